Context: an optimization exercise on an open-source flow, tuned for small area and a short achievable clock period. The choices shown serve that exercise and are no tape-out recipe.
At most, simulation tests tie the RTL to the original design; equivalence was not proved.
Runs are listed by start time; runs that overlapped did not see each other's results, and the first one shown may already differ from the original design.
Some runs may be left out. An edit can pass the tests and still lose a function that they never use.
Only the layout flow was run in runs 4 to 7, 16, 17 and 31 to 33; the RTL was not checked for function there.
Power figures rest on the tool's default switching activity, not on a simulated workload.

<file path="design.v">
package fft_stream_pkg;
  localparam int SAMPLE_W = 16;
  typedef struct packed {
    logic signed [SAMPLE_W-1:0] im;
    logic signed [SAMPLE_W-1:0] re;
  } cplx_t;
  typedef logic [31:0] mag_t;
  typedef enum logic [1:0] {
    ST_IDLE  = 2'd0,
    ST_ACCUM = 2'd1,
    ST_LAST  = 2'd2
  } trk_state_e;
endpackage
module cplx_mag_sq
#(
  parameter int IDX_W = 6
) (
  input  logic             clk,
  input  logic             rst,
  input  logic             en,
  input  logic             in_valid,
  input  fft_stream_pkg::cplx_t in_data,
  input  logic [IDX_W-1:0] in_idx,
  output logic             out_valid,
  output fft_stream_pkg::mag_t out_mag,
  output logic [IDX_W-1:0] out_idx
);
  logic signed [31:0] re_ext_s;
  logic signed [31:0] im_ext_s;
  logic signed [31:0] re_sq_r;
  logic signed [31:0] im_sq_r;
  logic               s1_valid_r;
  logic [IDX_W-1:0]   s1_idx_r;
  logic               s2_valid_r;
  fft_stream_pkg::mag_t               s2_mag_r;
  logic [IDX_W-1:0]   s2_idx_r;
  assign re_ext_s = {{(32-fft_stream_pkg::SAMPLE_W){in_data.re[fft_stream_pkg::SAMPLE_W-1]}}, in_data.re};
  assign im_ext_s = {{(32-fft_stream_pkg::SAMPLE_W){in_data.im[fft_stream_pkg::SAMPLE_W-1]}}, in_data.im};
  always_ff @(posedge clk) begin
    if (rst) begin
      re_sq_r    <= 32'sd0;
      im_sq_r    <= 32'sd0;
      s1_valid_r <= 1'b0;
      s1_idx_r   <= {IDX_W{1'b0}};
      s2_valid_r <= 1'b0;
      s2_mag_r   <= 32'd0;
      s2_idx_r   <= {IDX_W{1'b0}};
    end else if (en) begin
      re_sq_r    <= re_ext_s * re_ext_s;
      im_sq_r    <= im_ext_s * im_ext_s;
      s1_valid_r <= in_valid;
      s1_idx_r   <= in_idx;
      s2_valid_r <= s1_valid_r;
      s2_mag_r   <= fft_stream_pkg::mag_t'(re_sq_r) + fft_stream_pkg::mag_t'(im_sq_r);
      s2_idx_r   <= s1_idx_r;
    end else begin
      re_sq_r    <= re_sq_r;
      im_sq_r    <= im_sq_r;
      s1_valid_r <= s1_valid_r;
      s1_idx_r   <= s1_idx_r;
      s2_valid_r <= s2_valid_r;
      s2_mag_r   <= s2_mag_r;
      s2_idx_r   <= s2_idx_r;
    end
  end
  assign out_valid = s2_valid_r;
  assign out_mag   = s2_mag_r;
  assign out_idx   = s2_idx_r;
endmodule
module fft_mag_sq_frame
#(
  parameter  int FFT_LEN = 64,
  localparam int IDX_W   = $clog2(FFT_LEN)
) (
  input  logic             aclk,
  input  logic             areset,
  input  logic [31:0]      slave_tdata,
  input  logic             slave_tvalid,
  output logic             slave_tready,
  output logic [31:0]      master_tdata,
  output logic             master_tvalid,
  input  logic             master_tready,
  output logic             master_tlast,
  output logic [IDX_W-1:0] peak_bin,
  output logic [31:0]      peak_mag,
  output logic             peak_valid
);
  localparam logic [IDX_W-1:0] LAST_IDX = IDX_W'(FFT_LEN - 1);
  logic             en_s, accept_s, hs_s, is_last_s, load_peak_s;
  logic             out_valid_s;
  fft_stream_pkg::mag_t             out_mag_s;
  logic [IDX_W-1:0] out_idx_s;
  logic [IDX_W-1:0] bin_cnt_r;
  fft_stream_pkg::mag_t             run_max_r, max_next_s, peak_mag_r;
  logic [IDX_W-1:0] run_bin_r, bin_next_s, peak_bin_r;
  logic             peak_valid_r;
  fft_stream_pkg::trk_state_e       state_r, state_next_s;
  assign en_s         = !out_valid_s || master_tready;
  assign slave_tready = en_s && !areset;
  assign accept_s     = slave_tvalid && slave_tready;
  assign hs_s         = out_valid_s && master_tready;
  assign is_last_s    = (out_idx_s == LAST_IDX);
  cplx_mag_sq #(.IDX_W(IDX_W)) u_mag (
    .clk      (aclk),
    .rst      (areset),
    .en       (en_s),
    .in_valid (accept_s),
    .in_data  (fft_stream_pkg::cplx_t'(slave_tdata)),
    .in_idx   (bin_cnt_r),
    .out_valid(out_valid_s),
    .out_mag  (out_mag_s),
    .out_idx  (out_idx_s)
  );
  always_ff @(posedge aclk) begin
    if (areset) begin
      bin_cnt_r <= {IDX_W{1'b0}};
    end else if (accept_s) begin
      bin_cnt_r <= (bin_cnt_r == LAST_IDX) ? {IDX_W{1'b0}} : bin_cnt_r + IDX_W'(1);
    end else begin
      bin_cnt_r <= bin_cnt_r;
    end
  end
  always_comb begin
    state_next_s = state_r;
    case (state_r)
      fft_stream_pkg::ST_IDLE: begin
        if (hs_s) state_next_s = is_last_s ? fft_stream_pkg::ST_LAST : fft_stream_pkg::ST_ACCUM;
        else      state_next_s = fft_stream_pkg::ST_IDLE;
      end
      fft_stream_pkg::ST_ACCUM: begin
        if (hs_s && is_last_s) state_next_s = fft_stream_pkg::ST_LAST;
        else                   state_next_s = fft_stream_pkg::ST_ACCUM;
      end
      fft_stream_pkg::ST_LAST: begin
        if (hs_s) state_next_s = fft_stream_pkg::ST_ACCUM;
        else      state_next_s = fft_stream_pkg::ST_IDLE;
      end
      default: state_next_s = fft_stream_pkg::ST_IDLE;
    endcase
    load_peak_s = (state_next_s == fft_stream_pkg::ST_LAST);
  end
  always_comb begin
    max_next_s = run_max_r;
    bin_next_s = run_bin_r;
    if (hs_s && (out_idx_s == {IDX_W{1'b0}})) begin
      max_next_s = out_mag_s;
      bin_next_s = out_idx_s;
    end else if (hs_s && (out_mag_s > run_max_r)) begin
      max_next_s = out_mag_s;
      bin_next_s = out_idx_s;
    end else begin
      max_next_s = run_max_r;
      bin_next_s = run_bin_r;
    end
  end
  always_ff @(posedge aclk) begin
    if (areset) begin
      state_r      <= fft_stream_pkg::ST_IDLE;
      run_max_r    <= 32'd0;
      run_bin_r    <= {IDX_W{1'b0}};
      peak_mag_r   <= 32'd0;
      peak_bin_r   <= {IDX_W{1'b0}};
      peak_valid_r <= 1'b0;
    end else begin
      state_r      <= state_next_s;
      run_max_r    <= max_next_s;
      run_bin_r    <= bin_next_s;
      peak_valid_r <= load_peak_s;
      if (load_peak_s) begin
        peak_mag_r <= max_next_s;
        peak_bin_r <= bin_next_s;
      end else begin
        peak_mag_r <= peak_mag_r;
        peak_bin_r <= peak_bin_r;
      end
    end
  end
  assign master_tvalid = out_valid_s;
  assign master_tdata  = out_mag_s;
  assign master_tlast  = out_valid_s && is_last_s;
  assign peak_bin      = peak_bin_r;
  assign peak_mag      = peak_mag_r;
  assign peak_valid    = peak_valid_r;
endmodule
</file>
<file path="run.sh">
#!/bin/bash
# synth_recipe.tcl (not shown) runs the flow's synth.tcl, then flattens the netlist and writes it again
# the make line also repeats each setting of config.mk as NAME=value (left out here)
make -C /OpenROAD-flow-scripts/flow DESIGN_CONFIG=/design/flow/config.mk WORK_HOME=/design/flow/orfs CLKGATE_MAP_FILE= SYNTH_SCRIPT=/design/flow/synth_recipe.tcl finish
</file>
<file path="config.mk">
export PLATFORM = sky130hd
export DESIGN_NAME = fft_mag_sq_frame
export DESIGN_NICKNAME = fft_mag_sq_frame
export VERILOG_FILES = /design/flow/design.v
export SDC_FILE = /design/flow/constraint.sdc
export NUM_CORES = 4
export LEC_CHECK = 0
export CAP_MARGIN = 20
export CORE_MARGIN = 2
export CORE_UTILIZATION = 40
export SLEW_MARGIN = 20
</file>
<file path="constraint.sdc">
create_clock -name core_clock -period 7.0 [get_ports {aclk}]
set_input_delay 1.4000 -clock core_clock [delete_from_list [all_inputs] [get_ports {aclk}]]
set_output_delay 1.4000 -clock core_clock [all_outputs]
set_load 0.01 [all_outputs]
</file>
==> results_dict.tcl, run 1 <==
set metrics [dict create \
    status "complete, no violations" \
    crit_family "adder cells" \
    worstSkewPairLatency_ns 0.44 \
    slew_headroom_pct 42.05 \
    yosys.area.top_type_share_pct 35.69 \
    core_um2 64700 \
    viasPerCell 4.755 \
    die_h_um 260.2 \
    post_dp_cell_area_um2 30850 \
    grt_pass1_vias 20990 \
    syn_area_per_cell_um2 8.998 \
    critPathLaunch "slave_tdata[28]" \
    arrival_ns 7.11 \
    fin_crit_sh_pct 97.22 \
    route.detailed.drc 0 \
    place_congestion 0.8560 \
    dr_wl_met2_um 29950 \
    max_freq_mhz 146.9 \
    required_ns 7.30 \
    final_common_cell "inv_1" \
    worstSetupPathType "in -> reg" \
    grt.overflow.total 0 \
    setup_viol 0 \
    drive_gt1_share_pct 16.64 \
    numPortBuffers 109 \
    wl_met3_um 1507 \
    hold_viol 0 \
    cts.sinks 192 \
    synth_ff_type "dfxtp_1" \
    maxCapViolCount 0 \
    synth-edff-count 0 \
    crit_slowest_cell "fa_1" \
    path_cells "clkdlybuf4s50_1 > buf_6 > buf_4 > nand2_1 > fa_1 > fa_1 > fa_1 > inv_1 > fa_1 > fa_1 > inv_1 > fa_1 > inv_1 > ha_4 > buf_4 > inv_1 > o32ai_4 > o2111ai_1 > and2_4 > a311oi_4 > or4_1 > nand3_1 > a21oi_1" \
    die-area_um2 67680 \
    wl_per_cell_um 14.29 \
    post-dp-hpwl_um 51040 \
    max_stage_delay_ns 0.52 \
    grtUsageTotal_pct 18.51 \
    reg2reg_from "u_mag.re_sq_r[9]" \
    die_x_um 260.2 \
    async_flop_share_pct 0 \
    end_kind "register" \
    final_area_um2 32100 \
    first_pass_iters 6 \
    diodes 0 \
    critPathLaunchType "input port" \
    syn2layout_area_growth_pct 22.30 \
    synthCells 2917 \
    netlist_area_um2 26250 \
    crit_path_max_fanout 7 \
    wirelength_um 59990 \
    min_from "u_mag.im_sq_r[28]" \
    vias 19960 \
    met1Wirelength_um 27900 \
    hold_path.class "reg -> reg" \
    num_io_pins 110 \
    synth-seq-cells 192 \
    cts_tree "done" \
    yosysSeqAreaShare_pct 14.64 \
    cts_buffers 17 \
    cts.reportedPaths.clkPinSlew_ns 0.08 \
    yosys_warnings 2 \
    postRouteAntennaNets 0 \
    start_util_pct 40.57 \
    clk_path_buf_depth 2 \
    post_synth_num_cell_types 69 \
    grt_pass1_wl_um 102200 \
    rows 93 \
    drt_iter0_drc 919 \
    fin_crit_ns 6.806 \
    antenna_found_initial 0 \
    final_cell_mix "648 x inv_1, 451 x fa_1, 359 x buf_4" \
    fin_worst_skew_ns 0.01430 \
    yosysTopAreaCell "fa_1" \
    clockRootBuffer "clkbuf_16" \
    critPathBufInv 8 \
    syn-num-nets 3662 \
    drv_slew 0 \
    tightest_slew_ns 0.8684 \
    synth.area.top_cells "fa_1 36%, dfxtp_1 15%, ha_1 11%, inv_1 9.4%, nand2_1 4.4%" \
    route.top_layer_used "met4" \
    cts-htree-levels 4 \
    cpMostUsedCell "fa_1" \
    grt_max_degree 78 \
    nets 4074 \
]
[state kept, by name, summed over array words and instances, names as in the netlist]
name and count:
u_mag.re_sq_r 31, run_max_r 32, peak_valid_r 1, peak_mag_r 32, u_mag.s2_valid_r 1, u_mag.s2_mag_r 32
state_r 1, u_mag.s1_valid_r 1, u_mag.s1_idx_r 6, u_mag.s2_idx_r 6, peak_bin_r 6, run_bin_r 6
bin_cnt_r 6, u_mag.im_sq_r 31
[Yosys cell counts (3+ instances only)]
cell        n
a211o_1     3
a211oi_1   51
a211oi_2    4
a21o_1     52
a21oi_1   138
a221oi_1    3
a22oi_1     3
a31o_2     10
a31oi_1    10
a32o_1      5
and2_1     87
and3_1     10
buf_2       3
clkbuf_1   95
dfxtp_1   192
fa_1      468
ha_1      241
inv_1     659
mux2i_1    40
nand2_1   307
nand2b_1   17
nand3_1    31
nand3b_1    3
nand4_1    13
nor2_1    191
nor2b_1    10
nor3_1     19
nor4_1      3
o211ai_1    5
o21a_1     10
o21ai_0    52
o21ai_2     3
o21bai_1   10
o31ai_1     6
or2_2       4
or3_1       8
or4_1       3
xnor2_1    73
xor2_1     36
[what timing repair did]
action,4_1_cts,5_1_grt
hold endpoints to repair,0,0
pin swaps,16,66
cloned,0,3
setup endpoints to repair,16,32
resized for setup,35,144
hold buffers,0,0
setup buffers,4,15
[worst paths after layout]
kind	endpoint	slack (ns)	cells past startpoint
min reg2reg	u_mag.im_sq_r[28]	0.46	2
max reg2reg	u_mag.s2_mag_r[23]	4.12	10
max	u_mag.im_sq_r[29]	0.19	23
min	u_mag.im_sq_r[28]	0.46	2
[stage by stage]
| step | TNS, ns | std cells | setup WS (ns) | hold slack [ns] | utilization (%) |
|---|---|---|---|---|---|
| after global placement | -13.92 | 4143 | -0.6713 | 0.4406 | 47.68 |
| after global routing | -0.01734 | 4197 | -0.01659 | 0.4733 | 49.62 |
| after detailed placement | -14.75 | 4143 | -0.6951 | 0.4456 | 47.68 |
| final | 0 | 4197 | 0.1943 | 0.4557 | 49.62 |
| after CTS | -0.03803 | 4179 | -0.03803 | 0.4564 | 48.69 |
| after floorplan | 0 | 2917 | 0.05637 | 0.4291 | - |
[area by class of cell]
type                    count  area (um^2)
clock buffers              18        429.2
clock inverters            14        146.4
fillers                  6266        32600
inverters                 660         2477
multi-input cells        1965        20040
flip-flops and latches    192         3844
well taps                 855         1070
repair buffers            493         4099
[worst min-delay path, stage by stage, from the launching register on]
cell and delay (ns):
dfxtp_1 0.32, nand2_1 0.05, o21ai_1 0.05
[per-layer routing]
metal	GRT usage, %	vias up
li1	-	9848
met3	1.384	37
met2	32.69	221
met4	2.429	0
met1	25.45	9851
met5	0	-
[cells by family (layout without fill, tap and decap cells)]
| kind of cell | after synthesis | count (layout) | share of synthesized area (%) |
|---|---|---|---|
| multiplexers | 40 | 40 | 1.525 |
| XOR/XNOR | 109 | 109 | 3.637 |
| adder cells (fa/ha/maj) | 709 | 709 | 47.18 |
| flip-flops | 192 | 192 | 14.64 |
| AO/OA/AOI/OAI | 394 | 394 | 10.01 |
| AND/OR/NAND/NOR | 713 | 713 | 12.11 |
| buffers and inverters | 760 | 1185 | 10.90 |
Power of run 1 is left out: the tool's default activity adds up to more than one toggle a clock period on the data nets, which glitch-free logic cannot reach.
==> run 2, diff against run 1 <==
==> design.v (replaced) <==
package fft_stream_pkg;
  localparam int SAMPLE_W = 16;
endpackage
module cplx_mag_sq (
  input  logic [15:0] a,
  input  logic [15:0] b,
  output logic [31:0] row0,
  output logic [31:0] row1
);
  wire pa_0_1 = a[0] & a[1];
  wire pa_0_2 = a[0] & a[2];
  wire pa_0_3 = a[0] & a[3];
  wire pa_0_4 = a[0] & a[4];
  wire pa_0_5 = a[0] & a[5];
  wire pa_0_6 = a[0] & a[6];
  wire pa_0_7 = a[0] & a[7];
  wire pa_0_8 = a[0] & a[8];
  wire pa_0_9 = a[0] & a[9];
  wire pa_0_10 = a[0] & a[10];
  wire pa_0_11 = a[0] & a[11];
  wire pa_0_12 = a[0] & a[12];
  wire pa_0_13 = a[0] & a[13];
  wire pa_0_14 = a[0] & a[14];
  wire pa_1_2 = a[1] & a[2];
  wire pa_1_3 = a[1] & a[3];
  wire pa_1_4 = a[1] & a[4];
  wire pa_1_5 = a[1] & a[5];
  wire pa_1_6 = a[1] & a[6];
  wire pa_1_7 = a[1] & a[7];
  wire pa_1_8 = a[1] & a[8];
  wire pa_1_9 = a[1] & a[9];
  wire pa_1_10 = a[1] & a[10];
  wire pa_1_11 = a[1] & a[11];
  wire pa_1_12 = a[1] & a[12];
  wire pa_1_13 = a[1] & a[13];
  wire pa_1_14 = a[1] & a[14];
  wire pa_2_3 = a[2] & a[3];
  wire pa_2_4 = a[2] & a[4];
  wire pa_2_5 = a[2] & a[5];
  wire pa_2_6 = a[2] & a[6];
  wire pa_2_7 = a[2] & a[7];
  wire pa_2_8 = a[2] & a[8];
  wire pa_2_9 = a[2] & a[9];
  wire pa_2_10 = a[2] & a[10];
  wire pa_2_11 = a[2] & a[11];
  wire pa_2_12 = a[2] & a[12];
  wire pa_2_13 = a[2] & a[13];
  wire pa_2_14 = a[2] & a[14];
  wire pa_3_4 = a[3] & a[4];
  wire pa_3_5 = a[3] & a[5];
  wire pa_3_6 = a[3] & a[6];
  wire pa_3_7 = a[3] & a[7];
  wire pa_3_8 = a[3] & a[8];
  wire pa_3_9 = a[3] & a[9];
  wire pa_3_10 = a[3] & a[10];
  wire pa_3_11 = a[3] & a[11];
  wire pa_3_12 = a[3] & a[12];
  wire pa_3_13 = a[3] & a[13];
  wire pa_3_14 = a[3] & a[14];
  wire pa_4_5 = a[4] & a[5];
  wire pa_4_6 = a[4] & a[6];
  wire pa_4_7 = a[4] & a[7];
  wire pa_4_8 = a[4] & a[8];
  wire pa_4_9 = a[4] & a[9];
  wire pa_4_10 = a[4] & a[10];
  wire pa_4_11 = a[4] & a[11];
  wire pa_4_12 = a[4] & a[12];
  wire pa_4_13 = a[4] & a[13];
  wire pa_4_14 = a[4] & a[14];
  wire pa_5_6 = a[5] & a[6];
  wire pa_5_7 = a[5] & a[7];
  wire pa_5_8 = a[5] & a[8];
  wire pa_5_9 = a[5] & a[9];
  wire pa_5_10 = a[5] & a[10];
  wire pa_5_11 = a[5] & a[11];
  wire pa_5_12 = a[5] & a[12];
  wire pa_5_13 = a[5] & a[13];
  wire pa_5_14 = a[5] & a[14];
  wire pa_6_7 = a[6] & a[7];
  wire pa_6_8 = a[6] & a[8];
  wire pa_6_9 = a[6] & a[9];
  wire pa_6_10 = a[6] & a[10];
  wire pa_6_11 = a[6] & a[11];
  wire pa_6_12 = a[6] & a[12];
  wire pa_6_13 = a[6] & a[13];
  wire pa_6_14 = a[6] & a[14];
  wire pa_7_8 = a[7] & a[8];
  wire pa_7_9 = a[7] & a[9];
  wire pa_7_10 = a[7] & a[10];
  wire pa_7_11 = a[7] & a[11];
  wire pa_7_12 = a[7] & a[12];
  wire pa_7_13 = a[7] & a[13];
  wire pa_7_14 = a[7] & a[14];
  wire pa_8_9 = a[8] & a[9];
  wire pa_8_10 = a[8] & a[10];
  wire pa_8_11 = a[8] & a[11];
  wire pa_8_12 = a[8] & a[12];
  wire pa_8_13 = a[8] & a[13];
  wire pa_8_14 = a[8] & a[14];
  wire pa_9_10 = a[9] & a[10];
  wire pa_9_11 = a[9] & a[11];
  wire pa_9_12 = a[9] & a[12];
  wire pa_9_13 = a[9] & a[13];
  wire pa_9_14 = a[9] & a[14];
  wire pa_10_11 = a[10] & a[11];
  wire pa_10_12 = a[10] & a[12];
  wire pa_10_13 = a[10] & a[13];
  wire pa_10_14 = a[10] & a[14];
  wire pa_11_12 = a[11] & a[12];
  wire pa_11_13 = a[11] & a[13];
  wire pa_11_14 = a[11] & a[14];
  wire pa_12_13 = a[12] & a[13];
  wire pa_12_14 = a[12] & a[14];
  wire pa_13_14 = a[13] & a[14];
  wire pb_0_1 = b[0] & b[1];
  wire pb_0_2 = b[0] & b[2];
  wire pb_0_3 = b[0] & b[3];
  wire pb_0_4 = b[0] & b[4];
  wire pb_0_5 = b[0] & b[5];
  wire pb_0_6 = b[0] & b[6];
  wire pb_0_7 = b[0] & b[7];
  wire pb_0_8 = b[0] & b[8];
  wire pb_0_9 = b[0] & b[9];
  wire pb_0_10 = b[0] & b[10];
  wire pb_0_11 = b[0] & b[11];
  wire pb_0_12 = b[0] & b[12];
  wire pb_0_13 = b[0] & b[13];
  wire pb_0_14 = b[0] & b[14];
  wire pb_1_2 = b[1] & b[2];
  wire pb_1_3 = b[1] & b[3];
  wire pb_1_4 = b[1] & b[4];
  wire pb_1_5 = b[1] & b[5];
  wire pb_1_6 = b[1] & b[6];
  wire pb_1_7 = b[1] & b[7];
  wire pb_1_8 = b[1] & b[8];
  wire pb_1_9 = b[1] & b[9];
  wire pb_1_10 = b[1] & b[10];
  wire pb_1_11 = b[1] & b[11];
  wire pb_1_12 = b[1] & b[12];
  wire pb_1_13 = b[1] & b[13];
  wire pb_1_14 = b[1] & b[14];
  wire pb_2_3 = b[2] & b[3];
  wire pb_2_4 = b[2] & b[4];
  wire pb_2_5 = b[2] & b[5];
  wire pb_2_6 = b[2] & b[6];
  wire pb_2_7 = b[2] & b[7];
  wire pb_2_8 = b[2] & b[8];
  wire pb_2_9 = b[2] & b[9];
  wire pb_2_10 = b[2] & b[10];
  wire pb_2_11 = b[2] & b[11];
  wire pb_2_12 = b[2] & b[12];
  wire pb_2_13 = b[2] & b[13];
  wire pb_2_14 = b[2] & b[14];
  wire pb_3_4 = b[3] & b[4];
  wire pb_3_5 = b[3] & b[5];
  wire pb_3_6 = b[3] & b[6];
  wire pb_3_7 = b[3] & b[7];
  wire pb_3_8 = b[3] & b[8];
  wire pb_3_9 = b[3] & b[9];
  wire pb_3_10 = b[3] & b[10];
  wire pb_3_11 = b[3] & b[11];
  wire pb_3_12 = b[3] & b[12];
  wire pb_3_13 = b[3] & b[13];
  wire pb_3_14 = b[3] & b[14];
  wire pb_4_5 = b[4] & b[5];
  wire pb_4_6 = b[4] & b[6];
  wire pb_4_7 = b[4] & b[7];
  wire pb_4_8 = b[4] & b[8];
  wire pb_4_9 = b[4] & b[9];
  wire pb_4_10 = b[4] & b[10];
  wire pb_4_11 = b[4] & b[11];
  wire pb_4_12 = b[4] & b[12];
  wire pb_4_13 = b[4] & b[13];
  wire pb_4_14 = b[4] & b[14];
  wire pb_5_6 = b[5] & b[6];
  wire pb_5_7 = b[5] & b[7];
  wire pb_5_8 = b[5] & b[8];
  wire pb_5_9 = b[5] & b[9];
  wire pb_5_10 = b[5] & b[10];
  wire pb_5_11 = b[5] & b[11];
  wire pb_5_12 = b[5] & b[12];
  wire pb_5_13 = b[5] & b[13];
  wire pb_5_14 = b[5] & b[14];
  wire pb_6_7 = b[6] & b[7];
  wire pb_6_8 = b[6] & b[8];
  wire pb_6_9 = b[6] & b[9];
  wire pb_6_10 = b[6] & b[10];
  wire pb_6_11 = b[6] & b[11];
  wire pb_6_12 = b[6] & b[12];
  wire pb_6_13 = b[6] & b[13];
  wire pb_6_14 = b[6] & b[14];
  wire pb_7_8 = b[7] & b[8];
  wire pb_7_9 = b[7] & b[9];
  wire pb_7_10 = b[7] & b[10];
  wire pb_7_11 = b[7] & b[11];
  wire pb_7_12 = b[7] & b[12];
  wire pb_7_13 = b[7] & b[13];
  wire pb_7_14 = b[7] & b[14];
  wire pb_8_9 = b[8] & b[9];
  wire pb_8_10 = b[8] & b[10];
  wire pb_8_11 = b[8] & b[11];
  wire pb_8_12 = b[8] & b[12];
  wire pb_8_13 = b[8] & b[13];
  wire pb_8_14 = b[8] & b[14];
  wire pb_9_10 = b[9] & b[10];
  wire pb_9_11 = b[9] & b[11];
  wire pb_9_12 = b[9] & b[12];
  wire pb_9_13 = b[9] & b[13];
  wire pb_9_14 = b[9] & b[14];
  wire pb_10_11 = b[10] & b[11];
  wire pb_10_12 = b[10] & b[12];
  wire pb_10_13 = b[10] & b[13];
  wire pb_10_14 = b[10] & b[14];
  wire pb_11_12 = b[11] & b[12];
  wire pb_11_13 = b[11] & b[13];
  wire pb_11_14 = b[11] & b[14];
  wire pb_12_13 = b[12] & b[13];
  wire pb_12_14 = b[12] & b[14];
  wire pb_13_14 = b[13] & b[14];
  wire hs0 = a[6] ^ b[6];
  wire hc0 = a[6] & b[6];
  wire fs1 = a[7] ^ b[7] ^ pa_0_13;
  wire fc1 = (a[7] & b[7]) | (a[7] & pa_0_13) | (b[7] & pa_0_13);
  wire hs2 = pa_1_12 ^ pa_2_11;
  wire hc2 = pa_1_12 & pa_2_11;
  wire fs3 = pa_0_14 ^ pa_1_13 ^ pa_2_12;
  wire fc3 = (pa_0_14 & pa_1_13) | (pa_0_14 & pa_2_12) | (pa_1_13 & pa_2_12);
  wire hs4 = pa_3_11 ^ pa_4_10;
  wire hc4 = pa_3_11 & pa_4_10;
  wire fs5 = a[8] ^ b[8] ^ pa_1_14;
  wire fc5 = (a[8] & b[8]) | (a[8] & pa_1_14) | (b[8] & pa_1_14);
  wire fs6 = pa_2_13 ^ pa_3_12 ^ pa_4_11;
  wire fc6 = (pa_2_13 & pa_3_12) | (pa_2_13 & pa_4_11) | (pa_3_12 & pa_4_11);
  wire hs7 = pa_5_10 ^ pa_6_9;
  wire hc7 = pa_5_10 & pa_6_9;
  wire fs8 = pa_2_14 ^ pa_3_13 ^ pa_4_12;
  wire fc8 = (pa_2_14 & pa_3_13) | (pa_2_14 & pa_4_12) | (pa_3_13 & pa_4_12);
  wire fs9 = a[9] ^ b[9] ^ pa_3_14;
  wire fc9 = (a[9] & b[9]) | (a[9] & pa_3_14) | (b[9] & pa_3_14);
  wire hs10 = a[4] ^ b[4];
  wire hc10 = a[4] & b[4];
  wire fs11 = a[5] ^ b[5] ^ pa_0_9;
  wire fc11 = (a[5] & b[5]) | (a[5] & pa_0_9) | (b[5] & pa_0_9);
  wire hs12 = pa_1_8 ^ pa_2_7;
  wire hc12 = pa_1_8 & pa_2_7;
  wire fs13 = pa_0_10 ^ pa_1_9 ^ pa_2_8;
  wire fc13 = (pa_0_10 & pa_1_9) | (pa_0_10 & pa_2_8) | (pa_1_9 & pa_2_8);
  wire hs14 = pa_3_7 ^ pa_4_6;
  wire hc14 = pa_3_7 & pa_4_6;
  wire fs15 = pa_0_11 ^ pa_1_10 ^ pa_2_9;
  wire fc15 = (pa_0_11 & pa_1_10) | (pa_0_11 & pa_2_9) | (pa_1_10 & pa_2_9);
  wire fs16 = pa_3_8 ^ pa_4_7 ^ pa_5_6;
  wire fc16 = (pa_3_8 & pa_4_7) | (pa_3_8 & pa_5_6) | (pa_4_7 & pa_5_6);
  wire fs17 = pb_0_11 ^ pb_1_10 ^ pb_2_9;
  wire fc17 = (pb_0_11 & pb_1_10) | (pb_0_11 & pb_2_9) | (pb_1_10 & pb_2_9);
  wire fs18 = pa_0_12 ^ pa_1_11 ^ pa_2_10;
  wire fc18 = (pa_0_12 & pa_1_11) | (pa_0_12 & pa_2_10) | (pa_1_11 & pa_2_10);
  wire fs19 = pa_3_9 ^ pa_4_8 ^ pa_5_7;
  wire fc19 = (pa_3_9 & pa_4_8) | (pa_3_9 & pa_5_7) | (pa_4_8 & pa_5_7);
  wire fs20 = pb_0_12 ^ pb_1_11 ^ pb_2_10;
  wire fc20 = (pb_0_12 & pb_1_11) | (pb_0_12 & pb_2_10) | (pb_1_11 & pb_2_10);
  wire hs21 = pb_3_9 ^ pb_4_8;
  wire hc21 = pb_3_9 & pb_4_8;
  wire fs22 = pa_3_10 ^ pa_4_9 ^ pa_5_8;
  wire fc22 = (pa_3_10 & pa_4_9) | (pa_3_10 & pa_5_8) | (pa_4_9 & pa_5_8);
  wire fs23 = pa_6_7 ^ pb_0_13 ^ pb_1_12;
  wire fc23 = (pa_6_7 & pb_0_13) | (pa_6_7 & pb_1_12) | (pb_0_13 & pb_1_12);
  wire fs24 = pb_2_11 ^ pb_3_10 ^ pb_4_9;
  wire fc24 = (pb_2_11 & pb_3_10) | (pb_2_11 & pb_4_9) | (pb_3_10 & pb_4_9);
  wire fs25 = pb_5_8 ^ pb_6_7 ^ hs2;
  wire fc25 = (pb_5_8 & pb_6_7) | (pb_5_8 & hs2) | (pb_6_7 & hs2);
  wire fs26 = pa_5_9 ^ pa_6_8 ^ pb_0_14;
  wire fc26 = (pa_5_9 & pa_6_8) | (pa_5_9 & pb_0_14) | (pa_6_8 & pb_0_14);
  wire fs27 = pb_1_13 ^ pb_2_12 ^ pb_3_11;
  wire fc27 = (pb_1_13 & pb_2_12) | (pb_1_13 & pb_3_11) | (pb_2_12 & pb_3_11);
  wire fs28 = pb_4_10 ^ pb_5_9 ^ pb_6_8;
  wire fc28 = (pb_4_10 & pb_5_9) | (pb_4_10 & pb_6_8) | (pb_5_9 & pb_6_8);
  wire fs29 = hc2 ^ hs4 ^ fc1;
  wire fc29 = (hc2 & hs4) | (hc2 & fc1) | (hs4 & fc1);
  wire fs30 = pa_7_8 ^ pb_1_14 ^ pb_2_13;
  wire fc30 = (pa_7_8 & pb_1_14) | (pa_7_8 & pb_2_13) | (pb_1_14 & pb_2_13);
  wire fs31 = pb_3_12 ^ pb_4_11 ^ pb_5_10;
  wire fc31 = (pb_3_12 & pb_4_11) | (pb_3_12 & pb_5_10) | (pb_4_11 & pb_5_10);
  wire fs32 = pb_6_9 ^ pb_7_8 ^ hc4;
  wire fc32 = (pb_6_9 & pb_7_8) | (pb_6_9 & hc4) | (pb_7_8 & hc4);
  wire fs33 = hs7 ^ fc3 ^ fs5;
  wire fc33 = (hs7 & fc3) | (hs7 & fs5) | (fc3 & fs5);
  wire fs34 = pa_5_11 ^ pa_6_10 ^ pa_7_9;
  wire fc34 = (pa_5_11 & pa_6_10) | (pa_5_11 & pa_7_9) | (pa_6_10 & pa_7_9);
  wire fs35 = pb_2_14 ^ pb_3_13 ^ pb_4_12;
  wire fc35 = (pb_2_14 & pb_3_13) | (pb_2_14 & pb_4_12) | (pb_3_13 & pb_4_12);
  wire fs36 = pb_5_11 ^ pb_6_10 ^ pb_7_9;
  wire fc36 = (pb_5_11 & pb_6_10) | (pb_5_11 & pb_7_9) | (pb_6_10 & pb_7_9);
  wire fs37 = hc7 ^ fc5 ^ fc6;
  wire fc37 = (hc7 & fc5) | (hc7 & fc6) | (fc5 & fc6);
  wire fs38 = pa_4_13 ^ pa_5_12 ^ pa_6_11;
  wire fc38 = (pa_4_13 & pa_5_12) | (pa_4_13 & pa_6_11) | (pa_5_12 & pa_6_11);
  wire fs39 = pa_7_10 ^ pa_8_9 ^ pb_3_14;
  wire fc39 = (pa_7_10 & pa_8_9) | (pa_7_10 & pb_3_14) | (pa_8_9 & pb_3_14);
  wire fs40 = pb_4_13 ^ pb_5_12 ^ pb_6_11;
  wire fc40 = (pb_4_13 & pb_5_12) | (pb_4_13 & pb_6_11) | (pb_5_12 & pb_6_11);
  wire fs41 = pb_7_10 ^ pb_8_9 ^ fc8;
  wire fc41 = (pb_7_10 & pb_8_9) | (pb_7_10 & fc8) | (pb_8_9 & fc8);
  wire fs42 = pa_4_14 ^ pa_5_13 ^ pa_6_12;
  wire fc42 = (pa_4_14 & pa_5_13) | (pa_4_14 & pa_6_12) | (pa_5_13 & pa_6_12);
  wire fs43 = pa_7_11 ^ pa_8_10 ^ pb_4_14;
  wire fc43 = (pa_7_11 & pa_8_10) | (pa_7_11 & pb_4_14) | (pa_8_10 & pb_4_14);
  wire fs44 = pb_5_13 ^ pb_6_12 ^ pb_7_11;
  wire fc44 = (pb_5_13 & pb_6_12) | (pb_5_13 & pb_7_11) | (pb_6_12 & pb_7_11);
  wire fs45 = a[10] ^ b[10] ^ pa_5_14;
  wire fc45 = (a[10] & b[10]) | (a[10] & pa_5_14) | (b[10] & pa_5_14);
  wire fs46 = pa_6_13 ^ pa_7_12 ^ pa_8_11;
  wire fc46 = (pa_6_13 & pa_7_12) | (pa_6_13 & pa_8_11) | (pa_7_12 & pa_8_11);
  wire fs47 = pa_9_10 ^ pb_5_14 ^ pb_6_13;
  wire fc47 = (pa_9_10 & pb_5_14) | (pa_9_10 & pb_6_13) | (pb_5_14 & pb_6_13);
  wire fs48 = pa_6_14 ^ pa_7_13 ^ pa_8_12;
  wire fc48 = (pa_6_14 & pa_7_13) | (pa_6_14 & pa_8_12) | (pa_7_13 & pa_8_12);
  wire fs49 = a[11] ^ b[11] ^ pa_7_14;
  wire fc49 = (a[11] & b[11]) | (a[11] & pa_7_14) | (b[11] & pa_7_14);
  wire fs50 = a[3] ^ b[3] ^ pa_0_5;
  wire fc50 = (a[3] & b[3]) | (a[3] & pa_0_5) | (b[3] & pa_0_5);
  wire hs51 = pa_0_6 ^ pa_1_5;
  wire hc51 = pa_0_6 & pa_1_5;
  wire fs52 = pa_0_7 ^ pa_1_6 ^ pa_2_5;
  wire fc52 = (pa_0_7 & pa_1_6) | (pa_0_7 & pa_2_5) | (pa_1_6 & pa_2_5);
  wire fs53 = pa_3_4 ^ pb_0_7 ^ pb_1_6;
  wire fc53 = (pa_3_4 & pb_0_7) | (pa_3_4 & pb_1_6) | (pb_0_7 & pb_1_6);
  wire fs54 = pa_0_8 ^ pa_1_7 ^ pa_2_6;
  wire fc54 = (pa_0_8 & pa_1_7) | (pa_0_8 & pa_2_6) | (pa_1_7 & pa_2_6);
  wire fs55 = pa_3_5 ^ pb_0_8 ^ pb_1_7;
  wire fc55 = (pa_3_5 & pb_0_8) | (pa_3_5 & pb_1_7) | (pb_0_8 & pb_1_7);
  wire hs56 = pb_2_6 ^ pb_3_5;
  wire hc56 = pb_2_6 & pb_3_5;
  wire fs57 = pa_3_6 ^ pa_4_5 ^ pb_0_9;
  wire fc57 = (pa_3_6 & pa_4_5) | (pa_3_6 & pb_0_9) | (pa_4_5 & pb_0_9);
  wire fs58 = pb_1_8 ^ pb_2_7 ^ pb_3_6;
  wire fc58 = (pb_1_8 & pb_2_7) | (pb_1_8 & pb_3_6) | (pb_2_7 & pb_3_6);
  wire fs59 = pb_4_5 ^ hs12 ^ fs11;
  wire fc59 = (pb_4_5 & hs12) | (pb_4_5 & fs11) | (hs12 & fs11);
  wire fs60 = pb_0_10 ^ pb_1_9 ^ pb_2_8;
  wire fc60 = (pb_0_10 & pb_1_9) | (pb_0_10 & pb_2_8) | (pb_1_9 & pb_2_8);
  wire fs61 = pb_3_7 ^ pb_4_6 ^ hc12;
  wire fc61 = (pb_3_7 & pb_4_6) | (pb_3_7 & hc12) | (pb_4_6 & hc12);
  wire fs62 = hs14 ^ fc11 ^ fs13;
  wire fc62 = (hs14 & fc11) | (hs14 & fs13) | (fc11 & fs13);
  wire fs63 = pb_3_8 ^ pb_4_7 ^ pb_5_6;
  wire fc63 = (pb_3_8 & pb_4_7) | (pb_3_8 & pb_5_6) | (pb_4_7 & pb_5_6);
  wire fs64 = hs0 ^ hc14 ^ fc13;
  wire fc64 = (hs0 & hc14) | (hs0 & fc13) | (hc14 & fc13);
  wire fs65 = fs15 ^ fs16 ^ fs17;
  wire fc65 = (fs15 & fs16) | (fs15 & fs17) | (fs16 & fs17);
  wire fs66 = pb_5_7 ^ hc0 ^ hs21;
  wire fc66 = (pb_5_7 & hc0) | (pb_5_7 & hs21) | (hc0 & hs21);
  wire fs67 = fc15 ^ fc16 ^ fc17;
  wire fc67 = (fc15 & fc16) | (fc15 & fc17) | (fc16 & fc17);
  wire fs68 = fs18 ^ fs19 ^ fs20;
  wire fc68 = (fs18 & fs19) | (fs18 & fs20) | (fs19 & fs20);
  wire fs69 = hc21 ^ fc18 ^ fc19;
  wire fc69 = (hc21 & fc18) | (hc21 & fc19) | (fc18 & fc19);
  wire fs70 = fc20 ^ fs22 ^ fs23;
  wire fc70 = (fc20 & fs22) | (fc20 & fs23) | (fs22 & fs23);
  wire fs71 = fs24 ^ fs1 ^ fs25;
  wire fc71 = (fs24 & fs1) | (fs24 & fs25) | (fs1 & fs25);
  wire fs72 = fc22 ^ fc23 ^ fc24;
  wire fc72 = (fc22 & fc23) | (fc22 & fc24) | (fc23 & fc24);
  wire fs73 = fs26 ^ fs27 ^ fs28;
  wire fc73 = (fs26 & fs27) | (fs26 & fs28) | (fs27 & fs28);
  wire fs74 = fs3 ^ fc25 ^ fs29;
  wire fc74 = (fs3 & fc25) | (fs3 & fs29) | (fc25 & fs29);
  wire fs75 = fc26 ^ fc27 ^ fc28;
  wire fc75 = (fc26 & fc27) | (fc26 & fc28) | (fc27 & fc28);
  wire fs76 = fs30 ^ fs31 ^ fs6;
  wire fc76 = (fs30 & fs31) | (fs30 & fs6) | (fs31 & fs6);
  wire fs77 = fs32 ^ fc29 ^ fs33;
  wire fc77 = (fs32 & fc29) | (fs32 & fs33) | (fc29 & fs33);
  wire fs78 = fc30 ^ fc31 ^ fs34;
  wire fc78 = (fc30 & fc31) | (fc30 & fs34) | (fc31 & fs34);
  wire fs79 = fs35 ^ fs36 ^ fs8;
  wire fc79 = (fs35 & fs36) | (fs35 & fs8) | (fs36 & fs8);
  wire fs80 = fc32 ^ fs37 ^ fc33;
  wire fc80 = (fc32 & fs37) | (fc32 & fc33) | (fs37 & fc33);
  wire fs81 = fc34 ^ fc35 ^ fc36;
  wire fc81 = (fc34 & fc35) | (fc34 & fc36) | (fc35 & fc36);
  wire fs82 = fs38 ^ fs39 ^ fs40;
  wire fc82 = (fs38 & fs39) | (fs38 & fs40) | (fs39 & fs40);
  wire fs83 = fs9 ^ fc37 ^ fs41;
  wire fc83 = (fs9 & fc37) | (fs9 & fs41) | (fc37 & fs41);
  wire fs84 = pb_8_10 ^ fc9 ^ fc38;
  wire fc84 = (pb_8_10 & fc9) | (pb_8_10 & fc38) | (fc9 & fc38);
  wire fs85 = fc39 ^ fc40 ^ fs42;
  wire fc85 = (fc39 & fc40) | (fc39 & fs42) | (fc40 & fs42);
  wire fs86 = fs43 ^ fs44 ^ fc41;
  wire fc86 = (fs43 & fs44) | (fs43 & fc41) | (fs44 & fc41);
  wire fs87 = pb_7_12 ^ pb_8_11 ^ pb_9_10;
  wire fc87 = (pb_7_12 & pb_8_11) | (pb_7_12 & pb_9_10) | (pb_8_11 & pb_9_10);
  wire fs88 = fc42 ^ fc43 ^ fc44;
  wire fc88 = (fc42 & fc43) | (fc42 & fc44) | (fc43 & fc44);
  wire fs89 = fs45 ^ fs46 ^ fs47;
  wire fc89 = (fs45 & fs46) | (fs45 & fs47) | (fs46 & fs47);
  wire fs90 = pa_9_11 ^ pb_6_14 ^ pb_7_13;
  wire fc90 = (pa_9_11 & pb_6_14) | (pa_9_11 & pb_7_13) | (pb_6_14 & pb_7_13);
  wire fs91 = pb_8_12 ^ pb_9_11 ^ fc45;
  wire fc91 = (pb_8_12 & pb_9_11) | (pb_8_12 & fc45) | (pb_9_11 & fc45);
  wire fs92 = fc46 ^ fc47 ^ fs48;
  wire fc92 = (fc46 & fc47) | (fc46 & fs48) | (fc47 & fs48);
  wire fs93 = pa_8_13 ^ pa_9_12 ^ pa_10_11;
  wire fc93 = (pa_8_13 & pa_9_12) | (pa_8_13 & pa_10_11) | (pa_9_12 & pa_10_11);
  wire fs94 = pb_7_14 ^ pb_8_13 ^ pb_9_12;
  wire fc94 = (pb_7_14 & pb_8_13) | (pb_7_14 & pb_9_12) | (pb_8_13 & pb_9_12);
  wire fs95 = pb_10_11 ^ fc48 ^ fs49;
  wire fc95 = (pb_10_11 & fc48) | (pb_10_11 & fs49) | (fc48 & fs49);
  wire fs96 = pa_8_14 ^ pa_9_13 ^ pa_10_12;
  wire fc96 = (pa_8_14 & pa_9_13) | (pa_8_14 & pa_10_12) | (pa_9_13 & pa_10_12);
  wire fs97 = pb_8_14 ^ pb_9_13 ^ pb_10_12;
  wire fc97 = (pb_8_14 & pb_9_13) | (pb_8_14 & pb_10_12) | (pb_9_13 & pb_10_12);
  wire fs98 = a[12] ^ b[12] ^ pa_9_14;
  wire fc98 = (a[12] & b[12]) | (a[12] & pa_9_14) | (b[12] & pa_9_14);
  wire fs99 = pa_10_13 ^ pa_11_12 ^ pb_9_14;
  wire fc99 = (pa_10_13 & pa_11_12) | (pa_10_13 & pb_9_14) | (pa_11_12 & pb_9_14);
  wire fs100 = a[2] ^ b[2] ^ pa_0_3;
  wire fc100 = (a[2] & b[2]) | (a[2] & pa_0_3) | (b[2] & pa_0_3);
  wire hs101 = pa_0_4 ^ pa_1_3;
  wire hc101 = pa_0_4 & pa_1_3;
  wire fs102 = pa_1_4 ^ pa_2_3 ^ pb_0_5;
  wire fc102 = (pa_1_4 & pa_2_3) | (pa_1_4 & pb_0_5) | (pa_2_3 & pb_0_5);
  wire hs103 = pb_1_4 ^ pb_2_3;
  wire hc103 = pb_1_4 & pb_2_3;
  wire fs104 = pa_2_4 ^ pb_0_6 ^ pb_1_5;
  wire fc104 = (pa_2_4 & pb_0_6) | (pa_2_4 & pb_1_5) | (pb_0_6 & pb_1_5);
  wire fs105 = pb_2_4 ^ hs51 ^ fc50;
  wire fc105 = (pb_2_4 & hs51) | (pb_2_4 & fc50) | (hs51 & fc50);
  wire fs106 = pb_2_5 ^ pb_3_4 ^ hs10;
  wire fc106 = (pb_2_5 & pb_3_4) | (pb_2_5 & hs10) | (pb_3_4 & hs10);
  wire fs107 = hc51 ^ fs52 ^ fs53;
  wire fc107 = (hc51 & fs52) | (hc51 & fs53) | (fs52 & fs53);
  wire fs108 = hc10 ^ hs56 ^ fc52;
  wire fc108 = (hc10 & hs56) | (hc10 & fc52) | (hs56 & fc52);
  wire fs109 = fc53 ^ fs54 ^ fs55;
  wire fc109 = (fc53 & fs54) | (fc53 & fs55) | (fs54 & fs55);
  wire fs110 = hc56 ^ fc54 ^ fc55;
  wire fc110 = (hc56 & fc54) | (hc56 & fc55) | (fc54 & fc55);
  wire fs111 = fs57 ^ fs58 ^ fs59;
  wire fc111 = (fs57 & fs58) | (fs57 & fs59) | (fs58 & fs59);
  wire fs112 = fc57 ^ fc58 ^ fs60;
  wire fc112 = (fc57 & fc58) | (fc57 & fs60) | (fc58 & fs60);
  wire fs113 = fs61 ^ fc59 ^ fs62;
  wire fc113 = (fs61 & fc59) | (fs61 & fs62) | (fc59 & fs62);
  wire fs114 = fc60 ^ fs63 ^ fc61;
  wire fc114 = (fc60 & fs63) | (fc60 & fc61) | (fs63 & fc61);
  wire fs115 = fs64 ^ fc62 ^ fs65;
  wire fc115 = (fs64 & fc62) | (fs64 & fs65) | (fc62 & fs65);
  wire fs116 = fc63 ^ fs66 ^ fc64;
  wire fc116 = (fc63 & fs66) | (fc63 & fc64) | (fs66 & fc64);
  wire fs117 = fs67 ^ fc65 ^ fs68;
  wire fc117 = (fs67 & fc65) | (fs67 & fs68) | (fc65 & fs68);
  wire fs118 = fc66 ^ fc67 ^ fs69;
  wire fc118 = (fc66 & fc67) | (fc66 & fs69) | (fc67 & fs69);
  wire fs119 = fc68 ^ fs70 ^ fs71;
  wire fc119 = (fc68 & fs70) | (fc68 & fs71) | (fs70 & fs71);
  wire fs120 = fc69 ^ fs72 ^ fc70;
  wire fc120 = (fc69 & fs72) | (fc69 & fc70) | (fs72 & fc70);
  wire fs121 = fs73 ^ fc71 ^ fs74;
  wire fc121 = (fs73 & fc71) | (fs73 & fs74) | (fc71 & fs74);
  wire fs122 = fc72 ^ fs75 ^ fc73;
  wire fc122 = (fc72 & fs75) | (fc72 & fc73) | (fs75 & fc73);
  wire fs123 = fs76 ^ fc74 ^ fs77;
  wire fc123 = (fs76 & fc74) | (fs76 & fs77) | (fc74 & fs77);
  wire fs124 = fc75 ^ fc76 ^ fs78;
  wire fc124 = (fc75 & fc76) | (fc75 & fs78) | (fc76 & fs78);
  wire fs125 = fs79 ^ fc77 ^ fs80;
  wire fc125 = (fs79 & fc77) | (fs79 & fs80) | (fc77 & fs80);
  wire fs126 = fs81 ^ fc78 ^ fc79;
  wire fc126 = (fs81 & fc78) | (fs81 & fc79) | (fc78 & fc79);
  wire fs127 = fs82 ^ fc80 ^ fs83;
  wire fc127 = (fs82 & fc80) | (fs82 & fs83) | (fc80 & fs83);
  wire fs128 = fc81 ^ fs84 ^ fc82;
  wire fc128 = (fc81 & fs84) | (fc81 & fc82) | (fs84 & fc82);
  wire fs129 = fs85 ^ fs86 ^ fc83;
  wire fc129 = (fs85 & fs86) | (fs85 & fc83) | (fs86 & fc83);
  wire fs130 = fs87 ^ fc84 ^ fs88;
  wire fc130 = (fs87 & fc84) | (fs87 & fs88) | (fc84 & fs88);
  wire fs131 = fc85 ^ fs89 ^ fc86;
  wire fc131 = (fc85 & fs89) | (fc85 & fc86) | (fs89 & fc86);
  wire fs132 = fc87 ^ fs90 ^ fc88;
  wire fc132 = (fc87 & fs90) | (fc87 & fc88) | (fs90 & fc88);
  wire fs133 = fs91 ^ fc89 ^ fs92;
  wire fc133 = (fs91 & fc89) | (fs91 & fs92) | (fc89 & fs92);
  wire fs134 = fc90 ^ fs93 ^ fs94;
  wire fc134 = (fc90 & fs93) | (fc90 & fs94) | (fs93 & fs94);
  wire fs135 = fc91 ^ fc92 ^ fs95;
  wire fc135 = (fc91 & fc92) | (fc91 & fs95) | (fc92 & fs95);
  wire fs136 = fc49 ^ fc93 ^ fc94;
  wire fc136 = (fc49 & fc93) | (fc49 & fc94) | (fc93 & fc94);
  wire fs137 = fs96 ^ fs97 ^ fc95;
  wire fc137 = (fs96 & fs97) | (fs96 & fc95) | (fs97 & fc95);
  wire fs138 = pb_10_13 ^ pb_11_12 ^ fc96;
  wire fc138 = (pb_10_13 & pb_11_12) | (pb_10_13 & fc96) | (pb_11_12 & fc96);
  wire fs139 = fc97 ^ fs98 ^ fs99;
  wire fc139 = (fc97 & fs98) | (fc97 & fs99) | (fs98 & fs99);
  wire fs140 = pa_10_14 ^ pa_11_13 ^ pb_10_14;
  wire fc140 = (pa_10_14 & pa_11_13) | (pa_10_14 & pb_10_14) | (pa_11_13 & pb_10_14);
  wire fs141 = pb_11_13 ^ fc98 ^ fc99;
  wire fc141 = (pb_11_13 & fc98) | (pb_11_13 & fc99) | (fc98 & fc99);
  wire fs142 = a[13] ^ b[13] ^ pa_11_14;
  wire fc142 = (a[13] & b[13]) | (a[13] & pa_11_14) | (b[13] & pa_11_14);
  wire fs143 = pa_12_13 ^ pb_11_14 ^ pb_12_13;
  wire fc143 = (pa_12_13 & pb_11_14) | (pa_12_13 & pb_12_13) | (pb_11_14 & pb_12_13);
  wire hs144 = a[1] ^ b[1];
  wire hc144 = a[1] & b[1];
  wire hs145 = pa_1_2 ^ pb_0_3;
  wire hc145 = pa_1_2 & pb_0_3;
  wire fs146 = pb_0_4 ^ pb_1_3 ^ hs101;
  wire fc146 = (pb_0_4 & pb_1_3) | (pb_0_4 & hs101) | (pb_1_3 & hs101);
  wire fs147 = hc101 ^ hs103 ^ fs102;
  wire fc147 = (hc101 & hs103) | (hc101 & fs102) | (hs103 & fs102);
  wire fs148 = hc103 ^ fc102 ^ fs104;
  wire fc148 = (hc103 & fc102) | (hc103 & fs104) | (fc102 & fs104);
  wire fs149 = fc104 ^ fs106 ^ fc105;
  wire fc149 = (fc104 & fs106) | (fc104 & fc105) | (fs106 & fc105);
  wire fs150 = fc106 ^ fs108 ^ fc107;
  wire fc150 = (fc106 & fs108) | (fc106 & fc107) | (fs108 & fc107);
  wire fs151 = fc108 ^ fs110 ^ fc109;
  wire fc151 = (fc108 & fs110) | (fc108 & fc109) | (fs110 & fc109);
  wire fs152 = fc110 ^ fs112 ^ fc111;
  wire fc152 = (fc110 & fs112) | (fc110 & fc111) | (fs112 & fc111);
  wire fs153 = fc112 ^ fs114 ^ fc113;
  wire fc153 = (fc112 & fs114) | (fc112 & fc113) | (fs114 & fc113);
  wire fs154 = fc114 ^ fs116 ^ fc115;
  wire fc154 = (fc114 & fs116) | (fc114 & fc115) | (fs116 & fc115);
  wire fs155 = fc116 ^ fc117 ^ fs118;
  wire fc155 = (fc116 & fc117) | (fc116 & fs118) | (fc117 & fs118);
  wire fs156 = fc118 ^ fs120 ^ fc119;
  wire fc156 = (fc118 & fs120) | (fc118 & fc119) | (fs120 & fc119);
  wire fs157 = fc120 ^ fs122 ^ fc121;
  wire fc157 = (fc120 & fs122) | (fc120 & fc121) | (fs122 & fc121);
  wire fs158 = fc122 ^ fs124 ^ fs125;
  wire fc158 = (fc122 & fs124) | (fc122 & fs125) | (fs124 & fs125);
  wire fs159 = fc124 ^ fs126 ^ fc125;
  wire fc159 = (fc124 & fs126) | (fc124 & fc125) | (fs126 & fc125);
  wire fs160 = fc126 ^ fs128 ^ fs129;
  wire fc160 = (fc126 & fs128) | (fc126 & fs129) | (fs128 & fs129);
  wire fs161 = fc128 ^ fs130 ^ fs131;
  wire fc161 = (fc128 & fs130) | (fc128 & fs131) | (fs130 & fs131);
  wire fs162 = fs132 ^ fc130 ^ fs133;
  wire fc162 = (fs132 & fc130) | (fs132 & fs133) | (fc130 & fs133);
  wire fs163 = fs134 ^ fc132 ^ fc133;
  wire fc163 = (fs134 & fc132) | (fs134 & fc133) | (fc132 & fc133);
  wire fs164 = fs136 ^ fc134 ^ fc135;
  wire fc164 = (fs136 & fc134) | (fs136 & fc135) | (fc134 & fc135);
  wire fs165 = fc136 ^ fs138 ^ fs139;
  wire fc165 = (fc136 & fs138) | (fc136 & fs139) | (fs138 & fs139);
  wire fs166 = fs140 ^ fc138 ^ fs141;
  wire fc166 = (fs140 & fc138) | (fs140 & fs141) | (fc138 & fs141);
  wire fs167 = fc140 ^ fs142 ^ fs143;
  wire fc167 = (fc140 & fs142) | (fc140 & fs143) | (fs142 & fs143);
  wire fs168 = pa_12_14 ^ pb_12_14 ^ fc142;
  wire fc168 = (pa_12_14 & pb_12_14) | (pa_12_14 & fc142) | (pb_12_14 & fc142);
  wire fs169 = a[14] ^ b[14] ^ pa_13_14;
  wire fc169 = (a[14] & b[14]) | (a[14] & pa_13_14) | (b[14] & pa_13_14);
  wire hs170 = pa_0_1 ^ pb_0_1;
  wire hc170 = pa_0_1 & pb_0_1;
  wire fs171 = pa_0_2 ^ pb_0_2 ^ hc144;
  wire fc171 = (pa_0_2 & pb_0_2) | (pa_0_2 & hc144) | (pb_0_2 & hc144);
  wire fs172 = pb_1_2 ^ hs145 ^ fs100;
  wire fc172 = (pb_1_2 & hs145) | (pb_1_2 & fs100) | (hs145 & fs100);
  wire fs173 = hc145 ^ fc100 ^ fs146;
  wire fc173 = (hc145 & fc100) | (hc145 & fs146) | (fc100 & fs146);
  wire fs174 = fs50 ^ fc146 ^ fs147;
  wire fc174 = (fs50 & fc146) | (fs50 & fs147) | (fc146 & fs147);
  wire fs175 = fs105 ^ fc147 ^ fs148;
  wire fc175 = (fs105 & fc147) | (fs105 & fs148) | (fc147 & fs148);
  wire fs176 = fc148 ^ fs107 ^ fs149;
  wire fc176 = (fc148 & fs107) | (fc148 & fs149) | (fs107 & fs149);
  wire fs177 = fs109 ^ fc149 ^ fs150;
  wire fc177 = (fs109 & fc149) | (fs109 & fs150) | (fc149 & fs150);
  wire fs178 = fc150 ^ fs151 ^ fs111;
  wire fc178 = (fc150 & fs151) | (fc150 & fs111) | (fs151 & fs111);
  wire fs179 = fc151 ^ fs113 ^ fs152;
  wire fc179 = (fc151 & fs113) | (fc151 & fs152) | (fs113 & fs152);
  wire fs180 = fs115 ^ fc152 ^ fs153;
  wire fc180 = (fs115 & fc152) | (fs115 & fs153) | (fc152 & fs153);
  wire fs181 = fs117 ^ fc153 ^ fs154;
  wire fc181 = (fs117 & fc153) | (fs117 & fs154) | (fc153 & fs154);
  wire fs182 = fs119 ^ fc154 ^ fs155;
  wire fc182 = (fs119 & fc154) | (fs119 & fs155) | (fc154 & fs155);
  wire fs183 = fc155 ^ fs121 ^ fs156;
  wire fc183 = (fc155 & fs121) | (fc155 & fs156) | (fs121 & fs156);
  wire fs184 = fs123 ^ fc156 ^ fs157;
  wire fc184 = (fs123 & fc156) | (fs123 & fs157) | (fc156 & fs157);
  wire fs185 = fc123 ^ fc157 ^ fs158;
  wire fc185 = (fc123 & fc157) | (fc123 & fs158) | (fc157 & fs158);
  wire fs186 = fs127 ^ fc158 ^ fs159;
  wire fc186 = (fs127 & fc158) | (fs127 & fs159) | (fc158 & fs159);
  wire fs187 = fc127 ^ fc159 ^ fs160;
  wire fc187 = (fc127 & fc159) | (fc127 & fs160) | (fc159 & fs160);
  wire fs188 = fc129 ^ fs161 ^ fc160;
  wire fc188 = (fc129 & fs161) | (fc129 & fc160) | (fs161 & fc160);
  wire fs189 = fc131 ^ fs162 ^ fc161;
  wire fc189 = (fc131 & fs162) | (fc131 & fc161) | (fs162 & fc161);
  wire fs190 = fs135 ^ fs163 ^ fc162;
  wire fc190 = (fs135 & fs163) | (fs135 & fc162) | (fs163 & fc162);
  wire fs191 = fs137 ^ fc163 ^ fs164;
  wire fc191 = (fs137 & fc163) | (fs137 & fs164) | (fc163 & fs164);
  wire fs192 = fc137 ^ fs165 ^ fc164;
  wire fc192 = (fc137 & fs165) | (fc137 & fc164) | (fs165 & fc164);
  wire fs193 = fc139 ^ fc165 ^ fs166;
  wire fc193 = (fc139 & fc165) | (fc139 & fs166) | (fc165 & fs166);
  wire fs194 = fc141 ^ fs167 ^ fc166;
  wire fc194 = (fc141 & fs167) | (fc141 & fc166) | (fs167 & fc166);
  wire fs195 = fc143 ^ fs168 ^ fc167;
  wire fc195 = (fc143 & fs168) | (fc143 & fc167) | (fs168 & fc167);
  wire fs196 = pb_13_14 ^ fs169 ^ fc168;
  wire fc196 = (pb_13_14 & fs169) | (pb_13_14 & fc168) | (fs169 & fc168);
  assign row0 = {1'b0, a[15], fc169, fs196, fs195, fs194, fs193, fs192, fs191, fs190, fs189, fs188, fs187, fs186, fs185, fs184, fs183, fs182, fs181, fs180, fs179, fs178, fs177, fs176, fs175, fs174, fs173, fs172, fs171, hs170, 1'b0, a[0]};
  assign row1 = {1'b0, b[15], fc196, fc195, fc194, fc193, fc192, fc191, fc190, fc189, fc188, fc187, fc186, fc185, fc184, fc183, fc182, fc181, fc180, fc179, fc178, fc177, fc176, fc175, fc174, fc173, fc172, fc171, hc170, hs144, 1'b0, b[0]};
endmodule
module fft_mag_sq_frame
#(
  parameter  int FFT_LEN = 64,
  localparam int IDX_W   = $clog2(FFT_LEN)
) (
  input  logic             aclk,
  input  logic             areset,
  input  logic [31:0]      slave_tdata,
  input  logic             slave_tvalid,
  output logic             slave_tready,
  output logic [31:0]      master_tdata,
  output logic             master_tvalid,
  input  logic             master_tready,
  output logic             master_tlast,
  output logic [IDX_W-1:0] peak_bin,
  output logic [31:0]      peak_mag,
  output logic             peak_valid
);
  localparam logic [IDX_W-1:0] LAST_IDX = IDX_W'(FFT_LEN - 1);
  logic             en_s, hs_s, first_s, last_s, upd_s;
  logic [15:0]      re_s, im_s, re_abs_s, im_abs_s;
  logic [31:0]      row0_s, row1_s, mag_s;
  logic             s1_valid_r, s2_valid_r;
  logic [15:0]      s1_re_r, s1_im_r;
  logic [31:0]      s2_row0_r, s2_row1_r;
  logic [IDX_W-1:0] bin_cnt_r;
  logic [31:0]      run_max_r, peak_mag_r;
  logic [IDX_W-1:0] run_bin_r, peak_bin_r;
  logic             peak_valid_r;
  assign en_s         = master_tready;
  assign slave_tready = master_tready;
  assign re_s     = slave_tdata[15:0];
  assign im_s     = slave_tdata[31:16];
  assign re_abs_s = re_s[15] ? (~re_s + 16'd1) : re_s;
  assign im_abs_s = im_s[15] ? (~im_s + 16'd1) : im_s;
  always_ff @(posedge aclk) begin
    if (areset) begin
      s1_valid_r <= 1'b0;
      s2_valid_r <= 1'b0;
    end else if (en_s) begin
      s1_valid_r <= slave_tvalid;
      s2_valid_r <= s1_valid_r;
    end
  end
  always_ff @(posedge aclk) begin
    if (en_s) begin
      s1_re_r   <= re_abs_s;
      s1_im_r   <= im_abs_s;
      s2_row0_r <= row0_s;
      s2_row1_r <= row1_s;
    end
  end
  cplx_mag_sq u_mag (
    .a   (s1_re_r),
    .b   (s1_im_r),
    .row0(row0_s),
    .row1(row1_s)
  );
  assign mag_s = s2_row0_r + s2_row1_r;
  assign hs_s    = s2_valid_r && master_tready;
  assign first_s = (bin_cnt_r == {IDX_W{1'b0}});
  assign last_s  = (bin_cnt_r == LAST_IDX);
  always_ff @(posedge aclk) begin
    if (areset) begin
      bin_cnt_r <= {IDX_W{1'b0}};
    end else if (hs_s) begin
      bin_cnt_r <= bin_cnt_r + IDX_W'(1);
    end
  end
  assign upd_s = first_s || (mag_s > run_max_r);
  always_ff @(posedge aclk) begin
    if (hs_s && upd_s) begin
      run_max_r <= mag_s;
      run_bin_r <= bin_cnt_r;
    end
    if (hs_s && last_s) begin
      peak_mag_r <= upd_s ? mag_s : run_max_r;
      peak_bin_r <= upd_s ? bin_cnt_r : run_bin_r;
    end
  end
  always_ff @(posedge aclk) begin
    if (areset) begin
      peak_valid_r <= 1'b0;
    end else begin
      peak_valid_r <= hs_s && last_s;
    end
  end
  assign master_tvalid = s2_valid_r;
  assign master_tdata  = mag_s;
  assign master_tlast  = last_s;
  assign peak_bin      = peak_bin_r;
  assign peak_mag      = peak_mag_r;
  assign peak_valid    = peak_valid_r;
endmodule
==> results_dict.tcl, run 2 <==
set metrics [dict create \
    p_leak_uw 0.007233 \
    numPortBuffers 109 \
    drt_iter0_drc 483 \
    path_cells "ha_1 > a211oi_1 > o21ai_0 > a2111oi_0 > nor3_1 > nor2_1 > o21ai_0 > xor2_1 > ha_1 > nand4_1 > nor4_1 > nor2b_1 > a21o_1 > a21o_2 > and2_1 > buf_4" \
    final_cell_mix "258 x inv_1, 182 x fa_1, 168 x edfxtp_1" \
    cts_resized 0 \
    setup_viol 0 \
    syn_area_per_cell_um2 10.95 \
    synth-seq-cells 177 \
    cts_buffers 17 \
    setup_slack_ns 1.434 \
    rows 70 \
    worstSetupPathType "reg -> reg" \
    max_stage_delay_ns 0.80 \
    hold_path.class "reg -> reg" \
    crit_family "simple AND/OR/NAND/NOR gates" \
    post-cts-setup-buffer-count 0 \
    cts-htree-levels 4 \
    die-area_um2 38360 \
    required_ns 7.12 \
    worstSkewPairLatency_ns 0.45 \
    critPathLaunchType "register" \
    final_area_um2 16810 \
    grt_max_degree 61 \
    antenna_found_initial 0 \
    synthCells 1345 \
    vias 9513 \
    swShare_pct 43.64 \
    status "complete, no violations" \
    clockRootBuffer "clkbuf_16" \
    synth-edff-count 168 \
    holdBufCountCts 0 \
    synth.most_common_cell "inv_1" \
    clkPwrFrac_pct 12.0 \
    fin_crit_sh_pct 79.51 \
    yosysSeqAreaShare_pct 35.49 \
    die_h_um 195.8 \
    drive_gt1_share_pct 4.441 \
    hold_viol 0 \
    clk_path_buf_depth 2 \
    power_per_cell_area_nw_per_um2 464.1 \
    yosys.area.top_type_share_pct 34.27 \
    top_regs "peak_mag_r: 32 flops, run_max_r: 32 flops" \
    pwr-share-seq_pct 24.1 \
    crit_path_max_fanout 25 \
    p_int_uw 4397 \
    fin_worst_skew_ns 0.01231 \
    viasPerCell 4.983 \
    wirelength_um 32670 \
    grt_pass1_wl_um 53190 \
    wl_per_cell_um 17.12 \
    post_synth_num_cell_types 61 \
    rsz0062_at_grt "false" \
    final.setup.tns_ns 0 \
    place_congestion 0.8358 \
    p_sw_uw 3405 \
    final_common_cell "inv_1" \
    arrival_ns 5.69 \
    yosys_warnings 1 \
    end_kind "register" \
    drv_slew 0 \
    die_x_um 195.8 \
    grt_pass1_vias 9998 \
    postRouteAntennaNets 0 \
    first_pass_iters 5 \
    cts.sinks 177 \
    syn2layout_area_growth_pct 14.19 \
    slew_headroom_pct 39.03 \
    core_um2 36430 \
    grt.overflow.total 0 \
    pre_cts_ws_ns 1.478 \
    max_freq_mhz 179.7 \
    num_io_pins 110 \
    nets 1728 \
    grtUsageTotal_pct 17.93 \
    synth_ff_type "edfxtp_1" \
    maxCapViolCount 0 \
    post-dp-hpwl_um 24350 \
    start_util_pct 40.41 \
    syn-num-nets 1645 \
    crit_slowest_cell "a2111oi_0" \
    diodes 0 \
    cts.reportedPaths.clkPinSlew_ns 0.08 \
    vdd_drop_max_v 0.0002213 \
    yosysTopAreaCell "edfxtp_1" \
    netlist_area_um2 14720 \
    cts_tree "done" \
    critPathBufInv 1 \
    route.detailed.drc 0 \
    tightest_slew_ns 0.8915 \
    async_flop_share_pct 0 \
    p_comb_share_pct 63.9 \
    fin_crit_ns 5.566 \
    finalCoreUtilization_pct 46.14 \
    post_dp_cell_area_um2 16240 \
    ys_top_cells_by_count "258 x inv_1, 182 x fa_1, 168 x edfxtp_1" \
    synth.area.top_cells "edfxtp_1 34%, fa_1 25%, ha_1 7.0%, inv_1 6.6%, and2_1 6.5%" \
]
-- run 2: cell count changes after synthesis, moves of 37 or more --
cell / previous run / this run
fa_1: 468 / 182
nor2_1: 191 / 34
edfxtp_1: 0 / 168
a211oi_1: 51 / 5
dfxtp_1: 192 / 9
ha_1: 241 / 82
inv_1: 659 / 258
clkbuf_1: 95 / 44
and2_1: 87 / 154
mux2i_1: 40 / 3
a21oi_1: 138 / 34
nand2_1: 307 / 105
-- run 2: power groups by stage --
| stage | clock [uW] | sequential [uW] | combinational, uW |
|---|---|---|---|
| finish | 940 | 1880 | 4980 |
| global route | 1000 | 1900 | 5660 |
| CTS | 962 | 1880 | 5040 |
| detailed placement | 0 | 1900 | 5020 |
| global placement | 0 | 1900 | 4890 |
| floorplan | 0 | 1800 | 3260 |
-- run 2: cell type report --
class | instances | area (um^2)
repair buffers | 113 | 1119
multi-input cells | 861 | 8346
clock inverters | 14 | 138.9
fillers | 3409 | 19620
inverters | 258 | 968.4
flip-flops and latches | 177 | 5225
clock buffers | 18 | 429.2
well taps | 468 | 585.6
-- run 2: final timing paths --
path,start,endpoint,slack (ns),cells after the start
worst max-delay path,s2_row0_r[3],run_max_r[6],1.43,16
worst min-delay path,s1_im_r[15],s2_row1_r[30],0.43,0
worst max register to register,s2_row0_r[3],run_max_r[6],1.43,16
worst min register to register,s1_im_r[15],s2_row1_r[30],0.43,0
-- run 2: worst reg2reg max path: stages, from the launching register on --
cell and delay, ns:
edfxtp_1 0.40, ha_1 0.32, a211oi_1 0.34, o21ai_0 0.18, a2111oi_0 0.80, nor3_1 0.12, nor2_1 0.30, o21ai_0 0.18
xor2_1 0.21, ha_1 0.33, nand4_1 0.16, nor4_1 0.43, nor2b_1 0.19, a21o_1 0.14, a21o_2 0.09, and2_1 0.56
buf_4 0.45
-- run 2: logic make-up after synthesis --
| group | count (synthesis) | share of synthesized area [%] |
|---|---|---|
| xor gates and xnor gates | 56 | 3.332 |
| DFF | 177 | 35.49 |
| muxes | 21 | 1.606 |
| adders and majority gates | 264 | 31.72 |
| AOI/OAI and AO/OA | 158 | 7.029 |
| and+or+nand+nor | 362 | 12.96 |
| buffers and inverters | 307 | 7.862 |
-- run 2: per-layer routing --
layer	track usage [%]	up-vias	wire length [um]
li1	-	4518	-
met1	24.73	4720	15310
met2	29.43	240	15390
met3	2.630	35	1456
met4	5.415	0	513
met5	0	-	0
-- run 2: stage by stage --
step | total power [uW] | cells | hold WS [ns]
after floorplan | 5056 | 1345 | 0.4003
after global placement | 6787 | 1877 | 0.4076
after detailed placement | 6921 | 1877 | 0.4179
after CTS | 7881 | 1909 | 0.4326
after global routing | 8567 | 1909 | 0.4565
final | 7801 | 1909 | 0.4300
==> run 3, diff against run 2 <==
==> design.v (replaced) <==
package fft_stream_pkg;
  localparam int SAMPLE_W = 16;
endpackage
module mag_fa (
  input  logic a,
  input  logic b,
  input  logic c,
  output logic s,
  output logic co
);
  assign s  = a ^ b ^ c;
  assign co = (a & b) | (a & c) | (b & c);
endmodule
module fft_mag_sq_frame
#(
  parameter  int FFT_LEN = 64,
  localparam int IDX_W   = $clog2(FFT_LEN)
) (
  input  logic             aclk,
  input  logic             areset,
  input  logic [31:0]      slave_tdata,
  input  logic             slave_tvalid,
  output logic             slave_tready,
  output logic [31:0]      master_tdata,
  output logic             master_tvalid,
  input  logic             master_tready,
  output logic             master_tlast,
  output logic [IDX_W-1:0] peak_bin,
  output logic [31:0]      peak_mag,
  output logic             peak_valid
);
  localparam logic [IDX_W-1:0] LAST_IDX = IDX_W'(FFT_LEN - 1);
  logic             en_s, hs_s, first_s, last_s, upd_s;
  logic [15:0]      re_s, im_s, re_abs_s, im_abs_s;
  logic [31:0]      row0_s, row1_s, mag_s;
  logic [15:0]      tree_a_s, tree_b_s;
  logic [31:0]      tree_row0_s, tree_row1_s;
  logic             s1_valid_r, s2_valid_r;
  logic [15:0]      s1_re_r, s1_im_r;
  logic [31:0]      s2_row0_r, s2_row1_r;
  logic [IDX_W-1:0] bin_cnt_r;
  logic [31:0]      run_max_r, peak_mag_r;
  logic [IDX_W-1:0] run_bin_r, peak_bin_r;
  logic             peak_valid_r;
  assign en_s         = master_tready;
  assign slave_tready = master_tready;
  assign re_s     = slave_tdata[15:0];
  assign im_s     = slave_tdata[31:16];
  assign re_abs_s = re_s[15] ? (~re_s + 16'd1) : re_s;
  assign im_abs_s = im_s[15] ? (~im_s + 16'd1) : im_s;
  always_ff @(posedge aclk) begin
    if (areset) begin
      s1_valid_r <= 1'b0;
      s2_valid_r <= 1'b0;
    end else if (en_s) begin
      s1_valid_r <= slave_tvalid;
      s2_valid_r <= s1_valid_r;
    end
  end
  always_ff @(posedge aclk) begin
    if (en_s) begin
      s1_re_r   <= re_abs_s;
      s1_im_r   <= im_abs_s;
      s2_row0_r <= row0_s;
      s2_row1_r <= row1_s;
    end
  end
  assign tree_a_s = s1_re_r;
  assign tree_b_s = s1_im_r;
  assign row0_s   = tree_row0_s;
  assign row1_s   = tree_row1_s;
  wire ppa_0_1 = tree_a_s[0] & tree_a_s[1];
  wire ppa_0_2 = tree_a_s[0] & tree_a_s[2];
  wire ppa_0_3 = tree_a_s[0] & tree_a_s[3];
  wire ppa_0_4 = tree_a_s[0] & tree_a_s[4];
  wire ppa_0_5 = tree_a_s[0] & tree_a_s[5];
  wire ppa_0_6 = tree_a_s[0] & tree_a_s[6];
  wire ppa_0_7 = tree_a_s[0] & tree_a_s[7];
  wire ppa_0_8 = tree_a_s[0] & tree_a_s[8];
  wire ppa_0_9 = tree_a_s[0] & tree_a_s[9];
  wire ppa_0_10 = tree_a_s[0] & tree_a_s[10];
  wire ppa_0_11 = tree_a_s[0] & tree_a_s[11];
  wire ppa_0_12 = tree_a_s[0] & tree_a_s[12];
  wire ppa_0_13 = tree_a_s[0] & tree_a_s[13];
  wire ppa_0_14 = tree_a_s[0] & tree_a_s[14];
  wire ppa_1_2 = tree_a_s[1] & tree_a_s[2];
  wire ppa_1_3 = tree_a_s[1] & tree_a_s[3];
  wire ppa_1_4 = tree_a_s[1] & tree_a_s[4];
  wire ppa_1_5 = tree_a_s[1] & tree_a_s[5];
  wire ppa_1_6 = tree_a_s[1] & tree_a_s[6];
  wire ppa_1_7 = tree_a_s[1] & tree_a_s[7];
  wire ppa_1_8 = tree_a_s[1] & tree_a_s[8];
  wire ppa_1_9 = tree_a_s[1] & tree_a_s[9];
  wire ppa_1_10 = tree_a_s[1] & tree_a_s[10];
  wire ppa_1_11 = tree_a_s[1] & tree_a_s[11];
  wire ppa_1_12 = tree_a_s[1] & tree_a_s[12];
  wire ppa_1_13 = tree_a_s[1] & tree_a_s[13];
  wire ppa_1_14 = tree_a_s[1] & tree_a_s[14];
  wire ppa_2_3 = tree_a_s[2] & tree_a_s[3];
  wire ppa_2_4 = tree_a_s[2] & tree_a_s[4];
  wire ppa_2_5 = tree_a_s[2] & tree_a_s[5];
  wire ppa_2_6 = tree_a_s[2] & tree_a_s[6];
  wire ppa_2_7 = tree_a_s[2] & tree_a_s[7];
  wire ppa_2_8 = tree_a_s[2] & tree_a_s[8];
  wire ppa_2_9 = tree_a_s[2] & tree_a_s[9];
  wire ppa_2_10 = tree_a_s[2] & tree_a_s[10];
  wire ppa_2_11 = tree_a_s[2] & tree_a_s[11];
  wire ppa_2_12 = tree_a_s[2] & tree_a_s[12];
  wire ppa_2_13 = tree_a_s[2] & tree_a_s[13];
  wire ppa_2_14 = tree_a_s[2] & tree_a_s[14];
  wire ppa_3_4 = tree_a_s[3] & tree_a_s[4];
  wire ppa_3_5 = tree_a_s[3] & tree_a_s[5];
  wire ppa_3_6 = tree_a_s[3] & tree_a_s[6];
  wire ppa_3_7 = tree_a_s[3] & tree_a_s[7];
  wire ppa_3_8 = tree_a_s[3] & tree_a_s[8];
  wire ppa_3_9 = tree_a_s[3] & tree_a_s[9];
  wire ppa_3_10 = tree_a_s[3] & tree_a_s[10];
  wire ppa_3_11 = tree_a_s[3] & tree_a_s[11];
  wire ppa_3_12 = tree_a_s[3] & tree_a_s[12];
  wire ppa_3_13 = tree_a_s[3] & tree_a_s[13];
  wire ppa_3_14 = tree_a_s[3] & tree_a_s[14];
  wire ppa_4_5 = tree_a_s[4] & tree_a_s[5];
  wire ppa_4_6 = tree_a_s[4] & tree_a_s[6];
  wire ppa_4_7 = tree_a_s[4] & tree_a_s[7];
  wire ppa_4_8 = tree_a_s[4] & tree_a_s[8];
  wire ppa_4_9 = tree_a_s[4] & tree_a_s[9];
  wire ppa_4_10 = tree_a_s[4] & tree_a_s[10];
  wire ppa_4_11 = tree_a_s[4] & tree_a_s[11];
  wire ppa_4_12 = tree_a_s[4] & tree_a_s[12];
  wire ppa_4_13 = tree_a_s[4] & tree_a_s[13];
  wire ppa_4_14 = tree_a_s[4] & tree_a_s[14];
  wire ppa_5_6 = tree_a_s[5] & tree_a_s[6];
  wire ppa_5_7 = tree_a_s[5] & tree_a_s[7];
  wire ppa_5_8 = tree_a_s[5] & tree_a_s[8];
  wire ppa_5_9 = tree_a_s[5] & tree_a_s[9];
  wire ppa_5_10 = tree_a_s[5] & tree_a_s[10];
  wire ppa_5_11 = tree_a_s[5] & tree_a_s[11];
  wire ppa_5_12 = tree_a_s[5] & tree_a_s[12];
  wire ppa_5_13 = tree_a_s[5] & tree_a_s[13];
  wire ppa_5_14 = tree_a_s[5] & tree_a_s[14];
  wire ppa_6_7 = tree_a_s[6] & tree_a_s[7];
  wire ppa_6_8 = tree_a_s[6] & tree_a_s[8];
  wire ppa_6_9 = tree_a_s[6] & tree_a_s[9];
  wire ppa_6_10 = tree_a_s[6] & tree_a_s[10];
  wire ppa_6_11 = tree_a_s[6] & tree_a_s[11];
  wire ppa_6_12 = tree_a_s[6] & tree_a_s[12];
  wire ppa_6_13 = tree_a_s[6] & tree_a_s[13];
  wire ppa_6_14 = tree_a_s[6] & tree_a_s[14];
  wire ppa_7_8 = tree_a_s[7] & tree_a_s[8];
  wire ppa_7_9 = tree_a_s[7] & tree_a_s[9];
  wire ppa_7_10 = tree_a_s[7] & tree_a_s[10];
  wire ppa_7_11 = tree_a_s[7] & tree_a_s[11];
  wire ppa_7_12 = tree_a_s[7] & tree_a_s[12];
  wire ppa_7_13 = tree_a_s[7] & tree_a_s[13];
  wire ppa_7_14 = tree_a_s[7] & tree_a_s[14];
  wire ppa_8_9 = tree_a_s[8] & tree_a_s[9];
  wire ppa_8_10 = tree_a_s[8] & tree_a_s[10];
  wire ppa_8_11 = tree_a_s[8] & tree_a_s[11];
  wire ppa_8_12 = tree_a_s[8] & tree_a_s[12];
  wire ppa_8_13 = tree_a_s[8] & tree_a_s[13];
  wire ppa_8_14 = tree_a_s[8] & tree_a_s[14];
  wire ppa_9_10 = tree_a_s[9] & tree_a_s[10];
  wire ppa_9_11 = tree_a_s[9] & tree_a_s[11];
  wire ppa_9_12 = tree_a_s[9] & tree_a_s[12];
  wire ppa_9_13 = tree_a_s[9] & tree_a_s[13];
  wire ppa_9_14 = tree_a_s[9] & tree_a_s[14];
  wire ppa_10_11 = tree_a_s[10] & tree_a_s[11];
  wire ppa_10_12 = tree_a_s[10] & tree_a_s[12];
  wire ppa_10_13 = tree_a_s[10] & tree_a_s[13];
  wire ppa_10_14 = tree_a_s[10] & tree_a_s[14];
  wire ppa_11_12 = tree_a_s[11] & tree_a_s[12];
  wire ppa_11_13 = tree_a_s[11] & tree_a_s[13];
  wire ppa_11_14 = tree_a_s[11] & tree_a_s[14];
  wire ppa_12_13 = tree_a_s[12] & tree_a_s[13];
  wire ppa_12_14 = tree_a_s[12] & tree_a_s[14];
  wire ppa_13_14 = tree_a_s[13] & tree_a_s[14];
  wire ppb_0_1 = tree_b_s[0] & tree_b_s[1];
  wire ppb_0_2 = tree_b_s[0] & tree_b_s[2];
  wire ppb_0_3 = tree_b_s[0] & tree_b_s[3];
  wire ppb_0_4 = tree_b_s[0] & tree_b_s[4];
  wire ppb_0_5 = tree_b_s[0] & tree_b_s[5];
  wire ppb_0_6 = tree_b_s[0] & tree_b_s[6];
  wire ppb_0_7 = tree_b_s[0] & tree_b_s[7];
  wire ppb_0_8 = tree_b_s[0] & tree_b_s[8];
  wire ppb_0_9 = tree_b_s[0] & tree_b_s[9];
  wire ppb_0_10 = tree_b_s[0] & tree_b_s[10];
  wire ppb_0_11 = tree_b_s[0] & tree_b_s[11];
  wire ppb_0_12 = tree_b_s[0] & tree_b_s[12];
  wire ppb_0_13 = tree_b_s[0] & tree_b_s[13];
  wire ppb_0_14 = tree_b_s[0] & tree_b_s[14];
  wire ppb_1_2 = tree_b_s[1] & tree_b_s[2];
  wire ppb_1_3 = tree_b_s[1] & tree_b_s[3];
  wire ppb_1_4 = tree_b_s[1] & tree_b_s[4];
  wire ppb_1_5 = tree_b_s[1] & tree_b_s[5];
  wire ppb_1_6 = tree_b_s[1] & tree_b_s[6];
  wire ppb_1_7 = tree_b_s[1] & tree_b_s[7];
  wire ppb_1_8 = tree_b_s[1] & tree_b_s[8];
  wire ppb_1_9 = tree_b_s[1] & tree_b_s[9];
  wire ppb_1_10 = tree_b_s[1] & tree_b_s[10];
  wire ppb_1_11 = tree_b_s[1] & tree_b_s[11];
  wire ppb_1_12 = tree_b_s[1] & tree_b_s[12];
  wire ppb_1_13 = tree_b_s[1] & tree_b_s[13];
  wire ppb_1_14 = tree_b_s[1] & tree_b_s[14];
  wire ppb_2_3 = tree_b_s[2] & tree_b_s[3];
  wire ppb_2_4 = tree_b_s[2] & tree_b_s[4];
  wire ppb_2_5 = tree_b_s[2] & tree_b_s[5];
  wire ppb_2_6 = tree_b_s[2] & tree_b_s[6];
  wire ppb_2_7 = tree_b_s[2] & tree_b_s[7];
  wire ppb_2_8 = tree_b_s[2] & tree_b_s[8];
  wire ppb_2_9 = tree_b_s[2] & tree_b_s[9];
  wire ppb_2_10 = tree_b_s[2] & tree_b_s[10];
  wire ppb_2_11 = tree_b_s[2] & tree_b_s[11];
  wire ppb_2_12 = tree_b_s[2] & tree_b_s[12];
  wire ppb_2_13 = tree_b_s[2] & tree_b_s[13];
  wire ppb_2_14 = tree_b_s[2] & tree_b_s[14];
  wire ppb_3_4 = tree_b_s[3] & tree_b_s[4];
  wire ppb_3_5 = tree_b_s[3] & tree_b_s[5];
  wire ppb_3_6 = tree_b_s[3] & tree_b_s[6];
  wire ppb_3_7 = tree_b_s[3] & tree_b_s[7];
  wire ppb_3_8 = tree_b_s[3] & tree_b_s[8];
  wire ppb_3_9 = tree_b_s[3] & tree_b_s[9];
  wire ppb_3_10 = tree_b_s[3] & tree_b_s[10];
  wire ppb_3_11 = tree_b_s[3] & tree_b_s[11];
  wire ppb_3_12 = tree_b_s[3] & tree_b_s[12];
  wire ppb_3_13 = tree_b_s[3] & tree_b_s[13];
  wire ppb_3_14 = tree_b_s[3] & tree_b_s[14];
  wire ppb_4_5 = tree_b_s[4] & tree_b_s[5];
  wire ppb_4_6 = tree_b_s[4] & tree_b_s[6];
  wire ppb_4_7 = tree_b_s[4] & tree_b_s[7];
  wire ppb_4_8 = tree_b_s[4] & tree_b_s[8];
  wire ppb_4_9 = tree_b_s[4] & tree_b_s[9];
  wire ppb_4_10 = tree_b_s[4] & tree_b_s[10];
  wire ppb_4_11 = tree_b_s[4] & tree_b_s[11];
  wire ppb_4_12 = tree_b_s[4] & tree_b_s[12];
  wire ppb_4_13 = tree_b_s[4] & tree_b_s[13];
  wire ppb_4_14 = tree_b_s[4] & tree_b_s[14];
  wire ppb_5_6 = tree_b_s[5] & tree_b_s[6];
  wire ppb_5_7 = tree_b_s[5] & tree_b_s[7];
  wire ppb_5_8 = tree_b_s[5] & tree_b_s[8];
  wire ppb_5_9 = tree_b_s[5] & tree_b_s[9];
  wire ppb_5_10 = tree_b_s[5] & tree_b_s[10];
  wire ppb_5_11 = tree_b_s[5] & tree_b_s[11];
  wire ppb_5_12 = tree_b_s[5] & tree_b_s[12];
  wire ppb_5_13 = tree_b_s[5] & tree_b_s[13];
  wire ppb_5_14 = tree_b_s[5] & tree_b_s[14];
  wire ppb_6_7 = tree_b_s[6] & tree_b_s[7];
  wire ppb_6_8 = tree_b_s[6] & tree_b_s[8];
  wire ppb_6_9 = tree_b_s[6] & tree_b_s[9];
  wire ppb_6_10 = tree_b_s[6] & tree_b_s[10];
  wire ppb_6_11 = tree_b_s[6] & tree_b_s[11];
  wire ppb_6_12 = tree_b_s[6] & tree_b_s[12];
  wire ppb_6_13 = tree_b_s[6] & tree_b_s[13];
  wire ppb_6_14 = tree_b_s[6] & tree_b_s[14];
  wire ppb_7_8 = tree_b_s[7] & tree_b_s[8];
  wire ppb_7_9 = tree_b_s[7] & tree_b_s[9];
  wire ppb_7_10 = tree_b_s[7] & tree_b_s[10];
  wire ppb_7_11 = tree_b_s[7] & tree_b_s[11];
  wire ppb_7_12 = tree_b_s[7] & tree_b_s[12];
  wire ppb_7_13 = tree_b_s[7] & tree_b_s[13];
  wire ppb_7_14 = tree_b_s[7] & tree_b_s[14];
  wire ppb_8_9 = tree_b_s[8] & tree_b_s[9];
  wire ppb_8_10 = tree_b_s[8] & tree_b_s[10];
  wire ppb_8_11 = tree_b_s[8] & tree_b_s[11];
  wire ppb_8_12 = tree_b_s[8] & tree_b_s[12];
  wire ppb_8_13 = tree_b_s[8] & tree_b_s[13];
  wire ppb_8_14 = tree_b_s[8] & tree_b_s[14];
  wire ppb_9_10 = tree_b_s[9] & tree_b_s[10];
  wire ppb_9_11 = tree_b_s[9] & tree_b_s[11];
  wire ppb_9_12 = tree_b_s[9] & tree_b_s[12];
  wire ppb_9_13 = tree_b_s[9] & tree_b_s[13];
  wire ppb_9_14 = tree_b_s[9] & tree_b_s[14];
  wire ppb_10_11 = tree_b_s[10] & tree_b_s[11];
  wire ppb_10_12 = tree_b_s[10] & tree_b_s[12];
  wire ppb_10_13 = tree_b_s[10] & tree_b_s[13];
  wire ppb_10_14 = tree_b_s[10] & tree_b_s[14];
  wire ppb_11_12 = tree_b_s[11] & tree_b_s[12];
  wire ppb_11_13 = tree_b_s[11] & tree_b_s[13];
  wire ppb_11_14 = tree_b_s[11] & tree_b_s[14];
  wire ppb_12_13 = tree_b_s[12] & tree_b_s[13];
  wire ppb_12_14 = tree_b_s[12] & tree_b_s[14];
  wire ppb_13_14 = tree_b_s[13] & tree_b_s[14];
  wire ha0_s = tree_a_s[6] ^ tree_b_s[6];
  wire ha0_c = tree_a_s[6] & tree_b_s[6];
  wire fa1_s, fa1_c;
  mag_fa u_fa1 (.a(tree_a_s[7]), .b(tree_b_s[7]), .c(ppa_0_13), .s(fa1_s), .co(fa1_c));
  wire ha2_s = ppa_1_12 ^ ppa_2_11;
  wire ha2_c = ppa_1_12 & ppa_2_11;
  wire fa3_s, fa3_c;
  mag_fa u_fa3 (.a(ppa_0_14), .b(ppa_1_13), .c(ppa_2_12), .s(fa3_s), .co(fa3_c));
  wire ha4_s = ppa_3_11 ^ ppa_4_10;
  wire ha4_c = ppa_3_11 & ppa_4_10;
  wire fa5_s, fa5_c;
  mag_fa u_fa5 (.a(tree_a_s[8]), .b(tree_b_s[8]), .c(ppa_1_14), .s(fa5_s), .co(fa5_c));
  wire fa6_s, fa6_c;
  mag_fa u_fa6 (.a(ppa_2_13), .b(ppa_3_12), .c(ppa_4_11), .s(fa6_s), .co(fa6_c));
  wire ha7_s = ppa_5_10 ^ ppa_6_9;
  wire ha7_c = ppa_5_10 & ppa_6_9;
  wire fa8_s, fa8_c;
  mag_fa u_fa8 (.a(ppa_2_14), .b(ppa_3_13), .c(ppa_4_12), .s(fa8_s), .co(fa8_c));
  wire fa9_s, fa9_c;
  mag_fa u_fa9 (.a(tree_a_s[9]), .b(tree_b_s[9]), .c(ppa_3_14), .s(fa9_s), .co(fa9_c));
  wire ha10_s = tree_a_s[4] ^ tree_b_s[4];
  wire ha10_c = tree_a_s[4] & tree_b_s[4];
  wire fa11_s, fa11_c;
  mag_fa u_fa11 (.a(tree_a_s[5]), .b(tree_b_s[5]), .c(ppa_0_9), .s(fa11_s), .co(fa11_c));
  wire ha12_s = ppa_1_8 ^ ppa_2_7;
  wire ha12_c = ppa_1_8 & ppa_2_7;
  wire fa13_s, fa13_c;
  mag_fa u_fa13 (.a(ppa_0_10), .b(ppa_1_9), .c(ppa_2_8), .s(fa13_s), .co(fa13_c));
  wire ha14_s = ppa_3_7 ^ ppa_4_6;
  wire ha14_c = ppa_3_7 & ppa_4_6;
  wire fa15_s, fa15_c;
  mag_fa u_fa15 (.a(ppa_0_11), .b(ppa_1_10), .c(ppa_2_9), .s(fa15_s), .co(fa15_c));
  wire fa16_s, fa16_c;
  mag_fa u_fa16 (.a(ppa_3_8), .b(ppa_4_7), .c(ppa_5_6), .s(fa16_s), .co(fa16_c));
  wire fa17_s, fa17_c;
  mag_fa u_fa17 (.a(ppb_0_11), .b(ppb_1_10), .c(ppb_2_9), .s(fa17_s), .co(fa17_c));
  wire fa18_s, fa18_c;
  mag_fa u_fa18 (.a(ppa_0_12), .b(ppa_1_11), .c(ppa_2_10), .s(fa18_s), .co(fa18_c));
  wire fa19_s, fa19_c;
  mag_fa u_fa19 (.a(ppa_3_9), .b(ppa_4_8), .c(ppa_5_7), .s(fa19_s), .co(fa19_c));
  wire fa20_s, fa20_c;
  mag_fa u_fa20 (.a(ppb_0_12), .b(ppb_1_11), .c(ppb_2_10), .s(fa20_s), .co(fa20_c));
  wire ha21_s = ppb_3_9 ^ ppb_4_8;
  wire ha21_c = ppb_3_9 & ppb_4_8;
  wire fa22_s, fa22_c;
  mag_fa u_fa22 (.a(ppa_3_10), .b(ppa_4_9), .c(ppa_5_8), .s(fa22_s), .co(fa22_c));
  wire fa23_s, fa23_c;
  mag_fa u_fa23 (.a(ppa_6_7), .b(ppb_0_13), .c(ppb_1_12), .s(fa23_s), .co(fa23_c));
  wire fa24_s, fa24_c;
  mag_fa u_fa24 (.a(ppb_2_11), .b(ppb_3_10), .c(ppb_4_9), .s(fa24_s), .co(fa24_c));
  wire fa25_s, fa25_c;
  mag_fa u_fa25 (.a(ppb_5_8), .b(ppb_6_7), .c(ha2_s), .s(fa25_s), .co(fa25_c));
  wire fa26_s, fa26_c;
  mag_fa u_fa26 (.a(ppa_5_9), .b(ppa_6_8), .c(ppb_0_14), .s(fa26_s), .co(fa26_c));
  wire fa27_s, fa27_c;
  mag_fa u_fa27 (.a(ppb_1_13), .b(ppb_2_12), .c(ppb_3_11), .s(fa27_s), .co(fa27_c));
  wire fa28_s, fa28_c;
  mag_fa u_fa28 (.a(ppb_4_10), .b(ppb_5_9), .c(ppb_6_8), .s(fa28_s), .co(fa28_c));
  wire fa29_s, fa29_c;
  mag_fa u_fa29 (.a(ha2_c), .b(ha4_s), .c(fa1_c), .s(fa29_s), .co(fa29_c));
  wire fa30_s, fa30_c;
  mag_fa u_fa30 (.a(ppa_7_8), .b(ppb_1_14), .c(ppb_2_13), .s(fa30_s), .co(fa30_c));
  wire fa31_s, fa31_c;
  mag_fa u_fa31 (.a(ppb_3_12), .b(ppb_4_11), .c(ppb_5_10), .s(fa31_s), .co(fa31_c));
  wire fa32_s, fa32_c;
  mag_fa u_fa32 (.a(ppb_6_9), .b(ppb_7_8), .c(ha4_c), .s(fa32_s), .co(fa32_c));
  wire fa33_s, fa33_c;
  mag_fa u_fa33 (.a(ha7_s), .b(fa3_c), .c(fa5_s), .s(fa33_s), .co(fa33_c));
  wire fa34_s, fa34_c;
  mag_fa u_fa34 (.a(ppa_5_11), .b(ppa_6_10), .c(ppa_7_9), .s(fa34_s), .co(fa34_c));
  wire fa35_s, fa35_c;
  mag_fa u_fa35 (.a(ppb_2_14), .b(ppb_3_13), .c(ppb_4_12), .s(fa35_s), .co(fa35_c));
  wire fa36_s, fa36_c;
  mag_fa u_fa36 (.a(ppb_5_11), .b(ppb_6_10), .c(ppb_7_9), .s(fa36_s), .co(fa36_c));
  wire fa37_s, fa37_c;
  mag_fa u_fa37 (.a(ha7_c), .b(fa5_c), .c(fa6_c), .s(fa37_s), .co(fa37_c));
  wire fa38_s, fa38_c;
  mag_fa u_fa38 (.a(ppa_4_13), .b(ppa_5_12), .c(ppa_6_11), .s(fa38_s), .co(fa38_c));
  wire fa39_s, fa39_c;
  mag_fa u_fa39 (.a(ppa_7_10), .b(ppa_8_9), .c(ppb_3_14), .s(fa39_s), .co(fa39_c));
  wire fa40_s, fa40_c;
  mag_fa u_fa40 (.a(ppb_4_13), .b(ppb_5_12), .c(ppb_6_11), .s(fa40_s), .co(fa40_c));
  wire fa41_s, fa41_c;
  mag_fa u_fa41 (.a(ppb_7_10), .b(ppb_8_9), .c(fa8_c), .s(fa41_s), .co(fa41_c));
  wire fa42_s, fa42_c;
  mag_fa u_fa42 (.a(ppa_4_14), .b(ppa_5_13), .c(ppa_6_12), .s(fa42_s), .co(fa42_c));
  wire fa43_s, fa43_c;
  mag_fa u_fa43 (.a(ppa_7_11), .b(ppa_8_10), .c(ppb_4_14), .s(fa43_s), .co(fa43_c));
  wire fa44_s, fa44_c;
  mag_fa u_fa44 (.a(ppb_5_13), .b(ppb_6_12), .c(ppb_7_11), .s(fa44_s), .co(fa44_c));
  wire fa45_s, fa45_c;
  mag_fa u_fa45 (.a(tree_a_s[10]), .b(tree_b_s[10]), .c(ppa_5_14), .s(fa45_s), .co(fa45_c));
  wire fa46_s, fa46_c;
  mag_fa u_fa46 (.a(ppa_6_13), .b(ppa_7_12), .c(ppa_8_11), .s(fa46_s), .co(fa46_c));
  wire fa47_s, fa47_c;
  mag_fa u_fa47 (.a(ppa_9_10), .b(ppb_5_14), .c(ppb_6_13), .s(fa47_s), .co(fa47_c));
  wire fa48_s, fa48_c;
  mag_fa u_fa48 (.a(ppa_6_14), .b(ppa_7_13), .c(ppa_8_12), .s(fa48_s), .co(fa48_c));
  wire fa49_s, fa49_c;
  mag_fa u_fa49 (.a(tree_a_s[11]), .b(tree_b_s[11]), .c(ppa_7_14), .s(fa49_s), .co(fa49_c));
  wire fa50_s, fa50_c;
  mag_fa u_fa50 (.a(tree_a_s[3]), .b(tree_b_s[3]), .c(ppa_0_5), .s(fa50_s), .co(fa50_c));
  wire ha51_s = ppa_0_6 ^ ppa_1_5;
  wire ha51_c = ppa_0_6 & ppa_1_5;
  wire fa52_s, fa52_c;
  mag_fa u_fa52 (.a(ppa_0_7), .b(ppa_1_6), .c(ppa_2_5), .s(fa52_s), .co(fa52_c));
  wire fa53_s, fa53_c;
  mag_fa u_fa53 (.a(ppa_3_4), .b(ppb_0_7), .c(ppb_1_6), .s(fa53_s), .co(fa53_c));
  wire fa54_s, fa54_c;
  mag_fa u_fa54 (.a(ppa_0_8), .b(ppa_1_7), .c(ppa_2_6), .s(fa54_s), .co(fa54_c));
  wire fa55_s, fa55_c;
  mag_fa u_fa55 (.a(ppa_3_5), .b(ppb_0_8), .c(ppb_1_7), .s(fa55_s), .co(fa55_c));
  wire ha56_s = ppb_2_6 ^ ppb_3_5;
  wire ha56_c = ppb_2_6 & ppb_3_5;
  wire fa57_s, fa57_c;
  mag_fa u_fa57 (.a(ppa_3_6), .b(ppa_4_5), .c(ppb_0_9), .s(fa57_s), .co(fa57_c));
  wire fa58_s, fa58_c;
  mag_fa u_fa58 (.a(ppb_1_8), .b(ppb_2_7), .c(ppb_3_6), .s(fa58_s), .co(fa58_c));
  wire fa59_s, fa59_c;
  mag_fa u_fa59 (.a(ppb_4_5), .b(ha12_s), .c(fa11_s), .s(fa59_s), .co(fa59_c));
  wire fa60_s, fa60_c;
  mag_fa u_fa60 (.a(ppb_0_10), .b(ppb_1_9), .c(ppb_2_8), .s(fa60_s), .co(fa60_c));
  wire fa61_s, fa61_c;
  mag_fa u_fa61 (.a(ppb_3_7), .b(ppb_4_6), .c(ha12_c), .s(fa61_s), .co(fa61_c));
  wire fa62_s, fa62_c;
  mag_fa u_fa62 (.a(ha14_s), .b(fa11_c), .c(fa13_s), .s(fa62_s), .co(fa62_c));
  wire fa63_s, fa63_c;
  mag_fa u_fa63 (.a(ppb_3_8), .b(ppb_4_7), .c(ppb_5_6), .s(fa63_s), .co(fa63_c));
  wire fa64_s, fa64_c;
  mag_fa u_fa64 (.a(ha0_s), .b(ha14_c), .c(fa13_c), .s(fa64_s), .co(fa64_c));
  wire fa65_s, fa65_c;
  mag_fa u_fa65 (.a(fa15_s), .b(fa16_s), .c(fa17_s), .s(fa65_s), .co(fa65_c));
  wire fa66_s, fa66_c;
  mag_fa u_fa66 (.a(ppb_5_7), .b(ha0_c), .c(ha21_s), .s(fa66_s), .co(fa66_c));
  wire fa67_s, fa67_c;
  mag_fa u_fa67 (.a(fa15_c), .b(fa16_c), .c(fa17_c), .s(fa67_s), .co(fa67_c));
  wire fa68_s, fa68_c;
  mag_fa u_fa68 (.a(fa18_s), .b(fa19_s), .c(fa20_s), .s(fa68_s), .co(fa68_c));
  wire fa69_s, fa69_c;
  mag_fa u_fa69 (.a(ha21_c), .b(fa18_c), .c(fa19_c), .s(fa69_s), .co(fa69_c));
  wire fa70_s, fa70_c;
  mag_fa u_fa70 (.a(fa20_c), .b(fa22_s), .c(fa23_s), .s(fa70_s), .co(fa70_c));
  wire fa71_s, fa71_c;
  mag_fa u_fa71 (.a(fa24_s), .b(fa1_s), .c(fa25_s), .s(fa71_s), .co(fa71_c));
  wire fa72_s, fa72_c;
  mag_fa u_fa72 (.a(fa22_c), .b(fa23_c), .c(fa24_c), .s(fa72_s), .co(fa72_c));
  wire fa73_s, fa73_c;
  mag_fa u_fa73 (.a(fa26_s), .b(fa27_s), .c(fa28_s), .s(fa73_s), .co(fa73_c));
  wire fa74_s, fa74_c;
  mag_fa u_fa74 (.a(fa3_s), .b(fa25_c), .c(fa29_s), .s(fa74_s), .co(fa74_c));
  wire fa75_s, fa75_c;
  mag_fa u_fa75 (.a(fa26_c), .b(fa27_c), .c(fa28_c), .s(fa75_s), .co(fa75_c));
  wire fa76_s, fa76_c;
  mag_fa u_fa76 (.a(fa30_s), .b(fa31_s), .c(fa6_s), .s(fa76_s), .co(fa76_c));
  wire fa77_s, fa77_c;
  mag_fa u_fa77 (.a(fa32_s), .b(fa29_c), .c(fa33_s), .s(fa77_s), .co(fa77_c));
  wire fa78_s, fa78_c;
  mag_fa u_fa78 (.a(fa30_c), .b(fa31_c), .c(fa34_s), .s(fa78_s), .co(fa78_c));
  wire fa79_s, fa79_c;
  mag_fa u_fa79 (.a(fa35_s), .b(fa36_s), .c(fa8_s), .s(fa79_s), .co(fa79_c));
  wire fa80_s, fa80_c;
  mag_fa u_fa80 (.a(fa32_c), .b(fa37_s), .c(fa33_c), .s(fa80_s), .co(fa80_c));
  wire fa81_s, fa81_c;
  mag_fa u_fa81 (.a(fa34_c), .b(fa35_c), .c(fa36_c), .s(fa81_s), .co(fa81_c));
  wire fa82_s, fa82_c;
  mag_fa u_fa82 (.a(fa38_s), .b(fa39_s), .c(fa40_s), .s(fa82_s), .co(fa82_c));
  wire fa83_s, fa83_c;
  mag_fa u_fa83 (.a(fa9_s), .b(fa37_c), .c(fa41_s), .s(fa83_s), .co(fa83_c));
  wire fa84_s, fa84_c;
  mag_fa u_fa84 (.a(ppb_8_10), .b(fa9_c), .c(fa38_c), .s(fa84_s), .co(fa84_c));
  wire fa85_s, fa85_c;
  mag_fa u_fa85 (.a(fa39_c), .b(fa40_c), .c(fa42_s), .s(fa85_s), .co(fa85_c));
  wire fa86_s, fa86_c;
  mag_fa u_fa86 (.a(fa43_s), .b(fa44_s), .c(fa41_c), .s(fa86_s), .co(fa86_c));
  wire fa87_s, fa87_c;
  mag_fa u_fa87 (.a(ppb_7_12), .b(ppb_8_11), .c(ppb_9_10), .s(fa87_s), .co(fa87_c));
  wire fa88_s, fa88_c;
  mag_fa u_fa88 (.a(fa42_c), .b(fa43_c), .c(fa44_c), .s(fa88_s), .co(fa88_c));
  wire fa89_s, fa89_c;
  mag_fa u_fa89 (.a(fa45_s), .b(fa46_s), .c(fa47_s), .s(fa89_s), .co(fa89_c));
  wire fa90_s, fa90_c;
  mag_fa u_fa90 (.a(ppa_9_11), .b(ppb_6_14), .c(ppb_7_13), .s(fa90_s), .co(fa90_c));
  wire fa91_s, fa91_c;
  mag_fa u_fa91 (.a(ppb_8_12), .b(ppb_9_11), .c(fa45_c), .s(fa91_s), .co(fa91_c));
  wire fa92_s, fa92_c;
  mag_fa u_fa92 (.a(fa46_c), .b(fa47_c), .c(fa48_s), .s(fa92_s), .co(fa92_c));
  wire fa93_s, fa93_c;
  mag_fa u_fa93 (.a(ppa_8_13), .b(ppa_9_12), .c(ppa_10_11), .s(fa93_s), .co(fa93_c));
  wire fa94_s, fa94_c;
  mag_fa u_fa94 (.a(ppb_7_14), .b(ppb_8_13), .c(ppb_9_12), .s(fa94_s), .co(fa94_c));
  wire fa95_s, fa95_c;
  mag_fa u_fa95 (.a(ppb_10_11), .b(fa48_c), .c(fa49_s), .s(fa95_s), .co(fa95_c));
  wire fa96_s, fa96_c;
  mag_fa u_fa96 (.a(ppa_8_14), .b(ppa_9_13), .c(ppa_10_12), .s(fa96_s), .co(fa96_c));
  wire fa97_s, fa97_c;
  mag_fa u_fa97 (.a(ppb_8_14), .b(ppb_9_13), .c(ppb_10_12), .s(fa97_s), .co(fa97_c));
  wire fa98_s, fa98_c;
  mag_fa u_fa98 (.a(tree_a_s[12]), .b(tree_b_s[12]), .c(ppa_9_14), .s(fa98_s), .co(fa98_c));
  wire fa99_s, fa99_c;
  mag_fa u_fa99 (.a(ppa_10_13), .b(ppa_11_12), .c(ppb_9_14), .s(fa99_s), .co(fa99_c));
  wire fa100_s, fa100_c;
  mag_fa u_fa100 (.a(tree_a_s[2]), .b(tree_b_s[2]), .c(ppa_0_3), .s(fa100_s), .co(fa100_c));
  wire ha101_s = ppa_0_4 ^ ppa_1_3;
  wire ha101_c = ppa_0_4 & ppa_1_3;
  wire fa102_s, fa102_c;
  mag_fa u_fa102 (.a(ppa_1_4), .b(ppa_2_3), .c(ppb_0_5), .s(fa102_s), .co(fa102_c));
  wire ha103_s = ppb_1_4 ^ ppb_2_3;
  wire ha103_c = ppb_1_4 & ppb_2_3;
  wire fa104_s, fa104_c;
  mag_fa u_fa104 (.a(ppa_2_4), .b(ppb_0_6), .c(ppb_1_5), .s(fa104_s), .co(fa104_c));
  wire fa105_s, fa105_c;
  mag_fa u_fa105 (.a(ppb_2_4), .b(ha51_s), .c(fa50_c), .s(fa105_s), .co(fa105_c));
  wire fa106_s, fa106_c;
  mag_fa u_fa106 (.a(ppb_2_5), .b(ppb_3_4), .c(ha10_s), .s(fa106_s), .co(fa106_c));
  wire fa107_s, fa107_c;
  mag_fa u_fa107 (.a(ha51_c), .b(fa52_s), .c(fa53_s), .s(fa107_s), .co(fa107_c));
  wire fa108_s, fa108_c;
  mag_fa u_fa108 (.a(ha10_c), .b(ha56_s), .c(fa52_c), .s(fa108_s), .co(fa108_c));
  wire fa109_s, fa109_c;
  mag_fa u_fa109 (.a(fa53_c), .b(fa54_s), .c(fa55_s), .s(fa109_s), .co(fa109_c));
  wire fa110_s, fa110_c;
  mag_fa u_fa110 (.a(ha56_c), .b(fa54_c), .c(fa55_c), .s(fa110_s), .co(fa110_c));
  wire fa111_s, fa111_c;
  mag_fa u_fa111 (.a(fa57_s), .b(fa58_s), .c(fa59_s), .s(fa111_s), .co(fa111_c));
  wire fa112_s, fa112_c;
  mag_fa u_fa112 (.a(fa57_c), .b(fa58_c), .c(fa60_s), .s(fa112_s), .co(fa112_c));
  wire fa113_s, fa113_c;
  mag_fa u_fa113 (.a(fa61_s), .b(fa59_c), .c(fa62_s), .s(fa113_s), .co(fa113_c));
  wire fa114_s, fa114_c;
  mag_fa u_fa114 (.a(fa60_c), .b(fa63_s), .c(fa61_c), .s(fa114_s), .co(fa114_c));
  wire fa115_s, fa115_c;
  mag_fa u_fa115 (.a(fa64_s), .b(fa62_c), .c(fa65_s), .s(fa115_s), .co(fa115_c));
  wire fa116_s, fa116_c;
  mag_fa u_fa116 (.a(fa63_c), .b(fa66_s), .c(fa64_c), .s(fa116_s), .co(fa116_c));
  wire fa117_s, fa117_c;
  mag_fa u_fa117 (.a(fa67_s), .b(fa65_c), .c(fa68_s), .s(fa117_s), .co(fa117_c));
  wire fa118_s, fa118_c;
  mag_fa u_fa118 (.a(fa66_c), .b(fa67_c), .c(fa69_s), .s(fa118_s), .co(fa118_c));
  wire fa119_s, fa119_c;
  mag_fa u_fa119 (.a(fa68_c), .b(fa70_s), .c(fa71_s), .s(fa119_s), .co(fa119_c));
  wire fa120_s, fa120_c;
  mag_fa u_fa120 (.a(fa69_c), .b(fa72_s), .c(fa70_c), .s(fa120_s), .co(fa120_c));
  wire fa121_s, fa121_c;
  mag_fa u_fa121 (.a(fa73_s), .b(fa71_c), .c(fa74_s), .s(fa121_s), .co(fa121_c));
  wire fa122_s, fa122_c;
  mag_fa u_fa122 (.a(fa72_c), .b(fa75_s), .c(fa73_c), .s(fa122_s), .co(fa122_c));
  wire fa123_s, fa123_c;
  mag_fa u_fa123 (.a(fa76_s), .b(fa74_c), .c(fa77_s), .s(fa123_s), .co(fa123_c));
  wire fa124_s, fa124_c;
  mag_fa u_fa124 (.a(fa75_c), .b(fa76_c), .c(fa78_s), .s(fa124_s), .co(fa124_c));
  wire fa125_s, fa125_c;
  mag_fa u_fa125 (.a(fa79_s), .b(fa77_c), .c(fa80_s), .s(fa125_s), .co(fa125_c));
  wire fa126_s, fa126_c;
  mag_fa u_fa126 (.a(fa81_s), .b(fa78_c), .c(fa79_c), .s(fa126_s), .co(fa126_c));
  wire fa127_s, fa127_c;
  mag_fa u_fa127 (.a(fa82_s), .b(fa80_c), .c(fa83_s), .s(fa127_s), .co(fa127_c));
  wire fa128_s, fa128_c;
  mag_fa u_fa128 (.a(fa81_c), .b(fa84_s), .c(fa82_c), .s(fa128_s), .co(fa128_c));
  wire fa129_s, fa129_c;
  mag_fa u_fa129 (.a(fa85_s), .b(fa86_s), .c(fa83_c), .s(fa129_s), .co(fa129_c));
  wire fa130_s, fa130_c;
  mag_fa u_fa130 (.a(fa87_s), .b(fa84_c), .c(fa88_s), .s(fa130_s), .co(fa130_c));
  wire fa131_s, fa131_c;
  mag_fa u_fa131 (.a(fa85_c), .b(fa89_s), .c(fa86_c), .s(fa131_s), .co(fa131_c));
  wire fa132_s, fa132_c;
  mag_fa u_fa132 (.a(fa87_c), .b(fa90_s), .c(fa88_c), .s(fa132_s), .co(fa132_c));
  wire fa133_s, fa133_c;
  mag_fa u_fa133 (.a(fa91_s), .b(fa89_c), .c(fa92_s), .s(fa133_s), .co(fa133_c));
  wire fa134_s, fa134_c;
  mag_fa u_fa134 (.a(fa90_c), .b(fa93_s), .c(fa94_s), .s(fa134_s), .co(fa134_c));
  wire fa135_s, fa135_c;
  mag_fa u_fa135 (.a(fa91_c), .b(fa92_c), .c(fa95_s), .s(fa135_s), .co(fa135_c));
  wire fa136_s, fa136_c;
  mag_fa u_fa136 (.a(fa49_c), .b(fa93_c), .c(fa94_c), .s(fa136_s), .co(fa136_c));
  wire fa137_s, fa137_c;
  mag_fa u_fa137 (.a(fa96_s), .b(fa97_s), .c(fa95_c), .s(fa137_s), .co(fa137_c));
  wire fa138_s, fa138_c;
  mag_fa u_fa138 (.a(ppb_10_13), .b(ppb_11_12), .c(fa96_c), .s(fa138_s), .co(fa138_c));
  wire fa139_s, fa139_c;
  mag_fa u_fa139 (.a(fa97_c), .b(fa98_s), .c(fa99_s), .s(fa139_s), .co(fa139_c));
  wire fa140_s, fa140_c;
  mag_fa u_fa140 (.a(ppa_10_14), .b(ppa_11_13), .c(ppb_10_14), .s(fa140_s), .co(fa140_c));
  wire fa141_s, fa141_c;
  mag_fa u_fa141 (.a(ppb_11_13), .b(fa98_c), .c(fa99_c), .s(fa141_s), .co(fa141_c));
  wire fa142_s, fa142_c;
  mag_fa u_fa142 (.a(tree_a_s[13]), .b(tree_b_s[13]), .c(ppa_11_14), .s(fa142_s), .co(fa142_c));
  wire fa143_s, fa143_c;
  mag_fa u_fa143 (.a(ppa_12_13), .b(ppb_11_14), .c(ppb_12_13), .s(fa143_s), .co(fa143_c));
  wire ha144_s = tree_a_s[1] ^ tree_b_s[1];
  wire ha144_c = tree_a_s[1] & tree_b_s[1];
  wire ha145_s = ppa_1_2 ^ ppb_0_3;
  wire ha145_c = ppa_1_2 & ppb_0_3;
  wire fa146_s, fa146_c;
  mag_fa u_fa146 (.a(ppb_0_4), .b(ppb_1_3), .c(ha101_s), .s(fa146_s), .co(fa146_c));
  wire fa147_s, fa147_c;
  mag_fa u_fa147 (.a(ha101_c), .b(ha103_s), .c(fa102_s), .s(fa147_s), .co(fa147_c));
  wire fa148_s, fa148_c;
  mag_fa u_fa148 (.a(ha103_c), .b(fa102_c), .c(fa104_s), .s(fa148_s), .co(fa148_c));
  wire fa149_s, fa149_c;
  mag_fa u_fa149 (.a(fa104_c), .b(fa106_s), .c(fa105_c), .s(fa149_s), .co(fa149_c));
  wire fa150_s, fa150_c;
  mag_fa u_fa150 (.a(fa106_c), .b(fa108_s), .c(fa107_c), .s(fa150_s), .co(fa150_c));
  wire fa151_s, fa151_c;
  mag_fa u_fa151 (.a(fa108_c), .b(fa110_s), .c(fa109_c), .s(fa151_s), .co(fa151_c));
  wire fa152_s, fa152_c;
  mag_fa u_fa152 (.a(fa110_c), .b(fa112_s), .c(fa111_c), .s(fa152_s), .co(fa152_c));
  wire fa153_s, fa153_c;
  mag_fa u_fa153 (.a(fa112_c), .b(fa114_s), .c(fa113_c), .s(fa153_s), .co(fa153_c));
  wire fa154_s, fa154_c;
  mag_fa u_fa154 (.a(fa114_c), .b(fa116_s), .c(fa115_c), .s(fa154_s), .co(fa154_c));
  wire fa155_s, fa155_c;
  mag_fa u_fa155 (.a(fa116_c), .b(fa117_c), .c(fa118_s), .s(fa155_s), .co(fa155_c));
  wire fa156_s, fa156_c;
  mag_fa u_fa156 (.a(fa118_c), .b(fa120_s), .c(fa119_c), .s(fa156_s), .co(fa156_c));
  wire fa157_s, fa157_c;
  mag_fa u_fa157 (.a(fa120_c), .b(fa122_s), .c(fa121_c), .s(fa157_s), .co(fa157_c));
  wire fa158_s, fa158_c;
  mag_fa u_fa158 (.a(fa122_c), .b(fa124_s), .c(fa125_s), .s(fa158_s), .co(fa158_c));
  wire fa159_s, fa159_c;
  mag_fa u_fa159 (.a(fa124_c), .b(fa126_s), .c(fa125_c), .s(fa159_s), .co(fa159_c));
  wire fa160_s, fa160_c;
  mag_fa u_fa160 (.a(fa126_c), .b(fa128_s), .c(fa129_s), .s(fa160_s), .co(fa160_c));
  wire fa161_s, fa161_c;
  mag_fa u_fa161 (.a(fa128_c), .b(fa130_s), .c(fa131_s), .s(fa161_s), .co(fa161_c));
  wire fa162_s, fa162_c;
  mag_fa u_fa162 (.a(fa132_s), .b(fa130_c), .c(fa133_s), .s(fa162_s), .co(fa162_c));
  wire fa163_s, fa163_c;
  mag_fa u_fa163 (.a(fa134_s), .b(fa132_c), .c(fa133_c), .s(fa163_s), .co(fa163_c));
  wire fa164_s, fa164_c;
  mag_fa u_fa164 (.a(fa136_s), .b(fa134_c), .c(fa135_c), .s(fa164_s), .co(fa164_c));
  wire fa165_s, fa165_c;
  mag_fa u_fa165 (.a(fa136_c), .b(fa138_s), .c(fa139_s), .s(fa165_s), .co(fa165_c));
  wire fa166_s, fa166_c;
  mag_fa u_fa166 (.a(fa140_s), .b(fa138_c), .c(fa141_s), .s(fa166_s), .co(fa166_c));
  wire fa167_s, fa167_c;
  mag_fa u_fa167 (.a(fa140_c), .b(fa142_s), .c(fa143_s), .s(fa167_s), .co(fa167_c));
  wire fa168_s, fa168_c;
  mag_fa u_fa168 (.a(ppa_12_14), .b(ppb_12_14), .c(fa142_c), .s(fa168_s), .co(fa168_c));
  wire fa169_s, fa169_c;
  mag_fa u_fa169 (.a(tree_a_s[14]), .b(tree_b_s[14]), .c(ppa_13_14), .s(fa169_s), .co(fa169_c));
  wire ha170_s = ppa_0_1 ^ ppb_0_1;
  wire ha170_c = ppa_0_1 & ppb_0_1;
  wire fa171_s, fa171_c;
  mag_fa u_fa171 (.a(ppa_0_2), .b(ppb_0_2), .c(ha144_c), .s(fa171_s), .co(fa171_c));
  wire fa172_s, fa172_c;
  mag_fa u_fa172 (.a(ppb_1_2), .b(ha145_s), .c(fa100_s), .s(fa172_s), .co(fa172_c));
  wire fa173_s, fa173_c;
  mag_fa u_fa173 (.a(ha145_c), .b(fa100_c), .c(fa146_s), .s(fa173_s), .co(fa173_c));
  wire fa174_s, fa174_c;
  mag_fa u_fa174 (.a(fa50_s), .b(fa146_c), .c(fa147_s), .s(fa174_s), .co(fa174_c));
  wire fa175_s, fa175_c;
  mag_fa u_fa175 (.a(fa105_s), .b(fa147_c), .c(fa148_s), .s(fa175_s), .co(fa175_c));
  wire fa176_s, fa176_c;
  mag_fa u_fa176 (.a(fa148_c), .b(fa107_s), .c(fa149_s), .s(fa176_s), .co(fa176_c));
  wire fa177_s, fa177_c;
  mag_fa u_fa177 (.a(fa109_s), .b(fa149_c), .c(fa150_s), .s(fa177_s), .co(fa177_c));
  wire fa178_s, fa178_c;
  mag_fa u_fa178 (.a(fa150_c), .b(fa151_s), .c(fa111_s), .s(fa178_s), .co(fa178_c));
  wire fa179_s, fa179_c;
  mag_fa u_fa179 (.a(fa151_c), .b(fa113_s), .c(fa152_s), .s(fa179_s), .co(fa179_c));
  wire fa180_s, fa180_c;
  mag_fa u_fa180 (.a(fa115_s), .b(fa152_c), .c(fa153_s), .s(fa180_s), .co(fa180_c));
  wire fa181_s, fa181_c;
  mag_fa u_fa181 (.a(fa117_s), .b(fa153_c), .c(fa154_s), .s(fa181_s), .co(fa181_c));
  wire fa182_s, fa182_c;
  mag_fa u_fa182 (.a(fa119_s), .b(fa154_c), .c(fa155_s), .s(fa182_s), .co(fa182_c));
  wire fa183_s, fa183_c;
  mag_fa u_fa183 (.a(fa155_c), .b(fa121_s), .c(fa156_s), .s(fa183_s), .co(fa183_c));
  wire fa184_s, fa184_c;
  mag_fa u_fa184 (.a(fa123_s), .b(fa156_c), .c(fa157_s), .s(fa184_s), .co(fa184_c));
  wire fa185_s, fa185_c;
  mag_fa u_fa185 (.a(fa123_c), .b(fa157_c), .c(fa158_s), .s(fa185_s), .co(fa185_c));
  wire fa186_s, fa186_c;
  mag_fa u_fa186 (.a(fa127_s), .b(fa158_c), .c(fa159_s), .s(fa186_s), .co(fa186_c));
  wire fa187_s, fa187_c;
  mag_fa u_fa187 (.a(fa127_c), .b(fa159_c), .c(fa160_s), .s(fa187_s), .co(fa187_c));
  wire fa188_s, fa188_c;
  mag_fa u_fa188 (.a(fa129_c), .b(fa161_s), .c(fa160_c), .s(fa188_s), .co(fa188_c));
  wire fa189_s, fa189_c;
  mag_fa u_fa189 (.a(fa131_c), .b(fa162_s), .c(fa161_c), .s(fa189_s), .co(fa189_c));
  wire fa190_s, fa190_c;
  mag_fa u_fa190 (.a(fa135_s), .b(fa163_s), .c(fa162_c), .s(fa190_s), .co(fa190_c));
  wire fa191_s, fa191_c;
  mag_fa u_fa191 (.a(fa137_s), .b(fa163_c), .c(fa164_s), .s(fa191_s), .co(fa191_c));
  wire fa192_s, fa192_c;
  mag_fa u_fa192 (.a(fa137_c), .b(fa165_s), .c(fa164_c), .s(fa192_s), .co(fa192_c));
  wire fa193_s, fa193_c;
  mag_fa u_fa193 (.a(fa139_c), .b(fa165_c), .c(fa166_s), .s(fa193_s), .co(fa193_c));
  wire fa194_s, fa194_c;
  mag_fa u_fa194 (.a(fa141_c), .b(fa167_s), .c(fa166_c), .s(fa194_s), .co(fa194_c));
  wire fa195_s, fa195_c;
  mag_fa u_fa195 (.a(fa143_c), .b(fa168_s), .c(fa167_c), .s(fa195_s), .co(fa195_c));
  wire fa196_s, fa196_c;
  mag_fa u_fa196 (.a(ppb_13_14), .b(fa169_s), .c(fa168_c), .s(fa196_s), .co(fa196_c));
  assign tree_row0_s = {1'b0, tree_a_s[15], fa169_c, fa196_s, fa195_s, fa194_s, fa193_s, fa192_s, fa191_s, fa190_s, fa189_s, fa188_s, fa187_s, fa186_s, fa185_s, fa184_s, fa183_s, fa182_s, fa181_s, fa180_s, fa179_s, fa178_s, fa177_s, fa176_s, fa175_s, fa174_s, fa173_s, fa172_s, fa171_s, ha170_s, 1'b0, tree_a_s[0]};
  assign tree_row1_s = {1'b0, tree_b_s[15], fa196_c, fa195_c, fa194_c, fa193_c, fa192_c, fa191_c, fa190_c, fa189_c, fa188_c, fa187_c, fa186_c, fa185_c, fa184_c, fa183_c, fa182_c, fa181_c, fa180_c, fa179_c, fa178_c, fa177_c, fa176_c, fa175_c, fa174_c, fa173_c, fa172_c, fa171_c, ha170_c, ha144_s, 1'b0, tree_b_s[0]};
  assign mag_s = s2_row0_r + s2_row1_r;
  assign hs_s    = s2_valid_r && master_tready;
  assign first_s = (bin_cnt_r == {IDX_W{1'b0}});
  assign last_s  = (bin_cnt_r == LAST_IDX);
  always_ff @(posedge aclk) begin
    if (areset) begin
      bin_cnt_r <= {IDX_W{1'b0}};
    end else if (hs_s) begin
      bin_cnt_r <= bin_cnt_r + IDX_W'(1);
    end
  end
  assign upd_s = first_s || (mag_s > run_max_r);
  always_ff @(posedge aclk) begin
    if (hs_s && upd_s) begin
      run_max_r <= mag_s;
      run_bin_r <= bin_cnt_r;
    end
    if (hs_s && last_s) begin
      peak_mag_r <= upd_s ? mag_s : run_max_r;
      peak_bin_r <= upd_s ? bin_cnt_r : run_bin_r;
    end
  end
  always_ff @(posedge aclk) begin
    if (areset) begin
      peak_valid_r <= 1'b0;
    end else begin
      peak_valid_r <= hs_s && last_s;
    end
  end
  assign master_tvalid = s2_valid_r;
  assign master_tdata  = mag_s;
  assign master_tlast  = last_s;
  assign peak_bin      = peak_bin_r;
  assign peak_mag      = peak_mag_r;
  assign peak_valid    = peak_valid_r;
endmodule
--- a/config.mk
+++ b/config.mk
@@ -10,2 +10,4 @@
 export CORE_UTILIZATION = 40
 export SLEW_MARGIN = 20
+export SYNTH_HIERARCHICAL = 1
+export SYNTH_MINIMUM_KEEP_SIZE = 0
==> results_dict.tcl, run 3 <==
set metrics [dict create \
    start_util_pct 40.59 \
    core_um2 34460 \
    tightest_slew_ns 0.8852 \
    p_leak_uw 0.006318 \
    netlist_area_um2 13990 \
    num-fill-cells 3108 \
    required_ns 7.10 \
    p_sw_uw 3150 \
    max_stage_delay_ns 0.53 \
    end_kind "register" \
    pwr-share-seq_pct 24.8 \
    rsz0062_at_grt "false" \
    grt_pass1_vias 9196 \
    wirelength_um 31280 \
    route.detailed.drc 0 \
    clkPwrFrac_pct 12.7 \
    holdBufCountCts 0 \
    postRouteAntennaNets 0 \
    yosys.area.top_type_share_pct 36.07 \
    die_h_um 191.0 \
    path_cells "ha_1 > fa_1 > a211oi_2 > o21ai_1 > a211oi_2 > o21ai_1 > a211o_1 > a221oi_2 > xnor2_1 > ha_1 > nand4_1 > nor4_1 > o31ai_1 > o311ai_1 > nand2_1 > a21boi_4 > nor2_4 > buf_4" \
    synth.most_common_cell "and2_1" \
    place_congestion 0.8472 \
    num_io_pins 110 \
    worstSkewPairLatency_ns 0.44 \
    post-cts-setup-buffer-count 0 \
    synth_ff_type "edfxtp_1" \
    fin_worst_skew_ns 0.01434 \
    final_cell_mix "211 x and2_1, 183 x fa_1, 168 x edfxtp_1" \
    grtUsageTotal_pct 18.32 \
    cts.reportedPaths.clkPinSlew_ns 0.08 \
    gr-max-usage-layer "met2" \
    clk_path_buf_depth 2 \
    cts_tree "done" \
    diodes 0 \
    drv_slew 0 \
    hold_viol 0 \
    finalPower_uw 7586 \
    fin_crit_ns 5.597 \
    cts_buffers 17 \
    die_x_um 191.0 \
    antenna_found_initial 0 \
    synthCells 1095 \
    worstSetupPathType "reg -> reg" \
    swShare_pct 41.53 \
    drive_gt1_share_pct 6.856 \
    grt_use_met2_pct 29.40 \
    die-area_um2 36480 \
    async_flop_share_pct 0 \
    final_common_cell "and2_1" \
    synth-seq-cells 177 \
    syn_area_per_cell_um2 12.77 \
    maxCapViolCount 0 \
    yosysTopAreaCell "edfxtp_1" \
    slew_headroom_pct 40.67 \
    hold_path.class "reg -> reg" \
    arrival_ns 5.69 \
    post-dp-hpwl_um 22860 \
    ys_top_cells_by_count "211 x and2_1, 183 x fa_1, 168 x edfxtp_1" \
    fin_crit_sh_pct 79.95 \
    drt_iter0_drc 442 \
    vias 8584 \
    critPathLaunchType "register" \
    max_freq_mhz 178.7 \
    cts_resized 0 \
    rows 68 \
    power_per_cell_area_nw_per_um2 471.0 \
    final.setup.tns_ns 0 \
    grt.overflow.total 0 \
    yosysSeqAreaShare_pct 37.36 \
    top_regs "peak_mag_r: 32 flops, run_max_r: 32 flops" \
    first_pass_iters 5 \
    synth.area.top_cells "edfxtp_1 36%, fa_1 26%, and2_1 9.4%, ha_1 7.2%, mux2_2 3.0%" \
    viasPerCell 5.199 \
    wl_per_cell_um 18.95 \
    nets 1483 \
    use_met1_pct 26.12 \
    crit_path_max_fanout 28 \
    p_int_uw 4436 \
    post_synth_num_cell_types 56 \
    synth-edff-count 168 \
    clockRootBuffer "clkbuf_16" \
    grt_pass1_wl_um 50940 \
    syn2layout_area_growth_pct 15.16 \
    setup_viol 0 \
    grt_max_degree 62 \
    vdd_drop_max_v 0.0002611 \
    status "complete, no violations" \
    cts-htree-levels 4 \
    cts.sinks 177 \
    syn-num-nets 1395 \
    crit_slowest_cell "nor4_1" \
    numPortBuffers 109 \
    p_comb_share_pct 62.5 \
    use_met3_pct 2.589 \
    yosys_warnings 7 \
]
## run 3: cell count changes in the layout (fill, tap and decap cells not counted), moves of 5 or more
cell,delta
mux2_2,+21
xor2_1,+8
a21o_1,-11
nand4_1,-5
o21ai_0,-22
or3_1,+5
xnor2_1,-7
nand3_1,+10
o21bai_1,+7
nand2_1,-64
inv_1,-214
nor2_1,-15
and2_1,+57
a21oi_1,+7
## run 3: cell type report
cell class	instances	area, um^2	share of cell area [%]
clock inverter	14	162.7	1.010
clock buffer	18	429.2	2.664
timing repair buffer	113	1119	6.945
tap	455	569.3	3.535
sequential	177	5225	32.44
multi-input combinational	830	8437	52.38
inverter	44	165.2	1.025
## run 3: power groups by stage
stage | Combinational (uW) | Clock [uW] | Sequential (uW)
4_1_cts | 4790 | 989 | 1880
3_5_place_dp | 4760 | 0 | 1910
6_report | 4740 | 963 | 1880
2_1_floorplan | 3150 | 0 | 1810
5_1_grt | 5390 | 1030 | 1910
3_3_place_gp | 4680 | 0 | 1900
## run 3: per-module statistics from Yosys (local to each module, per instance)
module / flip-flops and latches / cells inside / copies in the design / area [um^2]
mag_fa: 0 / 1 / 182 / 20.02
fft_mag_sq_frame: 177 / 913 / 1 / 10340
## run 3: through the flow
step / cell area [um^2] / hold WS [ns] / setup slack [ns] / utilization, % / std cells
2_1_floorplan: 13990 / 0.4003 / 0.9075 / - / 1095
3_3_place_gp: 15510 / 0.4735 / 1.426 / 45.03 / 1619
3_5_place_dp: 15510 / 0.4973 / 1.354 / 45.03 / 1619
4_1_cts: 16110 / 0.5193 / 1.311 / 46.74 / 1651
5_1_grt: 16110 / 0.5524 / 0.9825 / 46.74 / 1651
6_report: 16110 / 0.5121 / 1.403 / 46.74 / 1651
## run 3: path summary, 6_finish.rpt
kind | start | to | slack (ns) | depth (start not counted)
hold reg to reg | s1_valid_r | s1_valid_r | 0.51 | 2
setup / recovery | s2_row0_r[2] | run_max_r[14] | 1.40 | 18
hold / removal | s1_valid_r | s1_valid_r | 0.51 | 2
setup reg to reg | s2_row0_r[2] | run_max_r[14] | 1.40 | 18
## run 3: cell families after synthesis
kind of cell,Yosys count,share of synthesized area (%)
and+or+nand+nor,339,13.91
adders and majority gates,264,33.44
DFF,177,37.36
AOI/OAI and AO/OA,131,6.110
buffers and inverters,88,2.487
xor gates and xnor gates,57,3.570
muxes,39,3.122
## run 3: critical path: cells and delay by family (launching register included)
kind | cells | cell delay (ns)
buffers and inverters | 1 | 0.41
AOI/OAI and AO/OA | 9 | 2.11
and+or+nand+nor | 4 | 1.15
DFF | 1 | 0.38
adders and majority gates | 3 | 1.01
xor gates and xnor gates | 1 | 0.18
## run 3: metal layers
layer / up-vias / part of all wire [%]
met3: 29 / 4.6
met2: 235 / 46
met5: - / 0
li1: 3975 / -
met4: 0 / 1.5
met1: 4345 / 48
==> run 4, diff against run 3 <==
--- a/design.v
+++ b/design.v
@@ -70,244 +70,244 @@
   assign row0_s   = tree_row0_s;
   assign row1_s   = tree_row1_s;
-  wire ppa_0_1 = tree_a_s[0] & tree_a_s[1];
-  wire ppa_0_2 = tree_a_s[0] & tree_a_s[2];
-  wire ppa_0_3 = tree_a_s[0] & tree_a_s[3];
-  wire ppa_0_4 = tree_a_s[0] & tree_a_s[4];
-  wire ppa_0_5 = tree_a_s[0] & tree_a_s[5];
-  wire ppa_0_6 = tree_a_s[0] & tree_a_s[6];
-  wire ppa_0_7 = tree_a_s[0] & tree_a_s[7];
-  wire ppa_0_8 = tree_a_s[0] & tree_a_s[8];
-  wire ppa_0_9 = tree_a_s[0] & tree_a_s[9];
-  wire ppa_0_10 = tree_a_s[0] & tree_a_s[10];
-  wire ppa_0_11 = tree_a_s[0] & tree_a_s[11];
-  wire ppa_0_12 = tree_a_s[0] & tree_a_s[12];
-  wire ppa_0_13 = tree_a_s[0] & tree_a_s[13];
-  wire ppa_0_14 = tree_a_s[0] & tree_a_s[14];
-  wire ppa_1_2 = tree_a_s[1] & tree_a_s[2];
-  wire ppa_1_3 = tree_a_s[1] & tree_a_s[3];
-  wire ppa_1_4 = tree_a_s[1] & tree_a_s[4];
-  wire ppa_1_5 = tree_a_s[1] & tree_a_s[5];
-  wire ppa_1_6 = tree_a_s[1] & tree_a_s[6];
-  wire ppa_1_7 = tree_a_s[1] & tree_a_s[7];
-  wire ppa_1_8 = tree_a_s[1] & tree_a_s[8];
-  wire ppa_1_9 = tree_a_s[1] & tree_a_s[9];
-  wire ppa_1_10 = tree_a_s[1] & tree_a_s[10];
-  wire ppa_1_11 = tree_a_s[1] & tree_a_s[11];
-  wire ppa_1_12 = tree_a_s[1] & tree_a_s[12];
-  wire ppa_1_13 = tree_a_s[1] & tree_a_s[13];
-  wire ppa_1_14 = tree_a_s[1] & tree_a_s[14];
-  wire ppa_2_3 = tree_a_s[2] & tree_a_s[3];
-  wire ppa_2_4 = tree_a_s[2] & tree_a_s[4];
-  wire ppa_2_5 = tree_a_s[2] & tree_a_s[5];
-  wire ppa_2_6 = tree_a_s[2] & tree_a_s[6];
-  wire ppa_2_7 = tree_a_s[2] & tree_a_s[7];
-  wire ppa_2_8 = tree_a_s[2] & tree_a_s[8];
-  wire ppa_2_9 = tree_a_s[2] & tree_a_s[9];
-  wire ppa_2_10 = tree_a_s[2] & tree_a_s[10];
-  wire ppa_2_11 = tree_a_s[2] & tree_a_s[11];
-  wire ppa_2_12 = tree_a_s[2] & tree_a_s[12];
-  wire ppa_2_13 = tree_a_s[2] & tree_a_s[13];
-  wire ppa_2_14 = tree_a_s[2] & tree_a_s[14];
-  wire ppa_3_4 = tree_a_s[3] & tree_a_s[4];
-  wire ppa_3_5 = tree_a_s[3] & tree_a_s[5];
-  wire ppa_3_6 = tree_a_s[3] & tree_a_s[6];
-  wire ppa_3_7 = tree_a_s[3] & tree_a_s[7];
-  wire ppa_3_8 = tree_a_s[3] & tree_a_s[8];
-  wire ppa_3_9 = tree_a_s[3] & tree_a_s[9];
-  wire ppa_3_10 = tree_a_s[3] & tree_a_s[10];
-  wire ppa_3_11 = tree_a_s[3] & tree_a_s[11];
-  wire ppa_3_12 = tree_a_s[3] & tree_a_s[12];
-  wire ppa_3_13 = tree_a_s[3] & tree_a_s[13];
-  wire ppa_3_14 = tree_a_s[3] & tree_a_s[14];
-  wire ppa_4_5 = tree_a_s[4] & tree_a_s[5];
-  wire ppa_4_6 = tree_a_s[4] & tree_a_s[6];
-  wire ppa_4_7 = tree_a_s[4] & tree_a_s[7];
-  wire ppa_4_8 = tree_a_s[4] & tree_a_s[8];
-  wire ppa_4_9 = tree_a_s[4] & tree_a_s[9];
-  wire ppa_4_10 = tree_a_s[4] & tree_a_s[10];
-  wire ppa_4_11 = tree_a_s[4] & tree_a_s[11];
-  wire ppa_4_12 = tree_a_s[4] & tree_a_s[12];
-  wire ppa_4_13 = tree_a_s[4] & tree_a_s[13];
-  wire ppa_4_14 = tree_a_s[4] & tree_a_s[14];
-  wire ppa_5_6 = tree_a_s[5] & tree_a_s[6];
-  wire ppa_5_7 = tree_a_s[5] & tree_a_s[7];
-  wire ppa_5_8 = tree_a_s[5] & tree_a_s[8];
-  wire ppa_5_9 = tree_a_s[5] & tree_a_s[9];
-  wire ppa_5_10 = tree_a_s[5] & tree_a_s[10];
-  wire ppa_5_11 = tree_a_s[5] & tree_a_s[11];
-  wire ppa_5_12 = tree_a_s[5] & tree_a_s[12];
-  wire ppa_5_13 = tree_a_s[5] & tree_a_s[13];
-  wire ppa_5_14 = tree_a_s[5] & tree_a_s[14];
-  wire ppa_6_7 = tree_a_s[6] & tree_a_s[7];
-  wire ppa_6_8 = tree_a_s[6] & tree_a_s[8];
-  wire ppa_6_9 = tree_a_s[6] & tree_a_s[9];
-  wire ppa_6_10 = tree_a_s[6] & tree_a_s[10];
-  wire ppa_6_11 = tree_a_s[6] & tree_a_s[11];
-  wire ppa_6_12 = tree_a_s[6] & tree_a_s[12];
-  wire ppa_6_13 = tree_a_s[6] & tree_a_s[13];
-  wire ppa_6_14 = tree_a_s[6] & tree_a_s[14];
-  wire ppa_7_8 = tree_a_s[7] & tree_a_s[8];
-  wire ppa_7_9 = tree_a_s[7] & tree_a_s[9];
-  wire ppa_7_10 = tree_a_s[7] & tree_a_s[10];
-  wire ppa_7_11 = tree_a_s[7] & tree_a_s[11];
-  wire ppa_7_12 = tree_a_s[7] & tree_a_s[12];
-  wire ppa_7_13 = tree_a_s[7] & tree_a_s[13];
-  wire ppa_7_14 = tree_a_s[7] & tree_a_s[14];
-  wire ppa_8_9 = tree_a_s[8] & tree_a_s[9];
-  wire ppa_8_10 = tree_a_s[8] & tree_a_s[10];
-  wire ppa_8_11 = tree_a_s[8] & tree_a_s[11];
-  wire ppa_8_12 = tree_a_s[8] & tree_a_s[12];
-  wire ppa_8_13 = tree_a_s[8] & tree_a_s[13];
-  wire ppa_8_14 = tree_a_s[8] & tree_a_s[14];
-  wire ppa_9_10 = tree_a_s[9] & tree_a_s[10];
-  wire ppa_9_11 = tree_a_s[9] & tree_a_s[11];
-  wire ppa_9_12 = tree_a_s[9] & tree_a_s[12];
-  wire ppa_9_13 = tree_a_s[9] & tree_a_s[13];
-  wire ppa_9_14 = tree_a_s[9] & tree_a_s[14];
-  wire ppa_10_11 = tree_a_s[10] & tree_a_s[11];
-  wire ppa_10_12 = tree_a_s[10] & tree_a_s[12];
-  wire ppa_10_13 = tree_a_s[10] & tree_a_s[13];
-  wire ppa_10_14 = tree_a_s[10] & tree_a_s[14];
-  wire ppa_11_12 = tree_a_s[11] & tree_a_s[12];
-  wire ppa_11_13 = tree_a_s[11] & tree_a_s[13];
-  wire ppa_11_14 = tree_a_s[11] & tree_a_s[14];
-  wire ppa_12_13 = tree_a_s[12] & tree_a_s[13];
-  wire ppa_12_14 = tree_a_s[12] & tree_a_s[14];
-  wire ppa_13_14 = tree_a_s[13] & tree_a_s[14];
-  wire ppb_0_1 = tree_b_s[0] & tree_b_s[1];
-  wire ppb_0_2 = tree_b_s[0] & tree_b_s[2];
-  wire ppb_0_3 = tree_b_s[0] & tree_b_s[3];
-  wire ppb_0_4 = tree_b_s[0] & tree_b_s[4];
-  wire ppb_0_5 = tree_b_s[0] & tree_b_s[5];
-  wire ppb_0_6 = tree_b_s[0] & tree_b_s[6];
-  wire ppb_0_7 = tree_b_s[0] & tree_b_s[7];
-  wire ppb_0_8 = tree_b_s[0] & tree_b_s[8];
-  wire ppb_0_9 = tree_b_s[0] & tree_b_s[9];
-  wire ppb_0_10 = tree_b_s[0] & tree_b_s[10];
-  wire ppb_0_11 = tree_b_s[0] & tree_b_s[11];
-  wire ppb_0_12 = tree_b_s[0] & tree_b_s[12];
-  wire ppb_0_13 = tree_b_s[0] & tree_b_s[13];
-  wire ppb_0_14 = tree_b_s[0] & tree_b_s[14];
-  wire ppb_1_2 = tree_b_s[1] & tree_b_s[2];
-  wire ppb_1_3 = tree_b_s[1] & tree_b_s[3];
-  wire ppb_1_4 = tree_b_s[1] & tree_b_s[4];
-  wire ppb_1_5 = tree_b_s[1] & tree_b_s[5];
-  wire ppb_1_6 = tree_b_s[1] & tree_b_s[6];
-  wire ppb_1_7 = tree_b_s[1] & tree_b_s[7];
-  wire ppb_1_8 = tree_b_s[1] & tree_b_s[8];
-  wire ppb_1_9 = tree_b_s[1] & tree_b_s[9];
-  wire ppb_1_10 = tree_b_s[1] & tree_b_s[10];
-  wire ppb_1_11 = tree_b_s[1] & tree_b_s[11];
-  wire ppb_1_12 = tree_b_s[1] & tree_b_s[12];
-  wire ppb_1_13 = tree_b_s[1] & tree_b_s[13];
-  wire ppb_1_14 = tree_b_s[1] & tree_b_s[14];
-  wire ppb_2_3 = tree_b_s[2] & tree_b_s[3];
-  wire ppb_2_4 = tree_b_s[2] & tree_b_s[4];
-  wire ppb_2_5 = tree_b_s[2] & tree_b_s[5];
-  wire ppb_2_6 = tree_b_s[2] & tree_b_s[6];
-  wire ppb_2_7 = tree_b_s[2] & tree_b_s[7];
-  wire ppb_2_8 = tree_b_s[2] & tree_b_s[8];
-  wire ppb_2_9 = tree_b_s[2] & tree_b_s[9];
-  wire ppb_2_10 = tree_b_s[2] & tree_b_s[10];
-  wire ppb_2_11 = tree_b_s[2] & tree_b_s[11];
-  wire ppb_2_12 = tree_b_s[2] & tree_b_s[12];
-  wire ppb_2_13 = tree_b_s[2] & tree_b_s[13];
-  wire ppb_2_14 = tree_b_s[2] & tree_b_s[14];
-  wire ppb_3_4 = tree_b_s[3] & tree_b_s[4];
-  wire ppb_3_5 = tree_b_s[3] & tree_b_s[5];
-  wire ppb_3_6 = tree_b_s[3] & tree_b_s[6];
-  wire ppb_3_7 = tree_b_s[3] & tree_b_s[7];
-  wire ppb_3_8 = tree_b_s[3] & tree_b_s[8];
-  wire ppb_3_9 = tree_b_s[3] & tree_b_s[9];
-  wire ppb_3_10 = tree_b_s[3] & tree_b_s[10];
-  wire ppb_3_11 = tree_b_s[3] & tree_b_s[11];
-  wire ppb_3_12 = tree_b_s[3] & tree_b_s[12];
-  wire ppb_3_13 = tree_b_s[3] & tree_b_s[13];
-  wire ppb_3_14 = tree_b_s[3] & tree_b_s[14];
-  wire ppb_4_5 = tree_b_s[4] & tree_b_s[5];
-  wire ppb_4_6 = tree_b_s[4] & tree_b_s[6];
-  wire ppb_4_7 = tree_b_s[4] & tree_b_s[7];
-  wire ppb_4_8 = tree_b_s[4] & tree_b_s[8];
-  wire ppb_4_9 = tree_b_s[4] & tree_b_s[9];
-  wire ppb_4_10 = tree_b_s[4] & tree_b_s[10];
-  wire ppb_4_11 = tree_b_s[4] & tree_b_s[11];
-  wire ppb_4_12 = tree_b_s[4] & tree_b_s[12];
-  wire ppb_4_13 = tree_b_s[4] & tree_b_s[13];
-  wire ppb_4_14 = tree_b_s[4] & tree_b_s[14];
-  wire ppb_5_6 = tree_b_s[5] & tree_b_s[6];
-  wire ppb_5_7 = tree_b_s[5] & tree_b_s[7];
-  wire ppb_5_8 = tree_b_s[5] & tree_b_s[8];
-  wire ppb_5_9 = tree_b_s[5] & tree_b_s[9];
-  wire ppb_5_10 = tree_b_s[5] & tree_b_s[10];
-  wire ppb_5_11 = tree_b_s[5] & tree_b_s[11];
-  wire ppb_5_12 = tree_b_s[5] & tree_b_s[12];
-  wire ppb_5_13 = tree_b_s[5] & tree_b_s[13];
-  wire ppb_5_14 = tree_b_s[5] & tree_b_s[14];
-  wire ppb_6_7 = tree_b_s[6] & tree_b_s[7];
-  wire ppb_6_8 = tree_b_s[6] & tree_b_s[8];
-  wire ppb_6_9 = tree_b_s[6] & tree_b_s[9];
-  wire ppb_6_10 = tree_b_s[6] & tree_b_s[10];
-  wire ppb_6_11 = tree_b_s[6] & tree_b_s[11];
-  wire ppb_6_12 = tree_b_s[6] & tree_b_s[12];
-  wire ppb_6_13 = tree_b_s[6] & tree_b_s[13];
-  wire ppb_6_14 = tree_b_s[6] & tree_b_s[14];
-  wire ppb_7_8 = tree_b_s[7] & tree_b_s[8];
-  wire ppb_7_9 = tree_b_s[7] & tree_b_s[9];
-  wire ppb_7_10 = tree_b_s[7] & tree_b_s[10];
-  wire ppb_7_11 = tree_b_s[7] & tree_b_s[11];
-  wire ppb_7_12 = tree_b_s[7] & tree_b_s[12];
-  wire ppb_7_13 = tree_b_s[7] & tree_b_s[13];
-  wire ppb_7_14 = tree_b_s[7] & tree_b_s[14];
-  wire ppb_8_9 = tree_b_s[8] & tree_b_s[9];
-  wire ppb_8_10 = tree_b_s[8] & tree_b_s[10];
-  wire ppb_8_11 = tree_b_s[8] & tree_b_s[11];
-  wire ppb_8_12 = tree_b_s[8] & tree_b_s[12];
-  wire ppb_8_13 = tree_b_s[8] & tree_b_s[13];
-  wire ppb_8_14 = tree_b_s[8] & tree_b_s[14];
-  wire ppb_9_10 = tree_b_s[9] & tree_b_s[10];
-  wire ppb_9_11 = tree_b_s[9] & tree_b_s[11];
-  wire ppb_9_12 = tree_b_s[9] & tree_b_s[12];
-  wire ppb_9_13 = tree_b_s[9] & tree_b_s[13];
-  wire ppb_9_14 = tree_b_s[9] & tree_b_s[14];
-  wire ppb_10_11 = tree_b_s[10] & tree_b_s[11];
-  wire ppb_10_12 = tree_b_s[10] & tree_b_s[12];
-  wire ppb_10_13 = tree_b_s[10] & tree_b_s[13];
-  wire ppb_10_14 = tree_b_s[10] & tree_b_s[14];
-  wire ppb_11_12 = tree_b_s[11] & tree_b_s[12];
-  wire ppb_11_13 = tree_b_s[11] & tree_b_s[13];
-  wire ppb_11_14 = tree_b_s[11] & tree_b_s[14];
-  wire ppb_12_13 = tree_b_s[12] & tree_b_s[13];
-  wire ppb_12_14 = tree_b_s[12] & tree_b_s[14];
-  wire ppb_13_14 = tree_b_s[13] & tree_b_s[14];
-  wire ha0_s = tree_a_s[6] ^ tree_b_s[6];
-  wire ha0_c = tree_a_s[6] & tree_b_s[6];
+  wire ppa_0_1 = ~(tree_a_s[0] & tree_a_s[1]);
+  wire ppa_0_2 = ~(tree_a_s[0] & tree_a_s[2]);
+  wire ppa_0_3 = ~(tree_a_s[0] & tree_a_s[3]);
+  wire ppa_0_4 = ~(tree_a_s[0] & tree_a_s[4]);
+  wire ppa_0_5 = ~(tree_a_s[0] & tree_a_s[5]);
+  wire ppa_0_6 = ~(tree_a_s[0] & tree_a_s[6]);
+  wire ppa_0_7 = ~(tree_a_s[0] & tree_a_s[7]);
+  wire ppa_0_8 = ~(tree_a_s[0] & tree_a_s[8]);
+  wire ppa_0_9 = ~(tree_a_s[0] & tree_a_s[9]);
+  wire ppa_0_10 = ~(tree_a_s[0] & tree_a_s[10]);
+  wire ppa_0_11 = ~(tree_a_s[0] & tree_a_s[11]);
+  wire ppa_0_12 = ~(tree_a_s[0] & tree_a_s[12]);
+  wire ppa_0_13 = ~(tree_a_s[0] & tree_a_s[13]);
+  wire ppa_0_14 = ~(tree_a_s[0] & tree_a_s[14]);
+  wire ppa_1_2 = ~(tree_a_s[1] & tree_a_s[2]);
+  wire ppa_1_3 = ~(tree_a_s[1] & tree_a_s[3]);
+  wire ppa_1_4 = ~(tree_a_s[1] & tree_a_s[4]);
+  wire ppa_1_5 = ~(tree_a_s[1] & tree_a_s[5]);
+  wire ppa_1_6 = ~(tree_a_s[1] & tree_a_s[6]);
+  wire ppa_1_7 = ~(tree_a_s[1] & tree_a_s[7]);
+  wire ppa_1_8 = ~(tree_a_s[1] & tree_a_s[8]);
+  wire ppa_1_9 = ~(tree_a_s[1] & tree_a_s[9]);
+  wire ppa_1_10 = ~(tree_a_s[1] & tree_a_s[10]);
+  wire ppa_1_11 = ~(tree_a_s[1] & tree_a_s[11]);
+  wire ppa_1_12 = ~(tree_a_s[1] & tree_a_s[12]);
+  wire ppa_1_13 = ~(tree_a_s[1] & tree_a_s[13]);
+  wire ppa_1_14 = ~(tree_a_s[1] & tree_a_s[14]);
+  wire ppa_2_3 = ~(tree_a_s[2] & tree_a_s[3]);
+  wire ppa_2_4 = ~(tree_a_s[2] & tree_a_s[4]);
+  wire ppa_2_5 = ~(tree_a_s[2] & tree_a_s[5]);
+  wire ppa_2_6 = ~(tree_a_s[2] & tree_a_s[6]);
+  wire ppa_2_7 = ~(tree_a_s[2] & tree_a_s[7]);
+  wire ppa_2_8 = ~(tree_a_s[2] & tree_a_s[8]);
+  wire ppa_2_9 = ~(tree_a_s[2] & tree_a_s[9]);
+  wire ppa_2_10 = ~(tree_a_s[2] & tree_a_s[10]);
+  wire ppa_2_11 = ~(tree_a_s[2] & tree_a_s[11]);
+  wire ppa_2_12 = ~(tree_a_s[2] & tree_a_s[12]);
+  wire ppa_2_13 = ~(tree_a_s[2] & tree_a_s[13]);
+  wire ppa_2_14 = ~(tree_a_s[2] & tree_a_s[14]);
+  wire ppa_3_4 = ~(tree_a_s[3] & tree_a_s[4]);
+  wire ppa_3_5 = ~(tree_a_s[3] & tree_a_s[5]);
+  wire ppa_3_6 = ~(tree_a_s[3] & tree_a_s[6]);
+  wire ppa_3_7 = ~(tree_a_s[3] & tree_a_s[7]);
+  wire ppa_3_8 = ~(tree_a_s[3] & tree_a_s[8]);
+  wire ppa_3_9 = ~(tree_a_s[3] & tree_a_s[9]);
+  wire ppa_3_10 = ~(tree_a_s[3] & tree_a_s[10]);
+  wire ppa_3_11 = ~(tree_a_s[3] & tree_a_s[11]);
+  wire ppa_3_12 = ~(tree_a_s[3] & tree_a_s[12]);
+  wire ppa_3_13 = ~(tree_a_s[3] & tree_a_s[13]);
+  wire ppa_3_14 = ~(tree_a_s[3] & tree_a_s[14]);
+  wire ppa_4_5 = ~(tree_a_s[4] & tree_a_s[5]);
+  wire ppa_4_6 = ~(tree_a_s[4] & tree_a_s[6]);
+  wire ppa_4_7 = ~(tree_a_s[4] & tree_a_s[7]);
+  wire ppa_4_8 = ~(tree_a_s[4] & tree_a_s[8]);
+  wire ppa_4_9 = ~(tree_a_s[4] & tree_a_s[9]);
+  wire ppa_4_10 = ~(tree_a_s[4] & tree_a_s[10]);
+  wire ppa_4_11 = ~(tree_a_s[4] & tree_a_s[11]);
+  wire ppa_4_12 = ~(tree_a_s[4] & tree_a_s[12]);
+  wire ppa_4_13 = ~(tree_a_s[4] & tree_a_s[13]);
+  wire ppa_4_14 = ~(tree_a_s[4] & tree_a_s[14]);
+  wire ppa_5_6 = ~(tree_a_s[5] & tree_a_s[6]);
+  wire ppa_5_7 = ~(tree_a_s[5] & tree_a_s[7]);
+  wire ppa_5_8 = ~(tree_a_s[5] & tree_a_s[8]);
+  wire ppa_5_9 = ~(tree_a_s[5] & tree_a_s[9]);
+  wire ppa_5_10 = ~(tree_a_s[5] & tree_a_s[10]);
+  wire ppa_5_11 = ~(tree_a_s[5] & tree_a_s[11]);
+  wire ppa_5_12 = ~(tree_a_s[5] & tree_a_s[12]);
+  wire ppa_5_13 = ~(tree_a_s[5] & tree_a_s[13]);
+  wire ppa_5_14 = ~(tree_a_s[5] & tree_a_s[14]);
+  wire ppa_6_7 = ~(tree_a_s[6] & tree_a_s[7]);
+  wire ppa_6_8 = ~(tree_a_s[6] & tree_a_s[8]);
+  wire ppa_6_9 = ~(tree_a_s[6] & tree_a_s[9]);
+  wire ppa_6_10 = ~(tree_a_s[6] & tree_a_s[10]);
+  wire ppa_6_11 = ~(tree_a_s[6] & tree_a_s[11]);
+  wire ppa_6_12 = ~(tree_a_s[6] & tree_a_s[12]);
+  wire ppa_6_13 = ~(tree_a_s[6] & tree_a_s[13]);
+  wire ppa_6_14 = ~(tree_a_s[6] & tree_a_s[14]);
+  wire ppa_7_8 = ~(tree_a_s[7] & tree_a_s[8]);
+  wire ppa_7_9 = ~(tree_a_s[7] & tree_a_s[9]);
+  wire ppa_7_10 = ~(tree_a_s[7] & tree_a_s[10]);
+  wire ppa_7_11 = ~(tree_a_s[7] & tree_a_s[11]);
+  wire ppa_7_12 = ~(tree_a_s[7] & tree_a_s[12]);
+  wire ppa_7_13 = ~(tree_a_s[7] & tree_a_s[13]);
+  wire ppa_7_14 = ~(tree_a_s[7] & tree_a_s[14]);
+  wire ppa_8_9 = ~(tree_a_s[8] & tree_a_s[9]);
+  wire ppa_8_10 = ~(tree_a_s[8] & tree_a_s[10]);
+  wire ppa_8_11 = ~(tree_a_s[8] & tree_a_s[11]);
+  wire ppa_8_12 = ~(tree_a_s[8] & tree_a_s[12]);
+  wire ppa_8_13 = ~(tree_a_s[8] & tree_a_s[13]);
+  wire ppa_8_14 = ~(tree_a_s[8] & tree_a_s[14]);
+  wire ppa_9_10 = ~(tree_a_s[9] & tree_a_s[10]);
+  wire ppa_9_11 = ~(tree_a_s[9] & tree_a_s[11]);
+  wire ppa_9_12 = ~(tree_a_s[9] & tree_a_s[12]);
+  wire ppa_9_13 = ~(tree_a_s[9] & tree_a_s[13]);
+  wire ppa_9_14 = ~(tree_a_s[9] & tree_a_s[14]);
+  wire ppa_10_11 = ~(tree_a_s[10] & tree_a_s[11]);
+  wire ppa_10_12 = ~(tree_a_s[10] & tree_a_s[12]);
+  wire ppa_10_13 = ~(tree_a_s[10] & tree_a_s[13]);
+  wire ppa_10_14 = ~(tree_a_s[10] & tree_a_s[14]);
+  wire ppa_11_12 = ~(tree_a_s[11] & tree_a_s[12]);
+  wire ppa_11_13 = ~(tree_a_s[11] & tree_a_s[13]);
+  wire ppa_11_14 = ~(tree_a_s[11] & tree_a_s[14]);
+  wire ppa_12_13 = ~(tree_a_s[12] & tree_a_s[13]);
+  wire ppa_12_14 = ~(tree_a_s[12] & tree_a_s[14]);
+  wire ppa_13_14 = ~(tree_a_s[13] & tree_a_s[14]);
+  wire ppb_0_1 = ~(tree_b_s[0] & tree_b_s[1]);
+  wire ppb_0_2 = ~(tree_b_s[0] & tree_b_s[2]);
+  wire ppb_0_3 = ~(tree_b_s[0] & tree_b_s[3]);
+  wire ppb_0_4 = ~(tree_b_s[0] & tree_b_s[4]);
+  wire ppb_0_5 = ~(tree_b_s[0] & tree_b_s[5]);
+  wire ppb_0_6 = ~(tree_b_s[0] & tree_b_s[6]);
+  wire ppb_0_7 = ~(tree_b_s[0] & tree_b_s[7]);
+  wire ppb_0_8 = ~(tree_b_s[0] & tree_b_s[8]);
+  wire ppb_0_9 = ~(tree_b_s[0] & tree_b_s[9]);
+  wire ppb_0_10 = ~(tree_b_s[0] & tree_b_s[10]);
+  wire ppb_0_11 = ~(tree_b_s[0] & tree_b_s[11]);
+  wire ppb_0_12 = ~(tree_b_s[0] & tree_b_s[12]);
+  wire ppb_0_13 = ~(tree_b_s[0] & tree_b_s[13]);
+  wire ppb_0_14 = ~(tree_b_s[0] & tree_b_s[14]);
+  wire ppb_1_2 = ~(tree_b_s[1] & tree_b_s[2]);
+  wire ppb_1_3 = ~(tree_b_s[1] & tree_b_s[3]);
+  wire ppb_1_4 = ~(tree_b_s[1] & tree_b_s[4]);
+  wire ppb_1_5 = ~(tree_b_s[1] & tree_b_s[5]);
+  wire ppb_1_6 = ~(tree_b_s[1] & tree_b_s[6]);
+  wire ppb_1_7 = ~(tree_b_s[1] & tree_b_s[7]);
+  wire ppb_1_8 = ~(tree_b_s[1] & tree_b_s[8]);
+  wire ppb_1_9 = ~(tree_b_s[1] & tree_b_s[9]);
+  wire ppb_1_10 = ~(tree_b_s[1] & tree_b_s[10]);
+  wire ppb_1_11 = ~(tree_b_s[1] & tree_b_s[11]);
+  wire ppb_1_12 = ~(tree_b_s[1] & tree_b_s[12]);
+  wire ppb_1_13 = ~(tree_b_s[1] & tree_b_s[13]);
+  wire ppb_1_14 = ~(tree_b_s[1] & tree_b_s[14]);
+  wire ppb_2_3 = ~(tree_b_s[2] & tree_b_s[3]);
+  wire ppb_2_4 = ~(tree_b_s[2] & tree_b_s[4]);
+  wire ppb_2_5 = ~(tree_b_s[2] & tree_b_s[5]);
+  wire ppb_2_6 = ~(tree_b_s[2] & tree_b_s[6]);
+  wire ppb_2_7 = ~(tree_b_s[2] & tree_b_s[7]);
+  wire ppb_2_8 = ~(tree_b_s[2] & tree_b_s[8]);
+  wire ppb_2_9 = ~(tree_b_s[2] & tree_b_s[9]);
+  wire ppb_2_10 = ~(tree_b_s[2] & tree_b_s[10]);
+  wire ppb_2_11 = ~(tree_b_s[2] & tree_b_s[11]);
+  wire ppb_2_12 = ~(tree_b_s[2] & tree_b_s[12]);
+  wire ppb_2_13 = ~(tree_b_s[2] & tree_b_s[13]);
+  wire ppb_2_14 = ~(tree_b_s[2] & tree_b_s[14]);
+  wire ppb_3_4 = ~(tree_b_s[3] & tree_b_s[4]);
+  wire ppb_3_5 = ~(tree_b_s[3] & tree_b_s[5]);
+  wire ppb_3_6 = ~(tree_b_s[3] & tree_b_s[6]);
+  wire ppb_3_7 = ~(tree_b_s[3] & tree_b_s[7]);
+  wire ppb_3_8 = ~(tree_b_s[3] & tree_b_s[8]);
+  wire ppb_3_9 = ~(tree_b_s[3] & tree_b_s[9]);
+  wire ppb_3_10 = ~(tree_b_s[3] & tree_b_s[10]);
+  wire ppb_3_11 = ~(tree_b_s[3] & tree_b_s[11]);
+  wire ppb_3_12 = ~(tree_b_s[3] & tree_b_s[12]);
+  wire ppb_3_13 = ~(tree_b_s[3] & tree_b_s[13]);
+  wire ppb_3_14 = ~(tree_b_s[3] & tree_b_s[14]);
+  wire ppb_4_5 = ~(tree_b_s[4] & tree_b_s[5]);
+  wire ppb_4_6 = ~(tree_b_s[4] & tree_b_s[6]);
+  wire ppb_4_7 = ~(tree_b_s[4] & tree_b_s[7]);
+  wire ppb_4_8 = ~(tree_b_s[4] & tree_b_s[8]);
+  wire ppb_4_9 = ~(tree_b_s[4] & tree_b_s[9]);
+  wire ppb_4_10 = ~(tree_b_s[4] & tree_b_s[10]);
+  wire ppb_4_11 = ~(tree_b_s[4] & tree_b_s[11]);
+  wire ppb_4_12 = ~(tree_b_s[4] & tree_b_s[12]);
+  wire ppb_4_13 = ~(tree_b_s[4] & tree_b_s[13]);
+  wire ppb_4_14 = ~(tree_b_s[4] & tree_b_s[14]);
+  wire ppb_5_6 = ~(tree_b_s[5] & tree_b_s[6]);
+  wire ppb_5_7 = ~(tree_b_s[5] & tree_b_s[7]);
+  wire ppb_5_8 = ~(tree_b_s[5] & tree_b_s[8]);
+  wire ppb_5_9 = ~(tree_b_s[5] & tree_b_s[9]);
+  wire ppb_5_10 = ~(tree_b_s[5] & tree_b_s[10]);
+  wire ppb_5_11 = ~(tree_b_s[5] & tree_b_s[11]);
+  wire ppb_5_12 = ~(tree_b_s[5] & tree_b_s[12]);
+  wire ppb_5_13 = ~(tree_b_s[5] & tree_b_s[13]);
+  wire ppb_5_14 = ~(tree_b_s[5] & tree_b_s[14]);
+  wire ppb_6_7 = ~(tree_b_s[6] & tree_b_s[7]);
+  wire ppb_6_8 = ~(tree_b_s[6] & tree_b_s[8]);
+  wire ppb_6_9 = ~(tree_b_s[6] & tree_b_s[9]);
+  wire ppb_6_10 = ~(tree_b_s[6] & tree_b_s[10]);
+  wire ppb_6_11 = ~(tree_b_s[6] & tree_b_s[11]);
+  wire ppb_6_12 = ~(tree_b_s[6] & tree_b_s[12]);
+  wire ppb_6_13 = ~(tree_b_s[6] & tree_b_s[13]);
+  wire ppb_6_14 = ~(tree_b_s[6] & tree_b_s[14]);
+  wire ppb_7_8 = ~(tree_b_s[7] & tree_b_s[8]);
+  wire ppb_7_9 = ~(tree_b_s[7] & tree_b_s[9]);
+  wire ppb_7_10 = ~(tree_b_s[7] & tree_b_s[10]);
+  wire ppb_7_11 = ~(tree_b_s[7] & tree_b_s[11]);
+  wire ppb_7_12 = ~(tree_b_s[7] & tree_b_s[12]);
+  wire ppb_7_13 = ~(tree_b_s[7] & tree_b_s[13]);
+  wire ppb_7_14 = ~(tree_b_s[7] & tree_b_s[14]);
+  wire ppb_8_9 = ~(tree_b_s[8] & tree_b_s[9]);
+  wire ppb_8_10 = ~(tree_b_s[8] & tree_b_s[10]);
+  wire ppb_8_11 = ~(tree_b_s[8] & tree_b_s[11]);
+  wire ppb_8_12 = ~(tree_b_s[8] & tree_b_s[12]);
+  wire ppb_8_13 = ~(tree_b_s[8] & tree_b_s[13]);
+  wire ppb_8_14 = ~(tree_b_s[8] & tree_b_s[14]);
+  wire ppb_9_10 = ~(tree_b_s[9] & tree_b_s[10]);
+  wire ppb_9_11 = ~(tree_b_s[9] & tree_b_s[11]);
+  wire ppb_9_12 = ~(tree_b_s[9] & tree_b_s[12]);
+  wire ppb_9_13 = ~(tree_b_s[9] & tree_b_s[13]);
+  wire ppb_9_14 = ~(tree_b_s[9] & tree_b_s[14]);
+  wire ppb_10_11 = ~(tree_b_s[10] & tree_b_s[11]);
+  wire ppb_10_12 = ~(tree_b_s[10] & tree_b_s[12]);
+  wire ppb_10_13 = ~(tree_b_s[10] & tree_b_s[13]);
+  wire ppb_10_14 = ~(tree_b_s[10] & tree_b_s[14]);
+  wire ppb_11_12 = ~(tree_b_s[11] & tree_b_s[12]);
+  wire ppb_11_13 = ~(tree_b_s[11] & tree_b_s[13]);
+  wire ppb_11_14 = ~(tree_b_s[11] & tree_b_s[14]);
+  wire ppb_12_13 = ~(tree_b_s[12] & tree_b_s[13]);
+  wire ppb_12_14 = ~(tree_b_s[12] & tree_b_s[14]);
+  wire ppb_13_14 = ~(tree_b_s[13] & tree_b_s[14]);
+  wire ha0_s = ~(~tree_a_s[6] ^ ~tree_b_s[6]);
+  wire ha0_c = ~tree_a_s[6] | ~tree_b_s[6];
   wire fa1_s, fa1_c;
-  mag_fa u_fa1 (.a(tree_a_s[7]), .b(tree_b_s[7]), .c(ppa_0_13), .s(fa1_s), .co(fa1_c));
-  wire ha2_s = ppa_1_12 ^ ppa_2_11;
-  wire ha2_c = ppa_1_12 & ppa_2_11;
+  mag_fa u_fa1 (.a(~tree_a_s[7]), .b(~tree_b_s[7]), .c(ppa_0_13), .s(fa1_s), .co(fa1_c));
+  wire ha2_s = ~(ppa_1_12 ^ ppa_2_11);
+  wire ha2_c = ppa_1_12 | ppa_2_11;
   wire fa3_s, fa3_c;
   mag_fa u_fa3 (.a(ppa_0_14), .b(ppa_1_13), .c(ppa_2_12), .s(fa3_s), .co(fa3_c));
-  wire ha4_s = ppa_3_11 ^ ppa_4_10;
-  wire ha4_c = ppa_3_11 & ppa_4_10;
+  wire ha4_s = ~(ppa_3_11 ^ ppa_4_10);
+  wire ha4_c = ppa_3_11 | ppa_4_10;
   wire fa5_s, fa5_c;
-  mag_fa u_fa5 (.a(tree_a_s[8]), .b(tree_b_s[8]), .c(ppa_1_14), .s(fa5_s), .co(fa5_c));
+  mag_fa u_fa5 (.a(~tree_a_s[8]), .b(~tree_b_s[8]), .c(ppa_1_14), .s(fa5_s), .co(fa5_c));
   wire fa6_s, fa6_c;
   mag_fa u_fa6 (.a(ppa_2_13), .b(ppa_3_12), .c(ppa_4_11), .s(fa6_s), .co(fa6_c));
-  wire ha7_s = ppa_5_10 ^ ppa_6_9;
-  wire ha7_c = ppa_5_10 & ppa_6_9;
+  wire ha7_s = ~(ppa_5_10 ^ ppa_6_9);
+  wire ha7_c = ppa_5_10 | ppa_6_9;
   wire fa8_s, fa8_c;
   mag_fa u_fa8 (.a(ppa_2_14), .b(ppa_3_13), .c(ppa_4_12), .s(fa8_s), .co(fa8_c));
   wire fa9_s, fa9_c;
-  mag_fa u_fa9 (.a(tree_a_s[9]), .b(tree_b_s[9]), .c(ppa_3_14), .s(fa9_s), .co(fa9_c));
-  wire ha10_s = tree_a_s[4] ^ tree_b_s[4];
-  wire ha10_c = tree_a_s[4] & tree_b_s[4];
+  mag_fa u_fa9 (.a(~tree_a_s[9]), .b(~tree_b_s[9]), .c(ppa_3_14), .s(fa9_s), .co(fa9_c));
+  wire ha10_s = ~(~tree_a_s[4] ^ ~tree_b_s[4]);
+  wire ha10_c = ~tree_a_s[4] | ~tree_b_s[4];
   wire fa11_s, fa11_c;
-  mag_fa u_fa11 (.a(tree_a_s[5]), .b(tree_b_s[5]), .c(ppa_0_9), .s(fa11_s), .co(fa11_c));
-  wire ha12_s = ppa_1_8 ^ ppa_2_7;
-  wire ha12_c = ppa_1_8 & ppa_2_7;
+  mag_fa u_fa11 (.a(~tree_a_s[5]), .b(~tree_b_s[5]), .c(ppa_0_9), .s(fa11_s), .co(fa11_c));
+  wire ha12_s = ~(ppa_1_8 ^ ppa_2_7);
+  wire ha12_c = ppa_1_8 | ppa_2_7;
   wire fa13_s, fa13_c;
   mag_fa u_fa13 (.a(ppa_0_10), .b(ppa_1_9), .c(ppa_2_8), .s(fa13_s), .co(fa13_c));
-  wire ha14_s = ppa_3_7 ^ ppa_4_6;
-  wire ha14_c = ppa_3_7 & ppa_4_6;
+  wire ha14_s = ~(ppa_3_7 ^ ppa_4_6);
+  wire ha14_c = ppa_3_7 | ppa_4_6;
   wire fa15_s, fa15_c;
   mag_fa u_fa15 (.a(ppa_0_11), .b(ppa_1_10), .c(ppa_2_9), .s(fa15_s), .co(fa15_c));
@@ -322,6 +322,6 @@
   wire fa20_s, fa20_c;
   mag_fa u_fa20 (.a(ppb_0_12), .b(ppb_1_11), .c(ppb_2_10), .s(fa20_s), .co(fa20_c));
-  wire ha21_s = ppb_3_9 ^ ppb_4_8;
-  wire ha21_c = ppb_3_9 & ppb_4_8;
+  wire ha21_s = ~(ppb_3_9 ^ ppb_4_8);
+  wire ha21_c = ppb_3_9 | ppb_4_8;
   wire fa22_s, fa22_c;
   mag_fa u_fa22 (.a(ppa_3_10), .b(ppa_4_9), .c(ppa_5_8), .s(fa22_s), .co(fa22_c));
@@ -371,5 +371,5 @@
   mag_fa u_fa44 (.a(ppb_5_13), .b(ppb_6_12), .c(ppb_7_11), .s(fa44_s), .co(fa44_c));
   wire fa45_s, fa45_c;
-  mag_fa u_fa45 (.a(tree_a_s[10]), .b(tree_b_s[10]), .c(ppa_5_14), .s(fa45_s), .co(fa45_c));
+  mag_fa u_fa45 (.a(~tree_a_s[10]), .b(~tree_b_s[10]), .c(ppa_5_14), .s(fa45_s), .co(fa45_c));
   wire fa46_s, fa46_c;
   mag_fa u_fa46 (.a(ppa_6_13), .b(ppa_7_12), .c(ppa_8_11), .s(fa46_s), .co(fa46_c));
@@ -379,9 +379,9 @@
   mag_fa u_fa48 (.a(ppa_6_14), .b(ppa_7_13), .c(ppa_8_12), .s(fa48_s), .co(fa48_c));
   wire fa49_s, fa49_c;
-  mag_fa u_fa49 (.a(tree_a_s[11]), .b(tree_b_s[11]), .c(ppa_7_14), .s(fa49_s), .co(fa49_c));
+  mag_fa u_fa49 (.a(~tree_a_s[11]), .b(~tree_b_s[11]), .c(ppa_7_14), .s(fa49_s), .co(fa49_c));
   wire fa50_s, fa50_c;
-  mag_fa u_fa50 (.a(tree_a_s[3]), .b(tree_b_s[3]), .c(ppa_0_5), .s(fa50_s), .co(fa50_c));
-  wire ha51_s = ppa_0_6 ^ ppa_1_5;
-  wire ha51_c = ppa_0_6 & ppa_1_5;
+  mag_fa u_fa50 (.a(~tree_a_s[3]), .b(~tree_b_s[3]), .c(ppa_0_5), .s(fa50_s), .co(fa50_c));
+  wire ha51_s = ~(ppa_0_6 ^ ppa_1_5);
+  wire ha51_c = ppa_0_6 | ppa_1_5;
   wire fa52_s, fa52_c;
   mag_fa u_fa52 (.a(ppa_0_7), .b(ppa_1_6), .c(ppa_2_5), .s(fa52_s), .co(fa52_c));
@@ -392,6 +392,6 @@
   wire fa55_s, fa55_c;
   mag_fa u_fa55 (.a(ppa_3_5), .b(ppb_0_8), .c(ppb_1_7), .s(fa55_s), .co(fa55_c));
-  wire ha56_s = ppb_2_6 ^ ppb_3_5;
-  wire ha56_c = ppb_2_6 & ppb_3_5;
+  wire ha56_s = ~(ppb_2_6 ^ ppb_3_5);
+  wire ha56_c = ppb_2_6 | ppb_3_5;
   wire fa57_s, fa57_c;
   mag_fa u_fa57 (.a(ppa_3_6), .b(ppa_4_5), .c(ppb_0_9), .s(fa57_s), .co(fa57_c));
@@ -477,15 +477,15 @@
   mag_fa u_fa97 (.a(ppb_8_14), .b(ppb_9_13), .c(ppb_10_12), .s(fa97_s), .co(fa97_c));
   wire fa98_s, fa98_c;
-  mag_fa u_fa98 (.a(tree_a_s[12]), .b(tree_b_s[12]), .c(ppa_9_14), .s(fa98_s), .co(fa98_c));
+  mag_fa u_fa98 (.a(~tree_a_s[12]), .b(~tree_b_s[12]), .c(ppa_9_14), .s(fa98_s), .co(fa98_c));
   wire fa99_s, fa99_c;
   mag_fa u_fa99 (.a(ppa_10_13), .b(ppa_11_12), .c(ppb_9_14), .s(fa99_s), .co(fa99_c));
   wire fa100_s, fa100_c;
-  mag_fa u_fa100 (.a(tree_a_s[2]), .b(tree_b_s[2]), .c(ppa_0_3), .s(fa100_s), .co(fa100_c));
-  wire ha101_s = ppa_0_4 ^ ppa_1_3;
-  wire ha101_c = ppa_0_4 & ppa_1_3;
+  mag_fa u_fa100 (.a(~tree_a_s[2]), .b(~tree_b_s[2]), .c(ppa_0_3), .s(fa100_s), .co(fa100_c));
+  wire ha101_s = ~(ppa_0_4 ^ ppa_1_3);
+  wire ha101_c = ppa_0_4 | ppa_1_3;
   wire fa102_s, fa102_c;
   mag_fa u_fa102 (.a(ppa_1_4), .b(ppa_2_3), .c(ppb_0_5), .s(fa102_s), .co(fa102_c));
-  wire ha103_s = ppb_1_4 ^ ppb_2_3;
-  wire ha103_c = ppb_1_4 & ppb_2_3;
+  wire ha103_s = ~(ppb_1_4 ^ ppb_2_3);
+  wire ha103_c = ppb_1_4 | ppb_2_3;
   wire fa104_s, fa104_c;
   mag_fa u_fa104 (.a(ppa_2_4), .b(ppb_0_6), .c(ppb_1_5), .s(fa104_s), .co(fa104_c));
@@ -565,11 +565,11 @@
   mag_fa u_fa141 (.a(ppb_11_13), .b(fa98_c), .c(fa99_c), .s(fa141_s), .co(fa141_c));
   wire fa142_s, fa142_c;
-  mag_fa u_fa142 (.a(tree_a_s[13]), .b(tree_b_s[13]), .c(ppa_11_14), .s(fa142_s), .co(fa142_c));
+  mag_fa u_fa142 (.a(~tree_a_s[13]), .b(~tree_b_s[13]), .c(ppa_11_14), .s(fa142_s), .co(fa142_c));
   wire fa143_s, fa143_c;
   mag_fa u_fa143 (.a(ppa_12_13), .b(ppb_11_14), .c(ppb_12_13), .s(fa143_s), .co(fa143_c));
-  wire ha144_s = tree_a_s[1] ^ tree_b_s[1];
-  wire ha144_c = tree_a_s[1] & tree_b_s[1];
-  wire ha145_s = ppa_1_2 ^ ppb_0_3;
-  wire ha145_c = ppa_1_2 & ppb_0_3;
+  wire ha144_s = ~(~tree_a_s[1] ^ ~tree_b_s[1]);
+  wire ha144_c = ~tree_a_s[1] | ~tree_b_s[1];
+  wire ha145_s = ~(ppa_1_2 ^ ppb_0_3);
+  wire ha145_c = ppa_1_2 | ppb_0_3;
   wire fa146_s, fa146_c;
   mag_fa u_fa146 (.a(ppb_0_4), .b(ppb_1_3), .c(ha101_s), .s(fa146_s), .co(fa146_c));
@@ -619,7 +619,7 @@
   mag_fa u_fa168 (.a(ppa_12_14), .b(ppb_12_14), .c(fa142_c), .s(fa168_s), .co(fa168_c));
   wire fa169_s, fa169_c;
-  mag_fa u_fa169 (.a(tree_a_s[14]), .b(tree_b_s[14]), .c(ppa_13_14), .s(fa169_s), .co(fa169_c));
-  wire ha170_s = ppa_0_1 ^ ppb_0_1;
-  wire ha170_c = ppa_0_1 & ppb_0_1;
+  mag_fa u_fa169 (.a(~tree_a_s[14]), .b(~tree_b_s[14]), .c(ppa_13_14), .s(fa169_s), .co(fa169_c));
+  wire ha170_s = ~(ppa_0_1 ^ ppb_0_1);
+  wire ha170_c = ppa_0_1 | ppb_0_1;
   wire fa171_s, fa171_c;
   mag_fa u_fa171 (.a(ppa_0_2), .b(ppb_0_2), .c(ha144_c), .s(fa171_s), .co(fa171_c));
@@ -674,7 +674,7 @@
   wire fa196_s, fa196_c;
   mag_fa u_fa196 (.a(ppb_13_14), .b(fa169_s), .c(fa168_c), .s(fa196_s), .co(fa196_c));
-  assign tree_row0_s = {1'b0, tree_a_s[15], fa169_c, fa196_s, fa195_s, fa194_s, fa193_s, fa192_s, fa191_s, fa190_s, fa189_s, fa188_s, fa187_s, fa186_s, fa185_s, fa184_s, fa183_s, fa182_s, fa181_s, fa180_s, fa179_s, fa178_s, fa177_s, fa176_s, fa175_s, fa174_s, fa173_s, fa172_s, fa171_s, ha170_s, 1'b0, tree_a_s[0]};
-  assign tree_row1_s = {1'b0, tree_b_s[15], fa196_c, fa195_c, fa194_c, fa193_c, fa192_c, fa191_c, fa190_c, fa189_c, fa188_c, fa187_c, fa186_c, fa185_c, fa184_c, fa183_c, fa182_c, fa181_c, fa180_c, fa179_c, fa178_c, fa177_c, fa176_c, fa175_c, fa174_c, fa173_c, fa172_c, fa171_c, ha170_c, ha144_s, 1'b0, tree_b_s[0]};
-  assign mag_s = s2_row0_r + s2_row1_r;
+  assign tree_row0_s = {1'b1, ~tree_a_s[15], fa169_c, fa196_s, fa195_s, fa194_s, fa193_s, fa192_s, fa191_s, fa190_s, fa189_s, fa188_s, fa187_s, fa186_s, fa185_s, fa184_s, fa183_s, fa182_s, fa181_s, fa180_s, fa179_s, fa178_s, fa177_s, fa176_s, fa175_s, fa174_s, fa173_s, fa172_s, fa171_s, ha170_s, 1'b1, ~tree_a_s[0]};
+  assign tree_row1_s = {1'b1, ~tree_b_s[15], fa196_c, fa195_c, fa194_c, fa193_c, fa192_c, fa191_c, fa190_c, fa189_c, fa188_c, fa187_c, fa186_c, fa185_c, fa184_c, fa183_c, fa182_c, fa181_c, fa180_c, fa179_c, fa178_c, fa177_c, fa176_c, fa175_c, fa174_c, fa173_c, fa172_c, fa171_c, ha170_c, ha144_s, 1'b1, ~tree_b_s[0]};
+  assign mag_s = ~(s2_row0_r + s2_row1_r + 32'd1);
   assign hs_s    = s2_valid_r && master_tready;
   assign first_s = (bin_cnt_r == {IDX_W{1'b0}});
--- a/config.mk
+++ b/config.mk
@@ -6,7 +6,9 @@
 export NUM_CORES = 4
 export LEC_CHECK = 0
+export ABC_CLOCK_PERIOD_IN_PS = 3500
 export CAP_MARGIN = 20
 export CORE_MARGIN = 2
 export CORE_UTILIZATION = 40
+export SETUP_SLACK_MARGIN = 3.2
 export SLEW_MARGIN = 20
 export SYNTH_HIERARCHICAL = 1
==> results_dict.tcl, run 4 <==
set metrics [dict create \
    final_cell_mix "228 x nand2_1, 182 x fa_1, 168 x edfxtp_1" \
    finalCoreUtilization_pct 53.22 \
    drv_slew 0 \
    holdBufCountCts 0 \
    cts-htree-levels 4 \
    yosysTopAreaCell "edfxtp_1" \
    grt_pass1_vias 10320 \
    num_io_pins 110 \
    top_regs "peak_mag_r: 32 flops, run_max_r: 32 flops" \
    wl_per_cell_um 19.21 \
    fin_worst_skew_ns 0.01227 \
    worstSetupPathType "reg -> reg" \
    route.detailed.drc 0 \
    arrival_ns 4.89 \
    worstSkewPairLatency_ns 0.44 \
    syn2layout_area_growth_pct 31.96 \
    fin_crit_sh_pct 67.50 \
    drt_iter0_drc 716 \
    diodes 0 \
    ff2ff_setup_slack_ns 2.27 \
    post_synth_num_cell_types 54 \
    synth-edff-count 168 \
    cts.reportedPaths.clkPinSlew_ns 0.07 \
    clk_path_buf_depth 2 \
    final-seq-area_um2 5225 \
    vias 9825 \
    syn-num-nets 1474 \
    tightest_slew_ns 1.059 \
    rows 68 \
    fin_crit_ns 4.725 \
    end_kind "register" \
    critPathLaunch "s2_row0_r[13]" \
    max_freq_mhz 211.6 \
    yosysSeqAreaShare_pct 37.79 \
    grt_max_degree 63 \
    die-area_um2 36070 \
    grt.overflow.total 0 \
    synth.most_common_cell "nand2_1" \
    yosys.area.top_type_share_pct 36.48 \
    die_x_um 189.9 \
    die_h_um 189.9 \
    post-dp-hpwl_um 23730 \
    wirelength_um 36280 \
    slew_headroom_pct 28.74 \
    nets 1720 \
    antenna_found_initial 0 \
    core_um2 34290 \
    ys_top_cells_by_count "232 x nand2_1, 183 x fa_1, 168 x edfxtp_1" \
    async_flop_share_pct 0 \
    synth.area.top_cells "edfxtp_1 36%, fa_1 26%, ha_1 7.3%, nand2_1 6.3%, inv_1 2.9%" \
    synth_ff_type "edfxtp_1" \
    syn_area_per_cell_um2 11.78 \
    min_from "s1_valid_r" \
    cts_tree "done" \
    drive_gt1_share_pct 24.28 \
    cts.sinks 177 \
    grt_pass1_wl_um 56050 \
    setup_viol 0 \
    grtUsageTotal_pct 20.36 \
    r2r_cells 21 \
    viasPerCell 5.204 \
    final_area_um2 18250 \
    rr_endpoint "run_bin_r[5]" \
    clockRootBuffer "clkbuf_16" \
    reg2reg_from "s2_row0_r[13]" \
    crit_path_max_fanout 4 \
    maxCapViolCount 0 \
    critPathCapture "run_bin_r[5]" \
    num-fill-cells 2841 \
    hold_path.class "reg -> reg" \
    final_common_cell "nand2_1" \
    synth-seq-cells 177 \
    hold_viol 0 \
    required_ns 7.16 \
    first_pass_iters 5 \
    numPortBuffers 109 \
    status "complete, no violations" \
    post_dp_cell_area_um2 15430 \
    final.setup.tns_ns 0 \
    place_congestion 0.8531 \
    cts_buffers 17 \
    netlist_area_um2 13830 \
    multi_input_area_um2 8803 \
    yosys_warnings 7 \
    start_util_pct 40.33 \
    rsz0062_at_grt "true" \
    synthCells 1174 \
    critPathLaunchType "register" \
    postRouteAntennaNets 0 \
]
run 4: Yosys stat by module, one instance, submodules excluded:
module / flops+latches / cells inside / cell area, um^2
mag_fa: 0 / 1 / 20.02
fft_mag_sq_frame: 177 / 992 / 10180
run 4: area by class of cell:
| cell class | instances | share of cell area [%] |
|---|---|---|
| Clock buffer | 17 | 2.331 |
| Tap cell | 455 | 3.120 |
| Sequential cell | 177 | 28.63 |
| Multi-Input combinational cell | 849 | 48.24 |
| Timing Repair Buffer | 267 | 14.19 |
| Clock inverter | 15 | 1.255 |
| Inverter | 108 | 2.222 |
run 4: kinds of logic after synthesis:
family	after synthesis	share of synthesized area [%]
and+or+nand+nor	357	11.33
adders and majority gates	264	33.82
DFF	177	37.79
buffers and inverters	150	4.135
AOI/OAI and AO/OA	130	6.107
xor gates and xnor gates	57	3.665
muxes	39	3.158
run 4: per-layer routing:
layer  up-vias  global-route usage (%)  share of wire (%)
met3        70                   4.685                6.9
met1      4923                   26.62                 42
met4         0                   8.646                3.1
met2       387                   32.69                 48
li1       4445                       -                  -
met5         -                       0                  0
run 4: how the worst min path moves through the flow:
stage	cells after the start	endpoint
6_report	2	s1_valid_r
5_1_grt	2	s2_valid_r
4_1_cts	2	s2_valid_r
2_1_floorplan	2	s1_valid_r
3_5_place_dp	2	s1_valid_r
3_3_place_gp	2	s1_valid_r
run 4: worst max-delay path, stage by stage (launching register included):
cell and delay, ns:
edfxtp_1 0.42, ha_4 0.26, a21o_1 0.18, a21o_1 0.17
or4_4 0.41, or3_4 0.38, and2_4 0.20, a21oi_4 0.15
xor2_2 0.10, buf_4 0.17, ha_4 0.27, nand4_1 0.15
a21oi_1 0.21, a211oi_2 0.07, o311ai_1 0.25, nand2_1 0.15
a21boi_4 0.17, buf_6 0.17, buf_12 0.12, nor2_4 0.14
buf_6 0.15, clkbuf_16 0.14
run 4: what timing repair did:
item                                    in CTS  in global routing
endpoints found under the setup margin     118                118
cloned                                       5                  3
pin swaps                                   43                 37
setup buffers                              105                 44
resized for setup                          182                 69
run 4: through the flow:
| stage | hold WS [ns] | worst slack [ns] | std cells |
|---|---|---|---|
| global route | 0.5591 | 2.090 | 1888 |
| detailed placement | 0.4951 | 1.122 | 1699 |
| CTS | 0.5155 | 2.380 | 1841 |
| global placement | 0.4881 | 1.127 | 1699 |
| floorplan | 0.4601 | 2.384 | 1174 |
| finish | 0.5088 | 2.275 | 1888 |
Power of run 4 is not shown: the default activity estimate is doubtful for this run.
==> run 5, diff against run 4 <==
--- a/design.v
+++ b/design.v
@@ -33,10 +33,10 @@
   logic             en_s, hs_s, first_s, last_s, upd_s;
   logic [15:0]      re_s, im_s, re_abs_s, im_abs_s;
-  logic [31:0]      row0_s, row1_s, mag_s;
+  logic [31:0]      row0_s, row1_s, sum_s, mag_s;
   logic [15:0]      tree_a_s, tree_b_s;
   logic [31:0]      tree_row0_s, tree_row1_s;
-  logic             s1_valid_r, s2_valid_r;
+  logic             s1_valid_r, s2_valid_r, s3_valid_r;
   logic [15:0]      s1_re_r, s1_im_r;
-  logic [31:0]      s2_row0_r, s2_row1_r;
+  logic [31:0]      s2_row0_r, s2_row1_r, s3_mag_r;
   logic [IDX_W-1:0] bin_cnt_r;
   logic [31:0]      run_max_r, peak_mag_r;
@@ -53,7 +53,9 @@
       s1_valid_r <= 1'b0;
       s2_valid_r <= 1'b0;
+      s3_valid_r <= 1'b0;
     end else if (en_s) begin
       s1_valid_r <= slave_tvalid;
       s2_valid_r <= s1_valid_r;
+      s3_valid_r <= s2_valid_r;
     end
   end
@@ -64,4 +66,5 @@
       s2_row0_r <= row0_s;
       s2_row1_r <= row1_s;
+      s3_mag_r  <= sum_s;
     end
   end
@@ -676,6 +679,7 @@
   assign tree_row0_s = {1'b1, ~tree_a_s[15], fa169_c, fa196_s, fa195_s, fa194_s, fa193_s, fa192_s, fa191_s, fa190_s, fa189_s, fa188_s, fa187_s, fa186_s, fa185_s, fa184_s, fa183_s, fa182_s, fa181_s, fa180_s, fa179_s, fa178_s, fa177_s, fa176_s, fa175_s, fa174_s, fa173_s, fa172_s, fa171_s, ha170_s, 1'b1, ~tree_a_s[0]};
   assign tree_row1_s = {1'b1, ~tree_b_s[15], fa196_c, fa195_c, fa194_c, fa193_c, fa192_c, fa191_c, fa190_c, fa189_c, fa188_c, fa187_c, fa186_c, fa185_c, fa184_c, fa183_c, fa182_c, fa181_c, fa180_c, fa179_c, fa178_c, fa177_c, fa176_c, fa175_c, fa174_c, fa173_c, fa172_c, fa171_c, ha170_c, ha144_s, 1'b1, ~tree_b_s[0]};
-  assign mag_s = ~(s2_row0_r + s2_row1_r + 32'd1);
-  assign hs_s    = s2_valid_r && master_tready;
+  assign sum_s = ~(s2_row0_r + s2_row1_r + 32'd1);
+  assign mag_s = s3_mag_r;
+  assign hs_s    = s3_valid_r && master_tready;
   assign first_s = (bin_cnt_r == {IDX_W{1'b0}});
   assign last_s  = (bin_cnt_r == LAST_IDX);
@@ -705,5 +709,5 @@
     end
   end
-  assign master_tvalid = s2_valid_r;
+  assign master_tvalid = s3_valid_r;
   assign master_tdata  = mag_s;
   assign master_tlast  = last_s;
==> results_dict.tcl, run 5 <==
set metrics [dict create \
    cts_resized 0 \
    synth_ff_type "edfxtp_1" \
    start_util_pct 40.59 \
    clkPwrFrac_pct 17.6 \
    num_io_pins 110 \
    wirelength_um 36170 \
    fin_crit_ns 3.746 \
    slew_headroom_pct 43.02 \
    die_h_um 202.0 \
    drv_slew 0 \
    p_leak_uw 0.006818 \
    yosys_warnings 7 \
    holdWs_ns 0.4958 \
    p_int_uw 4655 \
    p_sw_uw 3037 \
    cts_buffers 25 \
    yosysTopAreaCell "edfxtp_1" \
    maxCapViolCount 0 \
    ff2ff_setup_slack_ns 3.25 \
    post-place-cells 1916 \
    swShare_pct 39.48 \
    pwr-share-seq_pct 28.9 \
    hold_viol 0 \
    p_comb_share_pct 53.5 \
    postRouteAntennaNets 0 \
    syn_area_per_cell_um2 11.65 \
    fin_worst_skew_ns 0.009566 \
    r2r_cells 6 \
    critPathLaunchType "register" \
    rows 72 \
    nets 1782 \
    worstSkewPairLatency_ns 0.53 \
    wl_per_cell_um 17.91 \
    antenna_found_initial 0 \
    top_regs "peak_mag_r: 32 flops, run_max_r: 32 flops, s3_mag_r: 32 flops" \
    setup_viol 0 \
    cts.reportedPaths.clkPinSlew_ns 0.06 \
    clk_path_buf_depth 3 \
    arrival_ns 4.02 \
    grt_pass1_vias 10810 \
    die-area_um2 40820 \
    clockRootBuffer "clkbuf_16" \
    hold_path.class "reg -> reg" \
    diodes 0 \
    cts.sinks 210 \
    synth-seq-cells 210 \
    power_per_cell_area_nw_per_um2 413.2 \
    finalPower_uw 7692 \
    cts-htree-levels 1 \
    ys_top_cells_by_count "288 x nand2_1, 200 x edfxtp_1, 183 x fa_1" \
    min_path_cells 0 \
    end_kind "register" \
    synth.area.top_cells "edfxtp_1 38%, fa_1 23%, nand2_1 6.9%, ha_1 6.5%, o311ai_2 2.8%" \
    numPortBuffers 109 \
    netlist_area_um2 15690 \
    worstSetupPathType "reg -> reg" \
    final-seq-area_um2 6206 \
    drive_gt1_share_pct 9.460 \
    place_congestion 0.8765 \
    cts_tree "done" \
    vdd_drop_max_v 0.0002336 \
    route.detailed.drc 0 \
    hold_end "run_bin_r[4]" \
    first_pass_iters 6 \
    final_common_cell "nand2_1" \
    num-fill-cells 3477 \
    post-dp-hpwl_um 26640 \
    yosys.area.top_type_share_pct 38.29 \
    async_flop_share_pct 0 \
    final.setup.tns_ns 0 \
    critPathLaunch "s1_im_r[0]" \
    grt_pass1_wl_um 58320 \
    grt.overflow.total 0 \
    drt_iter0_drc 674 \
    finalCoreUtilization_pct 48.17 \
    multi_input_area_um2 8795 \
    fin_crit_sh_pct 53.51 \
    vias 10640 \
    tightest_slew_ns 0.8529 \
    yosysSeqAreaShare_pct 39.56 \
    required_ns 7.27 \
    min_from "bin_cnt_r[4]" \
    final_cell_mix "288 x nand2_1, 200 x edfxtp_1, 183 x fa_1" \
    grt_max_degree 67 \
    grtUsageTotal_pct 18.03 \
    syn2layout_area_growth_pct 18.68 \
    max_freq_mhz 267.0 \
    crit_path_max_fanout 14 \
    synth.most_common_cell "nand2_1" \
    synth-edff-count 200 \
    post_synth_num_cell_types 64 \
    core_um2 38650 \
    syn-num-nets 1647 \
    status "complete, no violations" \
    rsz0062_at_grt "false" \
    viasPerCell 5.268 \
    die_x_um 202.0 \
    instances_no_fill 2019 \
    holdBufCountCts 0 \
    reg2reg_from "s1_im_r[0]" \
    rr_endpoint "s2_row0_r[14]" \
    synthCells 1347 \
]
run 5: power groups by stage:
stage | Combinational (uW) | Sequential (uW) | Clock, uW
global placement | 3880 | 2310 | 0
floorplan | 2850 | 2200 | 0
detailed placement | 3980 | 2310 | 0
global route | 4660 | 2260 | 1440
CTS | 4050 | 2260 | 1380
finish | 4120 | 2220 | 1350
run 5: worst max path at each step:
stage | endpoint | slack (ns) | depth (start not counted)
2_1_floorplan | s2_row0_r[17] | 3.21 | 8
3_3_place_gp | s2_row0_r[17] | 3.06 | 7
3_5_place_dp | s2_row0_r[17] | 3.00 | 7
4_1_cts | s2_row0_r[17] | 3.20 | 9
5_1_grt | s2_row0_r[14] | 3.21 | 6
6_report | s2_row0_r[14] | 3.25 | 6
run 5: area by class of cell:
cell class | count | share of cell area (%)
Clock buffer | 34 | 3.932
Clock inverter | 12 | 0.7527
Inverter | 111 | 2.238
Multi-Input combinational cell | 958 | 47.24
Sequential cell | 210 | 33.34
Tap cell | 518 | 3.481
Timing Repair Buffer | 176 | 9.019
run 5: Yosys stat by module (local to each module, per instance):
module            area, um^2  times used  flip-flops and latches  cells inside
mag_fa                 20.02         182                       0             1
fft_mag_sq_frame       12040           1                     210          1165
run 5: stage by stage:
| step | cell area, um^2 | worst slack (ns) |
|---|---|---|
| 2_1_floorplan | 15700 | 3.211 |
| 3_3_place_gp | 17230 | 3.062 |
| 3_5_place_dp | 17230 | 2.998 |
| 4_1_cts | 18290 | 3.201 |
| 5_1_grt | 18620 | 3.205 |
| 6_report | 18620 | 3.254 |
run 5: logic make-up (layout without fill, tap and decap cells):
logic type / count (synthesis) / count (layout) / synth area share (%)
AOI/OAI and AO/OA: 215 / 215 / 11.20
xor gates and xnor gates: 52 / 52 / 2.903
adders and majority gates: 264 / 264 / 29.82
buffers and inverters: 179 / 333 / 4.523
DFF: 210 / 210 / 39.56
muxes: 9 / 9 / 0.5743
and+or+nand+nor: 418 / 418 / 11.42
run 5: timing repair:
item / in CTS / in global routing
setup buffers: 25 / 32
endpoints found under the setup margin: 7 / 16
endpoints found under the hold margin: 0 / 0
cloned: 0 / 0
run 5: layer usage:
layer / wire [um] / global-route usage, % / up-vias
met3: 2515 / 3.047 / 50
met2: 16990 / 29.52 / 392
met5: 0 / 0 / -
li1: - / - / 4983
met4: 819 / 5.147 / 0
met1: 15850 / 24.79 / 5212
run 5: critical path: stages (launching register included):
cell and delay (ns):
edfxtp_1 0.78, nand2_1 0.17, fa_1 0.64, fa_1 0.45, fa_1 0.42, fa_1 0.60
fa_1 0.42
==> run 6, diff against run 5 <==
==> flow/run.sh (new file) <==
#!/bin/bash
set -euo pipefail
bash standard.sh "BUFFER_PORTS_ARGS=-buffer_cell sky130_fd_sc_hd__buf_1" finish > standard.log 2>&1
==> standard.sh (new file) <==
#!/bin/bash
# synth_recipe.tcl (not shown) runs the flow's synth.tcl, then flattens the netlist and writes it again
# the make line also repeats each setting of config.mk as NAME=value (left out here)
make -C /OpenROAD-flow-scripts/flow DESIGN_CONFIG=/design/flow/config.mk WORK_HOME=/design/flow/orfs CLKGATE_MAP_FILE= SYNTH_SCRIPT=/design/flow/synth_recipe.tcl "${@:-finish}"
removed: run.sh
==> results_dict.tcl, run 6 <==
set metrics [dict create \
    min_path_cells 2 \
    wl_per_cell_um 18.30 \
    core_um2 38650 \
    power_per_cell_area_nw_per_um2 417.2 \
    num_io_pins 110 \
    viasPerCell 5.298 \
    critPathLaunchType "register" \
    clk_path_buf_depth 3 \
    r2r_cells 6 \
    top_regs "peak_mag_r: 32 flops, run_max_r: 32 flops, s3_mag_r: 32 flops" \
    start_util_pct 40.59 \
    max_freq_mhz 267.8 \
    setup_viol 0 \
    cts_buffers 25 \
    synth.area.top_cells "edfxtp_1 38%, fa_1 23%, nand2_1 6.9%, ha_1 6.5%, o311ai_2 2.8%" \
    holdBufCountCts 0 \
    diodes 0 \
    end_kind "register" \
    vias 10660 \
    drt_iter0_drc 626 \
    fin_crit_ns 3.734 \
    synth-seq-cells 210 \
    final.setup.tns_ns 0 \
    critPathLaunch "s1_im_r[6]" \
    p_leak_uw 0.006429 \
    fin_crit_sh_pct 53.34 \
    drv_slew 0 \
    final_area_um2 17770 \
    ys_top_cells_by_count "288 x nand2_1, 200 x edfxtp_1, 183 x fa_1" \
    synthCells 1347 \
    antenna_found_initial 0 \
    path_cells "nand2_1 > fa_1 > fa_1 > fa_1 > fa_1 > fa_1" \
    cpMostUsedCell "fa_1" \
    route.detailed.drc 0 \
    numPortBuffers 109 \
    grt.overflow.total 0 \
    grtUsageTotal_pct 18.31 \
    syn2layout_area_growth_pct 13.26 \
    yosys_warnings 7 \
    hold_path.class "reg -> reg" \
    vdd_drop_max_v 0.0002504 \
    reg2reg_from "s1_im_r[6]" \
    cts-htree-levels 1 \
    required_ns 7.26 \
    maxCapViolCount 0 \
    grt_pass1_wl_um 59070 \
    critPathCapture "s2_row0_r[17]" \
    synth_ff_type "edfxtp_1" \
    tightest_slew_ns 0.9384 \
    use_met1_pct 25.81 \
    rows 72 \
    final_common_cell "nand2_1" \
    crit_slowest_cell "edfxtp_1" \
    die_h_um 202.0 \
    yosysSeqAreaShare_pct 39.56 \
    synth-edff-count 200 \
    cts.reportedPaths.clkPinSlew_ns 0.06 \
    synth.most_common_cell "nand2_1" \
    first_pass_iters 5 \
    gr-max-usage-layer "met2" \
    cts_tree "done" \
    worstSetupPathType "reg -> reg" \
    syn_area_per_cell_um2 11.65 \
    crit_path_max_fanout 15 \
    status "complete, no violations" \
    pre_cts_ws_ns 2.986 \
    drive_gt1_share_pct 9.176 \
    cp.depth 6 \
    place_congestion 0.8732 \
    netlist_area_um2 15690 \
    syn-num-nets 1647 \
    rr_endpoint "s2_row0_r[17]" \
    post_synth_num_cell_types 64 \
    critPathBufInv 0 \
    wirelength_um 36800 \
    final_cell_mix "288 x nand2_1, 200 x edfxtp_1, 183 x fa_1" \
    setup_slack_ns 3.266 \
    max_stage_delay_ns 0.80 \
    grt_pass1_vias 10810 \
    fin_worst_skew_ns 0.01454 \
    hold_viol 0 \
    use_met3_pct 3.064 \
    grt_max_degree 66 \
    post_dp_cell_area_um2 16550 \
    grt_use_met2_pct 29.49 \
    arrival_ns 3.99 \
    clockRootBuffer "clkbuf_16" \
    postRouteAntennaNets 0 \
    holdWs_ns 0.5106 \
    worstSkewPairLatency_ns 0.53 \
    crit_family "adder cells" \
    die_x_um 202.0 \
    async_flop_share_pct 0 \
    finalCoreUtilization_pct 45.97 \
    die-area_um2 40820 \
    post-dp-hpwl_um 27540 \
    slew_headroom_pct 37.30 \
    ff2ff_setup_slack_ns 3.27 \
    cts.sinks 210 \
    yosysTopAreaCell "edfxtp_1" \
    yosys.area.top_type_share_pct 38.29 \
    nets 1776 \
    rsz0062_at_grt "true" \
]
run 6: cell counts after synthesis:
No cell type changed its count.
run 6: layer usage:
| layer | vias up | share of wire (%) |
|---|---|---|
| li1 | 4962 | - |
| met4 | 0 | 2.5 |
| met1 | 5279 | 45 |
| met3 | 72 | 6.3 |
| met2 | 342 | 46 |
| met5 | - | 0 |
run 6: worst min path at each step:
stage	from	endpoint	slack, ns
global route	bin_cnt_r[4]	run_bin_r[4]	0.53
global placement	s2_valid_r	s3_valid_r	0.47
finish	s2_valid_r	s2_valid_r	0.51
detailed placement	bin_cnt_r[4]	run_bin_r[4]	0.50
CTS	bin_cnt_r[4]	run_bin_r[4]	0.51
floorplan	bin_cnt_r[4]	run_bin_r[4]	0.45
run 6: cell type report:
class,count,area [um^2]
Tap cell,518,648.1
Fill cell,3552,20880
Clock buffer,28,636.9
Timing Repair Buffer,170,945.9
Multi-Input combinational cell,958,8805
Inverter,111,416.7
Clock inverter,16,107.6
Sequential cell,210,6206
run 6: per-module statistics from Yosys, one instance, submodules excluded:
module            area [um^2]  flip-flops and latches  copies in the design  cells
mag_fa                  20.02                       0                   182      1
fft_mag_sq_frame        12040                     210                     1   1165
run 6: kinds of logic (layout without fill, tap and decap cells):
kind of cell    after synthesis  count (layout)  share of synthesized area [%]
simple gates                418             418                          11.42
xor+xnor                     52              52                          2.903
mux                           9               9                         0.5743
flops                       210             210                          39.56
compound gates              215             215                          11.20
fa+ha+maj                   264             264                          29.82
buf+inv                     179             325                          4.523
run 6: power breakdown:
group / switching [uW] / internal, uW / total (uW)
clock: 503 / 686 / 1190
combinational: 2300 / 1690 / 3990
sequential: 232 / 2000 / 2230
total: 3040 / 4370 / 7410
run 6: timing repair:
action                                  in CTS  in global routing
resized for setup                            1                  1
pin swaps                                    0                  1
setup buffers                               29                 23
endpoints found under the setup margin      46                 47
run 6: per-stage QoR:
stage	total power, uW	instances
5_1_grt	8066	2011
4_1_cts	7428	1988
3_3_place_gp	6055	1915
2_1_floorplan	5046	1347
3_5_place_dp	6192	1915
6_report	7412	2011
run 6: worst reg2reg max path, stage by stage, from the launching register on:
cell      delay (ns)
edfxtp_1        0.80
nand2_1         0.17
fa_1            0.59
fa_1            0.45
fa_1            0.59
fa_1            0.43
fa_1            0.44
==> run 7, diff against run 6 <==
--- a/config.mk
+++ b/config.mk
@@ -6,9 +6,9 @@
 export NUM_CORES = 4
 export LEC_CHECK = 0
-export ABC_CLOCK_PERIOD_IN_PS = 3500
+export ABC_CLOCK_PERIOD_IN_PS = 3300
 export CAP_MARGIN = 20
 export CORE_MARGIN = 2
 export CORE_UTILIZATION = 40
-export SETUP_SLACK_MARGIN = 3.2
+export SETUP_SLACK_MARGIN = 3.6
 export SLEW_MARGIN = 20
 export SYNTH_HIERARCHICAL = 1
==> results_dict.tcl, run 7 <==
set metrics [dict create \
    ff2ff_setup_slack_ns 3.39 \
    hold_path.class "reg -> reg" \
    num-fill-cells 3539 \
    grt_max_degree 66 \
    syn2layout_area_growth_pct 17.97 \
    holdBufCountCts 0 \
    post_synth_num_cell_types 64 \
    grt_pass1_vias 11170 \
    clk_path_buf_depth 3 \
    clockRootBuffer "clkbuf_16" \
    die_x_um 202.0 \
    fin_crit_ns 3.609 \
    vias 10860 \
    final_common_cell "nand2_1" \
    synth.most_common_cell "nand2_1" \
    antenna_found_initial 0 \
    end_kind "register" \
    post-dp-hpwl_um 27700 \
    final_area_um2 18510 \
    grt_pass1_wl_um 61200 \
    async_flop_share_pct 0 \
    max_stage_delay_ns 0.54 \
    wl_per_cell_um 18.70 \
    die_h_um 202.0 \
    drv_slew 0 \
    rows 72 \
    netlist_area_um2 15690 \
    cts.sinks 210 \
    cts_tree "done" \
    place_congestion 0.8777 \
    grt.overflow.total 0 \
    yosysSeqAreaShare_pct 39.56 \
    rsz0062_at_grt "true" \
    required_ns 7.29 \
    arrival_ns 3.89 \
    yosys.area.top_type_share_pct 38.29 \
    diodes 0 \
    hold_end "s3_valid_r" \
    min_from "s2_valid_r" \
    slew_headroom_pct 42.40 \
    power_per_cell_area_nw_per_um2 413.7 \
    post_dp_cell_area_um2 16590 \
    final.setup.tns_ns 0 \
    pre_cts_ws_ns 3.053 \
    yosysTopAreaCell "edfxtp_1" \
    synth.area.top_cells "edfxtp_1 38%, fa_1 23%, nand2_1 6.9%, ha_1 6.5%, o311ai_2 2.8%" \
    final_cell_mix "277 x nand2_1, 200 x edfxtp_1, 150 x fa_1" \
    start_util_pct 40.59 \
    critPathLaunchType "register" \
    vdd_drop_max_v 0.0001893 \
    die-area_um2 40820 \
    maxCapViolCount 0 \
    synth-edff-count 200 \
    crit_slowest_cell "fa_1" \
    max_freq_mhz 277.1 \
    first_pass_iters 5 \
    cts-htree-levels 1 \
    rr_endpoint "s2_row0_r[17]" \
    grtUsageTotal_pct 19.01 \
    p_leak_uw 0.006738 \
    cts.reportedPaths.clkPinSlew_ns 0.06 \
    syn-num-nets 1647 \
    yosys_warnings 7 \
    core_um2 38650 \
    setup_viol 0 \
    worstSetupPathType "reg -> reg" \
    multi_input_area_um2 8972 \
    synth-seq-cells 210 \
    tightest_slew_ns 0.8621 \
    status "complete, no violations" \
    hold_viol 0 \
    numPortBuffers 109 \
    drt_iter0_drc 586 \
    synthCells 1347 \
    worstSkewPairLatency_ns 0.55 \
    num_io_pins 110 \
    ys_top_cells_by_count "288 x nand2_1, 200 x edfxtp_1, 183 x fa_1" \
    path_cells "nand2_1 > fa_1 > fa_2 > fa_1 > fa_1 > fa_1 > fa_2" \
    r2r_cells 7 \
    reg2reg_from "s1_re_r[0]" \
    postRouteAntennaNets 0 \
    final-seq-area_um2 6206 \
    synth_ff_type "edfxtp_1" \
    min_path_cells 2 \
    setup_slack_ns 3.391 \
    nets 1820 \
    drive_gt1_share_pct 15.26 \
    route.detailed.drc 0 \
    cpMostUsedCell "fa_1" \
    crit_path_max_fanout 3 \
    top_regs "peak_mag_r: 32 flops, run_max_r: 32 flops, s3_mag_r: 32 flops" \
    syn_area_per_cell_um2 11.65 \
    wirelength_um 38480 \
    cts_buffers 26 \
    fin_worst_skew_ns 0.008700 \
    viasPerCell 5.278 \
    fin_crit_sh_pct 51.55 \
]
-- run 7: worst max-delay path, delay by kind of cell (launching register included) --
family                   cells  cell delay [ns]
AND/OR/NAND/NOR              1             0.12
adder cells (fa/ha/maj)      6             2.76
flip-flops                   1             0.46
-- run 7: per-module statistics from Yosys, one instance, submodules excluded --
module	area, um^2	cells inside	flops+latches	times used
mag_fa	20.02	1	0	182
fft_mag_sq_frame	12040	1165	210	1
-- run 7: area by class of cell --
class / instances / area share [%]
Multi-Input combinational cell: 959 / 48.49
Clock buffer: 29 / 3.577
Sequential cell: 210 / 33.54
Timing Repair Buffer: 212 / 7.749
Tap cell: 518 / 3.502
Inverter: 111 / 2.272
Clock inverter: 19 / 0.8790
-- run 7: power breakdown --
part | switching (uW) | internal [uW] | total [uW] | leakage, uW
clock | 538 | 757 | 1300 | 0.000404
sequential | 213 | 2000 | 2210 | 0.00196
combinational | 2360 | 1790 | 4150 | 0.00437
-- run 7: cell families after synthesis --
family	after synthesis	share of synthesized area, %
compound gates	215	11.20
simple gates	418	11.42
xor+xnor	52	2.903
mux	9	0.5743
fa+ha+maj	264	29.82
buf+inv	179	4.523
flops	210	39.56
-- run 7: timing repair --
action,in CTS,in global routing
pin swaps,19,11
cloned,0,1
gates resized for setup,48,24
setup buffers,86,6
endpoints found under the setup margin,101,94
-- run 7: per-layer routing --
metal,vias to the layer above,GRT usage [%],routed length [um]
met5,-,0,0
met2,347,31.20,17990
li1,5067,-,-
met3,69,3.257,2246
met4,0,5.278,1052
met1,5379,26.11,17190
-- run 7: metrics by stage --
stage	std cells	total power, uW	utilization, %	hold slack (ns)
after floorplan	1347	5068	-	0.4534
after global placement	1917	6055	42.92	0.4790
after detailed placement	1917	6176	42.92	0.4855
after CTS	2051	7649	47.55	0.4989
after global routing	2058	8294	47.88	0.5190
final	2058	7655	47.88	0.4914
-- run 7: how the worst max path moves through the flow --
stage | end | from | cells after the start
3_5_place_dp | s2_row0_r[17] | s1_re_r[13] | 7
3_3_place_gp | s2_row0_r[17] | s1_re_r[13] | 7
6_report | s2_row0_r[17] | s1_re_r[0] | 7
2_1_floorplan | s2_row0_r[17] | s1_re_r[8] | 8
4_1_cts | s2_row0_r[17] | s1_re_r[4] | 8
5_1_grt | s2_row0_r[17] | s1_re_r[2] | 8
==> run 8, diff against run 7 <==
--- a/design.v
+++ b/design.v
@@ -36,7 +36,11 @@
   logic [15:0]      tree_a_s, tree_b_s;
   logic [31:0]      tree_row0_s, tree_row1_s;
+  logic             tree_cin_s;
   logic             s1_valid_r, s2_valid_r, s3_valid_r;
   logic [15:0]      s1_re_r, s1_im_r;
-  logic [31:0]      s2_row0_r, s2_row1_r, s3_mag_r;
+  logic [31:0]      s3_mag_r;
+  logic [31:0]      s2_row0_r;
+  logic [31:8]      s2_row1_r;
+  logic             s2_cin_r;
   logic [IDX_W-1:0] bin_cnt_r;
   logic [31:0]      run_max_r, peak_mag_r;
@@ -65,5 +69,6 @@
       s1_im_r   <= im_abs_s;
       s2_row0_r <= row0_s;
-      s2_row1_r <= row1_s;
+      s2_row1_r <= row1_s[31:8];
+      s2_cin_r  <= tree_cin_s;
       s3_mag_r  <= sum_s;
     end
@@ -677,7 +682,23 @@
   wire fa196_s, fa196_c;
   mag_fa u_fa196 (.a(ppb_13_14), .b(fa169_s), .c(fa168_c), .s(fa196_s), .co(fa196_c));
-  assign tree_row0_s = {1'b1, ~tree_a_s[15], fa169_c, fa196_s, fa195_s, fa194_s, fa193_s, fa192_s, fa191_s, fa190_s, fa189_s, fa188_s, fa187_s, fa186_s, fa185_s, fa184_s, fa183_s, fa182_s, fa181_s, fa180_s, fa179_s, fa178_s, fa177_s, fa176_s, fa175_s, fa174_s, fa173_s, fa172_s, fa171_s, ha170_s, 1'b1, ~tree_a_s[0]};
-  assign tree_row1_s = {1'b1, ~tree_b_s[15], fa196_c, fa195_c, fa194_c, fa193_c, fa192_c, fa191_c, fa190_c, fa189_c, fa188_c, fa187_c, fa186_c, fa185_c, fa184_c, fa183_c, fa182_c, fa181_c, fa180_c, fa179_c, fa178_c, fa177_c, fa176_c, fa175_c, fa174_c, fa173_c, fa172_c, fa171_c, ha170_c, ha144_s, 1'b1, ~tree_b_s[0]};
-  assign sum_s = ~(s2_row0_r + s2_row1_r + 32'd1);
+  wire lo0_s = ~(~tree_a_s[0] ^ ~tree_b_s[0]);
+  wire lo0_c = ~tree_a_s[0] | ~tree_b_s[0];
+  wire lo2_s = ~(ha170_s ^ ha144_s);
+  wire lo2_c = ha170_s | ha144_s;
+  wire lo3_s, lo3_c;
+  mag_fa u_lo3 (.a(fa171_s), .b(ha170_c), .c(lo2_c), .s(lo3_s), .co(lo3_c));
+  wire lo4_s, lo4_c;
+  mag_fa u_lo4 (.a(fa172_s), .b(fa171_c), .c(lo3_c), .s(lo4_s), .co(lo4_c));
+  wire lo5_s, lo5_c;
+  mag_fa u_lo5 (.a(fa173_s), .b(fa172_c), .c(lo4_c), .s(lo5_s), .co(lo5_c));
+  wire lo6_s, lo6_c;
+  mag_fa u_lo6 (.a(fa174_s), .b(fa173_c), .c(lo5_c), .s(lo6_s), .co(lo6_c));
+  wire lo7_s, lo7_c;
+  mag_fa u_lo7 (.a(fa175_s), .b(fa174_c), .c(lo6_c), .s(lo7_s), .co(lo7_c));
+  assign tree_row0_s = {1'b1, ~tree_a_s[15], fa169_c, fa196_s, fa195_s, fa194_s, fa193_s, fa192_s, fa191_s, fa190_s, fa189_s, fa188_s, fa187_s, fa186_s, fa185_s, fa184_s, fa183_s, fa182_s, fa181_s, fa180_s, fa179_s, fa178_s, fa177_s, fa176_s, lo7_s, lo6_s, lo5_s, lo4_s, lo3_s, lo2_s, lo0_c, lo0_s};
+  assign tree_row1_s = {1'b1, ~tree_b_s[15], fa196_c, fa195_c, fa194_c, fa193_c, fa192_c, fa191_c, fa190_c, fa189_c, fa188_c, fa187_c, fa186_c, fa185_c, fa184_c, fa183_c, fa182_c, fa181_c, fa180_c, fa179_c, fa178_c, fa177_c, fa176_c, fa175_c, 1'b1, 1'b1, 1'b1, 1'b1, 1'b1, 1'b1, 1'b1, 1'b1};
+  assign tree_cin_s = lo7_c;
+  assign sum_s[7:0]  = ~s2_row0_r[7:0];
+  assign sum_s[31:8] = ~(s2_row0_r[31:8] + s2_row1_r + 24'(s2_cin_r));
   assign mag_s = s3_mag_r;
   assign hs_s    = s3_valid_r && master_tready;
--- a/config.mk
+++ b/config.mk
@@ -6,9 +6,9 @@
 export NUM_CORES = 4
 export LEC_CHECK = 0
-export ABC_CLOCK_PERIOD_IN_PS = 3300
+export ABC_CLOCK_PERIOD_IN_PS = 3500
 export CAP_MARGIN = 20
 export CORE_MARGIN = 2
 export CORE_UTILIZATION = 40
-export SETUP_SLACK_MARGIN = 3.6
+export SETUP_SLACK_MARGIN = 3.2
 export SLEW_MARGIN = 20
 export SYNTH_HIERARCHICAL = 1
==> results_dict.tcl, run 8 <==
set metrics [dict create \
    status "complete, no violations" \
    post_synth_num_cell_types 63 \
    synthSimpleGateAreaFrac_pct 11.15 \
    worstSetupPathType "reg -> reg" \
    async_flop_share_pct 0 \
    max_freq_mhz 269.3 \
    crit_path_max_fanout 4 \
    die_h_um 198.3 \
    drive_gt1_share_pct 8.193 \
    drv_slew 0 \
    cts_buffers 25 \
    diodes 0 \
    antenna_found_initial 0 \
    r2r_cells 8 \
    end_kind "register" \
    grt_max_degree 84 \
    cts-htree-levels 1 \
    synthCells 1281 \
    synth.area.top_cells "edfxtp_1 39%, fa_1 25%, nand2_1 6.7%, ha_1 6.2%, inv_1 3.0%" \
    power_per_cell_area_nw_per_um2 399.5 \
    numPortBuffers 109 \
    min_path_cells 0 \
    synth.most_common_cell "nand2_1" \
    required_ns 7.26 \
    first_pass_iters 5 \
    nets 1710 \
    yosysSeqAreaShare_pct 40.08 \
    yosysTopAreaCell "edfxtp_1" \
    cts.sinks 205 \
    fin_crit_sh_pct 53.06 \
    path_cells "buf_4 > nand2_1 > fa_1 > fa_1 > fa_1 > fa_1 > fa_1 > fa_1" \
    arrival_ns 3.97 \
    synth_ff_type "edfxtp_1" \
    final_common_cell "nand2_1" \
    synth_xor_area_share_pct 2.609 \
    synth-seq-cells 205 \
    grt.overflow.total 0 \
    wl_per_cell_um 17.46 \
    hold_viol 0 \
    vdd_drop_max_v 0.0002123 \
    post-dp-hpwl_um 25000 \
    fin_crit_ns 3.714 \
    yosys.area.top_type_share_pct 38.76 \
    final.setup.tns_ns 0 \
    synth_comb_area_leader "adder cells" \
    maxCapViolCount 0 \
    post-place-cells 1846 \
    yosys_warnings 7 \
    setup_viol 0 \
    die-area_um2 39340 \
    core_um2 37400 \
    syn_area_per_cell_um2 11.79 \
    fin_worst_skew_ns 0.009100 \
    num_io_pins 110 \
    synth_compound_area_share_pct 9.458 \
    place_congestion 0.9064 \
    muxShareOfSynthArea_pct 0.6708 \
    cts_tree "done" \
    instances_no_fill 1939 \
    clk_path_buf_depth 3 \
    tightest_slew_ns 1.073 \
    worstSkewPairLatency_ns 0.52 \
    start_util_pct 40.40 \
    wirelength_um 33860 \
    rsz0062_at_grt "true" \
    final_cell_mix "267 x nand2_1, 195 x edfxtp_1, 188 x fa_1" \
    vias 10030 \
    postRouteAntennaNets 0 \
    synth_fa_ha_area_share_pct 31.25 \
    slew_headroom_pct 28.47 \
    critPathLaunchType "register" \
    viasPerCell 5.173 \
    cts.reportedPaths.clkPinSlew_ns 0.06 \
    grtUsageTotal_pct 17.56 \
    syn2layout_area_growth_pct 13.48 \
    route.detailed.drc 0 \
    rows 71 \
    p_leak_uw 0.006282 \
    ys_top_cells_by_count "268 x nand2_1, 195 x edfxtp_1, 189 x fa_1" \
    grt_pass1_vias 9962 \
    max_stage_delay_ns 0.52 \
    hold_path.class "reg -> reg" \
    synth-edff-count 195 \
    drt_iter0_drc 611 \
    grt_pass1_wl_um 53850 \
    netlist_area_um2 15110 \
    clockRootBuffer "clkbuf_16" \
    cpMostUsedCell "fa_1" \
    syn-num-nets 1581 \
    top_regs "peak_mag_r: 32 flops, run_max_r: 32 flops, s3_mag_r: 32 flops" \
    die_x_um 198.3 \
    crit_slowest_cell "fa_1" \
]
==> run 8: path summary, 6_finish.rpt <==
kind / startpoint / to / slack [ns]
max: s1_re_r[13] / s2_row0_r[19] / 3.29
min: bin_cnt_r[4] / run_bin_r[4] / 0.50
max reg2reg: s1_re_r[13] / s2_row0_r[19] / 3.29
min reg2reg: bin_cnt_r[4] / run_bin_r[4] / 0.50
==> run 8: metal layers <==
layer  track usage [%]  share of wire, %
met5                 0                 0
met4             4.623               2.2
met3             3.611               7.5
met2             27.52                44
met1             24.92                46
==> run 8: per-module statistics from Yosys, one instance, submodules excluded <==
| module | area [um^2] | cells inside | flip-flops and latches |
|---|---|---|---|
| mag_fa | 20.02 | 1 | 0 |
| fft_mag_sq_frame | 11360 | 1094 | 205 |
==> run 8: cell type report <==
type	instances	area, um^2
multi-input cells	893	8359
flip-flops and latches	205	6056
repair buffers	166	898.4
fillers	3447	20250
clock inverters	16	105.1
clock buffers	29	640.6
inverters	119	446.7
well taps	511	639.4
==> run 8: cells by family (layout without fill, tap and decap cells) <==
group                      Yosys count  count (layout)
xor gates and xnor gates            45              45
and+or+nand+nor                    389             389
adders and majority gates          264             264
buffers and inverters              183             330
muxes                               10              10
AOI/OAI and AO/OA                  185             185
DFF                                205             205
==> run 8: critical path, delay by kind of cell (launching register included) <==
kind,cells,cell delay [ns]
flops,1,0.45
buf+inv,1,0.17
simple gates,1,0.07
fa+ha+maj,6,2.76
==> run 8: report_power, final <==
part | internal, uW | switching, uW
sequential | 1960 | 211
combinational | 1530 | 1980
clock | 688 | 486
total | 4170 | 2680
==> run 8: timing repair <==
action,4_1_cts,5_1_grt
resized for setup,0,5
setup endpoints to repair,10,43
setup buffers,33,15
hold buffers,0,0
pin swaps,0,1
==> run 8: per-stage QoR <==
step                      setup slack, ns  total power (uW)  area (um^2)  hold slack, ns  util (%)
after floorplan                     3.210              4687        15120          0.4534         -
after global placement              3.067              5548        15980          0.4722     42.72
after detailed placement            2.952              5676        15980          0.4795     42.72
after CTS                           3.204              6908        16970          0.4949     45.37
after global routing                3.186              7538        17150          0.4979     45.84
final                               3.286              6849        17150          0.4964     45.84
==> run 9, diff against run 8 <==
--- a/config.mk
+++ b/config.mk
@@ -10,4 +10,6 @@
 export CORE_MARGIN = 2
 export CORE_UTILIZATION = 40
+export CTS_BUF_LIST = sky130_fd_sc_hd__clkbuf_8
+export CTS_CLUSTER_SIZE = 12
 export SETUP_SLACK_MARGIN = 3.2
 export SLEW_MARGIN = 20
==> results_dict.tcl, run 9 <==
set metrics [dict create \
    yosys.area.top_type_share_pct 38.76 \
    num_io_pins 110 \
    syn-num-nets 1581 \
    yosys_warnings 7 \
    wirelength_um 34120 \
    post_dp_cell_area_um2 15980 \
    synth.area.top_cells "edfxtp_1 39%, fa_1 25%, nand2_1 6.7%, ha_1 6.2%, inv_1 3.0%" \
    netlist_area_um2 15110 \
    worstSetupPathType "reg -> reg" \
    die-area_um2 39340 \
    r2r_cells 6 \
    final_area_um2 17090 \
    ys_top_cells_by_count "268 x nand2_1, 195 x edfxtp_1, 189 x fa_1" \
    final.setup.tns_ns 0 \
    crit_path_max_fanout 15 \
    required_ns 7.26 \
    vdd_drop_max_v 0.0001410 \
    hold_viol 0 \
    post-dp-hpwl_um 25000 \
    grt_pass1_wl_um 54020 \
    met1Wirelength_um 15670 \
    ff2ff_setup_slack_ns 3.28 \
    post_synth_num_cell_types 63 \
    start_util_pct 40.40 \
    synth-seq-cells 205 \
    rr_endpoint "s2_row0_r[20]" \
    setup_viol 0 \
    clkPwrFrac_pct 15.6 \
    hold_path.class "reg -> reg" \
    cts.sinks 205 \
    final_cell_mix "267 x nand2_1, 195 x edfxtp_1, 187 x fa_1" \
    rsz0062_at_grt "true" \
    diodes 0 \
    synth.most_common_cell "nand2_1" \
    pwr-share-seq_pct 32.3 \
    dr_wl_met2_um 15100 \
    synth_ff_type "edfxtp_1" \
    drive_gt1_share_pct 8.771 \
    wl_met3_um 2419 \
    first_pass_iters 5 \
    critPathLaunchType "register" \
    grt_pass1_vias 10050 \
    route.detailed.drc 0 \
    rows 71 \
    fin_crit_sh_pct 53.16 \
    arrival_ns 3.98 \
    yosysTopAreaCell "edfxtp_1" \
    antenna_found_initial 0 \
    place_congestion 0.9064 \
    max_freq_mhz 268.7 \
    swShare_pct 39.95 \
    postRouteAntennaNets 0 \
    critPathCapture "s2_row0_r[20]" \
    power_per_cell_area_nw_per_um2 393.9 \
    yosysSeqAreaShare_pct 40.08 \
    worstSkewPairLatency_ns 0.55 \
    numPortBuffers 109 \
    nets 1721 \
    p_leak_uw 0.006289 \
    grt.overflow.total 0 \
    setup_slack_ns 3.279 \
    cts_buffers 37 \
    syn_area_per_cell_um2 11.79 \
    grt_max_degree 84 \
    top_regs "peak_mag_r: 32 flops, run_max_r: 32 flops, s3_mag_r: 32 flops" \
    route.top_layer_used "met4" \
    drt_iter0_drc 560 \
    reg2reg_from "s1_im_r[10]" \
    die_h_um 198.3 \
    wl_per_cell_um 17.42 \
    synth-edff-count 195 \
    p_sw_uw 2690 \
    clockRootBuffer "clkbuf_8" \
    core_um2 37400 \
    grtUsageTotal_pct 17.73 \
    vias 10100 \
    p_comb_share_pct 52.1 \
    fin_worst_skew_ns 0.03158 \
    p_int_uw 4042 \
    maxCapViolCount 0 \
    end_kind "register" \
    critPathLaunch "s1_im_r[10]" \
    final_common_cell "nand2_1" \
    clk_path_buf_depth 3 \
    cts.reportedPaths.clkPinSlew_ns 0.06 \
    cts-htree-levels 2 \
    drv_slew 0 \
    cts_tree "done" \
    async_flop_share_pct 0 \
    synthCells 1281 \
    num-fill-cells 3481 \
    viasPerCell 5.157 \
    fin_crit_ns 3.721 \
    slew_headroom_pct 29.89 \
    status "complete, no violations" \
    syn2layout_area_growth_pct 13.12 \
    finalPower_uw 6732 \
    tightest_slew_ns 1.052 \
    pre_cts_ws_ns 2.952 \
    die_x_um 198.3 \
]
==> run 9: Yosys stat by module, one instance, submodules excluded <==
| module | times used | flops+latches |
|---|---|---|
| fft_mag_sq_frame | 1 | 205 |
| mag_fa | 187 | 0 |
==> run 9: worst min-delay path by stage <==
| stage | cells past startpoint | to | slack, ns | start |
|---|---|---|---|---|
| finish | 0 | run_bin_r[4] | 0.50 | bin_cnt_r[4] |
| global route | 0 | run_bin_r[4] | 0.50 | bin_cnt_r[4] |
| CTS | 0 | run_bin_r[4] | 0.50 | bin_cnt_r[4] |
| detailed placement | 0 | run_bin_r[4] | 0.48 | bin_cnt_r[4] |
| global placement | 0 | run_bin_r[4] | 0.47 | bin_cnt_r[4] |
| floorplan | 0 | run_bin_r[4] | 0.45 | bin_cnt_r[4] |
==> run 9: final cells by class <==
cell class	instances	area, um^2	share of cell area, %
Multi-Input combinational cell	893	8362	48.93
Sequential cell	205	6056	35.43
Timing Repair Buffer	165	907.1	5.308
Tap cell	511	639.4	3.741
Clock buffer	39	536.8	3.141
Inverter	119	446.7	2.614
Clock inverter	27	142.6	0.8346
==> run 9: stage by stage <==
step / utilization [%] / std cells / hold WS [ns]
after floorplan: - / 1281 / 0.4534
after detailed placement: 42.72 / 1846 / 0.4795
after global placement: 42.72 / 1846 / 0.4722
final: 45.70 / 1959 / 0.4991
after global routing: 45.70 / 1959 / 0.4999
after CTS: 45.26 / 1948 / 0.4950
==> run 9: layer usage <==
metal | track usage, % | vias up
met5 | 0 | -
met4 | 5.709 | 0
met3 | 3.696 | 63
met2 | 27.56 | 342
met1 | 24.90 | 4957
li1 | - | 4741
==> run 9: cells by family after synthesis <==
group	share of synthesized area [%]
simple gates	11.15
fa+ha+maj	31.25
flops	40.08
compound gates	9.458
buf+inv	4.778
xor+xnor	2.609
mux	0.6708
==> run 9: what timing repair did <==
item	4_1_cts	5_1_grt
cloned	0	0
hold buffers	0	0
resized for setup	0	7
setup endpoints to repair	10	46
pin swaps	0	2
setup buffers	36	11
==> run 9: worst max-delay path: stages, from the launching register on <==
cell	delay [ns]
edfxtp_1	0.76
inv_1	0.14
fa_1	0.53
fa_1	0.53
fa_1	0.58
fa_1	0.45
fa_1	0.45
==> run 9: power by group through the flow <==
stage / Clock (uW) / Sequential (uW) / Combinational (uW)
2_1_floorplan: 0 / 2150 / 2540
3_3_place_gp: 0 / 2240 / 3310
3_5_place_dp: 0 / 2250 / 3430
4_1_cts: 1090 / 2190 / 3510
5_1_grt: 1140 / 2210 / 4070
6_report: 1050 / 2170 / 3510
==> run 10, diff against run 9 <==
--- a/config.mk
+++ b/config.mk
@@ -6,10 +6,9 @@
 export NUM_CORES = 4
 export LEC_CHECK = 0
+export ABC_AREA = 1
 export ABC_CLOCK_PERIOD_IN_PS = 3500
 export CAP_MARGIN = 20
 export CORE_MARGIN = 2
 export CORE_UTILIZATION = 40
-export CTS_BUF_LIST = sky130_fd_sc_hd__clkbuf_8
-export CTS_CLUSTER_SIZE = 12
 export SETUP_SLACK_MARGIN = 3.2
 export SLEW_MARGIN = 20
==> results_dict.tcl, run 10 <==
set metrics [dict create \
    numPortBuffers 109 \
    num_io_pins 110 \
    first_pass_iters 5 \
    power_per_cell_area_nw_per_um2 401.3 \
    crit_path_max_fanout 15 \
    drv_slew 0 \
    place_congestion 0.8753 \
    die-area_um2 38630 \
    route.detailed.drc 0 \
    num-fill-cells 3415 \
    reg2reg_from "s1_im_r[9]" \
    drive_gt1_share_pct 7.517 \
    grtUsageTotal_pct 17.64 \
    hold_end "s3_valid_r" \
    yosysSeqAreaShare_pct 40.84 \
    async_flop_share_pct 0 \
    vdd_drop_max_v 0.0001501 \
    slew_headroom_pct 48.72 \
    yosys.area.top_type_share_pct 39.49 \
    min_path_cells 2 \
    grt_pass1_vias 10180 \
    syn_area_per_cell_um2 10.62 \
    cts.sinks 205 \
    arrival_ns 4.00 \
    clk_path_buf_depth 3 \
    grt_pass1_wl_um 53370 \
    drt_iter0_drc 521 \
    hold_viol 0 \
    clockRootBuffer "clkbuf_16" \
    cts.reportedPaths.clkPinSlew_ns 0.06 \
    syn-num-nets 1697 \
    cts_tree "done" \
    wl_per_cell_um 16.35 \
    postRouteAntennaNets 0 \
    hold_path.class "reg -> reg" \
    setup_viol 0 \
    grt_max_degree 51 \
    cts_buffers 23 \
    p_leak_uw 0.007010 \
    tightest_slew_ns 0.7692 \
    post-dp-hpwl_um 24890 \
    worstSkewPairLatency_ns 0.54 \
    netlist_area_um2 14830 \
    r2r_cells 6 \
    grt.overflow.total 0 \
    rows 70 \
    core_um2 36520 \
    holdBufCountCts 0 \
    cts_resized 0 \
    fin_worst_skew_ns 0.01142 \
    min_from "s2_valid_r" \
    final_common_cell "nand2_1" \
    maxCapViolCount 0 \
    viasPerCell 4.900 \
    final_cell_mix "407 x nand2_1, 195 x edfxtp_1, 189 x fa_1" \
    rr_endpoint "s2_row0_r[17]" \
    start_util_pct 40.60 \
    die_x_um 196.5 \
    synth.area.top_cells "edfxtp_1 39%, fa_1 26%, nand2_1 10%, ha_1 6.3%, inv_1 4.7%" \
    finalPower_uw 6883 \
    final.setup.tns_ns 0 \
    end_kind "register" \
    synth_ff_type "edfxtp_1" \
    synth.most_common_cell "nand2_1" \
    rsz0062_at_grt "false" \
    syn2layout_area_growth_pct 15.64 \
    max_freq_mhz 268.2 \
    die_h_um 196.5 \
    post_synth_num_cell_types 30 \
    nets 1866 \
    vias 10050 \
    diodes 0 \
    required_ns 7.27 \
    synth-edff-count 195 \
    fin_crit_ns 3.729 \
    top_regs "peak_mag_r: 32 flops, run_max_r: 32 flops, s3_mag_r: 32 flops" \
    fin_crit_sh_pct 53.27 \
    synthCells 1397 \
    critPathLaunchType "register" \
    yosys_warnings 7 \
    wirelength_um 33530 \
    yosysTopAreaCell "edfxtp_1" \
    ys_top_cells_by_count "407 x nand2_1, 195 x edfxtp_1, 189 x fa_1" \
    cts-htree-levels 1 \
    antenna_found_initial 0 \
    status "complete, no violations" \
    ff2ff_setup_slack_ns 3.27 \
    synth-seq-cells 205 \
    worstSetupPathType "reg -> reg" \
]
-- run 10: final cells by class --
cell class	instances	area, um^2	share of cell area, %
multi-input cells	961	7890	46.01
flip-flops and latches	205	6056	35.31
repair buffers	189	1151	6.712
inverters	186	698.2	4.071
clock buffers	34	666.9	3.889
well taps	468	585.6	3.415
clock inverters	8	101.3	0.5910
-- run 10: what timing repair did --
item                                    in CTS  in global routing
pin swaps                                    0                  1
endpoints found under the setup margin      10                 11
setup buffers                               36                 37
-- run 10: stage by stage --
stage | util (%) | instance area, um^2 | hold WS [ns] | setup slack (ns) | std cells
floorplan | - | 14840 | 0.4495 | 3.203 | 1397
global placement | 42.97 | 15700 | 0.4570 | 3.044 | 1936
detailed placement | 42.97 | 15700 | 0.4690 | 3.012 | 1936
CTS | 45.89 | 16760 | 0.4834 | 3.204 | 2014
global route | 46.95 | 17150 | 0.5112 | 3.208 | 2051
finish | 46.95 | 17150 | 0.4802 | 3.271 | 2051
-- run 10: worst max-delay path by stage --
stage	startpoint	to	slack (ns)	cells after the start
after floorplan	s1_re_r[8]	s2_row0_r[17]	3.20	8
after global placement	s1_re_r[2]	s2_row0_r[17]	3.04	7
after detailed placement	s1_re_r[8]	s2_row0_r[17]	3.01	7
after CTS	s1_re_r[6]	s2_row0_r[18]	3.20	9
after global routing	s1_im_r[9]	s2_row0_r[18]	3.21	6
final	s1_im_r[9]	s2_row0_r[17]	3.27	6
-- run 10: per-module statistics from Yosys, one instance, submodules excluded --
module	area, um^2	flops+latches	cells inside
fft_mag_sq_frame	11090	205	1210
mag_fa	20.02	0	1
-- run 10: logic make-up after synthesis --
group	after synthesis	synth area share, %
AOI/OAI and AO/OA	100	3.679
xor gates and xnor gates	45	2.658
adders and majority gates	264	31.84
buffers and inverters	231	6.109
DFF	205	40.84
and+or+nand+nor	552	14.88
-- run 10: metal layers --
layer / up-vias / part of all wire (%) / track usage [%]
met5: - / 0 / 0
met4: 0 / 3.1 / 4.910
met3: 63 / 6.6 / 3.799
met2: 300 / 45 / 28.34
met1: 4870 / 46 / 24.29
li1: 4817 / - / -
-- run 10: where the power goes --
group / leakage [uW] / total [uW] / internal (uW) / switching [uW]
logic: 0.00471 / 3510 / 1460 / 2050
clock network: 0.000377 / 1220 / 734 / 485
registers: 0.00192 / 2150 / 1970 / 186
-- run 10: worst max-delay path: stages (launching register included) --
cell and delay [ns]:
edfxtp_1 0.84, nand2_1 0.17, fa_1 0.54, fa_1 0.50, fa_1 0.49, fa_1 0.51, fa_1 0.41
==> run 11, diff against run 10 <==
--- a/config.mk
+++ b/config.mk
@@ -6,9 +6,10 @@
 export NUM_CORES = 4
 export LEC_CHECK = 0
-export ABC_AREA = 1
 export ABC_CLOCK_PERIOD_IN_PS = 3500
 export CAP_MARGIN = 20
 export CORE_MARGIN = 2
 export CORE_UTILIZATION = 40
+export CTS_BUF_LIST = sky130_fd_sc_hd__clkbuf_8
+export CTS_CLUSTER_SIZE = 18
 export SETUP_SLACK_MARGIN = 3.2
 export SLEW_MARGIN = 20
==> results_dict.tcl, run 11 <==
set metrics [dict create \
    hold_path.class "reg -> reg" \
    synth_ff_type "edfxtp_1" \
    synth.most_common_cell "nand2_1" \
    num-fill-cells 3467 \
    final.setup.tns_ns 0 \
    holdBufCountCts 0 \
    p_int_uw 4010 \
    synth.area.top_cells "edfxtp_1 39%, fa_1 25%, nand2_1 6.7%, ha_1 6.2%, inv_1 3.0%" \
    antenna_found_initial 0 \
    netlist_area_um2 15110 \
    synthCells 1281 \
    yosysTopAreaCell "edfxtp_1" \
    p_comb_share_pct 52.3 \
    post-dp-hpwl_um 25000 \
    syn_area_per_cell_um2 11.79 \
    path_cells "inv_1 > fa_1 > fa_1 > fa_1 > fa_1 > fa_1" \
    drt_iter0_drc 604 \
    grt_max_degree 84 \
    muxShareOfSynthArea_pct 0.6708 \
    yosys_warnings 7 \
    clkPwrFrac_pct 15.3 \
    critPathLaunchType "register" \
    rsz0062_at_grt "true" \
    synth_compound_area_share_pct 9.458 \
    cpMostUsedCell "fa_1" \
    cts.reportedPaths.clkPinSlew_ns 0.06 \
    clk_path_buf_depth 3 \
    ys_top_cells_by_count "268 x nand2_1, 195 x edfxtp_1, 189 x fa_1" \
    die_x_um 198.3 \
    top_regs "peak_mag_r: 32 flops, run_max_r: 32 flops, s3_mag_r: 32 flops" \
    worstSkewPairLatency_ns 0.57 \
    crit_family "adder cells" \
    arrival_ns 4.02 \
    synth_fa_ha_area_share_pct 31.25 \
    diodes 0 \
    grt.overflow.total 0 \
    crit_path_max_fanout 15 \
    fin_worst_skew_ns 0.02031 \
    p_sw_uw 2699 \
    p_leak_uw 0.006285 \
    vias 10140 \
    grtUsageTotal_pct 17.88 \
    required_ns 7.29 \
    max_stage_delay_ns 0.77 \
    postRouteAntennaNets 0 \
    start_util_pct 40.40 \
    setup_viol 0 \
    synth-seq-cells 205 \
    cts_tree "done" \
    numPortBuffers 109 \
    final_cell_mix "268 x nand2_1, 195 x edfxtp_1, 187 x fa_1" \
    max_freq_mhz 268.5 \
    wirelength_um 34160 \
    route.detailed.drc 0 \
    pwr-share-seq_pct 32.3 \
    status "complete, no violations" \
    cts_buffers 37 \
    nets 1721 \
    drive_gt1_share_pct 8.909 \
    critPathBufInv 1 \
    die-area_um2 39340 \
    place_congestion 0.9064 \
    cts.sinks 205 \
    maxCapViolCount 0 \
    hold_viol 0 \
    yosys.area.top_type_share_pct 38.76 \
    fin_crit_sh_pct 53.21 \
    syn2layout_area_growth_pct 13.13 \
    yosysSeqAreaShare_pct 40.08 \
    async_flop_share_pct 0 \
    post_synth_num_cell_types 63 \
    worstSetupPathType "reg -> reg" \
    drv_slew 0 \
    synth_comb_area_leader "adder cells" \
    setup_slack_ns 3.276 \
    final_common_cell "nand2_1" \
    die_h_um 198.3 \
    crit_slowest_cell "edfxtp_1" \
    clockRootBuffer "clkbuf_8" \
    synthSimpleGateAreaFrac_pct 11.15 \
    pre_cts_ws_ns 2.952 \
    syn-num-nets 1581 \
    grt_pass1_wl_um 54140 \
    end_kind "register" \
    first_pass_iters 5 \
    grt_pass1_vias 10030 \
    power_per_cell_area_nw_per_um2 392.5 \
    num_io_pins 110 \
    wl_per_cell_um 17.44 \
    slew_headroom_pct 30.13 \
    synth_xor_area_share_pct 2.609 \
    cts-htree-levels 2 \
    core_um2 37400 \
    synth-edff-count 195 \
    rows 71 \
    viasPerCell 5.177 \
    swShare_pct 40.23 \
    fin_crit_ns 3.724 \
    vdd_drop_max_v 0.0001372 \
    tightest_slew_ns 1.048 \
]
==> run 11: final cells by class <==
type	instances	area, um^2	share of cell area, %
Inverter	119	446.7	2.613
Multi-Input combinational cell	893	8359	48.91
Clock buffer	39	536.8	3.141
Timing Repair Buffer	165	928.4	5.432
Clock inverter	27	125.1	0.7321
Tap cell	511	639.4	3.741
Sequential cell	205	6056	35.43
==> run 11: power by group through the flow <==
stage	Sequential (uW)	Clock (uW)	Combinational [uW]
global route	2200	1120	4070
detailed placement	2250	0	3430
floorplan	2150	0	2540
finish	2170	1030	3510
CTS	2190	1070	3510
global placement	2240	0	3310
==> run 11: kinds of logic after synthesis <==
kind of cell	Yosys count
flops	205
xor+xnor	45
compound gates	185
mux	10
simple gates	389
fa+ha+maj	264
buf+inv	183
==> run 11: timing repair <==
item	CTS	global route
setup endpoints to repair	10	47
resized for setup	0	5
pin swaps	0	1
setup buffers	36	11
==> run 11: through the flow <==
stage	area, um^2	power (uW)	hold slack, ns	util [%]	std cells
global placement	15980	5548	0.4722	42.72	1846
detailed placement	15980	5676	0.4795	42.72	1846
CTS	16920	6771	0.4949	45.24	1948
finish	17090	6709	0.4991	45.70	1959
floorplan	15120	4687	0.4534	-	1281
global route	17090	7391	0.4999	45.70	1959
==> run 11: worst paths after layout <==
check,slack (ns),cells past startpoint,end,startpoint
setup / recovery,3.28,6,s2_row0_r[20],s1_im_r[10]
hold / removal,0.50,0,run_bin_r[4],bin_cnt_r[4]
setup reg to reg,3.28,6,s2_row0_r[20],s1_im_r[10]
hold reg to reg,0.50,0,run_bin_r[4],bin_cnt_r[4]
==> run 11: modules after synthesis, one instance, submodules excluded <==
module / copies in the design / flip-flops and latches / cell area [um^2] / cells
fft_mag_sq_frame: 1 / 205 / 11360 / 1094
mag_fa: 187 / 0 / 20.02 / 1
==> run 11: routing by layer <==
metal	global-route usage, %	wire length [um]	up-vias
li1	-	-	4739
met1	24.76	15500	4984
met2	27.76	15130	355
met3	4.088	2646	63
met4	6.099	888	0
met5	0	0	-
==> run 12, diff against run 11 <==
--- a/config.mk
+++ b/config.mk
@@ -9,7 +9,5 @@
 export CAP_MARGIN = 20
 export CORE_MARGIN = 2
-export CORE_UTILIZATION = 40
-export CTS_BUF_LIST = sky130_fd_sc_hd__clkbuf_8
-export CTS_CLUSTER_SIZE = 18
+export CORE_UTILIZATION = 60
 export SETUP_SLACK_MARGIN = 3.2
 export SLEW_MARGIN = 20
==> results_dict.tcl, run 12 <==
set metrics [dict create \
    grtUsageTotal_pct 25.11 \
    r2r_cells 6 \
    path_cells "nand2_1 > fa_1 > fa_1 > fa_1 > fa_1 > fa_1" \
    die_h_um 162.7 \
    cts-htree-levels 1 \
    antenna_found_initial 0 \
    drt_iter0_drc 673 \
    instances_no_fill 1763 \
    grt_pass1_wl_um 51860 \
    synth.most_common_cell "nand2_1" \
    async_flop_share_pct 0 \
    status "complete, no violations" \
    max_freq_mhz 267.7 \
    wirelength_um 32440 \
    power_per_cell_area_nw_per_um2 400.0 \
    post_synth_num_cell_types 63 \
    grt_pass1_vias 10040 \
    drive_gt1_share_pct 8.514 \
    clockRootBuffer "clkbuf_16" \
    netlist_area_um2 15110 \
    ys_top_cells_by_count "268 x nand2_1, 195 x edfxtp_1, 189 x fa_1" \
    crit_path_max_fanout 15 \
    p_leak_uw 0.006306 \
    fin_crit_ns 3.736 \
    crit_slowest_cell "edfxtp_1" \
    synth-edff-count 195 \
    die_x_um 162.7 \
    post-dp-hpwl_um 23270 \
    hold_path.class "reg -> reg" \
    use_met1_pct 34.31 \
    worstSetupPathType "reg -> reg" \
    syn-num-nets 1581 \
    synth-seq-cells 205 \
    die-area_um2 26470 \
    crit_family "adder cells" \
    cp.depth 6 \
    critPathLaunchType "register" \
    final_common_cell "nand2_1" \
    numPortBuffers 109 \
    viasPerCell 5.720 \
    rsz0062_at_grt "true" \
    drv_slew 0 \
    wl_per_cell_um 18.40 \
    fin_worst_skew_ns 0.02703 \
    clk_path_buf_depth 3 \
    critPathCapture "s2_row0_r[19]" \
    end_kind "register" \
    ff2ff_setup_slack_ns 3.26 \
    max_stage_delay_ns 0.83 \
    setup_viol 0 \
    cts_buffers 23 \
    yosysTopAreaCell "edfxtp_1" \
    synthCells 1281 \
    nets 1718 \
    place_congestion 0.8770 \
    holdBufCountCts 0 \
    diodes 0 \
    rr_endpoint "s2_row0_r[19]" \
    cts_tree "done" \
    maxCapViolCount 0 \
    cts.sinks 205 \
    fin_crit_sh_pct 53.37 \
    postRouteAntennaNets 0 \
    synth_ff_type "edfxtp_1" \
    worstSkewPairLatency_ns 0.51 \
    syn2layout_area_growth_pct 12.26 \
    num-fill-cells 1926 \
    num_io_pins 110 \
    use_met3_pct 4.074 \
    hold_viol 0 \
    first_pass_iters 7 \
    vdd_drop_max_v 0.0003041 \
    arrival_ns 3.96 \
    route.detailed.drc 0 \
    tightest_slew_ns 0.8659 \
    slew_headroom_pct 42.27 \
    multi_input_area_um2 8371 \
    grt.overflow.total 0 \
    post-place-cells 1664 \
    final-seq-area_um2 6056 \
    critPathLaunch "s1_im_r[12]" \
    yosysSeqAreaShare_pct 40.08 \
    syn_area_per_cell_um2 11.79 \
    gr-max-usage-layer "met2" \
    final_cell_mix "268 x nand2_1, 195 x edfxtp_1, 189 x fa_1" \
    grt_max_degree 66 \
    required_ns 7.23 \
    top_regs "peak_mag_r: 32 flops, run_max_r: 32 flops, s3_mag_r: 32 flops" \
    start_util_pct 60.52 \
    cts.reportedPaths.clkPinSlew_ns 0.06 \
    core_um2 24960 \
    rows 58 \
    reg2reg_from "s1_im_r[12]" \
    cpMostUsedCell "fa_1" \
    critPathBufInv 0 \
    yosys_warnings 7 \
    grt_use_met2_pct 42.24 \
    synth.area.top_cells "edfxtp_1 39%, fa_1 25%, nand2_1 6.7%, ha_1 6.2%, inv_1 3.0%" \
    yosys.area.top_type_share_pct 38.76 \
    vias 10090 \
    final.setup.tns_ns 0 \
]
run 12: cell counts after synthesis:
No cell type changed its count.
run 12: cell families after synthesis:
group | after synthesis | share of synthesized area, %
simple gates | 389 | 11.15
fa+ha+maj | 264 | 31.25
flops | 205 | 40.08
compound gates | 185 | 9.458
buf+inv | 183 | 4.778
xor+xnor | 45 | 2.609
mux | 10 | 0.6708
run 12: final cells by class:
type / count / area share [%]
clock buffer: 25 / 3.438
clock inverter: 15 / 0.7820
inverter: 119 / 2.634
multi-input combinational: 894 / 49.35
sequential: 205 / 35.71
tap: 330 / 2.435
timing repair buffer: 175 / 5.651
run 12: worst min-delay path by stage:
| stage | startpoint | endpoint | slack (ns) | cells after the start |
|---|---|---|---|---|
| 2_1_floorplan | bin_cnt_r[4] | run_bin_r[4] | 0.45 | 0 |
| 3_3_place_gp | bin_cnt_r[4] | run_bin_r[4] | 0.47 | 0 |
| 3_5_place_dp | bin_cnt_r[4] | run_bin_r[4] | 0.47 | 0 |
| 4_1_cts | bin_cnt_r[4] | run_bin_r[4] | 0.49 | 0 |
| 5_1_grt | bin_cnt_r[4] | run_bin_r[4] | 0.51 | 0 |
| 6_report | bin_cnt_r[4] | run_bin_r[4] | 0.49 | 0 |
run 12: where the power goes:
part           internal (uW)  switching (uW)
Sequential              1960             218
Clock                    673             469
Combinational           1520            1950
run 12: per-module statistics from Yosys (local to each module, per instance):
module            area, um^2  flip-flops and latches  copies in the design  cells
mag_fa                 20.02                       0                   187      1
fft_mag_sq_frame       11360                     205                     1   1094
run 12: metrics by stage:
step	area, um^2	hold WS (ns)	power (uW)	utilization [%]	setup WS [ns]
detailed placement	15740	0.4723	5620	63.06	3.003
CTS	16750	0.4861	6823	67.11	3.201
floorplan	15120	0.4534	4687	-	3.210
global route	16960	0.5082	7419	67.94	3.180
finish	16960	0.4852	6784	67.94	3.264
global placement	15740	0.4666	5471	63.06	3.116
run 12: metal layers:
| layer | vias up | wire length [um] |
|---|---|---|
| met1 | 4951 | 13880 |
| met5 | - | 0 |
| met3 | 51 | 2113 |
| met4 | 0 | 771 |
| met2 | 365 | 15670 |
| li1 | 4718 | - |
run 12: worst register-to-register path: cells and delay by family, from the launching register on:
kind / cells / cell delay (ns)
simple gates: 1 / 0.18
flops: 1 / 0.83
fa+ha+maj: 5 / 2.45
run 12: what timing repair did:
item / in CTS / in global routing
cloned: 1 / 0
setup endpoints to repair: 48 / 26
setup buffers: 38 / 20
pin swaps: 1 / 0
resized for setup: 0 / 1
==> run 13, diff against run 12 <==
--- a/config.mk
+++ b/config.mk
@@ -9,5 +9,8 @@
 export CAP_MARGIN = 20
 export CORE_MARGIN = 2
-export CORE_UTILIZATION = 60
+export CORE_UTILIZATION = 40
+export CTS_BUF_LIST = sky130_fd_sc_hd__clkbuf_8
+export CTS_CLUSTER_DIAMETER = 60
+export CTS_CLUSTER_SIZE = 20
 export SETUP_SLACK_MARGIN = 3.2
 export SLEW_MARGIN = 20
==> results_dict.tcl, run 13 <==
set metrics [dict create \
    pwr-share-seq_pct 33.1 \
    grt_pass1_vias 9899 \
    maxCapViolCount 0 \
    p_int_uw 3850 \
    grt.overflow.total 0 \
    power_per_cell_area_nw_per_um2 388.2 \
    first_pass_iters 5 \
    nets 1702 \
    end_kind "register" \
    drt_iter0_drc 600 \
    hold_viol 0 \
    drv_slew 0 \
    ys_top_cells_by_count "268 x nand2_1, 195 x edfxtp_1, 189 x fa_1" \
    cts.reportedPaths.clkPinSlew_ns 0.10 \
    required_ns 7.29 \
    netlist_area_um2 15110 \
    fin_crit_ns 3.707 \
    arrival_ns 4.00 \
    p_comb_share_pct 53.5 \
    die_x_um 198.3 \
    postRouteAntennaNets 0 \
    slew_headroom_pct 29.30 \
    p_leak_uw 0.006146 \
    path_cells "nand2_1 > fa_1 > fa_1 > fa_1 > fa_1 > fa_1" \
    instances_no_fill 1927 \
    use_met3_pct 3.441 \
    fin_crit_sh_pct 52.95 \
    synth-seq-cells 205 \
    crit_slowest_cell "edfxtp_1" \
    max_stage_delay_ns 0.79 \
    die-area_um2 39340 \
    synth.area.top_cells "edfxtp_1 39%, fa_1 25%, nand2_1 6.7%, ha_1 6.2%, inv_1 3.0%" \
    wirelength_um 33690 \
    post-dp-hpwl_um 25000 \
    critPathLaunchType "register" \
    syn2layout_area_growth_pct 11.75 \
    grtUsageTotal_pct 17.50 \
    tightest_slew_ns 1.061 \
    vias 9939 \
    cts-htree-levels 1 \
    max_freq_mhz 269.8 \
    cpMostUsedCell "fa_1" \
    post_synth_num_cell_types 63 \
    grt_pass1_wl_um 53660 \
    final.setup.tns_ns 0 \
    syn-num-nets 1581 \
    rows 71 \
    post-place-cells 1846 \
    status "complete, no violations" \
    swShare_pct 41.25 \
    numPortBuffers 109 \
    worstSkewPairLatency_ns 0.57 \
    diodes 0 \
    antenna_found_initial 0 \
    final_cell_mix "266 x nand2_1, 195 x edfxtp_1, 185 x fa_1" \
    synth-edff-count 195 \
    grt_max_degree 84 \
    setup_viol 0 \
    yosysTopAreaCell "edfxtp_1" \
    synth.most_common_cell "nand2_1" \
    worstSetupPathType "reg -> reg" \
    rsz0062_at_grt "true" \
    cts_tree "done" \
    hold_path.class "reg -> reg" \
    yosys.area.top_type_share_pct 38.76 \
    core_um2 37400 \
    async_flop_share_pct 0 \
    synthCells 1281 \
    route.detailed.drc 0 \
    place_congestion 0.9064 \
    p_sw_uw 2704 \
    vdd_drop_max_v 0.0001728 \
    clkPwrFrac_pct 13.4 \
    gr-max-usage-layer "met2" \
    die_h_um 198.3 \
    drive_gt1_share_pct 8.263 \
    holdBufCountCts 0 \
    clockRootBuffer "clkbuf_8" \
    grt_use_met2_pct 27.24 \
    clk_path_buf_depth 3 \
    yosys_warnings 7 \
    final_common_cell "nand2_1" \
    cts_buffers 21 \
    num_io_pins 110 \
    num-fill-cells 3469 \
    synth_ff_type "edfxtp_1" \
    viasPerCell 5.158 \
    cts.sinks 205 \
    wl_per_cell_um 17.48 \
    syn_area_per_cell_um2 11.79 \
    yosysSeqAreaShare_pct 40.08 \
    use_met1_pct 24.91 \
    top_regs "peak_mag_r: 32 flops, run_max_r: 32 flops, s3_mag_r: 32 flops" \
    fin_worst_skew_ns 0.03368 \
    crit_path_max_fanout 15 \
    start_util_pct 40.40 \
]
==> run 13: cell counts after synthesis <==
No cell type changed its count.
==> run 13: logic make-up (layout without fill, tap and decap cells) <==
group	count (synthesis)	in the layout	share of synthesized area, %
simple gates	389	389	11.15
fa+ha+maj	264	264	31.25
flops	205	205	40.08
compound gates	185	185	9.458
buf+inv	183	318	4.778
xor+xnor	45	45	2.609
mux	10	10	0.6708
==> run 13: layer usage <==
metal / vias to the layer above / wire [um]
met3: 46 / 2565
met1: 4886 / 15370
met4: 0 / 799
li1: 4689 / -
met5: - / 0
met2: 318 / 14950
==> run 13: final cells by class <==
cell class,instances,area [um^2],share of cell area [%]
well taps,511,639.4,3.787
repair buffers,162,868.3,5.143
clock buffers,21,289.0,1.712
flip-flops and latches,205,6056,35.87
clock inverters,16,215.2,1.275
multi-input cells,893,8369,49.57
inverters,119,446.7,2.646
==> run 13: power groups by stage <==
stage	combinational (uW)	clock, uW	sequential (uW)
CTS	3510	914	2180
detailed placement	3430	0	2250
floorplan	2540	0	2150
global route	4070	962	2200
global placement	3310	0	2240
finish	3510	879	2170
==> run 13: worst paths after layout <==
check / from / slack [ns] / cells past startpoint / to
setup / recovery: s1_im_r[14] / 3.29 / 6 / s2_row0_r[17]
setup reg to reg: s1_im_r[14] / 3.29 / 6 / s2_row0_r[17]
hold reg to reg: s2_valid_r / 0.51 / 2 / s3_valid_r
hold / removal: s2_valid_r / 0.51 / 2 / s3_valid_r
==> run 13: worst max-delay path, delay by kind of cell (launching register included) <==
family	cells	cell delay [ns]
adder cells (fa/ha/maj)	5	2.49
flip-flops	1	0.79
AND/OR/NAND/NOR	1	0.17
==> run 13: per-module statistics from Yosys (local to each module, per instance) <==
module            area (um^2)  flip-flops and latches  copies in the design  cells
fft_mag_sq_frame        11360                     205                     1   1094
mag_fa                  20.02                       0                   187      1
==> run 13: timing repair <==
item	CTS	global route
resized for setup	0	9
pin swaps	0	2
setup buffers	35	9
endpoints found under the setup margin	10	46
==> run 13: through the flow <==
step | power (uW) | hold WS, ns | setup slack [ns] | instance area [um^2] | utilization, %
floorplan | 4687 | 0.4534 | 3.210 | 15120 | -
global placement | 5548 | 0.4722 | 3.067 | 15980 | 42.72
detailed placement | 5676 | 0.4795 | 2.952 | 15980 | 42.72
CTS | 6605 | 0.5077 | 3.211 | 16740 | 44.77
global route | 7232 | 0.5140 | 3.171 | 16880 | 45.14
finish | 6554 | 0.5085 | 3.293 | 16880 | 45.14
==> run 14, diff against run 13 <==
--- a/config.mk
+++ b/config.mk
@@ -11,6 +11,6 @@
 export CORE_UTILIZATION = 40
 export CTS_BUF_LIST = sky130_fd_sc_hd__clkbuf_8
-export CTS_CLUSTER_DIAMETER = 60
-export CTS_CLUSTER_SIZE = 20
+export CTS_CLUSTER_DIAMETER = 50
+export CTS_CLUSTER_SIZE = 16
 export SETUP_SLACK_MARGIN = 3.2
 export SLEW_MARGIN = 20
==> results_dict.tcl, run 14 <==
set metrics [dict create \
    required_ns 7.31 \
    status "complete, no violations" \
    hold_path.class "reg -> reg" \
    drt_iter0_drc 576 \
    netlist_area_um2 15110 \
    die_h_um 198.3 \
    drv_slew 0 \
    synth_ff_type "edfxtp_1" \
    grt_pass1_vias 9909 \
    syn_area_per_cell_um2 11.79 \
    start_util_pct 40.40 \
    grtUsageTotal_pct 17.37 \
    synth.area.top_cells "edfxtp_1 39%, fa_1 25%, nand2_1 6.7%, ha_1 6.2%, inv_1 3.0%" \
    cts_buffers 23 \
    end_kind "register" \
    place_congestion 0.9064 \
    crit_family "adder cells" \
    ys_top_cells_by_count "268 x nand2_1, 195 x edfxtp_1, 189 x fa_1" \
    fin_crit_sh_pct 53.18 \
    dr_wl_met2_um 14860 \
    max_stage_delay_ns 0.49 \
    die-area_um2 39340 \
    cpMostUsedCell "fa_1" \
    min_path_cells 0 \
    yosys_warnings 7 \
    post-dp-hpwl_um 25000 \
    synthCells 1281 \
    worstSkewPairLatency_ns 0.59 \
    critPathBufInv 2 \
    clockRootBuffer "clkbuf_8" \
    yosysSeqAreaShare_pct 40.08 \
    vias 10020 \
    diodes 0 \
    r2r_cells 9 \
    post_dp_cell_area_um2 15980 \
    drive_gt1_share_pct 8.945 \
    fin_worst_skew_ns 0.03162 \
    setup_viol 0 \
    final_cell_mix "267 x nand2_1, 195 x edfxtp_1, 187 x fa_1" \
    postRouteAntennaNets 0 \
    yosysTopAreaCell "edfxtp_1" \
    core_um2 37400 \
    yosys.area.top_type_share_pct 38.76 \
    num-fill-cells 3459 \
    post_synth_num_cell_types 63 \
    holdWs_ns 0.4987 \
    crit_slowest_cell "edfxtp_1" \
    top_regs "peak_mag_r: 32 flops, run_max_r: 32 flops, s3_mag_r: 32 flops" \
    cts.reportedPaths.clkPinSlew_ns 0.09 \
    arrival_ns 4.03 \
    clk_path_buf_depth 3 \
    synth-edff-count 195 \
    antenna_found_initial 0 \
    syn-num-nets 1581 \
    p_leak_uw 0.006209 \
    viasPerCell 5.161 \
    first_pass_iters 5 \
    cts_tree "done" \
    cts.sinks 205 \
    rsz0062_at_grt "true" \
    final.setup.tns_ns 0 \
    route.top_layer_used "met4" \
    vdd_drop_max_v 0.0002277 \
    nets 1715 \
    final-seq-area_um2 6056 \
    maxCapViolCount 0 \
    met1Wirelength_um 15570 \
    final_area_um2 16980 \
    rows 71 \
    async_flop_share_pct 0 \
    final_common_cell "nand2_1" \
    max_freq_mhz 268.6 \
    worstSetupPathType "reg -> reg" \
    cp.depth 9 \
    path_cells "buf_4 > ha_1 > inv_1 > fa_1 > fa_1 > fa_1 > fa_1 > fa_1 > fa_1" \
    num_io_pins 110 \
    crit_path_max_fanout 7 \
    route.detailed.drc 0 \
    multi_input_area_um2 8362 \
    finalCoreUtilization_pct 45.39 \
    grt.overflow.total 0 \
    wl_met3_um 2357 \
    grt_pass1_wl_um 53360 \
    wirelength_um 33590 \
    hold_viol 0 \
    numPortBuffers 109 \
    holdBufCountCts 0 \
    fin_crit_ns 3.723 \
    grt_max_degree 84 \
    syn2layout_area_growth_pct 12.36 \
    critPathLaunchType "register" \
    die_x_um 198.3 \
    cts-htree-levels 1 \
    power_per_cell_area_nw_per_um2 385.8 \
    synth.most_common_cell "nand2_1" \
    slew_headroom_pct 29.82 \
    synth-seq-cells 205 \
    wl_per_cell_um 17.30 \
    tightest_slew_ns 1.053 \
]
run 14: cell counts after synthesis:
No cell type changed its count.
run 14: worst paths after layout:
path | start | endpoint | slack [ns]
hold reg to reg | bin_cnt_r[4] | run_bin_r[4] | 0.50
setup reg to reg | s1_re_r[1] | s2_row0_r[7] | 3.28
setup / recovery | s1_re_r[1] | s2_row0_r[7] | 3.28
hold / removal | bin_cnt_r[4] | run_bin_r[4] | 0.50
run 14: modules after synthesis, one instance, submodules excluded:
module            flip-flops and latches  area, um^2  copies in the design  cells inside
fft_mag_sq_frame                     205       11360                     1          1094
mag_fa                                 0       20.02                   187             1
run 14: stage by stage:
stage,cells,total power (uW),setup WS (ns)
after floorplan,1281,4687,3.210
after global placement,1846,5548,3.067
after detailed placement,1846,5676,2.952
after CTS,1928,6595,3.249
after global routing,1942,7219,3.146
final,1942,6549,3.277
run 14: timing repair:
action	4_1_cts	5_1_grt
setup buffers	41	14
resized for setup	0	6
endpoints found under the setup margin	10	45
pin swaps	0	2
run 14: area by class of cell:
type,instances,share of cell area (%)
multi-input cells,893,49.26
flip-flops and latches,205,35.67
repair buffers,173,5.749
well taps,511,3.766
inverters,119,2.631
clock buffers,23,1.865
clock inverters,18,1.054
run 14: where the power goes:
part | leakage (uW) | internal (uW) | switching [uW]
Sequential | 0.00192 | 1950 | 209
Clock | 0.000254 | 377 | 489
Combinational | 0.00403 | 1540 | 1980
Total | 0.00621 | 3870 | 2680
run 14: worst register-to-register path: stages (launching register included):
cell and delay (ns):
edfxtp_1 0.49, buf_4 0.22, ha_1 0.19, inv_1 0.08
fa_1 0.44, fa_1 0.44, fa_1 0.39, fa_1 0.39
fa_1 0.39, fa_1 0.44
run 14: routing by layer:
layer	vias to the layer above	global-route usage (%)
met5	-	0
met4	0	4.567
met3	60	3.509
met2	336	27.28
met1	4910	24.64
li1	4717	-
run 14: cells by family after synthesis:
| group | after synthesis | synth area share [%] |
|---|---|---|
| simple gates | 389 | 11.15 |
| fa+ha+maj | 264 | 31.25 |
| flops | 205 | 40.08 |
| compound gates | 185 | 9.458 |
| buf+inv | 183 | 4.778 |
| xor+xnor | 45 | 2.609 |
| mux | 10 | 0.6708 |
==> run 15, diff against run 14 <==
--- a/config.mk
+++ b/config.mk
@@ -11,7 +11,7 @@
 export CORE_UTILIZATION = 40
 export CTS_BUF_LIST = sky130_fd_sc_hd__clkbuf_8
-export CTS_CLUSTER_DIAMETER = 50
-export CTS_CLUSTER_SIZE = 16
-export SETUP_SLACK_MARGIN = 3.2
+export CTS_CLUSTER_DIAMETER = 60
+export CTS_CLUSTER_SIZE = 20
+export SETUP_SLACK_MARGIN = 2.9
 export SLEW_MARGIN = 20
 export SYNTH_HIERARCHICAL = 1
==> results_dict.tcl, run 15 <==
set metrics [dict create \
    status "complete, no violations" \
    die-area_um2 39340 \
    ff2ff_setup_slack_ns 3.03 \
    final_common_cell "nand2_1" \
    diodes 0 \
    path_cells "nand2_1 > fa_1 > fa_1 > fa_1 > fa_1 > fa_1 > fa_1" \
    crit_slowest_cell "edfxtp_1" \
    yosys.area.top_type_share_pct 38.76 \
    vias 9877 \
    viasPerCell 5.196 \
    tightest_slew_ns 1.047 \
    rr_endpoint "s2_row0_r[17]" \
    p_leak_uw 0.006007 \
    wl_per_cell_um 17.23 \
    num-fill-cells 3474 \
    crit_family "adder cells" \
    numPortBuffers 109 \
    setup_slack_ns 3.026 \
    rows 71 \
    synth.most_common_cell "nand2_1" \
    core_um2 37400 \
    drv_slew 0 \
    max_stage_delay_ns 0.72 \
    holdWs_ns 0.5071 \
    pre_cts_ws_ns 2.952 \
    fin_worst_skew_ns 0.03568 \
    grt_pass1_wl_um 52560 \
    post_synth_num_cell_types 63 \
    worstSkewPairLatency_ns 0.57 \
    wirelength_um 32760 \
    worstSetupPathType "reg -> reg" \
    post-cts-setup-buffer-count 0 \
    async_flop_share_pct 0 \
    die_h_um 198.3 \
    antenna_found_initial 0 \
    holdBufCountCts 0 \
    route.detailed.drc 0 \
    grtUsageTotal_pct 17.05 \
    hold_path.class "reg -> reg" \
    drive_gt1_share_pct 6.043 \
    postRouteAntennaNets 0 \
    arrival_ns 4.27 \
    hold_viol 0 \
    vdd_drop_max_v 0.0001721 \
    grt_pass1_vias 9664 \
    critPathLaunch "s1_re_r[0]" \
    die_x_um 198.3 \
    rsz0062_at_grt "false" \
    crit_path_max_fanout 15 \
    cts.sinks 205 \
    syn-num-nets 1581 \
    final_cell_mix "268 x nand2_1, 195 x edfxtp_1, 189 x fa_1" \
    fin_crit_sh_pct 56.78 \
    cpMostUsedCell "fa_1" \
    yosys_warnings 7 \
    cts_tree "done" \
    required_ns 7.29 \
    syn_area_per_cell_um2 11.79 \
    clockRootBuffer "clkbuf_8" \
    power_per_cell_area_nw_per_um2 391.3 \
    num_io_pins 110 \
    end_kind "register" \
    synthCells 1281 \
    yosysTopAreaCell "edfxtp_1" \
    setup_viol 0 \
    clk_path_buf_depth 3 \
    synth-seq-cells 205 \
    max_freq_mhz 251.6 \
    synth-edff-count 195 \
    synth.area.top_cells "edfxtp_1 39%, fa_1 25%, nand2_1 6.7%, ha_1 6.2%, inv_1 3.0%" \
    cts_resized 0 \
    cp.depth 7 \
    grt_max_degree 84 \
    drt_iter0_drc 611 \
    slew_headroom_pct 30.19 \
    cts_buffers 21 \
    final.setup.tns_ns 0 \
    post-place-cells 1846 \
    cts.reportedPaths.clkPinSlew_ns 0.10 \
    nets 1676 \
    grt.overflow.total 0 \
    critPathBufInv 0 \
    cts-htree-levels 1 \
    synth_ff_type "edfxtp_1" \
    syn2layout_area_growth_pct 10.06 \
    reg2reg_from "s1_re_r[0]" \
    place_congestion 0.9064 \
    start_util_pct 40.40 \
    first_pass_iters 5 \
    critPathLaunchType "register" \
    maxCapViolCount 0 \
    critPathCapture "s2_row0_r[17]" \
    instances_no_fill 1901 \
    post-dp-hpwl_um 25000 \
    ys_top_cells_by_count "268 x nand2_1, 195 x edfxtp_1, 189 x fa_1" \
    top_regs "peak_mag_r: 32 flops, run_max_r: 32 flops, s3_mag_r: 32 flops" \
    netlist_area_um2 15110 \
    fin_crit_ns 3.974 \
    yosysSeqAreaShare_pct 40.08 \
    r2r_cells 7 \
    finalPower_uw 6507 \
]
==> run 15: cell counts after synthesis <==
No cell type changed its count.
==> run 15: cells by family (layout without fill, tap and decap cells) <==
family | after synthesis | count (layout) | synth area share [%]
simple gates | 389 | 389 | 11.15
fa+ha+maj | 264 | 264 | 31.25
flops | 205 | 205 | 40.08
compound gates | 185 | 185 | 9.458
buf+inv | 183 | 292 | 4.778
xor+xnor | 45 | 45 | 2.609
mux | 10 | 10 | 0.6708
==> run 15: worst min path at each step <==
| stage | startpoint | endpoint | slack (ns) | depth (start not counted) |
|---|---|---|---|---|
| after floorplan | bin_cnt_r[4] | run_bin_r[4] | 0.45 | 0 |
| after global placement | bin_cnt_r[4] | run_bin_r[4] | 0.47 | 0 |
| after detailed placement | bin_cnt_r[4] | run_bin_r[4] | 0.48 | 0 |
| after CTS | bin_cnt_r[4] | run_bin_r[4] | 0.51 | 0 |
| after global routing | bin_cnt_r[4] | run_bin_r[4] | 0.51 | 0 |
| final | s1_valid_r | s1_valid_r | 0.51 | 2 |
==> run 15: power by group <==
part / switching [uW] / internal, uW
Sequential: 254 / 1950
Combinational: 1920 / 1500
Clock: 515 / 366
Total: 2690 / 3820
==> run 15: final cells by class <==
class | count | area (um^2) | share of cell area, %
Timing Repair Buffer | 136 | 628.1 | 3.777
Inverter | 119 | 446.7 | 2.686
Multi-Input combinational cell | 893 | 8354 | 50.24
Clock inverter | 16 | 215.2 | 1.294
Clock buffer | 21 | 289.0 | 1.738
Tap cell | 511 | 639.4 | 3.845
Sequential cell | 205 | 6056 | 36.42
==> run 15: per-stage QoR <==
stage	cell area, um^2	util [%]
after floorplan	15120	-
after global placement	15980	42.72
after detailed placement	15980	42.72
after CTS	16480	44.07
after global routing	16630	44.46
final	16630	44.46
==> run 15: worst min-delay path, stage by stage (launching register included) <==
cell     delay (ns)
dfxtp_1        0.34
mux2i_1        0.07
nor2_1         0.07
==> run 15: per-module statistics from Yosys (local to each module, per instance) <==
module | cell area (um^2) | copies in the design
fft_mag_sq_frame | 11360 | 1
mag_fa | 20.02 | 187
==> run 15: layer usage <==
layer  global-route usage (%)  up-vias  share of wire [%]
met1                    24.58     4870                 46
met2                    26.58      317                 44
met4                    4.066        0                2.2
met5                        0        -                  0
met3                    3.355       50                7.2
li1                         -     4640                  -
==> run 16, diff against run 15 <==
--- a/design.v
+++ b/design.v
@@ -33,49 +33,16 @@
   logic             en_s, hs_s, first_s, last_s, upd_s;
   logic [15:0]      re_s, im_s, re_abs_s, im_abs_s;
-  logic [31:0]      row0_s, row1_s, sum_s, mag_s;
+  logic [31:0]      sum_s, mag_s;
   logic [15:0]      tree_a_s, tree_b_s;
-  logic [31:0]      tree_row0_s, tree_row1_s;
-  logic             tree_cin_s;
   logic             s1_valid_r, s2_valid_r, s3_valid_r;
   logic [15:0]      s1_re_r, s1_im_r;
   logic [31:0]      s3_mag_r;
-  logic [31:0]      s2_row0_r;
-  logic [31:8]      s2_row1_r;
-  logic             s2_cin_r;
   logic [IDX_W-1:0] bin_cnt_r;
   logic [31:0]      run_max_r, peak_mag_r;
   logic [IDX_W-1:0] run_bin_r, peak_bin_r;
   logic             peak_valid_r;
-  assign en_s         = master_tready;
-  assign slave_tready = master_tready;
-  assign re_s     = slave_tdata[15:0];
-  assign im_s     = slave_tdata[31:16];
-  assign re_abs_s = re_s[15] ? (~re_s + 16'd1) : re_s;
-  assign im_abs_s = im_s[15] ? (~im_s + 16'd1) : im_s;
-  always_ff @(posedge aclk) begin
-    if (areset) begin
-      s1_valid_r <= 1'b0;
-      s2_valid_r <= 1'b0;
-      s3_valid_r <= 1'b0;
-    end else if (en_s) begin
-      s1_valid_r <= slave_tvalid;
-      s2_valid_r <= s1_valid_r;
-      s3_valid_r <= s2_valid_r;
-    end
-  end
-  always_ff @(posedge aclk) begin
-    if (en_s) begin
-      s1_re_r   <= re_abs_s;
-      s1_im_r   <= im_abs_s;
-      s2_row0_r <= row0_s;
-      s2_row1_r <= row1_s[31:8];
-      s2_cin_r  <= tree_cin_s;
-      s3_mag_r  <= sum_s;
-    end
-  end
   assign tree_a_s = s1_re_r;
   assign tree_b_s = s1_im_r;
-  assign row0_s   = tree_row0_s;
-  assign row1_s   = tree_row1_s;
+  logic [69:0] tree_bits_s, s2_bits_r;
   wire ppa_0_1 = ~(tree_a_s[0] & tree_a_s[1]);
   wire ppa_0_2 = ~(tree_a_s[0] & tree_a_s[2]);
@@ -654,51 +621,72 @@
   wire fa182_s, fa182_c;
   mag_fa u_fa182 (.a(fa119_s), .b(fa154_c), .c(fa155_s), .s(fa182_s), .co(fa182_c));
-  wire fa183_s, fa183_c;
-  mag_fa u_fa183 (.a(fa155_c), .b(fa121_s), .c(fa156_s), .s(fa183_s), .co(fa183_c));
-  wire fa184_s, fa184_c;
-  mag_fa u_fa184 (.a(fa123_s), .b(fa156_c), .c(fa157_s), .s(fa184_s), .co(fa184_c));
-  wire fa185_s, fa185_c;
-  mag_fa u_fa185 (.a(fa123_c), .b(fa157_c), .c(fa158_s), .s(fa185_s), .co(fa185_c));
-  wire fa186_s, fa186_c;
-  mag_fa u_fa186 (.a(fa127_s), .b(fa158_c), .c(fa159_s), .s(fa186_s), .co(fa186_c));
-  wire fa187_s, fa187_c;
-  mag_fa u_fa187 (.a(fa127_c), .b(fa159_c), .c(fa160_s), .s(fa187_s), .co(fa187_c));
-  wire fa188_s, fa188_c;
-  mag_fa u_fa188 (.a(fa129_c), .b(fa161_s), .c(fa160_c), .s(fa188_s), .co(fa188_c));
-  wire fa189_s, fa189_c;
-  mag_fa u_fa189 (.a(fa131_c), .b(fa162_s), .c(fa161_c), .s(fa189_s), .co(fa189_c));
-  wire fa190_s, fa190_c;
-  mag_fa u_fa190 (.a(fa135_s), .b(fa163_s), .c(fa162_c), .s(fa190_s), .co(fa190_c));
-  wire fa191_s, fa191_c;
-  mag_fa u_fa191 (.a(fa137_s), .b(fa163_c), .c(fa164_s), .s(fa191_s), .co(fa191_c));
-  wire fa192_s, fa192_c;
-  mag_fa u_fa192 (.a(fa137_c), .b(fa165_s), .c(fa164_c), .s(fa192_s), .co(fa192_c));
-  wire fa193_s, fa193_c;
-  mag_fa u_fa193 (.a(fa139_c), .b(fa165_c), .c(fa166_s), .s(fa193_s), .co(fa193_c));
-  wire fa194_s, fa194_c;
-  mag_fa u_fa194 (.a(fa141_c), .b(fa167_s), .c(fa166_c), .s(fa194_s), .co(fa194_c));
-  wire fa195_s, fa195_c;
-  mag_fa u_fa195 (.a(fa143_c), .b(fa168_s), .c(fa167_c), .s(fa195_s), .co(fa195_c));
-  wire fa196_s, fa196_c;
-  mag_fa u_fa196 (.a(ppb_13_14), .b(fa169_s), .c(fa168_c), .s(fa196_s), .co(fa196_c));
-  wire lo0_s = ~(~tree_a_s[0] ^ ~tree_b_s[0]);
-  wire lo0_c = ~tree_a_s[0] | ~tree_b_s[0];
-  wire lo2_s = ~(ha170_s ^ ha144_s);
-  wire lo2_c = ha170_s | ha144_s;
-  wire lo3_s, lo3_c;
-  mag_fa u_lo3 (.a(fa171_s), .b(ha170_c), .c(lo2_c), .s(lo3_s), .co(lo3_c));
-  wire lo4_s, lo4_c;
-  mag_fa u_lo4 (.a(fa172_s), .b(fa171_c), .c(lo3_c), .s(lo4_s), .co(lo4_c));
-  wire lo5_s, lo5_c;
-  mag_fa u_lo5 (.a(fa173_s), .b(fa172_c), .c(lo4_c), .s(lo5_s), .co(lo5_c));
-  wire lo6_s, lo6_c;
-  mag_fa u_lo6 (.a(fa174_s), .b(fa173_c), .c(lo5_c), .s(lo6_s), .co(lo6_c));
-  wire lo7_s, lo7_c;
-  mag_fa u_lo7 (.a(fa175_s), .b(fa174_c), .c(lo6_c), .s(lo7_s), .co(lo7_c));
-  assign tree_row0_s = {1'b1, ~tree_a_s[15], fa169_c, fa196_s, fa195_s, fa194_s, fa193_s, fa192_s, fa191_s, fa190_s, fa189_s, fa188_s, fa187_s, fa186_s, fa185_s, fa184_s, fa183_s, fa182_s, fa181_s, fa180_s, fa179_s, fa178_s, fa177_s, fa176_s, lo7_s, lo6_s, lo5_s, lo4_s, lo3_s, lo2_s, lo0_c, lo0_s};
-  assign tree_row1_s = {1'b1, ~tree_b_s[15], fa196_c, fa195_c, fa194_c, fa193_c, fa192_c, fa191_c, fa190_c, fa189_c, fa188_c, fa187_c, fa186_c, fa185_c, fa184_c, fa183_c, fa182_c, fa181_c, fa180_c, fa179_c, fa178_c, fa177_c, fa176_c, fa175_c, 1'b1, 1'b1, 1'b1, 1'b1, 1'b1, 1'b1, 1'b1, 1'b1};
-  assign tree_cin_s = lo7_c;
-  assign sum_s[7:0]  = ~s2_row0_r[7:0];
-  assign sum_s[31:8] = ~(s2_row0_r[31:8] + s2_row1_r + 24'(s2_cin_r));
+  wire lo183_s = ~(~tree_a_s[0] ^ ~tree_b_s[0]);
+  wire lo183_c = ~tree_a_s[0] | ~tree_b_s[0];
+  wire lo184_s = ~(ha170_s ^ ha144_s);
+  wire lo184_c = ha170_s | ha144_s;
+  wire lo185_s, lo185_c;
+  mag_fa u_lo185 (.a(fa171_s), .b(ha170_c), .c(lo184_c), .s(lo185_s), .co(lo185_c));
+  wire lo186_s, lo186_c;
+  mag_fa u_lo186 (.a(fa172_s), .b(fa171_c), .c(lo185_c), .s(lo186_s), .co(lo186_c));
+  wire lo187_s, lo187_c;
+  mag_fa u_lo187 (.a(fa173_s), .b(fa172_c), .c(lo186_c), .s(lo187_s), .co(lo187_c));
+  wire lo188_s, lo188_c;
+  mag_fa u_lo188 (.a(fa174_s), .b(fa173_c), .c(lo187_c), .s(lo188_s), .co(lo188_c));
+  assign tree_bits_s = {lo188_c, ~tree_b_s[15], ~tree_a_s[15], fa169_c, fa168_c, fa169_s, ppb_13_14, fa167_c, fa168_s, fa143_c, fa166_c, fa167_s, fa141_c, fa166_s, fa165_c, fa139_c, fa164_c, fa165_s, fa137_c, fa164_s, fa163_c, fa137_s, fa162_c, fa163_s, fa135_s, fa161_c, fa162_s, fa131_c, fa160_c, fa161_s, fa129_c, fa160_s, fa159_c, fa127_c, fa159_s, fa158_c, fa127_s, fa158_s, fa157_c, fa123_c, fa157_s, fa156_c, fa123_s, fa182_c, fa156_s, fa121_s, fa155_c, fa181_c, fa182_s, fa180_c, fa181_s, fa179_c, fa180_s, fa178_c, fa179_s, fa177_c, fa178_s, fa176_c, fa177_s, fa175_c, fa176_s, fa174_c, fa175_s, lo188_s, lo187_s, lo186_s, lo185_s, lo184_s, lo183_c, lo183_s};
+  assign en_s         = master_tready;
+  assign slave_tready = master_tready;
+  assign re_s     = slave_tdata[15:0];
+  assign im_s     = slave_tdata[31:16];
+  assign re_abs_s = re_s[15] ? (~re_s + 16'd1) : re_s;
+  assign im_abs_s = im_s[15] ? (~im_s + 16'd1) : im_s;
+  always_ff @(posedge aclk) begin
+    if (areset) begin
+      s1_valid_r <= 1'b0;
+      s2_valid_r <= 1'b0;
+      s3_valid_r <= 1'b0;
+    end else if (en_s) begin
+      s1_valid_r <= slave_tvalid;
+      s2_valid_r <= s1_valid_r;
+      s3_valid_r <= s2_valid_r;
+    end
+  end
+  always_ff @(posedge aclk) begin
+    if (en_s) begin
+      s1_re_r   <= re_abs_s;
+      s1_im_r   <= im_abs_s;
+      s2_bits_r <= tree_bits_s;
+      s3_mag_r  <= sum_s;
+    end
+  end
+  wire pf189_s, pf189_c;
+  mag_fa u_pf189 (.a(s2_bits_r[23]), .b(s2_bits_r[24]), .c(s2_bits_r[25]), .s(pf189_s), .co(pf189_c));
+  wire pf190_s, pf190_c;
+  mag_fa u_pf190 (.a(s2_bits_r[27]), .b(s2_bits_r[28]), .c(s2_bits_r[29]), .s(pf190_s), .co(pf190_c));
+  wire pf191_s, pf191_c;
+  mag_fa u_pf191 (.a(s2_bits_r[30]), .b(s2_bits_r[31]), .c(s2_bits_r[32]), .s(pf191_s), .co(pf191_c));
+  wire pf192_s, pf192_c;
+  mag_fa u_pf192 (.a(s2_bits_r[33]), .b(s2_bits_r[34]), .c(s2_bits_r[35]), .s(pf192_s), .co(pf192_c));
+  wire pf193_s, pf193_c;
+  mag_fa u_pf193 (.a(s2_bits_r[36]), .b(s2_bits_r[37]), .c(s2_bits_r[38]), .s(pf193_s), .co(pf193_c));
+  wire pf194_s, pf194_c;
+  mag_fa u_pf194 (.a(s2_bits_r[39]), .b(s2_bits_r[40]), .c(s2_bits_r[41]), .s(pf194_s), .co(pf194_c));
+  wire pf195_s, pf195_c;
+  mag_fa u_pf195 (.a(s2_bits_r[42]), .b(s2_bits_r[43]), .c(s2_bits_r[44]), .s(pf195_s), .co(pf195_c));
+  wire pf196_s, pf196_c;
+  mag_fa u_pf196 (.a(s2_bits_r[45]), .b(s2_bits_r[46]), .c(s2_bits_r[47]), .s(pf196_s), .co(pf196_c));
+  wire pf197_s, pf197_c;
+  mag_fa u_pf197 (.a(s2_bits_r[48]), .b(s2_bits_r[49]), .c(s2_bits_r[50]), .s(pf197_s), .co(pf197_c));
+  wire pf198_s, pf198_c;
+  mag_fa u_pf198 (.a(s2_bits_r[51]), .b(s2_bits_r[52]), .c(s2_bits_r[53]), .s(pf198_s), .co(pf198_c));
+  wire pf199_s, pf199_c;
+  mag_fa u_pf199 (.a(s2_bits_r[54]), .b(s2_bits_r[55]), .c(s2_bits_r[56]), .s(pf199_s), .co(pf199_c));
+  wire pf200_s, pf200_c;
+  mag_fa u_pf200 (.a(s2_bits_r[57]), .b(s2_bits_r[58]), .c(s2_bits_r[59]), .s(pf200_s), .co(pf200_c));
+  wire pf201_s, pf201_c;
+  mag_fa u_pf201 (.a(s2_bits_r[60]), .b(s2_bits_r[61]), .c(s2_bits_r[62]), .s(pf201_s), .co(pf201_c));
+  wire pf202_s, pf202_c;
+  mag_fa u_pf202 (.a(s2_bits_r[63]), .b(s2_bits_r[64]), .c(s2_bits_r[65]), .s(pf202_s), .co(pf202_c));
+  assign sum_s[6:0] = ~{s2_bits_r[6], s2_bits_r[5], s2_bits_r[4], s2_bits_r[3], s2_bits_r[2], s2_bits_r[1], s2_bits_r[0]};
+  assign sum_s[31:7] = ~({1'b1, s2_bits_r[67], s2_bits_r[66], pf202_s, pf201_s, pf200_s, pf199_s, pf198_s, pf197_s, pf196_s, pf195_s, pf194_s, pf193_s, pf192_s, pf191_s, pf190_s, pf189_s, s2_bits_r[21], s2_bits_r[19], s2_bits_r[17], s2_bits_r[15], s2_bits_r[13], s2_bits_r[11], s2_bits_r[9], s2_bits_r[7]} + {1'b1, s2_bits_r[68], pf202_c, pf201_c, pf200_c, pf199_c, pf198_c, pf197_c, pf196_c, pf195_c, pf194_c, pf193_c, pf192_c, pf191_c, pf190_c, pf189_c, s2_bits_r[26], s2_bits_r[22], s2_bits_r[20], s2_bits_r[18], s2_bits_r[16], s2_bits_r[14], s2_bits_r[12], s2_bits_r[10], s2_bits_r[8]} + 25'(s2_bits_r[69]));
   assign mag_s = s3_mag_r;
   assign hs_s    = s3_valid_r && master_tready;
--- a/config.mk
+++ b/config.mk
@@ -6,12 +6,12 @@
 export NUM_CORES = 4
 export LEC_CHECK = 0
-export ABC_CLOCK_PERIOD_IN_PS = 3500
+export ABC_CLOCK_PERIOD_IN_PS = 3300
 export CAP_MARGIN = 20
 export CORE_MARGIN = 2
 export CORE_UTILIZATION = 40
 export CTS_BUF_LIST = sky130_fd_sc_hd__clkbuf_8
-export CTS_CLUSTER_DIAMETER = 60
-export CTS_CLUSTER_SIZE = 20
-export SETUP_SLACK_MARGIN = 2.9
+export CTS_CLUSTER_DIAMETER = 50
+export CTS_CLUSTER_SIZE = 16
+export SETUP_SLACK_MARGIN = 3.5
 export SLEW_MARGIN = 20
 export SYNTH_HIERARCHICAL = 1
==> results_dict.tcl, run 16 <==
set metrics [dict create \
    async_flop_share_pct 0 \
    drv_slew 0 \
    diodes 0 \
    die_x_um 197.8 \
    max_freq_mhz 294.2 \
    reg2reg_from "s1_re_r[4]" \
    yosys.area.top_type_share_pct 41.98 \
    hold_end "run_bin_r[4]" \
    synth.area.top_cells "edfxtp_1 42%, fa_1 25%, ha_1 6.3%, nand2_1 5.7%, inv_1 2.9%" \
    post-dp-hpwl_um 23460 \
    instances_no_fill 1841 \
    p_leak_uw 0.006570 \
    synthCells 1176 \
    hold_path.class "reg -> reg" \
    grtUsageTotal_pct 17.49 \
    viasPerCell 5.047 \
    min_path_cells 0 \
    multi_input_area_um2 7920 \
    critPathLaunchType "register" \
    antenna_found_initial 0 \
    synth-seq-cells 220 \
    synth.most_common_cell "nand2_1" \
    cts_buffers 28 \
    syn2layout_area_growth_pct 13.88 \
    grt_max_degree 59 \
    rows 70 \
    nets 1652 \
    route.detailed.drc 0 \
    maxCapViolCount 0 \
    cts.reportedPaths.clkPinSlew_ns 0.09 \
    clk_path_buf_depth 3 \
    grt_pass1_vias 9905 \
    fin_crit_ns 3.400 \
    finalPower_uw 6969 \
    power_per_cell_area_nw_per_um2 407.4 \
    final_cell_mix "230 x nand2_1, 210 x edfxtp_1, 188 x fa_1" \
    arrival_ns 3.71 \
    place_congestion 0.8732 \
    grt_pass1_wl_um 53190 \
    status "complete, no violations" \
    fin_crit_sh_pct 48.56 \
    num_io_pins 110 \
    post-place-cells 1718 \
    end_kind "register" \
    yosysSeqAreaShare_pct 43.32 \
    synth_ff_type "edfxtp_1" \
    syn_area_per_cell_um2 12.77 \
    die-area_um2 39120 \
    setup_viol 0 \
    vias 9292 \
    required_ns 7.31 \
    postRouteAntennaNets 0 \
    yosys_warnings 7 \
    slew_headroom_pct 50.91 \
    rr_endpoint "s2_bits_r[19]" \
    netlist_area_um2 15020 \
    vdd_drop_max_v 0.0001931 \
    final_common_cell "nand2_1" \
    crit_path_max_fanout 7 \
    hold_viol 0 \
    holdBufCountCts 0 \
    grt.overflow.total 0 \
    largest_register "s2_bits_r" \
    ys_top_cells_by_count "230 x nand2_1, 210 x edfxtp_1, 188 x fa_1" \
    core_um2 36790 \
    worstSkewPairLatency_ns 0.59 \
    yosysTopAreaCell "edfxtp_1" \
    synth-edff-count 210 \
    wirelength_um 33150 \
    syn-num-nets 1476 \
    fin_worst_skew_ns 0.02377 \
    largest_reg_flops 70 \
    wl_per_cell_um 18.00 \
    ff2ff_setup_slack_ns 3.60 \
    final-seq-area_um2 6506 \
    numPortBuffers 109 \
    drt_iter0_drc 542 \
    cts-htree-levels 1 \
    cts_tree "done" \
    post_synth_num_cell_types 51 \
    r2r_cells 8 \
    final.setup.tns_ns 0 \
    start_util_pct 40.83 \
    rsz0062_at_grt "false" \
    num-fill-cells 3316 \
    worstSetupPathType "reg -> reg" \
    first_pass_iters 6 \
    die_h_um 197.8 \
    clockRootBuffer "clkbuf_8" \
    min_from "bin_cnt_r[4]" \
    tightest_slew_ns 0.7363 \
    cts.sinks 220 \
    drive_gt1_share_pct 12.60 \
]
## run 16: cell types whose count changed after synthesis, sizes merged, moves of 5 or more
| cell | previous run | this run |
|---|---|---|
| xnor2 | 30 | 42 |
| o311ai | 31 | 0 |
| clkbuf | 53 | 35 |
| nand2 | 268 | 230 |
| a21oi | 36 | 31 |
| xor2 | 15 | 8 |
| buf | 11 | 4 |
| a21o | 9 | 24 |
| o2111ai | 34 | 0 |
| mux2 | 1 | 34 |
| edfxtp | 195 | 210 |
## run 16: what timing repair did
item / 4_1_cts / 5_1_grt
cloned: 1 / 0
pin swaps: 2 / 0
hold endpoints to repair: 0 / 0
setup buffers: 63 / 8
endpoints found under the setup margin: 57 / 6
resized for setup: 2 / 0
## run 16: stage by stage
step                      util, %  hold slack, ns  instance area (um^2)  setup WS [ns]
after floorplan                 -          0.4310                 15030          3.632
after global placement      43.19          0.4598                 15890          3.110
after detailed placement    43.19          0.4658                 15890          2.994
after CTS                   46.34          0.4882                 17050          3.529
after global routing        46.50          0.5119                 17110          3.513
final                       46.50          0.4824                 17110          3.600
## run 16: worst max-delay path by stage
stage / from / slack, ns / cells after the start / to
2_1_floorplan: s1_re_r[0] / 3.63 / 7 / s2_bits_r[21]
3_3_place_gp: s3_mag_r[29] / 3.11 / 7 / run_max_r[7]
3_5_place_dp: s3_mag_r[31] / 2.99 / 7 / run_max_r[10]
4_1_cts: s1_im_r[7] / 3.53 / 6 / s2_bits_r[32]
5_1_grt: s1_re_r[4] / 3.51 / 6 / s2_bits_r[19]
6_report: s1_re_r[4] / 3.60 / 8 / s2_bits_r[19]
## run 16: power by group
group	leakage (uW)	internal [uW]	switching, uW
logic	0.00419	1650	2010
registers	0.00206	2080	200
clock network	0.000318	492	539
total	0.00657	4220	2750
## run 16: area by class of cell
cell class	count	area share (%)
clock inverter	22	1.280
sequential	220	38.04
multi-input combinational	800	46.30
timing repair buffer	184	6.035
inverter	118	2.589
clock buffer	29	2.333
tap	468	3.423
## run 16: logic make-up after synthesis
kind of cell	Yosys count	share of synthesized area (%)
simple gates	333	9.629
fa+ha+maj	264	31.39
flops	220	43.32
buf+inv	157	4.098
compound gates	111	4.915
xor+xnor	50	2.915
mux	41	3.740
## run 16: layer usage
| metal | global-route usage (%) | vias up | part of all wire [%] |
|---|---|---|---|
| met5 | 0 | - | 0 |
| met4 | 5.904 | 0 | 2.7 |
| met3 | 3.952 | 64 | 7.5 |
| met2 | 28.05 | 345 | 46 |
| met1 | 23.57 | 4584 | 44 |
| li1 | - | 4299 | - |
## run 16: worst max-delay path: stages (launching register included)
cell,delay (ns)
edfxtp_1,0.56
buf_4,0.23
and2_1,0.13
ha_1,0.26
inv_1,0.05
fa_1,0.44
fa_1,0.43
fa_1,0.57
fa_1,0.44
## run 16: Yosys stat by module, one instance, submodules excluded
module | cell area, um^2 | copies in the design | flops+latches | cells
mag_fa | 20.02 | 186 | 0 | 1
fft_mag_sq_frame | 11300 | 1 | 220 | 990
==> run 17, diff against run 16 <==
--- a/config.mk
+++ b/config.mk
@@ -6,5 +6,5 @@
 export NUM_CORES = 4
 export LEC_CHECK = 0
-export ABC_CLOCK_PERIOD_IN_PS = 3300
+export ABC_CLOCK_PERIOD_IN_PS = 3500
 export CAP_MARGIN = 20
 export CORE_MARGIN = 2
@@ -13,5 +13,5 @@
 export CTS_CLUSTER_DIAMETER = 50
 export CTS_CLUSTER_SIZE = 16
-export SETUP_SLACK_MARGIN = 3.5
+export SETUP_SLACK_MARGIN = 3.2
 export SLEW_MARGIN = 20
 export SYNTH_HIERARCHICAL = 1
==> results_dict.tcl, run 17 <==
set metrics [dict create \
    cts-htree-levels 1 \
    instances_no_fill 1771 \
    final.setup.tns_ns 0 \
    route.detailed.drc 0 \
    cts_tree "done" \
    numPortBuffers 109 \
    syn_area_per_cell_um2 12.77 \
    largest_register "s2_bits_r" \
    post_synth_num_cell_types 51 \
    place_congestion 0.9030 \
    drv_slew 0 \
    yosysTopAreaCell "edfxtp_1" \
    swShare_pct 38.46 \
    p_sw_uw 2650 \
    maxCapViolCount 0 \
    vdd_drop_max_v 0.0001852 \
    p_comb_share_pct 50.0 \
    num_io_pins 110 \
    yosys.area.top_type_share_pct 41.98 \
    rsz0062_at_grt "false" \
    viasPerCell 5.026 \
    path_cells "nand2_1 > fa_1 > fa_1 > fa_1 > fa_1 > fa_1" \
    syn-num-nets 1476 \
    clk_path_buf_depth 3 \
    min_from "bin_cnt_r[4]" \
    die_x_um 197.8 \
    wl_per_cell_um 17.50 \
    first_pass_iters 5 \
    grtUsageTotal_pct 16.22 \
    largest_reg_flops 70 \
    yosysSeqAreaShare_pct 43.32 \
    synth-edff-count 210 \
    syn2layout_area_growth_pct 10.35 \
    end_kind "register" \
    rows 70 \
    wirelength_um 31000 \
    grt_pass1_vias 9179 \
    reg2reg_from "s1_re_r[8]" \
    antenna_found_initial 0 \
    critPathLaunch "s1_re_r[8]" \
    synthCells 1176 \
    grt_pass1_wl_um 49650 \
    critPathLaunchType "register" \
    clkPwrFrac_pct 15.8 \
    tightest_slew_ns 0.7732 \
    die-area_um2 39120 \
    crit_slowest_cell "edfxtp_1" \
    pwr-share-seq_pct 34.3 \
    p_int_uw 4240 \
    max_stage_delay_ns 0.77 \
    worstSetupPathType "reg -> reg" \
    fin_crit_sh_pct 51.58 \
    drive_gt1_share_pct 7.675 \
    max_freq_mhz 277.0 \
    synth.most_common_cell "nand2_1" \
    ys_top_cells_by_count "230 x nand2_1, 210 x edfxtp_1, 188 x fa_1" \
    arrival_ns 3.91 \
    status "complete, no violations" \
    cts.reportedPaths.clkPinSlew_ns 0.08 \
    synth.area.top_cells "edfxtp_1 42%, fa_1 25%, ha_1 6.3%, nand2_1 5.7%, inv_1 2.9%" \
    cpMostUsedCell "fa_1" \
    clockRootBuffer "clkbuf_8" \
    post-place-cells 1718 \
    vias 8901 \
    holdWs_ns 0.4707 \
    die_h_um 197.8 \
    async_flop_share_pct 0 \
    post-dp-hpwl_um 23360 \
    cts_buffers 27 \
    required_ns 7.30 \
    final_cell_mix "230 x nand2_1, 210 x edfxtp_1, 188 x fa_1" \
    slew_headroom_pct 48.46 \
    fin_crit_ns 3.611 \
    synth-seq-cells 220 \
    num-fill-cells 3373 \
    postRouteAntennaNets 0 \
    drt_iter0_drc 617 \
    hold_path.class "reg -> reg" \
    crit_path_max_fanout 15 \
    hold_viol 0 \
    cts.sinks 220 \
    grt.overflow.total 0 \
    fin_worst_skew_ns 0.01814 \
    p_leak_uw 0.006242 \
    grt_max_degree 54 \
    diodes 0 \
    worstSkewPairLatency_ns 0.57 \
    setup_viol 0 \
    final_common_cell "nand2_1" \
    core_um2 36790 \
    holdBufCountCts 0 \
    start_util_pct 40.83 \
    netlist_area_um2 15020 \
    nets 1582 \
    yosys_warnings 7 \
    synth_ff_type "edfxtp_1" \
    power_per_cell_area_nw_per_um2 415.7 \
]
==> run 17: changes by cell type in the layout (fill, tap and decap cells not counted), sizes merged <==
cell | previous run | this run
buf | 183 | 115
bufinv | 2 | 5
inv | 129 | 126
and2 | 20 | 19
clkbuf | 30 | 29
clkinv | 7 | 6
clkinvlp | 2 | 3
==> run 17: repair_timing <==
| item | in CTS | in global routing |
|---|---|---|
| resized for setup | 0 | 1 |
| hold endpoints to repair | 0 | 0 |
| setup buffers | 0 | 3 |
| endpoints found under the setup margin | 0 | 39 |
==> run 17: path summary, 6_finish.rpt <==
path / end / slack (ns) / cells past startpoint
setup / recovery: s2_bits_r[19] / 3.39 / 6
hold / removal: run_bin_r[4] / 0.47 / 0
setup reg to reg: s2_bits_r[19] / 3.39 / 6
hold reg to reg: run_bin_r[4] / 0.47 / 0
==> run 17: cell families after synthesis <==
| group | share of synthesized area, % |
|---|---|
| multiplexers | 3.740 |
| XOR/XNOR | 2.915 |
| AO/OA/AOI/OAI | 4.915 |
| adder cells (fa/ha/maj) | 31.39 |
| flip-flops | 43.32 |
| buffers and inverters | 4.098 |
| AND/OR/NAND/NOR | 9.629 |
==> run 17: metrics by stage <==
stage	instance area (um^2)	power, uW	worst slack [ns]	utilization, %
floorplan	15030	4842	3.347	-
global placement	15890	5753	3.268	43.19
detailed placement	15890	5871	3.235	43.19
CTS	16550	6982	3.209	45.00
global route	16580	7519	3.275	45.06
finish	16580	6890	3.389	45.06
==> run 17: final cells by class <==
class                      instances  area [um^2]  share of cell area (%)
clock buffer                      28        385.4                   2.325
sequential                       220         6506                   39.25
tap                              468        585.6                   3.533
inverter                         118        442.9                   2.672
timing repair buffer             116        465.4                   2.808
multi-input combinational        799         7913                   47.74
clock inverter                    22        277.8                   1.676
==> run 17: critical path, delay by kind of cell (launching register included) <==
kind	cells	cell delay, ns
AND/OR/NAND/NOR	1	0.17
adder cells (fa/ha/maj)	5	2.40
flip-flops	1	0.77
==> run 17: layer usage <==
layer / wire [um] / GRT usage (%) / up-vias
li1: - / - / 4157
met1: 14130 / 23.43 / 4374
met2: 13980 / 25.69 / 329
met3: 2411 / 2.981 / 41
met4: 476 / 3.370 / 0
met5: 0 / 0 / -
==> run 17: power by group through the flow <==
stage / Sequential [uW] / Clock (uW) / Combinational (uW)
6_report: 2360 / 1090 / 3440
5_1_grt: 2400 / 1180 / 3940
4_1_cts: 2370 / 1130 / 3490
3_5_place_dp: 2400 / 0 / 3480
3_3_place_gp: 2380 / 0 / 3370
2_1_floorplan: 2290 / 0 / 2550
==> run 17: modules after synthesis (local to each module, per instance) <==
| module | area, um^2 | flops+latches | cells |
|---|---|---|---|
| mag_fa | 20.02 | 0 | 1 |
| fft_mag_sq_frame | 11300 | 220 | 990 |
==> run 18, diff against run 17 <==
--- a/design.v
+++ b/design.v
@@ -706,7 +706,9 @@
       run_bin_r <= bin_cnt_r;
     end
-    if (hs_s && last_s) begin
-      peak_mag_r <= upd_s ? mag_s : run_max_r;
-      peak_bin_r <= upd_s ? bin_cnt_r : run_bin_r;
+  end
+  always_ff @(posedge aclk) begin
+    if (peak_valid_r) begin
+      peak_mag_r <= run_max_r;
+      peak_bin_r <= run_bin_r;
     end
   end
@@ -721,6 +723,6 @@
   assign master_tdata  = mag_s;
   assign master_tlast  = last_s;
-  assign peak_bin      = peak_bin_r;
-  assign peak_mag      = peak_mag_r;
+  assign peak_bin      = peak_valid_r ? run_bin_r : peak_bin_r;
+  assign peak_mag      = peak_valid_r ? run_max_r : peak_mag_r;
   assign peak_valid    = peak_valid_r;
 endmodule
--- a/config.mk
+++ b/config.mk
@@ -6,5 +6,5 @@
 export NUM_CORES = 4
 export LEC_CHECK = 0
-export ABC_CLOCK_PERIOD_IN_PS = 3500
+export ABC_CLOCK_PERIOD_IN_PS = 3300
 export CAP_MARGIN = 20
 export CORE_MARGIN = 2
@@ -13,5 +13,5 @@
 export CTS_CLUSTER_DIAMETER = 50
 export CTS_CLUSTER_SIZE = 16
-export SETUP_SLACK_MARGIN = 3.2
+export SETUP_SLACK_MARGIN = 3.5
 export SLEW_MARGIN = 20
 export SYNTH_HIERARCHICAL = 1
==> results_dict.tcl, run 18 <==
set metrics [dict create \
    worstSkewPairLatency_ns 0.60 \
    final_common_cell "nand2_1" \
    post-dp-hpwl_um 23700 \
    largest_reg_flops 70 \
    postRouteAntennaNets 0 \
    fin_worst_skew_ns 0.02209 \
    cts.sinks 220 \
    die_x_um 195.5 \
    max_stage_delay_ns 0.90 \
    vias 9314 \
    grt_pass1_wl_um 52660 \
    largest_register "s2_bits_r" \
    vdd_drop_max_v 0.0002277 \
    worstSetupPathType "reg -> reg" \
    synth.most_common_cell "nand2_1" \
    max_freq_mhz 290.2 \
    cts_tree "done" \
    viasPerCell 4.999 \
    final.setup.tns_ns 0 \
    syn2layout_area_growth_pct 14.24 \
    required_ns 7.33 \
    slew_headroom_pct 45.12 \
    fin_crit_sh_pct 49.23 \
    numPortBuffers 109 \
    synthCells 1203 \
    status "complete, no violations" \
    syn-num-nets 1503 \
    post_dp_cell_area_um2 15510 \
    wirelength_um 32870 \
    cts_buffers 27 \
    holdBufCountCts 0 \
    grt_max_degree 59 \
    ff2ff_setup_slack_ns 3.55 \
    tightest_slew_ns 0.8233 \
    clockRootBuffer "clkbuf_8" \
    wl_per_cell_um 17.64 \
    die_h_um 195.5 \
    syn_area_per_cell_um2 12.19 \
    hold_viol 0 \
    cts-htree-levels 1 \
    drt_iter0_drc 536 \
    power_per_cell_area_nw_per_um2 418.1 \
    rr_endpoint "s2_bits_r[19]" \
    crit_path_max_fanout 15 \
    drv_slew 0 \
    rows 70 \
    cpMostUsedCell "fa_1" \
    yosysSeqAreaShare_pct 41.76 \
    nets 1674 \
    yosys.area.top_type_share_pct 35.21 \
    grt.overflow.total 0 \
    synth.area.top_cells "edfxtp_1 35%, fa_1 26%, dfxtp_1 6.6%, ha_1 6.5%, nand2_1 5.7%" \
    hold_path.class "reg -> reg" \
    ys_top_cells_by_count "223 x nand2_1, 188 x fa_1, 172 x edfxtp_1" \
    end_kind "register" \
    die-area_um2 38220 \
    critPathLaunchType "register" \
    grtUsageTotal_pct 17.54 \
    final_area_um2 16760 \
    antenna_found_initial 0 \
    synth_ff_type "edfxtp_1" \
    num_io_pins 110 \
    start_util_pct 40.36 \
    setup_viol 0 \
    path_cells "ha_1 > inv_1 > fa_1 > fa_1 > fa_1 > fa_1" \
    final_cell_mix "223 x nand2_1, 188 x fa_1, 172 x edfxtp_1" \
    fin_crit_ns 3.446 \
    async_flop_share_pct 0 \
    post_synth_num_cell_types 54 \
    clk_path_buf_depth 3 \
    crit_slowest_cell "edfxtp_1" \
    synth-edff-count 172 \
    r2r_cells 6 \
    diodes 0 \
    grt_pass1_vias 9881 \
    synth-seq-cells 220 \
    critPathCapture "s2_bits_r[19]" \
    maxCapViolCount 0 \
    route.detailed.drc 0 \
    arrival_ns 3.78 \
    reg2reg_from "s1_im_r[6]" \
    critPathLaunch "s1_im_r[6]" \
    yosysTopAreaCell "edfxtp_1" \
    rsz0062_at_grt "false" \
    core_um2 36350 \
    p_leak_uw 0.006415 \
    cts.reportedPaths.clkPinSlew_ns 0.09 \
    first_pass_iters 5 \
    place_congestion 0.8865 \
    netlist_area_um2 14670 \
    yosys_warnings 7 \
    drive_gt1_share_pct 12.90 \
]
## run 18: timing repair
item                                   4_1_cts  5_1_grt
setup buffers                               59       18
endpoints found under the hold margin        0        0
pin swaps                                    0        1
setup endpoints to repair                   50       38
resized for setup                            2        0
## run 18: worst min path at each step
stage | start | endpoint | slack, ns | cells past startpoint
2_1_floorplan | s1_valid_r | s1_valid_r | 0.46 | 2
3_3_place_gp | peak_mag_r[31] | peak_mag_r[31] | 0.46 | 1
3_5_place_dp | peak_mag_r[18] | peak_mag_r[18] | 0.46 | 1
4_1_cts | peak_mag_r[27] | peak_mag_r[27] | 0.48 | 1
5_1_grt | peak_bin_r[5] | peak_bin_r[5] | 0.49 | 1
6_report | peak_mag_r[27] | peak_mag_r[27] | 0.47 | 1
## run 18: critical path, delay by kind of cell, from the launching register on
| kind | cells | cell delay, ns |
|---|---|---|
| buffers and inverters | 1 | 0.09 |
| adders and majority gates | 5 | 2.19 |
| DFF | 1 | 0.90 |
## run 18: per-layer routing
metal | track usage (%) | vias up | part of all wire [%]
li1 | - | 4377 | -
met1 | 23.44 | 4537 | 43
met2 | 28.04 | 332 | 45
met3 | 4.646 | 68 | 8.2
met4 | 5.485 | 0 | 3.2
met5 | 0 | - | 0
## run 18: kinds of logic (layout without fill, tap and decap cells)
logic type                 count (synthesis)  in the layout  share of synthesized area (%)
and+or+nand+nor                          351            351                          10.54
adders and majority gates                264            264                          32.14
DFF                                      220            220                          41.76
buffers and inverters                    155            347                          4.060
AOI/OAI and AO/OA                        122            122                          5.391
xor gates and xnor gates                  50             50                          2.985
muxes                                     41             41                          3.122
## run 18: per-module statistics from Yosys (local to each module, per instance)
| module | cell area [um^2] | flip-flops and latches | times used | cells |
|---|---|---|---|---|
| fft_mag_sq_frame | 10950 | 220 | 1 | 1017 |
| mag_fa | 20.02 | 0 | 186 | 1 |
## run 18: power breakdown
group / total, uW / internal [uW] / leakage, uW / switching [uW]
clock: 1020 / 475 / 0.000317 / 544
combinational: 3770 / 1610 / 0.00407 / 2160
sequential: 2220 / 2020 / 0.00202 / 196
## run 18: area by class of cell
cell class | instances | area [um^2]
Clock inverter | 23 | 250.2
Timing Repair Buffer | 189 | 1057
Sequential cell | 220 | 6130
Inverter | 108 | 405.4
Multi-Input combinational cell | 828 | 7959
Clock buffer | 27 | 371.6
Fill cell | 3334 | 19590
Tap cell | 468 | 585.6
## run 18: metrics by stage
stage               hold slack (ns)  instances  setup slack (ns)  total power (uW)  utilization, %
finish                       0.4732       1863             3.554              7007           46.11
global route                 0.4945       1863             3.516              7659           46.11
CTS                          0.4797       1845             3.501              7026           45.70
detailed placement           0.4617       1736             3.359              5930           42.68
global placement             0.4569       1736             3.408              5832           42.68
floorplan                    0.4601       1203             3.521              4884               -
==> run 19, diff against run 18 <==
--- a/config.mk
+++ b/config.mk
@@ -6,5 +6,5 @@
 export NUM_CORES = 4
 export LEC_CHECK = 0
-export ABC_CLOCK_PERIOD_IN_PS = 3300
+export ABC_CLOCK_PERIOD_IN_PS = 3100
 export CAP_MARGIN = 20
 export CORE_MARGIN = 2
@@ -13,5 +13,5 @@
 export CTS_CLUSTER_DIAMETER = 50
 export CTS_CLUSTER_SIZE = 16
-export SETUP_SLACK_MARGIN = 3.5
+export SETUP_SLACK_MARGIN = 3.7
 export SLEW_MARGIN = 20
 export SYNTH_HIERARCHICAL = 1
==> results_dict.tcl, run 19 <==
set metrics [dict create \
    status "complete, no violations" \
    crit_family "adder cells" \
    path_cells "buf_4 > and2_4 > ha_4 > inv_2 > fa_1 > fa_2 > fa_1 > fa_1" \
    core_um2 36350 \
    rows 70 \
    cts_tree "done" \
    pre_cts_ws_ns 3.340 \
    drv_slew 0 \
    clockRootBuffer "clkbuf_8" \
    yosys_warnings 7 \
    wirelength_um 33610 \
    holdBufCountCts 0 \
    hold_viol 0 \
    end_kind "register" \
    drt_iter0_drc 578 \
    required_ns 7.36 \
    post-dp-hpwl_um 23550 \
    cts_buffers 27 \
    diodes 0 \
    final.setup.tns_ns 0 \
    cts.sinks 220 \
    hold_path.class "reg -> reg" \
    synth_ff_type "edfxtp_1" \
    place_congestion 0.9006 \
    fin_crit_sh_pct 48.01 \
    synth-edff-count 172 \
    tightest_slew_ns 0.8205 \
    yosysSeqAreaShare_pct 41.76 \
    grtUsageTotal_pct 18.00 \
    synthSimpleGateAreaFrac_pct 10.54 \
    post_synth_num_cell_types 54 \
    power_per_cell_area_nw_per_um2 415.8 \
    synth_comb_area_leader "adder cells" \
    critPathLaunchType "register" \
    die_h_um 195.5 \
    muxShareOfSynthArea_pct 3.122 \
    viasPerCell 5.092 \
    synth-seq-cells 220 \
    finalCoreUtilization_pct 46.84 \
    grt.overflow.total 0 \
    antenna_found_initial 0 \
    maxCapViolCount 0 \
    cts.reportedPaths.clkPinSlew_ns 0.09 \
    synthCells 1203 \
    grt_max_degree 92 \
    arrival_ns 3.72 \
    final_cell_mix "222 x nand2_1, 172 x edfxtp_1, 170 x fa_1" \
    first_pass_iters 5 \
    instances_no_fill 1872 \
    syn-num-nets 1503 \
    synth_fa_ha_area_share_pct 32.14 \
    post-place-cells 1736 \
    setup_slack_ns 3.639 \
    worstSetupPathType "reg -> reg" \
    synth.most_common_cell "nand2_1" \
    vdd_drop_max_v 0.0001938 \
    clk_path_buf_depth 3 \
    grt_pass1_wl_um 53700 \
    start_util_pct 40.36 \
    max_stage_delay_ns 0.61 \
    num-fill-cells 3287 \
    nets 1683 \
    max_freq_mhz 297.6 \
    yosysTopAreaCell "edfxtp_1" \
    num_io_pins 110 \
    ys_top_cells_by_count "223 x nand2_1, 188 x fa_1, 172 x edfxtp_1" \
    die-area_um2 38220 \
    vias 9533 \
    rsz0062_at_grt "true" \
    postRouteAntennaNets 0 \
    final_common_cell "nand2_1" \
    wl_per_cell_um 17.95 \
    yosys.area.top_type_share_pct 35.21 \
    fin_crit_ns 3.361 \
    synth_xor_area_share_pct 2.985 \
    netlist_area_um2 14670 \
    largest_register "s2_bits_r" \
    synth_compound_area_share_pct 5.391 \
    async_flop_share_pct 0 \
    critPathBufInv 2 \
    grt_pass1_vias 9977 \
    syn_area_per_cell_um2 12.19 \
    setup_viol 0 \
    cpMostUsedCell "fa_1" \
    drive_gt1_share_pct 15.95 \
    cts-htree-levels 1 \
    syn2layout_area_growth_pct 16.06 \
    die_x_um 195.5 \
    worstSkewPairLatency_ns 0.61 \
    largest_reg_flops 70 \
    p_leak_uw 0.006473 \
    route.detailed.drc 0 \
    numPortBuffers 109 \
    fin_worst_skew_ns 0.02045 \
    crit_path_max_fanout 4 \
    crit_slowest_cell "fa_2" \
    slew_headroom_pct 45.30 \
    synth.area.top_cells "edfxtp_1 35%, fa_1 26%, dfxtp_1 6.6%, ha_1 6.5%, nand2_1 5.7%" \
]
run 19: logic make-up (layout without fill, tap and decap cells):
logic type,after synthesis,count (layout)
and+or+nand+nor,351,351
adders and majority gates,264,264
DFF,220,220
buffers and inverters,155,356
AOI/OAI and AO/OA,122,122
xor gates and xnor gates,50,50
muxes,41,41
run 19: power breakdown:
group | internal (uW) | total, uW | switching, uW
Combinational | 1650 | 3830 | 2180
Sequential | 2020 | 2220 | 193
Clock | 491 | 1030 | 535
run 19: layout make-up:
class | count | area [um^2] | share of cell area [%]
clock inverters | 21 | 227.7 | 1.338
multi-input cells | 828 | 8071 | 47.41
clock buffers | 29 | 399.1 | 2.344
flip-flops and latches | 220 | 6130 | 36.00
repair buffers | 198 | 1202 | 7.063
inverters | 108 | 409.1 | 2.403
well taps | 468 | 585.6 | 3.439
run 19: what timing repair did:
item / CTS / global route
pin swaps: 9 / 16
gates cloned: 1 / 0
endpoints found under the setup margin: 87 / 16
setup buffers: 74 / 11
resized for setup: 17 / 30
run 19: metal layers:
| layer | global-route usage [%] | up-vias | wire [um] |
|---|---|---|---|
| li1 | - | 4389 | - |
| met1 | 23.79 | 4670 | 14200 |
| met2 | 28.61 | 381 | 15340 |
| met3 | 4.974 | 93 | 2954 |
| met4 | 6.248 | 0 | 1110 |
| met5 | 0 | - | 0 |
run 19: per-module statistics from Yosys, one instance, submodules excluded:
module / cell area [um^2] / cells inside / flip-flops and latches
fft_mag_sq_frame: 10950 / 1017 / 220
mag_fa: 20.02 / 1 / 0
run 19: worst paths after layout:
check                start             to  slack (ns)  depth (start not counted)
min reg2reg  peak_bin_r[2]  peak_bin_r[2]        0.48                          1
max reg2reg    s1_re_r[12]  s2_bits_r[21]        3.64                          8
min          peak_bin_r[2]  peak_bin_r[2]        0.48                          1
max            s1_re_r[12]  s2_bits_r[21]        3.64                          8
run 19: through the flow:
stage / hold WS [ns] / total power, uW / area (um^2)
finish: 0.4776 / 7079 / 17030
global route: 0.4914 / 7750 / 17030
CTS: 0.4813 / 7082 / 16820
detailed placement: 0.4623 / 5942 / 15510
global placement: 0.4575 / 5824 / 15510
floorplan: 0.4601 / 4886 / 14700
==> run 20, diff against run 19 <==
==> flow/run.sh (replaced) <==
#!/bin/bash
set -euo pipefail
bash standard.sh \
  "BUFFER_PORTS_ARGS=-buffer_cell sky130_fd_sc_hd__buf_1" \
  "CTS_ARGS=-sink_clustering_enable -repair_clock_nets -sink_clustering_size 16 -sink_clustering_max_diameter 50 -buf_list sky130_fd_sc_hd__clkbuf_8 -dont_use_dummy_load" \
  finish > standard.log 2>&1
==> results_dict.tcl, run 20 <==
set metrics [dict create \
    worstSkewPairLatency_ns 0.59 \
    path_cells "buf_4 > buf_6 > buf_6 > and2_1 > ha_1 > inv_1 > fa_1 > fa_2 > fa_2 > fa_1" \
    viasPerCell 5.102 \
    p_comb_share_pct 56.3 \
    clkPwrFrac_pct 11.1 \
    rsz0062_at_grt "true" \
    pwr-share-seq_pct 32.6 \
    slew_headroom_pct 44.72 \
    fin_worst_skew_ns 0.04875 \
    critPathLaunchType "register" \
    synthCells 1203 \
    grt_pass1_vias 9923 \
    crit_path_max_fanout 3 \
    async_flop_share_pct 0 \
    setup_slack_ns 3.633 \
    grt.overflow.total 0 \
    required_ns 7.29 \
    num_io_pins 110 \
    diodes 0 \
    tightest_slew_ns 0.8293 \
    drive_gt1_share_pct 15.30 \
    syn_area_per_cell_um2 12.19 \
    setup_viol 0 \
    max_stage_delay_ns 0.47 \
    yosysTopAreaCell "edfxtp_1" \
    grt_pass1_wl_um 53450 \
    cts-htree-levels 1 \
    grt_max_degree 92 \
    holdWs_ns 0.4650 \
    swShare_pct 40.96 \
    critPathLaunch "s1_re_r[1]" \
    multi_input_area_um2 8064 \
    final.setup.tns_ns 0 \
    holdBufCountCts 0 \
    start_util_pct 40.36 \
    p_int_uw 4023 \
    clockRootBuffer "clkbuf_8" \
    synth_ff_type "edfxtp_1" \
    netlist_area_um2 14670 \
    hold_viol 0 \
    fin_crit_sh_pct 48.10 \
    final_area_um2 16830 \
    maxCapViolCount 0 \
    cts_buffers 27 \
    post-dp-hpwl_um 23550 \
    max_freq_mhz 297.0 \
    post_dp_cell_area_um2 15510 \
    yosys_warnings 7 \
    synth.most_common_cell "nand2_1" \
    grtUsageTotal_pct 17.89 \
    core_um2 36350 \
    cts_tree "done" \
    drv_slew 0 \
    cts.reportedPaths.clkPinSlew_ns 0.08 \
    p_sw_uw 2790 \
    p_leak_uw 0.006376 \
    min_from "s3_mag_r[25]" \
    fin_crit_ns 3.367 \
    power_per_cell_area_nw_per_um2 404.9 \
    yosysSeqAreaShare_pct 41.76 \
    hold_path.class "reg -> reg" \
    ys_top_cells_by_count "223 x nand2_1, 188 x fa_1, 172 x edfxtp_1" \
    synth-seq-cells 220 \
    vias 9460 \
    numPortBuffers 109 \
    status "complete, no violations" \
    syn-num-nets 1503 \
    final_cell_mix "221 x nand2_1, 172 x edfxtp_1, 166 x fa_1" \
    vdd_drop_max_v 0.0001864 \
    first_pass_iters 7 \
    final_common_cell "nand2_1" \
    postRouteAntennaNets 0 \
    num-fill-cells 3304 \
    route.detailed.drc 0 \
    die_h_um 195.5 \
    die-area_um2 38220 \
    synth-edff-count 172 \
    pre_cts_ws_ns 3.340 \
    post_synth_num_cell_types 54 \
    place_congestion 0.9006 \
    cts.sinks 220 \
    crit_slowest_cell "edfxtp_1" \
    clk_path_buf_depth 3 \
    final-seq-area_um2 6130 \
    synth.area.top_cells "edfxtp_1 35%, fa_1 26%, dfxtp_1 6.6%, ha_1 6.5%, nand2_1 5.7%" \
    arrival_ns 3.66 \
    end_kind "register" \
    reg2reg_from "s1_re_r[1]" \
    finalCoreUtilization_pct 46.29 \
    wirelength_um 33550 \
    largest_register "s2_bits_r" \
    antenna_found_initial 1 \
    largest_reg_flops 70 \
    wl_per_cell_um 18.10 \
    yosys.area.top_type_share_pct 35.21 \
    nets 1688 \
    rows 70 \
    syn2layout_area_growth_pct 14.70 \
    worstSetupPathType "reg -> reg" \
    drt_iter0_drc 606 \
    die_x_um 195.5 \
]
run 20: cell counts after synthesis:
No cell type changed its count.
run 20: final timing paths:
| check | endpoint | slack (ns) | depth (start not counted) |
|---|---|---|---|
| worst max-delay path | s2_bits_r[6] | 3.63 | 10 |
| worst min register to register | run_max_r[25] | 0.46 | 0 |
| worst max register to register | s2_bits_r[6] | 3.63 | 10 |
| worst min-delay path | run_max_r[25] | 0.46 | 0 |
run 20: final cells by class:
| type | instances | share of cell area [%] |
|---|---|---|
| Timing Repair Buffer | 203 | 7.488 |
| Tap cell | 468 | 3.480 |
| Sequential cell | 220 | 36.43 |
| Clock buffer | 27 | 2.209 |
| Multi-Input combinational cell | 828 | 47.93 |
| Inverter | 108 | 2.469 |
run 20: power by group through the flow:
stage / combinational, uW / clock (uW) / sequential (uW)
6_report: 3840 / 756 / 2220
5_1_grt: 4380 / 841 / 2260
4_1_cts: 3780 / 802 / 2230
3_5_place_dp: 3620 / 0 / 2330
3_3_place_gp: 3500 / 0 / 2320
2_1_floorplan: 2660 / 0 / 2220
run 20: metrics by stage:
stage / std cells / power, uW
after CTS: 1840 / 6814
after global routing: 1854 / 7475
final: 1854 / 6813
after global placement: 1736 / 5824
after detailed placement: 1736 / 5942
after floorplan: 1203 / 4886
run 20: cell families (layout without fill, tap and decap cells):
kind of cell / count (synthesis) / in the layout / share of synthesized area, %
adder cells (fa/ha/maj): 264 / 264 / 32.14
flip-flops: 220 / 220 / 41.76
AO/OA/AOI/OAI: 122 / 122 / 5.391
XOR/XNOR: 50 / 50 / 2.985
multiplexers: 41 / 41 / 3.122
AND/OR/NAND/NOR: 351 / 351 / 10.54
buffers and inverters: 155 / 338 / 4.060
run 20: layer usage:
layer / wire length [um] / global-route usage (%)
met1: 14380 / 23.79
met5: 0 / 0
met3: 2753 / 4.784
met2: 15280 / 28.76
met4: 1137 / 5.428
run 20: timing repair:
item / in CTS / in global routing
setup buffers: 77 / 14
pin swaps: 7 / 17
endpoints found under the setup margin: 87 / 16
resized for setup: 17 / 35
run 20: critical path: cells and delay by family (launching register included):
| kind | cells | cell delay [ns] |
|---|---|---|
| adders and majority gates | 5 | 1.99 |
| buffers and inverters | 4 | 0.48 |
| and+or+nand+nor | 1 | 0.13 |
| DFF | 1 | 0.47 |
run 20: Yosys stat by module, one instance, submodules excluded:
module            cell area [um^2]  flip-flops and latches  cells inside  times used
fft_mag_sq_frame             10950                     220          1017           1
mag_fa                       20.02                       0             1         186
==> run 21, diff against run 20 <==
--- a/config.mk
+++ b/config.mk
@@ -17,2 +17,3 @@
 export SYNTH_HIERARCHICAL = 1
 export SYNTH_MINIMUM_KEEP_SIZE = 0
+export TNS_END_PERCENT = 5
==> results_dict.tcl, run 21 <==
set metrics [dict create \
    fin_crit_sh_pct 48.52 \
    end_kind "register" \
    power_per_cell_area_nw_per_um2 410.7 \
    cts.sinks 220 \
    crit_path_max_fanout 15 \
    required_ns 7.29 \
    numPortBuffers 109 \
    wirelength_um 32940 \
    fin_crit_ns 3.397 \
    synth.area.top_cells "edfxtp_1 35%, fa_1 26%, dfxtp_1 6.6%, ha_1 6.5%, nand2_1 5.7%" \
    num_io_pins 110 \
    grt.overflow.total 0 \
    yosysSeqAreaShare_pct 41.76 \
    viasPerCell 5.088 \
    die-area_um2 38220 \
    place_congestion 0.8891 \
    grtUsageTotal_pct 17.81 \
    route.detailed.drc 0 \
    synth.most_common_cell "nand2_1" \
    hold_viol 0 \
    hold_path.class "reg -> reg" \
    vdd_drop_max_v 0.0001862 \
    vias 9341 \
    worstSkewPairLatency_ns 0.60 \
    synth_ff_type "edfxtp_1" \
    syn-num-nets 1503 \
    synth-seq-cells 220 \
    ys_top_cells_by_count "223 x nand2_1, 188 x fa_1, 172 x edfxtp_1" \
    netlist_area_um2 14670 \
    use_met1_pct 24.59 \
    grt_use_met2_pct 28.49 \
    drive_gt1_share_pct 11.55 \
    cts.reportedPaths.clkPinSlew_ns 0.07 \
    synthCells 1203 \
    antenna_found_initial 0 \
    fin_worst_skew_ns 0.08910 \
    core_um2 36350 \
    clk_path_buf_depth 3 \
    post_dp_cell_area_um2 15510 \
    largest_register "s2_bits_r" \
    min_path_cells 0 \
    diodes 0 \
    arrival_ns 3.69 \
    holdBufCountCts 0 \
    die_x_um 195.5 \
    clockRootBuffer "clkbuf_8" \
    yosys_warnings 7 \
    drv_slew 0 \
    post_synth_num_cell_types 54 \
    synth-edff-count 172 \
    syn_area_per_cell_um2 12.19 \
    setup_viol 0 \
    rows 70 \
    worstSetupPathType "reg -> reg" \
    gr-max-usage-layer "met2" \
    final_cell_mix "223 x nand2_1, 188 x fa_1, 172 x edfxtp_1" \
    grt_max_degree 56 \
    largest_reg_flops 70 \
    async_flop_share_pct 0 \
    pre_cts_ws_ns 3.340 \
    yosys.area.top_type_share_pct 35.21 \
    wl_per_cell_um 17.94 \
    yosysTopAreaCell "edfxtp_1" \
    die_h_um 195.5 \
    rsz0062_at_grt "true" \
    status "complete, no violations" \
    slew_headroom_pct 47.72 \
    post-dp-hpwl_um 23780 \
    syn2layout_area_growth_pct 12.50 \
    p_leak_uw 0.006283 \
    grt_pass1_vias 9913 \
    nets 1670 \
    cts_tree "done" \
    final.setup.tns_ns 0 \
    tightest_slew_ns 0.7842 \
    drt_iter0_drc 664 \
    final_area_um2 16500 \
    start_util_pct 40.36 \
    use_met3_pct 3.558 \
    final_common_cell "nand2_1" \
    max_freq_mhz 294.4 \
    postRouteAntennaNets 0 \
    r2r_cells 6 \
    setup_slack_ns 3.603 \
    first_pass_iters 6 \
    cts-htree-levels 1 \
    grt_pass1_wl_um 53140 \
    maxCapViolCount 0 \
    cts_buffers 29 \
    critPathLaunchType "register" \
]
==> run 21: cell counts after synthesis <==
Identical to the previous run, type by type.
==> run 21: what timing repair did <==
item,4_1_cts,5_1_grt
endpoints found under the hold margin,0,0
setup buffers,69,2
setup endpoints to repair,84,81
gates resized for setup,5,0
gates cloned,0,0
pin swaps,0,1
==> run 21: stage by stage <==
step / utilization, % / instances / hold WS, ns / total power (uW)
6_report: 45.40 / 1836 / 0.4527 / 6778
3_5_place_dp: 42.68 / 1736 / 0.4617 / 5947
5_1_grt: 45.40 / 1836 / 0.4703 / 7443
2_1_floorplan: - / 1203 / 0.4601 / 4884
4_1_cts: 45.36 / 1834 / 0.4496 / 6828
3_3_place_gp: 42.68 / 1736 / 0.4557 / 5833
==> run 21: layout make-up <==
type,count,area [um^2]
fillers,3345,19840
multi-input cells,828,7959
flip-flops and latches,220,6130
repair buffers,183,1025
well taps,468,585.6
inverters,108,405.4
clock buffers,29,399.1
==> run 21: power by group <==
part / switching, uW / internal (uW) / total (uW)
clock network: 422 / 362 / 784
logic: 2160 / 1610 / 3770
registers: 199 / 2030 / 2230
total: 2780 / 4000 / 6780
==> run 21: per-layer routing <==
| layer | vias to the layer above | wire length [um] |
|---|---|---|
| li1 | 4335 | - |
| met4 | 0 | 982 |
| met1 | 4593 | 14500 |
| met3 | 65 | 2473 |
| met2 | 348 | 14980 |
| met5 | - | 0 |
==> run 21: path summary, 6_finish.rpt <==
| kind | startpoint | end | slack (ns) |
|---|---|---|---|
| worst min register to register | s3_mag_r[23] | run_max_r[23] | 0.45 |
| worst max register to register | s1_im_r[6] | s2_bits_r[19] | 3.60 |
| worst max-delay path | s1_im_r[6] | s2_bits_r[19] | 3.60 |
| worst min-delay path | s3_mag_r[23] | run_max_r[23] | 0.45 |
==> run 21: critical path: stages (launching register included) <==
cell and delay, ns:
edfxtp_1 0.86, ha_1 0.37, inv_1 0.10, fa_1 0.42, fa_1 0.45, fa_1 0.52, fa_1 0.42
==> run 21: cell families (layout without fill, tap and decap cells) <==
logic type | count (synthesis) | count (layout) | share of synthesized area, %
multiplexers | 41 | 41 | 3.122
buffers and inverters | 155 | 320 | 4.060
adder cells (fa/ha/maj) | 264 | 264 | 32.14
flip-flops | 220 | 220 | 41.76
AO/OA/AOI/OAI | 122 | 122 | 5.391
AND/OR/NAND/NOR | 351 | 351 | 10.54
XOR/XNOR | 50 | 50 | 2.985
==> run 21: per-module statistics from Yosys, one instance, submodules excluded <==
module | cells inside | flip-flops and latches
fft_mag_sq_frame | 1017 | 220
mag_fa | 1 | 0
==> run 22, diff against run 21 <==
--- a/config.mk
+++ b/config.mk
@@ -6,5 +6,5 @@
 export NUM_CORES = 4
 export LEC_CHECK = 0
-export ABC_CLOCK_PERIOD_IN_PS = 3100
+export ABC_CLOCK_PERIOD_IN_PS = 3000
 export CAP_MARGIN = 20
 export CORE_MARGIN = 2
@@ -13,5 +13,5 @@
 export CTS_CLUSTER_DIAMETER = 50
 export CTS_CLUSTER_SIZE = 16
-export SETUP_SLACK_MARGIN = 3.7
+export SETUP_SLACK_MARGIN = 3.85
 export SLEW_MARGIN = 20
 export SYNTH_HIERARCHICAL = 1
==> results_dict.tcl, run 22 <==
set metrics [dict create \
    gr-max-usage-layer "met2" \
    largest_reg_flops 70 \
    pre_cts_ws_ns 3.340 \
    wirelength_um 33410 \
    yosysTopAreaCell "edfxtp_1" \
    clockRootBuffer "clkbuf_8" \
    synth-seq-cells 220 \
    grt_max_degree 56 \
    yosys_warnings 7 \
    fin_crit_sh_pct 47.13 \
    synth.most_common_cell "nand2_1" \
    critPathLaunchType "register" \
    core_um2 36350 \
    use_met3_pct 3.592 \
    clk_path_buf_depth 3 \
    place_congestion 0.8891 \
    die_h_um 195.5 \
    drt_iter0_drc 677 \
    async_flop_share_pct 0 \
    die-area_um2 38220 \
    worstSkewPairLatency_ns 0.60 \
    syn2layout_area_growth_pct 13.46 \
    final_common_cell "nand2_1" \
    synthSimpleGateAreaFrac_pct 10.54 \
    max_freq_mhz 303.1 \
    fin_worst_skew_ns 0.08802 \
    diodes 0 \
    maxCapViolCount 0 \
    grtUsageTotal_pct 18.09 \
    first_pass_iters 5 \
    grt_pass1_vias 9991 \
    arrival_ns 3.64 \
    cts.sinks 220 \
    drv_slew 0 \
    wl_per_cell_um 18.09 \
    slew_headroom_pct 54.15 \
    route.detailed.drc 0 \
    post-dp-hpwl_um 23780 \
    min_path_cells 0 \
    cts.reportedPaths.clkPinSlew_ns 0.08 \
    p_leak_uw 0.006343 \
    vias 9438 \
    worstSetupPathType "reg -> reg" \
    yosysSeqAreaShare_pct 41.76 \
    synth.area.top_cells "edfxtp_1 35%, fa_1 26%, dfxtp_1 6.6%, ha_1 6.5%, nand2_1 5.7%" \
    use_met1_pct 24.75 \
    synth_xor_area_share_pct 2.985 \
    final_cell_mix "223 x nand2_1, 184 x fa_1, 172 x edfxtp_1" \
    hold_viol 0 \
    num_io_pins 110 \
    setup_slack_ns 3.701 \
    grt_use_met2_pct 29.03 \
    syn_area_per_cell_um2 12.19 \
    vdd_drop_max_v 0.0001857 \
    yosys.area.top_type_share_pct 35.21 \
    status "complete, no violations" \
    ys_top_cells_by_count "223 x nand2_1, 188 x fa_1, 172 x edfxtp_1" \
    post_synth_num_cell_types 54 \
    tightest_slew_ns 0.6877 \
    synth_comb_area_leader "adder cells" \
    numPortBuffers 109 \
    start_util_pct 40.36 \
    power_per_cell_area_nw_per_um2 408.1 \
    fin_crit_ns 3.299 \
    die_x_um 195.5 \
    muxShareOfSynthArea_pct 3.122 \
    crit_path_max_fanout 5 \
    required_ns 7.34 \
    synth-edff-count 172 \
    syn-num-nets 1503 \
    rsz0062_at_grt "true" \
    synth_compound_area_share_pct 5.391 \
    end_kind "register" \
    final.setup.tns_ns 0 \
    netlist_area_um2 14670 \
    rows 70 \
    cts_tree "done" \
    synthCells 1203 \
    viasPerCell 5.110 \
    largest_register "s2_bits_r" \
    synth_ff_type "edfxtp_1" \
    antenna_found_initial 0 \
    synth_fa_ha_area_share_pct 32.14 \
    hold_path.class "reg -> reg" \
    grt.overflow.total 0 \
    nets 1681 \
    setup_viol 0 \
    cts_buffers 29 \
    grt_pass1_wl_um 53770 \
    r2r_cells 7 \
    cts-htree-levels 1 \
    drive_gt1_share_pct 12.69 \
    postRouteAntennaNets 0 \
]
## run 22: cell counts after synthesis
No cell type changed its count.
## run 22: where the power goes
group / total (uW) / internal [uW] / switching [uW]
Clock: 785 / 362 / 423
Sequential: 2220 / 2030 / 194
Combinational: 3790 / 1630 / 2160
Total: 6790 / 4010 / 2780
## run 22: final cells by class
| class | instances | area [um^2] |
|---|---|---|
| Fill cell | 3326 | 19700 |
| Multi-Input combinational cell | 828 | 7969 |
| Sequential cell | 220 | 6130 |
| Timing Repair Buffer | 194 | 1151 |
| Tap cell | 468 | 585.6 |
| Inverter | 108 | 409.1 |
| Clock buffer | 29 | 399.1 |
## run 22: worst paths after layout
check                             startpoint            end  slack, ns
worst max-delay path              s1_re_r[9]  s2_bits_r[17]       3.70
worst max register to register    s1_re_r[9]  s2_bits_r[17]       3.70
worst min-delay path            s3_mag_r[23]  run_max_r[23]       0.45
worst min register to register  s3_mag_r[23]  run_max_r[23]       0.45
## run 22: kinds of logic (layout without fill, tap and decap cells)
family | Yosys count | after routing
xor gates and xnor gates | 50 | 50
muxes | 41 | 41
buffers and inverters | 155 | 331
and+or+nand+nor | 351 | 351
AOI/OAI and AO/OA | 122 | 122
DFF | 220 | 220
adders and majority gates | 264 | 264
## run 22: through the flow
stage                     power [uW]  cells  hold WS [ns]  util [%]  instance area, um^2
final                           6793   1847        0.4526     45.79                16640
after global routing            7464   1847        0.4703     45.79                16640
after global placement          5833   1736        0.4557     42.68                15510
after detailed placement        5947   1736        0.4617     42.68                15510
after floorplan                 4884   1203        0.4601         -                14680
after CTS                       6840   1844        0.4496     45.70                16610
## run 22: worst max-delay path, stage by stage (launching register included)
cell	delay, ns
edfxtp_1	0.52
buf_4	0.18
nand2_1	0.07
fa_1	0.52
fa_1	0.45
fa_1	0.40
fa_1	0.53
fa_1	0.42
## run 22: metal layers
layer | part of all wire [%] | wire (um)
met5 | 0 | 0
met4 | 3.1 | 1047
met3 | 7.0 | 2345
met2 | 46 | 15360
met1 | 44 | 14660
## run 22: Yosys stat by module, one instance, submodules excluded
| module | times used | flip-flops and latches | cells |
|---|---|---|---|
| fft_mag_sq_frame | 1 | 220 | 1017 |
| mag_fa | 186 | 0 | 1 |
## run 22: timing repair
action	4_1_cts	5_1_grt
pin swaps	3	0
endpoints found under the setup margin	91	56
resized for setup	9	4
hold buffers	0	0
setup buffers	79	3
==> run 23, diff against run 22 <==
--- a/design.v
+++ b/design.v
@@ -12,4 +12,12 @@
   assign co = (a & b) | (a & c) | (b & c);
 endmodule
+module mag_hold (
+  input  logic        en,
+  input  logic [15:0] d,
+  input  logic [15:0] q,
+  output logic [15:0] y
+);
+  assign y = en ? d : q;
+endmodule
 module fft_mag_sq_frame
 #(
@@ -32,5 +40,5 @@
   localparam logic [IDX_W-1:0] LAST_IDX = IDX_W'(FFT_LEN - 1);
   logic             en_s, hs_s, first_s, last_s, upd_s;
-  logic [15:0]      re_s, im_s, re_abs_s, im_abs_s;
+  logic [15:0]      re_s, im_s, re_abs_s, im_abs_s, re_hold_s, im_hold_s;
   logic [31:0]      sum_s, mag_s;
   logic [15:0]      tree_a_s, tree_b_s;
@@ -651,8 +659,12 @@
     end
   end
+  mag_hold u_re_hold (.en(en_s), .d(re_abs_s), .q(s1_re_r), .y(re_hold_s));
+  mag_hold u_im_hold (.en(en_s), .d(im_abs_s), .q(s1_im_r), .y(im_hold_s));
+  always_ff @(posedge aclk) begin
+    s1_re_r <= re_hold_s;
+    s1_im_r <= im_hold_s;
+  end
   always_ff @(posedge aclk) begin
     if (en_s) begin
-      s1_re_r   <= re_abs_s;
-      s1_im_r   <= im_abs_s;
       s2_bits_r <= tree_bits_s;
       s3_mag_r  <= sum_s;
==> results_dict.tcl, run 23 <==
set metrics [dict create \
    netlist_area_um2 14850 \
    vias 9350 \
    start_util_pct 40.57 \
    status "complete, no violations" \
    synth_comb_area_leader "adder cells" \
    synth-edff-count 140 \
    worstSetupPathType "reg -> reg" \
    syn-num-nets 1539 \
    first_pass_iters 5 \
    post-dp-hpwl_um 24430 \
    hold_viol 0 \
    yosysTopAreaCell "edfxtp_1" \
    max_stage_delay_ns 0.56 \
    muxShareOfSynthArea_pct 6.083 \
    clockRootBuffer "clkbuf_8" \
    crit_slowest_cell "fa_1" \
    yosys_warnings 7 \
    multi_input_area_um2 8388 \
    synth_compound_area_share_pct 5.055 \
    yosys.area.top_type_share_pct 28.31 \
    async_flop_share_pct 0 \
    pwr-share-seq_pct 30.8 \
    final_cell_mix "227 x nand2_1, 187 x fa_1, 140 x edfxtp_1" \
    synth-seq-cells 220 \
    critPathBufInv 1 \
    synth_xor_area_share_pct 2.949 \
    place_congestion 0.8934 \
    final_common_cell "nand2_1" \
    synthSimpleGateAreaFrac_pct 10.56 \
    die_x_um 196.7 \
    viasPerCell 5.060 \
    slew_headroom_pct 42.78 \
    grtUsageTotal_pct 17.70 \
    syn2layout_area_growth_pct 11.41 \
    p_comb_share_pct 59.1 \
    maxCapViolCount 0 \
    cp.depth 7 \
    grt_max_degree 60 \
    synth_fa_ha_area_share_pct 31.74 \
    max_freq_mhz 305.3 \
    fin_crit_ns 3.276 \
    holdBufCountCts 0 \
    power_per_cell_area_nw_per_um2 459.4 \
    largest_reg_flops 70 \
    arrival_ns 3.57 \
    path_cells "buf_2 > nand2_1 > fa_1 > fa_1 > fa_1 > fa_1 > fa_1" \
    holdWs_ns 0.4715 \
    syn_area_per_cell_um2 11.99 \
    drive_gt1_share_pct 14.72 \
    post_synth_num_cell_types 56 \
    drt_iter0_drc 602 \
    die_h_um 196.7 \
    wl_per_cell_um 18.09 \
    fin_worst_skew_ns 0.06463 \
    core_um2 36610 \
    rsz0062_at_grt "true" \
    required_ns 7.29 \
    clk_path_buf_depth 3 \
    setup_viol 0 \
    min_from "peak_mag_r[19]" \
    wirelength_um 33430 \
    yosysSeqAreaShare_pct 39.09 \
    worstSkewPairLatency_ns 0.58 \
    largest_register "s2_bits_r" \
    drv_slew 0 \
    cts.reportedPaths.clkPinSlew_ns 0.06 \
    rows 70 \
    grt_pass1_wl_um 53350 \
    die-area_um2 38690 \
    p_int_uw 4403 \
    cpMostUsedCell "fa_1" \
    grt_pass1_vias 9825 \
    final-seq-area_um2 5911 \
    swShare_pct 42.08 \
    synth.area.top_cells "edfxtp_1 28%, fa_1 25%, dfxtp_1 11%, ha_1 6.4%, nand2_1 5.7%" \
    cts_tree "done" \
    critPathLaunchType "register" \
    clkPwrFrac_pct 10.1 \
    p_leak_uw 0.006306 \
    grt.overflow.total 0 \
    synthCells 1239 \
    final.setup.tns_ns 0 \
    postRouteAntennaNets 0 \
    fin_crit_sh_pct 46.80 \
    num-fill-cells 3436 \
    r2r_cells 7 \
    synth.most_common_cell "nand2_1" \
    cts-htree-levels 1 \
    nets 1681 \
    min_path_cells 1 \
    numPortBuffers 109 \
    vdd_drop_max_v 0.0002232 \
    synth_ff_type "edfxtp_1" \
    p_sw_uw 3198 \
    num_io_pins 110 \
    tightest_slew_ns 0.8583 \
    hold_path.class "reg -> reg" \
    antenna_found_initial 0 \
    route.detailed.drc 0 \
    cts_buffers 28 \
    end_kind "register" \
    critPathLaunch "s1_re_r[0]" \
    crit_path_max_fanout 6 \
    crit_family "adder cells" \
    reg2reg_from "s1_re_r[0]" \
    ys_top_cells_by_count "227 x nand2_1, 188 x fa_1, 140 x edfxtp_1" \
    cts.sinks 220 \
]
[run 23: changes by cell type in the layout (fill, tap and decap cells not counted), sizes merged, moves of 5 or more]
cell / change
a21oi: -6
buf: -33
dfxtp: +32
edfxtp: -32
mux2: +32
nor2: +7
o21ai: +5
xnor2: +5
xor2: -5
[run 23: logic make-up (layout without fill, tap and decap cells)]
family / count (synthesis) / count (layout)
AND/OR/NAND/NOR: 356 / 356
buffers and inverters: 160 / 300
multiplexers: 74 / 74
adder cells (fa/ha/maj): 264 / 264
AO/OA/AOI/OAI: 115 / 115
other: 0 / 1
flip-flops: 220 / 220
XOR/XNOR: 50 / 50
[run 23: worst reg2reg max path, delay by kind of cell (launching register included)]
kind                     cells  cell delay (ns)
adder cells (fa/ha/maj)      5             2.35
buffers and inverters        1             0.18
AND/OR/NAND/NOR              1             0.10
flip-flops                   1             0.39
[run 23: area by class of cell]
cell class / instances / share of cell area (%)
sequential: 220 / 35.72
timing repair buffer: 161 / 5.180
clock buffer: 28 / 2.329
antenna: 1 / 0.01512
tap: 468 / 3.539
multi-input combinational: 859 / 50.70
inverter: 111 / 2.518
[run 23: power by group through the flow]
stage               combinational [uW]  clock, uW  sequential [uW]
finish                            4490        766             2340
detailed placement                4360          0             2430
global route                      5090        850             2390
CTS                               4500        805             2350
floorplan                         3210          0             2300
global placement                  4240          0             2420
[run 23: path summary, 6_finish.rpt]
path / slack (ns) / end
setup reg to reg: 3.72 / s2_bits_r[17]
setup / recovery: 3.72 / s2_bits_r[17]
hold / removal: 0.47 / peak_mag_r[19]
hold reg to reg: 0.47 / peak_mag_r[19]
[run 23: metal layers]
layer / track usage (%) / part of all wire [%] / up-vias
met2: 28.28 / 45 / 318
met5: 0 / 0 / -
li1: - / - / 4377
met4: 5.402 / 2.9 / 0
met1: 24.62 / 45 / 4597
met3: 3.354 / 7.9 / 58
[run 23: what timing repair did]
action / 4_1_cts / 5_1_grt
setup buffers: 47 / 1
pin swaps: 3 / 1
endpoints found under the hold margin: 0 / 0
endpoints found under the setup margin: 91 / 46
resized for setup: 60 / 0
[run 23: Yosys stat by module (local to each module, per instance)]
module / cells / copies in the design / area, um^2 / flip-flops and latches
mag_hold: 18 / 2 / 249.0 / 0
fft_mag_sq_frame: 1017 / 1 / 10630 / 220
mag_fa: 1 / 186 / 20.02 / 0
[run 23: metrics by stage]
| stage | std cells | util (%) | area [um^2] | setup WS (ns) | power [uW] |
|---|---|---|---|---|---|
| floorplan | 1239 | - | 14870 | 3.678 | 5514 |
| global placement | 1771 | 42.71 | 15640 | 3.349 | 6653 |
| detailed placement | 1771 | 42.71 | 15640 | 3.285 | 6790 |
| CTS | 1846 | 45.17 | 16540 | 3.706 | 7651 |
| global route | 1847 | 45.19 | 16540 | 3.668 | 8326 |
| finish | 1848 | 45.19 | 16550 | 3.724 | 7601 |
==> run 24, diff against run 23 <==
--- a/design.v
+++ b/design.v
@@ -12,12 +12,4 @@
   assign co = (a & b) | (a & c) | (b & c);
 endmodule
-module mag_hold (
-  input  logic        en,
-  input  logic [15:0] d,
-  input  logic [15:0] q,
-  output logic [15:0] y
-);
-  assign y = en ? d : q;
-endmodule
 module fft_mag_sq_frame
 #(
@@ -40,5 +32,5 @@
   localparam logic [IDX_W-1:0] LAST_IDX = IDX_W'(FFT_LEN - 1);
   logic             en_s, hs_s, first_s, last_s, upd_s;
-  logic [15:0]      re_s, im_s, re_abs_s, im_abs_s, re_hold_s, im_hold_s;
+  logic [15:0]      re_s, im_s, re_abs_s, im_abs_s;
   logic [31:0]      sum_s, mag_s;
   logic [15:0]      tree_a_s, tree_b_s;
@@ -659,12 +651,8 @@
     end
   end
-  mag_hold u_re_hold (.en(en_s), .d(re_abs_s), .q(s1_re_r), .y(re_hold_s));
-  mag_hold u_im_hold (.en(en_s), .d(im_abs_s), .q(s1_im_r), .y(im_hold_s));
-  always_ff @(posedge aclk) begin
-    s1_re_r <= re_hold_s;
-    s1_im_r <= im_hold_s;
-  end
   always_ff @(posedge aclk) begin
     if (en_s) begin
+      s1_re_r   <= re_abs_s;
+      s1_im_r   <= im_abs_s;
       s2_bits_r <= tree_bits_s;
       s3_mag_r  <= sum_s;
--- a/config.mk
+++ b/config.mk
@@ -6,5 +6,5 @@
 export NUM_CORES = 4
 export LEC_CHECK = 0
-export ABC_CLOCK_PERIOD_IN_PS = 3000
+export ABC_CLOCK_PERIOD_IN_PS = 2900
 export CAP_MARGIN = 20
 export CORE_MARGIN = 2
@@ -13,5 +13,5 @@
 export CTS_CLUSTER_DIAMETER = 50
 export CTS_CLUSTER_SIZE = 16
-export SETUP_SLACK_MARGIN = 3.85
+export SETUP_SLACK_MARGIN = 4.0
 export SLEW_MARGIN = 20
 export SYNTH_HIERARCHICAL = 1
==> results_dict.tcl, run 24 <==
set metrics [dict create \
    cts.sinks 220 \
    drt_iter0_drc 681 \
    post-dp-hpwl_um 23700 \
    ys_top_cells_by_count "223 x nand2_1, 188 x fa_1, 172 x edfxtp_1" \
    route.detailed.drc 0 \
    numPortBuffers 109 \
    num-fill-cells 3330 \
    grt_max_degree 67 \
    holdBufCountCts 0 \
    end_kind "register" \
    synth.most_common_cell "nand2_1" \
    status "complete, no violations" \
    cts.reportedPaths.clkPinSlew_ns 0.07 \
    async_flop_share_pct 0 \
    fin_crit_sh_pct 47.06 \
    rsz0062_at_grt "true" \
    setup_viol 0 \
    cts-htree-levels 1 \
    post_synth_num_cell_types 54 \
    drive_gt1_share_pct 16.04 \
    hold_viol 0 \
    vias 9513 \
    clk_path_buf_depth 3 \
    maxCapViolCount 0 \
    grt_pass1_vias 9980 \
    synth.area.top_cells "edfxtp_1 35%, fa_1 26%, dfxtp_1 6.6%, ha_1 6.5%, nand2_1 5.7%" \
    required_ns 7.31 \
    crit_path_max_fanout 6 \
    num_io_pins 110 \
    clockRootBuffer "clkbuf_8" \
    grt_pass1_wl_um 53940 \
    max_freq_mhz 303.6 \
    power_per_cell_area_nw_per_um2 402.6 \
    yosysSeqAreaShare_pct 41.76 \
    arrival_ns 3.60 \
    syn2layout_area_growth_pct 16.11 \
    yosys.area.top_type_share_pct 35.21 \
    start_util_pct 40.36 \
    final_cell_mix "216 x nand2_1, 172 x edfxtp_1, 169 x fa_1" \
    cts_buffers 28 \
    worstSkewPairLatency_ns 0.57 \
    final.setup.tns_ns 0 \
    synth-edff-count 172 \
    die_x_um 195.5 \
    largest_reg_flops 70 \
    final_area_um2 17030 \
    final_common_cell "nand2_1" \
    fin_crit_ns 3.294 \
    drv_slew 0 \
    worstSetupPathType "reg -> reg" \
    cts_tree "done" \
    p_leak_uw 0.006492 \
    yosys_warnings 7 \
    nets 1692 \
    die-area_um2 38220 \
    rows 70 \
    fin_worst_skew_ns 0.04311 \
    synth-seq-cells 220 \
    grt.overflow.total 0 \
    largest_register "s2_bits_r" \
    syn-num-nets 1503 \
    syn_area_per_cell_um2 12.19 \
    place_congestion 0.8817 \
    ff2ff_setup_slack_ns 3.71 \
    synthCells 1203 \
    wirelength_um 34050 \
    yosysTopAreaCell "edfxtp_1" \
    grtUsageTotal_pct 18.12 \
    tightest_slew_ns 0.8175 \
    synth_ff_type "edfxtp_1" \
    die_h_um 195.5 \
    first_pass_iters 5 \
    slew_headroom_pct 45.50 \
    post_dp_cell_area_um2 15520 \
    vdd_drop_max_v 0.0001858 \
    postRouteAntennaNets 0 \
    critPathLaunchType "register" \
    antenna_found_initial 1 \
    wl_per_cell_um 18.31 \
    core_um2 36350 \
    hold_path.class "reg -> reg" \
    netlist_area_um2 14670 \
    viasPerCell 5.117 \
]
## run 24: cell types whose count changed after synthesis, moves of 4 or more
cell      previous run  this run
clkbuf_1            36        42
mux2_2              50        38
nor2_1              38        31
a21oi_1             31        37
o21ai_0             15        21
o21ai_1             15         4
xor2_1              15        20
a211oi_1             0         4
dfxtp_1             80        48
edfxtp_1           140       172
xnor2_1             35        30
nand2_1            227       223
mux2_4              20         0
## run 24: cell families (layout without fill, tap and decap cells)
logic type               Yosys count  after routing  synth area share [%]
other                              0              1                     0
flip-flops                       220            220                 41.76
multiplexers                      41             41                 3.122
XOR/XNOR                          50             50                 2.985
adder cells (fa/ha/maj)          264            264                 32.14
AO/OA/AOI/OAI                    122            122                 5.391
buffers and inverters            155            342                 4.060
AND/OR/NAND/NOR                  351            351                 10.54
## run 24: area by class of cell
cell class,count,area (um^2),area share [%]
tap,468,585.6,3.438
timing repair buffer,206,1421,8.345
inverter,108,405.4,2.380
sequential,220,6130,35.99
antenna,1,2.502,0.01469
clock buffer,28,385.4,2.263
multi-input combinational,828,8103,47.57
## run 24: timing repair
action | CTS | global route
setup buffers | 86 | 7
setup endpoints to repair | 176 | 98
pin swaps | 18 | 27
gates resized for setup | 39 | 35
cloned | 1 | 0
## run 24: path summary, 6_finish.rpt
kind,from,endpoint,cells past startpoint
hold / removal,s2_bits_r[6],s3_mag_r[6],1
setup reg to reg,s1_re_r[4],s2_bits_r[29],9
hold reg to reg,s2_bits_r[6],s3_mag_r[6],1
setup / recovery,s1_re_r[4],s2_bits_r[29],9
## run 24: per-layer routing
metal	GRT usage, %	up-vias	wire (um)
met5	0	-	0
met4	6.220	0	977
met3	3.523	71	2417
met2	29.19	354	15790
met1	24.63	4703	14860
li1	-	4385	-
## run 24: worst max-delay path, stage by stage, from the launching register on
cell and delay [ns]:
edfxtp_1 0.46, buf_6 0.17, buf_6 0.13, and2_1 0.14, ha_1 0.27, inv_1 0.06, fa_1 0.50, fa_1 0.52
fa_2 0.35, fa_1 0.43
## run 24: Yosys stat by module (local to each module, per instance)
module	area, um^2	flops+latches	cells inside	times used
mag_fa	20.02	0	1	186
fft_mag_sq_frame	10950	220	1017	1
## run 24: metrics by stage
| step | instances | hold slack (ns) | setup WS (ns) | total power (uW) | utilization [%] |
|---|---|---|---|---|---|
| CTS | 1851 | 0.4683 | 3.698 | 6860 | 46.39 |
| global route | 1859 | 0.4838 | 3.672 | 7456 | 46.86 |
| global placement | 1736 | 0.4575 | 3.343 | 5836 | 42.71 |
| finish | 1859 | 0.4671 | 3.706 | 6857 | 46.86 |
| floorplan | 1203 | 0.4601 | 3.845 | 4903 | - |
| detailed placement | 1736 | 0.4613 | 3.292 | 5951 | 42.71 |
## run 24: power breakdown
part	total, uW	internal, uW	switching [uW]	leakage [uW]
registers	2210	2030	180	0.00202
logic	3880	1660	2210	0.00427
clock network	773	351	422	0.000201
==> run 25, diff against run 24 <==
--- a/design.v
+++ b/design.v
@@ -12,4 +12,12 @@
   assign co = (a & b) | (a & c) | (b & c);
 endmodule
+module mag_hold (
+  input  logic        en,
+  input  logic [15:0] d,
+  input  logic [15:0] q,
+  output logic [15:0] y
+);
+  assign y = en ? d : q;
+endmodule
 module fft_mag_sq_frame
 #(
@@ -32,5 +40,5 @@
   localparam logic [IDX_W-1:0] LAST_IDX = IDX_W'(FFT_LEN - 1);
   logic             en_s, hs_s, first_s, last_s, upd_s;
-  logic [15:0]      re_s, im_s, re_abs_s, im_abs_s;
+  logic [15:0]      re_s, im_s, re_abs_s, im_abs_s, re_hold_s, im_hold_s;
   logic [31:0]      sum_s, mag_s;
   logic [15:0]      tree_a_s, tree_b_s;
@@ -651,8 +659,12 @@
     end
   end
+  mag_hold u_re_hold (.en(en_s), .d(re_abs_s), .q(s1_re_r), .y(re_hold_s));
+  mag_hold u_im_hold (.en(en_s), .d(im_abs_s), .q(s1_im_r), .y(im_hold_s));
+  always_ff @(posedge aclk) begin
+    s1_re_r <= re_hold_s;
+    s1_im_r <= im_hold_s;
+  end
   always_ff @(posedge aclk) begin
     if (en_s) begin
-      s1_re_r   <= re_abs_s;
-      s1_im_r   <= im_abs_s;
       s2_bits_r <= tree_bits_s;
       s3_mag_r  <= sum_s;
--- a/config.mk
+++ b/config.mk
@@ -6,5 +6,5 @@
 export NUM_CORES = 4
 export LEC_CHECK = 0
-export ABC_CLOCK_PERIOD_IN_PS = 2900
+export ABC_CLOCK_PERIOD_IN_PS = 3300
 export CAP_MARGIN = 20
 export CORE_MARGIN = 2
@@ -13,5 +13,5 @@
 export CTS_CLUSTER_DIAMETER = 50
 export CTS_CLUSTER_SIZE = 16
-export SETUP_SLACK_MARGIN = 4.0
+export SETUP_SLACK_MARGIN = 3.85
 export SLEW_MARGIN = 20
 export SYNTH_HIERARCHICAL = 1
==> results_dict.tcl, run 25 <==
set metrics [dict create \
    min_from "peak_mag_r[19]" \
    synth_ff_type "edfxtp_1" \
    wl_per_cell_um 18.09 \
    power_per_cell_area_nw_per_um2 459.4 \
    slew_headroom_pct 42.78 \
    cts_buffers 28 \
    viasPerCell 5.060 \
    fin_worst_skew_ns 0.06463 \
    rows 70 \
    netlist_area_um2 14850 \
    final_common_cell "nand2_1" \
    fin_crit_sh_pct 46.80 \
    rr_endpoint "s2_bits_r[17]" \
    synth-edff-count 140 \
    largest_reg_flops 70 \
    post_synth_num_cell_types 56 \
    drv_slew 0 \
    die_h_um 196.7 \
    grt.overflow.total 0 \
    pwr-share-seq_pct 30.8 \
    setup_slack_ns 3.724 \
    status "complete, no violations" \
    antenna_found_initial 0 \
    multi_input_area_um2 8388 \
    place_congestion 0.8934 \
    ys_top_cells_by_count "227 x nand2_1, 188 x fa_1, 140 x edfxtp_1" \
    hold_viol 0 \
    p_sw_uw 3198 \
    worstSetupPathType "reg -> reg" \
    holdBufCountCts 0 \
    synth.area.top_cells "edfxtp_1 28%, fa_1 25%, dfxtp_1 11%, ha_1 6.4%, nand2_1 5.7%" \
    postRouteAntennaNets 0 \
    syn-num-nets 1539 \
    setup_viol 0 \
    path_cells "buf_2 > nand2_1 > fa_1 > fa_1 > fa_1 > fa_1 > fa_1" \
    clockRootBuffer "clkbuf_8" \
    cts_tree "done" \
    pre_cts_ws_ns 3.285 \
    grt_pass1_wl_um 53350 \
    required_ns 7.29 \
    syn2layout_area_growth_pct 11.41 \
    final-seq-area_um2 5911 \
    grt_max_degree 60 \
    cts.reportedPaths.clkPinSlew_ns 0.06 \
    yosysTopAreaCell "edfxtp_1" \
    finalPower_uw 7601 \
    cpMostUsedCell "fa_1" \
    synth-seq-cells 220 \
    maxCapViolCount 0 \
    p_leak_uw 0.006306 \
    syn_area_per_cell_um2 11.99 \
    num-fill-cells 3436 \
    grtUsageTotal_pct 17.70 \
    cts.sinks 220 \
    drt_iter0_drc 602 \
    max_freq_mhz 305.3 \
    p_comb_share_pct 59.1 \
    numPortBuffers 109 \
    route.detailed.drc 0 \
    crit_slowest_cell "fa_1" \
    rsz0062_at_grt "true" \
    worstSkewPairLatency_ns 0.58 \
    yosys.area.top_type_share_pct 28.31 \
    async_flop_share_pct 0 \
    end_kind "register" \
    vias 9350 \
    final_cell_mix "227 x nand2_1, 187 x fa_1, 140 x edfxtp_1" \
    die-area_um2 38690 \
    swShare_pct 42.08 \
    num_io_pins 110 \
    vdd_drop_max_v 0.0002232 \
    first_pass_iters 5 \
    wirelength_um 33430 \
    min_path_cells 1 \
    nets 1681 \
    core_um2 36610 \
    ff2ff_setup_slack_ns 3.72 \
    tightest_slew_ns 0.8583 \
    clk_path_buf_depth 3 \
    r2r_cells 7 \
    hold_end "peak_mag_r[19]" \
    cts-htree-levels 1 \
    hold_path.class "reg -> reg" \
    synthCells 1239 \
    holdWs_ns 0.4715 \
    start_util_pct 40.57 \
    largest_register "s2_bits_r" \
    fin_crit_ns 3.276 \
    crit_path_max_fanout 6 \
    drive_gt1_share_pct 14.72 \
    critPathLaunchType "register" \
    final.setup.tns_ns 0 \
    yosysSeqAreaShare_pct 39.09 \
    die_x_um 196.7 \
    yosys_warnings 7 \
    post-dp-hpwl_um 24430 \
    p_int_uw 4403 \
    reg2reg_from "s1_re_r[0]" \
    grt_pass1_vias 9825 \
    clkPwrFrac_pct 10.1 \
    max_stage_delay_ns 0.56 \
    arrival_ns 3.57 \
    synth.most_common_cell "nand2_1" \
]
## run 25: cell count changes after synthesis, sizes merged, moves of 6 or more
cell    change
nor2        +7
a21oi       -6
dfxtp      +32
buf         +7
mux2       +32
edfxtp     -32
## run 25: area by class of cell
class	instances	area share, %
diodes	1	0.01512
well taps	468	3.539
multi-input cells	859	50.70
inverters	111	2.518
clock buffers	28	2.329
flip-flops and latches	220	35.72
repair buffers	161	5.180
## run 25: metal layers
metal  up-vias  GRT usage [%]  wire length (um)
li1       4377              -                 -
met1      4597          24.62             14920
met2       318          28.28             14900
met3        58          3.354              2626
met4         0          5.402               976
met5         -              0                 0
## run 25: metrics by stage
stage               utilization (%)  instances  instance area (um^2)
global route                  45.19       1847                 16540
floorplan                         -       1239                 14870
detailed placement            42.71       1771                 15640
global placement              42.71       1771                 15640
CTS                           45.17       1846                 16540
finish                        45.19       1848                 16550
## run 25: power by group through the flow
stage / Clock [uW] / Combinational [uW] / Sequential (uW)
6_report: 766 / 4490 / 2340
5_1_grt: 850 / 5090 / 2390
4_1_cts: 805 / 4500 / 2350
3_5_place_dp: 0 / 4360 / 2430
3_3_place_gp: 0 / 4240 / 2420
2_1_floorplan: 0 / 3210 / 2300
## run 25: Yosys stat by module, one instance, submodules excluded
module            cells inside  copies in the design
mag_hold                    18                     2
fft_mag_sq_frame          1017                     1
mag_fa                       1                   186
## run 25: timing repair
item,in CTS,in global routing
gates resized for setup,60,0
endpoints found under the setup margin,91,46
setup buffers,47,1
pin swaps,3,1
## run 25: worst max-delay path: cells and delay by family, from the launching register on
kind	cells	cell delay [ns]
buffers and inverters	1	0.18
flip-flops	1	0.39
adder cells (fa/ha/maj)	5	2.35
AND/OR/NAND/NOR	1	0.10
## run 25: cell families (layout without fill, tap and decap cells)
family,Yosys count,after routing,synth area share (%)
flops,220,220,39.09
mux,74,74,6.083
buf+inv,160,300,4.524
fa+ha+maj,264,264,31.74
xor+xnor,50,50,2.949
other cells,0,1,0
compound gates,115,115,5.055
simple gates,356,356,10.56
## run 25: worst max path at each step
stage | start | endpoint | slack, ns | cells after the start
after global placement | master_tready | s2_bits_r[9] | 3.35 | 3
after CTS | s3_mag_r[25] | run_max_r[21] | 3.71 | 7
after detailed placement | master_tready | s2_bits_r[9] | 3.29 | 3
after global routing | s1_re_r[0] | s2_bits_r[19] | 3.67 | 7
after floorplan | s1_re_r[8] | s2_bits_r[32] | 3.68 | 7
final | s1_re_r[0] | s2_bits_r[17] | 3.72 | 7
==> run 26, diff against run 25 <==
--- a/config.mk
+++ b/config.mk
@@ -6,5 +6,5 @@
 export NUM_CORES = 4
 export LEC_CHECK = 0
-export ABC_CLOCK_PERIOD_IN_PS = 3300
+export ABC_CLOCK_PERIOD_IN_PS = 3000
 export CAP_MARGIN = 20
 export CORE_MARGIN = 2
@@ -13,5 +13,5 @@
 export CTS_CLUSTER_DIAMETER = 50
 export CTS_CLUSTER_SIZE = 16
-export SETUP_SLACK_MARGIN = 3.85
+export SETUP_SLACK_MARGIN = 3.75
 export SLEW_MARGIN = 20
 export SYNTH_HIERARCHICAL = 1
==> results_dict.tcl, run 26 <==
set metrics [dict create \
    final_cell_mix "227 x nand2_1, 188 x fa_1, 140 x edfxtp_1" \
    cts_tree "done" \
    yosysSeqAreaShare_pct 39.09 \
    route.detailed.drc 0 \
    fin_crit_ns 3.292 \
    fin_crit_sh_pct 47.03 \
    grtUsageTotal_pct 16.88 \
    clk_path_buf_depth 3 \
    crit_path_max_fanout 14 \
    cts.sinks 220 \
    yosys_warnings 7 \
    synth-edff-count 140 \
    tightest_slew_ns 0.8453 \
    critPathBufInv 0 \
    clockRootBuffer "clkbuf_8" \
    grt_pass1_wl_um 51440 \
    cpMostUsedCell "fa_1" \
    final-seq-area_um2 5908 \
    antenna_found_initial 0 \
    post-dp-hpwl_um 24430 \
    finalPower_uw 7537 \
    largest_register "s2_bits_r" \
    final.setup.tns_ns 0 \
    cts-htree-levels 1 \
    synth.area.top_cells "edfxtp_1 28%, fa_1 25%, dfxtp_1 11%, ha_1 6.4%, nand2_1 5.7%" \
    grt_pass1_vias 9514 \
    maxCapViolCount 0 \
    start_util_pct 40.57 \
    setup_slack_ns 3.708 \
    grt_max_degree 60 \
    cp.depth 6 \
    ff2ff_setup_slack_ns 3.71 \
    synth.most_common_cell "nand2_1" \
    first_pass_iters 5 \
    worstSetupPathType "reg -> reg" \
    numPortBuffers 109 \
    postRouteAntennaNets 0 \
    crit_slowest_cell "fa_1" \
    rsz0062_at_grt "true" \
    pre_cts_ws_ns 3.285 \
    core_um2 36610 \
    final_common_cell "nand2_1" \
    place_congestion 0.8934 \
    yosysTopAreaCell "edfxtp_1" \
    synthCells 1239 \
    viasPerCell 5.050 \
    rr_endpoint "s2_bits_r[21]" \
    syn_area_per_cell_um2 11.99 \
    syn2layout_area_growth_pct 9.073 \
    max_stage_delay_ns 0.57 \
    post_dp_cell_area_um2 15640 \
    cts_buffers 28 \
    critPathCapture "s2_bits_r[21]" \
    arrival_ns 3.55 \
    yosys.area.top_type_share_pct 28.31 \
    syn-num-nets 1539 \
    grt.overflow.total 0 \
    setup_viol 0 \
    hold_path.class "reg -> reg" \
    rows 70 \
    die-area_um2 38690 \
    fin_worst_skew_ns 0.06679 \
    multi_input_area_um2 8386 \
    reg2reg_from "s1_re_r[3]" \
    p_leak_uw 0.006095 \
    slew_headroom_pct 43.65 \
    final_area_um2 16200 \
    post_synth_num_cell_types 56 \
    largest_reg_flops 70 \
    nets 1640 \
    required_ns 7.25 \
    num-fill-cells 3450 \
    synth-seq-cells 220 \
    drt_iter0_drc 554 \
    async_flop_share_pct 0 \
    die_h_um 196.7 \
    cts.reportedPaths.clkPinSlew_ns 0.10 \
    status "complete, no violations" \
    netlist_area_um2 14850 \
    die_x_um 196.7 \
    critPathLaunch "s1_re_r[3]" \
    drive_gt1_share_pct 12.03 \
    power_per_cell_area_nw_per_um2 465.3 \
    hold_viol 0 \
    crit_family "adder cells" \
    worstSkewPairLatency_ns 0.58 \
    path_cells "nand2_1 > fa_1 > fa_1 > fa_1 > fa_1 > fa_1" \
    num_io_pins 110 \
    vdd_drop_max_v 0.0002235 \
    r2r_cells 6 \
    critPathLaunchType "register" \
    wl_per_cell_um 17.65 \
    end_kind "register" \
    drv_slew 0 \
    wirelength_um 31900 \
    vias 9125 \
    max_freq_mhz 303.8 \
    ys_top_cells_by_count "227 x nand2_1, 188 x fa_1, 140 x edfxtp_1" \
    synth_ff_type "edfxtp_1" \
    finalCoreUtilization_pct 44.25 \
]
## run 26: cell counts after synthesis
No cell type changed its count.
## run 26: metal layers
| metal | vias to the layer above | wire, um | GRT usage, % |
|---|---|---|---|
| met3 | 45 | 1990 | 2.892 |
| met5 | - | 0 | 0 |
| met4 | 0 | 715 | 4.706 |
| met2 | 261 | 14200 | 26.64 |
| met1 | 4516 | 14990 | 24.14 |
| li1 | 4303 | - | - |
## run 26: what timing repair did
item	4_1_cts	5_1_grt
setup buffers	0	7
endpoints found under the setup margin	81	73
resized for setup	55	2
hold buffers	0	0
cloned	0	0
pin swaps	0	1
## run 26: area by class of cell
| type | instances | area share, % |
|---|---|---|
| Antenna cell | 1 | 0.01545 |
| Tap cell | 468 | 3.615 |
| Multi-Input combinational cell | 859 | 51.76 |
| Inverter | 111 | 2.572 |
| Clock buffer | 28 | 2.379 |
| Sequential cell | 220 | 36.47 |
| Timing Repair Buffer | 120 | 3.182 |
## run 26: stage by stage
stage	hold slack, ns	cells
final	0.4705	1807
after floorplan	0.4251	1239
after detailed placement	0.4603	1771
after global placement	0.4576	1771
after global routing	0.4870	1806
after CTS	0.4763	1799
## run 26: power breakdown
part	internal, uW	leakage (uW)	switching [uW]	total [uW]
logic	1910	0.00392	2460	4380
registers	2100	0.00197	300	2400
clock network	351	0.000201	413	764
## run 26: cells by family (layout without fill, tap and decap cells)
logic type | Yosys count | after routing | synth area share, %
mux | 74 | 74 | 6.083
compound gates | 115 | 115 | 5.055
fa+ha+maj | 264 | 264 | 31.74
xor+xnor | 50 | 50 | 2.949
buf+inv | 160 | 259 | 4.524
other cells | 0 | 1 | 0
simple gates | 356 | 356 | 10.56
flops | 220 | 220 | 39.09
## run 26: worst min path at each step
stage	startpoint	endpoint	slack, ns	cells past startpoint
2_1_floorplan	s1_re_r[15]	s2_bits_r[67]	0.43	1
3_3_place_gp	peak_mag_r[16]	peak_mag_r[16]	0.46	1
3_5_place_dp	peak_mag_r[29]	peak_mag_r[29]	0.46	1
4_1_cts	peak_mag_r[22]	peak_mag_r[22]	0.48	1
5_1_grt	peak_mag_r[24]	peak_mag_r[24]	0.49	1
6_report	s2_valid_r	s3_valid_r	0.47	2
## run 26: worst register-to-register path, delay by kind of cell (launching register included)
family / cells / cell delay (ns)
flops: 1 / 0.46
fa+ha+maj: 5 / 2.41
simple gates: 1 / 0.12
## run 26: modules after synthesis (local to each module, per instance)
module,cells,flip-flops and latches,copies in the design,area (um^2)
mag_hold,18,0,2,249.0
fft_mag_sq_frame,1017,220,1,10630
mag_fa,1,0,186,20.02
==> run 27, diff against run 26 <==
--- a/config.mk
+++ b/config.mk
@@ -13,5 +13,5 @@
 export CTS_CLUSTER_DIAMETER = 50
 export CTS_CLUSTER_SIZE = 16
-export SETUP_SLACK_MARGIN = 3.75
+export SETUP_SLACK_MARGIN = 3.65
 export SLEW_MARGIN = 20
 export SYNTH_HIERARCHICAL = 1
==> results_dict.tcl, run 27 <==
set metrics [dict create \
    status "complete, no violations" \
    holdWs_ns 0.4521 \
    final.setup.tns_ns 0 \
    grt_max_degree 53 \
    syn2layout_area_growth_pct 10.02 \
    p_leak_uw 0.006188 \
    max_stage_delay_ns 0.26 \
    drv_slew 0 \
    synth.area.top_cells "edfxtp_1 28%, fa_1 25%, dfxtp_1 11%, ha_1 6.4%, nand2_1 5.7%" \
    final_area_um2 16340 \
    drive_gt1_share_pct 13.32 \
    slew_headroom_pct 54.33 \
    rows 70 \
    vias 9355 \
    place_congestion 0.8655 \
    synthCells 1239 \
    p_comb_share_pct 58.8 \
    final_common_cell "nand2_1" \
    diodes 0 \
    p_sw_uw 3212 \
    die_h_um 196.7 \
    synth-seq-cells 220 \
    wl_per_cell_um 17.48 \
    syn_area_per_cell_um2 11.99 \
    cts-htree-levels 1 \
    antenna_found_initial 0 \
    critPathLaunchType "input port" \
    max_freq_mhz 302.0 \
    synth-edff-count 140 \
    maxCapViolCount 0 \
    clkPwrFrac_pct 10.0 \
    clockRootBuffer "clkbuf_8" \
    netlist_area_um2 14850 \
    required_ns 5.60 \
    end_kind "output pin" \
    grt.overflow.total 0 \
    yosysSeqAreaShare_pct 39.09 \
    multi_input_area_um2 8386 \
    hold_path.class "reg -> reg" \
    fin_crit_sh_pct 47.30 \
    rsz0062_at_grt "true" \
    largest_reg_flops 70 \
    postRouteAntennaNets 0 \
    holdBufCountCts 0 \
    post-dp-hpwl_um 23870 \
    final_cell_mix "227 x nand2_1, 188 x fa_1, 140 x edfxtp_1" \
    cts.reportedPaths.clkPinSlew_ns 0.06 \
    core_um2 36610 \
    cts.sinks 220 \
    num-fill-cells 3468 \
    post_dp_cell_area_um2 15640 \
    wirelength_um 31930 \
    grtUsageTotal_pct 16.76 \
    cts_buffers 28 \
    post_synth_num_cell_types 56 \
    swShare_pct 42.26 \
    crit_path_max_fanout 45 \
    drt_iter0_drc 635 \
    synth_ff_type "edfxtp_1" \
    clk_path_buf_depth 3 \
    worstSetupPathType "in -> out" \
    power_per_cell_area_nw_per_um2 465.3 \
    start_util_pct 40.57 \
    setup_viol 0 \
    numPortBuffers 109 \
    tightest_slew_ns 0.6850 \
    route.detailed.drc 0 \
    crit_family "buffers and inverters" \
    first_pass_iters 5 \
    syn-num-nets 1539 \
    async_flop_share_pct 0 \
    path_cells "buf_8 > buf_1" \
    viasPerCell 5.120 \
    fin_worst_skew_ns 0.09932 \
    largest_register "s2_bits_r" \
    grt_pass1_wl_um 51100 \
    worstSkewPairLatency_ns 0.59 \
    grt_pass1_vias 9402 \
    critPathBufInv 2 \
    final-seq-area_um2 5906 \
    die-area_um2 38690 \
    ys_top_cells_by_count "227 x nand2_1, 188 x fa_1, 140 x edfxtp_1" \
    crit_slowest_cell "buf_8" \
    yosys.area.top_type_share_pct 28.31 \
    arrival_ns 1.91 \
    die_x_um 196.7 \
    num_io_pins 110 \
    p_int_uw 4389 \
    synth.most_common_cell "nand2_1" \
    yosysTopAreaCell "edfxtp_1" \
    vdd_drop_max_v 0.0002206 \
    yosys_warnings 7 \
    fin_crit_ns 3.311 \
    hold_viol 0 \
    nets 1661 \
    cts_tree "done" \
    pwr-share-seq_pct 31.2 \
]
-- run 27: layer usage --
layer,vias up,global-route usage [%],wire (um)
met1,4641,24.13,14710
met3,56,2.926,2166
met2,324,26.66,14330
li1,4334,-,-
met5,-,0,0
met4,0,3.787,721
-- run 27: metrics by stage --
| stage | total power, uW | worst slack (ns) | cells | util, % |
|---|---|---|---|---|
| 5_1_grt | 8346 | 3.560 | 1827 | 44.63 |
| 4_1_cts | 7607 | 3.406 | 1799 | 43.88 |
| 3_3_place_gp | 6679 | 3.204 | 1771 | 42.71 |
| 6_report | 7602 | 3.689 | 1827 | 44.63 |
| 2_1_floorplan | 5513 | 3.637 | 1239 | - |
| 3_5_place_dp | 6822 | 3.134 | 1771 | 42.71 |
-- run 27: cells by family (layout without fill, tap and decap cells) --
| group | count (synthesis) | count (layout) | share of synthesized area (%) |
|---|---|---|---|
| AOI/OAI and AO/OA | 115 | 115 | 5.055 |
| xor gates and xnor gates | 50 | 50 | 2.949 |
| adders and majority gates | 264 | 264 | 31.74 |
| buffers and inverters | 160 | 280 | 4.524 |
| DFF | 220 | 220 | 39.09 |
| muxes | 74 | 74 | 6.083 |
| and+or+nand+nor | 356 | 356 | 10.56 |
-- run 27: final cells by class --
type / instances / share of cell area [%]
tap: 468 / 3.584
multi-input combinational: 859 / 51.32
sequential: 220 / 36.14
inverter: 111 / 2.550
clock buffer: 28 / 2.359
timing repair buffer: 141 / 4.043
-- run 27: repair_timing --
action | 4_1_cts | 5_1_grt
endpoints found under the setup margin | 60 | 44
pin swaps | 0 | 0
resized for setup | 30 | 28
hold endpoints to repair | 0 | 0
setup buffers | 0 | 28
-- run 27: per-module statistics from Yosys (local to each module, per instance) --
module            flops+latches  copies in the design  cell area [um^2]
fft_mag_sq_frame            220                     1             10630
mag_hold                      0                     2             249.0
mag_fa                        0                   186             20.02
-- run 27: power groups by stage --
stage	combinational, uW	clock (uW)	sequential [uW]
2_1_floorplan	3210	0	2300
3_3_place_gp	4260	0	2420
3_5_place_dp	4390	0	2430
4_1_cts	4400	801	2410
5_1_grt	5090	844	2410
6_report	4470	763	2370
-- run 27: final timing paths --
path | to | start | cells past startpoint | slack (ns)
worst max-delay path | slave_tready | master_tready | 2 | 3.69
worst min-delay path | s2_bits_r[68] | s1_im_r[15] | 1 | 0.45
worst max register to register | s2_bits_r[21] | s1_im_r[11] | 6 | 3.70
worst min register to register | s2_bits_r[68] | s1_im_r[15] | 1 | 0.45
==> run 28, diff against run 27 <==
==> flow/run.sh (replaced) <==
#!/bin/bash
set -euo pipefail
bash standard.sh \
  "BUFFER_PORTS_ARGS=-buffer_cell sky130_fd_sc_hd__buf_1" \
  "CTS_ARGS=-sink_clustering_enable -repair_clock_nets -sink_clustering_size 12 -sink_clustering_max_diameter 40 -buf_list sky130_fd_sc_hd__clkbuf_4 -dont_use_dummy_load" \
  finish > standard.log 2>&1
--- a/config.mk
+++ b/config.mk
@@ -10,8 +10,8 @@
 export CORE_MARGIN = 2
 export CORE_UTILIZATION = 40
-export CTS_BUF_LIST = sky130_fd_sc_hd__clkbuf_8
-export CTS_CLUSTER_DIAMETER = 50
-export CTS_CLUSTER_SIZE = 16
-export SETUP_SLACK_MARGIN = 3.65
+export CTS_BUF_LIST = sky130_fd_sc_hd__clkbuf_4
+export CTS_CLUSTER_DIAMETER = 40
+export CTS_CLUSTER_SIZE = 12
+export SETUP_SLACK_MARGIN = 3.75
 export SLEW_MARGIN = 20
 export SYNTH_HIERARCHICAL = 1
==> results_dict.tcl, run 28 <==
set metrics [dict create \
    status "complete, no violations" \
    finalPower_uw 7440 \
    final_area_um2 16100 \
    synth_fa_ha_area_share_pct 31.74 \
    netlist_area_um2 14850 \
    rsz0062_at_grt "true" \
    critPathLaunchType "register" \
    arrival_ns 3.72 \
    synth.most_common_cell "nand2_1" \
    cts_tree "done" \
    path_cells "inv_1 > fa_1 > fa_1 > fa_1 > fa_1 > fa_1" \
    grt.overflow.total 0 \
    wl_per_cell_um 17.94 \
    hold_path.class "reg -> reg" \
    reg2reg_from "s1_im_r[8]" \
    final_common_cell "nand2_1" \
    die_x_um 196.7 \
    syn_area_per_cell_um2 11.99 \
    clockRootBuffer "clkbuf_4" \
    synth-seq-cells 220 \
    r2r_cells 6 \
    die_h_um 196.7 \
    required_ns 7.38 \
    place_congestion 0.8934 \
    ys_top_cells_by_count "227 x nand2_1, 188 x fa_1, 140 x edfxtp_1" \
    finalCoreUtilization_pct 43.98 \
    drive_gt1_share_pct 12.46 \
    maxCapViolCount 0 \
    max_stage_delay_ns 0.61 \
    worstSetupPathType "reg -> reg" \
    antenna_found_initial 1 \
    die-area_um2 38690 \
    fin_crit_sh_pct 47.72 \
    first_pass_iters 5 \
    ff2ff_setup_slack_ns 3.66 \
    synth-edff-count 140 \
    hold_end "peak_bin_r[0]" \
    yosysSeqAreaShare_pct 39.09 \
    post-dp-hpwl_um 24430 \
    setup_viol 0 \
    viasPerCell 5.085 \
    largest_reg_flops 70 \
    async_flop_share_pct 0 \
    grt_pass1_wl_um 52190 \
    crit_path_max_fanout 16 \
    yosys_warnings 7 \
    drv_slew 0 \
    yosysTopAreaCell "edfxtp_1" \
    yosys.area.top_type_share_pct 28.31 \
    wirelength_um 32610 \
    cts.sinks 220 \
    post_dp_cell_area_um2 15640 \
    start_util_pct 40.57 \
    cpMostUsedCell "fa_1" \
    worstSkewPairLatency_ns 0.67 \
    numPortBuffers 109 \
    cts.reportedPaths.clkPinSlew_ns 0.11 \
    grtUsageTotal_pct 17.33 \
    syn2layout_area_growth_pct 8.416 \
    final-seq-area_um2 5888 \
    muxShareOfSynthArea_pct 6.083 \
    num-fill-cells 3462 \
    syn-num-nets 1539 \
    rows 70 \
    end_kind "register" \
    holdWs_ns 0.4444 \
    num_io_pins 110 \
    route.detailed.drc 0 \
    synth_ff_type "edfxtp_1" \
    crit_slowest_cell "dfxtp_2" \
    nets 1650 \
    crit_family "adder cells" \
    final.setup.tns_ns 0 \
    cts_buffers 37 \
    largest_register "s2_bits_r" \
    grt_pass1_vias 9655 \
    synth_xor_area_share_pct 2.949 \
    core_um2 36610 \
    fin_crit_ns 3.341 \
    cts-htree-levels 2 \
    min_path_cells 1 \
    power_per_cell_area_nw_per_um2 462.0 \
    post_synth_num_cell_types 56 \
    synthCells 1239 \
    synth_compound_area_share_pct 5.055 \
    vias 9239 \
    slew_headroom_pct 43.03 \
    drt_iter0_drc 607 \
    synth.area.top_cells "edfxtp_1 28%, fa_1 25%, dfxtp_1 11%, ha_1 6.4%, nand2_1 5.7%" \
    tightest_slew_ns 0.8546 \
    grt_max_degree 60 \
    p_leak_uw 0.006073 \
    critPathBufInv 1 \
    vdd_drop_max_v 0.0002271 \
    clk_path_buf_depth 3 \
    synthSimpleGateAreaFrac_pct 10.56 \
    synth_comb_area_leader "adder cells" \
    max_freq_mhz 299.4 \
    multi_input_area_um2 8386 \
    fin_worst_skew_ns 0.08616 \
    hold_viol 0 \
    rr_endpoint "s2_bits_r[32]" \
    final_cell_mix "227 x nand2_1, 188 x fa_1, 140 x edfxtp_1" \
    postRouteAntennaNets 0 \
    min_from "run_bin_r[0]" \
]
## run 28: stage by stage
step | cells | setup slack, ns
after floorplan | 1239 | 3.678
after global placement | 1771 | 3.349
after detailed placement | 1771 | 3.285
after CTS | 1812 | 3.619
after global routing | 1817 | 3.585
final | 1817 | 3.660
## run 28: kinds of logic after synthesis
family          after synthesis
simple gates                356
fa+ha+maj                   264
flops                       220
buf+inv                     160
compound gates              115
mux                          74
xor+xnor                     50
## run 28: final cells by class
type                       instances  area share (%)
antenna                            1         0.01554
inverter                         111           2.588
sequential                       220           36.57
clock buffer                      37           1.725
tap                              468           3.637
timing repair buffer             121           3.388
multi-input combinational        859           52.08
## run 28: how the worst max path moves through the flow
| stage | start | end | slack (ns) | cells past startpoint |
|---|---|---|---|---|
| 5_1_grt | s1_re_r[3] | s2_bits_r[21] | 3.59 | 6 |
| 3_3_place_gp | master_tready | s2_bits_r[9] | 3.35 | 3 |
| 6_report | s1_im_r[8] | s2_bits_r[32] | 3.66 | 6 |
| 2_1_floorplan | s1_re_r[8] | s2_bits_r[32] | 3.68 | 7 |
| 4_1_cts | s1_im_r[1] | s2_bits_r[21] | 3.62 | 6 |
| 3_5_place_dp | master_tready | s2_bits_r[9] | 3.29 | 3 |
## run 28: routing by layer
metal / GRT usage (%) / wire, um
met1: 24.33 / 14920
met2: 27.15 / 14570
met3: 3.405 / 2265
met4: 5.681 / 848
met5: 0 / 0
## run 28: where the power goes
group          internal (uW)  switching [uW]
clock                    242             410
sequential              2090             308
combinational           1920            2470
total                   4250            3190
## run 28: repair_timing
item / 4_1_cts / 5_1_grt
setup buffers: 4 / 4
setup endpoints to repair: 80 / 47
hold buffers: 0 / 0
pin swaps: 0 / 1
resized for setup: 36 / 11
## run 28: Yosys stat by module, one instance, submodules excluded
module            copies in the design  area [um^2]  flip-flops and latches
mag_hold                             2        249.0                       0
mag_fa                             186        20.02                       0
fft_mag_sq_frame                     1        10630                     220
==> run 29, diff against run 28 <==
==> flow/run.sh (replaced) <==
#!/bin/bash
set -euo pipefail
bash standard.sh \
  "BUFFER_PORTS_ARGS=-buffer_cell sky130_fd_sc_hd__buf_1" \
  "CTS_ARGS=-sink_clustering_enable -repair_clock_nets -sink_clustering_size 16 -sink_clustering_max_diameter 50 -buf_list sky130_fd_sc_hd__clkbuf_8 -dont_use_dummy_load" \
  finish > standard.log 2>&1
--- a/config.mk
+++ b/config.mk
@@ -6,11 +6,12 @@
 export NUM_CORES = 4
 export LEC_CHECK = 0
+export ABC_AREA = 1
 export ABC_CLOCK_PERIOD_IN_PS = 3000
 export CAP_MARGIN = 20
 export CORE_MARGIN = 2
 export CORE_UTILIZATION = 40
-export CTS_BUF_LIST = sky130_fd_sc_hd__clkbuf_4
-export CTS_CLUSTER_DIAMETER = 40
-export CTS_CLUSTER_SIZE = 12
+export CTS_BUF_LIST = sky130_fd_sc_hd__clkbuf_8
+export CTS_CLUSTER_DIAMETER = 50
+export CTS_CLUSTER_SIZE = 16
 export SETUP_SLACK_MARGIN = 3.75
 export SLEW_MARGIN = 20
==> results_dict.tcl, run 29 <==
set metrics [dict create \
    drt_iter0_drc 521 \
    holdBufCountCts 0 \
    synth_ff_type "edfxtp_1" \
    max_freq_mhz 308.4 \
    hold_viol 0 \
    yosysTopAreaCell "edfxtp_1" \
    ys_top_cells_by_count "413 x nand2_1, 192 x inv_1, 188 x fa_1" \
    power_per_cell_area_nw_per_um2 371.0 \
    numPortBuffers 109 \
    cts.sinks 220 \
    yosys_warnings 7 \
    async_flop_share_pct 0 \
    yosys.area.top_type_share_pct 27.99 \
    status "complete, no violations" \
    fin_worst_skew_ns 0.09364 \
    antenna_found_initial 0 \
    clk_path_buf_depth 3 \
    route.detailed.drc 0 \
    syn-num-nets 1781 \
    gr-max-usage-layer "met2" \
    grt_max_degree 48 \
    synth.most_common_cell "nand2_1" \
    wirelength_um 33410 \
    cts_buffers 28 \
    post-dp-hpwl_um 24560 \
    wl_per_cell_um 16.17 \
    min_path_cells 0 \
    reg2reg_from "s1_im_r[5]" \
    place_congestion 0.8648 \
    yosysSeqAreaShare_pct 38.66 \
    drv_slew 0 \
    die_x_um 197.8 \
    syn_area_per_cell_um2 10.14 \
    worstSkewPairLatency_ns 0.60 \
    cts.reportedPaths.clkPinSlew_ns 0.09 \
    synth.area.top_cells "edfxtp_1 28%, fa_1 25%, dfxtp_1 11%, nand2_1 10%, ha_1 6.3%" \
    tightest_slew_ns 0.5399 \
    synthCells 1481 \
    synth-seq-cells 220 \
    largest_reg_flops 70 \
    post_synth_num_cell_types 40 \
    min_from "s3_mag_r[4]" \
    nets 1900 \
    start_util_pct 40.83 \
    required_ns 7.31 \
    die_h_um 197.8 \
    final_cell_mix "413 x nand2_1, 192 x inv_1, 188 x fa_1" \
    die-area_um2 39110 \
    slew_headroom_pct 64.01 \
    core_um2 36790 \
    netlist_area_um2 15020 \
    diodes 0 \
    critPathLaunch "s1_im_r[5]" \
    fin_crit_sh_pct 46.32 \
    final.setup.tns_ns 0 \
    cts-htree-levels 1 \
    critPathLaunchType "register" \
    use_met1_pct 24.26 \
    end_kind "register" \
    instances_no_fill 2066 \
    synth-edff-count 140 \
    r2r_cells 6 \
    grt_pass1_wl_um 53720 \
    cts_tree "done" \
    final_common_cell "nand2_1" \
    grt_use_met2_pct 28.06 \
    setup_viol 0 \
    grt_pass1_vias 10350 \
    arrival_ns 3.55 \
    grtUsageTotal_pct 17.41 \
    postRouteAntennaNets 0 \
    clockRootBuffer "clkbuf_8" \
    hold_path.class "reg -> reg" \
    worstSetupPathType "reg -> reg" \
    vias 10150 \
    viasPerCell 4.915 \
    vdd_drop_max_v 0.0001646 \
    crit_path_max_fanout 16 \
    rows 70 \
    p_leak_uw 0.006357 \
    use_met3_pct 3.287 \
    first_pass_iters 5 \
    fin_crit_ns 3.243 \
    largest_register "s2_bits_r" \
    maxCapViolCount 0 \
    grt.overflow.total 0 \
    post-place-cells 2013 \
    drive_gt1_share_pct 8.135 \
    syn2layout_area_growth_pct 10.18 \
    num_io_pins 110 \
    rsz0062_at_grt "true" \
]
## run 29: repair_timing
item | in CTS | in global routing
gates resized for setup | 28 | 30
setup endpoints to repair | 62 | 36
gates cloned | 1 | 0
setup buffers | 1 | 23
## run 29: logic make-up (layout without fill, tap and decap cells)
family          count (synthesis)  in the layout  share of synthesized area [%]
compound gates                126            126                          4.524
xor+xnor                       46             46                          2.683
fa+ha+maj                     264            264                          31.39
buf+inv                       243            360                          6.598
flops                         220            220                          38.66
mux                             7              7                         0.5249
simple gates                  575            575                          15.62
## run 29: final timing paths
kind,slack (ns),endpoint
min reg2reg,0.45,run_max_r[4]
min,0.45,run_max_r[4]
max reg2reg,3.76,s2_bits_r[15]
max,3.76,s2_bits_r[15]
## run 29: per-module statistics from Yosys, one instance, submodules excluded
module,flip-flops and latches,cells inside,area [um^2],copies in the design
mag_hold,0,52,244.0,2
mag_fa,0,1,20.02,186
fft_mag_sq_frame,220,1191,10810,1
## run 29: worst max-delay path, stage by stage (launching register included)
cell	delay (ns)
dfxtp_2	0.57
inv_1	0.12
fa_1	0.54
fa_1	0.44
fa_1	0.39
fa_1	0.52
fa_1	0.42
## run 29: cell type report
type                       count  area (um^2)
inverter                     195        742.0
multi-input combinational   1018         8233
tap                          468        585.6
sequential                   220         5909
clock buffer                  28        385.4
timing repair buffer         137        691.9
fill                        3484        20240
## run 29: layer usage
| layer | vias to the layer above | wire [um] |
|---|---|---|
| met5 | - | 0 |
| met4 | 0 | 862 |
| met3 | 59 | 2230 |
| met2 | 312 | 14910 |
| met1 | 4883 | 15410 |
| li1 | 4900 | - |
## run 29: per-stage QoR
stage / power [uW] / util, % / instance area (um^2) / setup WS, ns / hold WS, ns
after floorplan: 4423 / - / 15020 / 3.605 / 0.4188
after global placement: 5319 / 42.96 / 15800 / 3.265 / 0.4334
after detailed placement: 5397 / 42.96 / 15800 / 3.237 / 0.4396
after CTS: 6182 / 44.24 / 16270 / 3.568 / 0.4530
after global routing: 6763 / 44.98 / 16550 / 3.685 / 0.4676
final: 6139 / 44.98 / 16550 / 3.757 / 0.4505
## run 29: power by group
part	total (uW)	internal [uW]	switching, uW	leakage [uW]
Sequential	2180	1920	266	0.00196
Clock	763	350	413	0.000201
Combinational	3190	1290	1910	0.00420
==> run 30, diff against run 29 <==
--- a/config.mk
+++ b/config.mk
@@ -6,9 +6,8 @@
 export NUM_CORES = 4
 export LEC_CHECK = 0
-export ABC_AREA = 1
 export ABC_CLOCK_PERIOD_IN_PS = 3000
 export CAP_MARGIN = 20
 export CORE_MARGIN = 2
-export CORE_UTILIZATION = 40
+export CORE_UTILIZATION = 55
 export CTS_BUF_LIST = sky130_fd_sc_hd__clkbuf_8
 export CTS_CLUSTER_DIAMETER = 50
==> results_dict.tcl, run 30 <==
set metrics [dict create \
    min_from "s3_mag_r[16]" \
    drive_gt1_share_pct 12.28 \
    holdWs_ns 0.4573 \
    rsz0062_at_grt "true" \
    reg2reg_from "s1_im_r[5]" \
    required_ns 5.60 \
    numPortBuffers 109 \
    postRouteAntennaNets 0 \
    p_leak_uw 0.006128 \
    cts.reportedPaths.clkPinSlew_ns 0.09 \
    end_kind "output pin" \
    route.detailed.drc 0 \
    rows 60 \
    instances_no_fill 1685 \
    final_common_cell "nand2_1" \
    hold_end "run_max_r[16]" \
    r2r_cells 7 \
    path_cells "clkbuf_4 > buf_1" \
    crit_path_max_fanout 19 \
    finalPower_uw 7439 \
    cts_tree "done" \
    post-dp-hpwl_um 23050 \
    max_stage_delay_ns 0.29 \
    status "complete, no violations" \
    antenna_found_initial 0 \
    synthCells 1239 \
    hold_path.class "reg -> reg" \
    rr_endpoint "s2_bits_r[15]" \
    fin_crit_ns 3.275 \
    crit_slowest_cell "clkbuf_4" \
    synth-seq-cells 220 \
    final.setup.tns_ns 0 \
    maxCapViolCount 0 \
    min_path_cells 0 \
    vias 9156 \
    place_congestion 0.8531 \
    synth-edff-count 140 \
    post_dp_cell_area_um2 15490 \
    hold_viol 0 \
    diodes 0 \
    worstSetupPathType "in -> out" \
    syn2layout_area_growth_pct 8.383 \
    slew_headroom_pct 58.26 \
    arrival_ns 1.87 \
    netlist_area_um2 14850 \
    syn_area_per_cell_um2 11.99 \
    post_synth_num_cell_types 56 \
    fin_crit_sh_pct 46.78 \
    critPathBufInv 2 \
    largest_register "s2_bits_r" \
    die_h_um 168.3 \
    die-area_um2 28330 \
    setup_viol 0 \
    max_freq_mhz 305.4 \
    largest_reg_flops 70 \
    yosys_warnings 7 \
    cts_buffers 29 \
    grt_max_degree 87 \
    async_flop_share_pct 0 \
    tightest_slew_ns 0.6260 \
    die_x_um 168.3 \
    grtUsageTotal_pct 22.50 \
    first_pass_iters 5 \
    cts-htree-levels 1 \
    drt_iter0_drc 640 \
    yosysTopAreaCell "edfxtp_1" \
    ys_top_cells_by_count "227 x nand2_1, 188 x fa_1, 140 x edfxtp_1" \
    clk_path_buf_depth 3 \
    power_per_cell_area_nw_per_um2 462.1 \
    drv_slew 0 \
    final_area_um2 16100 \
    synth_ff_type "edfxtp_1" \
    post-place-cells 1646 \
    critPathLaunch "master_tready" \
    vdd_drop_max_v 0.0001948 \
    synth.area.top_cells "edfxtp_1 28%, fa_1 25%, dfxtp_1 11%, ha_1 6.4%, nand2_1 5.7%" \
    viasPerCell 5.434 \
    grt_pass1_vias 9703 \
    num_io_pins 110 \
    core_um2 26730 \
    yosys.area.top_type_share_pct 28.31 \
    critPathLaunchType "input port" \
    worstSkewPairLatency_ns 0.61 \
    final_cell_mix "227 x nand2_1, 188 x fa_1, 140 x edfxtp_1" \
    fin_worst_skew_ns 0.07225 \
    holdBufCountCts 0 \
    synth.most_common_cell "nand2_1" \
    start_util_pct 55.57 \
    yosysSeqAreaShare_pct 39.09 \
    wirelength_um 30810 \
    syn-num-nets 1539 \
    ff2ff_setup_slack_ns 3.73 \
    clockRootBuffer "clkbuf_8" \
    grt_pass1_wl_um 50100 \
    nets 1646 \
    grt.overflow.total 0 \
    crit_family "buffers and inverters" \
    cts.sinks 220 \
    wl_per_cell_um 18.28 \
]
==> run 30: what timing repair did <==
item                                    CTS  global route
endpoints found under the setup margin   61            84
cloned                                    0             0
pin swaps                                 0             1
setup buffers                             0             9
gates resized for setup                  43             9
==> run 30: layer usage <==
metal	vias to the layer above	global-route usage (%)	wire (um)
li1	4310	-	-
met1	4511	31.16	13890
met2	272	36.46	14110
met3	63	3.832	1746
met4	0	7.496	1059
met5	-	0	0
==> run 30: worst max path at each step <==
stage                     cells past startpoint            end
after floorplan                               7  s2_bits_r[32]
after global routing                          2   peak_mag[13]
after detailed placement                      6  s2_bits_r[21]
final                                         2   slave_tready
after global placement                        6  s2_bits_r[21]
after CTS                                     7  s2_bits_r[21]
==> run 30: where the power goes <==
| group | total [uW] | switching (uW) | internal (uW) |
|---|---|---|---|
| combinational | 4260 | 2390 | 1870 |
| clock | 789 | 427 | 363 |
| sequential | 2390 | 292 | 2100 |
| total | 7440 | 3110 | 4330 |
==> run 30: through the flow <==
stage / setup WS (ns) / utilization (%)
floorplan: 3.678 / -
global placement: 3.450 / 57.97
detailed placement: 3.368 / 57.97
CTS: 3.693 / 59.75
global route: 3.635 / 60.23
finish: 3.725 / 60.23
==> run 30: cell type report <==
class / instances / area, um^2
fillers: 2222 / 10630
multi-input cells: 859 / 8386
flip-flops and latches: 220 / 5899
repair buffers: 125 / 569.3
well taps: 341 / 426.7
inverters: 111 / 416.7
clock buffers: 29 / 399.1
==> run 30: cells by family after synthesis <==
| kind of cell | after synthesis | synth area share, % |
|---|---|---|
| xor+xnor | 50 | 2.949 |
| flops | 220 | 39.09 |
| compound gates | 115 | 5.055 |
| simple gates | 356 | 10.56 |
| mux | 74 | 6.083 |
| buf+inv | 160 | 4.524 |
| fa+ha+maj | 264 | 31.74 |
==> run 30: modules after synthesis, one instance, submodules excluded <==
module	times used	flops+latches	area (um^2)	cells
mag_fa	186	0	20.02	1
mag_hold	2	0	249.0	18
fft_mag_sq_frame	1	220	10630	1017
==> run 31, diff against run 30 <==
--- a/design.v
+++ b/design.v
@@ -642,5 +642,5 @@
   mag_fa u_lo188 (.a(fa174_s), .b(fa173_c), .c(lo187_c), .s(lo188_s), .co(lo188_c));
   assign tree_bits_s = {lo188_c, ~tree_b_s[15], ~tree_a_s[15], fa169_c, fa168_c, fa169_s, ppb_13_14, fa167_c, fa168_s, fa143_c, fa166_c, fa167_s, fa141_c, fa166_s, fa165_c, fa139_c, fa164_c, fa165_s, fa137_c, fa164_s, fa163_c, fa137_s, fa162_c, fa163_s, fa135_s, fa161_c, fa162_s, fa131_c, fa160_c, fa161_s, fa129_c, fa160_s, fa159_c, fa127_c, fa159_s, fa158_c, fa127_s, fa158_s, fa157_c, fa123_c, fa157_s, fa156_c, fa123_s, fa182_c, fa156_s, fa121_s, fa155_c, fa181_c, fa182_s, fa180_c, fa181_s, fa179_c, fa180_s, fa178_c, fa179_s, fa177_c, fa178_s, fa176_c, fa177_s, fa175_c, fa176_s, fa174_c, fa175_s, lo188_s, lo187_s, lo186_s, lo185_s, lo184_s, lo183_c, lo183_s};
-  assign en_s         = master_tready;
+  assign en_s         = master_tready && !areset;
   assign slave_tready = master_tready;
   assign re_s     = slave_tdata[15:0];
==> results_dict.tcl, run 31 <==
set metrics [dict create \
    final_cell_mix "222 x nand2_1, 188 x fa_1, 140 x edfxtp_1" \
    muxShareOfSynthArea_pct 6.034 \
    syn-num-nets 1528 \
    netlist_area_um2 14810 \
    antenna_found_initial 1 \
    worstSkewPairLatency_ns 0.57 \
    drive_gt1_share_pct 12.30 \
    fin_crit_ns 3.265 \
    rsz0062_at_grt "true" \
    synth.area.top_cells "edfxtp_1 28%, fa_1 25%, dfxtp_1 11%, ha_1 6.4%, nand2_1 5.6%" \
    synthCells 1228 \
    synth_ff_type "edfxtp_1" \
    synthSimpleGateAreaFrac_pct 10.27 \
    die_x_um 168.1 \
    num-fill-cells 2231 \
    largest_register "s2_bits_r" \
    yosysSeqAreaShare_pct 39.21 \
    wirelength_um 30680 \
    ys_top_cells_by_count "222 x nand2_1, 188 x fa_1, 140 x edfxtp_1" \
    synth_fa_ha_area_share_pct 31.84 \
    synth_xor_area_share_pct 3.135 \
    crit_path_max_fanout 16 \
    required_ns 7.29 \
    end_kind "register" \
    status "complete, no violations" \
    viasPerCell 5.407 \
    r2r_cells 6 \
    post_dp_cell_area_um2 15480 \
    cts.sinks 220 \
    cts_tree "done" \
    hold_end "peak_bin_r[3]" \
    grt_pass1_wl_um 50070 \
    final.setup.tns_ns 0 \
    grt_max_degree 136 \
    drv_slew 0 \
    cts-htree-levels 1 \
    num_io_pins 110 \
    die-area_um2 28250 \
    rows 60 \
    hold_viol 0 \
    postRouteAntennaNets 0 \
    cts.reportedPaths.clkPinSlew_ns 0.08 \
    hold_path.class "reg -> reg" \
    first_pass_iters 5 \
    syn2layout_area_growth_pct 8.671 \
    slew_headroom_pct 38.66 \
    syn_area_per_cell_um2 12.06 \
    vias 9095 \
    synth-edff-count 140 \
    min_from "run_bin_r[3]" \
    yosys.area.top_type_share_pct 28.40 \
    yosys_warnings 7 \
    worstSetupPathType "reg -> reg" \
    synth-seq-cells 220 \
    place_congestion 0.8746 \
    cts_buffers 28 \
    wl_per_cell_um 18.24 \
    async_flop_share_pct 0 \
    diodes 0 \
    min_path_cells 1 \
    holdBufCountCts 0 \
    holdWs_ns 0.4582 \
    clockRootBuffer "clkbuf_8" \
    core_um2 26730 \
    yosysTopAreaCell "edfxtp_1" \
    numPortBuffers 109 \
    final_common_cell "nand2_1" \
    post_synth_num_cell_types 57 \
    grt.overflow.total 0 \
    fin_crit_sh_pct 46.64 \
    fin_worst_skew_ns 0.04598 \
    maxCapViolCount 0 \
    drt_iter0_drc 560 \
    critPathLaunchType "register" \
    arrival_ns 3.55 \
    die_h_um 168.1 \
    synth.most_common_cell "nand2_1" \
    pre_cts_ws_ns 3.290 \
    clk_path_buf_depth 3 \
    ff2ff_setup_slack_ns 3.73 \
    tightest_slew_ns 0.9138 \
    synth_compound_area_share_pct 5.104 \
    nets 1643 \
    post-dp-hpwl_um 22650 \
    largest_reg_flops 70 \
    route.detailed.drc 0 \
    synth_comb_area_leader "adder cells" \
    grt_pass1_vias 9648 \
    grtUsageTotal_pct 22.38 \
    reg2reg_from "s1_im_r[12]" \
    final_area_um2 16090 \
    rr_endpoint "s2_bits_r[21]" \
    setup_slack_ns 3.735 \
    start_util_pct 55.40 \
    max_freq_mhz 306.3 \
    setup_viol 0 \
]
==> run 31: cell families after synthesis <==
group                      count (synthesis)
AOI/OAI and AO/OA                        113
xor gates and xnor gates                  53
adders and majority gates                264
buffers and inverters                    158
DFF                                      220
muxes                                     73
and+or+nand+nor                          347
==> run 31: critical path, cell delays in order (launching register included) <==
cell and delay, ns:
dfxtp_4 0.48, nand2_1 0.12, fa_1 0.57, fa_1 0.44, fa_1 0.41, fa_1 0.57
fa_1 0.42
==> run 31: Yosys stat by module (local to each module, per instance) <==
| module | area, um^2 | cells inside | copies in the design | flops+latches |
|---|---|---|---|---|
| mag_hold | 249.0 | 18 | 2 | 0 |
| fft_mag_sq_frame | 10580 | 1006 | 1 | 220 |
| mag_fa | 20.02 | 1 | 186 | 0 |
==> run 31: cell type report <==
class	count	area (um^2)	share of cell area, %
Inverter	113	424.2	2.636
Tap cell	341	426.7	2.652
Clock buffer	28	385.4	2.395
Timing Repair Buffer	130	579.3	3.601
Multi-Input combinational cell	850	8367	52.00
Sequential cell	220	5907	36.71
==> run 31: worst max-delay path by stage <==
stage / endpoint / start / cells after the start
CTS: s2_bits_r[21] / s1_re_r[12] / 6
detailed placement: s2_bits_r[21] / s1_re_r[12] / 6
finish: s2_bits_r[21] / s1_im_r[12] / 6
global route: peak_mag[11] / peak_valid_r / 2
floorplan: s1_im_r[10] / areset / 5
global placement: s2_bits_r[21] / s1_re_r[12] / 6
==> run 31: repair_timing <==
item,in CTS,in global routing
setup buffers,0,17
setup endpoints to repair,61,48
cloned,0,0
hold endpoints to repair,0,0
gates resized for setup,50,4
==> run 31: through the flow <==
step                      utilization, %  cells
after floorplan                        -   1228
after global placement             57.91   1637
after detailed placement           57.91   1637
after CTS                          59.69   1665
after global routing               60.20   1682
final                              60.20   1682
==> run 31: routing by layer <==
metal / global-route usage, % / vias to the layer above / share of wire, %
met5: 0 / - / 0
met4: 7.271 / 0 / 2.6
met3: 3.761 / 65 / 5.7
met2: 35.73 / 277 / 45
met1: 31.66 / 4461 / 46
li1: - / 4292 / -
Power of run 31 is not shown: the default activity estimate is doubtful for this run.
--- run 32: outline of the changes from run 31 ---
design.v: 740 -> 746 lines; modules unchanged: 1
  mag_hold: edited, 8 -> 10 lines
  fft_mag_sq_frame: edited, 719 -> 723 lines, shown in part
==> module mag_hold as of run 32 <==
module mag_hold #(
  parameter int W = 16
) (
  input  logic         en,
  input  logic [W-1:0] d,
  input  logic [W-1:0] q,
  output logic [W-1:0] y
);
  assign y = en ? d : q;
endmodule
==> module fft_mag_sq_frame, changes in run 32, first 39 of 758 lines <==
@@ -29,237 +29,243 @@
   logic [IDX_W-1:0] run_bin_r, peak_bin_r;
   logic             peak_valid_r;
+  logic [19:0] pre_bits_s, pre_hold_s, s1_pre_r;
+  wire qpa_5_6 = ~(re_abs_s[5] & re_abs_s[6]);
+  wire qpb_5_6 = ~(im_abs_s[5] & im_abs_s[6]);
+  wire qh0_s = ~(qpa_5_6 ^ qpb_5_6);
+  wire qh0_c = qpa_5_6 | qpb_5_6;
+  wire qpa_6_7 = ~(re_abs_s[6] & re_abs_s[7]);
+  wire qpb_6_7 = ~(im_abs_s[6] & im_abs_s[7]);
+  wire qpa_5_8 = ~(re_abs_s[5] & re_abs_s[8]);
+  wire qf1_s, qf1_c;
+  mag_fa u_qf1 (.a(qpa_6_7), .b(qpb_6_7), .c(qpa_5_8), .s(qf1_s), .co(qf1_c));
+  wire qpb_5_8 = ~(im_abs_s[5] & im_abs_s[8]);
+  wire qpa_4_9 = ~(re_abs_s[4] & re_abs_s[9]);
+  wire qh2_s = ~(qpb_5_8 ^ qpa_4_9);
+  wire qh2_c = qpb_5_8 | qpa_4_9;
+  wire qpa_6_8 = ~(re_abs_s[6] & re_abs_s[8]);
+  wire qpb_6_8 = ~(im_abs_s[6] & im_abs_s[8]);
+  wire qpa_5_9 = ~(re_abs_s[5] & re_abs_s[9]);
+  wire qf3_s, qf3_c;
+  mag_fa u_qf3 (.a(qpa_6_8), .b(qpb_6_8), .c(qpa_5_9), .s(qf3_s), .co(qf3_c));
+  wire qpb_5_9 = ~(im_abs_s[5] & im_abs_s[9]);
+  wire qpa_4_10 = ~(re_abs_s[4] & re_abs_s[10]);
+  wire qh4_s = ~(qpb_5_9 ^ qpa_4_10);
+  wire qh4_c = qpb_5_9 | qpa_4_10;
+  wire qpa_7_8 = ~(re_abs_s[7] & re_abs_s[8]);
+  wire qpb_7_8 = ~(im_abs_s[7] & im_abs_s[8]);
+  wire qpa_6_9 = ~(re_abs_s[6] & re_abs_s[9]);
+  wire qf5_s, qf5_c;
+  mag_fa u_qf5 (.a(qpa_7_8), .b(qpb_7_8), .c(qpa_6_9), .s(qf5_s), .co(qf5_c));
+  wire qpb_6_9 = ~(im_abs_s[6] & im_abs_s[9]);
+  wire qpa_5_10 = ~(re_abs_s[5] & re_abs_s[10]);
+  wire qpb_5_10 = ~(im_abs_s[5] & im_abs_s[10]);
+  wire qf6_s, qf6_c;
+  mag_fa u_qf6 (.a(qpb_6_9), .b(qpa_5_10), .c(qpb_5_10), .s(qf6_s), .co(qf6_c));
+  wire qpa_4_11 = ~(re_abs_s[4] & re_abs_s[11]);
+  wire qpb_4_11 = ~(im_abs_s[4] & im_abs_s[11]);
+  wire qh7_s = ~(qpa_4_11 ^ qpb_4_11);
--- a/config.mk
+++ b/config.mk
@@ -13,5 +13,5 @@
 export CTS_CLUSTER_DIAMETER = 50
 export CTS_CLUSTER_SIZE = 16
-export SETUP_SLACK_MARGIN = 3.75
+export SETUP_SLACK_MARGIN = 3.9
 export SLEW_MARGIN = 20
 export SYNTH_HIERARCHICAL = 1
==> results_dict.tcl, run 32 <==
set metrics [dict create \
    worstSkewPairLatency_ns 0.58 \
    syn2layout_area_growth_pct 8.428 \
    end_kind "register" \
    grtUsageTotal_pct 22.05 \
    grt_pass1_wl_um 52680 \
    fin_worst_skew_ns 0.04767 \
    min_path_cells 1 \
    arrival_ns 3.87 \
    largest_reg_flops 76 \
    largest_register "s2_bits_r" \
    cts-htree-levels 1 \
    hold_viol 0 \
    num_io_pins 110 \
    wl_per_cell_um 18.41 \
    status "complete, no violations" \
    post_synth_num_cell_types 57 \
    grt_pass1_vias 9883 \
    wirelength_um 32120 \
    diodes 0 \
    cts.sinks 246 \
    route.detailed.drc 0 \
    worstSetupPathType "in -> reg" \
    holdBufCountCts 0 \
    yosysSeqAreaShare_pct 40.62 \
    hold_path.class "reg -> reg" \
    cts_tree "done" \
    critPathLaunchType "input port" \
    first_pass_iters 5 \
    cts.reportedPaths.clkPinSlew_ns 0.08 \
    drt_iter0_drc 489 \
    maxCapViolCount 0 \
    vias 9475 \
    drv_slew 0 \
    start_util_pct 56.28 \
    numPortBuffers 109 \
    synth-seq-cells 246 \
    die-area_um2 29950 \
    fin_crit_sh_pct 49.37 \
    power_per_cell_area_nw_per_um2 467.4 \
    viasPerCell 5.430 \
    die_h_um 173.1 \
    post-dp-hpwl_um 23940 \
    ys_top_cells_by_count "217 x nand2_1, 187 x fa_1, 146 x edfxtp_1" \
    syn-num-nets 1568 \
    tightest_slew_ns 1.129 \
    yosys.area.top_type_share_pct 27.89 \
    synth.most_common_cell "nand2_1" \
    rows 61 \
    async_flop_share_pct 0 \
    clockRootBuffer "clkbuf_8" \
    r2r_cells 5 \
    core_um2 27930 \
    yosysTopAreaCell "edfxtp_1" \
    syn_area_per_cell_um2 12.40 \
    crit_path_max_fanout 3 \
    cts_buffers 28 \
    synth_ff_type "edfxtp_1" \
    clk_path_buf_depth 3 \
    synth.area.top_cells "edfxtp_1 28%, fa_1 24%, dfxtp_1 13%, ha_1 6.1%, nand2_1 5.2%" \
    slew_headroom_pct 24.75 \
    final_common_cell "nand2_1" \
    grt.overflow.total 0 \
    holdWs_ns 0.4569 \
    setup_viol 0 \
    yosys_warnings 7 \
    die_x_um 173.1 \
    synth-edff-count 146 \
    postRouteAntennaNets 0 \
    vdd_drop_max_v 0.0002018 \
    rsz0062_at_grt "true" \
    antenna_found_initial 0 \
    final_cell_mix "212 x nand2_1, 187 x fa_1, 146 x edfxtp_1" \
    netlist_area_um2 15720 \
    required_ns 7.42 \
    synthCells 1268 \
    grt_max_degree 161 \
    drive_gt1_share_pct 11.63 \
    fin_crit_ns 3.456 \
    p_leak_uw 0.006480 \
    place_congestion 0.8599 \
    max_freq_mhz 289.3 \
    nets 1669 \
    final.setup.tns_ns 0 \
]
[run 32: where the power goes]
group	internal [uW]	switching [uW]
combinational	2040	2460
sequential	2290	380
clock	352	447
[run 32: final timing paths]
| check | startpoint | to | slack (ns) |
|---|---|---|---|
| hold reg to reg | s1_im_r[15] | s2_bits_r[74] | 0.46 |
| hold / removal | s1_im_r[15] | s2_bits_r[74] | 0.46 |
| setup reg to reg | s1_re_r[12] | s2_bits_r[29] | 3.74 |
| setup / recovery | slave_tdata[20] | s1_pre_r[14] | 3.54 |
[run 32: metrics by stage]
| stage | util (%) | cell area [um^2] | total power [uW] | cells | worst slack (ns) |
|---|---|---|---|---|---|
| after floorplan | - | 15750 | 5801 | 1268 | 2.945 |
| after global placement | 58.68 | 16390 | 6977 | 1707 | 2.849 |
| after detailed placement | 58.68 | 16390 | 7125 | 1707 | 2.780 |
| after CTS | 60.48 | 16890 | 7937 | 1741 | 3.600 |
| after global routing | 61.02 | 17050 | 8762 | 1745 | 3.491 |
| final | 61.02 | 17050 | 7968 | 1745 | 3.544 |
[run 32: kinds of logic after synthesis]
kind of cell | share of synthesized area, %
AND/OR/NAND/NOR | 9.049
adder cells (fa/ha/maj) | 29.94
flip-flops | 40.62
buffers and inverters | 4.361
AO/OA/AOI/OAI | 5.531
multiplexers | 7.656
XOR/XNOR | 2.841
[run 32: cell type report]
class                   instances  area, um^2
clock buffers                  28       385.4
well taps                     378       473.0
repair buffers                121       555.5
flip-flops and latches        246        6390
multi-input cells             858        8815
inverters                     114       427.9
fillers                      2343       10890
[run 32: per-module statistics from Yosys, one instance, submodules excluded, a selection]
module | area (um^2) | flops+latches
mag_fa | 20.02 | 0
mag_hold | 249.0 | 0
fft_mag_sq_frame | 11200 | 246
[run 32: routing by layer]
| metal | routed length, um | global-route usage (%) | share of wire [%] |
|---|---|---|---|
| met1 | 14260 | 30.63 | 44 |
| met2 | 15190 | 36.23 | 47 |
| met3 | 1850 | 3.452 | 5.8 |
| met4 | 819 | 6.321 | 2.5 |
| met5 | 0 | 0 | 0 |
[run 32: worst max-delay path, stage by stage]
cell and delay, ns:
buf_6 0.09, or3_4 0.38, or4_4 0.43, or4_4 0.47, buf_12 0.15, o31ai_4 0.17, xnor2_1 0.10, and2_1 0.14
ha_1 0.26, inv_1 0.03, mux2_4 0.24
[run 32: repair_timing]
action	CTS	global route
setup endpoints to repair	86	110
pin swaps	2	11
gates cloned	0	0
gates resized for setup	11	20
setup buffers	6	4
==> run 33, diff against run 32 <==
--- a/config.mk
+++ b/config.mk
@@ -6,5 +6,5 @@
 export NUM_CORES = 4
 export LEC_CHECK = 0
-export ABC_CLOCK_PERIOD_IN_PS = 3000
+export ABC_CLOCK_PERIOD_IN_PS = 2900
 export CAP_MARGIN = 20
 export CORE_MARGIN = 2
@@ -13,5 +13,5 @@
 export CTS_CLUSTER_DIAMETER = 50
 export CTS_CLUSTER_SIZE = 16
-export SETUP_SLACK_MARGIN = 3.9
+export SETUP_SLACK_MARGIN = 4.05
 export SLEW_MARGIN = 20
 export SYNTH_HIERARCHICAL = 1
==> results_dict.tcl, run 33 <==
set metrics [dict create \
    core_um2 27930 \
    first_pass_iters 5 \
    post_synth_num_cell_types 57 \
    place_congestion 0.8599 \
    max_freq_mhz 289.4 \
    wirelength_um 32200 \
    start_util_pct 56.28 \
    worstSkewPairLatency_ns 0.58 \
    grt_pass1_vias 9894 \
    ys_top_cells_by_count "217 x nand2_1, 187 x fa_1, 146 x edfxtp_1" \
    fin_crit_sh_pct 49.36 \
    tightest_slew_ns 1.178 \
    p_int_uw 4695 \
    grtUsageTotal_pct 22.06 \
    pwr-share-seq_pct 33.4 \
    grt_pass1_wl_um 52740 \
    antenna_found_initial 0 \
    vdd_drop_max_v 0.0002018 \
    synth-edff-count 146 \
    cts_buffers 28 \
    setup_viol 0 \
    largest_reg_flops 76 \
    holdBufCountCts 0 \
    gr-max-usage-layer "met2" \
    num_io_pins 110 \
    use_met3_pct 3.474 \
    holdWs_ns 0.4569 \
    synth-seq-cells 246 \
    hold_end "s2_bits_r[74]" \
    power_per_cell_area_nw_per_um2 466.3 \
    maxCapViolCount 0 \
    ff2ff_setup_slack_ns 3.75 \
    nets 1671 \
    fin_worst_skew_ns 0.04580 \
    drv_slew 0 \
    fin_crit_ns 3.455 \
    status "complete, no violations" \
    clockRootBuffer "clkbuf_8" \
    final_cell_mix "212 x nand2_1, 186 x fa_1, 146 x edfxtp_1" \
    largest_register "s2_bits_r" \
    rr_endpoint "s2_bits_r[29]" \
    yosysSeqAreaShare_pct 40.62 \
    postRouteAntennaNets 0 \
    r2r_cells 5 \
    die_h_um 173.1 \
    clk_path_buf_depth 3 \
    route.detailed.drc 0 \
    cts.reportedPaths.clkPinSlew_ns 0.08 \
    cts_tree "done" \
    rows 61 \
    synth_ff_type "edfxtp_1" \
    crit_path_max_fanout 3 \
    yosys_warnings 7 \
    drt_iter0_drc 492 \
    die-area_um2 29950 \
    syn2layout_area_growth_pct 8.977 \
    wl_per_cell_um 18.43 \
    viasPerCell 5.444 \
    p_leak_uw 0.006516 \
    final_common_cell "nand2_1" \
    die_x_um 173.1 \
    p_sw_uw 3294 \
    numPortBuffers 109 \
    cts-htree-levels 1 \
    hold_path.class "reg -> reg" \
    cts.sinks 246 \
    post-dp-hpwl_um 23940 \
    drive_gt1_share_pct 12.20 \
    async_flop_share_pct 0 \
    reg2reg_from "s1_re_r[12]" \
    min_from "s1_im_r[15]" \
    netlist_area_um2 15720 \
    grt_max_degree 161 \
    use_met1_pct 30.61 \
    synthCells 1268 \
    critPathLaunchType "input port" \
    end_kind "register" \
    synth.most_common_cell "nand2_1" \
    hold_viol 0 \
    vias 9511 \
    diodes 0 \
    swShare_pct 41.23 \
    grt.overflow.total 0 \
    required_ns 7.42 \
    syn_area_per_cell_um2 12.40 \
    slew_headroom_pct 21.49 \
    min_path_cells 1 \
    synth.area.top_cells "edfxtp_1 28%, fa_1 24%, dfxtp_1 13%, ha_1 6.1%, nand2_1 5.2%" \
    p_comb_share_pct 56.6 \
    final.setup.tns_ns 0 \
    clkPwrFrac_pct 10.0 \
    worstSetupPathType "in -> reg" \
    grt_use_met2_pct 36.27 \
    arrival_ns 3.87 \
    rsz0062_at_grt "true" \
    finalPower_uw 7989 \
    yosysTopAreaCell "edfxtp_1" \
    syn-num-nets 1568 \
    yosys.area.top_type_share_pct 27.89 \
]
## run 33: cell counts after synthesis
Identical to the previous run, type by type.
## run 33: power by group through the flow
stage	logic, uW	clock network [uW]	registers [uW]
global route	5180	891	2720
detailed placement	4420	0	2700
floorplan	3280	0	2520
global placement	4290	0	2690
CTS	4430	842	2670
finish	4520	800	2670
## run 33: repair_timing
action                     4_1_cts  5_1_grt
pin swaps                        2       16
setup endpoints to repair      122      132
resized for setup               26       22
setup buffers                    8        4
## run 33: how the worst max path moves through the flow
stage | from | to | cells past startpoint
after detailed placement | slave_tdata[18] | s1_pre_r[12] | 9
after global routing | slave_tdata[20] | s1_pre_r[14] | 11
after CTS | slave_tdata[20] | s1_pre_r[14] | 11
after global placement | slave_tdata[18] | s1_pre_r[12] | 9
final | slave_tdata[20] | s1_pre_r[14] | 11
after floorplan | areset | s1_im_r[10] | 5
## run 33: routing by layer
metal	part of all wire [%]	vias to the layer above	wire length (um)
li1	-	4451	-
met2	47	284	15220
met1	45	4720	14340
met4	2.4	0	787
met3	5.8	56	1854
met5	0	-	0
## run 33: cell type report
class / instances / area [um^2]
clock buffers: 28 / 385.4
multi-input cells: 858 / 8845
well taps: 378 / 473.0
inverters: 114 / 427.9
flip-flops and latches: 246 / 6390
fillers: 2328 / 10800
repair buffers: 123 / 611.8
## run 33: per-module statistics from Yosys, one instance, submodules excluded, a selection
module | flops+latches | copies in the design | cells
mag_hold | 0 | 2 | 18
mag_fa | 0 | 185 | 1
fft_mag_sq_frame | 246 | 1 | 1025
## run 33: logic make-up after synthesis
logic type	Yosys count	synth area share, %
flops	246	40.62
compound gates	128	5.531
fa+ha+maj	264	29.94
buf+inv	164	4.361
xor+xnor	51	2.841
mux	94	7.656
simple gates	321	9.049
## run 33: stage by stage
step                worst slack (ns)  cell area (um^2)  utilization, %  cells
CTS                            3.600             16970           60.73   1743
finish                         3.545             17130           61.33   1747
global placement               2.849             16390           58.68   1707
global route                   3.491             17130           61.33   1747
floorplan                      2.945             15750               -   1268
detailed placement             2.780             16390           58.68   1707
## run 33: worst max-delay path, stage by stage
cell and delay, ns:
buf_6 0.09, or3_4 0.38, or4_4 0.43, or4_4 0.47, buf_12 0.15, o31ai_4 0.17
xnor2_1 0.10, and2_1 0.14, ha_1 0.26, inv_1 0.03, mux2_4 0.24
==> run 34, diff against run 33 <==
==> design.v: back to that of run 23 <==
--- a/config.mk
+++ b/config.mk
@@ -6,6 +6,6 @@
 export NUM_CORES = 4
 export LEC_CHECK = 0
-export ABC_CLOCK_PERIOD_IN_PS = 2900
-export CAP_MARGIN = 20
+export ABC_CLOCK_PERIOD_IN_PS = 3000
+export CAP_MARGIN = 5
 export CORE_MARGIN = 2
 export CORE_UTILIZATION = 55
@@ -13,6 +13,6 @@
 export CTS_CLUSTER_DIAMETER = 50
 export CTS_CLUSTER_SIZE = 16
-export SETUP_SLACK_MARGIN = 4.05
-export SLEW_MARGIN = 20
+export SETUP_SLACK_MARGIN = 3.75
+export SLEW_MARGIN = 5
 export SYNTH_HIERARCHICAL = 1
 export SYNTH_MINIMUM_KEEP_SIZE = 0
==> results_dict.tcl, run 34 <==
set metrics [dict create \
    syn_area_per_cell_um2 11.99 \
    final.setup.tns_ns 0 \
    largest_reg_flops 70 \
    ys_top_cells_by_count "227 x nand2_1, 188 x fa_1, 140 x edfxtp_1" \
    worstSkewPairLatency_ns 0.60 \
    grt_pass1_vias 9703 \
    grt_max_degree 87 \
    num-fill-cells 2225 \
    drv_slew 0 \
    die_h_um 168.3 \
    grt.overflow.total 0 \
    pre_cts_ws_ns 3.368 \
    place_congestion 0.8531 \
    synth-edff-count 140 \
    rsz0062_at_grt "true" \
    clk_path_buf_depth 3 \
    netlist_area_um2 14850 \
    wirelength_um 30850 \
    worstSetupPathType "in -> out" \
    yosys_warnings 7 \
    fin_crit_sh_pct 46.75 \
    yosysSeqAreaShare_pct 39.09 \
    yosysTopAreaCell "edfxtp_1" \
    wl_per_cell_um 18.32 \
    post-place-cells 1646 \
    route.detailed.drc 0 \
    core_um2 26730 \
    multi_input_area_um2 8386 \
    crit_slowest_cell "clkbuf_4" \
    critPathLaunchType "input port" \
    cts.sinks 220 \
    postRouteAntennaNets 0 \
    drt_iter0_drc 641 \
    synth-seq-cells 220 \
    grtUsageTotal_pct 22.50 \
    cts-htree-levels 1 \
    die-area_um2 28330 \
    largest_register "s2_bits_r" \
    start_util_pct 55.57 \
    synth_ff_type "edfxtp_1" \
    fin_crit_ns 3.273 \
    max_freq_mhz 305.6 \
    max_stage_delay_ns 0.28 \
    final_common_cell "nand2_1" \
    die_x_um 168.3 \
    diodes 0 \
    synth.most_common_cell "nand2_1" \
    viasPerCell 5.439 \
    antenna_found_initial 0 \
    ff2ff_setup_slack_ns 3.73 \
    slew_headroom_pct 27.57 \
    p_leak_uw 0.006116 \
    critPathBufInv 2 \
    path_cells "clkbuf_4 > buf_1" \
    num_io_pins 110 \
    drive_gt1_share_pct 12.21 \
    grt_pass1_wl_um 50100 \
    syn-num-nets 1539 \
    arrival_ns 1.87 \
    final_cell_mix "227 x nand2_1, 188 x fa_1, 140 x edfxtp_1" \
    hold_path.class "reg -> reg" \
    rows 60 \
    yosys.area.top_type_share_pct 28.31 \
    final-seq-area_um2 5899 \
    syn2layout_area_growth_pct 8.197 \
    finalPower_uw 7443 \
    numPortBuffers 109 \
    post-dp-hpwl_um 23050 \
    instances_no_fill 1684 \
    nets 1645 \
    vdd_drop_max_v 0.0001945 \
    vias 9159 \
    hold_viol 0 \
    setup_viol 0 \
    async_flop_share_pct 0 \
    fin_worst_skew_ns 0.07056 \
    cts_tree "done" \
    synthCells 1239 \
    maxCapViolCount 0 \
    post_synth_num_cell_types 56 \
    crit_path_max_fanout 19 \
    crit_family "buffers and inverters" \
    cts_buffers 29 \
    tightest_slew_ns 1.086 \
    end_kind "output pin" \
    synth.area.top_cells "edfxtp_1 28%, fa_1 25%, dfxtp_1 11%, ha_1 6.4%, nand2_1 5.7%" \
    required_ns 5.60 \
    clockRootBuffer "clkbuf_8" \
    status "complete, no violations" \
    cts.reportedPaths.clkPinSlew_ns 0.09 \
    power_per_cell_area_nw_per_um2 463.2 \
    setup_slack_ns 3.727 \
    first_pass_iters 5 \
]
run 34: metrics by stage:
stage          hold WS (ns)  cell area, um^2  util [%]
2_1_floorplan        0.4251            14870         -
3_5_place_dp         0.4599            15490     57.97
3_3_place_gp         0.4573            15490     57.97
6_report             0.4621            16070     60.13
5_1_grt              0.4880            16070     60.13
4_1_cts              0.4701            15970     59.75
run 34: cells by family (layout without fill, tap and decap cells):
logic type	count (synthesis)	count (layout)	share of synthesized area, %
xor gates and xnor gates	50	50	2.949
DFF	220	220	39.09
adders and majority gates	264	264	31.74
AOI/OAI and AO/OA	115	115	5.055
buffers and inverters	160	264	4.524
muxes	74	74	6.083
and+or+nand+nor	356	356	10.56
run 34: per-layer routing:
layer  routed length [um]  track usage [%]  part of all wire (%)  vias to the layer above
met5                    0                0                     0                        -
met4                 1039            7.496                   3.4                        0
met3                 1590            3.832                   5.2                       63
met2                14060            36.46                    46                      237
met1                14160            31.16                    46                     4553
li1                     -                -                     -                     4306
run 34: final cells by class:
class / count / area share, %
multi-input cells: 859 / 52.18
flip-flops and latches: 220 / 36.71
inverters: 111 / 2.593
repair buffers: 124 / 3.371
well taps: 341 / 2.655
clock buffers: 29 / 2.484
run 34: final timing paths:
kind / start / endpoint / depth (start not counted)
max: master_tready / slave_tready / 2
min: s3_mag_r[16] / run_max_r[16] / 0
max reg2reg: s1_im_r[5] / s2_bits_r[15] / 7
min reg2reg: s3_mag_r[16] / run_max_r[16] / 0
run 34: per-module statistics from Yosys, one instance, submodules excluded:
module,flops+latches,cells,times used,cell area (um^2)
mag_fa,0,1,186,20.02
mag_hold,0,18,2,249.0
fft_mag_sq_frame,220,1017,1,10630
run 34: timing repair:
item,in CTS,in global routing
pin swaps,0,1
cloned,0,0
endpoints found under the setup margin,61,84
setup buffers,0,9
hold buffers,0,0
gates resized for setup,43,9
run 34: power by group:
group	switching, uW	total, uW	internal, uW
Sequential	293	2390	2100
Combinational	2390	4270	1870
Clock	426	789	363
Total	3110	7440	4330
==> run 35, diff against run 34 <==
--- a/config.mk
+++ b/config.mk
@@ -13,4 +13,5 @@
 export CTS_CLUSTER_DIAMETER = 50
 export CTS_CLUSTER_SIZE = 16
+export GPL_TIMING_DRIVEN = 0
 export SETUP_SLACK_MARGIN = 3.75
 export SLEW_MARGIN = 5
==> results_dict.tcl, run 35 <==
set metrics [dict create \
    status "complete, no violations" \
    drt_iter0_drc 497 \
    cts.sinks 220 \
    vias 9308 \
    yosysTopAreaCell "edfxtp_1" \
    antenna_found_initial 0 \
    p_leak_uw 0.006436 \
    hold_path.class "reg -> reg" \
    start_util_pct 55.57 \
    fin_crit_sh_pct 49.20 \
    final-seq-area_um2 5886 \
    num-fill-cells 2238 \
    instances_no_fill 1731 \
    synth_ff_type "edfxtp_1" \
    rsz0062_at_grt "true" \
    largest_register "s2_bits_r" \
    route.detailed.drc 0 \
    tightest_slew_ns 0.4997 \
    end_kind "output pin" \
    final.setup.tns_ns 0 \
    crit_family "buffers and inverters" \
    crit_path_max_fanout 10 \
    fin_crit_ns 3.444 \
    post-dp-hpwl_um 25720 \
    setup_viol 0 \
    cts-htree-levels 1 \
    final_area_um2 16690 \
    first_pass_iters 5 \
    die_h_um 168.3 \
    synth.area.top_cells "edfxtp_1 28%, fa_1 25%, dfxtp_1 11%, ha_1 6.4%, nand2_1 5.7%" \
    grt_pass1_wl_um 52250 \
    numPortBuffers 108 \
    die-area_um2 28330 \
    post_synth_num_cell_types 56 \
    yosys.area.top_type_share_pct 28.31 \
    arrival_ns 2.04 \
    worstSetupPathType "in -> out" \
    final_cell_mix "227 x nand2_1, 182 x fa_1, 140 x edfxtp_1" \
    vdd_drop_max_v 0.0002216 \
    place_congestion 0.8971 \
    crit_slowest_cell "buf_2" \
    cts_tree "done" \
    holdBufCountCts 0 \
    synthCells 1239 \
    max_stage_delay_ns 0.21 \
    grt_pass1_vias 9717 \
    synth-edff-count 140 \
    clockRootBuffer "clkbuf_8" \
    wl_per_cell_um 18.99 \
    hold_viol 0 \
    syn2layout_area_growth_pct 12.35 \
    nets 1692 \
    cts.reportedPaths.clkPinSlew_ns 0.06 \
    worstSkewPairLatency_ns 0.56 \
    fin_worst_skew_ns 0.03560 \
    postRouteAntennaNets 0 \
    slew_headroom_pct 66.43 \
    cts_buffers 27 \
    synth.most_common_cell "nand2_1" \
    critPathLaunchType "input port" \
    post-place-cells 1691 \
    multi_input_area_um2 8401 \
    diodes 0 \
    maxCapViolCount 0 \
    grt.overflow.total 0 \
    async_flop_share_pct 0 \
    die_x_um 168.3 \
    power_per_cell_area_nw_per_um2 451.5 \
    max_freq_mhz 290.3 \
    path_cells "buf_2 > buf_12 > buf_4 > buf_1" \
    rows 60 \
    holdWs_ns 0.4599 \
    ys_top_cells_by_count "227 x nand2_1, 188 x fa_1, 140 x edfxtp_1" \
    post_dp_cell_area_um2 15760 \
    critPathBufInv 4 \
    core_um2 26730 \
    wirelength_um 32870 \
    drive_gt1_share_pct 15.11 \
    num_io_pins 110 \
    synth-seq-cells 220 \
    drv_slew 0 \
    required_ns 5.60 \
    yosys_warnings 7 \
    clk_path_buf_depth 3 \
    final_common_cell "nand2_1" \
    grtUsageTotal_pct 23.74 \
    largest_reg_flops 70 \
    grt_max_degree 42 \
    viasPerCell 5.377 \
    netlist_area_um2 14850 \
    syn-num-nets 1539 \
    yosysSeqAreaShare_pct 39.09 \
    syn_area_per_cell_um2 11.99 \
]
## run 35: path summary, 6_finish.rpt
path	start	end	slack (ns)	cells past startpoint
worst max-delay path	master_tready	slave_tready	3.56	4
worst min-delay path	s1_im_r[15]	s2_bits_r[68]	0.46	1
worst max register to register	s1_im_r[12]	s2_bits_r[21]	3.62	7
worst min register to register	s1_im_r[15]	s2_bits_r[68]	0.46	1
## run 35: layer usage
metal  routed length, um  track usage (%)
met1               14510            31.53
met2               15250            39.52
met3                2108            4.866
met4                1006            7.571
met5                   0                0
## run 35: logic make-up (layout without fill, tap and decap cells)
family          Yosys count  count (layout)  synth area share (%)
buf+inv                 160             311                 4.524
simple gates            356             356                 10.56
flops                   220             220                 39.09
fa+ha+maj               264             264                 31.74
mux                      74              74                 6.083
xor+xnor                 50              50                 2.949
compound gates          115             115                 5.055
## run 35: where the power goes
group,internal [uW],leakage (uW),switching [uW]
clock,339,0.000194,411
combinational,1960,0.00427,2510
sequential,2090,0.00197,223
total,4390,0.00644,3140
## run 35: Yosys stat by module, one instance, submodules excluded
module | flops+latches | cells inside | copies in the design | area (um^2)
mag_hold | 0 | 18 | 2 | 249.0
mag_fa | 0 | 1 | 186 | 20.02
fft_mag_sq_frame | 220 | 1017 | 1 | 10630
## run 35: metrics by stage
stage | worst slack (ns) | util (%) | total power [uW]
2_1_floorplan | 3.678 | - | 5514
3_3_place_gp | -0.8495 | 58.74 | 6634
3_5_place_dp | 2.894 | 58.97 | 6725
4_1_cts | 3.494 | 62.06 | 7585
5_1_grt | 3.505 | 62.43 | 8299
6_report | 3.556 | 62.43 | 7534
## run 35: timing repair
item | in CTS | in global routing
gates cloned | 0 | 2
setup buffers | 10 | 0
endpoints found under the setup margin | 107 | 47
resized for setup | 125 | 20
pin swaps | 5 | 0
## run 35: final cells by class
class	count	area share, %
flip-flops and latches	220	35.27
multi-input cells	859	50.34
plain buffers	49	3.434
clock buffers	27	2.227
inverters	111	2.497
repair buffers	124	3.667
well taps	341	2.557

## re-timing with driven ports
In the flow no input, the clock included, has a driving cell. The finished layouts below were timed again as built, in two steps. Step 1 sets driving cells, clkbuf_16 on the clock port and buf_2 on the other inputs (assumed; they add their load-dependent delay and slew). Step 2 times the ports against the registers' clock, not the clock port: input delays grow and output delays shrink by t, the midpoint of the rising clock arrivals with the driver on. Three values: no drivers, after step 1, after step 2; two values: the first two.
| run | t, ns | slack for setup (ns) | worst hold slack (ns) | worst setup path at the end |
|---|---|---|---|---|
| run 1 | 0.483 | 0.194 / 0.218 / -0.266 | 0.456 / 0.456 / 0.456 | input to register |
| run 2 | 0.496 | 1.434 / 1.434 / 1.434 | 0.430 / 0.430 / 0.430 | register to register |
| run 3 | 0.482 | 1.403 / 1.403 / 1.403 | 0.512 / 0.512 / 0.512 | register to register |
| run 4 | 0.483 | 2.275 / 2.275 / 2.275 | 0.509 / 0.509 / 0.509 | register to register |
| run 5 | 0.587 | 3.254 / 3.254 / 3.248 | 0.496 / 0.496 / 0.496 | input to register |
| run 6 | 0.577 | 3.266 / 3.266 / 3.266 | 0.511 / 0.511 / 0.511 | register to register |
| run 7 | 0.595 | 3.391 / 3.391 / 3.391 | 0.491 / 0.491 / 0.491 | register to register |
| run 8 | 0.567 | 3.286 / 3.286 / 3.286 | 0.496 / 0.496 / 0.496 | register to register |
| run 9 | 0.579 | 3.279 / 3.279 / 3.279 | 0.499 / 0.499 / 0.499 | register to register |
| run 10 | 0.586 | 3.271 / 3.271 / 3.271 | 0.480 / 0.480 / 0.480 | register to register |
| run 11 | 0.609 | 3.276 / 3.276 / 3.276 | 0.499 / 0.499 / 0.499 | register to register |
| run 12 | 0.552 | 3.264 / 3.264 / 3.264 | 0.485 / 0.485 / 0.485 | register to register |
| run 13 | 0.598 | 3.293 / 3.293 / 3.293 | 0.508 / 0.508 / 0.508 | register to register |
| run 14 | 0.619 | 3.277 / 3.277 / 3.277 | 0.499 / 0.499 / 0.499 | register to register |
| run 15 | 0.597 | 3.026 / 3.026 / 3.026 | 0.507 / 0.507 / 0.507 | register to register |
| run 16 | 0.621 | 3.600 / 3.584 / 3.555 | 0.482 / 0.482 / 0.482 | input to register |
| run 17 | 0.600 | 3.389 / 3.367 / 3.367 | 0.471 / 0.471 / 0.471 | input to output |
| run 18 | 0.635 | 3.554 / 3.554 / 3.554 | 0.473 / 0.473 / 0.473 | register to register |
| run 19 | 0.648 | 3.639 / 3.639 / 3.639 | 0.478 / 0.478 / 0.478 | register to register |
| run 20 | 0.617 | 3.633 / 3.633 / 3.633 | 0.465 / 0.465 / 0.465 | register to register |
| run 21 | 0.599 | 3.603 / 3.603 / 3.603 | 0.453 / 0.453 / 0.453 | register to register |
| run 22 | 0.598 | 3.701 / 3.701 / 3.637 | 0.453 / 0.453 / 0.453 | input to register |
| run 23 | 0.595 | 3.724 / 3.709 / 3.412 | 0.472 / 0.472 / 0.472 | input to register |
| run 24 | 0.609 | 3.706 / 3.690 / 3.548 | 0.467 / 0.467 / 0.467 | input to register |
| run 25 | 0.595 | 3.724 / 3.709 / 3.412 | 0.472 / 0.472 / 0.472 | input to register |
| run 26 | 0.596 | 3.708 / 3.704 / 3.414 | 0.471 / 0.471 / 0.471 | input to register |
| run 27 | 0.593 | 3.689 / 3.625 / 3.363 | 0.452 / 0.452 / 0.452 | input to register |
| run 28 | 0.669 | 3.659 / 3.660 / 3.402 | 0.444 / 0.444 / 0.444 | input to register |
| run 29 | 0.604 | 3.757 / 3.637 / 3.637 | 0.451 / 0.451 / 0.451 | input to output |
| run 30 | 0.613 | 3.725 / 3.700 / 3.592 | 0.457 / 0.457 / 0.457 | input to register |
| run 31 | 0.594 | 3.735 / 3.729 / 3.729 | 0.458 / 0.458 / 0.458 | input to output |
| run 32 | 0.601 | 3.544 / 3.560 / 2.959 | 0.457 / 0.457 / 0.457 | input to register |
| run 33 | 0.601 | 3.545 / 3.561 / 2.960 | 0.457 / 0.457 / 0.457 | input to register |
| run 34 | 0.611 | 3.727 / 3.702 / 3.582 | 0.462 / 0.462 / 0.462 | input to register |
| run 35 | 0.585 | 3.556 / 3.532 / 3.373 | 0.460 / 0.460 / 0.460 | input to register |
Met with ideal ports but missed after step 2: setup timing in run 1.
